What follows belongs to an exercise in optimizing a design on an open flow for small area and a short achievable clock period; a production flow would make more cautious choices. At most, simulation tests tie the RTL to the original design; equivalence was not proved. Order is by start time. A run may have started before the one above it ended, and the first run may already hold edits. Not every run is shown, and edits may drop behaviour that the tests do not exercise. Function not checked in runs 3 to 6, 10 to 12 and 16 to 24: the RTL went through the layout flow alone.

`run.sh`:
```
#!/bin/bash
# synth_recipe.tcl (not shown) runs the flow's synth.tcl, then flattens the netlist and writes it again
# the make line also repeats each setting of config.mk as NAME=value (left out here)
make -C /OpenROAD-flow-scripts/flow DESIGN_CONFIG=/design/flow/config.mk WORK_HOME=/design/flow/orfs CLKGATE_MAP_FILE= SYNTH_SCRIPT=/design/flow/synth_recipe.tcl finish
```
`config.mk`:
```
export PLATFORM = sky130hd
export DESIGN_NAME = d_mem_responder
export DESIGN_NICKNAME = d_mem_responder
export VERILOG_FILES = /design/flow/design.v
export SDC_FILE = /design/flow/constraint.sdc
export NUM_CORES = 4
export LEC_CHECK = 0
export CAP_MARGIN = 20
export CORE_MARGIN = 2
export CORE_UTILIZATION = 40
export SLEW_MARGIN = 20
```
`constraint.sdc`:
```
create_clock -name core_clock -period 4.0 [get_ports {clock}]
set_input_delay 0.8000 -clock core_clock [delete_from_list [all_inputs] [get_ports {clock}]]
set_output_delay 0.8000 -clock core_clock [all_outputs]
set_load 0.01 [all_outputs]
```
`design.v`:
```
module d_mem_responder #(
   parameter int unsigned DEPTH       = 64,
   parameter int unsigned WAIT_CYCLES = 2
) (
   input  logic        clock,
   input  logic        reset,
   input  logic        req_valid,
   output logic        req_ready,
   input  logic        req_we,
   input  logic [31:0] req_addr,
   input  logic [31:0] req_wdata,
   output logic        rsp_valid,
   input  logic        rsp_ready,
   output logic [31:0] rsp_rdata,
   output logic        rsp_err,
   output logic        busy
);
   localparam int unsigned AW = $clog2(DEPTH);
   typedef enum logic [1:0] {
      StIdle,
      StWait,
      StResp
   } state_e;
   state_e         state_q, state_d;
   logic [3:0]     cnt_q, cnt_d;
   logic           we_q, we_d;
   logic [AW-1:0]  idx_q, idx_d;
   logic [31:0]    wdata_q, wdata_d;
   logic           mis_q, mis_d;
   logic [31:0]    rdata_q, rdata_d;
   logic           err_q, err_d;
   logic [31:0]    mem_q [DEPTH];
   logic           req_mis;
   logic           accept;
   logic           access;
   logic           mem_we;
   logic           unused_addr;
   assign unused_addr = ^{req_addr[31:AW+2], req_addr[1:0]};
   assign req_mis = |req_addr[1:0];
   assign accept = req_valid && (state_q == StIdle);
   assign access = (state_q == StWait) && (cnt_q == 4'd0);
   assign mem_we = access && we_q && !mis_q;
   always_comb begin
      state_d = state_q;
      cnt_d   = cnt_q;
      we_d    = we_q;
      idx_d   = idx_q;
      wdata_d = wdata_q;
      mis_d   = mis_q;
      rdata_d = rdata_q;
      err_d   = err_q;
      unique case (state_q)
         StIdle: begin
            if (accept) begin
               we_d    = req_we;
               idx_d   = req_addr[AW+1:2];
               wdata_d = req_wdata;
               mis_d   = req_mis;
               cnt_d   = 4'(WAIT_CYCLES);
               state_d = StWait;
            end
         end
         StWait: begin
            if (cnt_q != 4'd0) begin
               cnt_d = cnt_q - 4'd1;
            end else begin
               state_d = StResp;
               if (mis_q) begin
                  rdata_d = 32'd0;
                  err_d   = 1'b1;
               end else if (we_q) begin
                  rdata_d = wdata_q;
                  err_d   = 1'b0;
               end else begin
                  rdata_d = mem_q[idx_q];
                  err_d   = 1'b0;
               end
            end
         end
         StResp: begin
            if (rsp_ready) begin
               state_d = StIdle;
            end
         end
         default: begin
            state_d = StIdle;
         end
      endcase
   end
   always_ff @(posedge clock or posedge reset) begin
      if (reset) begin
         state_q <= StIdle;
         cnt_q   <= 4'd0;
         we_q    <= 1'b0;
         idx_q   <= '0;
         wdata_q <= 32'd0;
         mis_q   <= 1'b0;
         rdata_q <= 32'd0;
         err_q   <= 1'b0;
      end else begin
         state_q <= state_d;
         cnt_q   <= cnt_d;
         we_q    <= we_d;
         idx_q   <= idx_d;
         wdata_q <= wdata_d;
         mis_q   <= mis_d;
         rdata_q <= rdata_d;
         err_q   <= err_d;
      end
   end
   always_ff @(posedge clock) begin
      if (mem_we) begin
         mem_q[idx_q] <= wdata_q;
      end
   end
   assign req_ready = (state_q == StIdle) && !reset;
   assign rsp_valid = (state_q == StResp);
   assign rsp_rdata = rdata_q;
   assign rsp_err   = err_q;
   assign busy      = (state_q != StIdle);
endmodule
```
==> notes.md, run 1 <==
# TYPE chip_impl_metric gauge
chip_impl_metric{name="clock.fmax",unit="MHz"} 275.0
chip_impl_metric{name="grt_use_total",unit="%"} 25.66
chip_impl_metric{name="cts_hold_buffers",unit=""} 0
chip_impl_metric{name="cp_slowest_stage_delay",unit="ns"} 1.00
chip_impl_metric{name="period_needed",unit="ns"} 3.636
chip_impl_info{name="slowest_stage",value="sky130_fd_sc_hd__dfrtp_4"} 1
chip_impl_metric{name="ys_types",unit=""} 78
chip_impl_metric{name="cts_htree_levels",unit=""} 4
chip_impl_metric{name="path_clk_slew",unit="ns"} 0.06
chip_impl_metric{name="wl_per_cell",unit="µm"} 35.15
chip_impl_metric{name="max_capacitance_violation_count",unit=""} 0
chip_impl_metric{name="place_congestion",unit=""} 0.8845
chip_impl_metric{name="first_global_vias",unit=""} 46130
chip_impl_info{name="synth.area.top_cells",value="sky130_fd_sc_hd__edfxtp_1, sky130_fd_sc_hd__mux4_2, sky130_fd_sc_hd__mux2i_1, sky130_fd_sc_hd__dfrtp_1, sky130_fd_sc_hd__a221oi_1"} 1
chip_impl_metric{name="hold_viol",unit=""} 0
chip_impl_info{name="timing.setup.critical_path_class",value="flop to flop"} 1
chip_impl_info{name="root_buffer_selected_by_cts",value="sky130_fd_sc_hd__clkbuf_16"} 1
chip_impl_metric{name="clkLatencyLatePin",unit="ns"} 0.88
chip_impl_metric{name="fin_worst_skew",unit="ns"} 0.03602
chip_impl_info{name="reg2reg_to",value="rdata_q[9]"} 1
chip_impl_metric{name="ys_seq_elements",unit=""} 2127
chip_impl_metric{name="ant_nets",unit=""} 0
chip_impl_metric{name="drtPass1Iterations",unit=""} 9
chip_impl_metric{name="flow.area_growth_from_synthesis",unit="%"} 16.34
chip_impl_metric{name="boundaryPins",unit=""} 105
chip_impl_info{name="critical_path_launch_point_type",value="flop"} 1
chip_impl_metric{name="yosys.area.top_type_share",unit="%"} 74.83
chip_impl_metric{name="maximum_number_of_pins_on_one_net_before_global_route_repair",unit=""} 67
chip_impl_metric{name="antenna_found_initial",unit=""} 7
chip_impl_metric{name="core-area",unit="mm²"} 0.2044
chip_impl_info{name="synth-main-ff-cell",value="sky130_fd_sc_hd__edfxtp_1"} 1
chip_impl_info{name="min-delay-path-class",value="input port to flop"} 1
chip_impl_metric{name="ys.warnings.count",unit=""} 1
chip_impl_metric{name="netlist_instances",unit=""} 4566
chip_impl_metric{name="crit_path_max_fanout",unit=""} 32
chip_impl_info{name="critical_path.reg2reg.startpoint",value="idx_q[1]"} 1
chip_impl_metric{name="report.final.setup_viol",unit=""} 0
chip_impl_metric{name="rows",unit=""} 166
chip_impl_metric{name="clkSinkCount",unit=""} 2127
chip_impl_metric{name="final-instance-count-excl-fill",unit=""} 7773
chip_impl_info{name="synthMostInstantiatedCell",value="sky130_fd_sc_hd__edfxtp_1"} 1
chip_impl_metric{name="part_of_the_yosys_area_used_for_sequential_elements",unit="%"} 77.23
chip_impl_metric{name="detail_route.iter0.violations",unit=""} 7525
chip_impl_metric{name="worst-r2r-cell-count",unit=""} 8
chip_impl_metric{name="max_slew.worst_pin.slew",unit="ns"} 1.182
chip_impl_metric{name="worst_case_clock_buffer_depth",unit=""} 3
chip_impl_metric{name="route.vias.total",unit=""} 48830
chip_impl_metric{name="hold_slack",unit="ns"} 0.4472
chip_impl_info{name="synth_commonest_cells",value="sky130_fd_sc_hd__edfxtp_1, sky130_fd_sc_hd__nand2_1, sky130_fd_sc_hd__mux2i_1"} 1
chip_impl_metric{name="syn-cell-area",unit="mm²"} 0.08219
chip_impl_metric{name="holdPathStages",unit=""} 3
chip_impl_metric{name="post_drt_via_cell_ratio",unit=""} 6.281
chip_impl_metric{name="place_inst",unit=""} 7387
chip_impl_info{name="status",value="no timing/DRC/antenna violations"} 1
chip_impl_metric{name="finalWirelength",unit="µm"} 273200
chip_impl_info{name="unrepaired_setup_endpoints_after_global_routing",value="false"} 1
chip_impl_metric{name="syn-num-nets",unit=""} 4636
chip_impl_metric{name="globalRoute.totalOverflow",unit=""} 0
chip_impl_metric{name="layout_worst_path_cycle_share",unit="%"} 90.91
chip_impl_metric{name="synth-async-reset-ratio",unit="%"} 3.714
chip_impl_metric{name="cts-resized-gates",unit=""} 0
chip_impl_metric{name="global_route_wire_length_before_repair",unit="µm"} 376200
chip_impl_metric{name="tritoncts.num_buffers",unit=""} 206
chip_impl_metric{name="setup.reg_to_reg.worst_slack",unit="ns"} 0.36
chip_impl_metric{name="initial_utilization",unit="%"} 40.21
chip_impl_metric{name="relSlewSlack",unit="%"} 21.22
chip_impl_metric{name="crit_arrival",unit="ns"} 4.35
chip_impl_metric{name="post_cts_buffers",unit=""} 0
chip_impl_metric{name="number_of_nets_in_the_layout",unit=""} 4977
chip_impl_info{name="cells_along_the_critical_path",value="nor2b_4 -> buf_4 -> a22o_1 -> a211oi_1 -> buf_4 -> o22ai_1 -> nor4b_1 -> a41oi_1"} 1
chip_impl_metric{name="syn_avg_cell_area",unit="µm²"} 18.00
chip_impl_metric{name="dp_hpwl",unit="µm"} 165700
chip_impl_metric{name="fraction_of_final_layout_cells_sized_beyond_drive_strength_1",unit="%"} 21.16
chip_impl_info{name="hp-start",value="req_wdata[8]"} 1
chip_impl_metric{name="die_area",unit="mm²"} 0.2091
chip_impl_metric{name="timing_max_transition_violations_final",unit=""} 0
chip_impl_metric{name="die_w",unit="µm"} 457.3
chip_impl_info{name="post-synth-top-area-cell",value="sky130_fd_sc_hd__edfxtp_1"} 1
chip_impl_metric{name="finalSetupTns",unit="ns"} 0
chip_impl_metric{name="die_height",unit="µm"} 457.3
chip_impl_info{name="whs_endpoint",value="wdata_q[8]"} 1
chip_impl_info{name="critPathCaptureType",value="flop"} 1
chip_impl_metric{name="synth-edff-count",unit=""} 2048
chip_impl_metric{name="n_fill_cell",unit=""} 17190
chip_impl_metric{name="port_buffers",unit=""} 80
chip_impl_metric{name="drt_drc_violations_left",unit=""} 0
chip_impl_metric{name="fin_util",unit="%"} 46.79
chip_impl_metric{name="crit_required",unit="ns"} 4.71
chip_impl_info{name="cts_tree",value="done"} 1
chip_impl_info{name="crit_path_frequent_cell",value="sky130_fd_sc_hd__buf_4"} 1
## how the worst max path moves through the flow
| stage | from | end | slack, ns | depth (start not counted) |
|---|---|---|---|---|
| 2_1_floorplan | cnt_q[0] | mem_q[13][0] | 0.46 | 8 |
| 4_1_cts | idx_q[2] | rdata_q[10] | 0.49 | 8 |
| 3_5_place_dp | idx_q[2] | rdata_q[10] | 0.50 | 8 |
| 6_report | idx_q[1] | rdata_q[9] | 0.36 | 8 |
| 3_3_place_gp | idx_q[2] | rdata_q[10] | 0.49 | 8 |
| 5_1_grt | idx_q[2] | rdata_q[10] | 0.24 | 8 |
## cell families after synthesis
family	after synthesis	synth area share, %
AOI/OAI and AO/OA	1050	9.386
muxes	506	8.379
DFF	2127	77.23
and+or+nand+nor	546	2.871
buffers and inverters	334	2.093
adders and majority gates	1	0.01522
xor gates and xnor gates	2	0.02132
## state kept, by name, indices dropped and copies added, names as in the netlist
| signal | cells |
|---|---|
| mem_q | 2048 |
| rdata_q | 32 |
| wdata_q | 32 |
| idx_q | 6 |
| cnt_q | 4 |
| state_q | 2 |
| err_q | 1 |
| mis_q | 1 |
| we_q | 1 |
## worst max-delay path, delay by kind of cell (launching register included)
family	cells	cell delay, ns
and+or+nand+nor	2	1.06
DFF	1	1.00
AOI/OAI and AO/OA	4	0.81
buffers and inverters	2	0.55
## final cells by class
| cell class | instances | area [µm²] | share of cell area, % |
|---|---|---|---|
| clock buffer | 275 | 5505 | 5.758 |
| inverter | 11 | 56.30 | 0.05888 |
| multi-input combinational | 2105 | 17600 | 18.41 |
| antenna | 4 | 10.01 | 0.01047 |
| tap | 2688 | 3363 | 3.517 |
| sequential | 2127 | 63540 | 66.45 |
| clock inverter | 107 | 1008 | 1.055 |
| timing repair buffer | 456 | 4537 | 4.745 |
## cell usage in the layout (no fill, tap or decap), types with 45 or more instances in the layout
cell | synthesis | layout
sky130_fd_sc_hd__edfxtp_1 | 2048 | 2048
sky130_fd_sc_hd__buf_4 | 50 | 303
sky130_fd_sc_hd__nand2_1 | 247 | 244
sky130_fd_sc_hd__mux2i_1 | 220 | 220
sky130_fd_sc_hd__clkbuf_16 | 0 | 207
sky130_fd_sc_hd__a221oi_1 | 195 | 195
sky130_fd_sc_hd__a22oi_1 | 193 | 193
sky130_fd_sc_hd__mux2_2 | 150 | 150
sky130_fd_sc_hd__o21ai_0 | 144 | 144
sky130_fd_sc_hd__a21oi_1 | 139 | 139
sky130_fd_sc_hd__mux4_2 | 130 | 130
sky130_fd_sc_hd__nor2_1 | 175 | 107
sky130_fd_sc_hd__clkdlybuf4s50_1 | 0 | 80
sky130_fd_sc_hd__buf_12 | 0 | 73
sky130_fd_sc_hd__o22ai_1 | 69 | 69
sky130_fd_sc_hd__nor2_4 | 0 | 68
sky130_fd_sc_hd__a22o_1 | 62 | 62
sky130_fd_sc_hd__clkbuf_1 | 108 | 61
sky130_fd_sc_hd__clkinv_1 | 0 | 45
## per-layer routing
layer | routed length, µm | vias to the layer above | part of all wire (%) | track usage (%)
li1 | - | 19460 | - | -
met5 | 0 | - | 0 | 0
met2 | 125200 | 3212 | 46 | 39.59
met1 | 104300 | 25590 | 38 | 34.95
met4 | 12090 | 0 | 4.4 | 10.24
met3 | 31490 | 573 | 12 | 6.373
## stage by stage
step           instance area (µm²)  worst slack (ns)
2_1_floorplan                82190            0.4586
3_3_place_gp                 89060            0.4889
3_5_place_dp                 89090            0.5045
4_1_cts                      95600            0.4894
5_1_grt                      95610            0.2383
6_report                     95620            0.3638
Power of run 1 is not shown: the default activity estimate is doubtful for this run.
==> run 2, diff against run 1 <==
==> design.v (replaced) <==
module d_mem_responder #(
   parameter int unsigned DEPTH       = 64,
   parameter int unsigned WAIT_CYCLES = 2
) (
   input  logic        clock,
   input  logic        reset,
   input  logic        req_valid,
   output logic        req_ready,
   input  logic        req_we,
   input  logic [31:0] req_addr,
   input  logic [31:0] req_wdata,
   output logic        rsp_valid,
   input  logic        rsp_ready,
   output logic [31:0] rsp_rdata,
   output logic        rsp_err,
   output logic        busy
);
   localparam int NR   = 21;    
   localparam int SGL  = 21;    
   logic       busy_q, rsp_q;
   logic [1:0] wc_q;
   logic       we_q, mis_q;
   logic [4:0] g_q;             
   logic [1:0] w_q;             
   logic [31:0] r_q;            
   logic       p1_q, p2_q;      
   logic [2:0] t_q;             
   logic       accept, in_wait, commit, wr_win, rd_now;
   logic       req_mis;
   logic [4:0] req_g;
   logic [1:0] req_w;
   logic [2:0] u;               
   logic       hit, flip;
   assign req_mis = |req_addr[1:0];
   always_comb begin
      req_g = 5'(req_addr[7:2] / 6'd3);
      req_w = 2'(req_addr[7:2] % 6'd3);
      if (req_addr[7:2] == 6'd63) begin
         req_g = 5'(SGL);
         req_w = 2'd0;
      end
   end
   assign accept  = req_valid && !busy_q && !reset;
   assign in_wait = busy_q && !rsp_q;
   assign commit  = in_wait && (wc_q == 2'd0) && we_q && !mis_q;
   assign wr_win  = commit || p1_q || p2_q;
   always_comb begin
      logic [2:0] s;
      s = 3'({1'b0, w_q} + t_q);
      u = (s >= 3'd6) ? s - 3'd6 : s;
   end
   assign hit  = (u == 3'd2) || (u == 3'd5);
   assign flip = (u == 3'd5);
   assign rd_now = in_wait && !we_q && !mis_q && (hit || (g_q == 5'(SGL)));
   always_ff @(posedge clock or posedge reset) begin
      if (reset) begin
         busy_q <= 1'b0;
         rsp_q  <= 1'b0;
         wc_q   <= 2'd0;
      end else begin
         if (!busy_q) begin
            if (req_valid) begin
               busy_q <= 1'b1;
               wc_q   <= 2'(WAIT_CYCLES);
            end
         end else if (!rsp_q) begin
            if (wc_q != 2'd0) wc_q <= wc_q - 2'd1;
            else              rsp_q <= 1'b1;
         end else if (rsp_ready) begin
            busy_q <= 1'b0;
            rsp_q  <= 1'b0;
         end
      end
   end
   always_ff @(posedge clock) begin
      t_q  <= (t_q >= 3'd5) ? 3'd0 : t_q + 3'd1;
      p1_q <= commit;
      p2_q <= p1_q;
      if (accept) begin
         we_q  <= req_we;
         mis_q <= req_mis;
         g_q   <= req_g;
         w_q   <= req_w;
      end
   end
   logic [31:0] ring_p0 [NR];
   logic [31:0] ring_p1 [NR];
   logic [31:0] ring_p2 [NR];
   logic [31:0] single_q;
   logic [31:0] wdata_x;        
   assign wdata_x = r_q ^ {32{flip}};
   for (genvar g = 0; g < NR; g++) begin : g_ring
      logic wr;
      assign wr = wr_win && hit && (g_q == 5'(g));
      always_ff @(posedge clock) begin
         ring_p0[g] <= ~(wr ? wdata_x : ring_p2[g]);
         ring_p1[g] <= ring_p0[g];
         ring_p2[g] <= ring_p1[g];
      end
   end
   always_ff @(posedge clock) begin
      if (commit && (g_q == 5'(SGL))) single_q <= r_q;
   end
   logic [31:0] rd_raw, rd_word;
   always_comb begin
      rd_raw = (g_q == 5'(SGL)) ? single_q : 32'd0;
      for (int g = 0; g < NR; g++) begin
         if (g_q == 5'(g)) rd_raw = rd_raw | ring_p2[g];
      end
   end
   assign rd_word = rd_raw ^ {32{flip && (g_q != 5'(SGL))}};
   always_ff @(posedge clock) begin
      if (accept)      r_q <= req_mis ? 32'd0 : req_wdata;
      else if (rd_now) r_q <= rd_word;
   end
   assign req_ready = !busy_q && !reset;
   assign rsp_valid = rsp_q;
   assign rsp_rdata = r_q;
   assign rsp_err   = mis_q;
   assign busy      = busy_q;
endmodule
==> notes.md, run 2 <==
# TYPE chip_impl_metric gauge
chip_impl_info{name="status",value="no timing/DRC/antenna violations"} 1
chip_impl_metric{name="syn-cell-area",unit="mm²"} 0.05703
chip_impl_info{name="critical_path_launch_point_type",value="flop"} 1
chip_impl_metric{name="cts-resized-gates",unit=""} 0
chip_impl_metric{name="setup.reg_to_reg.worst_slack",unit="ns"} 0.33
chip_impl_metric{name="finalSetupTns",unit="ns"} 0
chip_impl_info{name="reg2reg_to",value="r_q[24]"} 1
chip_impl_metric{name="path_clk_slew",unit="ns"} 0.06
chip_impl_metric{name="fin_worst_skew",unit="ns"} 0.01518
chip_impl_metric{name="place_congestion",unit=""} 0.7884
chip_impl_info{name="critical_path.reg2reg.startpoint",value="g_q[0]"} 1
chip_impl_metric{name="rows",unit=""} 138
chip_impl_metric{name="wl_per_cell",unit="µm"} 19.65
chip_impl_info{name="cts_tree",value="done"} 1
chip_impl_metric{name="layout_worst_path_cycle_share",unit="%"} 91.71
chip_impl_metric{name="clock.fmax",unit="MHz"} 272.6
chip_impl_metric{name="boundaryPins",unit=""} 105
chip_impl_metric{name="port_buffers",unit=""} 80
chip_impl_metric{name="period_needed",unit="ns"} 3.668
chip_impl_info{name="root_buffer_selected_by_cts",value="sky130_fd_sc_hd__clkbuf_16"} 1
chip_impl_metric{name="ys_seq_elements",unit=""} 2098
chip_impl_metric{name="crit_required",unit="ns"} 4.54
chip_impl_metric{name="antenna_found_initial",unit=""} 5
chip_impl_metric{name="synth-edff-count",unit=""} 73
chip_impl_metric{name="multiInputGateArea",unit="mm²"} 0.01326
chip_impl_metric{name="drt_drc_violations_left",unit=""} 0
chip_impl_metric{name="core-area",unit="mm²"} 0.1416
chip_impl_metric{name="post_cts_buffers",unit=""} 0
chip_impl_metric{name="netlist_instances",unit=""} 4768
chip_impl_info{name="timing.setup.critical_path_class",value="flop to flop"} 1
chip_impl_metric{name="tritoncts.num_buffers",unit=""} 185
chip_impl_info{name="top_regs",value="ring_p0: 672 flops, ring_p1: 672 flops, ring_p2: 672 flops"} 1
chip_impl_metric{name="clkSinkCount",unit=""} 2098
chip_impl_metric{name="finalWirelength",unit="µm"} 135900
chip_impl_metric{name="first_global_vias",unit=""} 33150
chip_impl_metric{name="syn_avg_cell_area",unit="µm²"} 11.96
chip_impl_info{name="min-delay-path-class",value="input port to asynchronous set/reset pin"} 1
chip_impl_metric{name="worst-r2r-cell-count",unit=""} 8
chip_impl_info{name="critPathCaptureType",value="flop"} 1
chip_impl_metric{name="initial_utilization",unit="%"} 40.28
chip_impl_info{name="synth.area.top_cells",value="sky130_fd_sc_hd__dfxtp_1, sky130_fd_sc_hd__o21ai_0, sky130_fd_sc_hd__edfxtp_1, sky130_fd_sc_hd__nand2_1, sky130_fd_sc_hd__and3_1"} 1
chip_impl_metric{name="clkLatencyLatePin",unit="ns"} 0.79
chip_impl_info{name="post-synth-top-area-cell",value="sky130_fd_sc_hd__dfxtp_1"} 1
chip_impl_info{name="cp-endpoint",value="r_q[24]"} 1
chip_impl_info{name="unrepaired_setup_endpoints_after_global_routing",value="false"} 1
chip_impl_metric{name="area.sequential",unit="mm²"} 0.04275
chip_impl_metric{name="worst_case_clock_buffer_depth",unit=""} 3
chip_impl_metric{name="report.final.setup_viol",unit=""} 0
chip_impl_metric{name="drtPass1Iterations",unit=""} 5
chip_impl_metric{name="number_of_nets_in_the_layout",unit=""} 4947
chip_impl_metric{name="crit_arrival",unit="ns"} 4.20
chip_impl_info{name="crit_path_frequent_cell",value="sky130_fd_sc_hd__buf_12"} 1
chip_impl_metric{name="synth-async-reset-ratio",unit="%"} 0.1907
chip_impl_metric{name="die_w",unit="µm"} 381.6
chip_impl_metric{name="dp_hpwl",unit="µm"} 80770
chip_impl_metric{name="die_area",unit="mm²"} 0.1456
chip_impl_metric{name="cts_hold_buffers",unit=""} 0
chip_impl_info{name="leading_cell_type_in_the_layout_fill_and_taps_excluded",value="sky130_fd_sc_hd__dfxtp_1"} 1
chip_impl_metric{name="cp_slowest_stage_delay",unit="ns"} 0.74
chip_impl_metric{name="ys_types",unit=""} 68
chip_impl_metric{name="yosys.area.top_type_share",unit="%"} 70.94
chip_impl_metric{name="cts_htree_levels",unit=""} 4
chip_impl_metric{name="syn-num-nets",unit=""} 4844
chip_impl_metric{name="global_route_wire_length_before_repair",unit="µm"} 204100
chip_impl_metric{name="fraction_of_final_layout_cells_sized_beyond_drive_strength_1",unit="%"} 11.18
chip_impl_metric{name="ys.warnings.count",unit=""} 4
chip_impl_metric{name="n_fill_cell",unit=""} 12610
chip_impl_metric{name="detail_route.iter0.violations",unit=""} 2299
chip_impl_metric{name="relSlewSlack",unit="%"} 21.45
chip_impl_info{name="synthMostInstantiatedCell",value="sky130_fd_sc_hd__dfxtp_1"} 1
chip_impl_metric{name="max_slew.worst_pin.slew",unit="ns"} 1.173
chip_impl_info{name="most-common-layout-cells",value="sky130_fd_sc_hd__dfxtp_1, sky130_fd_sc_hd__nand2_1, sky130_fd_sc_hd__o21ai_0"} 1
chip_impl_info{name="worstSetupStartpoint",value="g_q[0]"} 1
chip_impl_metric{name="crit_path_max_fanout",unit=""} 65
chip_impl_metric{name="globalRoute.totalOverflow",unit=""} 0
chip_impl_info{name="cells_along_the_critical_path",value="buf_12 -> nor4b_2 -> buf_12 -> and3_1 -> a2111oi_0 -> nand4_1 -> or3_1 -> a32o_1"} 1
chip_impl_metric{name="grt_use_total",unit="%"} 18.41
chip_impl_metric{name="timing_max_transition_violations_final",unit=""} 0
chip_impl_info{name="synth_commonest_cells",value="sky130_fd_sc_hd__dfxtp_1, sky130_fd_sc_hd__nand2_1, sky130_fd_sc_hd__o21ai_0"} 1
chip_impl_metric{name="die_height",unit="µm"} 381.6
chip_impl_metric{name="hold_viol",unit=""} 0
chip_impl_metric{name="max_capacitance_violation_count",unit=""} 0
chip_impl_metric{name="flow.area_growth_from_synthesis",unit="%"} 17.38
chip_impl_metric{name="route.vias.total",unit=""} 33920
chip_impl_info{name="synth-main-ff-cell",value="sky130_fd_sc_hd__dfxtp_1"} 1
chip_impl_metric{name="maximum_number_of_pins_on_one_net_before_global_route_repair",unit=""} 66
chip_impl_metric{name="post_drt_via_cell_ratio",unit=""} 4.904
chip_impl_info{name="slowest_stage",value="sky130_fd_sc_hd__edfxtp_1"} 1
chip_impl_metric{name="ant_nets",unit=""} 0
chip_impl_metric{name="part_of_the_yosys_area_used_for_sequential_elements",unit="%"} 74.96
[run 2: changes by cell type after synthesis, moves of 75 or more]
cell,before,now
sky130_fd_sc_hd__a21oi_1,139,290
sky130_fd_sc_hd__a221oi_1,195,30
sky130_fd_sc_hd__a22oi_1,193,0
sky130_fd_sc_hd__and3_1,8,278
sky130_fd_sc_hd__clkbuf_1,108,254
sky130_fd_sc_hd__dfrtp_1,79,4
sky130_fd_sc_hd__dfxtp_1,0,2021
sky130_fd_sc_hd__edfxtp_1,2048,73
sky130_fd_sc_hd__mux2_2,150,2
sky130_fd_sc_hd__mux2i_1,220,99
sky130_fd_sc_hd__mux4_2,130,0
sky130_fd_sc_hd__nand2_1,247,470
sky130_fd_sc_hd__nor2_1,175,334
sky130_fd_sc_hd__o21ai_0,144,450
[run 2: area by class of cell]
type                            count  share of cell area [%]
Sequential cell                  2098                   63.86
Multi-Input combinational cell   2326                   19.81
Clock buffer                      285                   8.325
Timing Repair Buffer              249                   3.596
Tap cell                         1890                   3.532
Clock inverter                     56                  0.8074
Inverter                           11                 0.06168
Antenna cell                        2                0.007476
[run 2: metal layers]
metal,global-route usage (%),up-vias,share of wire [%]
li1,-,16400,-
met4,6.496,0,2.7
met5,0,-,0
met1,26.20,16320,48
met3,3.708,237,6.4
met2,27.75,964,43
[run 2: per-stage QoR]
stage                     hold slack (ns)  area [µm²]  utilization [%]  worst slack, ns  instances
after CTS                          0.1777       66940            47.28           0.4421       6915
after global routing               0.2093       66940            47.28           0.2481       6915
final                              0.2337       66940            47.28           0.3317       6917
after detailed placement           0.3121       60830            42.96           0.1199       6574
after floorplan                    0.3096       57030                -           0.6119       4768
after global placement             0.3095       60830            42.96          0.04479       6574
[run 2: worst min-delay path by stage]
stage | from | end | slack [ns] | depth (start not counted)
after global routing | reset | wc_q[1] | 0.21 | 2
after detailed placement | ring_p1[8][26] | ring_p2[8][26] | 0.31 | 0
final | reset | wc_q[1] | 0.23 | 2
after CTS | reset | wc_q[1] | 0.18 | 2
after global placement | ring_p0[3][13] | ring_p1[3][13] | 0.31 | 0
after floorplan | ring_p0[0][0] | ring_p1[0][0] | 0.31 | 0
[run 2: critical path, delay by kind of cell, from the launching register on]
family	cells	cell delay (ns)
flip-flops	1	0.74
AO/OA/AOI/OAI	2	0.81
buffers and inverters	2	0.50
AND/OR/NAND/NOR	4	1.26
[run 2: kinds of logic after synthesis]
family / share of synthesized area, %
adder cells (fa/ha/maj): 0.1667
XOR/XNOR: 0.5221
AO/OA/AOI/OAI: 10.15
multiplexers: 1.777
AND/OR/NAND/NOR: 9.940
flip-flops: 74.96
buffers and inverters: 2.483
Power of run 2 is not shown: the default activity estimate is doubtful for this run.
==> run 3, diff against run 2 <==
--- a/design.v
+++ b/design.v
@@ -91,8 +91,14 @@
    assign wdata_x = r_q ^ {32{flip}};
    for (genvar g = 0; g < NR; g++) begin : g_ring
-      logic wr;
-      assign wr = wr_win && hit && (g_q == 5'(g));
+      logic wr, wr_n;
+      logic [31:0] d0;
+      assign wr   = wr_win && hit && (g_q == 5'(g));
+      assign wr_n = !wr;
+      for (genvar b = 0; b < 32; b++) begin : g_bit
+         dmr_ring_in u_in (.sel(wr), .sel_n(wr_n), .d1(wdata_x[b]),
+                           .d0(ring_p2[g][b]), .y(d0[b]));
+      end
       always_ff @(posedge clock) begin
-         ring_p0[g] <= ~(wr ? wdata_x : ring_p2[g]);
+         ring_p0[g] <= d0;
          ring_p1[g] <= ring_p0[g];
          ring_p2[g] <= ring_p1[g];
@@ -102,12 +108,23 @@
       if (commit && (g_q == 5'(SGL))) single_q <= r_q;
    end
-   logic [31:0] rd_raw, rd_word;
-   always_comb begin
-      rd_raw = (g_q == 5'(SGL)) ? single_q : 32'd0;
-      for (int g = 0; g < NR; g++) begin
-         if (g_q == 5'(g)) rd_raw = rd_raw | ring_p2[g];
+   logic [NR-1:0]       rsel;
+   logic [NR/3-1:0][31:0] rd_grp_n;
+   logic [31:0] rd_ring, rd_word;
+   for (genvar g = 0; g < NR; g++) begin : g_rsel
+      assign rsel[g] = (g_q == 5'(g));
+   end
+   for (genvar k = 0; k < NR / 3; k++) begin : g_rgrp
+      for (genvar b = 0; b < 32; b++) begin : g_bit
+         dmr_aoi222 u_ao (.a1(rsel[3*k]),   .b1(ring_p2[3*k][b]),
+                          .a2(rsel[3*k+1]), .b2(ring_p2[3*k+1][b]),
+                          .a3(rsel[3*k+2]), .b3(ring_p2[3*k+2][b]),
+                          .y(rd_grp_n[k][b]));
       end
    end
-   assign rd_word = rd_raw ^ {32{flip && (g_q != 5'(SGL))}};
+   always_comb begin
+      rd_ring = 32'd0;
+      for (int k = 0; k < NR / 3; k++) rd_ring = rd_ring | ~rd_grp_n[k];
+   end
+   assign rd_word = (g_q == 5'(SGL)) ? single_q : rd_ring ^ {32{flip}};
    always_ff @(posedge clock) begin
       if (accept)      r_q <= req_mis ? 32'd0 : req_wdata;
@@ -120,2 +137,17 @@
    assign busy      = busy_q;
 endmodule
+module dmr_ring_in (
+   input  logic sel,
+   input  logic sel_n,
+   input  logic d1,
+   input  logic d0,
+   output logic y
+);
+   assign y = ~((sel_n | d1) & (sel | d0));
+endmodule
+module dmr_aoi222 (
+   input  logic a1, b1, a2, b2, a3, b3,
+   output logic y
+);
+   assign y = ~((a1 & b1) | (a2 & b2) | (a3 & b3));
+endmodule
--- a/config.mk
+++ b/config.mk
@@ -9,3 +9,6 @@
 export CORE_MARGIN = 2
 export CORE_UTILIZATION = 40
+export SETUP_SLACK_MARGIN = 2.0
 export SLEW_MARGIN = 20
+export SYNTH_HIERARCHICAL = 1
+export SYNTH_MINIMUM_KEEP_SIZE = 0
==> notes.md, run 3 <==
# TYPE chip_impl_metric gauge
chip_impl_info{name="slowest_stage",value="sky130_fd_sc_hd__edfxtp_1"} 1
chip_impl_metric{name="flow.area_growth_from_synthesis",unit="%"} 44.06
chip_impl_metric{name="route.vias.total",unit=""} 36040
chip_impl_metric{name="period_needed",unit="ns"} 3.130
chip_impl_metric{name="first_global_vias",unit=""} 34200
chip_impl_metric{name="complex_gate_fraction_of_the_synthesized_area",unit="%"} 13.19
chip_impl_metric{name="grt_use_total",unit="%"} 24.76
chip_impl_metric{name="finalSetupTns",unit="ns"} 0
chip_impl_metric{name="clock.fmax",unit="MHz"} 319.5
chip_impl_info{name="timing.setup.critical_path_class",value="flop to flop"} 1
chip_impl_metric{name="max_slew.worst_pin.slew",unit="ns"} 1.282
chip_impl_info{name="cts_tree",value="done"} 1
chip_impl_metric{name="worst_case_clock_buffer_depth",unit=""} 3
chip_impl_metric{name="post_synth_xor_area_fraction",unit="%"} 1.142
chip_impl_metric{name="wl_per_cell",unit="µm"} 32.11
chip_impl_metric{name="core-area",unit="mm²"} 0.1295
chip_impl_info{name="root_buffer_selected_by_cts",value="sky130_fd_sc_hd__clkbuf_16"} 1
chip_impl_metric{name="boundaryPins",unit=""} 105
chip_impl_metric{name="cp_slowest_stage_delay",unit="ns"} 0.49
chip_impl_metric{name="layout_worst_path_cycle_share",unit="%"} 78.25
chip_impl_metric{name="ys_seq_elements",unit=""} 2098
chip_impl_metric{name="relSlewSlack",unit="%"} 14.08
chip_impl_metric{name="die_w",unit="µm"} 365.1
chip_impl_info{name="synth_commonest_cells",value="sky130_fd_sc_hd__dfxtp_1, sky130_fd_sc_hd__o22ai_1, sky130_fd_sc_hd__a222oi_1"} 1
chip_impl_metric{name="report.final.setup_viol",unit=""} 0
chip_impl_metric{name="global_route_wire_length_before_repair",unit="µm"} 238400
chip_impl_metric{name="drtPass1Iterations",unit=""} 7
chip_impl_metric{name="syn-cell-area",unit="mm²"} 0.05216
chip_impl_metric{name="post_drt_via_cell_ratio",unit=""} 5.844
chip_impl_metric{name="buf_inv_stages_crit_path",unit=""} 5
chip_impl_metric{name="syn_avg_cell_area",unit="µm²"} 15.01
chip_impl_info{name="min-delay-path-class",value="input port to asynchronous set/reset pin"} 1
chip_impl_metric{name="part_of_the_yosys_area_used_for_sequential_elements",unit="%"} 81.96
chip_impl_info{name="most-common-layout-cells",value="sky130_fd_sc_hd__dfxtp_1, sky130_fd_sc_hd__o22ai_2, sky130_fd_sc_hd__clkbuf_16"} 1
chip_impl_info{name="post-synth-top-area-cell",value="sky130_fd_sc_hd__dfxtp_1"} 1
chip_impl_info{name="synthMostInstantiatedCell",value="sky130_fd_sc_hd__dfxtp_1"} 1
chip_impl_metric{name="drt_drc_violations_left",unit=""} 0
chip_impl_metric{name="detail_route.iter0.violations",unit=""} 4997
chip_impl_metric{name="yosys.area.top_type_share",unit="%"} 77.57
chip_impl_metric{name="portion_of_netlist_area_occupied_by_mux_cells",unit="%"} 0.6549
chip_impl_metric{name="fraction_of_final_layout_cells_sized_beyond_drive_strength_1",unit="%"} 34.52
chip_impl_info{name="critPathCaptureType",value="flop"} 1
chip_impl_metric{name="crit_required",unit="ns"} 4.54
chip_impl_metric{name="globalRoute.totalOverflow",unit=""} 0
chip_impl_info{name="top_regs",value="ring_p0: 672 flops, ring_p1: 672 flops, ring_p2: 672 flops"} 1
chip_impl_metric{name="path_clk_slew",unit="ns"} 0.06
chip_impl_metric{name="fin_worst_skew",unit="ns"} 0.04033
chip_impl_metric{name="tritoncts.num_buffers",unit=""} 188
chip_impl_info{name="unrepaired_setup_endpoints_after_global_routing",value="true"} 1
chip_impl_metric{name="synth-async-reset-ratio",unit="%"} 0.1907
chip_impl_info{name="cells_along_the_critical_path",value="buf_6 -> buf_6 -> or3_4 -> buf_12 -> nor2_4 -> buf_8 -> buf_12 -> a222oi_1 -> nand4_1 -> nor2_1 -> xnor2_1 -> mux2i_1 -> o21ai_1"} 1
chip_impl_metric{name="number_of_nets_in_the_layout",unit=""} 4343
chip_impl_metric{name="port_buffers",unit=""} 80
chip_impl_metric{name="ys_types",unit=""} 56
chip_impl_metric{name="dp_hpwl",unit="µm"} 77140
chip_impl_metric{name="timing_max_transition_violations_final",unit=""} 0
chip_impl_metric{name="netlist_instances",unit=""} 3476
chip_impl_metric{name="die_height",unit="µm"} 365.1
chip_impl_info{name="status",value="no timing/DRC/antenna violations"} 1
chip_impl_metric{name="finalWirelength",unit="µm"} 198000
chip_impl_metric{name="initial_utilization",unit="%"} 40.28
chip_impl_metric{name="place_congestion",unit=""} 0.7621
chip_impl_metric{name="rows",unit=""} 132
chip_impl_info{name="leading_cell_type_in_the_layout_fill_and_taps_excluded",value="sky130_fd_sc_hd__dfxtp_1"} 1
chip_impl_info{name="synth-main-ff-cell",value="sky130_fd_sc_hd__dfxtp_1"} 1
chip_impl_metric{name="syn-num-nets",unit=""} 3552
chip_impl_metric{name="clkSinkCount",unit=""} 2098
chip_impl_info{name="critical_path_launch_point_type",value="flop"} 1
chip_impl_metric{name="cts_htree_levels",unit=""} 4
chip_impl_info{name="worst_path_dominant_cell_family",value="simple AND/OR/NAND/NOR gates"} 1
chip_impl_metric{name="die_area",unit="mm²"} 0.1333
chip_impl_metric{name="antenna_found_initial",unit=""} 6
chip_impl_metric{name="maximum_number_of_pins_on_one_net_before_global_route_repair",unit=""} 34
chip_impl_metric{name="synth-edff-count",unit=""} 73
chip_impl_info{name="synth.area.top_cells",value="sky130_fd_sc_hd__dfxtp_1, sky130_fd_sc_hd__o22ai_1, sky130_fd_sc_hd__a222oi_1, sky130_fd_sc_hd__edfxtp_1, sky130_fd_sc_hd__nor2_1"} 1
chip_impl_metric{name="synthSimpleGateAreaFrac",unit="%"} 2.464
chip_impl_metric{name="synth_adder_area_share",unit="%"} 0.1823
chip_impl_metric{name="ys.warnings.count",unit=""} 13
chip_impl_metric{name="crit_arrival",unit="ns"} 3.67
chip_impl_metric{name="hold_viol",unit=""} 0
chip_impl_info{name="largest_family_of_logic_cells_by_synthesized_area",value="compound AO/OA/AOI/OAI gates"} 1
chip_impl_metric{name="ant_nets",unit=""} 0
chip_impl_metric{name="crit_path_max_fanout",unit=""} 7
chip_impl_metric{name="clkLatencyLatePin",unit="ns"} 0.81
chip_impl_metric{name="max_capacitance_violation_count",unit=""} 0
==> run 3: kinds of logic (layout without fill, tap and decap cells) <==
| family | Yosys count | count (layout) |
|---|---|---|
| AO/OA/AOI/OAI | 962 | 962 |
| XOR/XNOR | 68 | 92 |
| adder cells (fa/ha/maj) | 7 | 7 |
| buffers and inverters | 41 | 963 |
| flip-flops | 2098 | 2098 |
| multiplexers | 34 | 34 |
| other | 0 | 2 |
| AND/OR/NAND/NOR | 266 | 268 |
==> run 3: per-layer routing <==
layer	vias up	part of all wire (%)	track usage (%)
met5	-	0.011	0
met4	4	7.8	12.32
li1	14940	-	-
met3	684	11	4.629
met2	2362	43	38.67
met1	18050	38	33.02
==> run 3: repair_timing <==
action	in CTS	in global routing
pin swaps	169	102
setup buffers	241	69
hold buffers	0	0
setup endpoints to repair	808	807
cloned	64	59
gates resized for setup	517	590
==> run 3: layout make-up <==
class                           count  area, µm²
Fill cell                        9413      54350
Sequential cell                  2098      42750
Multi-Input combinational cell   1363      15050
Timing Repair Buffer              603       8696
Clock buffer                      282       5718
Tap cell                         1742       2180
Clock inverter                     65      683.2
Inverter                           13      56.30
Antenna cell                        2      5.005
==> run 3: metrics by stage <==
step                utilization, %  cells  setup slack [ns]  cell area (µm²)  hold slack, ns
floorplan                        -   3476            0.8671            53330          0.3096
global placement             44.37   5386            0.1595            57460          0.3095
CTS                          53.65   6038             1.142            69460         0.01642
global route                 58.03   6166            0.8519            75130         0.07254
finish                       58.03   6168            0.8699            75140         0.06390
detailed placement           44.37   5386           0.08898            57460          0.3121
==> run 3: worst paths after layout <==
path,startpoint,end,slack [ns],depth (start not counted)
worst min-delay path,reset,wc_q[0],0.06,2
max in group asynchronous,reset,rsp_q,3.76,2
min in group core_clock,ring_p0[5][27],ring_p1[5][27],0.31,0
worst max register to register,g_q[1],r_q[27],0.87,13
worst max-delay path,g_q[1],r_q[27],0.87,13
worst min register to register,ring_p0[5][27],ring_p1[5][27],0.31,0
==> run 3: worst register-to-register path, stage by stage (launching register included) <==
cell and delay [ns]:
sky130_fd_sc_hd__edfxtp_1 0.49, sky130_fd_sc_hd__buf_6 0.18, sky130_fd_sc_hd__buf_6 0.11, sky130_fd_sc_hd__or3_4 0.41, sky130_fd_sc_hd__buf_12 0.15, sky130_fd_sc_hd__nor2_4 0.18, sky130_fd_sc_hd__buf_8 0.17, sky130_fd_sc_hd__buf_12 0.16
sky130_fd_sc_hd__a222oi_1 0.13, sky130_fd_sc_hd__nand4_1 0.37, sky130_fd_sc_hd__nor2_1 0.14, sky130_fd_sc_hd__xnor2_1 0.18, sky130_fd_sc_hd__mux2i_1 0.16, sky130_fd_sc_hd__o21ai_1 0.07
==> run 3: Yosys stat by module, one instance, submodules excluded <==
| module | flip-flops and latches | cells inside | area, µm² | copies in the design |
|---|---|---|---|---|
| d_mem_responder | 2098 | 2580 | 45710 | 1 |
| dmr_aoi222 | 0 | 1 | 10.01 | 224 |
| dmr_ring_in | 0 | 1 | 6.256 | 672 |
Power of run 3 is not shown: the default activity estimate is doubtful for this run.
==> run 4, diff against run 3 <==
--- a/config.mk
+++ b/config.mk
@@ -9,5 +9,5 @@
 export CORE_MARGIN = 2
 export CORE_UTILIZATION = 40
-export SETUP_SLACK_MARGIN = 2.0
+export SETUP_SLACK_MARGIN = 1.5
 export SLEW_MARGIN = 20
 export SYNTH_HIERARCHICAL = 1
==> notes.md, run 4 <==
# TYPE chip_impl_metric gauge
chip_impl_metric{name="port_buffers",unit=""} 80
chip_impl_metric{name="post_drt_via_cell_ratio",unit=""} 6.071
chip_impl_info{name="synth.area.top_cells",value="sky130_fd_sc_hd__dfxtp_1, sky130_fd_sc_hd__o22ai_1, sky130_fd_sc_hd__a222oi_1, sky130_fd_sc_hd__edfxtp_1, sky130_fd_sc_hd__nor2_1"} 1
chip_impl_metric{name="crit_required",unit="ns"} 4.63
chip_impl_metric{name="number_of_nets_in_the_layout",unit=""} 4352
chip_impl_metric{name="synthSimpleGateAreaFrac",unit="%"} 2.464
chip_impl_metric{name="clkSinkCount",unit=""} 2098
chip_impl_metric{name="antenna_found_initial",unit=""} 3
chip_impl_metric{name="globalRoute.totalOverflow",unit=""} 0
chip_impl_metric{name="fraction_of_final_layout_cells_sized_beyond_drive_strength_1",unit="%"} 36.63
chip_impl_metric{name="cts_hold_buffers",unit=""} 0
chip_impl_metric{name="boundaryPins",unit=""} 105
chip_impl_metric{name="die_height",unit="µm"} 365.1
chip_impl_metric{name="max_capacitance_violation_count",unit=""} 0
chip_impl_metric{name="detail_route.iter0.violations",unit=""} 5742
chip_impl_metric{name="rows",unit=""} 132
chip_impl_metric{name="relSlewSlack",unit="%"} 7.122
chip_impl_metric{name="timing_max_transition_violations_final",unit=""} 0
chip_impl_metric{name="clkLatencyLatePin",unit="ns"} 0.82
chip_impl_metric{name="area.sequential",unit="mm²"} 0.04275
chip_impl_metric{name="pre_cts_slack",unit="ns"} 0.1264
chip_impl_metric{name="synth-edff-count",unit=""} 73
chip_impl_info{name="unrepaired_setup_endpoints_after_global_routing",value="true"} 1
chip_impl_metric{name="ys_types",unit=""} 56
chip_impl_metric{name="first_global_vias",unit=""} 36140
chip_impl_metric{name="dp_hpwl",unit="µm"} 75240
chip_impl_metric{name="hold_viol",unit=""} 0
chip_impl_metric{name="clock.fmax",unit="MHz"} 296.5
chip_impl_metric{name="finalWirelength",unit="µm"} 219800
chip_impl_metric{name="die_w",unit="µm"} 365.1
chip_impl_info{name="status",value="no timing/DRC/antenna violations"} 1
chip_impl_metric{name="post_synth_xor_area_fraction",unit="%"} 1.142
chip_impl_metric{name="placed_area",unit="mm²"} 0.05743
chip_impl_metric{name="syn-num-nets",unit=""} 3552
chip_impl_info{name="critical_path_launch_point_type",value="flop"} 1
chip_impl_info{name="cts_tree",value="done"} 1
chip_impl_metric{name="place_congestion",unit=""} 0.7826
chip_impl_info{name="synthMostInstantiatedCell",value="sky130_fd_sc_hd__dfxtp_1"} 1
chip_impl_info{name="timing.setup.critical_path_class",value="flop to flop"} 1
chip_impl_metric{name="n_fill_cell",unit=""} 8994
chip_impl_info{name="leading_cell_type_in_the_layout_fill_and_taps_excluded",value="sky130_fd_sc_hd__dfxtp_1"} 1
chip_impl_metric{name="synth_adder_area_share",unit="%"} 0.1823
chip_impl_metric{name="complex_gate_fraction_of_the_synthesized_area",unit="%"} 13.19
chip_impl_metric{name="layout_worst_path_cycle_share",unit="%"} 84.32
chip_impl_metric{name="ant_nets",unit=""} 0
chip_impl_info{name="most-common-layout-cells",value="sky130_fd_sc_hd__dfxtp_1, sky130_fd_sc_hd__o22ai_2, sky130_fd_sc_hd__a222oi_1"} 1
chip_impl_metric{name="flow.area_growth_from_synthesis",unit="%"} 48.55
chip_impl_metric{name="synth-async-reset-ratio",unit="%"} 0.1907
chip_impl_metric{name="ys_seq_elements",unit=""} 2098
chip_impl_info{name="synth_commonest_cells",value="sky130_fd_sc_hd__dfxtp_1, sky130_fd_sc_hd__o22ai_1, sky130_fd_sc_hd__a222oi_1"} 1
chip_impl_metric{name="die_area",unit="mm²"} 0.1333
chip_impl_metric{name="crit_path_max_fanout",unit=""} 11
chip_impl_info{name="largest_family_of_logic_cells_by_synthesized_area",value="compound AO/OA/AOI/OAI gates"} 1
chip_impl_metric{name="finalSetupTns",unit="ns"} 0
chip_impl_info{name="root_buffer_selected_by_cts",value="sky130_fd_sc_hd__clkbuf_16"} 1
chip_impl_metric{name="initial_utilization",unit="%"} 40.28
chip_impl_metric{name="worst_slack",unit="ns"} 0.6271
chip_impl_metric{name="syn_avg_cell_area",unit="µm²"} 15.01
chip_impl_metric{name="drtPass1Iterations",unit=""} 7
chip_impl_metric{name="worst_case_clock_buffer_depth",unit=""} 3
chip_impl_metric{name="route.vias.total",unit=""} 37500
chip_impl_metric{name="period_needed",unit="ns"} 3.373
chip_impl_metric{name="cts_htree_levels",unit=""} 4
chip_impl_info{name="synth-main-ff-cell",value="sky130_fd_sc_hd__dfxtp_1"} 1
chip_impl_metric{name="fin_worst_skew",unit="ns"} 0.03562
chip_impl_metric{name="multiInputGateArea",unit="mm²"} 0.01640
chip_impl_metric{name="netlist_instances",unit=""} 3476
chip_impl_metric{name="max_slew.worst_pin.slew",unit="ns"} 1.388
chip_impl_metric{name="core-area",unit="mm²"} 0.1295
chip_impl_metric{name="portion_of_netlist_area_occupied_by_mux_cells",unit="%"} 0.6549
chip_impl_metric{name="wl_per_cell",unit="µm"} 35.59
chip_impl_info{name="critPathCaptureType",value="flop"} 1
chip_impl_metric{name="ys.warnings.count",unit=""} 13
chip_impl_info{name="top_regs",value="ring_p0: 672 flops, ring_p1: 672 flops, ring_p2: 672 flops"} 1
chip_impl_metric{name="grt_use_total",unit="%"} 29.38
chip_impl_metric{name="syn-cell-area",unit="mm²"} 0.05216
chip_impl_metric{name="report.final.setup_viol",unit=""} 0
chip_impl_metric{name="final_area",unit="mm²"} 0.07748
chip_impl_metric{name="crit_arrival",unit="ns"} 4.01
chip_impl_metric{name="maximum_number_of_pins_on_one_net_before_global_route_repair",unit=""} 33
chip_impl_metric{name="yosys.area.top_type_share",unit="%"} 77.57
chip_impl_info{name="min-delay-path-class",value="input port to asynchronous set/reset pin"} 1
chip_impl_metric{name="tritoncts.num_buffers",unit=""} 187
chip_impl_metric{name="part_of_the_yosys_area_used_for_sequential_elements",unit="%"} 81.96
chip_impl_metric{name="path_clk_slew",unit="ns"} 0.07
chip_impl_metric{name="drt_drc_violations_left",unit=""} 0
chip_impl_metric{name="global_route_wire_length_before_repair",unit="µm"} 275600
chip_impl_info{name="post-synth-top-area-cell",value="sky130_fd_sc_hd__dfxtp_1"} 1
run 4: cell counts after synthesis:
No cell type changed its count.
run 4: worst paths after layout:
kind / from / cells past startpoint / slack [ns] / endpoint
max: w_q[0] / 9 / 0.63 / ring_p0[3][6]
min: reset / 2 / 0.22 / wc_q[1]
max reg2reg: w_q[0] / 9 / 0.63 / ring_p0[3][6]
min reg2reg: ring_p1[1][20] / 0 / 0.30 / ring_p2[1][20]
max in group asynchronous: reset / 2 / 3.60 / rsp_q
min in group core_clock: ring_p1[1][20] / 0 / 0.30 / ring_p2[1][20]
run 4: logic make-up after synthesis:
| logic type | after synthesis |
|---|---|
| mux | 34 |
| fa+ha+maj | 7 |
| simple gates | 266 |
| flops | 2098 |
| xor+xnor | 68 |
| buf+inv | 41 |
| compound gates | 962 |
run 4: repair_timing:
action	in CTS	in global routing
cloned	125	19
endpoints found under the hold margin	0	0
gates resized for setup	855	426
setup buffers	236	59
endpoints found under the setup margin	793	742
pin swaps	198	120
run 4: area by class of cell:
type / instances / share of cell area (%)
Sequential cell: 2098 / 55.18
Clock inverter: 59 / 0.8882
Inverter: 13 / 0.07267
Antenna cell: 1 / 0.003230
Timing Repair Buffer: 616 / 12.40
Tap cell: 1742 / 2.813
Clock buffer: 287 / 7.467
Multi-Input combinational cell: 1360 / 21.17
run 4: routing by layer:
metal | vias to the layer above | track usage (%) | share of wire (%)
li1 | 14990 | - | -
met1 | 18580 | 36.77 | 36
met4 | 0 | 21.85 | 10
met3 | 1059 | 7.000 | 11
met2 | 2866 | 44.13 | 43
met5 | - | 0.9441 | 0
run 4: critical path, cell delays in order, from the launching register on:
cell	delay, ns
sky130_fd_sc_hd__edfxtp_1	0.40
sky130_fd_sc_hd__ha_2	0.22
sky130_fd_sc_hd__fa_2	0.41
sky130_fd_sc_hd__xnor2_4	0.18
sky130_fd_sc_hd__buf_4	0.17
sky130_fd_sc_hd__nor2_4	0.11
sky130_fd_sc_hd__buf_12	0.21
sky130_fd_sc_hd__buf_12	0.24
sky130_fd_sc_hd__xor2_2	0.88
sky130_fd_sc_hd__o22ai_1	0.31
run 4: through the flow:
| step | hold slack [ns] | instances | utilization, % |
|---|---|---|---|
| 2_1_floorplan | 0.3096 | 3476 | - |
| 3_3_place_gp | 0.3095 | 5390 | 44.36 |
| 3_5_place_dp | 0.3121 | 5390 | 44.36 |
| 4_1_cts | 0.2180 | 6097 | 56.82 |
| 5_1_grt | 0.2328 | 6175 | 59.84 |
| 6_report | 0.2198 | 6176 | 59.84 |
run 4: per-module statistics from Yosys (local to each module, per instance):
| module | cells inside | cell area (µm²) | flip-flops and latches |
|---|---|---|---|
| d_mem_responder | 2580 | 45710 | 2098 |
| dmr_aoi222 | 1 | 10.01 | 0 |
| dmr_ring_in | 1 | 6.256 | 0 |
Power of run 4 is not shown: the default activity estimate is doubtful for this run.
==> run 5, diff against run 4 <==
==> design.v (replaced) <==
module d_mem_responder #(
   parameter int unsigned DEPTH       = 64,
   parameter int unsigned WAIT_CYCLES = 2
) (
   input  logic        clock,
   input  logic        reset,
   input  logic        req_valid,
   output logic        req_ready,
   input  logic        req_we,
   input  logic [31:0] req_addr,
   input  logic [31:0] req_wdata,
   output logic        rsp_valid,
   input  logic        rsp_ready,
   output logic [31:0] rsp_rdata,
   output logic        rsp_err,
   output logic        busy
);
   localparam int NR  = 21;     
   localparam int SGL = 21;     
   logic busy_q, rsp_q, w2_q, w1_q, w0_q;
   logic st0_q;                 
   logic          we_q, mis_q;
   logic [NR:0]   sel_q;        
   logic [2:0]    u_q;          
   logic          hit_q;        
   logic          flip_q;       
   logic [31:0]   r_q;          
   logic          p1_q, p2_q;   
   logic [2:0]    t_q;          
   logic          accept, ld_wait, rd_now, win, wen;
   logic          req_mis;
   logic [5:0]    req_idx;
   logic [NR:0]   req_sel;
   logic [1:0]    req_w;
   logic [2:0]    t_d, u_d, u_acc;
   assign req_mis = |req_addr[1:0];
   assign req_idx = req_addr[7:2];
   always_comb begin
      req_sel = '0;
      req_w   = 2'd0;
      if (req_idx == 6'd63) begin
         req_sel[SGL] = 1'b1;
      end else begin
         req_sel[req_idx / 6'd3] = 1'b1;
         req_w = 2'(req_idx % 6'd3);
      end
   end
   assign accept = req_valid && !busy_q && !reset;
   assign t_d = (t_q >= 3'd5) ? 3'd0 : t_q + 3'd1;
   always_comb begin
      logic [2:0] s;
      s     = t_d + {1'b0, req_w};
      u_acc = (s >= 3'd6) ? s - 3'd6 : s;
   end
   assign u_d = accept ? u_acc : ((u_q >= 3'd5) ? 3'd0 : u_q + 3'd1);
   always_ff @(posedge clock or posedge reset) begin
      if (reset) begin
         busy_q <= 1'b0;
         rsp_q  <= 1'b0;
         w2_q   <= 1'b0;
         w1_q   <= 1'b0;
         w0_q   <= 1'b0;
         st0_q  <= 1'b0;
      end else begin
         w2_q  <= req_valid && !busy_q;
         w1_q  <= w2_q;
         w0_q  <= w1_q;
         st0_q <= w1_q && we_q && !mis_q;
         if (!busy_q)       busy_q <= req_valid;
         else if (rsp_q && rsp_ready) busy_q <= 1'b0;
         if (w0_q)          rsp_q <= 1'b1;
         else if (rsp_ready) rsp_q <= 1'b0;
      end
   end
   always_ff @(posedge clock) begin
      t_q    <= t_d;
      u_q    <= u_d;
      hit_q  <= (u_d == 3'd2) || (u_d == 3'd5);
      flip_q <= (u_d == 3'd5);
      p1_q   <= st0_q;
      p2_q   <= p1_q;
      if (accept) begin
         we_q  <= req_we;
         mis_q <= req_mis;
         sel_q <= req_sel;
      end
   end
   assign ld_wait = (w2_q || w1_q || w0_q) && !we_q && !mis_q;
   assign rd_now  = ld_wait && (hit_q || sel_q[SGL]);
   assign win     = st0_q || p1_q || p2_q;
   assign wen     = win && hit_q;
   logic [31:0] ring_p0 [NR];
   logic [31:0] ring_p1 [NR];
   logic [31:0] ring_p2 [NR];
   logic [31:0] single_q;
   logic [31:0] wdata_x;        
   assign wdata_x = r_q ^ {32{flip_q}};
   for (genvar g = 0; g < NR; g++) begin : g_ring
      logic wr, wr_n;
      logic [31:0] d0;
      assign wr_n = !(wen && sel_q[g]);
      assign wr   = !wr_n;
      for (genvar b = 0; b < 32; b++) begin : g_bit
         dmr_ring_in u_in (.sel(wr), .sel_n(wr_n), .d1(wdata_x[b]),
                           .d0(ring_p2[g][b]), .y(d0[b]));
      end
      always_ff @(posedge clock) begin
         ring_p0[g] <= d0;
         ring_p1[g] <= ring_p0[g];
         ring_p2[g] <= ring_p1[g];
      end
   end
   always_ff @(posedge clock) begin
      if (st0_q && sel_q[SGL]) single_q <= r_q;
   end
   logic [NR/3-1:0][31:0] rd_grp_n;
   logic [31:0] rd_ring, rd_word;
   for (genvar k = 0; k < NR / 3; k++) begin : g_rgrp
      for (genvar b = 0; b < 32; b++) begin : g_bit
         dmr_aoi222 u_ao (.a1(sel_q[3*k]),   .b1(ring_p2[3*k][b]),
                          .a2(sel_q[3*k+1]), .b2(ring_p2[3*k+1][b]),
                          .a3(sel_q[3*k+2]), .b3(ring_p2[3*k+2][b]),
                          .y(rd_grp_n[k][b]));
      end
   end
   always_comb begin
      rd_ring = 32'd0;
      for (int k = 0; k < NR / 3; k++) rd_ring = rd_ring | ~rd_grp_n[k];
   end
   assign rd_word = sel_q[SGL] ? single_q : rd_ring ^ {32{flip_q}};
   always_ff @(posedge clock) begin
      if (accept)      r_q <= req_mis ? 32'd0 : req_wdata;
      else if (rd_now) r_q <= rd_word;
   end
   assign req_ready = !busy_q && !reset;
   assign rsp_valid = rsp_q;
   assign rsp_rdata = r_q;
   assign rsp_err   = mis_q;
   assign busy      = busy_q;
endmodule
module dmr_ring_in (
   input  logic sel,
   input  logic sel_n,
   input  logic d1,
   input  logic d0,
   output logic y
);
   assign y = ~((sel_n | d1) & (sel | d0));
endmodule
module dmr_aoi222 (
   input  logic a1, b1, a2, b2, a3, b3,
   output logic y
);
   assign y = ~((a1 & b1) | (a2 & b2) | (a3 & b3));
endmodule
--- a/config.mk
+++ b/config.mk
@@ -9,5 +9,4 @@
 export CORE_MARGIN = 2
 export CORE_UTILIZATION = 40
-export SETUP_SLACK_MARGIN = 1.5
 export SLEW_MARGIN = 20
 export SYNTH_HIERARCHICAL = 1
==> notes.md, run 5 <==
# TYPE chip_impl_metric gauge
chip_impl_info{name="status",value="no timing/DRC/antenna violations"} 1
chip_impl_metric{name="dp_hpwl",unit="µm"} 82300
chip_impl_metric{name="use_met2",unit="%"} 32.42
chip_impl_metric{name="number_of_nets_in_the_layout",unit=""} 4015
chip_impl_metric{name="tritoncts.num_buffers",unit=""} 191
chip_impl_info{name="root_buffer_selected_by_cts",value="sky130_fd_sc_hd__clkbuf_16"} 1
chip_impl_metric{name="fin_worst_skew",unit="ns"} 0.02544
chip_impl_info{name="synth_commonest_cells",value="sky130_fd_sc_hd__dfxtp_1, sky130_fd_sc_hd__o22ai_1, sky130_fd_sc_hd__a222oi_1"} 1
chip_impl_metric{name="die_area",unit="mm²"} 0.1354
chip_impl_info{name="timing.setup.critical_path_class",value="input port to flop"} 1
chip_impl_metric{name="synthSimpleGateAreaFrac",unit="%"} 2.296
chip_impl_metric{name="hold_viol",unit=""} 0
chip_impl_metric{name="die_height",unit="µm"} 367.9
chip_impl_metric{name="post_drt_via_cell_ratio",unit=""} 5.414
chip_impl_info{name="crit_path_frequent_cell",value="sky130_fd_sc_hd__buf_4"} 1
chip_impl_metric{name="path_clk_slew",unit="ns"} 0.06
chip_impl_metric{name="worst_case_clock_buffer_depth",unit=""} 3
chip_impl_metric{name="route.vias.total",unit=""} 31690
chip_impl_metric{name="flow.area_growth_from_synthesis",unit="%"} 21.35
chip_impl_metric{name="part_of_the_yosys_area_used_for_sequential_elements",unit="%"} 81.84
chip_impl_info{name="most-common-layout-cells",value="sky130_fd_sc_hd__dfxtp_1, sky130_fd_sc_hd__o22ai_1, sky130_fd_sc_hd__a222oi_1"} 1
chip_impl_metric{name="fraction_of_final_layout_cells_sized_beyond_drive_strength_1",unit="%"} 14.28
chip_impl_metric{name="area.sequential",unit="mm²"} 0.04336
chip_impl_metric{name="core-area",unit="mm²"} 0.1315
chip_impl_metric{name="synth_adder_area_share",unit="%"} 0.2976
chip_impl_metric{name="portion_of_netlist_area_occupied_by_mux_cells",unit="%"} 0.6802
chip_impl_metric{name="crit_required",unit="ns"} 4.63
chip_impl_metric{name="gr_met3_demand_resource",unit="%"} 3.603
chip_impl_metric{name="globalRoute.totalOverflow",unit=""} 0
chip_impl_metric{name="crit_path_max_fanout",unit=""} 4
chip_impl_metric{name="cp_slowest_stage_delay",unit="ns"} 0.42
chip_impl_metric{name="report.final.setup_viol",unit=""} 0
chip_impl_metric{name="cts_htree_levels",unit=""} 4
chip_impl_metric{name="n_fill_cell",unit=""} 11280
chip_impl_metric{name="clkLatencyLatePin",unit="ns"} 0.79
chip_impl_metric{name="detail_route.iter0.violations",unit=""} 3426
chip_impl_metric{name="relSlewSlack",unit="%"} 28.40
chip_impl_metric{name="boundaryPins",unit=""} 105
chip_impl_metric{name="ys.warnings.count",unit=""} 13
chip_impl_metric{name="complex_gate_fraction_of_the_synthesized_area",unit="%"} 13.16
chip_impl_metric{name="max_capacitance_violation_count",unit=""} 0
chip_impl_metric{name="ant_nets",unit=""} 0
chip_impl_metric{name="grt_use_total",unit="%"} 20.52
chip_impl_metric{name="syn_avg_cell_area",unit="µm²"} 15.09
chip_impl_info{name="critPathCaptureType",value="flop"} 1
chip_impl_metric{name="ys_types",unit=""} 66
chip_impl_metric{name="global_route_wire_length_before_repair",unit="µm"} 208900
chip_impl_info{name="largest_family_of_logic_cells_by_synthesized_area",value="compound AO/OA/AOI/OAI gates"} 1
chip_impl_metric{name="antenna_found_initial",unit=""} 0
chip_impl_metric{name="maximum_number_of_pins_on_one_net_before_global_route_repair",unit=""} 34
chip_impl_metric{name="crit_arrival",unit="ns"} 4.50
chip_impl_info{name="critical_path_launch_point_type",value="input port"} 1
chip_impl_info{name="gr-max-usage-layer",value="met2"} 1
chip_impl_info{name="min-delay-path-class",value="input port to asynchronous set/reset pin"} 1
chip_impl_metric{name="initial_utilization",unit="%"} 40.30
chip_impl_metric{name="synth-async-reset-ratio",unit="%"} 0.2830
chip_impl_info{name="leading_cell_type_in_the_layout_fill_and_taps_excluded",value="sky130_fd_sc_hd__dfxtp_1"} 1
chip_impl_metric{name="timing_max_transition_violations_final",unit=""} 0
chip_impl_metric{name="synth-edff-count",unit=""} 88
chip_impl_metric{name="first_global_vias",unit=""} 32080
chip_impl_metric{name="clkSinkCount",unit=""} 2120
chip_impl_metric{name="finalWirelength",unit="µm"} 142400
chip_impl_metric{name="period_needed",unit="ns"} 3.867
chip_impl_info{name="synth-main-ff-cell",value="sky130_fd_sc_hd__dfxtp_1"} 1
chip_impl_metric{name="syn-num-nets",unit=""} 3591
chip_impl_metric{name="finalSetupTns",unit="ns"} 0
chip_impl_info{name="slowest_stage",value="sky130_fd_sc_hd__clkdlybuf4s50_1"} 1
chip_impl_info{name="synth.area.top_cells",value="sky130_fd_sc_hd__dfxtp_1, sky130_fd_sc_hd__o22ai_1, sky130_fd_sc_hd__edfxtp_1, sky130_fd_sc_hd__a222oi_1, sky130_fd_sc_hd__mux2i_1"} 1
chip_impl_metric{name="layout_worst_path_cycle_share",unit="%"} 96.68
chip_impl_info{name="top_regs",value="ring_p0: 672 flops, ring_p1: 672 flops, ring_p2: 672 flops"} 1
chip_impl_metric{name="use_met1",unit="%"} 28.15
chip_impl_metric{name="drtPass1Iterations",unit=""} 9
chip_impl_metric{name="port_buffers",unit=""} 80
chip_impl_metric{name="post_synth_xor_area_fraction",unit="%"} 1.157
chip_impl_metric{name="yosys.area.top_type_share",unit="%"} 76.56
chip_impl_metric{name="netlist_instances",unit=""} 3510
chip_impl_metric{name="max_slew.worst_pin.slew",unit="ns"} 1.074
chip_impl_info{name="post-synth-top-area-cell",value="sky130_fd_sc_hd__dfxtp_1"} 1
chip_impl_info{name="cells_along_the_critical_path",value="clkdlybuf4s50_1 -> buf_4 -> nor3_4 -> nor2_2 -> buf_4 -> buf_4 -> buf_4 -> buf_4 -> buf_4 -> buf_4 -> buf_4 -> buf_4 -> buf_4 -> buf_4 -> buf_4 -> a31o_2 -> inv_2 -> ha_4 -> a21bo_1 -> or3_4 -> a2bb2oi_4 -> nand2_4 -> nor3b_2"} 1
chip_impl_metric{name="die_w",unit="µm"} 367.9
chip_impl_metric{name="place_congestion",unit=""} 0.7774
chip_impl_metric{name="rows",unit=""} 133
chip_impl_metric{name="syn-cell-area",unit="mm²"} 0.05297
chip_impl_metric{name="multiInputGateArea",unit="mm²"} 0.009809
chip_impl_metric{name="drt_drc_violations_left",unit=""} 0
chip_impl_metric{name="wl_per_cell",unit="µm"} 24.32
chip_impl_info{name="cts_tree",value="done"} 1
chip_impl_metric{name="clock.fmax",unit="MHz"} 258.6
chip_impl_metric{name="ys_seq_elements",unit=""} 2120
chip_impl_metric{name="fin_util",unit="%"} 48.90
chip_impl_info{name="synthMostInstantiatedCell",value="sky130_fd_sc_hd__dfxtp_1"} 1
==> run 5: worst max-delay path, delay by kind of cell <==
| kind | cells | cell delay, ns |
|---|---|---|
| fa+ha+maj | 1 | 0.15 |
| compound gates | 3 | 0.65 |
| buf+inv | 14 | 1.97 |
| simple gates | 5 | 0.94 |
==> run 5: logic make-up after synthesis <==
| family | count (synthesis) |
|---|---|
| AO/OA/AOI/OAI | 974 |
| XOR/XNOR | 70 |
| adder cells (fa/ha/maj) | 12 |
| buffers and inverters | 70 |
| flip-flops | 2120 |
| multiplexers | 36 |
| AND/OR/NAND/NOR | 228 |
==> run 5: final timing paths <==
check                               startpoint             end  slack, ns  cells after the start
worst max-delay path               req_addr[4]       sel_q[17]       0.13                     23
worst min-delay path                     reset            w2_q       0.28                      2
worst max register to register       sel_q[14]         r_q[19]       0.97                      7
worst min register to register  ring_p0[7][22]  ring_p1[7][22]       0.31                      0
max in group asynchronous                reset          busy_q       3.52                      2
min in group core_clock         ring_p0[7][22]  ring_p1[7][22]       0.31                      0
==> run 5: layout make-up <==
class                      instances  area share (%)
sequential                      2120           67.44
multi-input combinational       1320           15.26
clock buffer                     277           8.729
timing repair buffer             264           3.850
tap                             1755           3.416
clock inverter                    80           1.078
inverter                          37          0.2219
antenna                            1        0.003893
==> run 5: timing repair <==
action                     4_1_cts  5_1_grt
setup buffers                   15        1
cloned                           0        0
resized for setup                8        5
hold buffers                     0        0
pin swaps                       10        7
setup endpoints to repair       14       11
hold endpoints to repair         0        0
==> run 5: metrics by stage <==
stage | cell area, µm² | std cells | hold slack, ns | setup slack [ns]
3_3_place_gp | 57760 | 5479 | 0.3095 | -0.7920
3_5_place_dp | 57790 | 5480 | 0.3121 | -0.9295
4_1_cts | 64220 | 5852 | 0.2416 | 0.03750
5_1_grt | 64280 | 5853 | 0.2982 | -0.01376
2_1_floorplan | 53090 | 3510 | 0.3096 | -0.3164
6_report | 64290 | 5854 | 0.2798 | 0.1330
==> run 5: per-module statistics from Yosys (local to each module, per instance) <==
module           cells inside  times used  cell area (µm²)
d_mem_responder          2614           1            46530
dmr_aoi222                  1         224            10.01
dmr_ring_in                 1         672            6.256
==> run 5: per-layer routing <==
layer  vias up  part of all wire, %
met5         -                    0
met4         0                  3.0
met3       290                  6.2
met2      1197                   46
met1     15960                   45
li1      14250                    -
Power of run 5 is not shown: the default activity estimate is doubtful for this run.
==> run 6, diff against run 5 <==
--- a/config.mk
+++ b/config.mk
@@ -8,5 +8,7 @@
 export CAP_MARGIN = 20
 export CORE_MARGIN = 2
-export CORE_UTILIZATION = 40
+export CORE_UTILIZATION = 60
+export CTS_BUF_LIST = sky130_fd_sc_hd__clkbuf_8
+export CTS_CLUSTER_SIZE = 30
 export SLEW_MARGIN = 20
 export SYNTH_HIERARCHICAL = 1
==> notes.md, run 6 <==
# TYPE chip_impl_metric gauge
chip_impl_metric{name="crit_path_max_fanout",unit=""} 3
chip_impl_info{name="synth.area.top_cells",value="sky130_fd_sc_hd__dfxtp_1, sky130_fd_sc_hd__o22ai_1, sky130_fd_sc_hd__edfxtp_1, sky130_fd_sc_hd__a222oi_1, sky130_fd_sc_hd__mux2i_1"} 1
chip_impl_metric{name="clock.fmax",unit="MHz"} 265.1
chip_impl_metric{name="report.final.setup_viol",unit=""} 0
chip_impl_info{name="synth_commonest_cells",value="sky130_fd_sc_hd__dfxtp_1, sky130_fd_sc_hd__o22ai_1, sky130_fd_sc_hd__a222oi_1"} 1
chip_impl_metric{name="dp_hpwl",unit="µm"} 82580
chip_impl_info{name="most-common-layout-cells",value="sky130_fd_sc_hd__dfxtp_1, sky130_fd_sc_hd__o22ai_1, sky130_fd_sc_hd__clkbuf_8"} 1
chip_impl_metric{name="cp_slowest_stage_delay",unit="ns"} 0.48
chip_impl_metric{name="max_capacitance_violation_count",unit=""} 0
chip_impl_info{name="critical_path_launch_point_type",value="input port"} 1
chip_impl_metric{name="first_global_vias",unit=""} 34470
chip_impl_info{name="timing.setup.critical_path_class",value="input port to flop"} 1
chip_impl_metric{name="core-area",unit="mm²"} 0.08716
chip_impl_metric{name="layout_worst_path_cycle_share",unit="%"} 94.32
chip_impl_metric{name="post_drt_via_cell_ratio",unit=""} 6.094
chip_impl_metric{name="met2RoutedLength",unit="µm"} 64700
chip_impl_metric{name="timing_max_transition_violations_final",unit=""} 0
chip_impl_metric{name="fin_util",unit="%"} 72.57
chip_impl_metric{name="rows",unit=""} 108
chip_impl_info{name="critPathCaptureType",value="flop"} 1
chip_impl_metric{name="max_slew.worst_pin.slew",unit="ns"} 0.9693
chip_impl_metric{name="hold_viol",unit=""} 0
chip_impl_metric{name="drtPass1Iterations",unit=""} 8
chip_impl_info{name="status",value="no timing/DRC/antenna violations"} 1
chip_impl_metric{name="netlist_instances",unit=""} 3510
chip_impl_metric{name="fraction_of_final_layout_cells_sized_beyond_drive_strength_1",unit="%"} 16.55
chip_impl_metric{name="finalSetupTns",unit="ns"} 0
chip_impl_metric{name="clkLatencyLatePin",unit="ns"} 0.98
chip_impl_info{name="crit_path_frequent_cell",value="sky130_fd_sc_hd__ha_2"} 1
chip_impl_metric{name="yosys.area.top_type_share",unit="%"} 76.56
chip_impl_info{name="cts_tree",value="done"} 1
chip_impl_metric{name="flow.area_growth_from_synthesis",unit="%"} 19.40
chip_impl_metric{name="maximum_number_of_pins_on_one_net_before_global_route_repair",unit=""} 42
chip_impl_metric{name="path_clk_slew",unit="ns"} 0.07
chip_impl_metric{name="fin_worst_skew",unit="ns"} 0.06653
chip_impl_metric{name="syn-num-nets",unit=""} 3591
chip_impl_info{name="synth-main-ff-cell",value="sky130_fd_sc_hd__dfxtp_1"} 1
chip_impl_metric{name="route.vias.total",unit=""} 33170
chip_impl_metric{name="detail_route.iter0.violations",unit=""} 3977
chip_impl_metric{name="worst_slack",unit="ns"} 0.2273
chip_impl_metric{name="clkSinkCount",unit=""} 2120
chip_impl_metric{name="antenna_found_initial",unit=""} 3
chip_impl_info{name="post-synth-top-area-cell",value="sky130_fd_sc_hd__dfxtp_1"} 1
chip_impl_metric{name="drt_drc_violations_left",unit=""} 0
chip_impl_info{name="unrepaired_setup_endpoints_after_global_routing",value="false"} 1
chip_impl_metric{name="detailroute.wirelength.met3",unit="µm"} 12590
chip_impl_metric{name="ys_types",unit=""} 66
chip_impl_metric{name="die_w",unit="µm"} 301.1
chip_impl_info{name="top_signal_layer_used",value="met4"} 1
chip_impl_info{name="min-delay-path-class",value="input port to asynchronous set/reset pin"} 1
chip_impl_metric{name="port_buffers",unit=""} 80
chip_impl_metric{name="global_route_wire_length_before_repair",unit="µm"} 214300
chip_impl_info{name="leading_cell_type_in_the_layout_fill_and_taps_excluded",value="sky130_fd_sc_hd__dfxtp_1"} 1
chip_impl_metric{name="cts_hold_buffers",unit=""} 0
chip_impl_metric{name="worst_case_clock_buffer_depth",unit=""} 4
chip_impl_metric{name="period_needed",unit="ns"} 3.773
chip_impl_metric{name="globalRoute.totalOverflow",unit=""} 0
chip_impl_metric{name="ant_nets",unit=""} 0
chip_impl_metric{name="crit_required",unit="ns"} 4.80
chip_impl_metric{name="finalWirelength",unit="µm"} 144500
chip_impl_metric{name="wl_met1",unit="µm"} 62720
chip_impl_metric{name="relSlewSlack",unit="%"} 35.38
chip_impl_metric{name="syn_avg_cell_area",unit="µm²"} 15.09
chip_impl_metric{name="place_congestion",unit=""} 0.8560
chip_impl_metric{name="initial_utilization",unit="%"} 60.78
chip_impl_metric{name="part_of_the_yosys_area_used_for_sequential_elements",unit="%"} 81.84
chip_impl_metric{name="synth-async-reset-ratio",unit="%"} 0.2830
chip_impl_metric{name="grt_use_total",unit="%"} 31.68
chip_impl_metric{name="pre_cts_slack",unit="ns"} -0.9464
chip_impl_metric{name="cts_htree_levels",unit=""} 5
chip_impl_metric{name="wl_per_cell",unit="µm"} 26.55
chip_impl_metric{name="synth-edff-count",unit=""} 88
chip_impl_metric{name="boundaryPins",unit=""} 105
chip_impl_info{name="top_regs",value="ring_p0: 672 flops, ring_p1: 672 flops, ring_p2: 672 flops"} 1
chip_impl_metric{name="die_height",unit="µm"} 301.1
chip_impl_info{name="root_buffer_selected_by_cts",value="sky130_fd_sc_hd__clkbuf_8"} 1
chip_impl_metric{name="ys_seq_elements",unit=""} 2120
chip_impl_metric{name="tritoncts.num_buffers",unit=""} 318
chip_impl_metric{name="number_of_nets_in_the_layout",unit=""} 4148
chip_impl_metric{name="die_area",unit="mm²"} 0.09068
chip_impl_info{name="synthMostInstantiatedCell",value="sky130_fd_sc_hd__dfxtp_1"} 1
chip_impl_metric{name="syn-cell-area",unit="mm²"} 0.05297
chip_impl_info{name="cells_along_the_critical_path",value="clkdlybuf4s50_1 -> inv_1 -> a211oi_2 -> nor2_2 -> ha_2 -> inv_2 -> o211ai_1 -> mux2i_1 -> ha_2 -> or3_1 -> nor4_4 -> a21oi_4 -> inv_4 -> mux2i_1 -> ha_2 -> fa_2 -> o311a_1 -> o2bb2ai_1"} 1
chip_impl_metric{name="ys.warnings.count",unit=""} 13
chip_impl_info{name="slowest_stage",value="sky130_fd_sc_hd__clkdlybuf4s50_1"} 1
chip_impl_metric{name="crit_arrival",unit="ns"} 4.57
## run 6: cell counts after synthesis
No cell type changed its count.
## run 6: cell type report
type / count / area (µm²)
repair buffers: 270 / 2325
fillers: 5712 / 23910
diodes: 3 / 7.507
clock buffers: 406 / 5588
inverters: 37 / 142.6
flip-flops and latches: 2120 / 43360
well taps: 1155 / 1445
multi-input cells: 1320 / 9704
clock inverters: 131 / 681.9
## run 6: stage by stage
| step | std cells | area [µm²] | hold WS [ns] |
|---|---|---|---|
| after global routing | 5441 | 63250 | 0.1265 |
| after CTS | 5430 | 63090 | 0.06338 |
| after floorplan | 3510 | 53090 | 0.3096 |
| after detailed placement | 4893 | 56820 | 0.3121 |
| after global placement | 4892 | 56810 | 0.3097 |
| final | 5442 | 63250 | 0.1085 |
## run 6: modules after synthesis (local to each module, per instance)
| module | cells inside | area [µm²] | flip-flops and latches |
|---|---|---|---|
| d_mem_responder | 2614 | 46530 | 2120 |
| dmr_aoi222 | 1 | 10.01 | 0 |
| dmr_ring_in | 1 | 6.256 | 0 |
## run 6: layer usage
metal	global-route usage (%)	vias to the layer above
met5	0	-
met4	12.25	0
met3	7.204	349
met2	48.14	1698
met1	44.46	16600
li1	-	14520
## run 6: critical path, delay by kind of cell
| family | cells | cell delay (ns) |
|---|---|---|
| AO/OA/AOI/OAI | 5 | 0.93 |
| adder cells (fa/ha/maj) | 4 | 1.09 |
| buffers and inverters | 4 | 0.69 |
| multiplexers | 2 | 0.37 |
| AND/OR/NAND/NOR | 3 | 0.69 |
## run 6: kinds of logic after synthesis
family          after synthesis  synth area share [%]
mux                          36                0.6802
buf+inv                      70                0.5763
flops                      2120                 81.84
compound gates              974                 13.16
fa+ha+maj                    12                0.2976
simple gates                228                 2.296
xor+xnor                     70                 1.157
## run 6: path summary, 6_finish.rpt
check / depth (start not counted) / end / slack [ns] / from
min in group core_clock: 0 / ring_p1[2][11] / 0.29 / ring_p0[2][11]
worst min-delay path: 2 / w1_q / 0.11 / reset
worst max register to register: 8 / r_q[8] / 0.99 / sel_q[9]
max in group asynchronous: 2 / st0_q / 3.68 / reset
worst min register to register: 0 / ring_p1[2][11] / 0.29 / ring_p0[2][11]
worst max-delay path: 18 / hit_q / 0.23 / req_addr[4]
## run 6: what timing repair did
action | in CTS | in global routing
endpoints found under the setup margin | 0 | 26
gates resized for setup | 0 | 9
setup buffers | 0 | 8
Power of run 6 is not shown: the default activity estimate is doubtful for this run.
==> run 7, diff against run 6 <==
--- a/design.v
+++ b/design.v
@@ -22,7 +22,9 @@
    logic          we_q, mis_q;
    logic [NR:0]   sel_q;        
-   logic [2:0]    u_q;          
-   logic          hit_q;        
-   logic          flip_q;       
+   logic [2:0]    w_q;          
+   logic [2:0]    ht_q;         
+   logic [2:0]    ft_q;         
+   logic          hit;          
+   logic          flip;         
    logic [31:0]   r_q;          
    logic          p1_q, p2_q;   
@@ -32,26 +34,36 @@
    logic [5:0]    req_idx;
    logic [NR:0]   req_sel;
-   logic [1:0]    req_w;
-   logic [2:0]    t_d, u_d, u_acc;
+   logic [2:0]    req_w;
+   logic [2:0]    t_d;
    assign req_mis = |req_addr[1:0];
    assign req_idx = req_addr[7:2];
    always_comb begin
+      logic [3:0] k;
+      k       = req_idx[5:2];
       req_sel = '0;
-      req_w   = 2'd0;
-      if (req_idx == 6'd63) begin
+      req_w   = 3'd0;
+      if (req_idx[1:0] != 2'd3) begin
+         req_sel[k]  = 1'b1;
+         req_w[req_idx[1:0]] = 1'b1;
+      end else if (k == 4'd15) begin
          req_sel[SGL] = 1'b1;
       end else begin
-         req_sel[req_idx / 6'd3] = 1'b1;
-         req_w = 2'(req_idx % 6'd3);
+         req_sel[16 + k / 4'd3] = 1'b1;
+         req_w[k % 4'd3] = 1'b1;
       end
    end
    assign accept = req_valid && !busy_q && !reset;
    assign t_d = (t_q >= 3'd5) ? 3'd0 : t_q + 3'd1;
+   logic [2:0] ht_d, ft_d;
    always_comb begin
-      logic [2:0] s;
-      s     = t_d + {1'b0, req_w};
-      u_acc = (s >= 3'd6) ? s - 3'd6 : s;
+      for (int w = 0; w < 3; w++) begin
+         logic [3:0] s;
+         s = 4'(t_d) + 4'(w);
+         ht_d[w] = (s == 4'd2) || (s == 4'd5) || (s == 4'd8);
+         ft_d[w] = (s == 4'd5);
+      end
    end
-   assign u_d = accept ? u_acc : ((u_q >= 3'd5) ? 3'd0 : u_q + 3'd1);
+   assign hit  = |(w_q & ht_q);
+   assign flip = |(w_q & ft_q);
    always_ff @(posedge clock or posedge reset) begin
       if (reset) begin
@@ -75,7 +87,6 @@
    always_ff @(posedge clock) begin
       t_q    <= t_d;
-      u_q    <= u_d;
-      hit_q  <= (u_d == 3'd2) || (u_d == 3'd5);
-      flip_q <= (u_d == 3'd5);
+      ht_q   <= ht_d;
+      ft_q   <= ft_d;
       p1_q   <= st0_q;
       p2_q   <= p1_q;
@@ -84,10 +95,11 @@
          mis_q <= req_mis;
          sel_q <= req_sel;
+         w_q   <= req_w;
       end
    end
    assign ld_wait = (w2_q || w1_q || w0_q) && !we_q && !mis_q;
-   assign rd_now  = ld_wait && (hit_q || sel_q[SGL]);
+   assign rd_now  = ld_wait && (hit || sel_q[SGL]);
    assign win     = st0_q || p1_q || p2_q;
-   assign wen     = win && hit_q;
+   assign wen     = win && hit;
    logic [31:0] ring_p0 [NR];
    logic [31:0] ring_p1 [NR];
@@ -95,5 +107,5 @@
    logic [31:0] single_q;
    logic [31:0] wdata_x;        
-   assign wdata_x = r_q ^ {32{flip_q}};
+   assign wdata_x = r_q ^ {32{flip}};
    for (genvar g = 0; g < NR; g++) begin : g_ring
       logic wr, wr_n;
@@ -128,5 +140,5 @@
       for (int k = 0; k < NR / 3; k++) rd_ring = rd_ring | ~rd_grp_n[k];
    end
-   assign rd_word = sel_q[SGL] ? single_q : rd_ring ^ {32{flip_q}};
+   assign rd_word = sel_q[SGL] ? single_q : rd_ring ^ {32{flip}};
    always_ff @(posedge clock) begin
       if (accept)      r_q <= req_mis ? 32'd0 : req_wdata;
--- a/config.mk
+++ b/config.mk
@@ -8,7 +8,5 @@
 export CAP_MARGIN = 20
 export CORE_MARGIN = 2
-export CORE_UTILIZATION = 60
-export CTS_BUF_LIST = sky130_fd_sc_hd__clkbuf_8
-export CTS_CLUSTER_SIZE = 30
+export CORE_UTILIZATION = 40
 export SLEW_MARGIN = 20
 export SYNTH_HIERARCHICAL = 1
==> notes.md, run 7 <==
# TYPE chip_impl_metric gauge
chip_impl_info{name="status",value="no timing/DRC/antenna violations"} 1
chip_impl_metric{name="use_met2",unit="%"} 30.28
chip_impl_metric{name="antenna_found_initial",unit=""} 1
chip_impl_info{name="reg2reg_to",value="r_q[30]"} 1
chip_impl_metric{name="clkLatencyLatePin",unit="ns"} 0.79
chip_impl_metric{name="ant_nets",unit=""} 0
chip_impl_metric{name="yosys.area.top_type_share",unit="%"} 76.37
chip_impl_metric{name="detail_route.iter0.violations",unit=""} 4069
chip_impl_metric{name="ys_seq_elements",unit=""} 2124
chip_impl_metric{name="crit_arrival",unit="ns"} 4.00
chip_impl_metric{name="cts_hold_buffers",unit=""} 0
chip_impl_metric{name="global_route_wire_length_before_repair",unit="µm"} 208100
chip_impl_info{name="unrepaired_setup_endpoints_after_global_routing",value="false"} 1
chip_impl_metric{name="clock.fmax",unit="MHz"} 298.8
chip_impl_metric{name="drt_drc_violations_left",unit=""} 0
chip_impl_info{name="critical_path.reg2reg.startpoint",value="sel_q[9]"} 1
chip_impl_metric{name="layout_worst_path_cycle_share",unit="%"} 83.67
chip_impl_info{name="critical_path_launch_point_type",value="input port"} 1
chip_impl_metric{name="final_area",unit="mm²"} 0.06388
chip_impl_metric{name="netlist_instances",unit=""} 3580
chip_impl_metric{name="part_of_the_yosys_area_used_for_sequential_elements",unit="%"} 81.80
chip_impl_metric{name="place_congestion",unit=""} 0.7926
chip_impl_info{name="cts_tree",value="done"} 1
chip_impl_metric{name="syn-cell-area",unit="mm²"} 0.05313
chip_impl_metric{name="ys_types",unit=""} 53
chip_impl_metric{name="boundaryPins",unit=""} 105
chip_impl_metric{name="fraction_of_final_layout_cells_sized_beyond_drive_strength_1",unit="%"} 12.19
chip_impl_info{name="synth_commonest_cells",value="sky130_fd_sc_hd__dfxtp_1, sky130_fd_sc_hd__o22ai_1, sky130_fd_sc_hd__a222oi_1"} 1
chip_impl_metric{name="clkSinkCount",unit=""} 2124
chip_impl_info{name="gr-max-usage-layer",value="met2"} 1
chip_impl_metric{name="grt_use_total",unit="%"} 20.37
chip_impl_metric{name="report.final.setup_viol",unit=""} 0
chip_impl_metric{name="first_global_vias",unit=""} 32060
chip_impl_metric{name="synth-edff-count",unit=""} 91
chip_impl_info{name="min-delay-path-class",value="input port to asynchronous set/reset pin"} 1
chip_impl_metric{name="worst-r2r-cell-count",unit=""} 7
chip_impl_metric{name="use_met1",unit="%"} 29.63
chip_impl_info{name="post-synth-top-area-cell",value="sky130_fd_sc_hd__dfxtp_1"} 1
chip_impl_metric{name="antennaDiodeCount",unit=""} 0
chip_impl_metric{name="die_height",unit="µm"} 368.5
chip_impl_metric{name="relSlewSlack",unit="%"} 30.36
chip_impl_metric{name="syn_avg_cell_area",unit="µm²"} 14.84
chip_impl_metric{name="cts_htree_levels",unit=""} 4
chip_impl_metric{name="synth-async-reset-ratio",unit="%"} 0.2825
chip_impl_metric{name="final-instance-count-excl-fill",unit=""} 5874
chip_impl_metric{name="ys.warnings.count",unit=""} 13
chip_impl_metric{name="finalWirelength",unit="µm"} 142100
chip_impl_metric{name="wl_per_cell",unit="µm"} 24.20
chip_impl_metric{name="max_capacitance_violation_count",unit=""} 0
chip_impl_metric{name="initial_utilization",unit="%"} 40.37
chip_impl_info{name="leading_cell_type_in_the_layout_fill_and_taps_excluded",value="sky130_fd_sc_hd__dfxtp_1"} 1
chip_impl_metric{name="gr_met3_demand_resource",unit="%"} 3.556
chip_impl_metric{name="n_fill_cell",unit=""} 11190
chip_impl_metric{name="flow.area_growth_from_synthesis",unit="%"} 20.23
chip_impl_metric{name="die_area",unit="mm²"} 0.1358
chip_impl_info{name="top_regs",value="ring_p0: 672 flops, ring_p1: 672 flops, ring_p2: 672 flops"} 1
chip_impl_info{name="synth.area.top_cells",value="sky130_fd_sc_hd__dfxtp_1, sky130_fd_sc_hd__o22ai_1, sky130_fd_sc_hd__edfxtp_1, sky130_fd_sc_hd__a222oi_1, sky130_fd_sc_hd__a21oi_1"} 1
chip_impl_metric{name="crit_required",unit="ns"} 4.65
chip_impl_metric{name="fin_worst_skew",unit="ns"} 0.02135
chip_impl_info{name="timing.setup.critical_path_class",value="input port to flop"} 1
chip_impl_metric{name="area.sequential",unit="mm²"} 0.04346
chip_impl_metric{name="path_clk_slew",unit="ns"} 0.06
chip_impl_metric{name="placed_area",unit="mm²"} 0.05758
chip_impl_metric{name="timing_max_transition_violations_final",unit=""} 0
chip_impl_metric{name="drtPass1Iterations",unit=""} 9
chip_impl_metric{name="multiInputGateArea",unit="mm²"} 0.009633
chip_impl_metric{name="syn-num-nets",unit=""} 3664
chip_impl_metric{name="post_drt_via_cell_ratio",unit=""} 5.506
chip_impl_metric{name="period_needed",unit="ns"} 3.347
chip_impl_metric{name="dp_hpwl",unit="µm"} 79330
chip_impl_metric{name="globalRoute.totalOverflow",unit=""} 0
chip_impl_metric{name="tritoncts.num_buffers",unit=""} 187
chip_impl_metric{name="cts-resized-gates",unit=""} 0
chip_impl_metric{name="max_slew.worst_pin.slew",unit="ns"} 1.045
chip_impl_metric{name="rows",unit=""} 133
chip_impl_metric{name="number_of_nets_in_the_layout",unit=""} 4050
chip_impl_info{name="critPathCaptureType",value="flop"} 1
chip_impl_metric{name="pre_cts_slack",unit="ns"} -0.1271
chip_impl_metric{name="crit_path_max_fanout",unit=""} 6
chip_impl_metric{name="setup.reg_to_reg.worst_slack",unit="ns"} 0.98
chip_impl_info{name="synth-main-ff-cell",value="sky130_fd_sc_hd__dfxtp_1"} 1
chip_impl_metric{name="fin_util",unit="%"} 48.53
chip_impl_metric{name="worst_case_clock_buffer_depth",unit=""} 3
chip_impl_info{name="root_buffer_selected_by_cts",value="sky130_fd_sc_hd__clkbuf_16"} 1
chip_impl_info{name="synthMostInstantiatedCell",value="sky130_fd_sc_hd__dfxtp_1"} 1
chip_impl_metric{name="worst_slack",unit="ns"} 0.6533
chip_impl_metric{name="core-area",unit="mm²"} 0.1316
chip_impl_metric{name="hold_viol",unit=""} 0
chip_impl_metric{name="route.vias.total",unit=""} 32350
chip_impl_info{name="most-common-layout-cells",value="sky130_fd_sc_hd__dfxtp_1, sky130_fd_sc_hd__o22ai_1, sky130_fd_sc_hd__a222oi_1"} 1
chip_impl_metric{name="post_cts_buffers",unit=""} 0
chip_impl_metric{name="maximum_number_of_pins_on_one_net_before_global_route_repair",unit=""} 92
chip_impl_metric{name="port_buffers",unit=""} 80
chip_impl_metric{name="place_inst",unit=""} 5531
chip_impl_metric{name="die_w",unit="µm"} 368.5
-- run 7: cell count changes after synthesis, sizes merged, moves of 6 or more --
| cell | before | now |
|---|---|---|
| clkbuf | 10 | 23 |
| nor3b | 7 | 1 |
| buf | 23 | 13 |
| or3 | 4 | 34 |
| xor2 | 35 | 0 |
| o21ai | 39 | 74 |
| o22ai | 673 | 684 |
| a21oi | 4 | 73 |
| mux2i | 36 | 1 |
| nand3 | 65 | 72 |
| nor2 | 46 | 32 |
| and2 | 10 | 4 |
| nand2 | 31 | 41 |
-- run 7: worst max path at each step --
stage | startpoint | end
floorplan | req_addr[6] | w_q[1]
global placement | req_addr[6] | w_q[2]
detailed placement | req_addr[6] | w_q[2]
CTS | req_addr[6] | w_q[2]
global route | req_addr[6] | w_q[2]
finish | req_addr[6] | w_q[2]
-- run 7: kinds of logic after synthesis --
kind of cell               count (synthesis)  synth area share, %
adders and majority gates                 15               0.3532
buffers and inverters                     75               0.6028
muxes                                      3              0.06122
DFF                                     2124                81.80
xor gates and xnor gates                  33               0.5440
AOI/OAI and AO/OA                       1087                14.26
and+or+nand+nor                          243                2.385
-- run 7: per-layer routing --
layer  vias to the layer above  routed length, µm
met2                      1420              61390
li1                      14530                  -
met4                         0               3981
met5                         -                  0
met3                       243              11240
met1                     16150              65520
-- run 7: metrics by stage --
step | hold slack [ns] | TNS, ns
6_report | 0.2550 | 0
5_1_grt | 0.2661 | 0
4_1_cts | 0.2142 | 0
3_5_place_dp | 0.3121 | -0.2556
3_3_place_gp | 0.3095 | -0.1255
2_1_floorplan | 0.3096 | 0
-- run 7: final cells by class --
| type | instances | area share, % |
|---|---|---|
| Tap cell | 1755 | 3.437 |
| Timing Repair Buffer | 233 | 3.371 |
| Sequential cell | 2124 | 68.03 |
| Clock buffer | 277 | 8.665 |
| Multi-Input combinational cell | 1381 | 15.08 |
| Inverter | 39 | 0.2292 |
| Clock inverter | 65 | 1.185 |
-- run 7: worst max-delay path, cell delays in order --
cell and delay, ns:
sky130_fd_sc_hd__clkdlybuf4s50_1 0.44, sky130_fd_sc_hd__ha_1 0.31, sky130_fd_sc_hd__nand2b_4 0.12, sky130_fd_sc_hd__nand2_1 0.07
sky130_fd_sc_hd__ha_1 0.26, sky130_fd_sc_hd__buf_4 0.16, sky130_fd_sc_hd__and2b_4 0.17, sky130_fd_sc_hd__o2bb2ai_4 0.14
sky130_fd_sc_hd__nand3_1 0.12, sky130_fd_sc_hd__nor2_1 0.22, sky130_fd_sc_hd__xnor2_1 0.17, sky130_fd_sc_hd__inv_1 0.07
sky130_fd_sc_hd__ha_2 0.21, sky130_fd_sc_hd__a21oi_1 0.11, sky130_fd_sc_hd__o21ai_0 0.08, sky130_fd_sc_hd__a221oi_1 0.30
sky130_fd_sc_hd__a32o_1 0.22
-- run 7: modules after synthesis (local to each module, per instance) --
module	area, µm²	flops+latches
dmr_ring_in	6.256	0
d_mem_responder	46690	2124
dmr_aoi222	10.01	0
Power of run 7 is not shown: the default activity estimate is doubtful for this run.
==> run 8, diff against run 7 <==
==> flow/run.sh (new file) <==
#!/bin/bash
# Standard layout, with port buffers of a faster cell than buffer_ports picks.
set -euo pipefail
bash standard.sh finish "BUFFER_PORTS_ARGS=-buffer_cell sky130_fd_sc_hd__buf_4" > layout_make.log 2>&1
==> standard.sh (new file) <==
#!/bin/bash
# synth_recipe.tcl (not shown) runs the flow's synth.tcl, then flattens the netlist and writes it again
# the make line also repeats each setting of config.mk as NAME=value (left out here)
make -C /OpenROAD-flow-scripts/flow DESIGN_CONFIG=/design/flow/config.mk WORK_HOME=/design/flow/orfs CLKGATE_MAP_FILE= SYNTH_SCRIPT=/design/flow/synth_recipe.tcl "${@:-finish}"
removed: run.sh
==> notes.md, run 8 <==
# TYPE chip_impl_metric gauge
chip_impl_info{name="status",value="no timing/DRC/antenna violations"} 1
chip_impl_metric{name="path_clk_slew",unit="ns"} 0.06
chip_impl_metric{name="synth_adder_area_share",unit="%"} 0.3532
chip_impl_metric{name="complex_gate_fraction_of_the_synthesized_area",unit="%"} 14.26
chip_impl_metric{name="worst_case_clock_buffer_depth",unit=""} 3
chip_impl_metric{name="part_of_the_yosys_area_used_for_sequential_elements",unit="%"} 81.80
chip_impl_info{name="worstSetupStartpoint",value="sel_q[9]"} 1
chip_impl_metric{name="drtPass1Iterations",unit=""} 9
chip_impl_info{name="critical_path.reg2reg.startpoint",value="sel_q[9]"} 1
chip_impl_metric{name="netlist_instances",unit=""} 3580
chip_impl_metric{name="post_drt_via_cell_ratio",unit=""} 5.481
chip_impl_metric{name="clkLatencyLatePin",unit="ns"} 0.79
chip_impl_metric{name="port_buffers",unit=""} 80
chip_impl_metric{name="ys_seq_elements",unit=""} 2124
chip_impl_info{name="top_signal_layer_used",value="met5"} 1
chip_impl_info{name="cts_tree",value="done"} 1
chip_impl_metric{name="globalRoute.totalOverflow",unit=""} 0
chip_impl_metric{name="dp_hpwl",unit="µm"} 80050
chip_impl_metric{name="cp_slowest_stage_delay",unit="ns"} 0.76
chip_impl_metric{name="syn_avg_cell_area",unit="µm²"} 14.84
chip_impl_info{name="unrepaired_setup_endpoints_after_global_routing",value="false"} 1
chip_impl_metric{name="synth-edff-count",unit=""} 91
chip_impl_info{name="reg2reg_to",value="r_q[7]"} 1
chip_impl_metric{name="timing_max_transition_violations_final",unit=""} 0
chip_impl_metric{name="initial_utilization",unit="%"} 40.37
chip_impl_metric{name="number_of_nets_in_the_layout",unit=""} 4037
chip_impl_info{name="post-synth-top-area-cell",value="sky130_fd_sc_hd__dfxtp_1"} 1
chip_impl_info{name="timing.setup.critical_path_class",value="flop to flop"} 1
chip_impl_metric{name="global_route_wire_length_before_repair",unit="µm"} 206600
chip_impl_metric{name="place_congestion",unit=""} 0.8065
chip_impl_metric{name="detailroute.wirelength.met3",unit="µm"} 11900
chip_impl_info{name="critPathCaptureType",value="flop"} 1
chip_impl_info{name="critical_path_launch_point_type",value="flop"} 1
chip_impl_info{name="leading_cell_type_in_the_layout_fill_and_taps_excluded",value="sky130_fd_sc_hd__dfxtp_1"} 1
chip_impl_info{name="top_regs",value="ring_p0: 672 flops, ring_p1: 672 flops, ring_p2: 672 flops"} 1
chip_impl_metric{name="antenna_found_initial",unit=""} 1
chip_impl_metric{name="fin_worst_skew",unit="ns"} 0.02504
chip_impl_info{name="most-common-layout-cells",value="sky130_fd_sc_hd__dfxtp_1, sky130_fd_sc_hd__o22ai_1, sky130_fd_sc_hd__a222oi_1"} 1
chip_impl_metric{name="setup.reg_to_reg.worst_slack",unit="ns"} 0.86
chip_impl_info{name="synthMostInstantiatedCell",value="sky130_fd_sc_hd__dfxtp_1"} 1
chip_impl_metric{name="syn-num-nets",unit=""} 3664
chip_impl_metric{name="finalSetupTns",unit="ns"} 0
chip_impl_metric{name="boundaryPins",unit=""} 105
chip_impl_metric{name="cts-resized-gates",unit=""} 0
chip_impl_metric{name="portion_of_netlist_area_occupied_by_mux_cells",unit="%"} 0.06123
chip_impl_metric{name="clkSinkCount",unit=""} 2124
chip_impl_metric{name="wl_per_cell",unit="µm"} 23.97
chip_impl_info{name="slowest_stage",value="sky130_fd_sc_hd__edfxtp_1"} 1
chip_impl_metric{name="max_capacitance_violation_count",unit=""} 0
chip_impl_metric{name="ant_nets",unit=""} 0
chip_impl_metric{name="rows",unit=""} 133
chip_impl_metric{name="flow.area_growth_from_synthesis",unit="%"} 20.24
chip_impl_metric{name="synthSimpleGateAreaFrac",unit="%"} 2.385
chip_impl_metric{name="final_area",unit="mm²"} 0.06389
chip_impl_info{name="synth_commonest_cells",value="sky130_fd_sc_hd__dfxtp_1, sky130_fd_sc_hd__o22ai_1, sky130_fd_sc_hd__a222oi_1"} 1
chip_impl_metric{name="wl_met1",unit="µm"} 64810
chip_impl_metric{name="crit_required",unit="ns"} 4.63
chip_impl_metric{name="die_w",unit="µm"} 368.5
chip_impl_metric{name="met2RoutedLength",unit="µm"} 59650
chip_impl_info{name="whs_endpoint",value="we_q"} 1
chip_impl_metric{name="layout_worst_path_cycle_share",unit="%"} 78.60
chip_impl_metric{name="detail_route.iter0.violations",unit=""} 3695
chip_impl_metric{name="clock.fmax",unit="MHz"} 318.1
chip_impl_metric{name="fraction_of_final_layout_cells_sized_beyond_drive_strength_1",unit="%"} 14.24
chip_impl_metric{name="crit_path_max_fanout",unit=""} 12
chip_impl_metric{name="relSlewSlack",unit="%"} 22.03
chip_impl_metric{name="maximum_number_of_pins_on_one_net_before_global_route_repair",unit=""} 85
chip_impl_metric{name="syn-cell-area",unit="mm²"} 0.05313
chip_impl_metric{name="post_cts_buffers",unit=""} 0
chip_impl_info{name="min-delay-path-class",value="input port to flop"} 1
chip_impl_metric{name="cts_htree_levels",unit=""} 4
chip_impl_info{name="synth-main-ff-cell",value="sky130_fd_sc_hd__dfxtp_1"} 1
chip_impl_metric{name="synth-async-reset-ratio",unit="%"} 0.2825
chip_impl_metric{name="period_needed",unit="ns"} 3.144
chip_impl_metric{name="grt_use_total",unit="%"} 20.21
chip_impl_info{name="hp-start",value="req_we"} 1
chip_impl_metric{name="worst-r2r-cell-count",unit=""} 7
chip_impl_metric{name="core-area",unit="mm²"} 0.1316
chip_impl_info{name="cells_along_the_critical_path",value="buf_4 -> a222oi_1 -> nand4_1 -> or3_1 -> a21oi_1 -> a21oi_1 -> o21ai_1"} 1
chip_impl_metric{name="first_global_vias",unit=""} 31830
chip_impl_metric{name="max_slew.worst_pin.slew",unit="ns"} 1.170
chip_impl_metric{name="n_fill_cell",unit=""} 11220
chip_impl_info{name="largest_family_of_logic_cells_by_synthesized_area",value="compound AO/OA/AOI/OAI gates"} 1
chip_impl_metric{name="die_area",unit="mm²"} 0.1358
chip_impl_metric{name="ys.warnings.count",unit=""} 13
chip_impl_info{name="synth.area.top_cells",value="sky130_fd_sc_hd__dfxtp_1, sky130_fd_sc_hd__o22ai_1, sky130_fd_sc_hd__edfxtp_1, sky130_fd_sc_hd__a222oi_1, sky130_fd_sc_hd__a21oi_1"} 1
chip_impl_metric{name="die_height",unit="µm"} 368.5
chip_impl_metric{name="route.vias.total",unit=""} 32150
chip_impl_metric{name="holdPathStages",unit=""} 1
chip_impl_metric{name="tritoncts.num_buffers",unit=""} 187
chip_impl_metric{name="crit_arrival",unit="ns"} 3.77
chip_impl_metric{name="post_synth_xor_area_fraction",unit="%"} 0.5440
chip_impl_metric{name="report.final.setup_viol",unit=""} 0
chip_impl_metric{name="hold_viol",unit=""} 0
chip_impl_info{name="crit_path_frequent_cell",value="sky130_fd_sc_hd__a21oi_1"} 1
chip_impl_metric{name="ys_types",unit=""} 53
chip_impl_metric{name="placed_area",unit="mm²"} 0.05730
chip_impl_metric{name="finalWirelength",unit="µm"} 140600
chip_impl_metric{name="drt_drc_violations_left",unit=""} 0
chip_impl_info{name="root_buffer_selected_by_cts",value="sky130_fd_sc_hd__clkbuf_16"} 1
chip_impl_metric{name="yosys.area.top_type_share",unit="%"} 76.37
run 8: worst max path at each step:
stage,endpoint,slack (ns),depth (start not counted)
2_1_floorplan,w_q[1],0.04,18
3_3_place_gp,w_q[2],0.16,16
3_5_place_dp,w_q[2],0.15,16
4_1_cts,r_q[7],0.95,7
5_1_grt,w_q[2],0.74,16
6_report,r_q[7],0.86,7
run 8: per-module statistics from Yosys (local to each module, per instance):
module / area [µm²] / flops+latches / cells inside
dmr_aoi222: 10.01 / 0 / 1
d_mem_responder: 46690 / 2124 / 2684
dmr_ring_in: 6.256 / 0 / 1
run 8: logic make-up (layout without fill, tap and decap cells):
kind of cell             after synthesis  count (layout)
adder cells (fa/ha/maj)               15              15
other                                  0               1
flip-flops                          2124            2124
XOR/XNOR                              33              33
AO/OA/AOI/OAI                       1087            1087
multiplexers                           3               3
AND/OR/NAND/NOR                      243             243
buffers and inverters                 75             604
run 8: worst max-delay path, delay by kind of cell, from the launching register on:
family                 cells  cell delay (ns)
buffers and inverters      1             0.34
and+or+nand+nor            2             0.81
DFF                        1             0.76
AOI/OAI and AO/OA          4             1.08
run 8: layer usage:
layer / vias up / GRT usage [%]
li1: 14490 / -
met1: 15970 / 29.33
met2: 1412 / 29.63
met3: 273 / 4.098
met4: 2 / 7.598
met5: - / 0
run 8: cell type report:
type | instances | area (µm²) | area share (%)
Sequential cell | 2124 | 43460 | 68.03
Multi-Input combinational cell | 1381 | 9656 | 15.11
Clock buffer | 280 | 5762 | 9.018
Tap cell | 1755 | 2196 | 3.437
Timing Repair Buffer | 220 | 1849 | 2.895
Clock inverter | 65 | 815.8 | 1.277
Inverter | 39 | 146.4 | 0.2291
Antenna cell | 1 | 2.502 | 0.003917
run 8: metrics by stage:
| step | std cells | util, % | hold WS [ns] | setup WS (ns) |
|---|---|---|---|---|
| after floorplan | 3580 | - | 0.3096 | 0.04340 |
| after global placement | 5517 | 43.49 | 0.3095 | 0.1565 |
| after detailed placement | 5518 | 43.53 | 0.3121 | 0.1522 |
| after CTS | 5864 | 48.53 | 0.1519 | 0.9522 |
| after global routing | 5864 | 48.53 | 0.1681 | 0.7430 |
| final | 5865 | 48.54 | 0.1916 | 0.8560 |
run 8: repair_timing:
item | 4_1_cts | 5_1_grt
hold buffers | 1 | 0
endpoints found under the hold margin | 6 | 0
setup endpoints to repair | 0 | 0
Power of run 8 is not shown: the default activity estimate is doubtful for this run.
==> run 9, diff against run 8 <==
==> flow/run.sh (replaced) <==
#!/bin/bash
# Standard layout, with port buffers of a faster cell than buffer_ports picks
# and a clock tree with larger sink clusters.
set -euo pipefail
bash standard.sh finish \
  "BUFFER_PORTS_ARGS=-buffer_cell sky130_fd_sc_hd__buf_4" \
  "CTS_ARGS=-sink_clustering_enable -repair_clock_nets -sink_clustering_size 30 -sink_clustering_max_diameter 120 -buf_list sky130_fd_sc_hd__clkbuf_16" \
  > layout_make.log 2>&1
--- a/config.mk
+++ b/config.mk
@@ -9,4 +9,5 @@
 export CORE_MARGIN = 2
 export CORE_UTILIZATION = 40
+export SETUP_SLACK_MARGIN = 1.4
 export SLEW_MARGIN = 20
 export SYNTH_HIERARCHICAL = 1
==> notes.md, run 9 <==
# TYPE chip_impl_metric gauge
chip_impl_info{name="status",value="no timing/DRC/antenna violations"} 1
chip_impl_metric{name="synth-edff-count",unit=""} 91
chip_impl_info{name="whs_endpoint",value="we_q"} 1
chip_impl_metric{name="clkLatencyLatePin",unit="ns"} 0.70
chip_impl_metric{name="dp_hpwl",unit="µm"} 79160
chip_impl_info{name="top_regs",value="ring_p0: 672 flops, ring_p1: 672 flops, ring_p2: 672 flops"} 1
chip_impl_metric{name="grt_use_total",unit="%"} 19.56
chip_impl_metric{name="route.vias.total",unit=""} 31410
chip_impl_metric{name="detailroute.wirelength.met3",unit="µm"} 10930
chip_impl_metric{name="finalWirelength",unit="µm"} 138900
chip_impl_info{name="synthMostInstantiatedCell",value="sky130_fd_sc_hd__dfxtp_1"} 1
chip_impl_metric{name="worst-r2r-cell-count",unit=""} 8
chip_impl_metric{name="layout_worst_path_cycle_share",unit="%"} 70.13
chip_impl_metric{name="pre_cts_slack",unit="ns"} 0.1411
chip_impl_metric{name="ys_types",unit=""} 53
chip_impl_info{name="cells_along_the_critical_path",value="buf_12 -> ha_4 -> nand2b_4 -> nand2_4 -> ha_4 -> and2b_4 -> a211oi_4 -> ha_4 -> nor2_4 -> xnor2_2 -> inv_2 -> ha_4 -> or3_4 -> a21oi_4 -> a32o_1"} 1
chip_impl_metric{name="yosys.area.top_type_share",unit="%"} 76.37
chip_impl_metric{name="syn-cell-area",unit="mm²"} 0.05313
chip_impl_info{name="leading_cell_type_in_the_layout_fill_and_taps_excluded",value="sky130_fd_sc_hd__dfxtp_1"} 1
chip_impl_metric{name="tritoncts.num_buffers",unit=""} 80
chip_impl_metric{name="final-instance-count-excl-fill",unit=""} 5704
chip_impl_metric{name="met2RoutedLength",unit="µm"} 59720
chip_impl_metric{name="detail_route.iter0.violations",unit=""} 3955
chip_impl_info{name="synth.area.top_cells",value="sky130_fd_sc_hd__dfxtp_1, sky130_fd_sc_hd__o22ai_1, sky130_fd_sc_hd__edfxtp_1, sky130_fd_sc_hd__a222oi_1, sky130_fd_sc_hd__a21oi_1"} 1
chip_impl_info{name="hp-start",value="req_we"} 1
chip_impl_metric{name="crit_path_max_fanout",unit=""} 6
chip_impl_metric{name="fraction_of_final_layout_cells_sized_beyond_drive_strength_1",unit="%"} 12.77
chip_impl_metric{name="core-area",unit="mm²"} 0.1316
chip_impl_metric{name="crit_arrival",unit="ns"} 3.37
chip_impl_metric{name="initial_utilization",unit="%"} 40.37
chip_impl_info{name="slowest_stage",value="sky130_fd_sc_hd__or3_4"} 1
chip_impl_metric{name="number_of_nets_in_the_layout",unit=""} 4012
chip_impl_metric{name="place_congestion",unit=""} 0.7835
chip_impl_metric{name="post_drt_via_cell_ratio",unit=""} 5.506
chip_impl_metric{name="crit_required",unit="ns"} 4.56
chip_impl_metric{name="die_w",unit="µm"} 368.5
chip_impl_metric{name="globalRoute.totalOverflow",unit=""} 0
chip_impl_info{name="unrepaired_setup_endpoints_after_global_routing",value="true"} 1
chip_impl_info{name="top_signal_layer_used",value="met4"} 1
chip_impl_metric{name="die_area",unit="mm²"} 0.1358
chip_impl_metric{name="drt_drc_violations_left",unit=""} 0
chip_impl_metric{name="max_capacitance_violation_count",unit=""} 0
chip_impl_metric{name="relSlewSlack",unit="%"} 35.85
chip_impl_info{name="critPathCaptureType",value="flop"} 1
chip_impl_metric{name="global_route_wire_length_before_repair",unit="µm"} 200500
chip_impl_info{name="synth-main-ff-cell",value="sky130_fd_sc_hd__dfxtp_1"} 1
chip_impl_metric{name="boundaryPins",unit=""} 105
chip_impl_info{name="post-synth-top-area-cell",value="sky130_fd_sc_hd__dfxtp_1"} 1
chip_impl_metric{name="antenna_found_initial",unit=""} 0
chip_impl_info{name="worst_path_dominant_cell_family",value="adder cells"} 1
chip_impl_info{name="reg2reg_to",value="r_q[6]"} 1
chip_impl_info{name="critical_path_launch_point_type",value="input port"} 1
chip_impl_metric{name="drtPass1Iterations",unit=""} 6
chip_impl_metric{name="hold_viol",unit=""} 0
chip_impl_metric{name="wl_per_cell",unit="µm"} 24.35
chip_impl_metric{name="setup.reg_to_reg.worst_slack",unit="ns"} 1.30
chip_impl_info{name="synth_commonest_cells",value="sky130_fd_sc_hd__dfxtp_1, sky130_fd_sc_hd__o22ai_1, sky130_fd_sc_hd__a222oi_1"} 1
chip_impl_metric{name="flow.area_growth_from_synthesis",unit="%"} 14.51
chip_impl_info{name="crit_path_frequent_cell",value="sky130_fd_sc_hd__ha_4"} 1
chip_impl_metric{name="path_clk_slew",unit="ns"} 0.12
chip_impl_metric{name="cts_htree_levels",unit=""} 3
chip_impl_metric{name="clock.fmax",unit="MHz"} 356.5
chip_impl_metric{name="ant_nets",unit=""} 0
chip_impl_metric{name="syn_avg_cell_area",unit="µm²"} 14.84
chip_impl_info{name="timing.setup.critical_path_class",value="input port to flop"} 1
chip_impl_metric{name="maximum_number_of_pins_on_one_net_before_global_route_repair",unit=""} 92
chip_impl_metric{name="report.final.setup_viol",unit=""} 0
chip_impl_metric{name="place_inst",unit=""} 5511
chip_impl_metric{name="worst_slack",unit="ns"} 1.195
chip_impl_metric{name="buf_inv_stages_crit_path",unit=""} 2
chip_impl_metric{name="first_global_vias",unit=""} 30320
chip_impl_metric{name="port_buffers",unit=""} 80
chip_impl_metric{name="period_needed",unit="ns"} 2.805
chip_impl_metric{name="hold_slack",unit="ns"} 0.2753
chip_impl_metric{name="synth-async-reset-ratio",unit="%"} 0.2825
chip_impl_info{name="critical_path.reg2reg.startpoint",value="sel_q[9]"} 1
chip_impl_metric{name="ys.warnings.count",unit=""} 13
chip_impl_metric{name="netlist_instances",unit=""} 3580
chip_impl_metric{name="rows",unit=""} 133
chip_impl_metric{name="fin_worst_skew",unit="ns"} 0.02334
chip_impl_metric{name="worst_case_clock_buffer_depth",unit=""} 3
chip_impl_metric{name="cp_slowest_stage_delay",unit="ns"} 0.34
chip_impl_metric{name="holdPathStages",unit=""} 1
chip_impl_metric{name="max_slew.worst_pin.slew",unit="ns"} 0.9623
chip_impl_metric{name="timing_max_transition_violations_final",unit=""} 0
chip_impl_metric{name="syn-num-nets",unit=""} 3664
chip_impl_metric{name="worst-path-stages",unit=""} 15
chip_impl_metric{name="clkSinkCount",unit=""} 2124
chip_impl_metric{name="finalSetupTns",unit="ns"} 0
chip_impl_info{name="root_buffer_selected_by_cts",value="sky130_fd_sc_hd__clkbuf_16"} 1
chip_impl_info{name="most-common-layout-cells",value="sky130_fd_sc_hd__dfxtp_1, sky130_fd_sc_hd__o22ai_1, sky130_fd_sc_hd__buf_4"} 1
chip_impl_info{name="min-delay-path-class",value="input port to flop"} 1
chip_impl_metric{name="part_of_the_yosys_area_used_for_sequential_elements",unit="%"} 81.80
chip_impl_metric{name="ys_seq_elements",unit=""} 2124
chip_impl_info{name="cts_tree",value="done"} 1
chip_impl_metric{name="wl_met1",unit="µm"} 64990
chip_impl_metric{name="die_height",unit="µm"} 368.5
==> run 9: cell counts after synthesis <==
Identical to the previous run, type by type.
==> run 9: repair_timing <==
action	in CTS	in global routing
setup buffers	61	24
cloned	0	4
endpoints found under the hold margin	6	0
endpoints found under the setup margin	160	50
hold buffers	1	0
gates resized for setup	23	87
pin swaps	39	93
==> run 9: cell families (layout without fill, tap and decap cells) <==
kind of cell             count (synthesis)  count (layout)  share of synthesized area (%)
buffers and inverters                   75             443                         0.6028
other                                    0               1                              0
AND/OR/NAND/NOR                        243             243                          2.385
multiplexers                             3               3                        0.06122
AO/OA/AOI/OAI                         1087            1087                          14.26
XOR/XNOR                                33              33                         0.5440
adder cells (fa/ha/maj)                 15              15                         0.3532
flip-flops                            2124            2124                          81.80
==> run 9: cell type report <==
class	instances	area [µm²]
Antenna cell	1	2.502
Clock buffer	81	2027
Clock inverter	21	136.4
Fill cell	11480	70790
Inverter	39	150.1
Multi-Input combinational cell	1381	10020
Sequential cell	2124	43460
Tap cell	1755	2196
Timing Repair Buffer	302	2854
==> run 9: worst max path at each step <==
stage | start | endpoint | slack (ns)
after global routing | req_addr[7] | w_q[2] | 1.14
after global placement | req_addr[6] | w_q[2] | 0.17
after floorplan | req_addr[6] | w_q[1] | 0.18
after detailed placement | req_addr[6] | w_q[2] | 0.14
after CTS | req_addr[6] | w_q[2] | 1.26
final | req_addr[6] | w_q[1] | 1.19
==> run 9: layer usage <==
metal,global-route usage (%),vias to the layer above
li1,-,14310
met1,29.12,15660
met2,29.46,1256
met3,3.266,189
met4,4.937,0
met5,0,-
==> run 9: metrics by stage <==
| stage | area, µm² | util [%] |
|---|---|---|
| 2_1_floorplan | 53220 | - |
| 3_3_place_gp | 57350 | 43.57 |
| 3_5_place_dp | 57370 | 43.59 |
| 4_1_cts | 60210 | 45.74 |
| 5_1_grt | 60840 | 46.22 |
| 6_report | 60840 | 46.22 |
==> run 9: Yosys stat by module (local to each module, per instance) <==
module,area [µm²],times used
dmr_ring_in,6.256,672
d_mem_responder,46690,1
dmr_aoi222,10.01,224
Power of run 9 is not shown: the default activity estimate is doubtful for this run.
==> run 10, diff against run 9 <==
--- a/design.v
+++ b/design.v
@@ -38,17 +38,35 @@
    assign req_mis = |req_addr[1:0];
    assign req_idx = req_addr[7:2];
+   logic [2:0] k_ring;
+   logic [2:0] k_word;
    always_comb begin
-      logic [3:0] k;
-      k       = req_idx[5:2];
+      unique case (req_idx[5:2])
+         4'd0:  begin k_ring = 3'd0; k_word = 3'b001; end
+         4'd1:  begin k_ring = 3'd0; k_word = 3'b010; end
+         4'd2:  begin k_ring = 3'd0; k_word = 3'b100; end
+         4'd3:  begin k_ring = 3'd1; k_word = 3'b001; end
+         4'd4:  begin k_ring = 3'd1; k_word = 3'b010; end
+         4'd5:  begin k_ring = 3'd1; k_word = 3'b100; end
+         4'd6:  begin k_ring = 3'd2; k_word = 3'b001; end
+         4'd7:  begin k_ring = 3'd2; k_word = 3'b010; end
+         4'd8:  begin k_ring = 3'd2; k_word = 3'b100; end
+         4'd9:  begin k_ring = 3'd3; k_word = 3'b001; end
+         4'd10: begin k_ring = 3'd3; k_word = 3'b010; end
+         4'd11: begin k_ring = 3'd3; k_word = 3'b100; end
+         4'd12: begin k_ring = 3'd4; k_word = 3'b001; end
+         4'd13: begin k_ring = 3'd4; k_word = 3'b010; end
+         4'd14: begin k_ring = 3'd4; k_word = 3'b100; end
+         default: begin k_ring = 3'd5; k_word = 3'b000; end
+      endcase
+   end
+   always_comb begin
       req_sel = '0;
       req_w   = 3'd0;
       if (req_idx[1:0] != 2'd3) begin
-         req_sel[k]  = 1'b1;
-         req_w[req_idx[1:0]] = 1'b1;
-      end else if (k == 4'd15) begin
-         req_sel[SGL] = 1'b1;
+         req_sel[req_idx[5:2]] = 1'b1;
+         req_w[req_idx[1:0]]   = 1'b1;
       end else begin
-         req_sel[16 + k / 4'd3] = 1'b1;
-         req_w[k % 4'd3] = 1'b1;
+         req_sel[16 + k_ring] = 1'b1;    
+         req_w = k_word;
       end
    end
--- a/config.mk
+++ b/config.mk
@@ -9,5 +9,5 @@
 export CORE_MARGIN = 2
 export CORE_UTILIZATION = 40
-export SETUP_SLACK_MARGIN = 1.4
+export SETUP_SLACK_MARGIN = 1.6
 export SLEW_MARGIN = 20
 export SYNTH_HIERARCHICAL = 1
==> notes.md, run 10 <==
# TYPE chip_impl_metric gauge
chip_impl_metric{name="syn-cell-area",unit="mm²"} 0.05258
chip_impl_metric{name="synthSimpleGateAreaFrac",unit="%"} 2.163
chip_impl_info{name="top_regs",value="ring_p0: 672 flops, ring_p1: 672 flops, ring_p2: 672 flops"} 1
chip_impl_metric{name="synth-async-reset-ratio",unit="%"} 0.2825
chip_impl_info{name="synthMostInstantiatedCell",value="sky130_fd_sc_hd__dfxtp_1"} 1
chip_impl_info{name="cts_tree",value="done"} 1
chip_impl_metric{name="report.final.setup_viol",unit=""} 0
chip_impl_metric{name="final_area",unit="mm²"} 0.05990
chip_impl_metric{name="die_height",unit="µm"} 366.6
chip_impl_metric{name="area.sequential",unit="mm²"} 0.04346
chip_impl_metric{name="synth-edff-count",unit=""} 91
chip_impl_metric{name="complex_gate_fraction_of_the_synthesized_area",unit="%"} 13.46
chip_impl_metric{name="drt_drc_violations_left",unit=""} 0
chip_impl_metric{name="initial_utilization",unit="%"} 40.15
chip_impl_metric{name="port_buffers",unit=""} 80
chip_impl_metric{name="grt_use_total",unit="%"} 19.46
chip_impl_metric{name="dp_hpwl",unit="µm"} 78690
chip_impl_metric{name="cts_htree_levels",unit=""} 3
chip_impl_metric{name="fin_worst_skew",unit="ns"} 0.02624
chip_impl_metric{name="path_clk_slew",unit="ns"} 0.12
chip_impl_metric{name="finalWirelength",unit="µm"} 137800
chip_impl_metric{name="detail_route.iter0.violations",unit=""} 3549
chip_impl_metric{name="fraction_of_final_layout_cells_sized_beyond_drive_strength_1",unit="%"} 12.18
chip_impl_metric{name="ant_nets",unit=""} 0
chip_impl_metric{name="max_capacitance_violation_count",unit=""} 0
chip_impl_metric{name="portion_of_netlist_area_occupied_by_mux_cells",unit="%"} 0.06425
chip_impl_metric{name="part_of_the_yosys_area_used_for_sequential_elements",unit="%"} 82.66
chip_impl_metric{name="crit_arrival",unit="ns"} 2.95
chip_impl_info{name="status",value="no timing/DRC/antenna violations"} 1
chip_impl_info{name="synth.area.top_cells",value="sky130_fd_sc_hd__dfxtp_1, sky130_fd_sc_hd__o22ai_1, sky130_fd_sc_hd__edfxtp_1, sky130_fd_sc_hd__a222oi_1, sky130_fd_sc_hd__xnor2_1"} 1
chip_impl_metric{name="antenna_found_initial",unit=""} 1
chip_impl_metric{name="worst_case_clock_buffer_depth",unit=""} 3
chip_impl_info{name="timing.setup.critical_path_class",value="flop to flop"} 1
chip_impl_metric{name="setup.reg_to_reg.worst_slack",unit="ns"} 1.47
chip_impl_info{name="leading_cell_type_in_the_layout_fill_and_taps_excluded",value="sky130_fd_sc_hd__dfxtp_1"} 1
chip_impl_metric{name="global_route_wire_length_before_repair",unit="µm"} 197900
chip_impl_metric{name="netlist_instances",unit=""} 3458
chip_impl_metric{name="syn-num-nets",unit=""} 3536
chip_impl_metric{name="ys.warnings.count",unit=""} 13
chip_impl_metric{name="number_of_nets_in_the_layout",unit=""} 3846
chip_impl_info{name="root_buffer_selected_by_cts",value="sky130_fd_sc_hd__clkbuf_16"} 1
chip_impl_metric{name="n_fill_cell",unit=""} 11580
chip_impl_metric{name="post_synth_xor_area_fraction",unit="%"} 1.099
chip_impl_metric{name="place_congestion",unit=""} 0.7837
chip_impl_info{name="unrepaired_setup_endpoints_after_global_routing",value="true"} 1
chip_impl_info{name="largest_family_of_logic_cells_by_synthesized_area",value="compound AO/OA/AOI/OAI gates"} 1
chip_impl_metric{name="core-area",unit="mm²"} 0.1310
chip_impl_metric{name="max_slew.worst_pin.slew",unit="ns"} 1.127
chip_impl_metric{name="route.vias.total",unit=""} 30400
chip_impl_info{name="min-delay-path-class",value="input port to asynchronous set/reset pin"} 1
chip_impl_info{name="critical_path_launch_point_type",value="flop"} 1
chip_impl_metric{name="first_global_vias",unit=""} 29680
chip_impl_metric{name="synth_adder_area_share",unit="%"} 0.2142
chip_impl_metric{name="clkSinkCount",unit=""} 2124
chip_impl_metric{name="clock.fmax",unit="MHz"} 394.8
chip_impl_metric{name="post_drt_via_cell_ratio",unit=""} 5.485
chip_impl_metric{name="crit_path_max_fanout",unit=""} 11
chip_impl_metric{name="wl_per_cell",unit="µm"} 24.87
chip_impl_metric{name="cts_hold_buffers",unit=""} 0
chip_impl_metric{name="globalRoute.totalOverflow",unit=""} 0
chip_impl_metric{name="period_needed",unit="ns"} 2.533
chip_impl_metric{name="worst-r2r-cell-count",unit=""} 7
chip_impl_metric{name="flow.area_growth_from_synthesis",unit="%"} 13.92
chip_impl_metric{name="rows",unit=""} 133
chip_impl_metric{name="syn_avg_cell_area",unit="µm²"} 15.21
chip_impl_metric{name="placed_area",unit="mm²"} 0.05668
chip_impl_metric{name="yosys.area.top_type_share",unit="%"} 77.18
chip_impl_metric{name="maximum_number_of_pins_on_one_net_before_global_route_repair",unit=""} 43
chip_impl_metric{name="layout_worst_path_cycle_share",unit="%"} 63.32
chip_impl_metric{name="timing_max_transition_violations_final",unit=""} 0
chip_impl_metric{name="ys_seq_elements",unit=""} 2124
chip_impl_info{name="most-common-layout-cells",value="sky130_fd_sc_hd__dfxtp_1, sky130_fd_sc_hd__o22ai_1, sky130_fd_sc_hd__a222oi_1"} 1
chip_impl_info{name="synth-main-ff-cell",value="sky130_fd_sc_hd__dfxtp_1"} 1
chip_impl_metric{name="finalSetupTns",unit="ns"} 0
chip_impl_metric{name="multiInputGateArea",unit="mm²"} 0.009607
chip_impl_metric{name="clkLatencyLatePin",unit="ns"} 0.68
chip_impl_metric{name="tritoncts.num_buffers",unit=""} 80
chip_impl_metric{name="boundaryPins",unit=""} 105
chip_impl_metric{name="hold_viol",unit=""} 0
chip_impl_metric{name="relSlewSlack",unit="%"} 24.62
chip_impl_metric{name="crit_required",unit="ns"} 4.42
chip_impl_metric{name="drtPass1Iterations",unit=""} 8
chip_impl_metric{name="die_w",unit="µm"} 366.6
chip_impl_info{name="post-synth-top-area-cell",value="sky130_fd_sc_hd__dfxtp_1"} 1
chip_impl_metric{name="ys_types",unit=""} 51
chip_impl_metric{name="die_area",unit="mm²"} 0.1344
chip_impl_info{name="synth_commonest_cells",value="sky130_fd_sc_hd__dfxtp_1, sky130_fd_sc_hd__o22ai_1, sky130_fd_sc_hd__a222oi_1"} 1
chip_impl_info{name="critPathCaptureType",value="flop"} 1
## run 10: cell type report
cell class | count | area share (%)
antenna | 2 | 0.008355
clock buffer | 82 | 3.426
clock inverter | 18 | 0.1588
inverter | 10 | 0.1044
multi-input combinational | 1298 | 16.04
sequential | 2124 | 72.56
tap | 1755 | 3.666
timing repair buffer | 254 | 4.038
## run 10: metal layers
metal | GRT usage [%] | part of all wire (%) | vias to the layer above
met5 | 0 | 0 | -
met1 | 27.99 | 46 | 15330
li1 | - | - | 13770
met4 | 6.117 | 2.6 | 0
met3 | 2.612 | 6.6 | 182
met2 | 30.39 | 45 | 1125
## run 10: final timing paths
check / startpoint / end
worst min register to register: ring_p0[15][11] / ring_p1[15][11]
worst min-delay path: reset / busy_q
max in group asynchronous: reset / st0_q
worst max register to register: sel_q[14] / r_q[3]
min in group core_clock: req_we / we_q
worst max-delay path: sel_q[14] / r_q[3]
## run 10: cell families after synthesis
logic type,after synthesis
buffers and inverters,36
flip-flops,2124
AO/OA/AOI/OAI,992
XOR/XNOR,66
AND/OR/NAND/NOR,229
multiplexers,2
adder cells (fa/ha/maj),9
## run 10: through the flow
step / worst slack (ns) / std cells / utilization, % / hold slack, ns
after floorplan: 1.311 / 3458 / - / 0.3096
after global placement: 0.9442 / 5374 / 43.22 / 0.3095
after detailed placement: 0.9486 / 5378 / 43.28 / 0.3121
after CTS: 1.518 / 5516 / 45.26 / 0.04200
after global routing: 1.490 / 5541 / 45.73 / 0.06787
final: 1.467 / 5543 / 45.74 / 0.07914
## run 10: timing repair
action | in CTS | in global routing
gates resized for setup | 30 | 82
setup endpoints to repair | 295 | 279
pin swaps | 31 | 52
gates cloned | 0 | 5
setup buffers | 38 | 20
endpoints found under the hold margin | 0 | 0
## run 10: Yosys stat by module (local to each module, per instance)
module | area (µm²) | cells inside
dmr_ring_in | 6.256 | 1
d_mem_responder | 46130 | 2562
dmr_aoi222 | 10.01 | 1
## run 10: worst max-delay path, cell delays in order (launching register included)
cell                       delay [ns]
sky130_fd_sc_hd__edfxtp_1        0.39
sky130_fd_sc_hd__buf_6           0.16
sky130_fd_sc_hd__buf_4           0.20
sky130_fd_sc_hd__a222oi_1        0.45
sky130_fd_sc_hd__nand4_1         0.51
sky130_fd_sc_hd__nor2_4          0.33
sky130_fd_sc_hd__xnor2_1         0.14
sky130_fd_sc_hd__o21ai_1         0.07
Power of run 10 is not shown: the default activity estimate is doubtful for this run.
==> run 11, diff against run 10 <==
--- a/config.mk
+++ b/config.mk
@@ -8,5 +8,5 @@
 export CAP_MARGIN = 20
 export CORE_MARGIN = 2
-export CORE_UTILIZATION = 40
+export CORE_UTILIZATION = 60
 export SETUP_SLACK_MARGIN = 1.6
 export SLEW_MARGIN = 20
==> notes.md, run 11 <==
# TYPE chip_impl_metric gauge
chip_impl_metric{name="ys_types",unit=""} 51
chip_impl_metric{name="first_global_vias",unit=""} 31510
chip_impl_metric{name="ys_seq_elements",unit=""} 2124
chip_impl_metric{name="max_slew.worst_pin.slew",unit="ns"} 1.135
chip_impl_metric{name="crit_arrival",unit="ns"} 2.99
chip_impl_info{name="synth.area.top_cells",value="sky130_fd_sc_hd__dfxtp_1, sky130_fd_sc_hd__o22ai_1, sky130_fd_sc_hd__edfxtp_1, sky130_fd_sc_hd__a222oi_1, sky130_fd_sc_hd__xnor2_1"} 1
chip_impl_metric{name="rows",unit=""} 108
chip_impl_metric{name="detail_route.iter0.violations",unit=""} 3593
chip_impl_metric{name="number_of_nets_in_the_layout",unit=""} 3879
chip_impl_info{name="top_regs",value="ring_p0: 672 flops, ring_p1: 672 flops, ring_p2: 672 flops"} 1
chip_impl_metric{name="core-area",unit="mm²"} 0.08675
chip_impl_metric{name="port_buffers",unit=""} 80
chip_impl_metric{name="finalSetupTns",unit="ns"} 0
chip_impl_metric{name="netlist_instances",unit=""} 3458
chip_impl_metric{name="route.vias.total",unit=""} 31330
chip_impl_info{name="critPathCaptureType",value="flop"} 1
chip_impl_metric{name="finalWirelength",unit="µm"} 141500
chip_impl_info{name="leading_cell_type_in_the_layout_fill_and_taps_excluded",value="sky130_fd_sc_hd__dfxtp_1"} 1
chip_impl_metric{name="post_drt_via_cell_ratio",unit=""} 6.298
chip_impl_metric{name="die_w",unit="µm"} 300.0
chip_impl_info{name="cells_along_the_critical_path",value="buf_12 -> buf_4 -> a222oi_1 -> nand4_1 -> nor2_2 -> xnor2_1 -> o21ai_1"} 1
chip_impl_info{name="unrepaired_setup_endpoints_after_global_routing",value="true"} 1
chip_impl_metric{name="fin_util",unit="%"} 68.33
chip_impl_metric{name="globalRoute.totalOverflow",unit=""} 0
chip_impl_info{name="synth_commonest_cells",value="sky130_fd_sc_hd__dfxtp_1, sky130_fd_sc_hd__o22ai_1, sky130_fd_sc_hd__a222oi_1"} 1
chip_impl_metric{name="period_needed",unit="ns"} 2.594
chip_impl_metric{name="grt_use_total",unit="%"} 30.72
chip_impl_info{name="post-synth-top-area-cell",value="sky130_fd_sc_hd__dfxtp_1"} 1
chip_impl_metric{name="clkSinkCount",unit=""} 2124
chip_impl_metric{name="fraction_of_final_layout_cells_sized_beyond_drive_strength_1",unit="%"} 12.33
chip_impl_info{name="min-delay-path-class",value="input port to asynchronous set/reset pin"} 1
chip_impl_metric{name="cts_htree_levels",unit=""} 3
chip_impl_info{name="critical_path_launch_point_type",value="flop"} 1
chip_impl_metric{name="n_fill_cell",unit=""} 6093
chip_impl_metric{name="cp_slowest_stage_delay",unit="ns"} 0.55
chip_impl_metric{name="syn-num-nets",unit=""} 3536
chip_impl_metric{name="global_route_wire_length_before_repair",unit="µm"} 205500
chip_impl_metric{name="clock.fmax",unit="MHz"} 385.5
chip_impl_metric{name="timing_max_transition_violations_final",unit=""} 0
chip_impl_metric{name="syn_avg_cell_area",unit="µm²"} 15.21
chip_impl_metric{name="report.final.setup_viol",unit=""} 0
chip_impl_metric{name="crit_required",unit="ns"} 4.39
chip_impl_metric{name="flow.area_growth_from_synthesis",unit="%"} 12.75
chip_impl_metric{name="worst_case_clock_buffer_depth",unit=""} 3
chip_impl_metric{name="worst-path-stages",unit=""} 7
chip_impl_info{name="synth-main-ff-cell",value="sky130_fd_sc_hd__dfxtp_1"} 1
chip_impl_info{name="most-common-layout-cells",value="sky130_fd_sc_hd__dfxtp_1, sky130_fd_sc_hd__o22ai_1, sky130_fd_sc_hd__buf_4"} 1
chip_impl_metric{name="max_capacitance_violation_count",unit=""} 0
chip_impl_metric{name="maximum_number_of_pins_on_one_net_before_global_route_repair",unit=""} 43
chip_impl_metric{name="drt_drc_violations_left",unit=""} 0
chip_impl_metric{name="relSlewSlack",unit="%"} 24.20
chip_impl_metric{name="layout_worst_path_cycle_share",unit="%"} 64.86
chip_impl_metric{name="dp_hpwl",unit="µm"} 83290
chip_impl_metric{name="clkLatencyLatePin",unit="ns"} 0.67
chip_impl_info{name="root_buffer_selected_by_cts",value="sky130_fd_sc_hd__clkbuf_16"} 1
chip_impl_metric{name="synth-edff-count",unit=""} 91
chip_impl_metric{name="fin_worst_skew",unit="ns"} 0.02600
chip_impl_metric{name="part_of_the_yosys_area_used_for_sequential_elements",unit="%"} 82.66
chip_impl_metric{name="die_height",unit="µm"} 300.0
chip_impl_info{name="cts_tree",value="done"} 1
chip_impl_metric{name="wl_per_cell",unit="µm"} 28.44
chip_impl_metric{name="drtPass1Iterations",unit=""} 8
chip_impl_metric{name="antenna_found_initial",unit=""} 0
chip_impl_metric{name="synth-async-reset-ratio",unit="%"} 0.2825
chip_impl_info{name="timing.setup.critical_path_class",value="flop to flop"} 1
chip_impl_info{name="synthMostInstantiatedCell",value="sky130_fd_sc_hd__dfxtp_1"} 1
chip_impl_metric{name="die_area",unit="mm²"} 0.09002
chip_impl_info{name="status",value="no timing/DRC/antenna violations"} 1
chip_impl_metric{name="boundaryPins",unit=""} 105
chip_impl_metric{name="path_clk_slew",unit="ns"} 0.12
chip_impl_metric{name="tritoncts.num_buffers",unit=""} 80
chip_impl_metric{name="initial_utilization",unit="%"} 60.61
chip_impl_info{name="slowest_stage",value="sky130_fd_sc_hd__nand4_1"} 1
chip_impl_metric{name="ys.warnings.count",unit=""} 13
chip_impl_metric{name="crit_path_max_fanout",unit=""} 9
chip_impl_metric{name="yosys.area.top_type_share",unit="%"} 77.18
chip_impl_metric{name="worst-r2r-cell-count",unit=""} 7
chip_impl_metric{name="ant_nets",unit=""} 0
chip_impl_metric{name="buf_inv_stages_crit_path",unit=""} 2
chip_impl_metric{name="syn-cell-area",unit="mm²"} 0.05258
chip_impl_metric{name="place_congestion",unit=""} 0.8207
chip_impl_metric{name="hold_viol",unit=""} 0
chip_impl_info{name="worst_path_dominant_cell_family",value="simple AND/OR/NAND/NOR gates"} 1
-- run 11: what timing repair did --
action | 4_1_cts | 5_1_grt
cloned | 3 | 4
setup endpoints to repair | 477 | 586
hold buffers | 0 | 0
pin swaps | 38 | 84
gates resized for setup | 30 | 50
setup buffers | 57 | 13
-- run 11: worst register-to-register path, cell delays in order, from the launching register on --
cell and delay (ns):
sky130_fd_sc_hd__edfxtp_1 0.45, sky130_fd_sc_hd__buf_12 0.18, sky130_fd_sc_hd__buf_4 0.19, sky130_fd_sc_hd__a222oi_1 0.43, sky130_fd_sc_hd__nand4_1 0.55, sky130_fd_sc_hd__nor2_2 0.29, sky130_fd_sc_hd__xnor2_1 0.15, sky130_fd_sc_hd__o21ai_1 0.10
-- run 11: metal layers --
layer / vias to the layer above / track usage (%) / share of wire (%)
li1: 13770 / - / -
met1: 15820 / 43.56 / 43
met2: 1464 / 47.62 / 45
met3: 275 / 5.427 / 7.8
met4: 0 / 11.48 / 3.6
met5: - / 0 / 0
-- run 11: layout make-up --
class,count,area [µm²],area share [%]
repair buffers,287,2678,4.517
diodes,1,2.502,0.004221
flip-flops and latches,2124,43470,73.32
well taps,1155,1445,2.438
clock buffers,82,2052,3.461
clock inverters,18,95.09,0.1604
multi-input cells,1298,9479,15.99
inverters,10,62.56,0.1055
-- run 11: kinds of logic after synthesis --
logic type	Yosys count	share of synthesized area, %
buffers and inverters	36	0.3403
multiplexers	2	0.06425
AO/OA/AOI/OAI	992	13.46
AND/OR/NAND/NOR	229	2.163
XOR/XNOR	66	1.099
flip-flops	2124	82.66
adder cells (fa/ha/maj)	9	0.2142
-- run 11: per-stage QoR --
stage	cell area, µm²	worst slack (ns)	std cells	hold slack [ns]
2_1_floorplan	52740	1.311	3458	0.3096
3_3_place_gp	56070	0.9761	4797	0.3095
6_report	59280	1.406	4975	0.09952
3_5_place_dp	56080	0.9574	4797	0.3121
5_1_grt	59280	1.353	4974	0.08418
4_1_cts	58870	1.414	4957	0.07724
-- run 11: worst paths after layout --
kind	start	end	slack, ns
max	sel_q[19]	r_q[10]	1.41
min	reset	w0_q	0.1
max reg2reg	sel_q[19]	r_q[10]	1.41
min reg2reg	ring_p1[3][5]	ring_p2[3][5]	0.31
max in group asynchronous	reset	st0_q	3.71
min in group core_clock	req_we	we_q	0.31
-- run 11: modules after synthesis, one instance, submodules excluded --
module | flops+latches | cell area, µm² | cells inside | times used
dmr_aoi222 | 0 | 10.01 | 1 | 224
dmr_ring_in | 0 | 6.256 | 1 | 672
d_mem_responder | 2124 | 46130 | 2562 | 1
Power of run 11 is not shown: the default activity estimate is doubtful for this run.
==> run 12, diff against run 11 <==
--- a/config.mk
+++ b/config.mk
@@ -8,6 +8,6 @@
 export CAP_MARGIN = 20
 export CORE_MARGIN = 2
-export CORE_UTILIZATION = 60
-export SETUP_SLACK_MARGIN = 1.6
+export CORE_UTILIZATION = 40
+export SETUP_SLACK_MARGIN = 2.0
 export SLEW_MARGIN = 20
 export SYNTH_HIERARCHICAL = 1
==> notes.md, run 12 <==
# TYPE chip_impl_metric gauge
chip_impl_info{name="status",value="no timing/DRC/antenna violations"} 1
chip_impl_info{name="cp-endpoint",value="r_q[4]"} 1
chip_impl_info{name="worstSetupStartpoint",value="sel_q[9]"} 1
chip_impl_metric{name="die_w",unit="µm"} 366.6
chip_impl_metric{name="part_of_the_yosys_area_used_for_sequential_elements",unit="%"} 82.66
chip_impl_metric{name="worst-r2r-cell-count",unit=""} 6
chip_impl_metric{name="max_capacitance_violation_count",unit=""} 0
chip_impl_info{name="synth.area.top_cells",value="sky130_fd_sc_hd__dfxtp_1, sky130_fd_sc_hd__o22ai_1, sky130_fd_sc_hd__edfxtp_1, sky130_fd_sc_hd__a222oi_1, sky130_fd_sc_hd__xnor2_1"} 1
chip_impl_metric{name="detail_route.iter0.violations",unit=""} 4787
chip_impl_metric{name="synth-async-reset-ratio",unit="%"} 0.2825
chip_impl_metric{name="boundaryPins",unit=""} 105
chip_impl_metric{name="portion_of_netlist_area_occupied_by_mux_cells",unit="%"} 0.06425
chip_impl_metric{name="grt_use_total",unit="%"} 23.05
chip_impl_metric{name="drtPass1Iterations",unit=""} 7
chip_impl_metric{name="clkSinkCount",unit=""} 2124
chip_impl_info{name="cells_along_the_critical_path",value="buf_6 -> a222oi_1 -> nand4_1 -> nor2_2 -> xnor2_1 -> o21ai_1"} 1
chip_impl_metric{name="die_height",unit="µm"} 366.6
chip_impl_metric{name="number_of_nets_in_the_layout",unit=""} 4120
chip_impl_metric{name="first_global_vias",unit=""} 31700
chip_impl_metric{name="ant_nets",unit=""} 0
chip_impl_metric{name="cp_slowest_stage_delay",unit="ns"} 0.61
chip_impl_metric{name="syn-num-nets",unit=""} 3536
chip_impl_info{name="root_buffer_selected_by_cts",value="sky130_fd_sc_hd__clkbuf_16"} 1
chip_impl_metric{name="drt_drc_violations_left",unit=""} 0
chip_impl_metric{name="ys_seq_elements",unit=""} 2124
chip_impl_metric{name="complex_gate_fraction_of_the_synthesized_area",unit="%"} 13.46
chip_impl_metric{name="setup.reg_to_reg.worst_slack",unit="ns"} 1.51
chip_impl_metric{name="synth_adder_area_share",unit="%"} 0.2142
chip_impl_metric{name="ys_types",unit=""} 51
chip_impl_metric{name="post_drt_via_cell_ratio",unit=""} 5.837
chip_impl_metric{name="finalSetupTns",unit="ns"} 0
chip_impl_metric{name="maximum_number_of_pins_on_one_net_before_global_route_repair",unit=""} 36
chip_impl_metric{name="cts_htree_levels",unit=""} 3
chip_impl_metric{name="crit_arrival",unit="ns"} 2.94
chip_impl_metric{name="rows",unit=""} 133
chip_impl_metric{name="initial_utilization",unit="%"} 40.15
chip_impl_info{name="cts_tree",value="done"} 1
chip_impl_metric{name="globalRoute.totalOverflow",unit=""} 0
chip_impl_metric{name="crit_required",unit="ns"} 4.45
chip_impl_metric{name="antenna_found_initial",unit=""} 3
chip_impl_metric{name="crit_path_max_fanout",unit=""} 17
chip_impl_metric{name="clock.fmax",unit="MHz"} 401.2
chip_impl_metric{name="flow.area_growth_from_synthesis",unit="%"} 31.91
chip_impl_info{name="synthMostInstantiatedCell",value="sky130_fd_sc_hd__dfxtp_1"} 1
chip_impl_metric{name="cts_hold_buffers",unit=""} 0
chip_impl_info{name="critical_path_launch_point_type",value="flop"} 1
chip_impl_info{name="leading_cell_type_in_the_layout_fill_and_taps_excluded",value="sky130_fd_sc_hd__dfxtp_1"} 1
chip_impl_info{name="min-delay-path-class",value="input port to asynchronous set/reset pin"} 1
chip_impl_info{name="slowest_stage",value="sky130_fd_sc_hd__a222oi_1"} 1
chip_impl_metric{name="max_slew.worst_pin.slew",unit="ns"} 0.8593
chip_impl_metric{name="syn_avg_cell_area",unit="µm²"} 15.21
chip_impl_metric{name="path_clk_slew",unit="ns"} 0.12
chip_impl_info{name="unrepaired_setup_endpoints_after_global_routing",value="true"} 1
chip_impl_info{name="critPathCaptureType",value="flop"} 1
chip_impl_info{name="synth-main-ff-cell",value="sky130_fd_sc_hd__dfxtp_1"} 1
chip_impl_metric{name="hold_viol",unit=""} 0
chip_impl_metric{name="fin_worst_skew",unit="ns"} 0.03274
chip_impl_metric{name="port_buffers",unit=""} 80
chip_impl_metric{name="wl_per_cell",unit="µm"} 30.40
chip_impl_info{name="timing.setup.critical_path_class",value="flop to flop"} 1
chip_impl_info{name="critical_path.reg2reg.startpoint",value="sel_q[9]"} 1
chip_impl_metric{name="dp_hpwl",unit="µm"} 76390
chip_impl_metric{name="clkLatencyLatePin",unit="ns"} 0.71
chip_impl_info{name="synth_commonest_cells",value="sky130_fd_sc_hd__dfxtp_1, sky130_fd_sc_hd__o22ai_1, sky130_fd_sc_hd__a222oi_1"} 1
chip_impl_metric{name="core-area",unit="mm²"} 0.1310
chip_impl_metric{name="report.final.setup_viol",unit=""} 0
chip_impl_info{name="largest_family_of_logic_cells_by_synthesized_area",value="compound AO/OA/AOI/OAI gates"} 1
chip_impl_metric{name="layout_worst_path_cycle_share",unit="%"} 62.31
chip_impl_metric{name="synthSimpleGateAreaFrac",unit="%"} 2.163
chip_impl_metric{name="fraction_of_final_layout_cells_sized_beyond_drive_strength_1",unit="%"} 30.25
chip_impl_info{name="most-common-layout-cells",value="sky130_fd_sc_hd__dfxtp_1, sky130_fd_sc_hd__o22ai_2, sky130_fd_sc_hd__a222oi_1"} 1
chip_impl_metric{name="synth-edff-count",unit=""} 91
chip_impl_metric{name="timing_max_transition_violations_final",unit=""} 0
chip_impl_metric{name="period_needed",unit="ns"} 2.492
chip_impl_metric{name="worst_slack",unit="ns"} 1.508
chip_impl_metric{name="ys.warnings.count",unit=""} 13
chip_impl_metric{name="tritoncts.num_buffers",unit=""} 80
chip_impl_metric{name="place_congestion",unit=""} 0.7760
chip_impl_metric{name="netlist_instances",unit=""} 3458
chip_impl_info{name="post-synth-top-area-cell",value="sky130_fd_sc_hd__dfxtp_1"} 1
chip_impl_metric{name="yosys.area.top_type_share",unit="%"} 77.18
chip_impl_info{name="top_regs",value="ring_p0: 672 flops, ring_p1: 672 flops, ring_p2: 672 flops"} 1
chip_impl_metric{name="relSlewSlack",unit="%"} 42.27
chip_impl_metric{name="finalWirelength",unit="µm"} 176800
chip_impl_metric{name="route.vias.total",unit=""} 33940
chip_impl_metric{name="syn-cell-area",unit="mm²"} 0.05258
chip_impl_metric{name="pre_cts_slack",unit="ns"} 0.9331
chip_impl_info{name="reg2reg_to",value="r_q[4]"} 1
chip_impl_metric{name="die_area",unit="mm²"} 0.1344
chip_impl_metric{name="worst_case_clock_buffer_depth",unit=""} 3
chip_impl_metric{name="global_route_wire_length_before_repair",unit="µm"} 226400
chip_impl_metric{name="post_synth_xor_area_fraction",unit="%"} 1.099
## run 12: cell counts after synthesis
No cell type changed its count.
## run 12: how the worst min path moves through the flow
stage | startpoint | to | slack [ns]
floorplan | ring_p0[0][0] | ring_p1[0][0] | 0.31
global route | reset | rsp_q | 0.09
global placement | ring_p1[3][29] | ring_p2[3][29] | 0.31
finish | reset | busy_q | 0.08
CTS | reset | rsp_q | 0.05
detailed placement | ring_p0[15][29] | ring_p1[15][29] | 0.31
## run 12: area by class of cell
cell class,count,area (µm²)
Antenna cell,1,2.502
Clock buffer,82,2052
Clock inverter,17,91.34
Fill cell,10360,61610
Inverter,10,65.06
Multi-Input combinational cell,1330,14430
Sequential cell,2124,43470
Tap cell,1755,2196
Timing Repair Buffer,496,7056
## run 12: modules after synthesis, one instance, submodules excluded
module	area, µm²	copies in the design	cells inside
dmr_aoi222	10.01	224	1
dmr_ring_in	6.256	672	1
d_mem_responder	46130	1	2562
## run 12: metrics by stage
step | hold slack (ns) | std cells | util (%) | cell area (µm²)
2_1_floorplan | 0.3096 | 3458 | - | 52990
3_3_place_gp | 0.3095 | 5368 | 43.17 | 56530
3_5_place_dp | 0.3121 | 5371 | 43.21 | 56590
4_1_cts | 0.05134 | 5707 | 49.11 | 64310
5_1_grt | 0.09180 | 5814 | 52.96 | 69360
6_report | 0.08298 | 5815 | 52.96 | 69360
## run 12: repair_timing
| item | in CTS | in global routing |
|---|---|---|
| setup buffers | 158 | 61 |
| resized for setup | 554 | 566 |
| setup endpoints to repair | 783 | 753 |
| cloned | 79 | 46 |
| hold endpoints to repair | 0 | 0 |
| pin swaps | 321 | 415 |
## run 12: worst max-delay path: cells and delay by family (launching register included)
family,cells,cell delay [ns]
AO/OA/AOI/OAI,2,0.68
XOR/XNOR,1,0.17
buffers and inverters,1,0.23
flip-flops,1,0.49
AND/OR/NAND/NOR,2,0.67
## run 12: logic make-up (layout without fill, tap and decap cells)
group | count (synthesis) | after routing
AOI/OAI and AO/OA | 992 | 992
xor gates and xnor gates | 66 | 74
DFF | 2124 | 2124
adders and majority gates | 9 | 9
buffers and inverters | 36 | 605
other | 0 | 1
muxes | 2 | 2
and+or+nand+nor | 229 | 253
## run 12: metal layers
layer  global-route usage, %  routed length (µm)
met2                   35.52               78800
met3                   3.487               17390
met4                   8.436                7133
met5                       0                   0
met1                   32.84               73440
Power of run 12 is not shown: the default activity estimate is doubtful for this run.
==> run 13, diff against run 12 <==
--- a/design.v
+++ b/design.v
@@ -144,17 +144,8 @@
       if (st0_q && sel_q[SGL]) single_q <= r_q;
    end
-   logic [NR/3-1:0][31:0] rd_grp_n;
    logic [31:0] rd_ring, rd_word;
-   for (genvar k = 0; k < NR / 3; k++) begin : g_rgrp
-      for (genvar b = 0; b < 32; b++) begin : g_bit
-         dmr_aoi222 u_ao (.a1(sel_q[3*k]),   .b1(ring_p2[3*k][b]),
-                          .a2(sel_q[3*k+1]), .b2(ring_p2[3*k+1][b]),
-                          .a3(sel_q[3*k+2]), .b3(ring_p2[3*k+2][b]),
-                          .y(rd_grp_n[k][b]));
-      end
-   end
    always_comb begin
       rd_ring = 32'd0;
-      for (int k = 0; k < NR / 3; k++) rd_ring = rd_ring | ~rd_grp_n[k];
+      for (int g = 0; g < NR; g++) rd_ring = rd_ring | (ring_p2[g] & {32{sel_q[g]}});
    end
    assign rd_word = sel_q[SGL] ? single_q : rd_ring ^ {32{flip}};
@@ -178,8 +169,2 @@
    assign y = ~((sel_n | d1) & (sel | d0));
 endmodule
-module dmr_aoi222 (
-   input  logic a1, b1, a2, b2, a3, b3,
-   output logic y
-);
-   assign y = ~((a1 & b1) | (a2 & b2) | (a3 & b3));
-endmodule
--- a/config.mk
+++ b/config.mk
@@ -9,5 +9,5 @@
 export CORE_MARGIN = 2
 export CORE_UTILIZATION = 40
-export SETUP_SLACK_MARGIN = 2.0
+export SETUP_SLACK_MARGIN = 1.6
 export SLEW_MARGIN = 20
 export SYNTH_HIERARCHICAL = 1
==> notes.md, run 13 <==
# TYPE chip_impl_metric gauge
chip_impl_metric{name="cts_htree_levels",unit=""} 3
chip_impl_metric{name="boundaryPins",unit=""} 105
chip_impl_metric{name="hold_viol",unit=""} 0
chip_impl_metric{name="netlist_instances",unit=""} 3633
chip_impl_metric{name="fin_worst_skew",unit="ns"} 0.02921
chip_impl_info{name="reg2reg_to",value="r_q[23]"} 1
chip_impl_metric{name="syn-num-nets",unit=""} 3711
chip_impl_info{name="critPathCaptureType",value="flop"} 1
chip_impl_metric{name="buf_inv_stages_crit_path",unit=""} 1
chip_impl_metric{name="ys.warnings.count",unit=""} 13
chip_impl_metric{name="detail_route.iter0.violations",unit=""} 3227
chip_impl_metric{name="final-instance-count-excl-fill",unit=""} 5659
chip_impl_metric{name="relSlewSlack",unit="%"} 28.81
chip_impl_metric{name="globalRoute.totalOverflow",unit=""} 0
chip_impl_info{name="leading_cell_type_in_the_layout_fill_and_taps_excluded",value="sky130_fd_sc_hd__dfxtp_1"} 1
chip_impl_metric{name="rows",unit=""} 134
chip_impl_metric{name="worst_case_clock_buffer_depth",unit=""} 3
chip_impl_metric{name="yosys.area.top_type_share",unit="%"} 76.04
chip_impl_metric{name="grt_use_total",unit="%"} 20.25
chip_impl_metric{name="tritoncts.num_buffers",unit=""} 81
chip_impl_metric{name="port_buffers",unit=""} 80
chip_impl_info{name="critical_path.reg2reg.startpoint",value="sel_q[4]"} 1
chip_impl_metric{name="dp_hpwl",unit="µm"} 81200
chip_impl_metric{name="antenna_found_initial",unit=""} 1
chip_impl_metric{name="setup.reg_to_reg.worst_slack",unit="ns"} 1.64
chip_impl_info{name="post-synth-top-area-cell",value="sky130_fd_sc_hd__dfxtp_1"} 1
chip_impl_info{name="whs_endpoint",value="we_q"} 1
chip_impl_metric{name="clkLatencyLatePin",unit="ns"} 0.70
chip_impl_metric{name="core-area",unit="mm²"} 0.1330
chip_impl_metric{name="wl_per_cell",unit="µm"} 25.10
chip_impl_metric{name="post_drt_via_cell_ratio",unit=""} 5.490
chip_impl_info{name="worst_path_dominant_cell_family",value="simple AND/OR/NAND/NOR gates"} 1
chip_impl_metric{name="initial_utilization",unit="%"} 40.14
chip_impl_metric{name="fraction_of_final_layout_cells_sized_beyond_drive_strength_1",unit="%"} 11.13
chip_impl_metric{name="place_congestion",unit=""} 0.7687
chip_impl_metric{name="flow.area_growth_from_synthesis",unit="%"} 12.86
chip_impl_metric{name="route.vias.total",unit=""} 31070
chip_impl_metric{name="drtPass1Iterations",unit=""} 8
chip_impl_metric{name="n_fill_cell",unit=""} 11730
chip_impl_metric{name="fin_util",unit="%"} 45.30
chip_impl_metric{name="maximum_number_of_pins_on_one_net_before_global_route_repair",unit=""} 43
chip_impl_info{name="timing.setup.critical_path_class",value="flop to flop"} 1
chip_impl_metric{name="die_height",unit="µm"} 369.3
chip_impl_metric{name="finalWirelength",unit="µm"} 142000
chip_impl_metric{name="number_of_nets_in_the_layout",unit=""} 3942
chip_impl_metric{name="synth-async-reset-ratio",unit="%"} 0.2825
chip_impl_metric{name="antennaDiodeCount",unit=""} 0
chip_impl_metric{name="ant_nets",unit=""} 0
chip_impl_info{name="synth.area.top_cells",value="sky130_fd_sc_hd__dfxtp_1, sky130_fd_sc_hd__o22ai_1, sky130_fd_sc_hd__edfxtp_1, sky130_fd_sc_hd__a22oi_1, sky130_fd_sc_hd__a221oi_1"} 1
chip_impl_metric{name="crit_required",unit="ns"} 4.44
chip_impl_info{name="cells_along_the_critical_path",value="buf_4 -> a22oi_1 -> nand3_1 -> nor3_1 -> nand4_1 -> mux2i_1"} 1
chip_impl_metric{name="ys_seq_elements",unit=""} 2124
chip_impl_metric{name="cp_slowest_stage_delay",unit="ns"} 0.53
chip_impl_info{name="unrepaired_setup_endpoints_after_global_routing",value="true"} 1
chip_impl_info{name="min-delay-path-class",value="input port to flop"} 1
chip_impl_info{name="cts_tree",value="done"} 1
chip_impl_info{name="synthMostInstantiatedCell",value="sky130_fd_sc_hd__dfxtp_1"} 1
chip_impl_metric{name="first_global_vias",unit=""} 30150
chip_impl_metric{name="syn-cell-area",unit="mm²"} 0.05337
chip_impl_metric{name="drt_drc_violations_left",unit=""} 0
chip_impl_info{name="hp-start",value="req_we"} 1
chip_impl_info{name="top_regs",value="ring_p0: 672 flops, ring_p1: 672 flops, ring_p2: 672 flops"} 1
chip_impl_info{name="synth-main-ff-cell",value="sky130_fd_sc_hd__dfxtp_1"} 1
chip_impl_info{name="status",value="no timing/DRC/antenna violations"} 1
chip_impl_metric{name="part_of_the_yosys_area_used_for_sequential_elements",unit="%"} 81.44
chip_impl_metric{name="crit_path_max_fanout",unit=""} 9
chip_impl_metric{name="syn_avg_cell_area",unit="µm²"} 14.69
chip_impl_metric{name="holdPathStages",unit=""} 1
chip_impl_metric{name="synth-edff-count",unit=""} 91
chip_impl_info{name="critical_path_launch_point_type",value="flop"} 1
chip_impl_metric{name="path_clk_slew",unit="ns"} 0.11
chip_impl_metric{name="crit_arrival",unit="ns"} 2.80
chip_impl_metric{name="finalSetupTns",unit="ns"} 0
chip_impl_metric{name="clock.fmax",unit="MHz"} 423.0
chip_impl_info{name="slowest_stage",value="sky130_fd_sc_hd__edfxtp_1"} 1
chip_impl_metric{name="die_w",unit="µm"} 369.3
chip_impl_metric{name="place_inst",unit=""} 5508
chip_impl_info{name="root_buffer_selected_by_cts",value="sky130_fd_sc_hd__clkbuf_16"} 1
chip_impl_metric{name="worst-r2r-cell-count",unit=""} 6
chip_impl_metric{name="timing_max_transition_violations_final",unit=""} 0
chip_impl_metric{name="layout_worst_path_cycle_share",unit="%"} 59.10
chip_impl_metric{name="max_slew.worst_pin.slew",unit="ns"} 1.063
chip_impl_metric{name="period_needed",unit="ns"} 2.364
chip_impl_metric{name="global_route_wire_length_before_repair",unit="µm"} 205500
chip_impl_info{name="synth_commonest_cells",value="sky130_fd_sc_hd__dfxtp_1, sky130_fd_sc_hd__o22ai_1, sky130_fd_sc_hd__a22oi_1"} 1
chip_impl_metric{name="die_area",unit="mm²"} 0.1364
chip_impl_metric{name="max_capacitance_violation_count",unit=""} 0
chip_impl_metric{name="ys_types",unit=""} 50
chip_impl_info{name="most-common-layout-cells",value="sky130_fd_sc_hd__dfxtp_1, sky130_fd_sc_hd__o22ai_1, sky130_fd_sc_hd__buf_4"} 1
chip_impl_metric{name="report.final.setup_viol",unit=""} 0
chip_impl_metric{name="clkSinkCount",unit=""} 2124
run 13: cell types whose count changed after synthesis, moves of 39 or more:
| cell | delta |
|---|---|
| sky130_fd_sc_hd__a221oi_1 | +108 |
| sky130_fd_sc_hd__a22oi_1 | +127 |
| sky130_fd_sc_hd__nand2_1 | +39 |
| sky130_fd_sc_hd__a222oi_1 | -192 |
| sky130_fd_sc_hd__a22o_1 | +66 |
| sky130_fd_sc_hd__clkbuf_1 | +65 |
run 13: metrics by stage:
| step | hold WS [ns] | setup slack (ns) | cell area (µm²) |
|---|---|---|---|
| after floorplan | 0.3096 | 1.523 | 53530 |
| after global placement | 0.3095 | 1.182 | 57310 |
| after detailed placement | 0.3121 | 1.134 | 57370 |
| after CTS | 0.2282 | 1.600 | 60020 |
| after global routing | 0.2338 | 1.599 | 60230 |
| final | 0.2714 | 1.636 | 60230 |
run 13: worst max-delay path by stage:
stage	slack [ns]	start	endpoint	cells past startpoint
after CTS	1.60	sel_q[4]	r_q[23]	6
after global routing	1.60	w_q[0]	ring_p0[1][30]	6
after floorplan	1.52	req_addr[4]	sel_q[13]	11
after global placement	1.18	req_addr[4]	sel_q[15]	12
final	1.64	sel_q[4]	r_q[23]	6
after detailed placement	1.13	req_addr[4]	sel_q[16]	12
run 13: cell families after synthesis:
| logic type | synth area share [%] |
|---|---|
| flops | 81.44 |
| compound gates | 14.29 |
| simple gates | 2.312 |
| buf+inv | 0.9355 |
| xor+xnor | 0.5580 |
| mux | 0.2485 |
| fa+ha+maj | 0.2110 |
run 13: layout make-up:
class / count / area, µm² / area share (%)
clock inverters: 25 / 132.6 / 0.2202
repair inverters: 1 / 7.507 / 0.01246
multi-input cells: 1381 / 9956 / 16.53
well taps: 1768 / 2212 / 3.673
repair buffers: 244 / 2181 / 3.621
flip-flops and latches: 2124 / 43460 / 72.16
inverters: 31 / 151.4 / 0.2514
clock buffers: 85 / 2127 / 3.532
run 13: modules after synthesis, one instance, submodules excluded:
module / area (µm²) / times used
dmr_ring_in: 6.256 / 672
d_mem_responder: 49160 / 1
run 13: what timing repair did:
| action | 4_1_cts | 5_1_grt |
|---|---|---|
| setup buffers | 30 | 7 |
| resized for setup | 16 | 17 |
| hold buffers | 1 | 0 |
| gates cloned | 2 | 0 |
| endpoints found under the hold margin | 6 | 0 |
| pin swaps | 1 | 2 |
| endpoints found under the setup margin | 187 | 363 |
run 13: metal layers:
layer	global-route usage, %	vias to the layer above	part of all wire, %
met5	0	-	0
met4	6.641	0	3.3
met3	3.002	211	6.5
met2	31.40	1095	45
met1	29.02	15790	45
li1	-	13980	-
Power of run 13 is not shown: the default activity estimate is doubtful for this run.
==> run 14, diff against run 13 <==
--- a/flow/run.sh
+++ b/flow/run.sh
@@ -5,4 +5,5 @@
 bash standard.sh finish \
   "BUFFER_PORTS_ARGS=-buffer_cell sky130_fd_sc_hd__buf_4" \
+  "MATCH_CELL_FOOTPRINT=0" \
   "CTS_ARGS=-sink_clustering_enable -repair_clock_nets -sink_clustering_size 30 -sink_clustering_max_diameter 120 -buf_list sky130_fd_sc_hd__clkbuf_16" \
   > layout_make.log 2>&1
==> notes.md, run 14 <==
# TYPE chip_impl_metric gauge
chip_impl_metric{name="first_global_vias",unit=""} 30150
chip_impl_metric{name="globalRoute.totalOverflow",unit=""} 0
chip_impl_metric{name="rows",unit=""} 134
chip_impl_metric{name="synth-async-reset-ratio",unit="%"} 0.2825
chip_impl_metric{name="number_of_nets_in_the_layout",unit=""} 3942
chip_impl_metric{name="hold_viol",unit=""} 0
chip_impl_metric{name="clkLatencyLatePin",unit="ns"} 0.71
chip_impl_metric{name="die_area",unit="mm²"} 0.1364
chip_impl_metric{name="initial_utilization",unit="%"} 40.14
chip_impl_metric{name="dp_hpwl",unit="µm"} 81200
chip_impl_metric{name="antennaDiodeCount",unit=""} 0
chip_impl_metric{name="max_capacitance_violation_count",unit=""} 0
chip_impl_metric{name="route.vias.total",unit=""} 31060
chip_impl_metric{name="max_slew.worst_pin.slew",unit="ns"} 1.061
chip_impl_info{name="status",value="no timing/DRC/antenna violations"} 1
chip_impl_info{name="synth-main-ff-cell",value="sky130_fd_sc_hd__dfxtp_1"} 1
chip_impl_metric{name="report.final.setup_viol",unit=""} 0
chip_impl_metric{name="ant_nets",unit=""} 0
chip_impl_metric{name="crit_arrival",unit="ns"} 2.80
chip_impl_metric{name="die_w",unit="µm"} 369.3
chip_impl_info{name="post-synth-top-area-cell",value="sky130_fd_sc_hd__dfxtp_1"} 1
chip_impl_info{name="slowest_stage",value="sky130_fd_sc_hd__edfxtp_1"} 1
chip_impl_metric{name="grt_use_total",unit="%"} 20.25
chip_impl_metric{name="place_congestion",unit=""} 0.7687
chip_impl_info{name="root_buffer_selected_by_cts",value="sky130_fd_sc_hd__clkbuf_16"} 1
chip_impl_metric{name="post_drt_via_cell_ratio",unit=""} 5.488
chip_impl_metric{name="finalSetupTns",unit="ns"} 0
chip_impl_info{name="cts_tree",value="done"} 1
chip_impl_metric{name="die_height",unit="µm"} 369.3
chip_impl_metric{name="port_buffers",unit=""} 80
chip_impl_metric{name="worst_case_clock_buffer_depth",unit=""} 3
chip_impl_metric{name="flow.area_growth_from_synthesis",unit="%"} 12.86
chip_impl_metric{name="clock.fmax",unit="MHz"} 423.2
chip_impl_metric{name="setup.reg_to_reg.worst_slack",unit="ns"} 1.64
chip_impl_metric{name="detail_route.iter0.violations",unit=""} 3225
chip_impl_info{name="critical_path_launch_point_type",value="flop"} 1
chip_impl_metric{name="antenna_found_initial",unit=""} 1
chip_impl_info{name="synth_commonest_cells",value="sky130_fd_sc_hd__dfxtp_1, sky130_fd_sc_hd__o22ai_1, sky130_fd_sc_hd__a22oi_1"} 1
chip_impl_metric{name="syn_avg_cell_area",unit="µm²"} 14.69
chip_impl_metric{name="period_needed",unit="ns"} 2.363
chip_impl_metric{name="maximum_number_of_pins_on_one_net_before_global_route_repair",unit=""} 43
chip_impl_metric{name="ys.warnings.count",unit=""} 13
chip_impl_metric{name="syn-cell-area",unit="mm²"} 0.05337
chip_impl_metric{name="core-area",unit="mm²"} 0.1330
chip_impl_info{name="cells_along_the_critical_path",value="buf_4 -> a22oi_1 -> nand3_1 -> nor3_1 -> nand4_1 -> mux2i_1"} 1
chip_impl_metric{name="fraction_of_final_layout_cells_sized_beyond_drive_strength_1",unit="%"} 11.13
chip_impl_info{name="most-common-layout-cells",value="sky130_fd_sc_hd__dfxtp_1, sky130_fd_sc_hd__o22ai_1, sky130_fd_sc_hd__buf_4"} 1
chip_impl_metric{name="global_route_wire_length_before_repair",unit="µm"} 205500
chip_impl_info{name="synth.area.top_cells",value="sky130_fd_sc_hd__dfxtp_1, sky130_fd_sc_hd__o22ai_1, sky130_fd_sc_hd__edfxtp_1, sky130_fd_sc_hd__a22oi_1, sky130_fd_sc_hd__a221oi_1"} 1
chip_impl_info{name="unrepaired_setup_endpoints_after_global_routing",value="true"} 1
chip_impl_metric{name="layout_worst_path_cycle_share",unit="%"} 59.08
chip_impl_metric{name="finalWirelength",unit="µm"} 142000
chip_impl_metric{name="fin_worst_skew",unit="ns"} 0.03045
chip_impl_metric{name="cts_htree_levels",unit=""} 3
chip_impl_info{name="worst_path_dominant_cell_family",value="simple AND/OR/NAND/NOR gates"} 1
chip_impl_metric{name="drtPass1Iterations",unit=""} 9
chip_impl_metric{name="buf_inv_stages_crit_path",unit=""} 1
chip_impl_metric{name="synth-edff-count",unit=""} 91
chip_impl_metric{name="timing_max_transition_violations_final",unit=""} 0
chip_impl_metric{name="wl_per_cell",unit="µm"} 25.10
chip_impl_metric{name="syn-num-nets",unit=""} 3711
chip_impl_metric{name="path_clk_slew",unit="ns"} 0.11
chip_impl_metric{name="boundaryPins",unit=""} 105
chip_impl_info{name="synthMostInstantiatedCell",value="sky130_fd_sc_hd__dfxtp_1"} 1
chip_impl_info{name="timing.setup.critical_path_class",value="flop to flop"} 1
chip_impl_metric{name="crit_path_max_fanout",unit=""} 9
chip_impl_metric{name="relSlewSlack",unit="%"} 28.91
chip_impl_metric{name="crit_required",unit="ns"} 4.44
chip_impl_info{name="leading_cell_type_in_the_layout_fill_and_taps_excluded",value="sky130_fd_sc_hd__dfxtp_1"} 1
chip_impl_info{name="critPathCaptureType",value="flop"} 1
chip_impl_info{name="top_regs",value="ring_p0: 672 flops, ring_p1: 672 flops, ring_p2: 672 flops"} 1
chip_impl_metric{name="clkSinkCount",unit=""} 2124
chip_impl_metric{name="netlist_instances",unit=""} 3633
chip_impl_metric{name="part_of_the_yosys_area_used_for_sequential_elements",unit="%"} 81.44
chip_impl_metric{name="tritoncts.num_buffers",unit=""} 81
chip_impl_metric{name="ys_seq_elements",unit=""} 2124
chip_impl_metric{name="yosys.area.top_type_share",unit="%"} 76.04
chip_impl_metric{name="cp_slowest_stage_delay",unit="ns"} 0.53
chip_impl_metric{name="drt_drc_violations_left",unit=""} 0
chip_impl_info{name="min-delay-path-class",value="input port to flop"} 1
chip_impl_metric{name="ys_types",unit=""} 50
run 14: final timing paths:
check | startpoint | endpoint | cells past startpoint
worst max-delay path | sel_q[4] | r_q[23] | 6
worst min-delay path | req_we | we_q | 1
worst max register to register | sel_q[4] | r_q[23] | 6
worst min register to register | ring_p1[4][7] | ring_p2[4][7] | 0
max in group asynchronous | reset | st0_q | 3
min in group asynchronous | reset | busy_q | 3
run 14: timing repair:
item / in CTS / in global routing
cloned: 2 / 0
pin swaps: 1 / 2
hold endpoints to repair: 6 / 0
gates resized for setup: 17 / 17
endpoints found under the setup margin: 187 / 363
setup buffers: 30 / 7
hold buffers: 1 / 0
run 14: area by class of cell:
class                   instances  area (µm²)
flip-flops and latches       2124       43460
clock buffers                  85        2127
clock inverters                25       132.6
repair inverters                1       7.507
multi-input cells            1381        9956
fillers                     11730       72720
repair buffers                244        2181
well taps                    1768        2212
inverters                      31       153.9
run 14: layer usage:
layer | vias to the layer above | routed length, µm | global-route usage (%)
met4 | 0 | 4727 | 6.641
li1 | 13980 | - | -
met2 | 1107 | 63650 | 31.40
met1 | 15770 | 64480 | 29.02
met5 | - | 0 | 0
met3 | 211 | 9165 | 3.002
run 14: per-module statistics from Yosys (local to each module, per instance):
module,times used,flops+latches
d_mem_responder,1,2124
dmr_ring_in,672,0
run 14: logic make-up after synthesis:
logic type | share of synthesized area [%]
adders and majority gates | 0.2110
DFF | 81.44
xor gates and xnor gates | 0.5580
muxes | 0.2485
buffers and inverters | 0.9355
and+or+nand+nor | 2.312
AOI/OAI and AO/OA | 14.29
run 14: metrics by stage:
step | cells | hold slack (ns) | util (%) | instance area [µm²] | setup WS (ns)
CTS | 5651 | 0.2282 | 45.15 | 60020 | 1.600
global route | 5659 | 0.2338 | 45.30 | 60230 | 1.599
global placement | 5504 | 0.3095 | 43.11 | 57310 | 1.182
finish | 5659 | 0.2712 | 45.30 | 60230 | 1.637
detailed placement | 5508 | 0.3121 | 43.15 | 57370 | 1.134
floorplan | 3633 | 0.3096 | - | 53530 | 1.523
Power of run 14 is not shown: the default activity estimate is doubtful for this run.
==> run 15, diff against run 14 <==
--- a/flow/run.sh
+++ b/flow/run.sh
@@ -5,5 +5,4 @@
 bash standard.sh finish \
   "BUFFER_PORTS_ARGS=-buffer_cell sky130_fd_sc_hd__buf_4" \
-  "MATCH_CELL_FOOTPRINT=0" \
   "CTS_ARGS=-sink_clustering_enable -repair_clock_nets -sink_clustering_size 30 -sink_clustering_max_diameter 120 -buf_list sky130_fd_sc_hd__clkbuf_16" \
   > layout_make.log 2>&1
--- a/config.mk
+++ b/config.mk
@@ -9,5 +9,5 @@
 export CORE_MARGIN = 2
 export CORE_UTILIZATION = 40
-export SETUP_SLACK_MARGIN = 1.6
+export SETUP_SLACK_MARGIN = 1.8
 export SLEW_MARGIN = 20
 export SYNTH_HIERARCHICAL = 1
==> notes.md, run 15 <==
# TYPE chip_impl_metric gauge
chip_impl_info{name="status",value="no timing/DRC/antenna violations"} 1
chip_impl_metric{name="number_of_nets_in_the_layout",unit=""} 4097
chip_impl_metric{name="syn-cell-area",unit="mm²"} 0.05337
chip_impl_metric{name="dp_hpwl",unit="µm"} 81470
chip_impl_info{name="synth.area.top_cells",value="sky130_fd_sc_hd__dfxtp_1, sky130_fd_sc_hd__o22ai_1, sky130_fd_sc_hd__edfxtp_1, sky130_fd_sc_hd__a22oi_1, sky130_fd_sc_hd__a221oi_1"} 1
chip_impl_metric{name="finalWirelength",unit="µm"} 157400
chip_impl_metric{name="die_height",unit="µm"} 369.3
chip_impl_info{name="cts_tree",value="done"} 1
chip_impl_info{name="top_regs",value="ring_p0: 672 flops, ring_p1: 672 flops, ring_p2: 672 flops"} 1
chip_impl_metric{name="relSlewSlack",unit="%"} 25.59
chip_impl_metric{name="crit_arrival",unit="ns"} 2.82
chip_impl_metric{name="antenna_found_initial",unit=""} 2
chip_impl_info{name="unrepaired_setup_endpoints_after_global_routing",value="true"} 1
chip_impl_metric{name="core-area",unit="mm²"} 0.1330
chip_impl_metric{name="rows",unit=""} 134
chip_impl_info{name="critical_path_launch_point_type",value="flop"} 1
chip_impl_metric{name="ys.warnings.count",unit=""} 13
chip_impl_metric{name="report.final.setup_viol",unit=""} 0
chip_impl_info{name="synth_commonest_cells",value="sky130_fd_sc_hd__dfxtp_1, sky130_fd_sc_hd__o22ai_1, sky130_fd_sc_hd__a22oi_1"} 1
chip_impl_info{name="reg2reg_to",value="r_q[23]"} 1
chip_impl_metric{name="yosys.area.top_type_share",unit="%"} 76.04
chip_impl_metric{name="hold_viol",unit=""} 0
chip_impl_info{name="post-synth-top-area-cell",value="sky130_fd_sc_hd__dfxtp_1"} 1
chip_impl_info{name="cp-endpoint",value="r_q[23]"} 1
chip_impl_metric{name="cts_htree_levels",unit=""} 3
chip_impl_metric{name="maximum_number_of_pins_on_one_net_before_global_route_repair",unit=""} 43
chip_impl_info{name="worstSetupStartpoint",value="sel_q[2]"} 1
chip_impl_metric{name="crit_required",unit="ns"} 4.44
chip_impl_info{name="leading_cell_type_in_the_layout_fill_and_taps_excluded",value="sky130_fd_sc_hd__dfxtp_1"} 1
chip_impl_metric{name="synth-edff-count",unit=""} 91
chip_impl_metric{name="clkLatencyLatePin",unit="ns"} 0.71
chip_impl_info{name="synthMostInstantiatedCell",value="sky130_fd_sc_hd__dfxtp_1"} 1
chip_impl_metric{name="global_route_wire_length_before_repair",unit="µm"} 211400
chip_impl_metric{name="max_capacitance_violation_count",unit=""} 0
chip_impl_metric{name="drt_drc_violations_left",unit=""} 0
chip_impl_info{name="most-common-layout-cells",value="sky130_fd_sc_hd__dfxtp_1, sky130_fd_sc_hd__o22ai_1, sky130_fd_sc_hd__buf_4"} 1
chip_impl_metric{name="grt_use_total",unit="%"} 21.07
chip_impl_info{name="timing.setup.critical_path_class",value="flop to flop"} 1
chip_impl_metric{name="syn_avg_cell_area",unit="µm²"} 14.69
chip_impl_metric{name="timing_max_transition_violations_final",unit=""} 0
chip_impl_info{name="min-delay-path-class",value="input port to flop"} 1
chip_impl_metric{name="die_area",unit="mm²"} 0.1364
chip_impl_metric{name="fraction_of_final_layout_cells_sized_beyond_drive_strength_1",unit="%"} 19.70
chip_impl_metric{name="die_w",unit="µm"} 369.3
chip_impl_metric{name="netlist_instances",unit=""} 3633
chip_impl_metric{name="globalRoute.totalOverflow",unit=""} 0
chip_impl_metric{name="flow.area_growth_from_synthesis",unit="%"} 20.83
chip_impl_metric{name="boundaryPins",unit=""} 105
chip_impl_metric{name="first_global_vias",unit=""} 30470
chip_impl_metric{name="worst_slack",unit="ns"} 1.625
chip_impl_metric{name="ant_nets",unit=""} 0
chip_impl_metric{name="fin_worst_skew",unit="ns"} 0.02857
chip_impl_info{name="root_buffer_selected_by_cts",value="sky130_fd_sc_hd__clkbuf_16"} 1
chip_impl_metric{name="part_of_the_yosys_area_used_for_sequential_elements",unit="%"} 81.44
chip_impl_metric{name="antennaDiodeCount",unit=""} 0
chip_impl_metric{name="max_slew.worst_pin.slew",unit="ns"} 1.111
chip_impl_metric{name="place_congestion",unit=""} 0.7629
chip_impl_metric{name="layout_worst_path_cycle_share",unit="%"} 59.37
chip_impl_metric{name="clock.fmax",unit="MHz"} 421.1
chip_impl_metric{name="detail_route.iter0.violations",unit=""} 3375
chip_impl_metric{name="clkSinkCount",unit=""} 2124
chip_impl_metric{name="post_drt_via_cell_ratio",unit=""} 5.533
chip_impl_metric{name="placed_area",unit="mm²"} 0.05735
chip_impl_info{name="synth-main-ff-cell",value="sky130_fd_sc_hd__dfxtp_1"} 1
chip_impl_metric{name="ys_seq_elements",unit=""} 2124
chip_impl_metric{name="route.vias.total",unit=""} 32160
chip_impl_metric{name="holdPathStages",unit=""} 1
chip_impl_metric{name="synth-async-reset-ratio",unit="%"} 0.2825
chip_impl_metric{name="tritoncts.num_buffers",unit=""} 81
chip_impl_metric{name="worst_case_clock_buffer_depth",unit=""} 3
chip_impl_metric{name="fin_util",unit="%"} 48.50
chip_impl_metric{name="drtPass1Iterations",unit=""} 5
chip_impl_metric{name="setup.reg_to_reg.worst_slack",unit="ns"} 1.63
chip_impl_metric{name="port_buffers",unit=""} 80
chip_impl_metric{name="wl_per_cell",unit="µm"} 27.09
chip_impl_info{name="critPathCaptureType",value="flop"} 1
chip_impl_metric{name="finalSetupTns",unit="ns"} 0
chip_impl_metric{name="initial_utilization",unit="%"} 40.14
chip_impl_metric{name="pre_cts_slack",unit="ns"} 0.7530
chip_impl_metric{name="crit_path_max_fanout",unit=""} 3
chip_impl_info{name="critical_path.reg2reg.startpoint",value="sel_q[2]"} 1
chip_impl_metric{name="ys_types",unit=""} 50
chip_impl_metric{name="final_area",unit="mm²"} 0.06448
chip_impl_metric{name="path_clk_slew",unit="ns"} 0.11
chip_impl_metric{name="worst-r2r-cell-count",unit=""} 7
chip_impl_metric{name="syn-num-nets",unit=""} 3711
chip_impl_metric{name="period_needed",unit="ns"} 2.375
[run 15: worst min path at each step]
stage,start,endpoint
3_5_place_dp,ring_p0[0][17],ring_p1[0][17]
3_3_place_gp,ring_p1[18][7],ring_p2[18][7]
2_1_floorplan,ring_p0[0][0],ring_p1[0][0]
5_1_grt,req_we,we_q
4_1_cts,req_we,we_q
6_report,req_we,we_q
[run 15: layer usage]
metal / share of wire, % / global-route usage, % / vias to the layer above
met5: 0 / 0 / -
met1: 43 / 29.68 / 16340
li1: - / - / 14320
met3: 6.2 / 2.931 / 292
met2: 45 / 32.87 / 1206
met4: 4.9 / 8.077 / 0
[run 15: final cells by class]
class | instances | area, µm²
inverter | 31 | 188.9
multi-input combinational | 1400 | 12140
fill | 11200 | 68470
timing repair buffer | 373 | 4129
timing repair inverter | 8 | 60.06
clock buffer | 87 | 2177
tap | 1768 | 2212
clock inverter | 22 | 116.4
sequential | 2124 | 43460
[run 15: repair_timing]
item,in CTS,in global routing
gates resized for setup,123,380
endpoints found under the hold margin,6,0
hold buffers,1,0
setup buffers,90,61
pin swaps,31,196
gates cloned,10,39
endpoints found under the setup margin,699,671
[run 15: critical path, stage by stage (launching register included)]
cell                       delay (ns)
sky130_fd_sc_hd__edfxtp_1        0.43
sky130_fd_sc_hd__buf_6           0.15
sky130_fd_sc_hd__buf_6           0.12
sky130_fd_sc_hd__a222oi_1        0.34
sky130_fd_sc_hd__nand3_1         0.25
sky130_fd_sc_hd__nor3_4          0.37
sky130_fd_sc_hd__nand4_1         0.26
sky130_fd_sc_hd__mux2i_1         0.19
[run 15: per-module statistics from Yosys, one instance, submodules excluded]
module | flip-flops and latches | cells
d_mem_responder | 2124 | 2961
dmr_ring_in | 0 | 1
[run 15: stage by stage]
step | hold slack (ns) | std cells
final | 0.2696 | 5813
after floorplan | 0.3096 | 3633
after CTS | 0.2323 | 5712
after global placement | 0.3096 | 5502
after global routing | 0.2323 | 5813
after detailed placement | 0.3121 | 5502
[run 15: cell families (layout without fill, tap and decap cells)]
kind of cell,count (synthesis),in the layout,share of synthesized area [%]
DFF,2124,2124,81.44
AOI/OAI and AO/OA,1090,1091,14.29
and+or+nand+nor,236,236,2.312
buffers and inverters,128,521,0.9355
xor gates and xnor gates,34,52,0.5580
muxes,12,12,0.2485
adders and majority gates,9,9,0.2110
Power of run 15 is not shown: the default activity estimate is doubtful for this run.
==> run 16, diff against run 15 <==
--- a/design.v
+++ b/design.v
@@ -20,4 +20,5 @@
    logic busy_q, rsp_q, w2_q, w1_q, w0_q;
    logic st0_q;                 
+   logic wen0_q;                
    logic          we_q, mis_q;
    logic [NR:0]   sel_q;        
@@ -29,6 +30,7 @@
    logic [31:0]   r_q;          
    logic          p1_q, p2_q;   
+   logic          wen12_q;      
    logic [2:0]    t_q;          
-   logic          accept, ld_wait, rd_now, win, wen;
+   logic          accept, ld_wait, rd_now, wen;
    logic          req_mis;
    logic [5:0]    req_idx;
@@ -83,4 +85,6 @@
    end
    assign hit  = |(w_q & ht_q);
+   logic hit_d;
+   assign hit_d = |(w_q & ht_d);
    assign flip = |(w_q & ft_q);
    always_ff @(posedge clock or posedge reset) begin
@@ -92,4 +96,5 @@
          w0_q   <= 1'b0;
          st0_q  <= 1'b0;
+         wen0_q <= 1'b0;
       end else begin
          w2_q  <= req_valid && !busy_q;
@@ -97,4 +102,5 @@
          w0_q  <= w1_q;
          st0_q <= w1_q && we_q && !mis_q;
+         wen0_q <= w1_q && we_q && !mis_q && hit_d;
          if (!busy_q)       busy_q <= req_valid;
          else if (rsp_q && rsp_ready) busy_q <= 1'b0;
@@ -109,4 +115,5 @@
       p1_q   <= st0_q;
       p2_q   <= p1_q;
+      wen12_q <= (st0_q || p1_q) && hit_d;
       if (accept) begin
          we_q  <= req_we;
@@ -118,6 +125,5 @@
    assign ld_wait = (w2_q || w1_q || w0_q) && !we_q && !mis_q;
    assign rd_now  = ld_wait && (hit || sel_q[SGL]);
-   assign win     = st0_q || p1_q || p2_q;
-   assign wen     = win && hit;
+   assign wen     = wen0_q || wen12_q;
    logic [31:0] ring_p0 [NR];
    logic [31:0] ring_p1 [NR];
--- a/config.mk
+++ b/config.mk
@@ -9,5 +9,5 @@
 export CORE_MARGIN = 2
 export CORE_UTILIZATION = 40
-export SETUP_SLACK_MARGIN = 1.8
+export SETUP_SLACK_MARGIN = 1.6
 export SLEW_MARGIN = 20
 export SYNTH_HIERARCHICAL = 1
==> notes.md, run 16 <==
# TYPE chip_impl_metric gauge
chip_impl_metric{name="yosys.area.top_type_share",unit="%"} 75.95
chip_impl_info{name="status",value="no timing/DRC/antenna violations"} 1
chip_impl_metric{name="place_congestion",unit=""} 0.7761
chip_impl_metric{name="global_route_wire_length_before_repair",unit="µm"} 223200
chip_impl_metric{name="syn_avg_cell_area",unit="µm²"} 14.70
chip_impl_metric{name="globalRoute.totalOverflow",unit=""} 0
chip_impl_metric{name="antennaDiodeCount",unit=""} 0
chip_impl_metric{name="cts_htree_levels",unit=""} 3
chip_impl_metric{name="max_slew.worst_pin.slew",unit="ns"} 1.187
chip_impl_metric{name="drt_drc_violations_left",unit=""} 0
chip_impl_metric{name="clkSinkCount",unit=""} 2125
chip_impl_info{name="synthMostInstantiatedCell",value="sky130_fd_sc_hd__dfxtp_1"} 1
chip_impl_metric{name="antenna_found_initial",unit=""} 4
chip_impl_metric{name="n_fill_cell",unit=""} 11820
chip_impl_metric{name="grt_use_total",unit="%"} 22.50
chip_impl_metric{name="initial_utilization",unit="%"} 40.19
chip_impl_metric{name="port_buffers",unit=""} 80
chip_impl_metric{name="die_height",unit="µm"} 369.5
chip_impl_metric{name="clkLatencyLatePin",unit="ns"} 0.71
chip_impl_info{name="min-delay-path-class",value="input port to flop"} 1
chip_impl_metric{name="first_global_vias",unit=""} 30650
chip_impl_metric{name="part_of_the_yosys_area_used_for_sequential_elements",unit="%"} 81.39
chip_impl_metric{name="syn-cell-area",unit="mm²"} 0.05343
chip_impl_metric{name="flow.area_growth_from_synthesis",unit="%"} 12.45
chip_impl_info{name="unrepaired_setup_endpoints_after_global_routing",value="true"} 1
chip_impl_metric{name="timing_max_transition_violations_final",unit=""} 0
chip_impl_info{name="synth_commonest_cells",value="sky130_fd_sc_hd__dfxtp_1, sky130_fd_sc_hd__o22ai_1, sky130_fd_sc_hd__a22oi_1"} 1
chip_impl_metric{name="drtPass1Iterations",unit=""} 8
chip_impl_metric{name="fin_worst_skew",unit="ns"} 0.02799
chip_impl_info{name="most-common-layout-cells",value="sky130_fd_sc_hd__dfxtp_1, sky130_fd_sc_hd__o22ai_1, sky130_fd_sc_hd__buf_4"} 1
chip_impl_metric{name="netlist_instances",unit=""} 3635
chip_impl_metric{name="relSlewSlack",unit="%"} 20.85
chip_impl_metric{name="layout_worst_path_cycle_share",unit="%"} 62.88
chip_impl_metric{name="ys_seq_elements",unit=""} 2125
chip_impl_metric{name="crit_arrival",unit="ns"} 3.10
chip_impl_metric{name="ant_nets",unit=""} 0
chip_impl_metric{name="max_capacitance_violation_count",unit=""} 0
chip_impl_metric{name="ys_types",unit=""} 52
chip_impl_metric{name="post_drt_via_cell_ratio",unit=""} 5.630
chip_impl_metric{name="clock.fmax",unit="MHz"} 397.6
chip_impl_metric{name="wl_per_cell",unit="µm"} 28.03
chip_impl_metric{name="die_w",unit="µm"} 369.5
chip_impl_info{name="top_regs",value="ring_p0: 672 flops, ring_p1: 672 flops, ring_p2: 672 flops"} 1
chip_impl_metric{name="synth-async-reset-ratio",unit="%"} 0.3294
chip_impl_metric{name="fraction_of_final_layout_cells_sized_beyond_drive_strength_1",unit="%"} 11.11
chip_impl_info{name="leading_cell_type_in_the_layout_fill_and_taps_excluded",value="sky130_fd_sc_hd__dfxtp_1"} 1
chip_impl_metric{name="detail_route.iter0.violations",unit=""} 3512
chip_impl_metric{name="hold_slack",unit="ns"} 0.2687
chip_impl_info{name="post-synth-top-area-cell",value="sky130_fd_sc_hd__dfxtp_1"} 1
chip_impl_metric{name="core-area",unit="mm²"} 0.1330
chip_impl_metric{name="crit_required",unit="ns"} 4.59
chip_impl_metric{name="rows",unit=""} 134
chip_impl_metric{name="maximum_number_of_pins_on_one_net_before_global_route_repair",unit=""} 34
chip_impl_metric{name="period_needed",unit="ns"} 2.515
chip_impl_metric{name="worst_case_clock_buffer_depth",unit=""} 3
chip_impl_metric{name="die_area",unit="mm²"} 0.1365
chip_impl_metric{name="report.final.setup_viol",unit=""} 0
chip_impl_info{name="timing.setup.critical_path_class",value="flop to flop"} 1
chip_impl_metric{name="number_of_nets_in_the_layout",unit=""} 3940
chip_impl_metric{name="boundaryPins",unit=""} 105
chip_impl_metric{name="path_clk_slew",unit="ns"} 0.11
chip_impl_metric{name="syn-num-nets",unit=""} 3713
chip_impl_metric{name="finalWirelength",unit="µm"} 158500
chip_impl_info{name="root_buffer_selected_by_cts",value="sky130_fd_sc_hd__clkbuf_16"} 1
chip_impl_metric{name="ys.warnings.count",unit=""} 13
chip_impl_metric{name="crit_path_max_fanout",unit=""} 2
chip_impl_info{name="synth-main-ff-cell",value="sky130_fd_sc_hd__dfxtp_1"} 1
chip_impl_info{name="cts_tree",value="done"} 1
chip_impl_metric{name="finalSetupTns",unit="ns"} 0
chip_impl_info{name="critical_path_launch_point_type",value="flop"} 1
chip_impl_info{name="synth.area.top_cells",value="sky130_fd_sc_hd__dfxtp_1, sky130_fd_sc_hd__o22ai_1, sky130_fd_sc_hd__edfxtp_1, sky130_fd_sc_hd__a22oi_1, sky130_fd_sc_hd__a221oi_1"} 1
chip_impl_info{name="critPathCaptureType",value="flop"} 1
chip_impl_metric{name="dp_hpwl",unit="µm"} 84720
chip_impl_metric{name="hold_viol",unit=""} 0
chip_impl_metric{name="route.vias.total",unit=""} 31840
chip_impl_metric{name="tritoncts.num_buffers",unit=""} 80
chip_impl_metric{name="synth-edff-count",unit=""} 91
run 16: cells by family after synthesis:
group	after synthesis	synth area share, %
flops	2125	81.39
buf+inv	124	0.9180
xor+xnor	33	0.5409
simple gates	237	2.342
mux	12	0.2482
compound gates	1095	14.35
fa+ha+maj	9	0.2108
run 16: per-stage QoR:
stage	utilization (%)	cell area [µm²]	std cells	setup WS (ns)
after floorplan	-	53550	3635	1.530
after global placement	42.97	57130	5500	1.181
after detailed placement	42.99	57160	5501	1.081
after CTS	44.96	59780	5642	1.404
after global routing	45.19	60080	5656	1.375
final	45.19	60080	5656	1.485
run 16: what timing repair did:
item	4_1_cts	5_1_grt
hold buffers	1	0
pin swaps	8	15
setup buffers	30	10
endpoints found under the hold margin	7	0
setup endpoints to repair	636	392
gates resized for setup	24	32
cloned	2	3
run 16: cell type report:
| type | instances | area, µm² | share of cell area (%) |
|---|---|---|---|
| Inverter | 31 | 145.1 | 0.2416 |
| Timing Repair Buffer | 236 | 2036 | 3.388 |
| Clock buffer | 80 | 2002 | 3.332 |
| Timing Repair inverter | 1 | 7.507 | 0.01250 |
| Tap cell | 1768 | 2212 | 3.682 |
| Clock inverter | 28 | 167.7 | 0.2791 |
| Multi-Input combinational cell | 1387 | 10020 | 16.67 |
| Sequential cell | 2125 | 43490 | 72.39 |
run 16: worst paths after layout:
path | from | endpoint | slack [ns] | cells after the start
max | t_q[1] | wen0_q | 1.48 | 11
min | req_we | we_q | 0.27 | 1
max reg2reg | t_q[1] | wen0_q | 1.48 | 11
min reg2reg | ring_p1[13][25] | ring_p2[13][25] | 0.32 | 0
max in group asynchronous | reset | wen0_q | 3.11 | 3
min in group asynchronous | reset | busy_q | 0.65 | 3
run 16: critical path, stage by stage (launching register included):
cell                       delay (ns)
sky130_fd_sc_hd__dfxtp_2         0.35
sky130_fd_sc_hd__inv_2           0.05
sky130_fd_sc_hd__ha_4            0.15
sky130_fd_sc_hd__or3b_4          0.37
sky130_fd_sc_hd__or2_4           0.26
sky130_fd_sc_hd__o21ai_4         0.16
sky130_fd_sc_hd__ha_4            0.15
sky130_fd_sc_hd__nand2b_4        0.12
sky130_fd_sc_hd__o22ai_2         0.06
sky130_fd_sc_hd__o211a_1         0.26
sky130_fd_sc_hd__a221oi_4        0.39
sky130_fd_sc_hd__nor3_2          0.09
run 16: routing by layer:
metal / global-route usage [%] / vias to the layer above / part of all wire [%]
li1: - / 14000 / -
met1: 32.11 / 16250 / 45
met2: 34.89 / 1342 / 44
met3: 4.173 / 242 / 8.3
met4: 6.287 / 2 / 2.8
met5: 0 / - / 0.0063
run 16: Yosys stat by module, one instance, submodules excluded:
module | cells | cell area [µm²] | flip-flops and latches
d_mem_responder | 2963 | 49230 | 2125
dmr_ring_in | 1 | 6.256 | 0
Power of run 16 is not shown: the default activity estimate is doubtful for this run.
==> run 17, diff against run 16 <==
--- a/design.v
+++ b/design.v
@@ -74,17 +74,21 @@
    end
    assign accept = req_valid && !busy_q && !reset;
+   logic [2:0] htn_q, ftn_q;
+   logic [2:0] htnn, ftnn;      
    assign t_d = (t_q >= 3'd5) ? 3'd0 : t_q + 3'd1;
-   logic [2:0] ht_d, ft_d;
    always_comb begin
-      for (int w = 0; w < 3; w++) begin
-         logic [3:0] s;
-         s = 4'(t_d) + 4'(w);
-         ht_d[w] = (s == 4'd2) || (s == 4'd5) || (s == 4'd8);
-         ft_d[w] = (s == 4'd5);
-      end
+      unique case (t_q)
+         3'd0:    begin htnn = 3'b001; ftnn = 3'b000; end   
+         3'd1:    begin htnn = 3'b100; ftnn = 3'b100; end   
+         3'd2:    begin htnn = 3'b010; ftnn = 3'b010; end   
+         3'd3:    begin htnn = 3'b001; ftnn = 3'b001; end   
+         3'd4:    begin htnn = 3'b100; ftnn = 3'b000; end   
+         3'd5:    begin htnn = 3'b010; ftnn = 3'b000; end   
+         default: begin htnn = 3'b010; ftnn = 3'b000; end   
+      endcase
    end
    assign hit  = |(w_q & ht_q);
    logic hit_d;
-   assign hit_d = |(w_q & ht_d);
+   assign hit_d = |(w_q & htn_q);
    assign flip = |(w_q & ft_q);
    always_ff @(posedge clock or posedge reset) begin
@@ -111,6 +115,8 @@
    always_ff @(posedge clock) begin
       t_q    <= t_d;
-      ht_q   <= ht_d;
-      ft_q   <= ft_d;
+      htn_q  <= htnn;
+      ftn_q  <= ftnn;
+      ht_q   <= htn_q;
+      ft_q   <= ftn_q;
       p1_q   <= st0_q;
       p2_q   <= p1_q;
--- a/config.mk
+++ b/config.mk
@@ -9,5 +9,5 @@
 export CORE_MARGIN = 2
 export CORE_UTILIZATION = 40
-export SETUP_SLACK_MARGIN = 1.6
+export SETUP_SLACK_MARGIN = 1.75
 export SLEW_MARGIN = 20
 export SYNTH_HIERARCHICAL = 1
==> notes.md, run 17 <==
# TYPE chip_impl_metric gauge
chip_impl_metric{name="route.vias.total",unit=""} 31170
chip_impl_metric{name="syn-cell-area",unit="mm²"} 0.05352
chip_impl_metric{name="clkLatencyLatePin",unit="ns"} 0.69
chip_impl_metric{name="period_needed",unit="ns"} 2.311
chip_impl_metric{name="fin_worst_skew",unit="ns"} 0.04344
chip_impl_metric{name="initial_utilization",unit="%"} 40.20
chip_impl_metric{name="die_area",unit="mm²"} 0.1367
chip_impl_metric{name="hold_viol",unit=""} 0
chip_impl_metric{name="synth-edff-count",unit=""} 91
chip_impl_metric{name="global_route_wire_length_before_repair",unit="µm"} 208000
chip_impl_metric{name="n_fill_cell",unit=""} 11670
chip_impl_metric{name="clock.fmax",unit="MHz"} 432.8
chip_impl_metric{name="syn-num-nets",unit=""} 3706
chip_impl_metric{name="synth_adder_area_share",unit="%"} 0.2572
chip_impl_metric{name="first_global_vias",unit=""} 30360
chip_impl_metric{name="boundaryPins",unit=""} 105
chip_impl_metric{name="core-area",unit="mm²"} 0.1331
chip_impl_metric{name="maximum_number_of_pins_on_one_net_before_global_route_repair",unit=""} 34
chip_impl_metric{name="fin_util",unit="%"} 45.94
chip_impl_metric{name="max_slew.worst_pin.slew",unit="ns"} 1.040
chip_impl_metric{name="clkSinkCount",unit=""} 2131
chip_impl_metric{name="path_clk_slew",unit="ns"} 0.11
chip_impl_metric{name="dp_hpwl",unit="µm"} 81700
chip_impl_metric{name="port_buffers",unit=""} 80
chip_impl_info{name="cells_along_the_critical_path",value="a222oi_1 -> buf_4 -> buf_4 -> buf_16 -> buf_12 -> xnor2_4 -> o22ai_1"} 1
chip_impl_metric{name="complex_gate_fraction_of_the_synthesized_area",unit="%"} 14.32
chip_impl_info{name="root_buffer_selected_by_cts",value="sky130_fd_sc_hd__clkbuf_16"} 1
chip_impl_metric{name="rows",unit=""} 134
chip_impl_metric{name="antenna_found_initial",unit=""} 5
chip_impl_info{name="synth.area.top_cells",value="sky130_fd_sc_hd__dfxtp_1, sky130_fd_sc_hd__o22ai_1, sky130_fd_sc_hd__edfxtp_1, sky130_fd_sc_hd__a221oi_1, sky130_fd_sc_hd__a22o_1"} 1
chip_impl_info{name="critical_path_launch_point_type",value="flop"} 1
chip_impl_info{name="synth_commonest_cells",value="sky130_fd_sc_hd__dfxtp_1, sky130_fd_sc_hd__o22ai_1, sky130_fd_sc_hd__a221oi_1"} 1
chip_impl_info{name="timing.setup.critical_path_class",value="flop to flop"} 1
chip_impl_metric{name="ys_seq_elements",unit=""} 2131
chip_impl_metric{name="crit_path_max_fanout",unit=""} 11
chip_impl_info{name="critPathCaptureType",value="flop"} 1
chip_impl_metric{name="crit_arrival",unit="ns"} 2.85
chip_impl_metric{name="antennaDiodeCount",unit=""} 0
chip_impl_metric{name="finalWirelength",unit="µm"} 148100
chip_impl_metric{name="part_of_the_yosys_area_used_for_sequential_elements",unit="%"} 81.48
chip_impl_metric{name="relSlewSlack",unit="%"} 30.67
chip_impl_info{name="slowest_stage",value="sky130_fd_sc_hd__edfxtp_1"} 1
chip_impl_metric{name="globalRoute.totalOverflow",unit=""} 0
chip_impl_metric{name="ys.warnings.count",unit=""} 13
chip_impl_metric{name="layout_worst_path_cycle_share",unit="%"} 57.76
chip_impl_metric{name="portion_of_netlist_area_occupied_by_mux_cells",unit="%"} 0.1192
chip_impl_metric{name="ant_nets",unit=""} 0
chip_impl_metric{name="crit_required",unit="ns"} 4.54
chip_impl_metric{name="wl_per_cell",unit="µm"} 26.09
chip_impl_metric{name="netlist_instances",unit=""} 3626
chip_impl_info{name="leading_cell_type_in_the_layout_fill_and_taps_excluded",value="sky130_fd_sc_hd__dfxtp_1"} 1
chip_impl_info{name="most-common-layout-cells",value="sky130_fd_sc_hd__dfxtp_1, sky130_fd_sc_hd__o22ai_1, sky130_fd_sc_hd__buf_4"} 1
chip_impl_metric{name="syn_avg_cell_area",unit="µm²"} 14.76
chip_impl_metric{name="place_congestion",unit=""} 0.7750
chip_impl_metric{name="report.final.setup_viol",unit=""} 0
chip_impl_metric{name="fraction_of_final_layout_cells_sized_beyond_drive_strength_1",unit="%"} 12.59
chip_impl_metric{name="die_w",unit="µm"} 369.8
chip_impl_metric{name="die_height",unit="µm"} 369.8
chip_impl_metric{name="drt_drc_violations_left",unit=""} 0
chip_impl_metric{name="flow.area_growth_from_synthesis",unit="%"} 14.27
chip_impl_info{name="min-delay-path-class",value="input port to asynchronous set/reset pin"} 1
chip_impl_info{name="top_regs",value="ring_p0: 672 flops, ring_p1: 672 flops, ring_p2: 672 flops"} 1
chip_impl_metric{name="post_drt_via_cell_ratio",unit=""} 5.491
chip_impl_info{name="largest_family_of_logic_cells_by_synthesized_area",value="compound AO/OA/AOI/OAI gates"} 1
chip_impl_metric{name="synth-async-reset-ratio",unit="%"} 0.3285
chip_impl_metric{name="yosys.area.top_type_share",unit="%"} 76.05
chip_impl_metric{name="timing_max_transition_violations_final",unit=""} 0
chip_impl_info{name="crit_path_frequent_cell",value="sky130_fd_sc_hd__buf_4"} 1
chip_impl_info{name="synthMostInstantiatedCell",value="sky130_fd_sc_hd__dfxtp_1"} 1
chip_impl_info{name="synth-main-ff-cell",value="sky130_fd_sc_hd__dfxtp_1"} 1
chip_impl_info{name="cts_tree",value="done"} 1
chip_impl_info{name="post-synth-top-area-cell",value="sky130_fd_sc_hd__dfxtp_1"} 1
chip_impl_metric{name="detail_route.iter0.violations",unit=""} 3109
chip_impl_metric{name="post_synth_xor_area_fraction",unit="%"} 0.5401
chip_impl_metric{name="synthSimpleGateAreaFrac",unit="%"} 2.298
chip_impl_metric{name="number_of_nets_in_the_layout",unit=""} 3960
chip_impl_metric{name="finalSetupTns",unit="ns"} 0
chip_impl_metric{name="max_capacitance_violation_count",unit=""} 0
chip_impl_metric{name="worst_case_clock_buffer_depth",unit=""} 3
chip_impl_metric{name="drtPass1Iterations",unit=""} 7
chip_impl_metric{name="cp_slowest_stage_delay",unit="ns"} 0.44
chip_impl_metric{name="tritoncts.num_buffers",unit=""} 81
chip_impl_metric{name="cts_htree_levels",unit=""} 3
chip_impl_metric{name="grt_use_total",unit="%"} 20.61
chip_impl_info{name="status",value="no timing/DRC/antenna violations"} 1
chip_impl_metric{name="ys_types",unit=""} 50
chip_impl_info{name="unrepaired_setup_endpoints_after_global_routing",value="true"} 1
## run 17: metal layers
layer  global-route usage, %  up-vias  wire (µm)
li1                        -    14030          -
met1                   28.47    15720      65560
met2                   33.57     1165      67880
met3                   3.055      247      10420
met4                   6.043        4       4168
met5                       0        -         26
## run 17: worst paths after layout
| check | slack [ns] | endpoint | startpoint | cells after the start |
|---|---|---|---|---|
| min in group core_clock | 0.28 | we_q | req_we | 1 |
| worst max-delay path | 1.69 | ring_p0[12][7] | w_q[0] | 7 |
| worst min register to register | 0.29 | ring_p1[10][2] | ring_p0[10][2] | 0 |
| worst max register to register | 1.69 | ring_p0[12][7] | w_q[0] | 7 |
| worst min-delay path | 0.03 | st0_q | reset | 2 |
| max in group asynchronous | 3.81 | w0_q | reset | 2 |
## run 17: worst max-delay path: cells and delay by family (launching register included)
family / cells / cell delay [ns]
XOR/XNOR: 1 / 0.28
AO/OA/AOI/OAI: 2 / 0.66
flip-flops: 1 / 0.44
buffers and inverters: 4 / 0.76
## run 17: per-module statistics from Yosys, one instance, submodules excluded
module	cells	flops+latches
d_mem_responder	2954	2131
dmr_ring_in	1	0
## run 17: layout make-up
cell class	instances	area, µm²	area share (%)
Tap cell	1768	2212	3.617
Multi-Input combinational cell	1369	10370	16.96
Timing Repair inverter	1	7.507	0.01228
Timing Repair Buffer	265	2542	4.158
Sequential cell	2131	43610	71.31
Inverter	31	155.1	0.2537
Clock inverter	28	178.9	0.2926
Clock buffer	83	2077	3.396
## run 17: kinds of logic after synthesis
kind of cell,count (synthesis)
mux,5
flops,2131
fa+ha+maj,11
simple gates,223
xor+xnor,33
buf+inv,137
compound gates,1086
## run 17: metrics by stage
stage / hold WS (ns) / area, µm² / setup slack [ns] / cells
finish: 0.02595 / 61150 / 1.689 / 5676
floorplan: 0.3096 / 53680 / 1.550 / 3626
global placement: 0.3095 / 57450 / 1.154 / 5485
CTS: 0.001244 / 60430 / 1.556 / 5644
global route: 0.01873 / 61150 / 1.616 / 5676
detailed placement: 0.3121 / 57490 / 1.104 / 5486
## run 17: what timing repair did
| item | 4_1_cts | 5_1_grt |
|---|---|---|
| endpoints found under the setup margin | 519 | 512 |
| hold buffers | 0 | 0 |
| setup buffers | 42 | 19 |
| gates cloned | 5 | 12 |
| gates resized for setup | 53 | 69 |
| pin swaps | 4 | 14 |
Power of run 17 is not shown: the default activity estimate is doubtful for this run.
==> run 18, diff against run 17 <==
--- a/config.mk
+++ b/config.mk
@@ -9,5 +9,5 @@
 export CORE_MARGIN = 2
 export CORE_UTILIZATION = 40
-export SETUP_SLACK_MARGIN = 1.75
+export SETUP_SLACK_MARGIN = 1.6
 export SLEW_MARGIN = 20
 export SYNTH_HIERARCHICAL = 1
==> notes.md, run 18 <==
# TYPE chip_impl_metric gauge
chip_impl_info{name="status",value="no timing/DRC/antenna violations"} 1
chip_impl_metric{name="dp_hpwl",unit="µm"} 80380
chip_impl_metric{name="number_of_nets_in_the_layout",unit=""} 3925
chip_impl_metric{name="synth-async-reset-ratio",unit="%"} 0.3285
chip_impl_metric{name="yosys.area.top_type_share",unit="%"} 76.05
chip_impl_metric{name="clock.fmax",unit="MHz"} 414.6
chip_impl_metric{name="netlist_instances",unit=""} 3626
chip_impl_metric{name="ys.warnings.count",unit=""} 13
chip_impl_info{name="slowest_stage",value="sky130_fd_sc_hd__and4_1"} 1
chip_impl_metric{name="crit_arrival",unit="ns"} 2.84
chip_impl_metric{name="place_congestion",unit=""} 0.7781
chip_impl_metric{name="die_w",unit="µm"} 369.8
chip_impl_metric{name="drt_drc_violations_left",unit=""} 0
chip_impl_metric{name="finalWirelength",unit="µm"} 143000
chip_impl_metric{name="part_of_the_yosys_area_used_for_sequential_elements",unit="%"} 81.48
chip_impl_info{name="synth_commonest_cells",value="sky130_fd_sc_hd__dfxtp_1, sky130_fd_sc_hd__o22ai_1, sky130_fd_sc_hd__a221oi_1"} 1
chip_impl_metric{name="period_needed",unit="ns"} 2.412
chip_impl_metric{name="detail_route.iter0.violations",unit=""} 3108
chip_impl_info{name="reg2reg_to",value="r_q[6]"} 1
chip_impl_metric{name="maximum_number_of_pins_on_one_net_before_global_route_repair",unit=""} 34
chip_impl_metric{name="cp_slowest_stage_delay",unit="ns"} 0.55
chip_impl_info{name="root_buffer_selected_by_cts",value="sky130_fd_sc_hd__clkbuf_16"} 1
chip_impl_metric{name="antenna_found_initial",unit=""} 0
chip_impl_info{name="synth-main-ff-cell",value="sky130_fd_sc_hd__dfxtp_1"} 1
chip_impl_metric{name="syn-num-nets",unit=""} 3706
chip_impl_metric{name="wl_per_cell",unit="µm"} 25.36
chip_impl_metric{name="ant_nets",unit=""} 0
chip_impl_metric{name="drtPass1Iterations",unit=""} 6
chip_impl_metric{name="cts_hold_buffers",unit=""} 0
chip_impl_metric{name="finalSetupTns",unit="ns"} 0
chip_impl_metric{name="rows",unit=""} 134
chip_impl_metric{name="syn_avg_cell_area",unit="µm²"} 14.76
chip_impl_metric{name="port_buffers",unit=""} 80
chip_impl_info{name="critPathCaptureType",value="flop"} 1
chip_impl_info{name="critical_path.reg2reg.startpoint",value="sel_q[4]"} 1
chip_impl_info{name="top_regs",value="ring_p0: 672 flops, ring_p1: 672 flops, ring_p2: 672 flops"} 1
chip_impl_metric{name="worst_case_clock_buffer_depth",unit=""} 3
chip_impl_metric{name="cts_htree_levels",unit=""} 3
chip_impl_metric{name="ys_types",unit=""} 50
chip_impl_metric{name="syn-cell-area",unit="mm²"} 0.05352
chip_impl_metric{name="post_drt_via_cell_ratio",unit=""} 5.463
chip_impl_info{name="cells_along_the_critical_path",value="buf_4 -> a22o_1 -> a221oi_1 -> and4_1 -> a21boi_1 -> nand3b_1"} 1
chip_impl_metric{name="die_height",unit="µm"} 369.8
chip_impl_metric{name="initial_utilization",unit="%"} 40.20
chip_impl_metric{name="setup.reg_to_reg.worst_slack",unit="ns"} 1.59
chip_impl_metric{name="crit_path_max_fanout",unit=""} 33
chip_impl_metric{name="path_clk_slew",unit="ns"} 0.11
chip_impl_metric{name="route.vias.total",unit=""} 30800
chip_impl_metric{name="fin_worst_skew",unit="ns"} 0.04219
chip_impl_info{name="timing.setup.critical_path_class",value="flop to flop"} 1
chip_impl_metric{name="report.final.setup_viol",unit=""} 0
chip_impl_metric{name="first_global_vias",unit=""} 29950
chip_impl_metric{name="ys_seq_elements",unit=""} 2131
chip_impl_metric{name="max_capacitance_violation_count",unit=""} 0
chip_impl_metric{name="grt_use_total",unit="%"} 20.27
chip_impl_info{name="leading_cell_type_in_the_layout_fill_and_taps_excluded",value="sky130_fd_sc_hd__dfxtp_1"} 1
chip_impl_metric{name="synth-edff-count",unit=""} 91
chip_impl_info{name="cts_tree",value="done"} 1
chip_impl_metric{name="timing_max_transition_violations_final",unit=""} 0
chip_impl_info{name="most-common-layout-cells",value="sky130_fd_sc_hd__dfxtp_1, sky130_fd_sc_hd__o22ai_1, sky130_fd_sc_hd__buf_4"} 1
chip_impl_metric{name="fraction_of_final_layout_cells_sized_beyond_drive_strength_1",unit="%"} 10.55
chip_impl_metric{name="worst-r2r-cell-count",unit=""} 6
chip_impl_info{name="synthMostInstantiatedCell",value="sky130_fd_sc_hd__dfxtp_1"} 1
chip_impl_metric{name="relSlewSlack",unit="%"} 34.51
chip_impl_metric{name="flow.area_growth_from_synthesis",unit="%"} 12.58
chip_impl_metric{name="hold_viol",unit=""} 0
chip_impl_metric{name="max_slew.worst_pin.slew",unit="ns"} 0.9813
chip_impl_metric{name="core-area",unit="mm²"} 0.1331
chip_impl_metric{name="layout_worst_path_cycle_share",unit="%"} 60.30
chip_impl_metric{name="boundaryPins",unit=""} 105
chip_impl_info{name="min-delay-path-class",value="input port to asynchronous set/reset pin"} 1
chip_impl_metric{name="tritoncts.num_buffers",unit=""} 81
chip_impl_info{name="post-synth-top-area-cell",value="sky130_fd_sc_hd__dfxtp_1"} 1
chip_impl_metric{name="globalRoute.totalOverflow",unit=""} 0
chip_impl_info{name="critical_path_launch_point_type",value="flop"} 1
chip_impl_info{name="unrepaired_setup_endpoints_after_global_routing",value="true"} 1
chip_impl_metric{name="clkLatencyLatePin",unit="ns"} 0.67
chip_impl_metric{name="global_route_wire_length_before_repair",unit="µm"} 205800
chip_impl_info{name="synth.area.top_cells",value="sky130_fd_sc_hd__dfxtp_1, sky130_fd_sc_hd__o22ai_1, sky130_fd_sc_hd__edfxtp_1, sky130_fd_sc_hd__a221oi_1, sky130_fd_sc_hd__a22o_1"} 1
chip_impl_metric{name="clkSinkCount",unit=""} 2131
chip_impl_metric{name="crit_required",unit="ns"} 4.42
chip_impl_metric{name="die_area",unit="mm²"} 0.1367
-- run 18: changes by cell type in the layout (fill, tap and decap cells not counted), moves of 6 or more --
cell / change
sky130_fd_sc_hd__a221oi_1: +12
sky130_fd_sc_hd__a221oi_2: -11
sky130_fd_sc_hd__and4_1: +11
sky130_fd_sc_hd__and4_2: -6
sky130_fd_sc_hd__buf_6: -8
sky130_fd_sc_hd__buf_8: -15
sky130_fd_sc_hd__clkinvlp_4: -8
sky130_fd_sc_hd__xnor2_4: -14
-- run 18: modules after synthesis, one instance, submodules excluded --
module           copies in the design  cells  flip-flops and latches  cell area (µm²)
d_mem_responder                     1   2954                    2131            49310
dmr_ring_in                       672      1                       0            6.256
-- run 18: worst max-delay path by stage --
stage	from	endpoint	slack (ns)	cells after the start
finish	sel_q[4]	r_q[6]	1.59	6
global route	sel_q[4]	r_q[28]	1.56	6
CTS	wen0_q	ring_p0[7][25]	1.61	6
detailed placement	reset	r_q[24]	1.08	9
global placement	reset	r_q[20]	1.12	9
floorplan	reset	r_q[0]	1.56	7
-- run 18: final cells by class --
type | instances | area [µm²]
diodes | 1 | 2.502
clock buffers | 85 | 2127
clock inverters | 22 | 118.9
fillers | 11810 | 72880
inverters | 31 | 126.4
multi-input cells | 1358 | 9844
flip-flops and latches | 2131 | 43610
well taps | 1768 | 2212
repair buffers | 242 | 2208
-- run 18: routing by layer --
| layer | vias up | part of all wire [%] | global-route usage (%) |
|---|---|---|---|
| met2 | 988 | 46 | 32.96 |
| met1 | 15680 | 46 | 28.56 |
| li1 | 13920 | - | - |
| met5 | - | 0 | 0 |
| met3 | 218 | 5.6 | 2.558 |
| met4 | 0 | 2.3 | 5.355 |
-- run 18: worst max-delay path: cells and delay by family (launching register included) --
family                 cells  cell delay (ns)
AOI/OAI and AO/OA          3             0.68
buffers and inverters      1             0.33
and+or+nand+nor            2             0.72
DFF                        1             0.39
-- run 18: cell families after synthesis --
logic type | count (synthesis) | synth area share (%)
simple gates | 223 | 2.298
buf+inv | 137 | 0.9843
compound gates | 1086 | 14.32
fa+ha+maj | 11 | 0.2572
xor+xnor | 33 | 0.5401
mux | 5 | 0.1192
flops | 2131 | 81.48
-- run 18: through the flow --
stage	hold slack, ns	util, %	setup WS [ns]	area (µm²)	std cells
after floorplan	0.3096	-	1.563	53580	3626
after global placement	0.3095	43.11	1.115	57390	5482
after detailed placement	0.3121	43.14	1.079	57420	5484
after CTS	0.02689	45.08	1.606	60010	5623
after global routing	0.04839	45.25	1.559	60240	5637
final	0.05747	45.26	1.588	60250	5638
-- run 18: timing repair --
action,CTS,global route
resized for setup,8,18
cloned,1,0
pin swaps,1,1
setup buffers,31,13
setup endpoints to repair,215,259
Power of run 18 is not shown: the default activity estimate is doubtful for this run.
==> run 19, diff against run 18 <==
--- a/design.v
+++ b/design.v
@@ -21,4 +21,5 @@
    logic st0_q;                 
    logic wen0_q;                
+   logic wen0n_q;               
    logic          we_q, mis_q;
    logic [NR:0]   sel_q;        
@@ -31,6 +32,7 @@
    logic          p1_q, p2_q;   
    logic          wen12_q;      
+   logic          wen12n_q;     
    logic [2:0]    t_q;          
-   logic          accept, ld_wait, rd_now, wen;
+   logic          accept, ld_wait, rd_now;
    logic          req_mis;
    logic [5:0]    req_idx;
@@ -101,4 +103,5 @@
          st0_q  <= 1'b0;
          wen0_q <= 1'b0;
+         wen0n_q <= 1'b1;
       end else begin
          w2_q  <= req_valid && !busy_q;
@@ -107,4 +110,5 @@
          st0_q <= w1_q && we_q && !mis_q;
          wen0_q <= w1_q && we_q && !mis_q && hit_d;
+         wen0n_q <= !(w1_q && we_q && !mis_q && hit_d);
          if (!busy_q)       busy_q <= req_valid;
          else if (rsp_q && rsp_ready) busy_q <= 1'b0;
@@ -122,4 +126,5 @@
       p2_q   <= p1_q;
       wen12_q <= (st0_q || p1_q) && hit_d;
+      wen12n_q <= !((st0_q || p1_q) && hit_d);
       if (accept) begin
          we_q  <= req_we;
@@ -131,5 +136,4 @@
    assign ld_wait = (w2_q || w1_q || w0_q) && !we_q && !mis_q;
    assign rd_now  = ld_wait && (hit || sel_q[SGL]);
-   assign wen     = wen0_q || wen12_q;
    logic [31:0] ring_p0 [NR];
    logic [31:0] ring_p1 [NR];
@@ -141,6 +145,6 @@
       logic wr, wr_n;
       logic [31:0] d0;
-      assign wr_n = !(wen && sel_q[g]);
-      assign wr   = !wr_n;
+      assign wr   = (wen0_q || wen12_q) && sel_q[g];
+      assign wr_n = (wen0n_q && wen12n_q) || !sel_q[g];
       for (genvar b = 0; b < 32; b++) begin : g_bit
          dmr_ring_in u_in (.sel(wr), .sel_n(wr_n), .d1(wdata_x[b]),
==> notes.md, run 19 <==
# TYPE chip_impl_metric gauge
chip_impl_metric{name="globalRoute.totalOverflow",unit=""} 0
chip_impl_metric{name="die_w",unit="µm"} 370.4
chip_impl_metric{name="fin_worst_skew",unit="ns"} 0.03559
chip_impl_metric{name="fin_util",unit="%"} 45.64
chip_impl_info{name="synthMostInstantiatedCell",value="sky130_fd_sc_hd__dfxtp_1"} 1
chip_impl_info{name="leading_cell_type_in_the_layout_fill_and_taps_excluded",value="sky130_fd_sc_hd__dfxtp_1"} 1
chip_impl_metric{name="dp_hpwl",unit="µm"} 85330
chip_impl_metric{name="max_capacitance_violation_count",unit=""} 0
chip_impl_metric{name="syn-cell-area",unit="mm²"} 0.05369
chip_impl_info{name="timing.setup.critical_path_class",value="flop to flop"} 1
chip_impl_metric{name="syn_avg_cell_area",unit="µm²"} 14.73
chip_impl_metric{name="global_route_wire_length_before_repair",unit="µm"} 213100
chip_impl_metric{name="part_of_the_yosys_area_used_for_sequential_elements",unit="%"} 81.31
chip_impl_info{name="most-common-layout-cells",value="sky130_fd_sc_hd__dfxtp_1, sky130_fd_sc_hd__o22ai_1, sky130_fd_sc_hd__buf_4"} 1
chip_impl_metric{name="crit_required",unit="ns"} 4.45
chip_impl_metric{name="antenna_found_initial",unit=""} 4
chip_impl_metric{name="report.final.setup_viol",unit=""} 0
chip_impl_metric{name="wl_per_cell",unit="µm"} 26.29
chip_impl_metric{name="crit_arrival",unit="ns"} 2.84
chip_impl_metric{name="yosys.area.top_type_share",unit="%"} 75.84
chip_impl_metric{name="cts_hold_buffers",unit=""} 0
chip_impl_metric{name="crit_path_max_fanout",unit=""} 5
chip_impl_metric{name="rows",unit=""} 134
chip_impl_metric{name="finalSetupTns",unit="ns"} 0
chip_impl_metric{name="netlist_instances",unit=""} 3645
chip_impl_metric{name="first_global_vias",unit=""} 30420
chip_impl_metric{name="port_buffers",unit=""} 80
chip_impl_metric{name="core-area",unit="mm²"} 0.1333
chip_impl_info{name="synth-main-ff-cell",value="sky130_fd_sc_hd__dfxtp_1"} 1
chip_impl_metric{name="drt_drc_violations_left",unit=""} 0
chip_impl_metric{name="path_clk_slew",unit="ns"} 0.12
chip_impl_metric{name="drtPass1Iterations",unit=""} 5
chip_impl_info{name="status",value="no timing/DRC/antenna violations"} 1
chip_impl_metric{name="cts_htree_levels",unit=""} 3
chip_impl_metric{name="ys_types",unit=""} 50
chip_impl_metric{name="ys.warnings.count",unit=""} 13
chip_impl_info{name="cts_tree",value="done"} 1
chip_impl_metric{name="fraction_of_final_layout_cells_sized_beyond_drive_strength_1",unit="%"} 12.00
chip_impl_metric{name="worst_case_clock_buffer_depth",unit=""} 3
chip_impl_metric{name="place_congestion",unit=""} 0.7836
chip_impl_metric{name="post_drt_via_cell_ratio",unit=""} 5.511
chip_impl_metric{name="tritoncts.num_buffers",unit=""} 81
chip_impl_metric{name="boundaryPins",unit=""} 105
chip_impl_metric{name="die_area",unit="mm²"} 0.1372
chip_impl_metric{name="flow.area_growth_from_synthesis",unit="%"} 13.32
chip_impl_info{name="post-synth-top-area-cell",value="sky130_fd_sc_hd__dfxtp_1"} 1
chip_impl_metric{name="layout_worst_path_cycle_share",unit="%"} 59.81
chip_impl_metric{name="period_needed",unit="ns"} 2.392
chip_impl_metric{name="initial_utilization",unit="%"} 40.28
chip_impl_metric{name="hold_viol",unit=""} 0
chip_impl_info{name="min-delay-path-class",value="input port to asynchronous set/reset pin"} 1
chip_impl_info{name="root_buffer_selected_by_cts",value="sky130_fd_sc_hd__clkbuf_16"} 1
chip_impl_info{name="unrepaired_setup_endpoints_after_global_routing",value="false"} 1
chip_impl_metric{name="clkLatencyLatePin",unit="ns"} 0.70
chip_impl_metric{name="worst-r2r-cell-count",unit=""} 7
chip_impl_info{name="critPathCaptureType",value="flop"} 1
chip_impl_info{name="synth.area.top_cells",value="sky130_fd_sc_hd__dfxtp_1, sky130_fd_sc_hd__o22ai_1, sky130_fd_sc_hd__edfxtp_1, sky130_fd_sc_hd__a221oi_1, sky130_fd_sc_hd__a22oi_1"} 1
chip_impl_metric{name="syn-num-nets",unit=""} 3725
chip_impl_metric{name="setup.reg_to_reg.worst_slack",unit="ns"} 1.61
chip_impl_metric{name="ant_nets",unit=""} 0
chip_impl_info{name="top_regs",value="ring_p0: 672 flops, ring_p1: 672 flops, ring_p2: 672 flops"} 1
chip_impl_metric{name="ys_seq_elements",unit=""} 2133
chip_impl_metric{name="relSlewSlack",unit="%"} 30.82
chip_impl_metric{name="route.vias.total",unit=""} 31340
chip_impl_metric{name="number_of_nets_in_the_layout",unit=""} 3968
chip_impl_metric{name="clock.fmax",unit="MHz"} 418.0
chip_impl_metric{name="synth-edff-count",unit=""} 91
chip_impl_metric{name="maximum_number_of_pins_on_one_net_before_global_route_repair",unit=""} 38
chip_impl_metric{name="max_slew.worst_pin.slew",unit="ns"} 1.038
chip_impl_metric{name="synth-async-reset-ratio",unit="%"} 0.3751
chip_impl_metric{name="timing_max_transition_violations_final",unit=""} 0
chip_impl_info{name="synth_commonest_cells",value="sky130_fd_sc_hd__dfxtp_1, sky130_fd_sc_hd__o22ai_1, sky130_fd_sc_hd__a22oi_1"} 1
chip_impl_metric{name="detail_route.iter0.violations",unit=""} 3052
chip_impl_metric{name="clkSinkCount",unit=""} 2133
chip_impl_metric{name="grt_use_total",unit="%"} 21.19
chip_impl_info{name="critical_path_launch_point_type",value="flop"} 1
chip_impl_metric{name="finalWirelength",unit="µm"} 149500
chip_impl_metric{name="die_height",unit="µm"} 370.4
==> run 19: through the flow <==
stage | instance area, µm² | worst slack [ns] | std cells | hold WS (ns)
4_1_cts | 60560 | 1.594 | 5668 | 0.05358
3_3_place_gp | 57840 | 1.048 | 5515 | 0.3095
5_1_grt | 60830 | 1.575 | 5684 | 0.08420
3_5_place_dp | 57860 | 0.9932 | 5515 | 0.3121
2_1_floorplan | 53790 | 1.537 | 3645 | 0.3096
6_report | 60840 | 1.608 | 5687 | 0.07549
==> run 19: cells by family (layout without fill, tap and decap cells) <==
logic type | after synthesis | after routing | synth area share [%]
AOI/OAI and AO/OA | 1087 | 1087 | 14.23
muxes | 10 | 10 | 0.2097
and+or+nand+nor | 248 | 248 | 2.517
adders and majority gates | 11 | 11 | 0.2563
other | 0 | 3 | 0
DFF | 2133 | 2133 | 81.31
xor gates and xnor gates | 33 | 33 | 0.5383
buffers and inverters | 123 | 394 | 0.9392
==> run 19: critical path, stage by stage, from the launching register on <==
cell	delay (ns)
sky130_fd_sc_hd__edfxtp_1	0.49
sky130_fd_sc_hd__buf_12	0.19
sky130_fd_sc_hd__buf_4	0.15
sky130_fd_sc_hd__a22o_1	0.20
sky130_fd_sc_hd__a221oi_1	0.25
sky130_fd_sc_hd__and4_1	0.57
sky130_fd_sc_hd__a21boi_1	0.13
sky130_fd_sc_hd__nand3b_1	0.17
==> run 19: area by class of cell <==
cell class | count | area [µm²]
fillers | 11770 | 72450
flip-flops and latches | 2133 | 43650
multi-input cells | 1389 | 10210
repair buffers | 271 | 2447
well taps | 1768 | 2212
clock buffers | 83 | 2077
clock inverters | 28 | 178.9
inverters | 12 | 52.55
diodes | 3 | 7.507
==> run 19: repair_timing <==
item | CTS | global route
endpoints found under the setup margin | 450 | 170
gates cloned | 1 | 1
setup buffers | 41 | 13
pin swaps | 2 | 2
gates resized for setup | 10 | 21
==> run 19: metal layers <==
layer / vias up / global-route usage [%] / part of all wire, %
li1: 14060 / - / -
met1: 15990 / 30.48 / 46
met2: 1082 / 33.65 / 45
met3: 206 / 2.719 / 5.8
met4: 4 / 5.605 / 2.6
met5: - / 0 / 0.018
==> run 19: worst paths after layout <==
check,end,startpoint
setup / recovery,r_q[4],sel_q[10]
hold / removal,busy_q,reset
min in group core_clock,we_q,req_we
max in group asynchronous,wen0n_q,reset
hold reg to reg,ring_p2[8][10],ring_p1[8][10]
setup reg to reg,r_q[4],sel_q[10]
==> run 19: Yosys stat by module, one instance, submodules excluded <==
module,cells inside,flops+latches,area [µm²],times used
dmr_ring_in,1,0,6.256,672
d_mem_responder,2973,2133,49480,1
Power of run 19 is not shown: the default activity estimate is doubtful for this run.
==> run 20, diff against run 19 <==
--- a/config.mk
+++ b/config.mk
@@ -9,5 +9,5 @@
 export CORE_MARGIN = 2
 export CORE_UTILIZATION = 40
-export SETUP_SLACK_MARGIN = 1.6
+export SETUP_SLACK_MARGIN = 1.75
 export SLEW_MARGIN = 20
 export SYNTH_HIERARCHICAL = 1
==> notes.md, run 20 <==
# TYPE chip_impl_metric gauge
chip_impl_metric{name="drt_drc_violations_left",unit=""} 0
chip_impl_metric{name="ys_seq_elements",unit=""} 2133
chip_impl_metric{name="place_inst",unit=""} 5507
chip_impl_metric{name="finalWirelength",unit="µm"} 148800
chip_impl_metric{name="boundaryPins",unit=""} 105
chip_impl_info{name="top_regs",value="ring_p0: 672 flops, ring_p1: 672 flops, ring_p2: 672 flops"} 1
chip_impl_info{name="cts_tree",value="done"} 1
chip_impl_metric{name="syn_avg_cell_area",unit="µm²"} 14.73
chip_impl_metric{name="crit_arrival",unit="ns"} 2.74
chip_impl_metric{name="worst-r2r-cell-count",unit=""} 7
chip_impl_metric{name="hold_viol",unit=""} 0
chip_impl_info{name="root_buffer_selected_by_cts",value="sky130_fd_sc_hd__clkbuf_16"} 1
chip_impl_info{name="unrepaired_setup_endpoints_after_global_routing",value="true"} 1
chip_impl_info{name="synth.area.top_cells",value="sky130_fd_sc_hd__dfxtp_1, sky130_fd_sc_hd__o22ai_1, sky130_fd_sc_hd__edfxtp_1, sky130_fd_sc_hd__a221oi_1, sky130_fd_sc_hd__a22oi_1"} 1
chip_impl_metric{name="tritoncts.num_buffers",unit=""} 81
chip_impl_info{name="most-common-layout-cells",value="sky130_fd_sc_hd__dfxtp_1, sky130_fd_sc_hd__o22ai_1, sky130_fd_sc_hd__buf_4"} 1
chip_impl_metric{name="path_clk_slew",unit="ns"} 0.11
chip_impl_metric{name="fin_worst_skew",unit="ns"} 0.04009
chip_impl_metric{name="die_area",unit="mm²"} 0.1372
chip_impl_metric{name="fraction_of_final_layout_cells_sized_beyond_drive_strength_1",unit="%"} 12.92
chip_impl_metric{name="drtPass1Iterations",unit=""} 9
chip_impl_metric{name="final-instance-count-excl-fill",unit=""} 5688
chip_impl_info{name="slowest_stage",value="sky130_fd_sc_hd__edfxtp_1"} 1
chip_impl_metric{name="detail_route.iter0.violations",unit=""} 3118
chip_impl_metric{name="hold_slack",unit="ns"} 0.1684
chip_impl_metric{name="buf_inv_stages_crit_path",unit=""} 2
chip_impl_metric{name="synth-edff-count",unit=""} 91
chip_impl_metric{name="synth-async-reset-ratio",unit="%"} 0.3751
chip_impl_metric{name="post_drt_via_cell_ratio",unit=""} 5.488
chip_impl_metric{name="crit_path_max_fanout",unit=""} 10
chip_impl_metric{name="die_height",unit="µm"} 370.4
chip_impl_info{name="reg2reg_to",value="r_q[19]"} 1
chip_impl_info{name="timing.setup.critical_path_class",value="flop to flop"} 1
chip_impl_metric{name="timing_max_transition_violations_final",unit=""} 0
chip_impl_info{name="synthMostInstantiatedCell",value="sky130_fd_sc_hd__dfxtp_1"} 1
chip_impl_metric{name="antenna_found_initial",unit=""} 4
chip_impl_info{name="post-synth-top-area-cell",value="sky130_fd_sc_hd__dfxtp_1"} 1
chip_impl_metric{name="ys_types",unit=""} 50
chip_impl_metric{name="wl_per_cell",unit="µm"} 26.17
chip_impl_metric{name="flow.area_growth_from_synthesis",unit="%"} 14.12
chip_impl_info{name="status",value="no timing/DRC/antenna violations"} 1
chip_impl_metric{name="period_needed",unit="ns"} 2.300
chip_impl_metric{name="netlist_instances",unit=""} 3645
chip_impl_metric{name="grt_use_total",unit="%"} 20.64
chip_impl_metric{name="report.final.setup_viol",unit=""} 0
chip_impl_info{name="leading_cell_type_in_the_layout_fill_and_taps_excluded",value="sky130_fd_sc_hd__dfxtp_1"} 1
chip_impl_metric{name="first_global_vias",unit=""} 30060
chip_impl_metric{name="part_of_the_yosys_area_used_for_sequential_elements",unit="%"} 81.31
chip_impl_metric{name="cp_slowest_stage_delay",unit="ns"} 0.45
chip_impl_metric{name="crit_required",unit="ns"} 4.44
chip_impl_metric{name="clock.fmax",unit="MHz"} 434.8
chip_impl_metric{name="max_capacitance_violation_count",unit=""} 0
chip_impl_metric{name="rows",unit=""} 134
chip_impl_metric{name="core-area",unit="mm²"} 0.1333
chip_impl_metric{name="relSlewSlack",unit="%"} 27.33
chip_impl_metric{name="syn-cell-area",unit="mm²"} 0.05369
chip_impl_metric{name="ant_nets",unit=""} 0
chip_impl_metric{name="max_slew.worst_pin.slew",unit="ns"} 1.085
chip_impl_info{name="worst_path_dominant_cell_family",value="compound AO/OA/AOI/OAI gates"} 1
chip_impl_metric{name="die_w",unit="µm"} 370.4
chip_impl_metric{name="maximum_number_of_pins_on_one_net_before_global_route_repair",unit=""} 38
chip_impl_metric{name="yosys.area.top_type_share",unit="%"} 75.84
chip_impl_metric{name="number_of_nets_in_the_layout",unit=""} 3971
chip_impl_info{name="critPathCaptureType",value="flop"} 1
chip_impl_metric{name="route.vias.total",unit=""} 31210
chip_impl_metric{name="globalRoute.totalOverflow",unit=""} 0
chip_impl_metric{name="dp_hpwl",unit="µm"} 86730
chip_impl_info{name="critical_path_launch_point_type",value="flop"} 1
chip_impl_info{name="cells_along_the_critical_path",value="buf_4 -> buf_4 -> a22o_1 -> a221oi_1 -> and4_1 -> a21boi_1 -> nand3b_1"} 1
chip_impl_metric{name="global_route_wire_length_before_repair",unit="µm"} 207900
chip_impl_metric{name="port_buffers",unit=""} 80
chip_impl_info{name="crit_path_frequent_cell",value="sky130_fd_sc_hd__buf_4"} 1
chip_impl_metric{name="worst-path-stages",unit=""} 7
chip_impl_metric{name="cts_htree_levels",unit=""} 3
chip_impl_metric{name="fin_util",unit="%"} 45.97
chip_impl_info{name="min-delay-path-class",value="input port to asynchronous set/reset pin"} 1
chip_impl_metric{name="clkLatencyLatePin",unit="ns"} 0.70
chip_impl_metric{name="ys.warnings.count",unit=""} 13
chip_impl_metric{name="finalSetupTns",unit="ns"} 0
chip_impl_info{name="synth-main-ff-cell",value="sky130_fd_sc_hd__dfxtp_1"} 1
chip_impl_info{name="critical_path.reg2reg.startpoint",value="sel_q[14]"} 1
chip_impl_metric{name="layout_worst_path_cycle_share",unit="%"} 57.50
chip_impl_metric{name="worst_case_clock_buffer_depth",unit=""} 3
chip_impl_metric{name="place_congestion",unit=""} 0.7976
chip_impl_metric{name="syn-num-nets",unit=""} 3725
chip_impl_metric{name="setup.reg_to_reg.worst_slack",unit="ns"} 1.70
chip_impl_info{name="synth_commonest_cells",value="sky130_fd_sc_hd__dfxtp_1, sky130_fd_sc_hd__o22ai_1, sky130_fd_sc_hd__a22oi_1"} 1
chip_impl_metric{name="clkSinkCount",unit=""} 2133
chip_impl_metric{name="initial_utilization",unit="%"} 40.28
==> run 20: changes by cell type in the layout (fill, tap and decap cells not counted), moves of 4 or more <==
cell                       before  now
sky130_fd_sc_hd__xnor2_4        5   19
sky130_fd_sc_hd__and4_1        22   10
sky130_fd_sc_hd__and4_4         0    8
sky130_fd_sc_hd__and4_2         5    9
sky130_fd_sc_hd__a221oi_1     107   97
sky130_fd_sc_hd__nor3_2         0    4
sky130_fd_sc_hd__xnor2_2       26   18
sky130_fd_sc_hd__a221oi_2      11   21
sky130_fd_sc_hd__nor3_1         8    4
sky130_fd_sc_hd__inv_1         32   28
sky130_fd_sc_hd__buf_6          6   21
sky130_fd_sc_hd__buf_4        234  214
==> run 20: cells by family (layout without fill, tap and decap cells) <==
kind of cell	Yosys count	after routing	share of synthesized area, %
fa+ha+maj	11	11	0.2563
simple gates	248	248	2.517
buf+inv	123	387	0.9392
flops	2133	2133	81.31
other cells	0	3	0
mux	10	10	0.2097
xor+xnor	33	41	0.5383
compound gates	1087	1087	14.23
==> run 20: per-layer routing <==
metal	track usage, %	vias up	routed length (µm)
li1	-	14090	-
met1	28.83	15830	66750
met2	33.18	1077	67740
met3	3.121	213	10700
met4	5.933	2	3634
met5	0	-	12
==> run 20: worst max path at each step <==
stage,from,to,slack [ns]
6_report,sel_q[14],r_q[19],1.70
5_1_grt,w_q[0],r_q[7],1.65
4_1_cts,w_q[0],ring_p0[12][10],1.69
3_5_place_dp,req_addr[4],sel_q[13],1.19
3_3_place_gp,sel_q[3],r_q[24],1.17
2_1_floorplan,req_addr[4],sel_q[6],1.50
==> run 20: through the flow <==
stage,instance area [µm²],worst slack (ns)
finish,61270,1.700
global route,61260,1.655
CTS,60690,1.694
detailed placement,57880,1.189
global placement,57850,1.172
floorplan,53920,1.498
==> run 20: what timing repair did <==
item / in CTS / in global routing
endpoints found under the hold margin: 7 / 0
hold buffers: 1 / 0
resized for setup: 53 / 57
cloned: 2 / 12
setup buffers: 41 / 13
setup endpoints to repair: 617 / 314
pin swaps: 3 / 11
==> run 20: layout make-up <==
cell class                      instances  area, µm²
Inverter                               12      56.30
Clock buffer                           82       2052
Multi-Input combinational cell       1397      10650
Timing Repair Buffer                  266       2459
Sequential cell                      2133      43650
Tap cell                             1768       2212
Clock inverter                         27      175.2
Fill cell                           11670      72020
Antenna cell                            3      7.507
==> run 20: per-module statistics from Yosys (local to each module, per instance) <==
module / cells / copies in the design / area, µm² / flip-flops and latches
dmr_ring_in: 1 / 672 / 6.256 / 0
d_mem_responder: 2973 / 1 / 49480 / 2133
==> run 20: worst reg2reg max path: stages, from the launching register on <==
cell and delay [ns]:
sky130_fd_sc_hd__edfxtp_1 0.45, sky130_fd_sc_hd__buf_4 0.18, sky130_fd_sc_hd__buf_4 0.20, sky130_fd_sc_hd__a22o_1 0.24, sky130_fd_sc_hd__a221oi_1 0.39, sky130_fd_sc_hd__and4_1 0.35, sky130_fd_sc_hd__a21boi_1 0.08, sky130_fd_sc_hd__nand3b_1 0.17
Power of run 20 is not shown: the default activity estimate is doubtful for this run.
==> run 21, diff against run 20 <==
--- a/design.v
+++ b/design.v
@@ -90,8 +90,8 @@
       endcase
    end
-   assign hit  = |(w_q & ht_q);
+   assign hit  = |(w_q & ht_q) || sel_q[SGL];
    logic hit_d;
-   assign hit_d = |(w_q & htn_q);
-   assign flip = |(w_q & ft_q);
+   assign hit_d = |(w_q & htn_q) || sel_q[SGL];
+   assign flip = |(w_q & ft_q) || (sel_q[SGL] && t_q[0]);
    always_ff @(posedge clock or posedge reset) begin
       if (reset) begin
@@ -135,5 +135,5 @@
    end
    assign ld_wait = (w2_q || w1_q || w0_q) && !we_q && !mis_q;
-   assign rd_now  = ld_wait && (hit || sel_q[SGL]);
+   assign rd_now  = ld_wait && hit;
    logic [31:0] ring_p0 [NR];
    logic [31:0] ring_p1 [NR];
@@ -157,6 +157,14 @@
       end
    end
-   always_ff @(posedge clock) begin
-      if (st0_q && sel_q[SGL]) single_q <= r_q;
+   begin : g_single
+      logic wr, wr_n;
+      logic [31:0] d0;
+      assign wr   = (wen0_q || wen12_q) && sel_q[SGL];
+      assign wr_n = (wen0n_q && wen12n_q) || !sel_q[SGL];
+      for (genvar b = 0; b < 32; b++) begin : g_bit
+         dmr_ring_in u_in (.sel(wr), .sel_n(wr_n), .d1(wdata_x[b]),
+                           .d0(single_q[b]), .y(d0[b]));
+      end
+      always_ff @(posedge clock) single_q <= d0;
    end
    logic [31:0] rd_ring, rd_word;
@@ -164,6 +172,7 @@
       rd_ring = 32'd0;
       for (int g = 0; g < NR; g++) rd_ring = rd_ring | (ring_p2[g] & {32{sel_q[g]}});
+      rd_ring = rd_ring | (single_q & {32{sel_q[SGL]}});
    end
-   assign rd_word = sel_q[SGL] ? single_q : rd_ring ^ {32{flip}};
+   assign rd_word = rd_ring ^ {32{flip}};
    always_ff @(posedge clock) begin
       if (accept)      r_q <= req_mis ? 32'd0 : req_wdata;
--- a/config.mk
+++ b/config.mk
@@ -9,5 +9,5 @@
 export CORE_MARGIN = 2
 export CORE_UTILIZATION = 40
-export SETUP_SLACK_MARGIN = 1.75
+export SETUP_SLACK_MARGIN = 1.6
 export SLEW_MARGIN = 20
 export SYNTH_HIERARCHICAL = 1
==> notes.md, run 21 <==
# TYPE chip_impl_metric gauge
chip_impl_metric{name="port_buffers",unit=""} 80
chip_impl_metric{name="rows",unit=""} 134
chip_impl_metric{name="worst_case_clock_buffer_depth",unit=""} 3
chip_impl_metric{name="syn_avg_cell_area",unit="µm²"} 14.25
chip_impl_info{name="min-delay-path-class",value="input port to asynchronous set/reset pin"} 1
chip_impl_metric{name="fin_worst_skew",unit="ns"} 0.03300
chip_impl_metric{name="yosys.area.top_type_share",unit="%"} 76.72
chip_impl_info{name="leading_cell_type_in_the_layout_fill_and_taps_excluded",value="sky130_fd_sc_hd__dfxtp_1"} 1
chip_impl_metric{name="cts_htree_levels",unit=""} 3
chip_impl_info{name="synth.area.top_cells",value="sky130_fd_sc_hd__dfxtp_1, sky130_fd_sc_hd__o22ai_1, sky130_fd_sc_hd__a22oi_1, sky130_fd_sc_hd__edfxtp_1, sky130_fd_sc_hd__nand2_1"} 1
chip_impl_metric{name="grt_use_total",unit="%"} 22.78
chip_impl_metric{name="buf_inv_stages_crit_path",unit=""} 2
chip_impl_metric{name="wl_met1",unit="µm"} 70850
chip_impl_metric{name="cts_hold_buffers",unit=""} 0
chip_impl_info{name="crit_path_frequent_cell",value="sky130_fd_sc_hd__buf_4"} 1
chip_impl_metric{name="number_of_nets_in_the_layout",unit=""} 4096
chip_impl_info{name="post-synth-top-area-cell",value="sky130_fd_sc_hd__dfxtp_1"} 1
chip_impl_metric{name="place_inst",unit=""} 5666
chip_impl_metric{name="syn-cell-area",unit="mm²"} 0.05391
chip_impl_metric{name="netlist_instances",unit=""} 3782
chip_impl_info{name="worst_path_dominant_cell_family",value="buffers and inverters"} 1
chip_impl_metric{name="global_route_wire_length_before_repair",unit="µm"} 227300
chip_impl_metric{name="met2RoutedLength",unit="µm"} 72980
chip_impl_metric{name="detailroute.wirelength.met3",unit="µm"} 11030
chip_impl_metric{name="final-instance-count-excl-fill",unit=""} 5807
chip_impl_info{name="unrepaired_setup_endpoints_after_global_routing",value="false"} 1
chip_impl_info{name="timing.setup.critical_path_class",value="flop to flop"} 1
chip_impl_metric{name="globalRoute.totalOverflow",unit=""} 0
chip_impl_metric{name="initial_utilization",unit="%"} 40.34
chip_impl_metric{name="die_height",unit="µm"} 371.1
chip_impl_metric{name="die_area",unit="mm²"} 0.1377
chip_impl_metric{name="first_global_vias",unit=""} 31020
chip_impl_metric{name="maximum_number_of_pins_on_one_net_before_global_route_repair",unit=""} 37
chip_impl_info{name="synth_commonest_cells",value="sky130_fd_sc_hd__dfxtp_1, sky130_fd_sc_hd__o22ai_1, sky130_fd_sc_hd__a22oi_1"} 1
chip_impl_metric{name="ys_seq_elements",unit=""} 2133
chip_impl_metric{name="die_w",unit="µm"} 371.1
chip_impl_metric{name="drt_drc_violations_left",unit=""} 0
chip_impl_metric{name="path_clk_slew",unit="ns"} 0.11
chip_impl_info{name="synthMostInstantiatedCell",value="sky130_fd_sc_hd__dfxtp_1"} 1
chip_impl_info{name="critical_path_launch_point_type",value="flop"} 1
chip_impl_metric{name="max_slew.worst_pin.slew",unit="ns"} 1.051
chip_impl_metric{name="hold_viol",unit=""} 0
chip_impl_metric{name="finalWirelength",unit="µm"} 160500
chip_impl_metric{name="flow.area_growth_from_synthesis",unit="%"} 13.10
chip_impl_metric{name="relSlewSlack",unit="%"} 29.80
chip_impl_metric{name="wl_per_cell",unit="µm"} 27.63
chip_impl_metric{name="boundaryPins",unit=""} 105
chip_impl_info{name="cells_along_the_critical_path",value="buf_4 -> nor2b_4 -> buf_4 -> o22ai_1"} 1
chip_impl_metric{name="crit_arrival",unit="ns"} 2.92
chip_impl_info{name="root_buffer_selected_by_cts",value="sky130_fd_sc_hd__clkbuf_16"} 1
chip_impl_metric{name="cp_slowest_stage_delay",unit="ns"} 0.70
chip_impl_metric{name="fin_util",unit="%"} 45.63
chip_impl_info{name="cts_tree",value="done"} 1
chip_impl_metric{name="post_drt_via_cell_ratio",unit=""} 5.584
chip_impl_metric{name="part_of_the_yosys_area_used_for_sequential_elements",unit="%"} 80.38
chip_impl_info{name="slowest_stage",value="sky130_fd_sc_hd__nor2b_4"} 1
chip_impl_info{name="top_regs",value="ring_p0: 672 flops, ring_p1: 672 flops, ring_p2: 672 flops"} 1
chip_impl_metric{name="layout_worst_path_cycle_share",unit="%"} 59.42
chip_impl_metric{name="clkSinkCount",unit=""} 2133
chip_impl_metric{name="n_fill_cell",unit=""} 11790
chip_impl_metric{name="antenna_found_initial",unit=""} 2
chip_impl_metric{name="max_capacitance_violation_count",unit=""} 0
chip_impl_metric{name="pre_cts_slack",unit="ns"} 1.139
chip_impl_info{name="critPathCaptureType",value="flop"} 1
chip_impl_metric{name="dp_hpwl",unit="µm"} 91230
chip_impl_metric{name="period_needed",unit="ns"} 2.377
chip_impl_metric{name="tritoncts.num_buffers",unit=""} 81
chip_impl_metric{name="timing_max_transition_violations_final",unit=""} 0
chip_impl_metric{name="route.vias.total",unit=""} 32430
chip_impl_metric{name="drtPass1Iterations",unit=""} 7
chip_impl_info{name="top_signal_layer_used",value="met5"} 1
chip_impl_metric{name="finalSetupTns",unit="ns"} 0
chip_impl_info{name="status",value="no timing/DRC/antenna violations"} 1
chip_impl_metric{name="crit_path_max_fanout",unit=""} 20
chip_impl_info{name="most-common-layout-cells",value="sky130_fd_sc_hd__dfxtp_1, sky130_fd_sc_hd__o22ai_1, sky130_fd_sc_hd__a22oi_1"} 1
chip_impl_metric{name="synth-edff-count",unit=""} 59
chip_impl_metric{name="synth-async-reset-ratio",unit="%"} 0.3751
chip_impl_metric{name="worst_slack",unit="ns"} 1.623
chip_impl_metric{name="ys.warnings.count",unit=""} 13
chip_impl_metric{name="ys_types",unit=""} 53
chip_impl_metric{name="core-area",unit="mm²"} 0.1336
chip_impl_metric{name="crit_required",unit="ns"} 4.54
chip_impl_metric{name="syn-num-nets",unit=""} 3862
chip_impl_metric{name="place_congestion",unit=""} 0.7811
chip_impl_info{name="synth-main-ff-cell",value="sky130_fd_sc_hd__dfxtp_1"} 1
chip_impl_metric{name="fraction_of_final_layout_cells_sized_beyond_drive_strength_1",unit="%"} 11.74
chip_impl_metric{name="report.final.setup_viol",unit=""} 0
chip_impl_metric{name="clkLatencyLatePin",unit="ns"} 0.69
chip_impl_metric{name="clock.fmax",unit="MHz"} 420.7
chip_impl_metric{name="detail_route.iter0.violations",unit=""} 2949
chip_impl_metric{name="ant_nets",unit=""} 0
[run 21: cell count changes after synthesis, moves of 33 or more]
cell,before,now
sky130_fd_sc_hd__clkbuf_1,83,30
sky130_fd_sc_hd__buf_2,25,69
sky130_fd_sc_hd__a22oi_1,127,266
sky130_fd_sc_hd__a22o_1,82,33
sky130_fd_sc_hd__xor2_1,0,33
sky130_fd_sc_hd__a222oi_1,33,0
sky130_fd_sc_hd__a221oi_1,118,48
sky130_fd_sc_hd__nand2_1,71,192
[run 21: kinds of logic after synthesis]
| family | after synthesis | share of synthesized area, % |
|---|---|---|
| buffers and inverters | 121 | 1.142 |
| adder cells (fa/ha/maj) | 11 | 0.2553 |
| multiplexers | 5 | 0.1161 |
| AO/OA/AOI/OAI | 1146 | 14.66 |
| AND/OR/NAND/NOR | 332 | 2.885 |
| XOR/XNOR | 34 | 0.5524 |
| flip-flops | 2133 | 80.38 |
[run 21: layout make-up]
type	count	area [µm²]	share of cell area, %
diodes	2	5.005	0.008209
clock buffers	86	2152	3.530
clock inverters	18	106.4	0.1744
inverters	11	68.82	0.1129
multi-input cells	1528	10600	17.39
flip-flops and latches	2133	43330	71.07
well taps	1768	2212	3.628
repair buffers	261	2491	4.086
[run 21: path summary, 6_finish.rpt]
kind	startpoint	end	slack, ns	cells after the start
min in group core_clock	ring_p0[16][2]	ring_p1[16][2]	0.30	0
max	sel_q[20]	ring_p0[20][17]	1.62	4
max reg2reg	sel_q[20]	ring_p0[20][17]	1.62	4
min reg2reg	ring_p0[16][2]	ring_p1[16][2]	0.30	0
min	reset	busy_q	0.06	2
max in group asynchronous	reset	wen0n_q	3.70	2
[run 21: repair_timing]
item | in CTS | in global routing
pin swaps | 4 | 3
resized for setup | 14 | 9
setup buffers | 31 | 4
endpoints found under the setup margin | 509 | 184
[run 21: stage by stage]
stage	hold slack, ns	instance area (µm²)
finish	0.05832	60970
global route	0.04167	60960
CTS	0.02674	60890
detailed placement	0.3121	58220
global placement	0.3095	58220
floorplan	0.3096	54050
[run 21: worst reg2reg max path: stages (launching register included)]
cell                       delay, ns
sky130_fd_sc_hd__edfxtp_1       0.34
sky130_fd_sc_hd__buf_4          0.48
sky130_fd_sc_hd__nor2b_4        0.73
sky130_fd_sc_hd__buf_4          0.52
sky130_fd_sc_hd__o22ai_1        0.18
[run 21: routing by layer]
metal	global-route usage, %	vias up
met5	0	-
met4	7.358	2
met3	3.058	249
met2	36.21	1328
met1	32.14	16510
li1	-	14340
[run 21: Yosys stat by module, one instance, submodules excluded]
| module | flip-flops and latches | copies in the design | cells inside |
|---|---|---|---|
| d_mem_responder | 2133 | 1 | 3078 |
| dmr_ring_in | 0 | 704 | 1 |
Power of run 21 is not shown: the default activity estimate is doubtful for this run.
==> run 22, diff against run 21 <==
--- a/design.v
+++ b/design.v
@@ -25,6 +25,4 @@
    logic [NR:0]   sel_q;        
    logic [2:0]    w_q;          
-   logic [2:0]    ht_q;         
-   logic [2:0]    ft_q;         
    logic          hit;          
    logic          flip;         
@@ -90,8 +88,18 @@
       endcase
    end
-   assign hit  = |(w_q & ht_q) || sel_q[SGL];
    logic hit_d;
    assign hit_d = |(w_q & htn_q) || sel_q[SGL];
-   assign flip = |(w_q & ft_q) || (sel_q[SGL] && t_q[0]);
+   logic hit_q, flip_q, hit_n, flip_n;
+   always_comb begin
+      if (accept) begin
+         hit_n  = |(req_w & htn_q) || req_sel[SGL];
+         flip_n = |(req_w & ftn_q) || (req_sel[SGL] && t_d[0]);
+      end else begin
+         hit_n  = hit_d;
+         flip_n = |(w_q & ftn_q) || (sel_q[SGL] && t_d[0]);
+      end
+   end
+   assign hit  = hit_q;
+   assign flip = flip_q;
    always_ff @(posedge clock or posedge reset) begin
       if (reset) begin
@@ -121,6 +129,6 @@
       htn_q  <= htnn;
       ftn_q  <= ftnn;
-      ht_q   <= htn_q;
-      ft_q   <= ftn_q;
+      hit_q  <= hit_n;
+      flip_q <= flip_n;
       p1_q   <= st0_q;
       p2_q   <= p1_q;
==> notes.md, run 22 <==
# TYPE chip_impl_metric gauge
chip_impl_info{name="status",value="no timing/DRC/antenna violations"} 1
chip_impl_metric{name="layout_worst_path_cycle_share",unit="%"} 59.44
chip_impl_info{name="leading_cell_type_in_the_layout_fill_and_taps_excluded",value="sky130_fd_sc_hd__dfxtp_1"} 1
chip_impl_info{name="most-common-layout-cells",value="sky130_fd_sc_hd__dfxtp_1, sky130_fd_sc_hd__o22ai_1, sky130_fd_sc_hd__buf_4"} 1
chip_impl_metric{name="timing_max_transition_violations_final",unit=""} 0
chip_impl_metric{name="buf_inv_stages_crit_path",unit=""} 2
chip_impl_metric{name="fin_worst_skew",unit="ns"} 0.02626
chip_impl_metric{name="relSlewSlack",unit="%"} 32.82
chip_impl_metric{name="die_w",unit="µm"} 369.5
chip_impl_info{name="synth.area.top_cells",value="sky130_fd_sc_hd__dfxtp_1, sky130_fd_sc_hd__o22ai_1, sky130_fd_sc_hd__edfxtp_1, sky130_fd_sc_hd__a221oi_1, sky130_fd_sc_hd__a22o_1"} 1
chip_impl_metric{name="worst_case_clock_buffer_depth",unit=""} 3
chip_impl_info{name="critPathCaptureType",value="flop"} 1
chip_impl_metric{name="wl_per_cell",unit="µm"} 28.96
chip_impl_info{name="cells_along_the_critical_path",value="buf_4 -> buf_4 -> a221oi_1 -> nand4_1 -> o21ai_0 -> o311ai_0"} 1
chip_impl_metric{name="rows",unit=""} 134
chip_impl_info{name="synth-main-ff-cell",value="sky130_fd_sc_hd__dfxtp_1"} 1
chip_impl_metric{name="max_capacitance_violation_count",unit=""} 0
chip_impl_metric{name="first_global_vias",unit=""} 31030
chip_impl_metric{name="core-area",unit="mm²"} 0.1330
chip_impl_metric{name="antenna_found_initial",unit=""} 2
chip_impl_metric{name="boundaryPins",unit=""} 105
chip_impl_metric{name="ys_types",unit=""} 52
chip_impl_metric{name="clkSinkCount",unit=""} 2129
chip_impl_metric{name="clock.fmax",unit="MHz"} 420.6
chip_impl_metric{name="crit_path_max_fanout",unit=""} 10
chip_impl_metric{name="detail_route.iter0.violations",unit=""} 4219
chip_impl_metric{name="post_drt_via_cell_ratio",unit=""} 5.712
chip_impl_metric{name="synth-edff-count",unit=""} 59
chip_impl_metric{name="route.vias.total",unit=""} 32670
chip_impl_metric{name="synth-async-reset-ratio",unit="%"} 0.3758
chip_impl_info{name="crit_path_frequent_cell",value="sky130_fd_sc_hd__buf_4"} 1
chip_impl_metric{name="period_needed",unit="ns"} 2.378
chip_impl_metric{name="path_clk_slew",unit="ns"} 0.11
chip_impl_metric{name="maximum_number_of_pins_on_one_net_before_global_route_repair",unit=""} 35
chip_impl_info{name="timing.setup.critical_path_class",value="flop to flop"} 1
chip_impl_metric{name="initial_utilization",unit="%"} 40.18
chip_impl_metric{name="ys_seq_elements",unit=""} 2129
chip_impl_metric{name="ys.warnings.count",unit=""} 13
chip_impl_info{name="critical_path.reg2reg.startpoint",value="sel_q[12]"} 1
chip_impl_info{name="worstSetupStartpoint",value="sel_q[12]"} 1
chip_impl_metric{name="ant_nets",unit=""} 0
chip_impl_metric{name="die_area",unit="mm²"} 0.1365
chip_impl_metric{name="cts_htree_levels",unit=""} 3
chip_impl_metric{name="report.final.setup_viol",unit=""} 0
chip_impl_metric{name="drtPass1Iterations",unit=""} 5
chip_impl_metric{name="tritoncts.num_buffers",unit=""} 80
chip_impl_info{name="min-delay-path-class",value="input port to asynchronous set/reset pin"} 1
chip_impl_metric{name="syn-cell-area",unit="mm²"} 0.05343
chip_impl_metric{name="fraction_of_final_layout_cells_sized_beyond_drive_strength_1",unit="%"} 11.14
chip_impl_metric{name="globalRoute.totalOverflow",unit=""} 0
chip_impl_metric{name="number_of_nets_in_the_layout",unit=""} 4003
chip_impl_metric{name="global_route_wire_length_before_repair",unit="µm"} 231800
chip_impl_metric{name="part_of_the_yosys_area_used_for_sequential_elements",unit="%"} 80.96
chip_impl_metric{name="drt_drc_violations_left",unit=""} 0
chip_impl_metric{name="grt_use_total",unit="%"} 23.56
chip_impl_metric{name="cp_slowest_stage_delay",unit="ns"} 0.54
chip_impl_info{name="cts_tree",value="done"} 1
chip_impl_metric{name="crit_arrival",unit="ns"} 2.81
chip_impl_metric{name="dp_hpwl",unit="µm"} 94160
chip_impl_info{name="synthMostInstantiatedCell",value="sky130_fd_sc_hd__dfxtp_1"} 1
chip_impl_info{name="critical_path_launch_point_type",value="flop"} 1
chip_impl_metric{name="hold_viol",unit=""} 0
chip_impl_metric{name="clkLatencyLatePin",unit="ns"} 0.70
chip_impl_metric{name="crit_required",unit="ns"} 4.43
chip_impl_info{name="top_regs",value="ring_p0: 672 flops, ring_p1: 672 flops, ring_p2: 672 flops"} 1
chip_impl_metric{name="max_slew.worst_pin.slew",unit="ns"} 1.007
chip_impl_metric{name="netlist_instances",unit=""} 3687
chip_impl_info{name="root_buffer_selected_by_cts",value="sky130_fd_sc_hd__clkbuf_16"} 1
chip_impl_metric{name="yosys.area.top_type_share",unit="%"} 77.26
chip_impl_metric{name="finalSetupTns",unit="ns"} 0
chip_impl_metric{name="syn_avg_cell_area",unit="µm²"} 14.49
chip_impl_metric{name="place_congestion",unit=""} 0.7888
chip_impl_metric{name="port_buffers",unit=""} 80
chip_impl_metric{name="finalWirelength",unit="µm"} 165700
chip_impl_metric{name="flow.area_growth_from_synthesis",unit="%"} 13.06
chip_impl_metric{name="syn-num-nets",unit=""} 3767
chip_impl_info{name="post-synth-top-area-cell",value="sky130_fd_sc_hd__dfxtp_1"} 1
chip_impl_info{name="synth_commonest_cells",value="sky130_fd_sc_hd__dfxtp_1, sky130_fd_sc_hd__o22ai_1, sky130_fd_sc_hd__a221oi_1"} 1
chip_impl_info{name="slowest_stage",value="sky130_fd_sc_hd__edfxtp_1"} 1
chip_impl_info{name="worst_path_dominant_cell_family",value="compound AO/OA/AOI/OAI gates"} 1
chip_impl_metric{name="die_height",unit="µm"} 369.5
chip_impl_info{name="unrepaired_setup_endpoints_after_global_routing",value="true"} 1
run 22: cell families (layout without fill, tap and decap cells):
group | count (synthesis) | in the layout | share of synthesized area [%]
flip-flops | 2129 | 2129 | 80.96
AO/OA/AOI/OAI | 1152 | 1152 | 15.02
AND/OR/NAND/NOR | 236 | 236 | 2.208
buffers and inverters | 122 | 384 | 0.9508
XOR/XNOR | 36 | 36 | 0.5902
adder cells (fa/ha/maj) | 11 | 11 | 0.2576
multiplexers | 1 | 1 | 0.01874
other | 0 | 3 | 0
run 22: cell type report:
class	count	area [µm²]
well taps	1768	2212
clock inverters	24	107.6
inverters	11	65.06
diodes	3	7.507
flip-flops and latches	2129	43260
multi-input cells	1436	10150
clock buffers	84	2102
repair buffers	265	2497
fillers	11790	72550
run 22: worst register-to-register path, stage by stage, from the launching register on:
cell	delay, ns
sky130_fd_sc_hd__edfxtp_1	0.54
sky130_fd_sc_hd__buf_4	0.29
sky130_fd_sc_hd__buf_4	0.26
sky130_fd_sc_hd__a221oi_1	0.41
sky130_fd_sc_hd__nand4_1	0.26
sky130_fd_sc_hd__o21ai_0	0.22
sky130_fd_sc_hd__o311ai_0	0.15
run 22: through the flow:
| stage | cells | hold WS, ns | cell area (µm²) | worst slack (ns) | utilization, % |
|---|---|---|---|---|---|
| global route | 5717 | 0.06561 | 60390 | 1.516 | 45.42 |
| CTS | 5709 | 0.03716 | 60260 | 1.491 | 45.33 |
| detailed placement | 5566 | 0.3121 | 57670 | 1.013 | 43.38 |
| floorplan | 3687 | 0.3096 | 53580 | 1.545 | - |
| global placement | 5566 | 0.3095 | 57670 | 1.046 | 43.38 |
| finish | 5720 | 0.05858 | 60400 | 1.622 | 45.43 |
run 22: path summary, 6_finish.rpt:
path / cells past startpoint / end / slack [ns]
worst min-delay path: 2 / w1_q / 0.06
worst max register to register: 6 / r_q[24] / 1.62
worst max-delay path: 6 / r_q[24] / 1.62
min in group core_clock: 1 / we_q / 0.27
max in group asynchronous: 2 / wen0n_q / 3.65
worst min register to register: 0 / ring_p1[13][1] / 0.32
run 22: timing repair:
item,in CTS,in global routing
resized for setup,4,5
hold buffers,0,0
pin swaps,1,4
setup buffers,35,7
endpoints found under the setup margin,187,105
run 22: modules after synthesis (local to each module, per instance):
module / cells inside / times used / cell area, µm²
d_mem_responder: 2983 / 1 / 49020
dmr_ring_in: 1 / 704 / 6.256
run 22: metal layers:
metal | global-route usage [%] | part of all wire [%] | routed length, µm
met3 | 3.870 | 8.7 | 14390
met2 | 34.69 | 43 | 70750
met1 | 35.03 | 45 | 75060
met5 | 0 | 0 | 0
met4 | 7.834 | 3.3 | 5482
Power of run 22 is not shown: the default activity estimate is doubtful for this run.
==> run 23, diff against run 22 <==
--- a/config.mk
+++ b/config.mk
@@ -8,6 +8,7 @@
 export CAP_MARGIN = 20
 export CORE_MARGIN = 2
-export CORE_UTILIZATION = 40
-export SETUP_SLACK_MARGIN = 1.6
+export CORE_UTILIZATION = 60
+export PLACE_DENSITY = 0.75
+export SETUP_SLACK_MARGIN = 1.9
 export SLEW_MARGIN = 20
 export SYNTH_HIERARCHICAL = 1
==> notes.md, run 23 <==
# TYPE chip_impl_metric gauge
chip_impl_metric{name="boundaryPins",unit=""} 105
chip_impl_metric{name="crit_required",unit="ns"} 3.20
chip_impl_info{name="post-synth-top-area-cell",value="sky130_fd_sc_hd__dfxtp_1"} 1
chip_impl_info{name="critPathCaptureType",value="output pin"} 1
chip_impl_metric{name="cts_htree_levels",unit=""} 3
chip_impl_metric{name="syn-cell-area",unit="mm²"} 0.05343
chip_impl_metric{name="grt_use_total",unit="%"} 34.25
chip_impl_metric{name="syn-num-nets",unit=""} 3767
chip_impl_info{name="timing.setup.critical_path_class",value="flop to output pin"} 1
chip_impl_info{name="min-delay-path-class",value="input port to asynchronous set/reset pin"} 1
chip_impl_info{name="cells_along_the_critical_path",value="buf_6"} 1
chip_impl_metric{name="finalWirelength",unit="µm"} 160000
chip_impl_info{name="root_buffer_selected_by_cts",value="sky130_fd_sc_hd__clkbuf_16"} 1
chip_impl_metric{name="ys_types",unit=""} 52
chip_impl_metric{name="post_drt_via_cell_ratio",unit=""} 6.561
chip_impl_metric{name="port_buffers",unit=""} 80
chip_impl_metric{name="tritoncts.num_buffers",unit=""} 80
chip_impl_info{name="synth.area.top_cells",value="sky130_fd_sc_hd__dfxtp_1, sky130_fd_sc_hd__o22ai_1, sky130_fd_sc_hd__edfxtp_1, sky130_fd_sc_hd__a221oi_1, sky130_fd_sc_hd__a22o_1"} 1
chip_impl_metric{name="global_route_wire_length_before_repair",unit="µm"} 225600
chip_impl_metric{name="clkLatencyLatePin",unit="ns"} 0.67
chip_impl_info{name="synthMostInstantiatedCell",value="sky130_fd_sc_hd__dfxtp_1"} 1
chip_impl_metric{name="wl_per_cell",unit="µm"} 30.93
chip_impl_metric{name="clock.fmax",unit="MHz"} 447.3
chip_impl_metric{name="max_slew.worst_pin.slew",unit="ns"} 1.157
chip_impl_metric{name="syn_avg_cell_area",unit="µm²"} 14.49
chip_impl_metric{name="clkSinkCount",unit=""} 2129
chip_impl_metric{name="ys_seq_elements",unit=""} 2129
chip_impl_metric{name="hold_viol",unit=""} 0
chip_impl_metric{name="first_global_vias",unit=""} 32520
chip_impl_metric{name="flow.area_growth_from_synthesis",unit="%"} 13.42
chip_impl_info{name="slowest_stage",value="sky130_fd_sc_hd__edfxtp_1"} 1
chip_impl_metric{name="crit_path_max_fanout",unit=""} 2
chip_impl_metric{name="netlist_instances",unit=""} 3687
chip_impl_metric{name="die_area",unit="mm²"} 0.09145
chip_impl_metric{name="number_of_nets_in_the_layout",unit=""} 4059
chip_impl_metric{name="fin_worst_skew",unit="ns"} 0.03023
chip_impl_metric{name="core-area",unit="mm²"} 0.08837
chip_impl_info{name="unrepaired_setup_endpoints_after_global_routing",value="true"} 1
chip_impl_metric{name="fraction_of_final_layout_cells_sized_beyond_drive_strength_1",unit="%"} 13.76
chip_impl_info{name="worst_path_dominant_cell_family",value="flip-flops"} 1
chip_impl_info{name="top_regs",value="ring_p0: 672 flops, ring_p1: 672 flops, ring_p2: 672 flops"} 1
chip_impl_metric{name="buf_inv_stages_crit_path",unit=""} 1
chip_impl_metric{name="route.vias.total",unit=""} 33940
chip_impl_metric{name="max_capacitance_violation_count",unit=""} 0
chip_impl_metric{name="maximum_number_of_pins_on_one_net_before_global_route_repair",unit=""} 36
chip_impl_metric{name="detail_route.iter0.violations",unit=""} 4551
chip_impl_metric{name="path_clk_slew",unit="ns"} 0.11
chip_impl_metric{name="ys.warnings.count",unit=""} 13
chip_impl_metric{name="yosys.area.top_type_share",unit="%"} 77.26
chip_impl_info{name="critical_path_launch_point_type",value="flop"} 1
chip_impl_info{name="status",value="no timing/DRC/antenna violations"} 1
chip_impl_metric{name="drt_drc_violations_left",unit=""} 0
chip_impl_metric{name="synth-async-reset-ratio",unit="%"} 0.3758
chip_impl_metric{name="drtPass1Iterations",unit=""} 6
chip_impl_metric{name="rows",unit=""} 109
chip_impl_metric{name="worst_slack",unit="ns"} 1.764
chip_impl_info{name="leading_cell_type_in_the_layout_fill_and_taps_excluded",value="sky130_fd_sc_hd__dfxtp_1"} 1
chip_impl_metric{name="crit_arrival",unit="ns"} 1.44
chip_impl_metric{name="cts_hold_buffers",unit=""} 0
chip_impl_metric{name="finalSetupTns",unit="ns"} 0
chip_impl_metric{name="relSlewSlack",unit="%"} 22.68
chip_impl_metric{name="antenna_found_initial",unit=""} 3
chip_impl_metric{name="worst_case_clock_buffer_depth",unit=""} 3
chip_impl_info{name="synth_commonest_cells",value="sky130_fd_sc_hd__dfxtp_1, sky130_fd_sc_hd__o22ai_1, sky130_fd_sc_hd__a221oi_1"} 1
chip_impl_metric{name="globalRoute.totalOverflow",unit=""} 0
chip_impl_metric{name="dp_hpwl",unit="µm"} 87270
chip_impl_info{name="most-common-layout-cells",value="sky130_fd_sc_hd__dfxtp_1, sky130_fd_sc_hd__o22ai_1, sky130_fd_sc_hd__buf_4"} 1
chip_impl_metric{name="ant_nets",unit=""} 0
chip_impl_metric{name="pre_cts_slack",unit="ns"} 1.012
chip_impl_metric{name="initial_utilization",unit="%"} 60.45
chip_impl_metric{name="part_of_the_yosys_area_used_for_sequential_elements",unit="%"} 80.96
chip_impl_metric{name="cp_slowest_stage_delay",unit="ns"} 0.56
chip_impl_metric{name="report.final.setup_viol",unit=""} 0
chip_impl_metric{name="period_needed",unit="ns"} 2.236
chip_impl_metric{name="layout_worst_path_cycle_share",unit="%"} 55.89
chip_impl_info{name="cts_tree",value="done"} 1
chip_impl_metric{name="timing_max_transition_violations_final",unit=""} 0
chip_impl_metric{name="die_w",unit="µm"} 302.4
chip_impl_metric{name="synth-edff-count",unit=""} 59
chip_impl_info{name="synth-main-ff-cell",value="sky130_fd_sc_hd__dfxtp_1"} 1
chip_impl_metric{name="place_congestion",unit=""} 0.8200
chip_impl_metric{name="die_height",unit="µm"} 302.4
## run 23: cell types whose count changed in the layout (fill, tap and decap cells not counted), sizes merged
| cell | before | now |
|---|---|---|
| buf | 265 | 320 |
| nor2b | 30 | 31 |
| clkinvlp | 1 | 2 |
| inv | 33 | 32 |
| diode | 3 | 5 |
| clkbuf | 84 | 82 |
## run 23: layout make-up
class	instances	area, µm²
clock inverters	24	112.6
well taps	1165	1458
multi-input cells	1437	10500
flip-flops and latches	2129	43260
fillers	5831	27780
diodes	5	12.51
repair buffers	320	3133
clock buffers	82	2052
inverters	11	68.82
## run 23: what timing repair did
item,CTS,global route
resized for setup,43,84
pin swaps,19,44
endpoints found under the setup margin,559,151
setup buffers,73,27
gates cloned,1,0
## run 23: worst paths after layout
kind	start	end	slack (ns)	depth (start not counted)
worst max-delay path	r_q[9]	rsp_rdata[9]	1.76	1
worst min-delay path	reset	rsp_q	0.05	2
worst max register to register	sel_q[18]	r_q[31]	1.83	7
worst min register to register	ring_p0[19][3]	ring_p1[19][3]	0.32	0
max in group asynchronous	reset	wen0n_q	3.71	2
min in group core_clock	req_we	we_q	0.30	1
## run 23: metrics by stage
step	instance area, µm²	util (%)	std cells	hold WS [ns]
finish	60600	68.57	5173	0.04545
global route	60590	68.56	5170	0.04849
CTS	59920	67.80	5141	0.03688
detailed placement	56880	64.36	4961	0.3121
global placement	56870	64.36	4961	0.3095
floorplan	53690	-	3687	0.3096
## run 23: metal layers
metal / global-route usage, % / wire, µm
met5: 0.6211 / 178
met4: 14.78 / 7037
met3: 8.209 / 19700
met2: 50.69 / 69010
met1: 48.29 / 64090
## run 23: kinds of logic (layout without fill, tap and decap cells)
family / count (synthesis) / after routing / share of synthesized area (%)
AOI/OAI and AO/OA: 1152 / 1152 / 15.02
xor gates and xnor gates: 36 / 36 / 0.5902
adders and majority gates: 11 / 11 / 0.2576
buffers and inverters: 122 / 437 / 0.9508
DFF: 2129 / 2129 / 80.96
muxes: 1 / 1 / 0.01874
other: 0 / 5 / 0
and+or+nand+nor: 236 / 237 / 2.208
## run 23: modules after synthesis (local to each module, per instance)
module           area [µm²]  cells  times used
dmr_ring_in           6.256      1         704
d_mem_responder       49020   2983           1
Power of run 23 is not shown: the default activity estimate is doubtful for this run.
==> run 24, diff against run 23 <==
--- a/config.mk
+++ b/config.mk
@@ -8,7 +8,6 @@
 export CAP_MARGIN = 20
 export CORE_MARGIN = 2
-export CORE_UTILIZATION = 60
-export PLACE_DENSITY = 0.75
-export SETUP_SLACK_MARGIN = 1.9
+export CORE_UTILIZATION = 40
+export SETUP_SLACK_MARGIN = 1.8
 export SLEW_MARGIN = 20
 export SYNTH_HIERARCHICAL = 1
==> notes.md, run 24 <==
# TYPE chip_impl_metric gauge
chip_impl_metric{name="cp_slowest_stage_delay",unit="ns"} 0.57
chip_impl_info{name="synth-main-ff-cell",value="sky130_fd_sc_hd__dfxtp_1"} 1
chip_impl_metric{name="flow.area_growth_from_synthesis",unit="%"} 14.78
chip_impl_info{name="timing.setup.critical_path_class",value="flop to output pin"} 1
chip_impl_metric{name="synth-async-reset-ratio",unit="%"} 0.3758
chip_impl_info{name="critical_path_launch_point_type",value="flop"} 1
chip_impl_metric{name="synth-edff-count",unit=""} 59
chip_impl_metric{name="report.final.setup_viol",unit=""} 0
chip_impl_metric{name="die_height",unit="µm"} 369.5
chip_impl_info{name="leading_cell_type_in_the_layout_fill_and_taps_excluded",value="sky130_fd_sc_hd__dfxtp_1"} 1
chip_impl_metric{name="max_capacitance_violation_count",unit=""} 0
chip_impl_metric{name="number_of_nets_in_the_layout",unit=""} 4073
chip_impl_metric{name="globalRoute.totalOverflow",unit=""} 0
chip_impl_metric{name="path_clk_slew",unit="ns"} 0.12
chip_impl_info{name="synthMostInstantiatedCell",value="sky130_fd_sc_hd__dfxtp_1"} 1
chip_impl_metric{name="n_fill_cell",unit=""} 11650
chip_impl_metric{name="finalSetupTns",unit="ns"} 0
chip_impl_metric{name="core-area",unit="mm²"} 0.1330
chip_impl_info{name="min-delay-path-class",value="input port to asynchronous set/reset pin"} 1
chip_impl_metric{name="dp_hpwl",unit="µm"} 93380
chip_impl_metric{name="fraction_of_final_layout_cells_sized_beyond_drive_strength_1",unit="%"} 13.51
chip_impl_metric{name="drt_drc_violations_left",unit=""} 0
chip_impl_metric{name="boundaryPins",unit=""} 105
chip_impl_metric{name="drtPass1Iterations",unit=""} 8
chip_impl_metric{name="synth_adder_area_share",unit="%"} 0.2576
chip_impl_metric{name="complex_gate_fraction_of_the_synthesized_area",unit="%"} 15.02
chip_impl_metric{name="synthSimpleGateAreaFrac",unit="%"} 2.208
chip_impl_metric{name="worst_case_clock_buffer_depth",unit=""} 3
chip_impl_metric{name="antenna_found_initial",unit=""} 4
chip_impl_metric{name="ys_types",unit=""} 52
chip_impl_info{name="cells_along_the_critical_path",value="buf_6"} 1
chip_impl_metric{name="buf_inv_stages_crit_path",unit=""} 1
chip_impl_metric{name="multiInputGateArea",unit="mm²"} 0.01036
chip_impl_metric{name="route.vias.total",unit=""} 33230
chip_impl_info{name="synth_commonest_cells",value="sky130_fd_sc_hd__dfxtp_1, sky130_fd_sc_hd__o22ai_1, sky130_fd_sc_hd__a221oi_1"} 1
chip_impl_metric{name="part_of_the_yosys_area_used_for_sequential_elements",unit="%"} 80.96
chip_impl_metric{name="relSlewSlack",unit="%"} 25.27
chip_impl_metric{name="period_needed",unit="ns"} 2.312
chip_impl_metric{name="area.sequential",unit="mm²"} 0.04326
chip_impl_metric{name="wl_per_cell",unit="µm"} 28.87
chip_impl_info{name="critPathCaptureType",value="output pin"} 1
chip_impl_metric{name="post_drt_via_cell_ratio",unit=""} 5.740
chip_impl_metric{name="crit_path_max_fanout",unit=""} 2
chip_impl_info{name="most-common-layout-cells",value="sky130_fd_sc_hd__dfxtp_1, sky130_fd_sc_hd__o22ai_1, sky130_fd_sc_hd__buf_4"} 1
chip_impl_metric{name="max_slew.worst_pin.slew",unit="ns"} 1.120
chip_impl_metric{name="fin_worst_skew",unit="ns"} 0.05566
chip_impl_info{name="unrepaired_setup_endpoints_after_global_routing",value="true"} 1
chip_impl_metric{name="post_synth_xor_area_fraction",unit="%"} 0.5902
chip_impl_metric{name="yosys.area.top_type_share",unit="%"} 77.26
chip_impl_metric{name="hold_viol",unit=""} 0
chip_impl_metric{name="syn-cell-area",unit="mm²"} 0.05343
chip_impl_metric{name="syn_avg_cell_area",unit="µm²"} 14.49
chip_impl_metric{name="clkSinkCount",unit=""} 2129
chip_impl_metric{name="detail_route.iter0.violations",unit=""} 3903
chip_impl_metric{name="clkLatencyLatePin",unit="ns"} 0.74
chip_impl_info{name="top_regs",value="ring_p0: 672 flops, ring_p1: 672 flops, ring_p2: 672 flops"} 1
chip_impl_metric{name="maximum_number_of_pins_on_one_net_before_global_route_repair",unit=""} 36
chip_impl_metric{name="tritoncts.num_buffers",unit=""} 80
chip_impl_metric{name="crit_required",unit="ns"} 3.20
chip_impl_metric{name="die_w",unit="µm"} 369.5
chip_impl_metric{name="timing_max_transition_violations_final",unit=""} 0
chip_impl_metric{name="ys_seq_elements",unit=""} 2129
chip_impl_metric{name="syn-num-nets",unit=""} 3767
chip_impl_info{name="status",value="no timing/DRC/antenna violations"} 1
chip_impl_info{name="slowest_stage",value="sky130_fd_sc_hd__edfxtp_1"} 1
chip_impl_metric{name="crit_arrival",unit="ns"} 1.51
chip_impl_metric{name="finalWirelength",unit="µm"} 167100
chip_impl_metric{name="ys.warnings.count",unit=""} 13
chip_impl_info{name="largest_family_of_logic_cells_by_synthesized_area",value="compound AO/OA/AOI/OAI gates"} 1
chip_impl_metric{name="ant_nets",unit=""} 0
chip_impl_metric{name="first_global_vias",unit=""} 31410
chip_impl_metric{name="die_area",unit="mm²"} 0.1365
chip_impl_metric{name="cts_htree_levels",unit=""} 3
chip_impl_info{name="cts_tree",value="done"} 1
chip_impl_info{name="post-synth-top-area-cell",value="sky130_fd_sc_hd__dfxtp_1"} 1
chip_impl_info{name="synth.area.top_cells",value="sky130_fd_sc_hd__dfxtp_1, sky130_fd_sc_hd__o22ai_1, sky130_fd_sc_hd__edfxtp_1, sky130_fd_sc_hd__a221oi_1, sky130_fd_sc_hd__a22o_1"} 1
chip_impl_metric{name="initial_utilization",unit="%"} 40.18
chip_impl_metric{name="port_buffers",unit=""} 80
chip_impl_info{name="root_buffer_selected_by_cts",value="sky130_fd_sc_hd__clkbuf_16"} 1
chip_impl_metric{name="clock.fmax",unit="MHz"} 432.6
chip_impl_metric{name="netlist_instances",unit=""} 3687
chip_impl_info{name="worst_path_dominant_cell_family",value="flip-flops"} 1
chip_impl_metric{name="rows",unit=""} 134
chip_impl_metric{name="global_route_wire_length_before_repair",unit="µm"} 233000
chip_impl_metric{name="grt_use_total",unit="%"} 23.64
chip_impl_metric{name="portion_of_netlist_area_occupied_by_mux_cells",unit="%"} 0.01874
chip_impl_metric{name="place_congestion",unit=""} 0.7909
chip_impl_metric{name="layout_worst_path_cycle_share",unit="%"} 57.79
run 24: cell counts after synthesis:
Identical to the previous run, type by type.
run 24: per-layer routing:
| metal | global-route usage, % | vias up | part of all wire, % |
|---|---|---|---|
| met5 | 0 | - | 0 |
| met4 | 6.421 | 0 | 2.9 |
| met3 | 4.890 | 292 | 9.4 |
| met2 | 34.92 | 1638 | 43 |
| met1 | 34.97 | 16950 | 45 |
| li1 | - | 14350 | - |
run 24: final timing paths:
path,from,to,slack (ns),cells past startpoint
setup / recovery,r_q[12],rsp_rdata[12],1.69,1
max in group asynchronous,reset,wen0_q,3.08,3
setup reg to reg,sel_q[20],r_q[12],1.77,8
hold / removal,reset,wen0n_q,0.13,2
min in group core_clock,rsp_ready,busy_q,0.25,2
hold reg to reg,ring_p1[3][12],ring_p2[3][12],0.29,0
run 24: repair_timing:
item | in CTS | in global routing
pin swaps | 14 | 21
gates resized for setup | 28 | 35
hold buffers | 1 | 0
hold endpoints to repair | 7 | 0
setup endpoints to repair | 579 | 76
cloned | 1 | 2
setup buffers | 62 | 35
run 24: cell families (layout without fill, tap and decap cells):
logic type | Yosys count | after routing
AOI/OAI and AO/OA | 1152 | 1152
adders and majority gates | 11 | 11
DFF | 2129 | 2129
muxes | 1 | 1
other | 0 | 1
and+or+nand+nor | 236 | 237
xor gates and xnor gates | 36 | 36
buffers and inverters | 122 | 454
run 24: layout make-up:
type                            count  area share [%]
Timing Repair Buffer              334           5.186
Antenna cell                        1        0.004081
Inverter                           11          0.1122
Tap cell                         1768           3.607
Clock inverter                     28          0.3448
Multi-Input combinational cell   1437           16.90
Clock buffer                       81           3.305
Sequential cell                  2129           70.54
run 24: per-module statistics from Yosys, one instance, submodules excluded:
module           copies in the design  flops+latches  cell area [µm²]
d_mem_responder                     1           2129            49020
dmr_ring_in                       704              0            6.256
run 24: metrics by stage:
stage / area (µm²) / cells / utilization (%) / hold slack, ns / worst slack [ns]
2_1_floorplan: 53680 / 3687 / - / 0.3096 / 1.504
3_3_place_gp: 57710 / 5577 / 43.41 / 0.3096 / 1.048
3_5_place_dp: 57720 / 5578 / 43.42 / 0.3121 / 0.9987
4_1_cts: 60720 / 5751 / 45.67 / 0.09392 / 1.694
5_1_grt: 61320 / 5788 / 46.12 / 0.1150 / 1.658
6_report: 61320 / 5789 / 46.12 / 0.1289 / 1.688
Power of run 24 is not shown: the default activity estimate is doubtful for this run.
==> run 25, diff against run 24 <==
--- a/design.v
+++ b/design.v
@@ -28,5 +28,5 @@
    logic          flip;         
    logic [31:0]   r_q;          
-   logic          p1_q, p2_q;   
+   logic          p1_q;         
    logic          wen12_q;      
    logic          wen12n_q;     
@@ -132,5 +132,4 @@
       flip_q <= flip_n;
       p1_q   <= st0_q;
-      p2_q   <= p1_q;
       wen12_q <= (st0_q || p1_q) && hit_d;
       wen12n_q <= !((st0_q || p1_q) && hit_d);
--- a/config.mk
+++ b/config.mk
@@ -8,6 +8,7 @@
 export CAP_MARGIN = 20
 export CORE_MARGIN = 2
-export CORE_UTILIZATION = 40
-export SETUP_SLACK_MARGIN = 1.8
+export CORE_UTILIZATION = 60
+export PLACE_DENSITY = 0.75
+export SETUP_SLACK_MARGIN = 1.9
 export SLEW_MARGIN = 20
 export SYNTH_HIERARCHICAL = 1
==> notes.md, run 25 <==
# TYPE chip_impl_metric gauge
chip_impl_info{name="unrepaired_setup_endpoints_after_global_routing",value="true"} 1
chip_impl_metric{name="detail_route.iter0.violations",unit=""} 5380
chip_impl_metric{name="flow.area_growth_from_synthesis",unit="%"} 15.54
chip_impl_metric{name="maximum_number_of_pins_on_one_net_before_global_route_repair",unit=""} 35
chip_impl_metric{name="syn_avg_cell_area",unit="µm²"} 14.47
chip_impl_metric{name="wl_per_cell",unit="µm"} 32.50
chip_impl_info{name="cts_tree",value="done"} 1
chip_impl_metric{name="max_capacitance_violation_count",unit=""} 0
chip_impl_metric{name="clkLatencyLatePin",unit="ns"} 0.69
chip_impl_info{name="synth_commonest_cells",value="sky130_fd_sc_hd__dfxtp_1, sky130_fd_sc_hd__o22ai_1, sky130_fd_sc_hd__a22o_1"} 1
chip_impl_info{name="most-common-layout-cells",value="sky130_fd_sc_hd__dfxtp_1, sky130_fd_sc_hd__o22ai_1, sky130_fd_sc_hd__buf_4"} 1
chip_impl_metric{name="drt_drc_violations_left",unit=""} 0
chip_impl_metric{name="clock.fmax",unit="MHz"} 408.9
chip_impl_metric{name="place_congestion",unit=""} 0.8172
chip_impl_metric{name="antenna_found_initial",unit=""} 5
chip_impl_info{name="critical_path_launch_point_type",value="input port"} 1
chip_impl_metric{name="timing_max_transition_violations_final",unit=""} 0
chip_impl_metric{name="finalSetupTns",unit="ns"} 0
chip_impl_metric{name="finalWirelength",unit="µm"} 170600
chip_impl_metric{name="ys_types",unit=""} 58
chip_impl_info{name="synthMostInstantiatedCell",value="sky130_fd_sc_hd__dfxtp_1"} 1
chip_impl_metric{name="fraction_of_final_layout_cells_sized_beyond_drive_strength_1",unit="%"} 16.15
chip_impl_metric{name="cts_hold_buffers",unit=""} 0
chip_impl_metric{name="ys.warnings.count",unit=""} 13
chip_impl_info{name="top_regs",value="ring_p0: 672 flops, ring_p1: 672 flops, ring_p2: 672 flops"} 1
chip_impl_info{name="leading_cell_type_in_the_layout_fill_and_taps_excluded",value="sky130_fd_sc_hd__dfxtp_1"} 1
chip_impl_metric{name="die_w",unit="µm"} 302.6
chip_impl_metric{name="part_of_the_yosys_area_used_for_sequential_elements",unit="%"} 80.83
chip_impl_metric{name="portion_of_netlist_area_occupied_by_mux_cells",unit="%"} 0
chip_impl_metric{name="ant_nets",unit=""} 0
chip_impl_metric{name="global_route_wire_length_before_repair",unit="µm"} 232900
chip_impl_metric{name="drtPass1Iterations",unit=""} 6
chip_impl_metric{name="syn-cell-area",unit="mm²"} 0.05351
chip_impl_info{name="largest_family_of_logic_cells_by_synthesized_area",value="compound AO/OA/AOI/OAI gates"} 1
chip_impl_metric{name="die_area",unit="mm²"} 0.09159
chip_impl_info{name="root_buffer_selected_by_cts",value="sky130_fd_sc_hd__clkbuf_16"} 1
chip_impl_metric{name="rows",unit=""} 109
chip_impl_info{name="critPathCaptureType",value="flop"} 1
chip_impl_metric{name="place_inst",unit=""} 4978
chip_impl_metric{name="syn-num-nets",unit=""} 3778
chip_impl_metric{name="boundaryPins",unit=""} 105
chip_impl_metric{name="period_needed",unit="ns"} 2.445
chip_impl_metric{name="grt_use_total",unit="%"} 35.39
chip_impl_metric{name="synth_adder_area_share",unit="%"} 0.2572
chip_impl_metric{name="initial_utilization",unit="%"} 60.55
chip_impl_metric{name="complex_gate_fraction_of_the_synthesized_area",unit="%"} 15.20
chip_impl_info{name="timing.setup.critical_path_class",value="input port to flop"} 1
chip_impl_metric{name="first_global_vias",unit=""} 33350
chip_impl_metric{name="cts_htree_levels",unit=""} 3
chip_impl_metric{name="yosys.area.top_type_share",unit="%"} 77.14
chip_impl_info{name="synth-main-ff-cell",value="sky130_fd_sc_hd__dfxtp_1"} 1
chip_impl_metric{name="die_height",unit="µm"} 302.6
chip_impl_info{name="min-delay-path-class",value="input port to asynchronous set/reset pin"} 1
chip_impl_metric{name="final-instance-count-excl-fill",unit=""} 5250
chip_impl_metric{name="post_synth_xor_area_fraction",unit="%"} 0.5401
chip_impl_metric{name="netlist_instances",unit=""} 3698
chip_impl_metric{name="route.vias.total",unit=""} 35290
chip_impl_metric{name="port_buffers",unit=""} 80
chip_impl_metric{name="relSlewSlack",unit="%"} 22.84
chip_impl_metric{name="hold_viol",unit=""} 0
chip_impl_info{name="synth.area.top_cells",value="sky130_fd_sc_hd__dfxtp_1, sky130_fd_sc_hd__o22ai_1, sky130_fd_sc_hd__edfxtp_1, sky130_fd_sc_hd__a22o_1, sky130_fd_sc_hd__a221oi_1"} 1
chip_impl_metric{name="max_slew.worst_pin.slew",unit="ns"} 1.148
chip_impl_info{name="worstSetupStartpoint",value="req_addr[5]"} 1
chip_impl_metric{name="layout_worst_path_cycle_share",unit="%"} 61.14
chip_impl_metric{name="worst_case_clock_buffer_depth",unit=""} 3
chip_impl_metric{name="crit_required",unit="ns"} 4.52
chip_impl_metric{name="post_drt_via_cell_ratio",unit=""} 6.722
chip_impl_metric{name="crit_arrival",unit="ns"} 2.96
chip_impl_metric{name="globalRoute.totalOverflow",unit=""} 0
chip_impl_metric{name="fin_worst_skew",unit="ns"} 0.03040
chip_impl_metric{name="synthSimpleGateAreaFrac",unit="%"} 2.188
chip_impl_metric{name="synth-async-reset-ratio",unit="%"} 0.3758
chip_impl_metric{name="number_of_nets_in_the_layout",unit=""} 4136
chip_impl_metric{name="report.final.setup_viol",unit=""} 0
chip_impl_metric{name="ys_seq_elements",unit=""} 2129
chip_impl_metric{name="dp_hpwl",unit="µm"} 91860
chip_impl_info{name="critical_path.reg2reg.startpoint",value="wen0n_q"} 1
chip_impl_metric{name="crit_path_max_fanout",unit=""} 6
chip_impl_metric{name="tritoncts.num_buffers",unit=""} 80
chip_impl_info{name="post-synth-top-area-cell",value="sky130_fd_sc_hd__dfxtp_1"} 1
chip_impl_metric{name="synth-edff-count",unit=""} 59
chip_impl_metric{name="clkSinkCount",unit=""} 2129
chip_impl_metric{name="core-area",unit="mm²"} 0.08837
chip_impl_info{name="status",value="no timing/DRC/antenna violations"} 1
chip_impl_metric{name="path_clk_slew",unit="ns"} 0.12
-- run 25: path summary, 6_finish.rpt --
check,endpoint,slack [ns],depth (start not counted)
max,sel_q[16],1.55,13
min,st0_q,0.04,2
max reg2reg,ring_p0[18][0],1.74,4
min reg2reg,ring_p2[7][21],0.31,0
max in group asynchronous,wen0n_q,3.72,2
min in group core_clock,we_q,0.29,1
-- run 25: cells by family (layout without fill, tap and decap cells) --
kind of cell    count (synthesis)  after routing
flops                        2129           2129
compound gates               1167           1167
simple gates                  232            232
buf+inv                       126            503
xor+xnor                       33             39
fa+ha+maj                      11             11
other cells                     0              4
-- run 25: final cells by class --
type,count,area [µm²]
Multi-Input combinational cell,1449,11070
Antenna cell,4,10.01
Tap cell,1165,1458
Timing Repair Buffer,382,3804
Fill cell,5621,26550
Clock inverter,25,116.4
Sequential cell,2129,43260
Clock buffer,82,2052
Inverter,14,66.31
-- run 25: what timing repair did --
action	4_1_cts	5_1_grt
cloned	6	4
resized for setup	85	146
setup endpoints to repair	783	196
setup buffers	93	58
pin swaps	36	64
-- run 25: worst max-delay path, cell delays in order --
cell and delay [ns]:
sky130_fd_sc_hd__buf_12 0.11, sky130_fd_sc_hd__ha_4 0.17, sky130_fd_sc_hd__nor2b_4 0.16, sky130_fd_sc_hd__nor3b_4 0.06, sky130_fd_sc_hd__or2_4 0.26, sky130_fd_sc_hd__inv_2 0.07, sky130_fd_sc_hd__ha_4 0.13, sky130_fd_sc_hd__ha_4 0.11
sky130_fd_sc_hd__and3b_4 0.19, sky130_fd_sc_hd__a31o_1 0.19, sky130_fd_sc_hd__o21bai_2 0.24, sky130_fd_sc_hd__or2_4 0.28, sky130_fd_sc_hd__nor2_1 0.18
-- run 25: Yosys stat by module (local to each module, per instance) --
module | times used | cells inside
d_mem_responder | 1 | 2994
dmr_ring_in | 704 | 1
-- run 25: metrics by stage --
stage	util, %	instance area [µm²]	setup WS [ns]	hold WS, ns
2_1_floorplan	-	53690	1.044	0.3096
3_3_place_gp	64.41	56920	0.7552	0.3095
3_5_place_dp	64.47	56980	0.6986	0.3121
4_1_cts	68.45	60490	1.536	0.03170
5_1_grt	69.95	61820	1.486	0.04796
6_report	69.96	61830	1.555	0.03939
-- run 25: metal layers --
layer	share of wire (%)	wire length (µm)	global-route usage [%]	vias up
met2	42	72270	51.23	2766
met5	0.013	23	0	-
met3	13	22350	8.822	656
met4	5.9	10150	18.34	4
met1	39	65840	49.52	17380
li1	-	-	-	14480
Power of run 25 is not shown: the default activity estimate is doubtful for this run.
==> run 26, diff against run 25 <==
--- a/config.mk
+++ b/config.mk
@@ -10,5 +10,5 @@
 export CORE_UTILIZATION = 60
 export PLACE_DENSITY = 0.75
-export SETUP_SLACK_MARGIN = 1.9
+export SETUP_SLACK_MARGIN = 2.05
 export SLEW_MARGIN = 20
 export SYNTH_HIERARCHICAL = 1
==> notes.md, run 26 <==
# TYPE chip_impl_metric gauge
chip_impl_info{name="post-synth-top-area-cell",value="sky130_fd_sc_hd__dfxtp_1"} 1
chip_impl_metric{name="cts_htree_levels",unit=""} 3
chip_impl_metric{name="boundaryPins",unit=""} 105
chip_impl_metric{name="ys.warnings.count",unit=""} 13
chip_impl_metric{name="die_area",unit="mm²"} 0.09159
chip_impl_info{name="root_buffer_selected_by_cts",value="sky130_fd_sc_hd__clkbuf_16"} 1
chip_impl_metric{name="cts_hold_buffers",unit=""} 0
chip_impl_metric{name="global_route_wire_length_before_repair",unit="µm"} 252200
chip_impl_metric{name="n_fill_cell",unit=""} 4980
chip_impl_metric{name="finalWirelength",unit="µm"} 191400
chip_impl_metric{name="dp_hpwl",unit="µm"} 90330
chip_impl_info{name="synth.area.top_cells",value="sky130_fd_sc_hd__dfxtp_1, sky130_fd_sc_hd__o22ai_1, sky130_fd_sc_hd__edfxtp_1, sky130_fd_sc_hd__a22o_1, sky130_fd_sc_hd__a221oi_1"} 1
chip_impl_metric{name="synth-edff-count",unit=""} 59
chip_impl_info{name="synth-main-ff-cell",value="sky130_fd_sc_hd__dfxtp_1"} 1
chip_impl_metric{name="wl_per_cell",unit="µm"} 35.71
chip_impl_info{name="synthMostInstantiatedCell",value="sky130_fd_sc_hd__dfxtp_1"} 1
chip_impl_info{name="min-delay-path-class",value="input port to asynchronous set/reset pin"} 1
chip_impl_metric{name="clkLatencyLatePin",unit="ns"} 0.70
chip_impl_metric{name="report.final.setup_viol",unit=""} 0
chip_impl_metric{name="crit_path_max_fanout",unit=""} 8
chip_impl_metric{name="antenna_found_initial",unit=""} 8
chip_impl_info{name="timing.setup.critical_path_class",value="input port to flop"} 1
chip_impl_metric{name="finalSetupTns",unit="ns"} 0
chip_impl_metric{name="ys_types",unit=""} 58
chip_impl_metric{name="path_clk_slew",unit="ns"} 0.12
chip_impl_metric{name="worst_case_clock_buffer_depth",unit=""} 3
chip_impl_metric{name="syn-cell-area",unit="mm²"} 0.05351
chip_impl_metric{name="ys_seq_elements",unit=""} 2129
chip_impl_info{name="critical_path_launch_point_type",value="input port"} 1
chip_impl_info{name="status",value="no timing/DRC/antenna violations"} 1
chip_impl_metric{name="core-area",unit="mm²"} 0.08837
chip_impl_metric{name="die_w",unit="µm"} 302.6
chip_impl_metric{name="clock.fmax",unit="MHz"} 416.4
chip_impl_metric{name="fin_util",unit="%"} 73.19
chip_impl_info{name="reg2reg_to",value="r_q[13]"} 1
chip_impl_info{name="unrepaired_setup_endpoints_after_global_routing",value="true"} 1
chip_impl_metric{name="period_needed",unit="ns"} 2.402
chip_impl_info{name="cts_tree",value="done"} 1
chip_impl_info{name="top_regs",value="ring_p0: 672 flops, ring_p1: 672 flops, ring_p2: 672 flops"} 1
chip_impl_metric{name="detail_route.iter0.violations",unit=""} 5996
chip_impl_metric{name="syn-num-nets",unit=""} 3778
chip_impl_metric{name="relSlewSlack",unit="%"} 38.16
chip_impl_metric{name="hold_slack",unit="ns"} 0.03564
chip_impl_metric{name="maximum_number_of_pins_on_one_net_before_global_route_repair",unit=""} 35
chip_impl_metric{name="initial_utilization",unit="%"} 60.55
chip_impl_metric{name="yosys.area.top_type_share",unit="%"} 77.14
chip_impl_metric{name="number_of_nets_in_the_layout",unit=""} 4243
chip_impl_info{name="synth_commonest_cells",value="sky130_fd_sc_hd__dfxtp_1, sky130_fd_sc_hd__o22ai_1, sky130_fd_sc_hd__a22o_1"} 1
chip_impl_info{name="critPathCaptureType",value="flop"} 1
chip_impl_info{name="critical_path.reg2reg.startpoint",value="sel_q[10]"} 1
chip_impl_metric{name="syn_avg_cell_area",unit="µm²"} 14.47
chip_impl_metric{name="setup.reg_to_reg.worst_slack",unit="ns"} 1.64
chip_impl_metric{name="placed_area",unit="mm²"} 0.05692
chip_impl_metric{name="final_area",unit="mm²"} 0.06468
chip_impl_metric{name="rows",unit=""} 109
chip_impl_metric{name="port_buffers",unit=""} 80
chip_impl_metric{name="globalRoute.totalOverflow",unit=""} 0
chip_impl_metric{name="post_drt_via_cell_ratio",unit=""} 6.954
chip_impl_info{name="most-common-layout-cells",value="sky130_fd_sc_hd__dfxtp_1, sky130_fd_sc_hd__o22ai_1, sky130_fd_sc_hd__buf_4"} 1
chip_impl_metric{name="crit_required",unit="ns"} 4.55
chip_impl_metric{name="grt_use_total",unit="%"} 38.77
chip_impl_metric{name="fraction_of_final_layout_cells_sized_beyond_drive_strength_1",unit="%"} 19.95
chip_impl_metric{name="ant_nets",unit=""} 0
chip_impl_metric{name="netlist_instances",unit=""} 3698
chip_impl_metric{name="synth-async-reset-ratio",unit="%"} 0.3758
chip_impl_metric{name="part_of_the_yosys_area_used_for_sequential_elements",unit="%"} 80.83
chip_impl_metric{name="fin_worst_skew",unit="ns"} 0.03407
chip_impl_metric{name="max_slew.worst_pin.slew",unit="ns"} 0.9267
chip_impl_metric{name="tritoncts.num_buffers",unit=""} 80
chip_impl_metric{name="crit_arrival",unit="ns"} 2.95
chip_impl_metric{name="layout_worst_path_cycle_share",unit="%"} 60.04
chip_impl_metric{name="drt_drc_violations_left",unit=""} 0
chip_impl_metric{name="clkSinkCount",unit=""} 2129
chip_impl_metric{name="die_height",unit="µm"} 302.6
chip_impl_metric{name="first_global_vias",unit=""} 35380
chip_impl_metric{name="worst-r2r-cell-count",unit=""} 7
chip_impl_metric{name="place_congestion",unit=""} 0.8235
chip_impl_metric{name="drtPass1Iterations",unit=""} 8
chip_impl_metric{name="hold_viol",unit=""} 0
chip_impl_info{name="leading_cell_type_in_the_layout_fill_and_taps_excluded",value="sky130_fd_sc_hd__dfxtp_1"} 1
chip_impl_metric{name="timing_max_transition_violations_final",unit=""} 0
chip_impl_metric{name="max_capacitance_violation_count",unit=""} 0
chip_impl_metric{name="flow.area_growth_from_synthesis",unit="%"} 20.87
chip_impl_metric{name="route.vias.total",unit=""} 37280
run 26: cell counts after synthesis:
Identical to the previous run, type by type.
run 26: logic make-up after synthesis:
family	count (synthesis)	share of synthesized area, %
flip-flops	2129	80.83
AO/OA/AOI/OAI	1167	15.20
AND/OR/NAND/NOR	232	2.188
buffers and inverters	126	0.9937
XOR/XNOR	33	0.5401
adder cells (fa/ha/maj)	11	0.2572
run 26: worst max path at each step:
stage,cells past startpoint,to,start
after floorplan,13,sel_q[5],req_addr[4]
after global placement,14,sel_q[5],req_addr[4]
after detailed placement,14,sel_q[7],req_addr[4]
after CTS,14,sel_q[7],req_addr[4]
after global routing,13,sel_q[5],req_addr[5]
final,13,sel_q[5],req_addr[5]
run 26: worst max-delay path: stages:
cell and delay [ns]:
sky130_fd_sc_hd__buf_12 0.12, sky130_fd_sc_hd__ha_4 0.17, sky130_fd_sc_hd__nor2b_4 0.14, sky130_fd_sc_hd__nor3b_4 0.06, sky130_fd_sc_hd__or2_4 0.26, sky130_fd_sc_hd__inv_2 0.06, sky130_fd_sc_hd__ha_4 0.12, sky130_fd_sc_hd__ha_4 0.11
sky130_fd_sc_hd__and3b_4 0.19, sky130_fd_sc_hd__a31o_1 0.19, sky130_fd_sc_hd__or3_4 0.33, sky130_fd_sc_hd__or2_4 0.29, sky130_fd_sc_hd__nor2_2 0.10
run 26: per-layer routing:
metal	vias to the layer above	GRT usage [%]	part of all wire (%)
met1	17940	51.09	35
met2	3606	55.47	41
met3	1011	12.80	16
li1	14720	-	-
met4	10	24.06	8.2
met5	-	0	0.037
run 26: cell type report:
type	instances	area (µm²)	area share, %
sequential	2129	43260	66.88
multi-input combinational	1470	12380	19.14
timing repair buffer	468	5288	8.175
clock buffer	82	2052	3.173
tap	1165	1458	2.254
clock inverter	27	162.7	0.2515
inverter	14	66.31	0.1025
antenna	6	15.01	0.02321
run 26: per-module statistics from Yosys (local to each module, per instance):
module           copies in the design  flip-flops and latches
dmr_ring_in                       704                       0
d_mem_responder                     1                    2129
run 26: timing repair:
item                                    4_1_cts  5_1_grt
gates resized for setup                     301      126
pin swaps                                   122      119
gates cloned                                 35        8
setup buffers                               190       63
endpoints found under the setup margin      812      206
run 26: metrics by stage:
| stage | setup slack, ns | cells |
|---|---|---|
| after CTS | 1.545 | 5284 |
| final | 1.598 | 5361 |
| after global routing | 1.529 | 5355 |
| after global placement | 0.7636 | 4950 |
| after detailed placement | 0.7131 | 4950 |
| after floorplan | 1.044 | 3698 |
Power of run 26 is not shown: the default activity estimate is doubtful for this run.
==> run 27, diff against run 26 <==
--- a/config.mk
+++ b/config.mk
@@ -8,7 +8,7 @@
 export CAP_MARGIN = 20
 export CORE_MARGIN = 2
-export CORE_UTILIZATION = 60
-export PLACE_DENSITY = 0.75
-export SETUP_SLACK_MARGIN = 2.05
+export CORE_UTILIZATION = 50
+export PLACE_DENSITY = 0.7
+export SETUP_SLACK_MARGIN = 1.85
 export SLEW_MARGIN = 20
 export SYNTH_HIERARCHICAL = 1
==> notes.md, run 27 <==
# TYPE chip_impl_metric gauge
chip_impl_metric{name="max_capacitance_violation_count",unit=""} 0
chip_impl_metric{name="rows",unit=""} 120
chip_impl_info{name="leading_cell_type_in_the_layout_fill_and_taps_excluded",value="sky130_fd_sc_hd__dfxtp_1"} 1
chip_impl_metric{name="maximum_number_of_pins_on_one_net_before_global_route_repair",unit=""} 35
chip_impl_info{name="crit_path_frequent_cell",value="sky130_fd_sc_hd__ha_4"} 1
chip_impl_metric{name="ant_nets",unit=""} 0
chip_impl_metric{name="core-area",unit="mm²"} 0.1066
chip_impl_metric{name="grt_use_total",unit="%"} 28.78
chip_impl_metric{name="route.vias.total",unit=""} 33640
chip_impl_metric{name="dp_hpwl",unit="µm"} 91050
chip_impl_info{name="critical_path_launch_point_type",value="input port"} 1
chip_impl_metric{name="clkLatencyLatePin",unit="ns"} 0.70
chip_impl_metric{name="fin_worst_skew",unit="ns"} 0.04198
chip_impl_metric{name="die_height",unit="µm"} 331.2
chip_impl_metric{name="post_synth_xor_area_fraction",unit="%"} 0.5401
chip_impl_info{name="status",value="no timing/DRC/antenna violations"} 1
chip_impl_metric{name="globalRoute.totalOverflow",unit=""} 0
chip_impl_metric{name="finalSetupTns",unit="ns"} 0
chip_impl_info{name="synth-main-ff-cell",value="sky130_fd_sc_hd__dfxtp_1"} 1
chip_impl_metric{name="finalWirelength",unit="µm"} 164000
chip_impl_metric{name="cp_slowest_stage_delay",unit="ns"} 0.33
chip_impl_info{name="most-common-layout-cells",value="sky130_fd_sc_hd__dfxtp_1, sky130_fd_sc_hd__o22ai_1, sky130_fd_sc_hd__buf_4"} 1
chip_impl_metric{name="hold_viol",unit=""} 0
chip_impl_metric{name="fin_util",unit="%"} 57.66
chip_impl_metric{name="number_of_nets_in_the_layout",unit=""} 4089
chip_impl_metric{name="worst_slack",unit="ns"} 1.623
chip_impl_metric{name="report.final.setup_viol",unit=""} 0
chip_impl_metric{name="complex_gate_fraction_of_the_synthesized_area",unit="%"} 15.20
chip_impl_info{name="top_regs",value="ring_p0: 672 flops, ring_p1: 672 flops, ring_p2: 672 flops"} 1
chip_impl_metric{name="layout_worst_path_cycle_share",unit="%"} 59.43
chip_impl_info{name="cells_along_the_critical_path",value="buf_12 -> ha_4 -> nor2b_4 -> nor3b_4 -> or2_4 -> inv_2 -> ha_4 -> ha_4 -> and3b_4 -> a31o_1 -> or3_4 -> or2_4 -> nor2_2"} 1
chip_impl_metric{name="flow.area_growth_from_synthesis",unit="%"} 14.87
chip_impl_info{name="synth_commonest_cells",value="sky130_fd_sc_hd__dfxtp_1, sky130_fd_sc_hd__o22ai_1, sky130_fd_sc_hd__a22o_1"} 1
chip_impl_metric{name="path_clk_slew",unit="ns"} 0.11
chip_impl_metric{name="synth-async-reset-ratio",unit="%"} 0.3758
chip_impl_info{name="unrepaired_setup_endpoints_after_global_routing",value="true"} 1
chip_impl_metric{name="syn-cell-area",unit="mm²"} 0.05351
chip_impl_info{name="slowest_stage",value="sky130_fd_sc_hd__or3_4"} 1
chip_impl_metric{name="boundaryPins",unit=""} 105
chip_impl_info{name="min-delay-path-class",value="input port to asynchronous set/reset pin"} 1
chip_impl_metric{name="timing_max_transition_violations_final",unit=""} 0
chip_impl_info{name="cts_tree",value="done"} 1
chip_impl_metric{name="worst_case_clock_buffer_depth",unit=""} 3
chip_impl_metric{name="drtPass1Iterations",unit=""} 5
chip_impl_metric{name="die_area",unit="mm²"} 0.1097
chip_impl_info{name="root_buffer_selected_by_cts",value="sky130_fd_sc_hd__clkbuf_16"} 1
chip_impl_metric{name="max_slew.worst_pin.slew",unit="ns"} 1.047
chip_impl_metric{name="drt_drc_violations_left",unit=""} 0
chip_impl_metric{name="buf_inv_stages_crit_path",unit=""} 2
chip_impl_metric{name="first_global_vias",unit=""} 31830
chip_impl_metric{name="synthSimpleGateAreaFrac",unit="%"} 2.188
chip_impl_metric{name="clock.fmax",unit="MHz"} 420.7
chip_impl_metric{name="cts_htree_levels",unit=""} 3
chip_impl_metric{name="post_drt_via_cell_ratio",unit=""} 6.186
chip_impl_metric{name="crit_arrival",unit="ns"} 2.94
chip_impl_metric{name="portion_of_netlist_area_occupied_by_mux_cells",unit="%"} 0
chip_impl_metric{name="placed_area",unit="mm²"} 0.05714
chip_impl_metric{name="yosys.area.top_type_share",unit="%"} 77.14
chip_impl_metric{name="fraction_of_final_layout_cells_sized_beyond_drive_strength_1",unit="%"} 14.72
chip_impl_metric{name="tritoncts.num_buffers",unit=""} 81
chip_impl_metric{name="crit_path_max_fanout",unit=""} 8
chip_impl_metric{name="clkSinkCount",unit=""} 2129
chip_impl_metric{name="initial_utilization",unit="%"} 50.20
chip_impl_metric{name="period_needed",unit="ns"} 2.377
chip_impl_metric{name="syn_avg_cell_area",unit="µm²"} 14.47
chip_impl_metric{name="relSlewSlack",unit="%"} 30.06
chip_impl_info{name="synth.area.top_cells",value="sky130_fd_sc_hd__dfxtp_1, sky130_fd_sc_hd__o22ai_1, sky130_fd_sc_hd__edfxtp_1, sky130_fd_sc_hd__a22o_1, sky130_fd_sc_hd__a221oi_1"} 1
chip_impl_metric{name="synth_adder_area_share",unit="%"} 0.2572
chip_impl_metric{name="ys_seq_elements",unit=""} 2129
chip_impl_metric{name="netlist_instances",unit=""} 3698
chip_impl_metric{name="global_route_wire_length_before_repair",unit="µm"} 227600
chip_impl_metric{name="part_of_the_yosys_area_used_for_sequential_elements",unit="%"} 80.83
chip_impl_info{name="post-synth-top-area-cell",value="sky130_fd_sc_hd__dfxtp_1"} 1
chip_impl_info{name="synthMostInstantiatedCell",value="sky130_fd_sc_hd__dfxtp_1"} 1
chip_impl_metric{name="syn-num-nets",unit=""} 3778
chip_impl_metric{name="place_congestion",unit=""} 0.8102
chip_impl_metric{name="detail_route.iter0.violations",unit=""} 4541
chip_impl_metric{name="wl_per_cell",unit="µm"} 30.16
chip_impl_info{name="largest_family_of_logic_cells_by_synthesized_area",value="compound AO/OA/AOI/OAI gates"} 1
chip_impl_info{name="timing.setup.critical_path_class",value="input port to flop"} 1
chip_impl_info{name="worst_path_dominant_cell_family",value="simple AND/OR/NAND/NOR gates"} 1
chip_impl_metric{name="crit_required",unit="ns"} 4.56
chip_impl_info{name="critPathCaptureType",value="flop"} 1
chip_impl_metric{name="pre_cts_slack",unit="ns"} 0.7310
chip_impl_metric{name="synth-edff-count",unit=""} 59
chip_impl_metric{name="antenna_found_initial",unit=""} 3
chip_impl_metric{name="antennaDiodeCount",unit=""} 0
chip_impl_metric{name="port_buffers",unit=""} 80
chip_impl_metric{name="ys.warnings.count",unit=""} 13
chip_impl_metric{name="ys_types",unit=""} 58
chip_impl_metric{name="final_area",unit="mm²"} 0.06147
chip_impl_metric{name="die_w",unit="µm"} 331.2
-- run 27: area by class of cell --
class                      instances  area (µm²)
clock inverter                    25       137.6
fill                            8205       45130
tap                             1403        1755
inverter                          14       66.31
sequential                      2129       43260
timing repair buffer             340        3381
multi-input combinational       1443       10750
clock buffer                      85        2127
-- run 27: path summary, 6_finish.rpt --
check | startpoint | end | slack, ns | cells past startpoint
max | req_addr[5] | sel_q[6] | 1.62 | 13
min | reset | wen0n_q | 0.17 | 2
max reg2reg | sel_q[21] | r_q[6] | 1.69 | 8
min reg2reg | ring_p1[20][8] | ring_p2[20][8] | 0.30 | 0
max in group asynchronous | reset | wen0_q | 3.15 | 3
min in group core_clock | req_we | we_q | 0.26 | 1
-- run 27: worst register-to-register path: cells and delay by family, from the launching register on --
kind	cells	cell delay [ns]
AO/OA/AOI/OAI	4	0.83
buffers and inverters	3	0.59
flip-flops	1	0.45
AND/OR/NAND/NOR	1	0.14
-- run 27: modules after synthesis, one instance, submodules excluded --
module	cells inside	copies in the design	flip-flops and latches	cell area, µm²
d_mem_responder	2994	1	2129	49110
dmr_ring_in	1	704	0	6.256
-- run 27: logic make-up (layout without fill, tap and decap cells) --
logic type | Yosys count | in the layout
flops | 2129 | 2129
compound gates | 1167 | 1167
simple gates | 232 | 232
buf+inv | 126 | 464
xor+xnor | 33 | 33
fa+ha+maj | 11 | 11
-- run 27: per-stage QoR --
stage	instances	hold WS, ns
3_3_place_gp	5204	0.3096
6_report	5439	0.1699
2_1_floorplan	3698	0.3096
5_1_grt	5439	0.1668
4_1_cts	5406	0.1453
3_5_place_dp	5205	0.3121
-- run 27: what timing repair did --
action	CTS	global route
resized for setup	63	103
setup buffers	89	28
hold buffers	2	0
endpoints found under the setup margin	682	125
hold endpoints to repair	2	0
cloned	0	5
pin swaps	31	36
-- run 27: layer usage --
metal	share of wire, %	up-vias	track usage [%]
li1	-	14390	-
met4	4.6	4	12.21
met3	11	406	6.080
met1	41	16820	40.06
met5	0.013	-	0
met2	44	2022	43.65
Power of run 27 is not shown: the default activity estimate is doubtful for this run.
==> run 28, diff against run 27 <==
--- a/config.mk
+++ b/config.mk
@@ -8,7 +8,7 @@
 export CAP_MARGIN = 20
 export CORE_MARGIN = 2
-export CORE_UTILIZATION = 50
-export PLACE_DENSITY = 0.7
-export SETUP_SLACK_MARGIN = 1.85
+export CORE_UTILIZATION = 60
+export PLACE_DENSITY = 0.75
+export SETUP_SLACK_MARGIN = 1.75
 export SLEW_MARGIN = 20
 export SYNTH_HIERARCHICAL = 1
==> notes.md, run 28 <==
# TYPE chip_impl_metric gauge
chip_impl_metric{name="die_area",unit="mm²"} 0.09159
chip_impl_metric{name="fin_worst_skew",unit="ns"} 0.02679
chip_impl_metric{name="report.final.setup_viol",unit=""} 0
chip_impl_metric{name="grt_use_total",unit="%"} 35.27
chip_impl_metric{name="clkSinkCount",unit=""} 2129
chip_impl_info{name="min-delay-path-class",value="input port to asynchronous set/reset pin"} 1
chip_impl_metric{name="drtPass1Iterations",unit=""} 9
chip_impl_info{name="status",value="no timing/DRC/antenna violations"} 1
chip_impl_info{name="cells_along_the_critical_path",value="buf_12 -> ha_4 -> nor2b_4 -> nor3b_4 -> or2_4 -> inv_2 -> ha_4 -> ha_4 -> and3b_4 -> a31o_1 -> or3_4 -> or2_4 -> nor2_2"} 1
chip_impl_info{name="cts_tree",value="done"} 1
chip_impl_info{name="unrepaired_setup_endpoints_after_global_routing",value="true"} 1
chip_impl_metric{name="synth-edff-count",unit=""} 59
chip_impl_info{name="top_regs",value="ring_p0: 672 flops, ring_p1: 672 flops, ring_p2: 672 flops"} 1
chip_impl_metric{name="max_capacitance_violation_count",unit=""} 0
chip_impl_info{name="crit_path_frequent_cell",value="sky130_fd_sc_hd__ha_4"} 1
chip_impl_info{name="synth.area.top_cells",value="sky130_fd_sc_hd__dfxtp_1, sky130_fd_sc_hd__o22ai_1, sky130_fd_sc_hd__edfxtp_1, sky130_fd_sc_hd__a22o_1, sky130_fd_sc_hd__a221oi_1"} 1
chip_impl_metric{name="netlist_instances",unit=""} 3698
chip_impl_metric{name="global_route_wire_length_before_repair",unit="µm"} 231200
chip_impl_metric{name="relSlewSlack",unit="%"} 23.28
chip_impl_metric{name="initial_utilization",unit="%"} 60.55
chip_impl_metric{name="final_area",unit="mm²"} 0.06039
chip_impl_metric{name="ys_seq_elements",unit=""} 2129
chip_impl_info{name="cp-endpoint",value="sel_q[7]"} 1
chip_impl_metric{name="buf_inv_stages_crit_path",unit=""} 2
chip_impl_metric{name="ys_types",unit=""} 58
chip_impl_info{name="critPathCaptureType",value="flop"} 1
chip_impl_info{name="post-synth-top-area-cell",value="sky130_fd_sc_hd__dfxtp_1"} 1
chip_impl_metric{name="finalWirelength",unit="µm"} 165200
chip_impl_metric{name="worst-path-stages",unit=""} 13
chip_impl_info{name="root_buffer_selected_by_cts",value="sky130_fd_sc_hd__clkbuf_16"} 1
chip_impl_info{name="worstSetupStartpoint",value="req_addr[5]"} 1
chip_impl_metric{name="cts_htree_levels",unit=""} 3
chip_impl_metric{name="crit_arrival",unit="ns"} 2.93
chip_impl_info{name="critical_path.reg2reg.startpoint",value="sel_q[0]"} 1
chip_impl_metric{name="syn_avg_cell_area",unit="µm²"} 14.47
chip_impl_metric{name="crit_path_max_fanout",unit=""} 6
chip_impl_metric{name="dp_hpwl",unit="µm"} 88570
chip_impl_metric{name="layout_worst_path_cycle_share",unit="%"} 59.93
chip_impl_info{name="timing.setup.critical_path_class",value="input port to flop"} 1
chip_impl_info{name="slowest_stage",value="sky130_fd_sc_hd__or3_4"} 1
chip_impl_metric{name="crit_required",unit="ns"} 4.53
chip_impl_metric{name="number_of_nets_in_the_layout",unit=""} 4048
chip_impl_metric{name="syn-cell-area",unit="mm²"} 0.05351
chip_impl_metric{name="worst_case_clock_buffer_depth",unit=""} 3
chip_impl_info{name="synth-main-ff-cell",value="sky130_fd_sc_hd__dfxtp_1"} 1
chip_impl_metric{name="core-area",unit="mm²"} 0.08837
chip_impl_metric{name="boundaryPins",unit=""} 105
chip_impl_metric{name="finalSetupTns",unit="ns"} 0
chip_impl_metric{name="worst-r2r-cell-count",unit=""} 7
chip_impl_metric{name="rows",unit=""} 109
chip_impl_metric{name="die_height",unit="µm"} 302.6
chip_impl_metric{name="max_slew.worst_pin.slew",unit="ns"} 1.150
chip_impl_metric{name="port_buffers",unit=""} 80
chip_impl_metric{name="detail_route.iter0.violations",unit=""} 4870
chip_impl_metric{name="syn-num-nets",unit=""} 3778
chip_impl_metric{name="clock.fmax",unit="MHz"} 417.1
chip_impl_info{name="critical_path_launch_point_type",value="input port"} 1
chip_impl_metric{name="cp_slowest_stage_delay",unit="ns"} 0.33
chip_impl_metric{name="period_needed",unit="ns"} 2.397
chip_impl_info{name="leading_cell_type_in_the_layout_fill_and_taps_excluded",value="sky130_fd_sc_hd__dfxtp_1"} 1
chip_impl_info{name="reg2reg_to",value="r_q[19]"} 1
chip_impl_metric{name="fraction_of_final_layout_cells_sized_beyond_drive_strength_1",unit="%"} 12.86
chip_impl_metric{name="timing_max_transition_violations_final",unit=""} 0
chip_impl_metric{name="ys.warnings.count",unit=""} 13
chip_impl_metric{name="post_drt_via_cell_ratio",unit=""} 6.662
chip_impl_metric{name="synth-async-reset-ratio",unit="%"} 0.3758
chip_impl_metric{name="flow.area_growth_from_synthesis",unit="%"} 12.84
chip_impl_metric{name="antenna_found_initial",unit=""} 4
chip_impl_metric{name="wl_per_cell",unit="µm"} 31.99
chip_impl_metric{name="first_global_vias",unit=""} 32980
chip_impl_metric{name="part_of_the_yosys_area_used_for_sequential_elements",unit="%"} 80.83
chip_impl_metric{name="globalRoute.totalOverflow",unit=""} 0
chip_impl_metric{name="yosys.area.top_type_share",unit="%"} 77.14
chip_impl_metric{name="setup.reg_to_reg.worst_slack",unit="ns"} 1.68
chip_impl_info{name="worst_path_dominant_cell_family",value="simple AND/OR/NAND/NOR gates"} 1
chip_impl_metric{name="die_w",unit="µm"} 302.6
chip_impl_metric{name="fin_util",unit="%"} 68.33
chip_impl_metric{name="clkLatencyLatePin",unit="ns"} 0.68
chip_impl_metric{name="maximum_number_of_pins_on_one_net_before_global_route_repair",unit=""} 35
chip_impl_metric{name="placed_area",unit="mm²"} 0.05692
chip_impl_metric{name="tritoncts.num_buffers",unit=""} 80
chip_impl_metric{name="ant_nets",unit=""} 0
chip_impl_metric{name="place_congestion",unit=""} 0.8075
chip_impl_info{name="synthMostInstantiatedCell",value="sky130_fd_sc_hd__dfxtp_1"} 1
chip_impl_metric{name="drt_drc_violations_left",unit=""} 0
chip_impl_metric{name="hold_viol",unit=""} 0
chip_impl_info{name="most-common-layout-cells",value="sky130_fd_sc_hd__dfxtp_1, sky130_fd_sc_hd__o22ai_1, sky130_fd_sc_hd__buf_4"} 1
chip_impl_metric{name="route.vias.total",unit=""} 34400
chip_impl_metric{name="path_clk_slew",unit="ns"} 0.11
chip_impl_info{name="synth_commonest_cells",value="sky130_fd_sc_hd__dfxtp_1, sky130_fd_sc_hd__o22ai_1, sky130_fd_sc_hd__a22o_1"} 1
run 28: cell types whose count changed in the layout (fill, tap and decap cells not counted), sizes merged, moves of 2 or more:
cell / change
dlygate4sd3: -2
diode: +2
nor2b: +3
clkbuf: -5
buf: -38
run 28: logic make-up (layout without fill, tap and decap cells):
family          count (synthesis)  count (layout)  share of synthesized area, %
fa+ha+maj                      11              11                        0.2572
flops                        2129            2129                         80.83
simple gates                  232             236                         2.188
compound gates               1167            1167                         15.20
xor+xnor                       33              33                        0.5401
other cells                     0               2                             0
buf+inv                       126             420                        0.9937
run 28: final cells by class:
class                           instances  area, µm²
Sequential cell                      2129      43260
Fill cell                            5872      27990
Multi-Input combinational cell       1447      10490
Timing Repair Buffer                  296       2877
Clock buffer                           85       2127
Tap cell                             1165       1458
Clock inverter                         25      103.9
Inverter                               14      66.31
Antenna cell                            2      5.005
run 28: timing repair:
item,in CTS,in global routing
pin swaps,14,27
cloned,5,0
gates resized for setup,33,42
setup endpoints to repair,386,86
endpoints found under the hold margin,0,0
hold buffers,0,0
setup buffers,50,28
run 28: per-module statistics from Yosys, one instance, submodules excluded:
module	flops+latches	cells inside
dmr_ring_in	0	1
d_mem_responder	2129	2994
run 28: worst min path at each step:
| stage | startpoint | endpoint | cells after the start |
|---|---|---|---|
| global route | reset | rsp_q | 2 |
| CTS | reset | busy_q | 2 |
| finish | reset | busy_q | 2 |
| floorplan | ring_p0[0][0] | ring_p1[0][0] | 0 |
| global placement | ring_p0[7][12] | ring_p1[7][12] | 0 |
| detailed placement | ring_p1[12][31] | ring_p2[12][31] | 0 |
run 28: metrics by stage:
stage,hold WS (ns),std cells,setup WS [ns]
3_5_place_dp,0.3121,4968,0.7395
6_report,0.04823,5163,1.603
3_3_place_gp,0.3095,4965,0.7590
2_1_floorplan,0.3096,3698,1.044
5_1_grt,0.05278,5161,1.545
4_1_cts,0.03525,5133,1.568
run 28: per-layer routing:
layer  up-vias  part of all wire (%)  track usage (%)
li1      14310                     -                -
met1     16910                    39            48.92
met2      2586                    42            51.60
met3       587                    13            9.295
met4         2                   5.7            17.28
met5         -                0.0061                0
Power of run 28 is not shown: the default activity estimate is doubtful for this run.
==> run 29, diff against run 28 <==
--- a/design.v
+++ b/design.v
@@ -40,36 +40,22 @@
    assign req_mis = |req_addr[1:0];
    assign req_idx = req_addr[7:2];
-   logic [2:0] k_ring;
-   logic [2:0] k_word;
-   always_comb begin
-      unique case (req_idx[5:2])
-         4'd0:  begin k_ring = 3'd0; k_word = 3'b001; end
-         4'd1:  begin k_ring = 3'd0; k_word = 3'b010; end
-         4'd2:  begin k_ring = 3'd0; k_word = 3'b100; end
-         4'd3:  begin k_ring = 3'd1; k_word = 3'b001; end
-         4'd4:  begin k_ring = 3'd1; k_word = 3'b010; end
-         4'd5:  begin k_ring = 3'd1; k_word = 3'b100; end
-         4'd6:  begin k_ring = 3'd2; k_word = 3'b001; end
-         4'd7:  begin k_ring = 3'd2; k_word = 3'b010; end
-         4'd8:  begin k_ring = 3'd2; k_word = 3'b100; end
-         4'd9:  begin k_ring = 3'd3; k_word = 3'b001; end
-         4'd10: begin k_ring = 3'd3; k_word = 3'b010; end
-         4'd11: begin k_ring = 3'd3; k_word = 3'b100; end
-         4'd12: begin k_ring = 3'd4; k_word = 3'b001; end
-         4'd13: begin k_ring = 3'd4; k_word = 3'b010; end
-         4'd14: begin k_ring = 3'd4; k_word = 3'b100; end
-         default: begin k_ring = 3'd5; k_word = 3'b000; end
-      endcase
+   logic [3:0] req_k;
+   logic       req_j3;
+   assign req_k  = req_idx[5:2];
+   assign req_j3 = (req_idx[1:0] == 2'd3);
+   for (genvar r = 0; r < 16; r++) begin : g_sel_lo
+      assign req_sel[r] = !req_j3 && (req_k == 4'(r));
    end
-   always_comb begin
-      req_sel = '0;
-      req_w   = 3'd0;
-      if (req_idx[1:0] != 2'd3) begin
-         req_sel[req_idx[5:2]] = 1'b1;
-         req_w[req_idx[1:0]]   = 1'b1;
-      end else begin
-         req_sel[16 + k_ring] = 1'b1;    
-         req_w = k_word;
-      end
+   for (genvar m = 0; m < 5; m++) begin : g_sel_hi
+      assign req_sel[16 + m] = req_j3 && ((req_k == 4'(3 * m)) ||
+                                          (req_k == 4'(3 * m + 1)) ||
+                                          (req_k == 4'(3 * m + 2)));
+   end
+   assign req_sel[SGL] = req_j3 && (req_k == 4'd15);
+   for (genvar w = 0; w < 3; w++) begin : g_word
+      assign req_w[w] = req_j3 ? ((req_k == 4'(w)) || (req_k == 4'(w + 3)) ||
+                                  (req_k == 4'(w + 6)) || (req_k == 4'(w + 9)) ||
+                                  (req_k == 4'(w + 12)))
+                               : (req_idx[1:0] == 2'(w));
    end
    assign accept = req_valid && !busy_q && !reset;
==> notes.md, run 29 <==
# TYPE chip_impl_metric gauge
chip_impl_metric{name="die_height",unit="µm"} 301.7
chip_impl_info{name="status",value="no timing/DRC/antenna violations"} 1
chip_impl_metric{name="synthSimpleGateAreaFrac",unit="%"} 1.953
chip_impl_info{name="synth.area.top_cells",value="sky130_fd_sc_hd__dfxtp_1, sky130_fd_sc_hd__o22ai_1, sky130_fd_sc_hd__edfxtp_1, sky130_fd_sc_hd__a221oi_1, sky130_fd_sc_hd__a22o_1"} 1
chip_impl_metric{name="timing_max_transition_violations_final",unit=""} 0
chip_impl_metric{name="ys.warnings.count",unit=""} 13
chip_impl_metric{name="cp_slowest_stage_delay",unit="ns"} 0.53
chip_impl_metric{name="relSlewSlack",unit="%"} 8.140
chip_impl_metric{name="drtPass1Iterations",unit=""} 6
chip_impl_metric{name="layout_worst_path_cycle_share",unit="%"} 59.60
chip_impl_metric{name="crit_required",unit="ns"} 4.52
chip_impl_metric{name="netlist_instances",unit=""} 3644
chip_impl_metric{name="die_area",unit="mm²"} 0.09103
chip_impl_metric{name="tritoncts.num_buffers",unit=""} 80
chip_impl_metric{name="place_congestion",unit=""} 0.8415
chip_impl_metric{name="n_fill_cell",unit=""} 6033
chip_impl_metric{name="hold_viol",unit=""} 0
chip_impl_metric{name="global_route_wire_length_before_repair",unit="µm"} 221400
chip_impl_metric{name="syn-cell-area",unit="mm²"} 0.05318
chip_impl_metric{name="route.vias.total",unit=""} 33310
chip_impl_metric{name="hold_slack",unit="ns"} 0.1557
chip_impl_metric{name="finalSetupTns",unit="ns"} 0
chip_impl_metric{name="crit_path_max_fanout",unit=""} 21
chip_impl_info{name="most-common-layout-cells",value="sky130_fd_sc_hd__dfxtp_1, sky130_fd_sc_hd__o22ai_1, sky130_fd_sc_hd__buf_4"} 1
chip_impl_metric{name="cts_htree_levels",unit=""} 3
chip_impl_metric{name="synth_adder_area_share",unit="%"} 0.1412
chip_impl_metric{name="synth-edff-count",unit=""} 59
chip_impl_metric{name="fraction_of_final_layout_cells_sized_beyond_drive_strength_1",unit="%"} 11.44
chip_impl_metric{name="dp_hpwl",unit="µm"} 87480
chip_impl_info{name="largest_family_of_logic_cells_by_synthesized_area",value="compound AO/OA/AOI/OAI gates"} 1
chip_impl_metric{name="first_global_vias",unit=""} 32140
chip_impl_info{name="cts_tree",value="done"} 1
chip_impl_metric{name="die_w",unit="µm"} 301.7
chip_impl_metric{name="post_drt_via_cell_ratio",unit=""} 6.535
chip_impl_metric{name="ys_seq_elements",unit=""} 2129
chip_impl_metric{name="rows",unit=""} 109
chip_impl_metric{name="antenna_found_initial",unit=""} 1
chip_impl_metric{name="clkLatencyLatePin",unit="ns"} 0.69
chip_impl_info{name="synth-main-ff-cell",value="sky130_fd_sc_hd__dfxtp_1"} 1
chip_impl_info{name="min-delay-path-class",value="input port to asynchronous set/reset pin"} 1
chip_impl_metric{name="path_clk_slew",unit="ns"} 0.11
chip_impl_metric{name="wl_per_cell",unit="µm"} 30.59
chip_impl_info{name="cells_along_the_critical_path",value="nand2_1 -> buf_6 -> nand2_4 -> buf_4 -> o22ai_1"} 1
chip_impl_info{name="worst_path_dominant_cell_family",value="simple AND/OR/NAND/NOR gates"} 1
chip_impl_metric{name="syn_avg_cell_area",unit="µm²"} 14.59
chip_impl_metric{name="synth-async-reset-ratio",unit="%"} 0.3758
chip_impl_metric{name="ys_types",unit=""} 46
chip_impl_metric{name="crit_arrival",unit="ns"} 2.91
chip_impl_metric{name="clock.fmax",unit="MHz"} 419.5
chip_impl_metric{name="report.final.setup_viol",unit=""} 0
chip_impl_metric{name="ant_nets",unit=""} 0
chip_impl_metric{name="yosys.area.top_type_share",unit="%"} 77.63
chip_impl_metric{name="part_of_the_yosys_area_used_for_sequential_elements",unit="%"} 81.34
chip_impl_metric{name="maximum_number_of_pins_on_one_net_before_global_route_repair",unit=""} 37
chip_impl_metric{name="post_synth_xor_area_fraction",unit="%"} 0.5600
chip_impl_metric{name="detail_route.iter0.violations",unit=""} 4412
chip_impl_metric{name="complex_gate_fraction_of_the_synthesized_area",unit="%"} 15.03
chip_impl_metric{name="fin_util",unit="%"} 67.40
chip_impl_metric{name="port_buffers",unit=""} 80
chip_impl_metric{name="portion_of_netlist_area_occupied_by_mux_cells",unit="%"} 0.04000
chip_impl_metric{name="number_of_nets_in_the_layout",unit=""} 3980
chip_impl_metric{name="max_slew.worst_pin.slew",unit="ns"} 1.372
chip_impl_metric{name="buf_inv_stages_crit_path",unit=""} 2
chip_impl_info{name="synth_commonest_cells",value="sky130_fd_sc_hd__dfxtp_1, sky130_fd_sc_hd__o22ai_1, sky130_fd_sc_hd__a221oi_1, sky130_fd_sc_hd__a22o_1, sky130_fd_sc_hd__a22oi_1"} 1
chip_impl_metric{name="syn-num-nets",unit=""} 3719
chip_impl_metric{name="initial_utilization",unit="%"} 60.36
chip_impl_metric{name="core-area",unit="mm²"} 0.08810
chip_impl_metric{name="fin_worst_skew",unit="ns"} 0.02971
chip_impl_metric{name="flow.area_growth_from_synthesis",unit="%"} 11.67
chip_impl_info{name="root_buffer_selected_by_cts",value="sky130_fd_sc_hd__clkbuf_16"} 1
chip_impl_metric{name="drt_drc_violations_left",unit=""} 0
chip_impl_info{name="critical_path_launch_point_type",value="flop"} 1
chip_impl_info{name="slowest_stage",value="sky130_fd_sc_hd__dfstp_2"} 1
chip_impl_metric{name="finalWirelength",unit="µm"} 156000
chip_impl_info{name="synthMostInstantiatedCell",value="sky130_fd_sc_hd__dfxtp_1"} 1
chip_impl_metric{name="worst_case_clock_buffer_depth",unit=""} 3
chip_impl_metric{name="max_capacitance_violation_count",unit=""} 0
chip_impl_info{name="critPathCaptureType",value="flop"} 1
chip_impl_info{name="top_regs",value="ring_p0: 672 flops, ring_p1: 672 flops, ring_p2: 672 flops"} 1
chip_impl_info{name="timing.setup.critical_path_class",value="flop to flop"} 1
chip_impl_metric{name="period_needed",unit="ns"} 2.384
chip_impl_metric{name="globalRoute.totalOverflow",unit=""} 0
chip_impl_metric{name="grt_use_total",unit="%"} 33.58
chip_impl_info{name="unrepaired_setup_endpoints_after_global_routing",value="true"} 1
chip_impl_metric{name="clkSinkCount",unit=""} 2129
chip_impl_info{name="leading_cell_type_in_the_layout_fill_and_taps_excluded",value="sky130_fd_sc_hd__dfxtp_1"} 1
chip_impl_metric{name="boundaryPins",unit=""} 105
chip_impl_info{name="post-synth-top-area-cell",value="sky130_fd_sc_hd__dfxtp_1"} 1
-- run 29: cell types whose count changed in the layout (fill, tap and decap cells not counted), moves of 7 or more --
cell	change
sky130_fd_sc_hd__xor2_1	+11
sky130_fd_sc_hd__buf_12	-14
sky130_fd_sc_hd__xor2_4	-7
sky130_fd_sc_hd__nand2_4	+10
sky130_fd_sc_hd__nand2_2	-14
sky130_fd_sc_hd__buf_4	+7
sky130_fd_sc_hd__a221oi_1	+10
sky130_fd_sc_hd__a221oi_2	-9
-- run 29: layout make-up --
| type | instances | area, µm² | share of cell area, % |
|---|---|---|---|
| well taps | 1165 | 1458 | 2.455 |
| multi-input cells | 1398 | 9876 | 16.63 |
| clock inverters | 26 | 112.6 | 0.1896 |
| clock buffers | 83 | 2077 | 3.498 |
| flip-flops and latches | 2129 | 43250 | 72.84 |
| repair buffers | 288 | 2570 | 4.328 |
| diodes | 1 | 2.502 | 0.004214 |
| inverters | 8 | 35.03 | 0.05899 |
-- run 29: per-layer routing --
layer	wire, µm	global-route usage (%)
met1	63020	47.70
met2	66460	49.31
met3	18550	7.600
met4	7930	15.36
met5	13	0
-- run 29: stage by stage --
stage | std cells | cell area [µm²] | setup WS [ns]
after floorplan | 3644 | 53210 | 1.790
after global placement | 4923 | 56320 | 1.078
after detailed placement | 4923 | 56330 | 1.082
after CTS | 5080 | 59090 | 1.651
after global routing | 5097 | 59380 | 1.657
final | 5098 | 59380 | 1.616
-- run 29: kinds of logic after synthesis --
kind of cell / count (synthesis)
buf+inv: 118
xor+xnor: 34
simple gates: 212
fa+ha+maj: 6
flops: 2129
compound gates: 1143
mux: 2
-- run 29: timing repair --
| item | CTS | global route |
|---|---|---|
| setup buffers | 46 | 16 |
| hold endpoints to repair | 2 | 0 |
| gates resized for setup | 20 | 26 |
| pin swaps | 3 | 14 |
| hold buffers | 2 | 0 |
| gates cloned | 0 | 1 |
| setup endpoints to repair | 468 | 221 |
-- run 29: path summary, 6_finish.rpt --
| check | endpoint | start | cells past startpoint | slack (ns) |
|---|---|---|---|---|
| setup / recovery | ring_p0[0][13] | wen0n_q | 5 | 1.62 |
| max in group asynchronous | st0_q | reset | 3 | 3.15 |
| setup reg to reg | ring_p0[0][13] | wen0n_q | 5 | 1.62 |
| hold / removal | wen0n_q | reset | 2 | 0.16 |
| hold reg to reg | ring_p2[13][14] | ring_p1[13][14] | 0 | 0.31 |
| min in group core_clock | we_q | req_we | 1 | 0.29 |
-- run 29: Yosys stat by module, one instance, submodules excluded --
module / copies in the design / flip-flops and latches / cells inside / area, µm²
d_mem_responder: 1 / 2129 / 2940 / 48770
dmr_ring_in: 704 / 0 / 1 / 6.256
-- run 29: worst register-to-register path: stages (launching register included) --
cell and delay, ns:
sky130_fd_sc_hd__dfstp_2 0.53, sky130_fd_sc_hd__nand2_1 0.33, sky130_fd_sc_hd__buf_6 0.37, sky130_fd_sc_hd__nand2_4 0.46
sky130_fd_sc_hd__buf_4 0.40, sky130_fd_sc_hd__o22ai_1 0.14
Power of run 29 is not shown: the default activity estimate is doubtful for this run.
==> run 30, diff against run 29 <==
--- a/config.mk
+++ b/config.mk
@@ -10,5 +10,5 @@
 export CORE_UTILIZATION = 60
 export PLACE_DENSITY = 0.75
-export SETUP_SLACK_MARGIN = 1.75
+export SETUP_SLACK_MARGIN = 1.9
 export SLEW_MARGIN = 20
 export SYNTH_HIERARCHICAL = 1
==> notes.md, run 30 <==
# TYPE chip_impl_metric gauge
chip_impl_metric{name="ys.warnings.count",unit=""} 13
chip_impl_info{name="worst_path_dominant_cell_family",value="flip-flops"} 1
chip_impl_metric{name="post_drt_via_cell_ratio",unit=""} 6.614
chip_impl_metric{name="maximum_number_of_pins_on_one_net_before_global_route_repair",unit=""} 35
chip_impl_info{name="synth_commonest_cells",value="sky130_fd_sc_hd__dfxtp_1, sky130_fd_sc_hd__o22ai_1, sky130_fd_sc_hd__a221oi_1, sky130_fd_sc_hd__a22o_1, sky130_fd_sc_hd__a22oi_1"} 1
chip_impl_metric{name="netlist_instances",unit=""} 3644
chip_impl_info{name="synthMostInstantiatedCell",value="sky130_fd_sc_hd__dfxtp_1"} 1
chip_impl_metric{name="number_of_nets_in_the_layout",unit=""} 4070
chip_impl_metric{name="global_route_wire_length_before_repair",unit="µm"} 222000
chip_impl_metric{name="period_needed",unit="ns"} 2.219
chip_impl_info{name="cp-endpoint",value="rsp_rdata[1]"} 1
chip_impl_info{name="cts_tree",value="done"} 1
chip_impl_metric{name="n_fill_cell",unit=""} 5707
chip_impl_metric{name="cp_slowest_stage_delay",unit="ns"} 0.55
chip_impl_metric{name="max_capacitance_violation_count",unit=""} 0
chip_impl_metric{name="path_clk_slew",unit="ns"} 0.11
chip_impl_metric{name="port_buffers",unit=""} 80
chip_impl_info{name="cells_along_the_critical_path",value="buf_6"} 1
chip_impl_metric{name="wl_per_cell",unit="µm"} 31.26
chip_impl_metric{name="ant_nets",unit=""} 0
chip_impl_metric{name="yosys.area.top_type_share",unit="%"} 77.63
chip_impl_metric{name="drt_drc_violations_left",unit=""} 0
chip_impl_metric{name="first_global_vias",unit=""} 32580
chip_impl_info{name="slowest_stage",value="sky130_fd_sc_hd__edfxtp_1"} 1
chip_impl_info{name="status",value="no timing/DRC/antenna violations"} 1
chip_impl_metric{name="setup.reg_to_reg.worst_slack",unit="ns"} 1.80
chip_impl_metric{name="rows",unit=""} 109
chip_impl_metric{name="dp_hpwl",unit="µm"} 87370
chip_impl_metric{name="worst-path-stages",unit=""} 1
chip_impl_metric{name="layout_worst_path_cycle_share",unit="%"} 55.47
chip_impl_metric{name="part_of_the_yosys_area_used_for_sequential_elements",unit="%"} 81.34
chip_impl_info{name="root_buffer_selected_by_cts",value="sky130_fd_sc_hd__clkbuf_16"} 1
chip_impl_info{name="most-common-layout-cells",value="sky130_fd_sc_hd__dfxtp_1, sky130_fd_sc_hd__o22ai_1, sky130_fd_sc_hd__buf_4"} 1
chip_impl_metric{name="die_height",unit="µm"} 301.7
chip_impl_metric{name="finalSetupTns",unit="ns"} 0
chip_impl_metric{name="fin_worst_skew",unit="ns"} 0.02289
chip_impl_metric{name="die_area",unit="mm²"} 0.09103
chip_impl_info{name="leading_cell_type_in_the_layout_fill_and_taps_excluded",value="sky130_fd_sc_hd__dfxtp_1"} 1
chip_impl_info{name="reg2reg_to",value="ring_p0[20][24]"} 1
chip_impl_metric{name="grt_use_total",unit="%"} 33.89
chip_impl_info{name="worstSetupStartpoint",value="r_q[1]"} 1
chip_impl_metric{name="route.vias.total",unit=""} 34310
chip_impl_metric{name="worst-r2r-cell-count",unit=""} 6
chip_impl_info{name="critical_path.reg2reg.startpoint",value="sel_q[20]"} 1
chip_impl_metric{name="syn-num-nets",unit=""} 3719
chip_impl_info{name="unrepaired_setup_endpoints_after_global_routing",value="true"} 1
chip_impl_metric{name="detail_route.iter0.violations",unit=""} 4467
chip_impl_metric{name="syn_avg_cell_area",unit="µm²"} 14.59
chip_impl_metric{name="relSlewSlack",unit="%"} 32.96
chip_impl_metric{name="cts_htree_levels",unit=""} 3
chip_impl_metric{name="buf_inv_stages_crit_path",unit=""} 1
chip_impl_metric{name="crit_arrival",unit="ns"} 1.42
chip_impl_info{name="min-delay-path-class",value="input port to asynchronous set/reset pin"} 1
chip_impl_metric{name="core-area",unit="mm²"} 0.08810
chip_impl_metric{name="drtPass1Iterations",unit=""} 8
chip_impl_metric{name="boundaryPins",unit=""} 105
chip_impl_metric{name="syn-cell-area",unit="mm²"} 0.05318
chip_impl_metric{name="initial_utilization",unit="%"} 60.36
chip_impl_metric{name="clock.fmax",unit="MHz"} 450.7
chip_impl_metric{name="antenna_found_initial",unit=""} 3
chip_impl_metric{name="timing_max_transition_violations_final",unit=""} 0
chip_impl_metric{name="crit_path_max_fanout",unit=""} 2
chip_impl_metric{name="ys_types",unit=""} 46
chip_impl_info{name="post-synth-top-area-cell",value="sky130_fd_sc_hd__dfxtp_1"} 1
chip_impl_metric{name="cts_hold_buffers",unit=""} 0
chip_impl_info{name="timing.setup.critical_path_class",value="flop to output pin"} 1
chip_impl_metric{name="clkSinkCount",unit=""} 2129
chip_impl_metric{name="report.final.setup_viol",unit=""} 0
chip_impl_metric{name="worst_case_clock_buffer_depth",unit=""} 3
chip_impl_metric{name="clkLatencyLatePin",unit="ns"} 0.69
chip_impl_metric{name="fraction_of_final_layout_cells_sized_beyond_drive_strength_1",unit="%"} 15.30
chip_impl_info{name="synth-main-ff-cell",value="sky130_fd_sc_hd__dfxtp_1"} 1
chip_impl_metric{name="die_w",unit="µm"} 301.7
chip_impl_info{name="synth.area.top_cells",value="sky130_fd_sc_hd__dfxtp_1, sky130_fd_sc_hd__o22ai_1, sky130_fd_sc_hd__edfxtp_1, sky130_fd_sc_hd__a221oi_1, sky130_fd_sc_hd__a22o_1"} 1
chip_impl_metric{name="tritoncts.num_buffers",unit=""} 80
chip_impl_metric{name="ys_seq_elements",unit=""} 2129
chip_impl_metric{name="hold_viol",unit=""} 0
chip_impl_metric{name="max_slew.worst_pin.slew",unit="ns"} 1.003
chip_impl_metric{name="finalWirelength",unit="µm"} 162200
chip_impl_metric{name="flow.area_growth_from_synthesis",unit="%"} 14.79
chip_impl_info{name="critical_path_launch_point_type",value="flop"} 1
chip_impl_info{name="top_regs",value="ring_p0: 672 flops, ring_p1: 672 flops, ring_p2: 672 flops"} 1
chip_impl_metric{name="synth-async-reset-ratio",unit="%"} 0.3758
chip_impl_metric{name="crit_required",unit="ns"} 3.20
chip_impl_metric{name="globalRoute.totalOverflow",unit=""} 0
chip_impl_metric{name="synth-edff-count",unit=""} 59
chip_impl_info{name="critPathCaptureType",value="output pin"} 1
chip_impl_metric{name="place_congestion",unit=""} 0.8224
chip_impl_metric{name="hold_slack",unit="ns"} 0.01612
-- run 30: cell counts after synthesis --
Identical to the previous run, type by type.
-- run 30: cells by family (layout without fill, tap and decap cells) --
logic type | count (synthesis) | after routing | synth area share [%]
adders and majority gates | 6 | 6 | 0.1412
DFF | 2129 | 2129 | 81.34
and+or+nand+nor | 212 | 212 | 1.953
buffers and inverters | 118 | 494 | 0.9388
AOI/OAI and AO/OA | 1143 | 1143 | 15.03
muxes | 2 | 2 | 0.04000
other | 0 | 3 | 0
xor gates and xnor gates | 34 | 34 | 0.5600
-- run 30: how the worst min path moves through the flow --
| stage | startpoint | slack [ns] | endpoint | cells after the start |
|---|---|---|---|---|
| after floorplan | ring_p0[0][0] | 0.31 | ring_p1[0][0] | 0 |
| after global placement | ring_p0[11][24] | 0.31 | ring_p1[11][24] | 0 |
| after detailed placement | ring_p0[5][10] | 0.31 | ring_p1[5][10] | 0 |
| after CTS | reset | 0.0005 | rsp_q | 2 |
| after global routing | reset | 0.03 | busy_q | 2 |
| final | reset | 0.02 | wen0_q | 2 |
-- run 30: cell type report --
type                       instances  area [µm²]  area share, %
multi-input combinational       1397       10350          16.96
timing repair buffer             379        3765          6.168
antenna                            3       7.507        0.01230
clock inverter                    27       158.9         0.2603
clock buffer                      80        2002          3.280
tap                             1165        1458          2.388
inverter                           8       42.54        0.06969
sequential                      2129       43260          70.86
-- run 30: through the flow --
step,cell area (µm²),std cells,worst slack [ns],utilization [%]
floorplan,53240,3644,1.908,-
global placement,56470,4933,1.153,64.09
detailed placement,56470,4933,1.098,64.09
CTS,59780,5129,1.759,67.85
global route,61030,5185,1.773,69.28
finish,61040,5188,1.781,69.28
-- run 30: modules after synthesis, one instance, submodules excluded --
| module | flip-flops and latches | cells inside | copies in the design | cell area [µm²] |
|---|---|---|---|---|
| d_mem_responder | 2129 | 2940 | 1 | 48770 |
| dmr_ring_in | 0 | 1 | 704 | 6.256 |
-- run 30: repair_timing --
item	4_1_cts	5_1_grt
endpoints found under the setup margin	765	80
pin swaps	21	52
setup buffers	88	50
hold endpoints to repair	0	0
gates resized for setup	55	127
gates cloned	1	6
-- run 30: metal layers --
layer	up-vias	part of all wire, %	GRT usage, %
li1	14290	-	-
met1	17000	39	47.04
met2	2434	43	50.28
met3	586	12	7.953
met4	6	5.8	16.68
met5	-	0.036	0
Power of run 30 is not shown: the default activity estimate is doubtful for this run.
==> run 31, diff against run 30 <==
--- a/config.mk
+++ b/config.mk
@@ -8,5 +8,5 @@
 export CAP_MARGIN = 20
 export CORE_MARGIN = 2
-export CORE_UTILIZATION = 60
+export CORE_UTILIZATION = 55
 export PLACE_DENSITY = 0.75
 export SETUP_SLACK_MARGIN = 1.9
==> notes.md, run 31 <==
# TYPE chip_impl_metric gauge
chip_impl_metric{name="die_w",unit="µm"} 314.9
chip_impl_metric{name="use_met1",unit="%"} 42.50
chip_impl_metric{name="gr_met3_demand_resource",unit="%"} 7.538
chip_impl_metric{name="port_buffers",unit=""} 80
chip_impl_info{name="synth_commonest_cells",value="sky130_fd_sc_hd__dfxtp_1, sky130_fd_sc_hd__o22ai_1, sky130_fd_sc_hd__a221oi_1, sky130_fd_sc_hd__a22o_1, sky130_fd_sc_hd__a22oi_1"} 1
chip_impl_metric{name="global_route_wire_length_before_repair",unit="µm"} 219800
chip_impl_info{name="critical_path.reg2reg.startpoint",value="sel_q[4]"} 1
chip_impl_metric{name="route.vias.total",unit=""} 33480
chip_impl_metric{name="die_area",unit="mm²"} 0.09919
chip_impl_info{name="synth.area.top_cells",value="sky130_fd_sc_hd__dfxtp_1, sky130_fd_sc_hd__o22ai_1, sky130_fd_sc_hd__edfxtp_1, sky130_fd_sc_hd__a221oi_1, sky130_fd_sc_hd__a22o_1"} 1
chip_impl_info{name="timing.setup.critical_path_class",value="flop to output pin"} 1
chip_impl_metric{name="post_drt_via_cell_ratio",unit=""} 6.349
chip_impl_metric{name="ys.warnings.count",unit=""} 13
chip_impl_info{name="cts_tree",value="done"} 1
chip_impl_metric{name="clkSinkCount",unit=""} 2129
chip_impl_metric{name="finalSetupTns",unit="ns"} 0
chip_impl_info{name="worst_path_dominant_cell_family",value="flip-flops"} 1
chip_impl_metric{name="syn_avg_cell_area",unit="µm²"} 14.59
chip_impl_metric{name="netlist_instances",unit=""} 3644
chip_impl_info{name="root_buffer_selected_by_cts",value="sky130_fd_sc_hd__clkbuf_16"} 1
chip_impl_metric{name="rows",unit=""} 114
chip_impl_metric{name="antenna_found_initial",unit=""} 0
chip_impl_metric{name="relSlewSlack",unit="%"} 26.64
chip_impl_metric{name="boundaryPins",unit=""} 105
chip_impl_info{name="top_regs",value="ring_p0: 672 flops, ring_p1: 672 flops, ring_p2: 672 flops"} 1
chip_impl_metric{name="syn-num-nets",unit=""} 3719
chip_impl_metric{name="dp_hpwl",unit="µm"} 86530
chip_impl_info{name="gr-max-usage-layer",value="met2"} 1
chip_impl_metric{name="ys_seq_elements",unit=""} 2129
chip_impl_metric{name="ant_nets",unit=""} 0
chip_impl_info{name="status",value="no timing/DRC/antenna violations"} 1
chip_impl_info{name="post-synth-top-area-cell",value="sky130_fd_sc_hd__dfxtp_1"} 1
chip_impl_info{name="most-common-layout-cells",value="sky130_fd_sc_hd__dfxtp_1, sky130_fd_sc_hd__o22ai_1, sky130_fd_sc_hd__buf_4"} 1
chip_impl_metric{name="buf_inv_stages_crit_path",unit=""} 1
chip_impl_metric{name="fin_worst_skew",unit="ns"} 0.03616
chip_impl_metric{name="syn-cell-area",unit="mm²"} 0.05318
chip_impl_metric{name="drt_drc_violations_left",unit=""} 0
chip_impl_metric{name="layout_worst_path_cycle_share",unit="%"} 55.95
chip_impl_metric{name="crit_arrival",unit="ns"} 1.44
chip_impl_metric{name="clkLatencyLatePin",unit="ns"} 0.70
chip_impl_metric{name="flow.area_growth_from_synthesis",unit="%"} 14.56
chip_impl_metric{name="initial_utilization",unit="%"} 55.23
chip_impl_info{name="cells_along_the_critical_path",value="buf_6"} 1
chip_impl_metric{name="number_of_nets_in_the_layout",unit=""} 4049
chip_impl_info{name="slowest_stage",value="sky130_fd_sc_hd__edfxtp_1"} 1
chip_impl_info{name="reg2reg_to",value="ring_p0[4][10]"} 1
chip_impl_info{name="synthMostInstantiatedCell",value="sky130_fd_sc_hd__dfxtp_1"} 1
chip_impl_metric{name="drtPass1Iterations",unit=""} 7
chip_impl_metric{name="period_needed",unit="ns"} 2.238
chip_impl_metric{name="tritoncts.num_buffers",unit=""} 81
chip_impl_info{name="leading_cell_type_in_the_layout_fill_and_taps_excluded",value="sky130_fd_sc_hd__dfxtp_1"} 1
chip_impl_info{name="critPathCaptureType",value="output pin"} 1
chip_impl_metric{name="place_congestion",unit=""} 0.8388
chip_impl_metric{name="worst_case_clock_buffer_depth",unit=""} 3
chip_impl_metric{name="maximum_number_of_pins_on_one_net_before_global_route_repair",unit=""} 35
chip_impl_metric{name="yosys.area.top_type_share",unit="%"} 77.63
chip_impl_metric{name="fraction_of_final_layout_cells_sized_beyond_drive_strength_1",unit="%"} 14.96
chip_impl_metric{name="synth-async-reset-ratio",unit="%"} 0.3758
chip_impl_metric{name="first_global_vias",unit=""} 32260
chip_impl_metric{name="max_slew.worst_pin.slew",unit="ns"} 1.098
chip_impl_metric{name="use_met2",unit="%"} 45.40
chip_impl_info{name="unrepaired_setup_endpoints_after_global_routing",value="true"} 1
chip_impl_metric{name="detail_route.iter0.violations",unit=""} 4366
chip_impl_metric{name="crit_path_max_fanout",unit=""} 2
chip_impl_metric{name="cp_slowest_stage_delay",unit="ns"} 0.55
chip_impl_metric{name="setup.reg_to_reg.worst_slack",unit="ns"} 1.78
chip_impl_metric{name="core-area",unit="mm²"} 0.09628
chip_impl_info{name="min-delay-path-class",value="input port to asynchronous set/reset pin"} 1
chip_impl_metric{name="antennaDiodeCount",unit=""} 0
chip_impl_info{name="synth-main-ff-cell",value="sky130_fd_sc_hd__dfxtp_1"} 1
chip_impl_info{name="critical_path_launch_point_type",value="flop"} 1
chip_impl_metric{name="worst-r2r-cell-count",unit=""} 5
chip_impl_metric{name="crit_required",unit="ns"} 3.20
chip_impl_metric{name="cts_htree_levels",unit=""} 3
chip_impl_metric{name="globalRoute.totalOverflow",unit=""} 0
chip_impl_metric{name="path_clk_slew",unit="ns"} 0.11
chip_impl_metric{name="ys_types",unit=""} 46
chip_impl_metric{name="grt_use_total",unit="%"} 30.38
chip_impl_metric{name="hold_viol",unit=""} 0
chip_impl_metric{name="wl_per_cell",unit="µm"} 29.69
chip_impl_metric{name="part_of_the_yosys_area_used_for_sequential_elements",unit="%"} 81.34
chip_impl_metric{name="synth-edff-count",unit=""} 59
chip_impl_metric{name="report.final.setup_viol",unit=""} 0
chip_impl_metric{name="clock.fmax",unit="MHz"} 446.8
chip_impl_metric{name="timing_max_transition_violations_final",unit=""} 0
chip_impl_metric{name="finalWirelength",unit="µm"} 156500
chip_impl_metric{name="max_capacitance_violation_count",unit=""} 0
chip_impl_metric{name="die_height",unit="µm"} 314.9
==> run 31: layout make-up <==
type | count | area [µm²]
repair buffers | 357 | 3468
clock inverters | 20 | 116.4
flip-flops and latches | 2129 | 43260
multi-input cells | 1397 | 10290
inverters | 8 | 42.54
clock buffers | 86 | 2152
well taps | 1276 | 1597
fillers | 6772 | 35360
==> run 31: routing by layer <==
layer	vias up	routed length (µm)	part of all wire, %
met4	0	6903	4.4
met5	-	0	0
met2	2251	68070	43
li1	14230	-	-
met3	468	18960	12
met1	16520	62610	40
==> run 31: per-module statistics from Yosys (local to each module, per instance) <==
module | cells inside | area [µm²] | times used | flip-flops and latches
d_mem_responder | 2940 | 48770 | 1 | 2129
dmr_ring_in | 1 | 6.256 | 704 | 0
==> run 31: worst max-delay path by stage <==
stage / from / endpoint / slack, ns / cells past startpoint
detailed placement: req_valid / r_q[11] / 1.20 / 8
finish: r_q[9] / rsp_rdata[9] / 1.76 / 1
global placement: req_valid / r_q[4] / 1.24 / 8
CTS: r_q[9] / rsp_rdata[9] / 1.76 / 1
global route: r_q[0] / rsp_rdata[0] / 1.72 / 1
floorplan: sel_q[1] / ring_p0[1][0] / 1.91 / 4
==> run 31: cells by family (layout without fill, tap and decap cells) <==
family,after synthesis,after routing,share of synthesized area [%]
flip-flops,2129,2129,81.34
AO/OA/AOI/OAI,1143,1143,15.03
AND/OR/NAND/NOR,212,212,1.953
XOR/XNOR,34,34,0.5600
adder cells (fa/ha/maj),6,6,0.1412
multiplexers,2,2,0.04000
buffers and inverters,118,471,0.9388
==> run 31: what timing repair did <==
item,CTS,global route
pin swaps,20,51
setup buffers,73,51
gates cloned,0,2
endpoints found under the setup margin,688,78
gates resized for setup,55,119
hold buffers,1,0
hold endpoints to repair,7,0
==> run 31: metrics by stage <==
step	cells	worst slack [ns]	hold slack (ns)	util, %	cell area, µm²
after floorplan	3644	1.908	0.3096	-	53240
after global placement	5039	1.243	0.3095	58.80	56610
after detailed placement	5040	1.195	0.3121	58.83	56640
after CTS	5220	1.759	0.1094	62.13	59820
after global routing	5273	1.718	0.1263	63.27	60920
final	5273	1.762	0.1395	63.27	60920
Power of run 31 is not shown: the default activity estimate is doubtful for this run.
==> run 32, diff against run 31 <==
--- a/config.mk
+++ b/config.mk
@@ -8,7 +8,7 @@
 export CAP_MARGIN = 20
 export CORE_MARGIN = 2
-export CORE_UTILIZATION = 55
+export CORE_UTILIZATION = 60
 export PLACE_DENSITY = 0.75
-export SETUP_SLACK_MARGIN = 1.9
+export SETUP_SLACK_MARGIN = 1.95
 export SLEW_MARGIN = 20
 export SYNTH_HIERARCHICAL = 1
==> notes.md, run 32 <==
# TYPE chip_impl_metric gauge
chip_impl_info{name="status",value="no timing/DRC/antenna violations"} 1
chip_impl_metric{name="max_capacitance_violation_count",unit=""} 0
chip_impl_metric{name="buf_inv_stages_crit_path",unit=""} 1
chip_impl_metric{name="initial_utilization",unit="%"} 60.36
chip_impl_metric{name="wl_per_cell",unit="µm"} 31.08
chip_impl_info{name="timing.setup.critical_path_class",value="flop to output pin"} 1
chip_impl_metric{name="die_w",unit="µm"} 301.7
chip_impl_metric{name="relSlewSlack",unit="%"} 20.08
chip_impl_metric{name="crit_arrival",unit="ns"} 1.45
chip_impl_metric{name="number_of_nets_in_the_layout",unit=""} 4107
chip_impl_metric{name="clkSinkCount",unit=""} 2129
chip_impl_info{name="critPathCaptureType",value="output pin"} 1
chip_impl_metric{name="synth-async-reset-ratio",unit="%"} 0.3758
chip_impl_metric{name="pre_cts_slack",unit="ns"} 1.094
chip_impl_metric{name="flow.area_growth_from_synthesis",unit="%"} 15.96
chip_impl_metric{name="tritoncts.num_buffers",unit=""} 80
chip_impl_metric{name="core-area",unit="mm²"} 0.08810
chip_impl_metric{name="route.vias.total",unit=""} 34450
chip_impl_metric{name="synth-edff-count",unit=""} 59
chip_impl_metric{name="worst_slack",unit="ns"} 1.750
chip_impl_metric{name="drt_drc_violations_left",unit=""} 0
chip_impl_metric{name="yosys.area.top_type_share",unit="%"} 77.63
chip_impl_metric{name="max_slew.worst_pin.slew",unit="ns"} 1.193
chip_impl_metric{name="syn-cell-area",unit="mm²"} 0.05318
chip_impl_info{name="cts_tree",value="done"} 1
chip_impl_metric{name="grt_use_total",unit="%"} 33.93
chip_impl_info{name="top_regs",value="ring_p0: 672 flops, ring_p1: 672 flops, ring_p2: 672 flops"} 1
chip_impl_metric{name="dp_hpwl",unit="µm"} 87970
chip_impl_metric{name="port_buffers",unit=""} 80
chip_impl_metric{name="finalSetupTns",unit="ns"} 0
chip_impl_metric{name="boundaryPins",unit=""} 105
chip_impl_metric{name="ys_types",unit=""} 46
chip_impl_info{name="cells_along_the_critical_path",value="buf_6"} 1
chip_impl_metric{name="finalWirelength",unit="µm"} 162500
chip_impl_metric{name="path_clk_slew",unit="ns"} 0.11
chip_impl_metric{name="period_needed",unit="ns"} 2.250
chip_impl_metric{name="ys.warnings.count",unit=""} 13
chip_impl_info{name="synthMostInstantiatedCell",value="sky130_fd_sc_hd__dfxtp_1"} 1
chip_impl_metric{name="syn-num-nets",unit=""} 3719
chip_impl_info{name="synth_commonest_cells",value="sky130_fd_sc_hd__dfxtp_1, sky130_fd_sc_hd__o22ai_1, sky130_fd_sc_hd__a221oi_1, sky130_fd_sc_hd__a22o_1, sky130_fd_sc_hd__a22oi_1"} 1
chip_impl_metric{name="fin_util",unit="%"} 69.99
chip_impl_info{name="worst_path_dominant_cell_family",value="flip-flops"} 1
chip_impl_metric{name="rows",unit=""} 109
chip_impl_metric{name="hold_viol",unit=""} 0
chip_impl_metric{name="layout_worst_path_cycle_share",unit="%"} 56.25
chip_impl_metric{name="ys_seq_elements",unit=""} 2129
chip_impl_metric{name="n_fill_cell",unit=""} 5622
chip_impl_metric{name="place_congestion",unit=""} 0.8267
chip_impl_metric{name="global_route_wire_length_before_repair",unit="µm"} 223000
chip_impl_metric{name="multiInputGateArea",unit="mm²"} 0.01059
chip_impl_info{name="root_buffer_selected_by_cts",value="sky130_fd_sc_hd__clkbuf_16"} 1
chip_impl_metric{name="syn_avg_cell_area",unit="µm²"} 14.59
chip_impl_metric{name="clock.fmax",unit="MHz"} 444.5
chip_impl_metric{name="maximum_number_of_pins_on_one_net_before_global_route_repair",unit=""} 35
chip_impl_metric{name="first_global_vias",unit=""} 32460
chip_impl_metric{name="detail_route.iter0.violations",unit=""} 4714
chip_impl_info{name="most-common-layout-cells",value="sky130_fd_sc_hd__dfxtp_1, sky130_fd_sc_hd__o22ai_1, sky130_fd_sc_hd__buf_4"} 1
chip_impl_metric{name="fin_worst_skew",unit="ns"} 0.03090
chip_impl_metric{name="area.sequential",unit="mm²"} 0.04326
chip_impl_metric{name="antennaDiodeCount",unit=""} 0
chip_impl_metric{name="post_drt_via_cell_ratio",unit=""} 6.590
chip_impl_info{name="slowest_stage",value="sky130_fd_sc_hd__edfxtp_1"} 1
chip_impl_info{name="unrepaired_setup_endpoints_after_global_routing",value="true"} 1
chip_impl_info{name="synth.area.top_cells",value="sky130_fd_sc_hd__dfxtp_1, sky130_fd_sc_hd__o22ai_1, sky130_fd_sc_hd__edfxtp_1, sky130_fd_sc_hd__a221oi_1, sky130_fd_sc_hd__a22o_1"} 1
chip_impl_metric{name="netlist_instances",unit=""} 3644
chip_impl_metric{name="fraction_of_final_layout_cells_sized_beyond_drive_strength_1",unit="%"} 16.76
chip_impl_info{name="leading_cell_type_in_the_layout_fill_and_taps_excluded",value="sky130_fd_sc_hd__dfxtp_1"} 1
chip_impl_metric{name="crit_required",unit="ns"} 3.20
chip_impl_info{name="min-delay-path-class",value="input port to asynchronous set/reset pin"} 1
chip_impl_metric{name="cp_slowest_stage_delay",unit="ns"} 0.57
chip_impl_metric{name="ant_nets",unit=""} 0
chip_impl_metric{name="antenna_found_initial",unit=""} 2
chip_impl_metric{name="clkLatencyLatePin",unit="ns"} 0.68
chip_impl_metric{name="die_area",unit="mm²"} 0.09103
chip_impl_metric{name="part_of_the_yosys_area_used_for_sequential_elements",unit="%"} 81.34
chip_impl_metric{name="cts_htree_levels",unit=""} 3
chip_impl_metric{name="crit_path_max_fanout",unit=""} 2
chip_impl_metric{name="globalRoute.totalOverflow",unit=""} 0
chip_impl_metric{name="die_height",unit="µm"} 301.7
chip_impl_metric{name="report.final.setup_viol",unit=""} 0
chip_impl_metric{name="drtPass1Iterations",unit=""} 6
chip_impl_info{name="post-synth-top-area-cell",value="sky130_fd_sc_hd__dfxtp_1"} 1
chip_impl_metric{name="timing_max_transition_violations_final",unit=""} 0
chip_impl_info{name="critical_path_launch_point_type",value="flop"} 1
chip_impl_metric{name="worst_case_clock_buffer_depth",unit=""} 3
chip_impl_info{name="synth-main-ff-cell",value="sky130_fd_sc_hd__dfxtp_1"} 1
run 32: per-module statistics from Yosys, one instance, submodules excluded:
| module | flops+latches | times used |
|---|---|---|
| d_mem_responder | 2129 | 1 |
| dmr_ring_in | 0 | 704 |
run 32: worst paths after layout:
check | from | endpoint | slack, ns | cells after the start
max | r_q[1] | rsp_rdata[1] | 1.75 | 1
min | reset | wen0n_q | 0.19 | 2
max reg2reg | sel_q[1] | r_q[18] | 1.77 | 8
min reg2reg | ring_p1[12][10] | ring_p2[12][10] | 0.31 | 0
max in group asynchronous | reset | busy_q | 3.08 | 3
min in group core_clock | req_we | we_q | 0.30 | 1
run 32: cells by family after synthesis:
group | Yosys count | synth area share, %
mux | 2 | 0.04000
xor+xnor | 34 | 0.5600
buf+inv | 118 | 0.9388
fa+ha+maj | 6 | 0.1412
simple gates | 212 | 1.953
compound gates | 1143 | 15.03
flops | 2129 | 81.34
run 32: routing by layer:
layer | global-route usage [%] | vias up | wire (µm)
met5 | 0.8282 | - | 149
met3 | 8.825 | 520 | 20570
met2 | 49.49 | 2491 | 69830
met1 | 47.36 | 17060 | 63440
li1 | - | 14380 | -
met4 | 16.24 | 6 | 8512
run 32: through the flow:
stage	std cells	instance area [µm²]	hold slack [ns]
2_1_floorplan	3644	53250	0.3096
3_3_place_gp	4929	56410	0.3095
3_5_place_dp	4930	56430	0.3121
4_1_cts	5151	60140	0.1315
5_1_grt	5228	61670	0.1691
6_report	5228	61670	0.1898
run 32: cell type report:
cell class                      instances  share of cell area (%)
Sequential cell                      2129                   70.15
Clock inverter                         30                  0.2070
Timing Repair inverter                  1                 0.01420
Tap cell                             1165                   2.364
Inverter                                8                 0.06899
Multi-Input combinational cell       1399                   17.18
Timing Repair Buffer                  413                   6.655
Clock buffer                           83                   3.368
run 32: timing repair:
| action | 4_1_cts | 5_1_grt |
|---|---|---|
| resized for setup | 119 | 156 |
| hold buffers | 2 | 0 |
| setup endpoints to repair | 781 | 305 |
| setup buffers | 103 | 73 |
| endpoints found under the hold margin | 1 | 0 |
| cloned | 3 | 4 |
| pin swaps | 34 | 71 |
Power of run 32 is not shown: the default activity estimate is doubtful for this run.

static timing again, ports no longer ideal:
The results above use ideal ports. As a check the final layouts listed here were re-extracted and re-timed, cells and wires unchanged.
Step 1 assumes that a clkbuf_16 drives the clock port and a buf_2 every other input.
Step 2 moves the port delays by t, midway between the first and last clock arrival at a register: inputs arrive t later, outputs are due t later. That takes back most of the time a late clock gives input paths.
a / b / c = no drivers / after step 1 / after step 2; a / b = the first two.
run | shift t [ns] | setup slack, ns | worst hold slack (ns) | clock arrival spread, ns | worst slew at a driven data input, ns
run 1 | 0.954 | 0.364 / 0.364 / 0.364 | 0.447 / 0.376 / 0.507 | 0.040 / 0.041 | 0.05
run 2 | 0.859 | 0.332 / 0.332 / 0.089 | 0.234 / 0.181 / 0.318 | 0.021 / 0.022 | 0.06
run 3 | 0.864 | 0.870 / 0.870 / 0.743 | 0.064 / 0.004 / 0.311 | 0.042 / 0.042 | 0.14
run 4 | 0.882 | 0.627 / 0.627 / 0.627 | 0.220 / 0.165 / 0.303 | 0.048 / 0.048 | 0.05
run 5 | 0.859 | 0.133 / 0.188 / -0.672 | 0.280 / 0.225 / 0.315 | 0.033 / 0.033 | 0.06
run 6 | 1.011 | 0.227 / 0.263 / -0.748 | 0.109 / 0.068 / 0.286 | 0.070 / 0.070 | 0.05
run 7 | 0.854 | 0.653 / 0.708 / -0.146 | 0.255 / 0.207 / 0.310 | 0.031 / 0.032 | 0.04
run 8 | 0.849 | 0.856 / 0.856 / 0.153 | 0.192 / 0.145 / 0.313 | 0.028 / 0.028 | 0.04
run 9 | 0.757 | 1.195 / 1.224 / 0.467 | 0.275 / 0.228 / 0.322 | 0.030 / 0.030 | 0.06
run 10 | 0.728 | 1.467 / 1.467 / 0.935 | 0.079 / 0.038 / 0.319 | 0.035 / 0.035 | 0.07
run 11 | 0.728 | 1.406 / 1.406 / 0.882 | 0.100 / 0.054 / 0.315 | 0.031 / 0.030 | 0.08
run 12 | 0.754 | 1.508 / 1.508 / 1.037 | 0.083 / 0.043 / 0.315 | 0.045 / 0.045 | 0.08
run 13 | 0.763 | 1.636 / 1.636 / 1.115 | 0.271 / 0.240 / 0.316 | 0.037 / 0.036 | 0.06
run 14 | 0.763 | 1.637 / 1.637 / 1.116 | 0.271 / 0.240 / 0.316 | 0.036 / 0.036 | 0.06
run 15 | 0.772 | 1.625 / 1.625 / 1.151 | 0.270 / 0.221 / 0.328 | 0.033 / 0.033 | 0.09
run 16 | 0.769 | 1.485 / 1.485 / 1.089 | 0.269 / 0.247 / 0.324 | 0.028 / 0.028 | 0.07
run 17 | 0.760 | 1.689 / 1.662 / 1.156 | 0.026 / -0.038 / 0.293 | 0.065 / 0.065 | 0.04
run 18 | 0.740 | 1.588 / 1.588 / 1.148 | 0.057 / -0.004 / 0.293 | 0.055 / 0.055 | 0.05
run 19 | 0.762 | 1.608 / 1.608 / 1.115 | 0.075 / 0.018 / 0.299 | 0.040 / 0.039 | 0.11
run 20 | 0.758 | 1.700 / 1.700 / 1.035 | 0.168 / 0.116 / 0.308 | 0.043 / 0.043 | 0.16
run 21 | 0.736 | 1.623 / 1.623 / 1.093 | 0.058 / 0.012 / 0.296 | 0.044 / 0.044 | 0.12
run 22 | 0.760 | 1.622 / 1.622 / 1.064 | 0.059 / 0.005 / 0.320 | 0.029 / 0.029 | 0.09
run 23 | 0.731 | 1.764 / 1.694 / 1.279 | 0.045 / -0.004 / 0.319 | 0.032 / 0.032 | 0.05
run 24 | 0.791 | 1.688 / 1.612 / 1.173 | 0.129 / 0.076 / 0.291 | 0.060 / 0.060 | 0.06
run 25 | 0.747 | 1.555 / 1.582 / 0.835 | 0.039 / -0.012 / 0.314 | 0.038 / 0.038 | 0.08
run 26 | 0.754 | 1.598 / 1.624 / 0.869 | 0.036 / -0.014 / 0.313 | 0.039 / 0.039 | 0.09
run 27 | 0.756 | 1.623 / 1.648 / 0.893 | 0.170 / 0.119 / 0.298 | 0.048 / 0.049 | 0.12
run 28 | 0.736 | 1.603 / 1.627 / 0.891 | 0.048 / 0.002 / 0.321 | 0.029 / 0.028 | 0.07
run 29 | 0.750 | 1.616 / 1.616 / 1.422 | 0.156 / 0.102 / 0.310 | 0.038 / 0.037 | 0.05
run 30 | 0.754 | 1.781 / 1.708 / 1.548 | 0.016 / -0.035 / 0.324 | 0.027 / 0.027 | 0.04
run 31 | 0.756 | 1.762 / 1.687 / 1.558 | 0.139 / 0.086 / 0.315 | 0.042 / 0.041 | 0.04
run 32 | 0.744 | 1.750 / 1.675 / 1.691 | 0.190 / 0.135 / 0.315 | 0.037 / 0.037 | 0.04
With both steps, setup timing fails in run 5, run 6 and run 7, where it was met with ideal ports. The setup slack of run 6, which loses most, moves by +0.036 ns with the drivers and by -0.975 ns with both steps.
